Background: an optimization exercise with open tools, aiming at small area, a short achievable clock period and few clock cycles per item. Do not read the settings as production practice. At most, simulation tests tie the RTL to the original design; equivalence was not proved. Runs are listed by start time; runs that overlapped did not see each other's results, and the first one shown may already differ from the original design. Not every run is shown, and edits may drop behaviour that the tests do not exercise. No functional check of the RTL was part of runs 3 to 7, 11 to 14, 20, 22, 23 and 27. No activity file was given, so power comes from the tool's default toggle rates.

==> flow/design.v <==
`timescale 1ns / 1ps
package pwad_pkg;
    localparam int OPCODE_W  = 2;
    localparam int PULSE_W   = 16;
    localparam int OUTCOME_W = 4;
    localparam int BIN_W     = 5;
    localparam int DIV_W     = 16;
    localparam int CFG_IDX_W = 3;
    localparam int CFG_DAT_W = 16;
    localparam int CNT_W     = 16;
    localparam int ITER_W    = 8;
    localparam int PC_W      = 5;
    localparam logic [CNT_W-1:0] CNT_MAX = 16'hFFFF;
    localparam logic [OPCODE_W-1:0] OP_PULSE = 2'd0;
    localparam logic [OPCODE_W-1:0] OP_START = 2'd1;
    localparam logic [OPCODE_W-1:0] OP_ABORT = 2'd2;
    localparam logic [OUTCOME_W-1:0] OC_IGNORED   = 4'd0;
    localparam logic [OUTCOME_W-1:0] OC_REJECTED  = 4'd1;
    localparam logic [OUTCOME_W-1:0] OC_SHORTEST  = 4'd2;
    localparam logic [OUTCOME_W-1:0] OC_MATCHED   = 4'd3;
    localparam logic [OUTCOME_W-1:0] OC_UNMATCHED = 4'd4;
    localparam logic [OUTCOME_W-1:0] OC_STARTED   = 4'd5;
    localparam logic [OUTCOME_W-1:0] OC_ABORTED   = 4'd6;
    localparam logic [OUTCOME_W-1:0] OC_SUCCESS   = 4'd7;
    localparam logic [OUTCOME_W-1:0] OC_FAIL      = 4'd8;
    localparam logic [CFG_IDX_W-1:0] CFG_MIN_WIDTH  = 3'd0;
    localparam logic [CFG_IDX_W-1:0] CFG_MAX_WIDTH  = 3'd1;
    localparam logic [CFG_IDX_W-1:0] CFG_COUNT_LIM  = 3'd2;
    localparam logic [CFG_IDX_W-1:0] CFG_UNMATCH_LIM = 3'd3;
    localparam logic [CFG_IDX_W-1:0] CFG_ITER_LIM   = 3'd4;
    localparam logic [PULSE_W-1:0] RST_MIN_WIDTH   = 16'd53;
    localparam logic [PULSE_W-1:0] RST_MAX_WIDTH   = 16'd40000;
    localparam logic [CNT_W-1:0]   RST_COUNT_LIM   = 16'd512;
    localparam logic [CNT_W-1:0]   RST_UNMATCH_LIM = 16'd112;
    localparam logic [ITER_W-1:0]  RST_ITER_LIM    = 8'd16;
    localparam logic [3:0] UOP_NOP            = 4'd0;
    localparam logic [3:0] UOP_FETCH          = 4'd1;
    localparam logic [3:0] UOP_RETRY          = 4'd2;
    localparam logic [3:0] UOP_INC_TOTAL      = 4'd3;
    localparam logic [3:0] UOP_LOAD_ACC       = 4'd4;
    localparam logic [3:0] UOP_STEP_ACC       = 4'd5;
    localparam logic [3:0] UOP_EMIT           = 4'd6;
    localparam logic [3:0] UOP_EMIT_START     = 4'd7;
    localparam logic [3:0] UOP_EMIT_ABORT     = 4'd8;
    localparam logic [3:0] UOP_EMIT_SUCCESS   = 4'd9;
    localparam logic [3:0] UOP_EMIT_FAIL      = 4'd10;
    localparam logic [3:0] UOP_EMIT_SHORT     = 4'd11;
    localparam logic [3:0] UOP_EMIT_UNMATCHED = 4'd12;
    localparam logic [3:0] CND_NEVER     = 4'd0;
    localparam logic [3:0] CND_ALWAYS    = 4'd1;
    localparam logic [3:0] CND_NO_INPUT  = 4'd2;
    localparam logic [3:0] CND_OP_START  = 4'd3;
    localparam logic [3:0] CND_OP_ABORT  = 4'd4;
    localparam logic [3:0] CND_NOT_RUN   = 4'd5;
    localparam logic [3:0] CND_NO_DECIDE = 4'd6;
    localparam logic [3:0] CND_UNM_OK    = 4'd7;
    localparam logic [3:0] CND_ATT_LE1   = 4'd8;
    localparam logic [3:0] CND_OUT_RANGE = 4'd9;
    localparam logic [3:0] CND_BELOW_LOW = 4'd10;
    localparam logic [3:0] CND_IN_WIN    = 4'd11;
    localparam logic [3:0] CND_MORE_BINS = 4'd12;
    localparam logic [PC_W-1:0] A_FETCH    = 5'd0;
    localparam logic [PC_W-1:0] A_VALID    = 5'd8;
    localparam logic [PC_W-1:0] A_LOOP     = 5'd11;
    localparam logic [PC_W-1:0] A_START    = 5'd14;
    localparam logic [PC_W-1:0] A_ABORT    = 5'd15;
    localparam logic [PC_W-1:0] A_IGNORE   = 5'd16;
    localparam logic [PC_W-1:0] A_SUCCESS  = 5'd17;
    localparam logic [PC_W-1:0] A_FAIL     = 5'd18;
    localparam logic [PC_W-1:0] A_REJECT   = 5'd19;
    localparam logic [PC_W-1:0] A_SHORT    = 5'd20;
    localparam logic [PC_W-1:0] A_MATCH    = 5'd21;
endpackage
`timescale 1ns / 1ps
import pwad_pkg::*;
module pwad_datapath
#(
    parameter int NUM_BINS   = 20,
    parameter int WIDTH_BITS = 16
)
(
    input  logic                 clk,
    input  logic                 rst_n,
    input  logic                 cfg_we,
    input  logic [CFG_IDX_W-1:0] cfg_index,
    input  logic [CFG_DAT_W-1:0] cfg_data,
    input  logic [OPCODE_W-1:0]  opcode,
    input  logic [PULSE_W-1:0]   pulse_width,
    input  logic [3:0]           ctrl_uop,
    input  logic [OUTCOME_W-1:0] ctrl_outcome,
    input  logic                 ctrl_accept,
    input  logic                 ctrl_fire,
    output logic                 f_op_start,
    output logic                 f_op_abort,
    output logic                 f_not_run,
    output logic                 f_decide,
    output logic                 f_unm_ok,
    output logic                 f_att_le1,
    output logic                 f_out_range,
    output logic                 f_below_low,
    output logic                 f_in_win,
    output logic                 f_more_bins,
    output logic [OUTCOME_W-1:0] res_outcome,
    output logic [BIN_W-1:0]     res_bin_index,
    output logic [DIV_W-1:0]     res_divisor,
    output logic                 res_engaged
);
    localparam int W      = WIDTH_BITS;
    localparam int KW     = (NUM_BINS > 1) ? $clog2(NUM_BINS) : 1;
    localparam int BW     = $clog2(NUM_BINS + 1);
    localparam int ACC_W  = W + 1 + BW;
    localparam int CW     = (ACC_W > PULSE_W) ? ACC_W : PULSE_W;
    localparam logic [W-1:0]  WMASK  = {W{1'b1}};
    localparam logic [KW-1:0] K_LAST = KW'(NUM_BINS - 1);
    logic [PULSE_W-1:0]  min_reg, max_reg;
    logic [CNT_W-1:0]    count_lim_reg, unmatch_lim_reg;
    logic [ITER_W-1:0]   iter_lim_reg;
    logic [OPCODE_W-1:0] op_reg;
    logic [PULSE_W-1:0]  pw_reg;
    logic                active_reg, active_next;
    logic [W-1:0]        short_reg;
    logic [W-1:0]        swl_reg;
    logic [W:0]          swh_reg;
    logic [CNT_W-1:0]    total_reg, unm_reg;
    logic [ITER_W-1:0]   att_reg;
    logic [ACC_W-1:0]    lo_reg, hi_reg;
    logic [KW-1:0]       k_reg;
    logic [CW-1:0]       p_ext;
    logic [W-1:0]        w_src;
    logic [W+4:0]        w14, w17;
    logic [W-1:0]        swl_new;
    logic [W:0]          swh_new;
    logic                set_short, clear_cnt, emit_fire;
    logic [KW+BIN_W-1:0] k_ext;
    logic [CW-1:0]       short_ext;
    always_ff @(posedge clk or negedge rst_n)
    begin
        if (!rst_n)
        begin
            min_reg         <= RST_MIN_WIDTH;
            max_reg         <= RST_MAX_WIDTH;
            count_lim_reg   <= RST_COUNT_LIM;
            unmatch_lim_reg <= RST_UNMATCH_LIM;
            iter_lim_reg    <= RST_ITER_LIM;
        end
        else if (cfg_we)
        begin
            case (cfg_index)
                CFG_MIN_WIDTH:   min_reg         <= cfg_data;
                CFG_MAX_WIDTH:   max_reg         <= cfg_data;
                CFG_COUNT_LIM:   count_lim_reg   <= cfg_data;
                CFG_UNMATCH_LIM: unmatch_lim_reg <= cfg_data;
                CFG_ITER_LIM:    iter_lim_reg    <= cfg_data[ITER_W-1:0];
                default: ;
            endcase
        end
    end
    always_ff @(posedge clk)
    begin
        if (ctrl_accept)
        begin
            op_reg <= opcode;
            pw_reg <= pulse_width;
        end
    end
    assign p_ext     = CW'(pw_reg);
    assign emit_fire = ctrl_fire;
    assign w_src   = (ctrl_uop == UOP_EMIT_SHORT) ? p_ext[W-1:0] : WMASK;
    assign w14     = ({5'b0, w_src} << 4) - ({5'b0, w_src} << 1);
    assign w17     = ({5'b0, w_src} << 4) + {5'b0, w_src};
    assign swl_new = (w_src == WMASK) ? WMASK : w14[W+3:4];
    assign swh_new = (w_src == WMASK) ? {1'b0, WMASK} : w17[W+4:4];
    always_comb
    begin
        set_short   = 1'b0;
        clear_cnt   = 1'b0;
        active_next = active_reg;
        case (ctrl_uop)
            UOP_RETRY:
            begin
                set_short = 1'b1;
                clear_cnt = 1'b1;
            end
            UOP_EMIT_START:
            begin
                set_short   = emit_fire;
                clear_cnt   = emit_fire;
                active_next = 1'b1;
            end
            UOP_EMIT_SHORT:
            begin
                set_short = emit_fire;
                clear_cnt = emit_fire;
            end
            UOP_EMIT_ABORT, UOP_EMIT_SUCCESS, UOP_EMIT_FAIL:
                active_next = 1'b0;
            default: ;
        endcase
    end
    always_ff @(posedge clk or negedge rst_n)
    begin
        if (!rst_n)
        begin
            active_reg <= 1'b0;
            short_reg  <= WMASK;
            swl_reg    <= WMASK;
            swh_reg    <= {1'b0, WMASK};
            total_reg  <= '0;
            unm_reg    <= '0;
            att_reg    <= '0;
            lo_reg     <= '0;
            hi_reg     <= '0;
            k_reg      <= '0;
        end
        else
        begin
            if (set_short)
            begin
                short_reg <= w_src;
                swl_reg   <= swl_new;
                swh_reg   <= swh_new;
            end
            if (clear_cnt)
            begin
                total_reg <= '0;
                unm_reg   <= '0;
            end
            if (emit_fire)
                active_reg <= active_next;
            case (ctrl_uop)
                UOP_RETRY:
                    att_reg <= att_reg - 1'b1;
                UOP_INC_TOTAL:
                    if (total_reg != CNT_MAX)
                        total_reg <= total_reg + 1'b1;
                UOP_LOAD_ACC:
                begin
                    lo_reg <= ACC_W'(swl_reg);
                    hi_reg <= ACC_W'(swh_reg);
                    k_reg  <= '0;
                end
                UOP_STEP_ACC:
                begin
                    lo_reg <= lo_reg + ACC_W'(swl_reg);
                    hi_reg <= hi_reg + ACC_W'(swh_reg);
                    k_reg  <= k_reg + 1'b1;
                end
                UOP_EMIT_START:
                    if (emit_fire)
                        att_reg <= iter_lim_reg;
                UOP_EMIT_FAIL:
                    if (emit_fire)
                        att_reg <= '0;
                UOP_EMIT_UNMATCHED:
                    if (emit_fire && unm_reg != CNT_MAX)
                        unm_reg <= unm_reg + 1'b1;
                default: ;
            endcase
        end
    end
    assign f_op_start  = (op_reg == OP_START);
    assign f_op_abort  = (op_reg == OP_ABORT);
    assign f_not_run   = (op_reg != OP_PULSE) || !active_reg;
    assign f_decide    = (total_reg > count_lim_reg);
    assign f_unm_ok    = (unm_reg <= unmatch_lim_reg);
    assign f_att_le1   = (att_reg <= ITER_W'(1));
    assign f_out_range = (pw_reg < min_reg) || (pw_reg > max_reg);
    assign f_below_low = (p_ext < CW'(swl_reg));
    assign f_in_win    = (p_ext >= CW'(lo_reg)) && (p_ext <= CW'(hi_reg));
    assign f_more_bins = (k_reg != K_LAST);
    assign k_ext     = {{BIN_W{1'b0}}, k_reg};
    assign short_ext = CW'(short_reg);
    assign res_outcome   = ctrl_outcome;
    assign res_bin_index = (ctrl_outcome == OC_MATCHED) ? k_ext[BIN_W-1:0] : '0;
    assign res_divisor   = (ctrl_uop == UOP_EMIT_SUCCESS) ? short_ext[DIV_W-1:0] : '0;
    assign res_engaged   = active_next;
endmodule
`timescale 1ns / 1ps
import pwad_pkg::*;
module pulse_width_autobaud_detector
#(
    parameter int NUM_BINS   = 20,
    parameter int WIDTH_BITS = 16
)
(
    input  logic                 clk,
    input  logic                 rst_n,
    input  logic                 pulse_valid,
    output logic                 pulse_ready,
    input  logic [OPCODE_W-1:0]  pulse_opcode,
    input  logic [PULSE_W-1:0]   pulse_width,
    output logic                 result_valid,
    input  logic                 result_ready,
    output logic [OUTCOME_W-1:0] result_outcome,
    output logic [BIN_W-1:0]     result_bin_index,
    output logic [DIV_W-1:0]     result_divisor,
    output logic                 result_engaged,
    input  logic                 cfg_we,
    input  logic [CFG_IDX_W-1:0] cfg_index,
    input  logic [CFG_DAT_W-1:0] cfg_data
);
    logic [PC_W-1:0]      pc_reg, pc_next;
    logic [3:0]           cw_uop;
    logic [3:0]           cw_cond;
    logic [PC_W-1:0]      cw_target;
    logic [OUTCOME_W-1:0] cw_outcome;
    logic                 f_op_start, f_op_abort, f_not_run, f_decide, f_unm_ok;
    logic                 f_att_le1, f_out_range, f_below_low, f_in_win, f_more_bins;
    logic [OUTCOME_W-1:0] res_outcome;
    logic [BIN_W-1:0]     res_bin_index;
    logic [DIV_W-1:0]     res_divisor;
    logic                 res_engaged;
    logic [OUTCOME_W-1:0] out_outcome;
    logic [BIN_W-1:0]     out_bin_index;
    logic [DIV_W-1:0]     out_divisor;
    logic                 out_engaged;
    logic                 out_valid_reg;
    logic                 is_emit, fire, jump, accept;
    always_comb
    begin
        cw_uop     = UOP_NOP;
        cw_cond    = CND_ALWAYS;
        cw_target  = A_FETCH;
        cw_outcome = OC_IGNORED;
        case (pc_reg)
            5'd0:  begin cw_uop = UOP_FETCH;          cw_cond = CND_NO_INPUT;  cw_target = A_FETCH;   cw_outcome = OC_IGNORED;   end
            5'd1:  begin cw_uop = UOP_NOP;            cw_cond = CND_OP_START;  cw_target = A_START;   cw_outcome = OC_IGNORED;   end
            5'd2:  begin cw_uop = UOP_NOP;            cw_cond = CND_OP_ABORT;  cw_target = A_ABORT;   cw_outcome = OC_IGNORED;   end
            5'd3:  begin cw_uop = UOP_NOP;            cw_cond = CND_NOT_RUN;   cw_target = A_IGNORE;  cw_outcome = OC_IGNORED;   end
            5'd4:  begin cw_uop = UOP_NOP;            cw_cond = CND_NO_DECIDE; cw_target = A_VALID;   cw_outcome = OC_IGNORED;   end
            5'd5:  begin cw_uop = UOP_NOP;            cw_cond = CND_UNM_OK;    cw_target = A_SUCCESS; cw_outcome = OC_IGNORED;   end
            5'd6:  begin cw_uop = UOP_NOP;            cw_cond = CND_ATT_LE1;   cw_target = A_FAIL;    cw_outcome = OC_IGNORED;   end
            5'd7:  begin cw_uop = UOP_RETRY;          cw_cond = CND_NEVER;     cw_target = A_FETCH;   cw_outcome = OC_IGNORED;   end
            5'd8:  begin cw_uop = UOP_NOP;            cw_cond = CND_OUT_RANGE; cw_target = A_REJECT;  cw_outcome = OC_IGNORED;   end
            5'd9:  begin cw_uop = UOP_INC_TOTAL;      cw_cond = CND_BELOW_LOW; cw_target = A_SHORT;   cw_outcome = OC_IGNORED;   end
            5'd10: begin cw_uop = UOP_LOAD_ACC;       cw_cond = CND_NEVER;     cw_target = A_FETCH;   cw_outcome = OC_IGNORED;   end
            5'd11: begin cw_uop = UOP_NOP;            cw_cond = CND_IN_WIN;    cw_target = A_MATCH;   cw_outcome = OC_IGNORED;   end
            5'd12: begin cw_uop = UOP_STEP_ACC;       cw_cond = CND_MORE_BINS; cw_target = A_LOOP;    cw_outcome = OC_IGNORED;   end
            5'd13: begin cw_uop = UOP_EMIT_UNMATCHED; cw_cond = CND_ALWAYS;    cw_target = A_FETCH;   cw_outcome = OC_UNMATCHED; end
            5'd14: begin cw_uop = UOP_EMIT_START;     cw_cond = CND_ALWAYS;    cw_target = A_FETCH;   cw_outcome = OC_STARTED;   end
            5'd15: begin cw_uop = UOP_EMIT_ABORT;     cw_cond = CND_ALWAYS;    cw_target = A_FETCH;   cw_outcome = OC_ABORTED;   end
            5'd16: begin cw_uop = UOP_EMIT;           cw_cond = CND_ALWAYS;    cw_target = A_FETCH;   cw_outcome = OC_IGNORED;   end
            5'd17: begin cw_uop = UOP_EMIT_SUCCESS;   cw_cond = CND_ALWAYS;    cw_target = A_FETCH;   cw_outcome = OC_SUCCESS;   end
            5'd18: begin cw_uop = UOP_EMIT_FAIL;      cw_cond = CND_ALWAYS;    cw_target = A_FETCH;   cw_outcome = OC_FAIL;      end
            5'd19: begin cw_uop = UOP_EMIT;           cw_cond = CND_ALWAYS;    cw_target = A_FETCH;   cw_outcome = OC_REJECTED;  end
            5'd20: begin cw_uop = UOP_EMIT_SHORT;     cw_cond = CND_ALWAYS;    cw_target = A_FETCH;   cw_outcome = OC_SHORTEST;  end
            5'd21: begin cw_uop = UOP_EMIT;           cw_cond = CND_ALWAYS;    cw_target = A_FETCH;   cw_outcome = OC_MATCHED;   end
            default: ;
        endcase
    end
    always_comb
    begin
        case (cw_uop)
            UOP_EMIT, UOP_EMIT_START, UOP_EMIT_ABORT, UOP_EMIT_SUCCESS,
            UOP_EMIT_FAIL, UOP_EMIT_SHORT, UOP_EMIT_UNMATCHED: is_emit = 1'b1;
            default: is_emit = 1'b0;
        endcase
    end
    assign fire        = is_emit && (!out_valid_reg || result_ready);
    assign pulse_ready = (cw_uop == UOP_FETCH);
    always_comb
    begin
        case (cw_cond)
            CND_NEVER:     jump = 1'b0;
            CND_ALWAYS:    jump = 1'b1;
            CND_NO_INPUT:  jump = !pulse_valid;
            CND_OP_START:  jump = f_op_start;
            CND_OP_ABORT:  jump = f_op_abort;
            CND_NOT_RUN:   jump = f_not_run;
            CND_NO_DECIDE: jump = !f_decide;
            CND_UNM_OK:    jump = f_unm_ok;
            CND_ATT_LE1:   jump = f_att_le1;
            CND_OUT_RANGE: jump = f_out_range;
            CND_BELOW_LOW: jump = f_below_low;
            CND_IN_WIN:    jump = f_in_win;
            CND_MORE_BINS: jump = f_more_bins;
            default:       jump = 1'b0;
        endcase
    end
    always_comb
    begin
        if (is_emit && !fire)
            pc_next = pc_reg;
        else if (jump)
            pc_next = cw_target;
        else
            pc_next = pc_reg + 1'b1;
    end
    always_ff @(posedge clk or negedge rst_n)
    begin
        if (!rst_n)
            pc_reg <= A_FETCH;
        else
            pc_reg <= pc_next;
    end
    assign accept = pulse_valid && pulse_ready;
    pwad_datapath #(
        .NUM_BINS   (NUM_BINS),
        .WIDTH_BITS (WIDTH_BITS)
    ) u_datapath (
        .clk           (clk),
        .rst_n         (rst_n),
        .cfg_we        (cfg_we),
        .cfg_index     (cfg_index),
        .cfg_data      (cfg_data),
        .opcode        (pulse_opcode),
        .pulse_width   (pulse_width),
        .ctrl_uop      (cw_uop),
        .ctrl_outcome  (cw_outcome),
        .ctrl_accept   (accept),
        .ctrl_fire     (fire),
        .f_op_start    (f_op_start),
        .f_op_abort    (f_op_abort),
        .f_not_run     (f_not_run),
        .f_decide      (f_decide),
        .f_unm_ok      (f_unm_ok),
        .f_att_le1     (f_att_le1),
        .f_out_range   (f_out_range),
        .f_below_low   (f_below_low),
        .f_in_win      (f_in_win),
        .f_more_bins   (f_more_bins),
        .res_outcome   (res_outcome),
        .res_bin_index (res_bin_index),
        .res_divisor   (res_divisor),
        .res_engaged   (res_engaged)
    );
    always_ff @(posedge clk or negedge rst_n)
    begin
        if (!rst_n)
            out_valid_reg <= 1'b0;
        else if (fire)
            out_valid_reg <= 1'b1;
        else if (result_ready)
            out_valid_reg <= 1'b0;
    end
    always_ff @(posedge clk)
    begin
        if (fire)
        begin
            out_outcome   <= res_outcome;
            out_bin_index <= res_bin_index;
            out_divisor   <= res_divisor;
            out_engaged   <= res_engaged;
        end
    end
    assign result_valid     = out_valid_reg;
    assign result_outcome   = out_outcome;
    assign result_bin_index = out_bin_index;
    assign result_divisor   = out_divisor;
    assign result_engaged   = out_engaged;
endmodule
==> flow/run.sh <==
#!/bin/bash
# synth_recipe.tcl (not shown) runs the flow's synth.tcl, then flattens the netlist and writes it again
# the make line also repeats each setting of config.mk as NAME=value (left out here)
make -C /OpenROAD-flow-scripts/flow DESIGN_CONFIG=/design/flow/config.mk WORK_HOME=/design/flow/orfs CLKGATE_MAP_FILE= SYNTH_SCRIPT=/design/flow/synth_recipe.tcl finish
==> flow/config.mk <==
export PLATFORM = sky130hd
export DESIGN_NAME = pulse_width_autobaud_detector
export DESIGN_NICKNAME = pulse_width_autobaud_detector
export VERILOG_FILES = /design/flow/design.v
export SDC_FILE = /design/flow/constraint.sdc
export NUM_CORES = 4
export LEC_CHECK = 0
export CAP_MARGIN = 20
export CORE_MARGIN = 2
export CORE_UTILIZATION = 40
export SLEW_MARGIN = 20
==> flow/constraint.sdc <==
create_clock -name core_clock -period 5.5 [get_ports {clk}]
set_input_delay 1.1000 -clock core_clock [delete_from_list [all_inputs] [get_ports {clk}]]
set_output_delay 1.1000 -clock core_clock [all_outputs]
set_load 0.01 [all_outputs]
==> flow_summary.yaml, run 1 <==
timing:
  worstMarginPinSlew_ns: 1.06
  finalHoldViolations: 0
  relative_slew_slack: 0.291
  fin_tns_setup_ns: 0
  finalWorstPathRequiredPeriod_ns: 4.89
  slew_viol_final: 0
  tightest_hold_margin_ns: 0.463
  report.final.setup_viol: 0
  rsz0062_at_grt: "no"
  finalClockSkew_ns: 0.0287
  layout_worst_path_cycle_share: 0.889
  fmaxAchievable_mhz: 204
power:
  power.clock.fraction: 0.228
  power.density_mw_per_mm2: 515
  power.total_mw: 10.1
  static-leakage-power_nw: 8.67
  p_comb_frac: 0.474
  switchingPower_mw: 4.33
  p_int_mw: 5.78
  ir_drop_mv: 0.302
  switching_fraction_of_total_power: 0.428
  power_frac_seq: 0.298
clocking:
  clk_root_buffer_cell: "sky130_fd_sc_hd__clkbuf_16"
  number_of_sinks_driven_by_the_clock_tree: 261
  h-tree-depth: 2
  post_cts_gate_resize_count: 0
  post-cts-setup-buffers: 0
  hold_buffers: 0
  clk_path_buf_depth: 3
  cts_buf_count: 34
  cts_tree: "built"
  cts.reportedPaths.clkPinSlew_ns: 0.06
  clock_insertion_delay_worst_skew_ns: 0.57
synthesis:
  netlist_area_sq_mm: 0.0172
  synth-main-ff-cell: "sky130_fd_sc_hd__dfrtp_1"
  netlist-cell-type-count: 93
  synthTopCellsByArea: "sky130_fd_sc_hd__dfrtp_1 23%, sky130_fd_sc_hd__ha_1 12%, sky130_fd_sc_hd__dfstp_2 9.5%"
  ys_seq_area_frac: 0.397
  syn-mean-instance-area_sq_um: 8.99
  synth_simple_gate_area_share: 0.167
  yosys_warnings: 2
  synth_fa_ha_area_frac: 0.128
  synth_largest_type_area_fraction: 0.225
  ys_seq_elements: 261
  yosysTopAreaCell: "sky130_fd_sc_hd__dfrtp_1"
  post_synthesis_compound_gate_area_fraction: 0.196
  yosysMostFrequentCell: "sky130_fd_sc_hd__nand2_1"
  dominant_combinational_cell_family_by_area_after_synthesis: "compound AO/OA/AOI/OAI gates"
  number_of_flops_mapped_to_enable_cells_by_yosys: 44
  post_synth_most_frequent_cells: "172 x sky130_fd_sc_hd__nand2_1, 167 x sky130_fd_sc_hd__ha_1, 166 x sky130_fd_sc_hd__nor2_1"
  synthCells: 1913
  syn_nets: 2124
  synthMuxAreaShare: 0.0220
  synth-async-reset-ratio: 0.831
  post_synthesis_share_of_cell_area_spent_on_xor_and_xnor_gates: 0.0361
floorplan:
  core_area_sq_mm: 0.0422
  die-width_microns: 211
  floorplan.rows: 75
  initial_utilization: 0.407
  fp.dieArea_sq_mm: 0.0447
  die_h_microns: 211
  pin_count: 70
cells_and_area:
  final-instance-count-excl-fill: 2535
  antennaDiodeCount: 0
  layout.core_utilization: 0.465
  fraction_of_final_layout_cells_sized_beyond_drive_strength_1: 0.108
  layout-area-overhead-vs-synth_pct: 14.2
  nets: 2181
placement:
  dp.cells: 2473
  routabilityCongestion: 0.888
  port_buffers: 69
  hpwl_microns: 34000
critical_path:
  critical_path.n_buffers_inverters: 2
  timing.critical_path.fanout_max: 14
  slowest_stage: "sky130_fd_sc_hd__dfrtp_1"
  startpoint_type: "register"
  timing.critical_path.slowest_cell_delay_ns: 0.61
  critical_path.cell_chain: "inv_1 -> ha_1 -> nor4bb_2 -> a311o_2 -> nand3_2 -> nor2_2 -> nand2_1 -> ha_1 -> inv_1 -> o21bai_1 -> a221oi_1 -> o2111ai_1 -> a21oi_1 -> o21bai_1 -> a21oi_1 -> o221ai_1 -> nand2_1 -> xnor2_1 -> o22a_1"
  worst_setup_path_end_kind: "register"
  critical_path_arrival_ns: 5.38
  timing.critical_path.max_delay_family: "compound AO/OA/AOI/OAI gates"
  cp.required_ns: 5.99
  worst-setup-path-type: "reg2reg"
global_routing:
  first_pass_grt_wire_length_microns: 77700
  grt_antenna_before_repair: 1
  grt_start_max_net_pins: 88
  via_count_of_the_first_global_routing_pass: 14042
  grt_overflow: 0
  grt_use_total: 0.222
hold_path:
  hold_class: "reg2reg"
drt:
  vias: 14278
  wl_per_cell_microns: 19.0
  post-route-drc-count: 0
  postRouteWirelength_microns: 48200
  routed_vias_inst: 5.63
  drt_first_iter_violations: 887
  final_antenna_net_count: 0
  drt_pre_antenna_iters: 5
status:
  status: "finished clean"
run:
  max_cap_check_violation_count: 0
## cells by family (layout without fill, tap and decap cells)
group	count (synthesis)	count (layout)
xor+xnor	71	71
compound gates	530	530
simple gates	601	601
fa+ha+maj	176	176
buf+inv	240	323
mux	34	34
flops	261	261
## routing by layer
layer,wire length (microns),up-vias,track usage
li1,-,6937,-
met1,21800,6902,0.296
met2,22700,359,0.368
met3,2460,80,0.0390
met4,1370,0,0.0709
met5,0,-,0
## tightest hold or removal path: stages, from the launching register on
cell and delay, ns:
sky130_fd_sc_hd__dfstp_2 0.37, sky130_fd_sc_hd__nand2_1 0.05, sky130_fd_sc_hd__nand2_1 0.04
## final cells by class
type	count	area, sq um
Clock buffer	51	955
Fill cell	4079	22600
Tap cell	539	674
Timing Repair Buffer	100	928
Clock inverter	11	173
Inverter	161	604
Multi-Input combinational cell	1412	9480
Sequential cell	261	6830
## worst paths after layout
kind / from / end / slack (ns) / cells after the start
worst max register to register: pc_reg[0] / u_datapath.swh_reg[14] / 0.61 / 19
worst max-delay path: pc_reg[0] / u_datapath.swh_reg[14] / 0.61 / 19
min in group asynchronous: rst_n / u_datapath.lo_reg[21] / 0.52 / 1
worst min register to register: u_datapath.short_reg[1] / u_datapath.short_reg[1] / 0.46 / 2
max in group asynchronous: rst_n / u_datapath.hi_reg[17] / 3.79 / 2
worst min-delay path: u_datapath.short_reg[1] / u_datapath.short_reg[1] / 0.46 / 2
## power by group through the flow
stage          logic [mW]  registers [mW]  clock network [mW]
2_1_floorplan        3.45            2.85                   0
3_3_place_gp         4.68            3.03                   0
3_5_place_dp         4.78            3.04                   0
4_1_cts              4.80            3.01                2.36
5_1_grt              5.40            3.08                2.44
6_report             4.80            3.01                2.31
## cells in the final DEF, fill, tap and decap left out, types with 7 or more instances in the layout
cell and n:
sky130_fd_sc_hd__o21a_1 10, sky130_fd_sc_hd__a21oi_1 121, sky130_fd_sc_hd__or3_1 12, sky130_fd_sc_hd__nand2_1 170, sky130_fd_sc_hd__o22a_1 14, sky130_fd_sc_hd__nor2b_1 26
sky130_fd_sc_hd__clkbuf_16 34, sky130_fd_sc_hd__dfrtp_1 155, sky130_fd_sc_hd__a22oi_1 14, sky130_fd_sc_hd__nand2b_1 20, sky130_fd_sc_hd__nand4_1 31, sky130_fd_sc_hd__o211ai_1 11
sky130_fd_sc_hd__nand3_1 55, sky130_fd_sc_hd__buf_4 31, sky130_fd_sc_hd__nor3_1 35, sky130_fd_sc_hd__inv_1 159, sky130_fd_sc_hd__nor2_1 164, sky130_fd_sc_hd__mux2_2 31
sky130_fd_sc_hd__a31oi_1 27, sky130_fd_sc_hd__o21ai_0 160, sky130_fd_sc_hd__o31ai_1 10, sky130_fd_sc_hd__xor2_1 31, sky130_fd_sc_hd__a21o_1 47, sky130_fd_sc_hd__a211oi_1 33
sky130_fd_sc_hd__or2_2 9, sky130_fd_sc_hd__and2_1 30, sky130_fd_sc_hd__clkdlybuf4s50_1 68, sky130_fd_sc_hd__xnor2_1 40, sky130_fd_sc_hd__dfstp_2 62, sky130_fd_sc_hd__nor4_1 9
sky130_fd_sc_hd__and3_1 13, sky130_fd_sc_hd__ha_1 167, sky130_fd_sc_hd__a211o_1 7, sky130_fd_sc_hd__clkbuf_1 13, sky130_fd_sc_hd__edfxtp_1 44
## stage by stage
| stage | instance area [sq um] | setup slack [ns] |
|---|---|---|
| final | 19600 | 0.610 |
| after global routing | 19600 | 0.151 |
| after CTS | 19600 | 0.699 |
| after detailed placement | 18500 | 0.752 |
| after global placement | 18500 | 0.811 |
| after floorplan | 17200 | 0.731 |
Testbench counts, summed over its fixed seeds: cycles 221,436, items 12,800.
==> run 2: changes to the inputs <==
==> flow/design.v (replaced) <==
`timescale 1ns / 1ps
package pwad_pkg;
    localparam int OPCODE_W  = 2;
    localparam int PULSE_W   = 16;
    localparam int OUTCOME_W = 4;
    localparam int BIN_W     = 5;
    localparam int DIV_W     = 16;
    localparam int CFG_IDX_W = 3;
    localparam int CFG_DAT_W = 16;
    localparam int CNT_W     = 16;
    localparam int ITER_W    = 8;
    localparam logic [CNT_W-1:0] CNT_MAX = 16'hFFFF;
    localparam logic [OPCODE_W-1:0] OP_PULSE = 2'd0;
    localparam logic [OPCODE_W-1:0] OP_START = 2'd1;
    localparam logic [OPCODE_W-1:0] OP_ABORT = 2'd2;
    localparam logic [OUTCOME_W-1:0] OC_IGNORED   = 4'd0;
    localparam logic [OUTCOME_W-1:0] OC_REJECTED  = 4'd1;
    localparam logic [OUTCOME_W-1:0] OC_SHORTEST  = 4'd2;
    localparam logic [OUTCOME_W-1:0] OC_MATCHED   = 4'd3;
    localparam logic [OUTCOME_W-1:0] OC_UNMATCHED = 4'd4;
    localparam logic [OUTCOME_W-1:0] OC_STARTED   = 4'd5;
    localparam logic [OUTCOME_W-1:0] OC_ABORTED   = 4'd6;
    localparam logic [OUTCOME_W-1:0] OC_SUCCESS   = 4'd7;
    localparam logic [OUTCOME_W-1:0] OC_FAIL      = 4'd8;
    localparam logic [CFG_IDX_W-1:0] CFG_MIN_WIDTH   = 3'd0;
    localparam logic [CFG_IDX_W-1:0] CFG_MAX_WIDTH   = 3'd1;
    localparam logic [CFG_IDX_W-1:0] CFG_COUNT_LIM   = 3'd2;
    localparam logic [CFG_IDX_W-1:0] CFG_UNMATCH_LIM = 3'd3;
    localparam logic [CFG_IDX_W-1:0] CFG_ITER_LIM    = 3'd4;
    localparam logic [PULSE_W-1:0] RST_MIN_WIDTH   = 16'd53;
    localparam logic [PULSE_W-1:0] RST_MAX_WIDTH   = 16'd40000;
    localparam logic [CNT_W-1:0]   RST_COUNT_LIM   = 16'd512;
    localparam logic [CNT_W-1:0]   RST_UNMATCH_LIM = 16'd112;
    localparam logic [ITER_W-1:0]  RST_ITER_LIM    = 8'd16;
endpackage
`timescale 1ns / 1ps
import pwad_pkg::*;
module pwad_datapath
(
    input  logic [15:0] w,
    input  logic [15:0] lo,      
    input  logic [16:0] hi,      
    input  logic [16:0] lo3,     
    input  logic [16:0] hi3,     
    input  logic [16:0] hi5,     
    output logic        matched,
    output logic [4:0]  bin
);
    logic [21:0] wx;
    logic        c1, c2, c3, c4, c5;
    logic [15:0] base_h, base_l;
    logic [15:0] rh, rl;
    logic        e1, e2, e3;
    logic        d1, d2, d3, d4;
    logic [2:0]  g;
    logic [1:0]  f1;
    assign wx = {6'd0, w};
    assign c1 = wx > {3'd0, hi, 2'd0};
    assign c2 = wx > {2'd0, hi, 3'd0};
    assign c3 = wx > {3'd0, hi3, 2'd0};
    assign c4 = wx > {1'd0, hi, 4'd0};
    assign c5 = wx > {3'd0, hi5, 2'd0};
    always_comb
    begin
        base_h = '0;
        base_l = '0;
        if (c4)
        begin
            base_h = {hi[11:0], 4'd0};
            base_l = {lo[11:0], 4'd0};
        end
        else if (c3)
        begin
            base_h = {hi3[13:0], 2'd0};
            base_l = {lo3[13:0], 2'd0};
        end
        else if (c2)
        begin
            base_h = {hi[12:0], 3'd0};
            base_l = {lo[12:0], 3'd0};
        end
        else if (c1)
        begin
            base_h = {hi[13:0], 2'd0};
            base_l = {lo[13:0], 2'd0};
        end
    end
    assign rh = w - base_h;
    assign rl = w - base_l;
    assign e1 = {1'b0, rh} > hi;
    assign e2 = {2'b0, rh} > {hi, 1'b0};
    assign e3 = {1'b0, rh} > hi3;
    assign d1 = rl >= lo;
    assign d2 = {2'b0, rl} >= {1'b0, lo, 1'b0};
    assign d3 = {1'b0, rl} >= lo3;
    assign d4 = {2'b0, rl} >= {lo, 2'b0};
    assign g  = {2'b0, c1} + {2'b0, c2} + {2'b0, c3} + {2'b0, c4};
    assign f1 = {1'b0, e1} + {1'b0, e2} + {1'b0, e3};
    assign matched = !c5 && (e3 ? d4 : e2 ? d3 : e1 ? d2 : d1);
    assign bin     = {g, f1};
endmodule
`timescale 1ns / 1ps
import pwad_pkg::*;
module pulse_width_autobaud_detector
#(
    parameter int NUM_BINS   = 20,
    parameter int WIDTH_BITS = 16
)
(
    input  logic                 clk,
    input  logic                 rst_n,
    input  logic                 pulse_valid,
    output logic                 pulse_ready,
    input  logic [OPCODE_W-1:0]  pulse_opcode,
    input  logic [PULSE_W-1:0]   pulse_width,
    output logic                 result_valid,
    input  logic                 result_ready,
    output logic [OUTCOME_W-1:0] result_outcome,
    output logic [BIN_W-1:0]     result_bin_index,
    output logic [DIV_W-1:0]     result_divisor,
    output logic                 result_engaged,
    input  logic                 cfg_we,
    input  logic [CFG_IDX_W-1:0] cfg_index,
    input  logic [CFG_DAT_W-1:0] cfg_data
);
    logic [PULSE_W-1:0]  min_reg, max_reg;
    logic [CNT_W-1:0]    count_lim_reg, unmatch_lim_reg;
    logic [ITER_W-1:0]   iter_lim_reg;
    logic                active_reg;
    logic [15:0]         short_reg;
    logic [CNT_W-1:0]    total_reg, unm_reg;
    logic [ITER_W-1:0]   att_reg;
    logic [15:0]         lo_d;
    logic [16:0]         hi_d, lo3_d, hi3_d, hi5_d;
    logic                b_valid, b_bin, b_retry, b_eng;
    logic [OUTCOME_W-1:0] b_oc;
    logic [15:0]         b_w;
    logic                out_valid;
    logic [OUTCOME_W-1:0] out_outcome;
    logic [BIN_W-1:0]    out_bin_index;
    logic [DIV_W-1:0]    out_divisor;
    logic                out_engaged;
    always_ff @(posedge clk or negedge rst_n)
    begin
        if (!rst_n)
        begin
            min_reg         <= RST_MIN_WIDTH;
            max_reg         <= RST_MAX_WIDTH;
            count_lim_reg   <= RST_COUNT_LIM;
            unmatch_lim_reg <= RST_UNMATCH_LIM;
            iter_lim_reg    <= RST_ITER_LIM;
        end
        else if (cfg_we)
        begin
            case (cfg_index)
                CFG_MIN_WIDTH:   min_reg         <= cfg_data;
                CFG_MAX_WIDTH:   max_reg         <= cfg_data;
                CFG_COUNT_LIM:   count_lim_reg   <= cfg_data;
                CFG_UNMATCH_LIM: unmatch_lim_reg <= cfg_data;
                CFG_ITER_LIM:    iter_lim_reg    <= cfg_data[ITER_W-1:0];
                default: ;
            endcase
        end
    end
    logic out_free, b_adv, b_free, decide, stall, accept;
    assign out_free    = !out_valid || result_ready;
    assign b_adv       = b_valid && out_free;
    assign b_free      = !b_valid || out_free;
    assign decide      = total_reg > count_lim_reg;
    assign stall       = b_valid && b_bin && decide;
    assign pulse_ready = b_free && !stall;
    assign accept      = pulse_valid && pulse_ready;
    logic [15:0] w;
    logic [15:0] lo_a;
    logic [18:0] s7;
    logic        is_start, is_abort, is_pulse;
    logic        unm_ok, att_le1;
    logic        a_succ, a_fail, a_retry, a_go, out_range, below;
    logic        a_rej, a_short, a_bin;
    logic [OUTCOME_W-1:0] a_oc;
    logic        a_eng;
    logic [CNT_W-1:0] total_base;
    assign w    = pulse_width;
    assign s7   = {short_reg, 3'd0} - {3'd0, short_reg};
    assign lo_a = (short_reg == 16'hFFFF) ? 16'hFFFF : s7[18:3];
    assign is_start  = (pulse_opcode == OP_START);
    assign is_abort  = (pulse_opcode == OP_ABORT);
    assign is_pulse  = (pulse_opcode == OP_PULSE) && active_reg;
    assign unm_ok    = (unm_reg <= unmatch_lim_reg);
    assign att_le1   = (att_reg <= 8'd1);
    assign a_succ    = is_pulse && decide && unm_ok;
    assign a_fail    = is_pulse && decide && !unm_ok && att_le1;
    assign a_retry   = is_pulse && decide && !unm_ok && !att_le1;
    assign a_go      = is_pulse && !(decide && (unm_ok || att_le1));
    assign out_range = (w < min_reg) || (w > max_reg);
    assign below     = a_retry ? (w != 16'hFFFF) : (w < lo_a);
    assign a_rej     = a_go && out_range;
    assign a_short   = a_go && !out_range && below;
    assign a_bin     = a_go && !out_range && !below;
    always_comb
    begin
        a_oc  = OC_IGNORED;
        a_eng = active_reg;
        if (is_start)
        begin
            a_oc  = OC_STARTED;
            a_eng = 1'b1;
        end
        else if (is_abort)
        begin
            a_oc  = OC_ABORTED;
            a_eng = 1'b0;
        end
        else if (a_succ)
        begin
            a_oc  = OC_SUCCESS;
            a_eng = 1'b0;
        end
        else if (a_fail)
        begin
            a_oc  = OC_FAIL;
            a_eng = 1'b0;
        end
        else if (a_rej)
            a_oc = OC_REJECTED;
        else if (a_short)
            a_oc = OC_SHORTEST;
        else if (a_bin)
            a_oc = OC_MATCHED;
    end
    assign total_base = a_retry ? '0 : total_reg;
    logic        bm_matched;
    logic [4:0]  bm_bin;
    logic        b_match;
    logic [4:0]  b_binidx;
    logic        b_unm_inc;
    pwad_datapath u_bins (
        .w       (b_w),
        .lo      (lo_d),
        .hi      (hi_d),
        .lo3     (lo3_d),
        .hi3     (hi3_d),
        .hi5     (hi5_d),
        .matched (bm_matched),
        .bin     (bm_bin)
    );
    assign b_match   = b_retry ? (b_w == 16'hFFFF) : bm_matched;
    assign b_binidx  = b_retry ? 5'd0 : bm_bin;
    assign b_unm_inc = b_adv && b_bin && !b_match;
    always_ff @(posedge clk or negedge rst_n)
    begin
        if (!rst_n)
        begin
            active_reg <= 1'b0;
            short_reg  <= 16'hFFFF;
            total_reg  <= '0;
            unm_reg    <= '0;
            att_reg    <= '0;
        end
        else
        begin
            if (accept)
            begin
                active_reg <= a_eng;
                if (a_short)
                    short_reg <= w;
                else if (is_start || a_retry)
                    short_reg <= 16'hFFFF;
                if (is_start || a_short)
                    total_reg <= '0;
                else if (a_bin)
                    total_reg <= (total_base == CNT_MAX) ? CNT_MAX : total_base + 1'b1;
                else if (a_rej)
                    total_reg <= total_base;
                if (is_start)
                    att_reg <= iter_lim_reg;
                else if (a_retry)
                    att_reg <= att_reg - 1'b1;
                else if (a_fail)
                    att_reg <= '0;
            end
            if (accept && (is_start || a_retry || a_short))
                unm_reg <= '0;
            else if (b_unm_inc && unm_reg != CNT_MAX)
                unm_reg <= unm_reg + 1'b1;
        end
    end
    logic [15:0] lo_n;
    logic [16:0] hi_n;
    logic [18:0] lo3_n, hi3_n, hi5_n;
    always_comb
    begin
        if (short_reg == 16'hFFFF)
        begin
            lo_n = 16'hFFFF;
            hi_n = 17'h0FFFF;
        end
        else
        begin
            lo_n = s7[18:3];
            hi_n = {1'b0, short_reg} + {5'd0, short_reg[15:4]};
        end
        lo3_n = {2'b0, lo_n, 1'b0} + {3'b0, lo_n};
        hi3_n = {1'b0, hi_n, 1'b0} + {2'b0, hi_n};
        hi5_n = {hi_n, 2'b0} + {2'b0, hi_n};
    end
    always_ff @(posedge clk)
    begin
        lo_d  <= lo_n;
        hi_d  <= hi_n;
        lo3_d <= (lo3_n[18:16] != 3'd0) ? 17'h10000 : lo3_n[16:0];
        hi3_d <= (hi3_n[18:16] != 3'd0) ? 17'h10000 : hi3_n[16:0];
        hi5_d <= (hi5_n[18:16] != 3'd0) ? 17'h10000 : hi5_n[16:0];
    end
    always_ff @(posedge clk or negedge rst_n)
    begin
        if (!rst_n)
        begin
            b_valid   <= 1'b0;
            out_valid <= 1'b0;
        end
        else
        begin
            if (accept)
                b_valid <= 1'b1;
            else if (out_free)
                b_valid <= 1'b0;
            if (b_adv)
                out_valid <= 1'b1;
            else if (result_ready)
                out_valid <= 1'b0;
        end
    end
    always_ff @(posedge clk)
    begin
        if (accept)
        begin
            b_oc    <= a_oc;
            b_bin   <= a_bin;
            b_retry <= a_retry;
            b_eng   <= a_eng;
            b_w     <= w;
        end
        if (b_adv)
        begin
            out_outcome   <= b_bin ? (b_match ? OC_MATCHED : OC_UNMATCHED) : b_oc;
            out_bin_index <= (b_bin && b_match) ? b_binidx : 5'd0;
            out_divisor   <= (b_oc == OC_SUCCESS) ? short_reg : 16'd0;
            out_engaged   <= b_eng;
        end
    end
    assign result_valid     = out_valid;
    assign result_outcome   = out_outcome;
    assign result_bin_index = out_bin_index;
    assign result_divisor   = out_divisor;
    assign result_engaged   = out_engaged;
endmodule
==> flow_summary.yaml, run 2 <==
synthesis:
  syn_nets: 2787
  synthTopCellsByArea: "sky130_fd_sc_hd__ha_1 22%, sky130_fd_sc_hd__dfrtp_1 12%, sky130_fd_sc_hd__dfxtp_1 8.0%"
  post_synth_most_frequent_cells: "363 x sky130_fd_sc_hd__ha_1, 230 x sky130_fd_sc_hd__inv_1, 181 x sky130_fd_sc_hd__a21oi_1"
  synth-async-reset-ratio: 0.496
  syn-mean-instance-area_sq_um: 8.90
  ys_seq_elements: 264
  post_synthesis_share_of_cell_area_spent_on_xor_and_xnor_gates: 0.0342
  dominant_combinational_cell_family_by_area_after_synthesis: "adder cells"
  synth_fa_ha_area_frac: 0.223
  synthMuxAreaShare: 0.0251
  netlist-cell-type-count: 92
  synth_largest_type_area_fraction: 0.215
  number_of_flops_mapped_to_enable_cells_by_yosys: 49
  netlist_area_sq_mm: 0.0211
  yosysTopAreaCell: "sky130_fd_sc_hd__ha_1"
  ys_seq_area_frac: 0.306
  yosys_warnings: 2
  synth_simple_gate_area_share: 0.171
  synth-main-ff-cell: "sky130_fd_sc_hd__dfrtp_1"
  yosysMostFrequentCell: "sky130_fd_sc_hd__ha_1"
  post_synthesis_compound_gate_area_fraction: 0.187
  synthCells: 2374
power:
  power.clock.fraction: 0.139
  switching_fraction_of_total_power: 0.458
  p_comb_frac: 0.701
  switchingPower_mw: 7.74
  static-leakage-power_nw: 12.3
  power.total_mw: 16.9
  ir_drop_mv: 0.495
  power_frac_seq: 0.160
  power.density_mw_per_mm2: 633
  p_int_mw: 9.14
timing:
  relative_slew_slack: 0.326
  finalClockSkew_ns: 0.0244
  layout_worst_path_cycle_share: 1.28
  tightest_hold_margin_ns: 0.438
  final_critical_path_setup_slack_ns: -1.55
  rsz0062_at_grt: "yes"
  slew_viol_final: 0
  worstMarginPinSlew_ns: 1.01
  finalWorstPathRequiredPeriod_ns: 7.05
  fin_tns_setup_ns: -35.15
  report.final.setup_viol: 24
  fmaxAchievable_mhz: 142
  finalHoldViolations: 0
placement:
  routabilityCongestion: 0.940
  port_buffers: 69
  hpwl_microns: 52800
  placement.cell_area_sq_mm: 0.0244
  dp.cells: 3321
drt:
  postRouteWirelength_microns: 67800
  post-route-drc-count: 0
  drt_first_iter_violations: 1395
  wl_per_cell_microns: 19.8
  drt_pre_antenna_iters: 5
  vias: 19319
  final_antenna_net_count: 0
  routed_vias_inst: 5.63
run:
  max_cap_check_violation_count: 0
critical_path:
  timing.critical_path.mode_cell: "sky130_fd_sc_hd__buf_4"
  timing.critical_path.fanout_max: 8
  worst-setup-path-type: "reg2reg"
  startpoint: "b_w[14]"
  worst_setup_path_endpoint: "unm_reg[12]"
  slowest_stage: "sky130_fd_sc_hd__edfxtp_1"
  cp.required_ns: 5.97
  rr_startpoint: "b_w[14]"
  critical_path_arrival_ns: 7.52
  r2r_slack_ns: -1.55
  worst_setup_path_end_kind: "register"
  worst-r2r-cell-count: 34
  startpoint_type: "register"
  capture_point_of_the_worst_reg_to_reg_path: "unm_reg[12]"
  timing.critical_path.slowest_cell_delay_ns: 0.49
hold_path:
  hp-start: "b_eng"
  hold_class: "reg2reg"
clocking:
  number_of_sinks_driven_by_the_clock_tree: 264
  cts.reportedPaths.clkPinSlew_ns: 0.06
  h-tree-depth: 2
  clock_insertion_delay_worst_skew_ns: 0.56
  hold_buffers: 0
  clk_root_buffer_cell: "sky130_fd_sc_hd__clkbuf_16"
  cts_tree: "built"
  clk_path_buf_depth: 3
  cts_buf_count: 34
floorplan:
  pin_count: 70
  fp.dieArea_sq_mm: 0.0547
  die-width_microns: 234
  die_h_microns: 234
  initial_utilization: 0.404
  floorplan.rows: 84
  core_area_sq_mm: 0.0523
cells_and_area:
  commonest_non_fill_non_tap_cell_in_the_layout: "sky130_fd_sc_hd__ha_1"
  layout-area-overhead-vs-synth_pct: 26.3
  final_area_sq_mm: 0.0267
  most-common-layout-cells: "353 x sky130_fd_sc_hd__ha_1, 274 x sky130_fd_sc_hd__buf_4, 228 x sky130_fd_sc_hd__inv_1, 173 x sky130_fd_sc_hd__a21oi_1, 169 x sky130_fd_sc_hd__nor2_1"
  final-instance-count-excl-fill: 3431
  nets: 3130
  antennaDiodeCount: 0
  fraction_of_final_layout_cells_sized_beyond_drive_strength_1: 0.204
global_routing:
  grt_start_max_net_pins: 50
  grt_use_total: 0.244
  first_pass_grt_wire_length_microns: 104000
  grt_overflow: 0
  grt_antenna_before_repair: 1
  via_count_of_the_first_global_routing_pass: 18530
status:
  failed_checks: "negative setup slack"
  status: "complete, but fails checks"
run 2: changes by cell type in the layout (fill, tap and decap cells not counted), moves of 52 or more:
| cell | change |
|---|---|
| sky130_fd_sc_hd__dfxtp_1 | +83 |
| sky130_fd_sc_hd__a21oi_1 | +52 |
| sky130_fd_sc_hd__ha_1 | +186 |
| sky130_fd_sc_hd__dfrtp_1 | -54 |
| sky130_fd_sc_hd__inv_1 | +69 |
| sky130_fd_sc_hd__buf_4 | +243 |
run 2: cell type report:
| class | instances | area, sq um |
|---|---|---|
| Tap cell | 688 | 861 |
| Multi-Input combinational cell | 1821 | 14300 |
| Sequential cell | 264 | 6470 |
| Clock inverter | 16 | 213 |
| Fill cell | 4897 | 25700 |
| Timing Repair Buffer | 364 | 3050 |
| Clock buffer | 46 | 948 |
| Inverter | 232 | 871 |
run 2: worst min path at each step:
stage                  endpoint  slack (ns)  cells after the start
floorplan           out_engaged        0.40                      0
global placement    out_engaged        0.41                      0
detailed placement  out_engaged        0.42                      0
CTS                 out_engaged        0.44                      0
global route        out_engaged        0.46                      0
finish              out_engaged        0.44                      0
run 2: critical path, delay by kind of cell, from the launching register on:
kind	cells	cell delay, ns
adder cells (fa/ha/maj)	3	0.81
buffers and inverters	6	0.93
AO/OA/AOI/OAI	16	3.09
AND/OR/NAND/NOR	6	1.13
multiplexers	2	0.30
flip-flops	1	0.49
XOR/XNOR	1	0.22
run 2: per-layer routing:
metal  routed length, microns  up-vias  share of wire  GRT usage
met5                       18        -        0.00027          0
met4                     1890        2          0.028     0.0700
met3                     4220      135          0.062     0.0428
met2                    29500      584           0.43      0.376
met1                    32200     9242           0.47      0.350
li1                         -     9356              -          -
run 2: per-stage QoR:
step	util	setup slack (ns)
after CTS	0.498	-1.34
final	0.510	-1.55
after detailed placement	0.467	-1.71
after global placement	0.467	-1.63
after global routing	0.510	-1.81
after floorplan	-	-1.14
run 2: what timing repair did:
item | CTS | global route
cloned | 1 | 1
setup buffers | 29 | 20
pin swaps | 34 | 52
setup endpoints to repair | 49 | 57
resized for setup | 58 | 88
run 2: cell families after synthesis:
family,Yosys count
AO/OA/AOI/OAI,605
XOR/XNOR,81
adder cells (fa/ha/maj),371
buffers and inverters,289
flip-flops,264
multiplexers,48
AND/OR/NAND/NOR,716
run 2: power groups by stage:
stage          Clock [mW]  Sequential (mW)  Combinational (mW)
2_1_floorplan           0             2.63                7.30
3_3_place_gp            0             2.71                10.4
3_5_place_dp            0             2.72                10.7
4_1_cts              2.38             2.68                11.2
5_1_grt              2.46             2.73                13.1
6_report             2.35             2.69                11.8
Testbench counts for the RTL of run 2, summed over its fixed seeds: cycles 12,867, items 12,800.
==> run 3: changes to the inputs <==
==> flow/design.v (replaced) <==
`timescale 1ns / 1ps
package pwad_pkg;
    localparam int OPCODE_W  = 2;
    localparam int PULSE_W   = 16;
    localparam int OUTCOME_W = 4;
    localparam int BIN_W     = 5;
    localparam int DIV_W     = 16;
    localparam int CFG_IDX_W = 3;
    localparam int CFG_DAT_W = 16;
    localparam int CNT_W     = 16;
    localparam int ITER_W    = 8;
    localparam logic [CNT_W-1:0] CNT_MAX = 16'hFFFF;
    localparam logic [OPCODE_W-1:0] OP_PULSE = 2'd0;
    localparam logic [OPCODE_W-1:0] OP_START = 2'd1;
    localparam logic [OPCODE_W-1:0] OP_ABORT = 2'd2;
    localparam logic [OUTCOME_W-1:0] OC_IGNORED   = 4'd0;
    localparam logic [OUTCOME_W-1:0] OC_REJECTED  = 4'd1;
    localparam logic [OUTCOME_W-1:0] OC_SHORTEST  = 4'd2;
    localparam logic [OUTCOME_W-1:0] OC_MATCHED   = 4'd3;
    localparam logic [OUTCOME_W-1:0] OC_UNMATCHED = 4'd4;
    localparam logic [OUTCOME_W-1:0] OC_STARTED   = 4'd5;
    localparam logic [OUTCOME_W-1:0] OC_ABORTED   = 4'd6;
    localparam logic [OUTCOME_W-1:0] OC_SUCCESS   = 4'd7;
    localparam logic [OUTCOME_W-1:0] OC_FAIL      = 4'd8;
    localparam logic [CFG_IDX_W-1:0] CFG_MIN_WIDTH   = 3'd0;
    localparam logic [CFG_IDX_W-1:0] CFG_MAX_WIDTH   = 3'd1;
    localparam logic [CFG_IDX_W-1:0] CFG_COUNT_LIM   = 3'd2;
    localparam logic [CFG_IDX_W-1:0] CFG_UNMATCH_LIM = 3'd3;
    localparam logic [CFG_IDX_W-1:0] CFG_ITER_LIM    = 3'd4;
    localparam logic [PULSE_W-1:0] RST_MIN_WIDTH   = 16'd53;
    localparam logic [PULSE_W-1:0] RST_MAX_WIDTH   = 16'd40000;
    localparam logic [CNT_W-1:0]   RST_COUNT_LIM   = 16'd512;
    localparam logic [CNT_W-1:0]   RST_UNMATCH_LIM = 16'd112;
    localparam logic [ITER_W-1:0]  RST_ITER_LIM    = 8'd16;
endpackage
`timescale 1ns / 1ps
import pwad_pkg::*;
module pwad_datapath
(
    input  logic [15:0] w,
    input  logic        none,    
    input  logic [15:0] lo,
    input  logic [16:0] hi,
    input  logic [16:0] lo3,     
    input  logic [16:0] hi3,     
    input  logic [16:0] hi5,     
    output logic [2:0]  g,
    output logic        over,    
    output logic [15:0] base_h,  
    output logic [15:0] base_l   
);
    logic [21:0] wx;
    logic        c1, c2, c3, c4;
    assign wx = {6'd0, w};
    assign c1   = !none && (wx > {3'd0, hi, 2'd0});
    assign c2   = !none && (wx > {2'd0, hi, 3'd0});
    assign c3   = !none && (wx > {3'd0, hi3, 2'd0});
    assign c4   = !none && (wx > {1'd0, hi, 4'd0});
    assign over = !none && (wx > {3'd0, hi5, 2'd0});
    always_comb
    begin
        g      = 3'd0;
        base_h = '0;
        base_l = '0;
        if (c4)
        begin
            g      = 3'd4;
            base_h = {hi[11:0], 4'd0};
            base_l = {lo[11:0], 4'd0};
        end
        else if (c3)
        begin
            g      = 3'd3;
            base_h = {hi3[13:0], 2'd0};
            base_l = {lo3[13:0], 2'd0};
        end
        else if (c2)
        begin
            g      = 3'd2;
            base_h = {hi[12:0], 3'd0};
            base_l = {lo[12:0], 3'd0};
        end
        else if (c1)
        begin
            g      = 3'd1;
            base_h = {hi[13:0], 2'd0};
            base_l = {lo[13:0], 2'd0};
        end
    end
endmodule
module pwad_fine
(
    input  logic [15:0] w,
    input  logic [15:0] base_h,
    input  logic [15:0] base_l,
    input  logic [2:0]  g,
    input  logic        over,
    input  logic [15:0] lo,
    input  logic [16:0] hi,
    input  logic [16:0] lo3,
    input  logic [16:0] hi3,
    output logic        matched,
    output logic [4:0]  bin
);
    function automatic logic gt3(input logic [19:0] a, input logic [19:0] b, input logic [19:0] c);
        logic [19:0] nb, nc, s, cy, t;
        nb = ~b;
        nc = ~c;
        s  = a ^ nb ^ nc;
        cy = {(a[18:0] & nb[18:0]) | (a[18:0] & nc[18:0]) | (nb[18:0] & nc[18:0]), 1'b1};
        t  = s + cy;
        gt3 = ~t[19];
    endfunction
    function automatic logic ge3(input logic [19:0] a, input logic [19:0] b, input logic [19:0] c);
        logic [19:0] na, s, cy, t;
        na = ~a;
        s  = b ^ c ^ na;
        cy = {(b[18:0] & c[18:0]) | (b[18:0] & na[18:0]) | (c[18:0] & na[18:0]), 1'b0};
        t  = s + cy;
        ge3 = t[19];
    endfunction
    logic e1, e2, e3, d1, d2, d3, d4;
    logic [1:0] f1;
    assign e1 = gt3({4'd0, w}, {4'd0, base_h}, {3'd0, hi});
    assign e2 = gt3({4'd0, w}, {4'd0, base_h}, {2'd0, hi, 1'b0});
    assign e3 = gt3({4'd0, w}, {4'd0, base_h}, {3'd0, hi3});
    assign d1 = ge3({4'd0, w}, {4'd0, base_l}, {4'd0, lo});
    assign d2 = ge3({4'd0, w}, {4'd0, base_l}, {3'd0, lo, 1'b0});
    assign d3 = ge3({4'd0, w}, {4'd0, base_l}, {3'd0, lo3});
    assign d4 = ge3({4'd0, w}, {4'd0, base_l}, {2'd0, lo, 2'b0});
    assign f1      = {1'b0, e1} + {1'b0, e2} + {1'b0, e3};
    assign matched = !over && (e3 ? d4 : e2 ? d3 : e1 ? d2 : d1);
    assign bin     = {g[2:0], f1};
endmodule
`timescale 1ns / 1ps
import pwad_pkg::*;
module pulse_width_autobaud_detector
#(
    parameter int NUM_BINS   = 20,
    parameter int WIDTH_BITS = 16
)
(
    input  logic                 clk,
    input  logic                 rst_n,
    input  logic                 pulse_valid,
    output logic                 pulse_ready,
    input  logic [OPCODE_W-1:0]  pulse_opcode,
    input  logic [PULSE_W-1:0]   pulse_width,
    output logic                 result_valid,
    input  logic                 result_ready,
    output logic [OUTCOME_W-1:0] result_outcome,
    output logic [BIN_W-1:0]     result_bin_index,
    output logic [DIV_W-1:0]     result_divisor,
    output logic                 result_engaged,
    input  logic                 cfg_we,
    input  logic [CFG_IDX_W-1:0] cfg_index,
    input  logic [CFG_DAT_W-1:0] cfg_data
);
    logic [PULSE_W-1:0]  min_reg, max_reg;
    logic [CNT_W-1:0]    count_lim_reg, unmatch_lim_reg;
    logic [ITER_W-1:0]   iter_lim_reg;
    logic                active_reg;
    logic                short_none;
    logic [15:0]         short_reg;
    logic [15:0]         lo_reg;         
    logic [CNT_W-1:0]    total_reg, unm_reg;
    logic                unm_pend;       
    logic [ITER_W-1:0]   att_reg;
    logic                stall_reg;
    logic [15:0]         lo_d;
    logic [16:0]         hi_d, lo3_d, hi3_d, hi5_d;
    logic                b1_valid, b1_bin, b1_retry, b1_eng, b1_none;
    logic [OUTCOME_W-1:0] b1_oc;
    logic [15:0]         b1_w;
    logic                b2_valid, b2_bin, b2_cnt, b2_eng, b2_none, b2_over;
    logic [OUTCOME_W-1:0] b2_oc;
    logic [15:0]         b2_w, b2_base_h, b2_base_l;
    logic [2:0]          b2_g;
    logic                out_valid;
    logic [OUTCOME_W-1:0] out_outcome;
    logic [BIN_W-1:0]    out_bin_index;
    logic [DIV_W-1:0]    out_divisor;
    logic                out_engaged;
    always_ff @(posedge clk or negedge rst_n)
    begin
        if (!rst_n)
        begin
            min_reg         <= RST_MIN_WIDTH;
            max_reg         <= RST_MAX_WIDTH;
            count_lim_reg   <= RST_COUNT_LIM;
            unmatch_lim_reg <= RST_UNMATCH_LIM;
            iter_lim_reg    <= RST_ITER_LIM;
        end
        else if (cfg_we)
        begin
            case (cfg_index)
                CFG_MIN_WIDTH:   min_reg         <= cfg_data;
                CFG_MAX_WIDTH:   max_reg         <= cfg_data;
                CFG_COUNT_LIM:   count_lim_reg   <= cfg_data;
                CFG_UNMATCH_LIM: unmatch_lim_reg <= cfg_data;
                CFG_ITER_LIM:    iter_lim_reg    <= cfg_data[ITER_W-1:0];
                default: ;
            endcase
        end
    end
    logic adv, accept;
    assign adv         = !out_valid || result_ready;
    assign pulse_ready = adv && !stall_reg;
    assign accept      = pulse_valid && pulse_ready;
    logic [15:0] w;
    logic        is_start, is_abort, is_pulse;
    logic        decide, unm_ok, att_le1;
    logic        a_succ, a_fail, a_retry, a_go, out_range, below;
    logic        a_rej, a_short, a_bin;
    logic [OUTCOME_W-1:0] a_oc;
    logic        a_eng;
    logic [CNT_W-1:0] total_inc;
    logic [18:0] w7;
    assign w = pulse_width;
    assign is_start  = (pulse_opcode == OP_START);
    assign is_abort  = (pulse_opcode == OP_ABORT);
    assign is_pulse  = (pulse_opcode == OP_PULSE) && active_reg;
    assign decide    = (total_reg > count_lim_reg);
    assign unm_ok    = (unm_reg <= unmatch_lim_reg);
    assign att_le1   = (att_reg <= 8'd1);
    assign a_succ    = is_pulse && decide && unm_ok;
    assign a_fail    = is_pulse && decide && !unm_ok && att_le1;
    assign a_retry   = is_pulse && decide && !unm_ok && !att_le1;
    assign a_go      = is_pulse && !(decide && (unm_ok || att_le1));
    assign out_range = (w < min_reg) || (w > max_reg);
    assign below     = decide ? (w != 16'hFFFF) : (w < lo_reg);
    assign a_rej     = a_go && out_range;
    assign a_short   = a_go && !out_range && below;
    assign a_bin     = a_go && !out_range && !below;
    always_comb
    begin
        a_oc  = OC_IGNORED;
        a_eng = active_reg;
        if (is_start)
        begin
            a_oc  = OC_STARTED;
            a_eng = 1'b1;
        end
        else if (is_abort)
        begin
            a_oc  = OC_ABORTED;
            a_eng = 1'b0;
        end
        else if (a_succ)
        begin
            a_oc  = OC_SUCCESS;
            a_eng = 1'b0;
        end
        else if (a_fail)
        begin
            a_oc  = OC_FAIL;
            a_eng = 1'b0;
        end
        else if (a_rej)
            a_oc = OC_REJECTED;
        else if (a_short)
            a_oc = OC_SHORTEST;
        else if (a_bin)
            a_oc = OC_MATCHED;
    end
    assign total_inc = (total_reg == CNT_MAX) ? CNT_MAX : total_reg + 1'b1;
    assign w7        = {w, 3'd0} - {3'd0, w};
    always_ff @(posedge clk or negedge rst_n)
    begin
        if (!rst_n)
        begin
            active_reg <= 1'b0;
            short_none <= 1'b1;
            lo_reg     <= 16'hFFFF;
            total_reg  <= '0;
            att_reg    <= '0;
        end
        else if (accept)
        begin
            active_reg <= a_eng;
            if (a_short)
            begin
                short_none <= 1'b0;
                lo_reg     <= w7[18:3];
            end
            else if (is_start || a_retry)
            begin
                short_none <= 1'b1;
                lo_reg     <= 16'hFFFF;
            end
            if (is_start || a_short || (a_retry && a_rej))
                total_reg <= '0;
            else if (a_bin)
                total_reg <= a_retry ? 16'd1 : total_inc;
            if (is_start)
                att_reg <= iter_lim_reg;
            else if (a_retry)
                att_reg <= att_reg - 1'b1;
            else if (a_fail)
                att_reg <= '0;
        end
    end
    always_ff @(posedge clk)
    begin
        if (accept && a_short)
            short_reg <= w;
    end
    logic b2_match, b2_unmatched;
    logic a_clr, b_pending;
    assign b2_unmatched = adv && b2_valid && b2_cnt && !b2_match;
    assign a_clr        = is_start || a_retry || a_short;
    assign b_pending    = adv ? ((accept && is_pulse) || (b1_valid && b1_bin) || (b2_valid && b2_bin))
                              : ((b1_valid && b1_bin) || (b2_valid && b2_bin));
    always_ff @(posedge clk or negedge rst_n)
    begin
        if (!rst_n)
        begin
            unm_reg   <= '0;
            unm_pend  <= 1'b0;
            stall_reg <= 1'b0;
        end
        else
        begin
            if (accept && a_clr)
            begin
                unm_reg  <= '0;
                unm_pend <= 1'b0;
            end
            else
            begin
                if (unm_pend && unm_reg != CNT_MAX)
                    unm_reg <= unm_reg + 1'b1;
                unm_pend <= b2_unmatched;
            end
            stall_reg <= b_pending && (total_reg >= count_lim_reg);
        end
    end
    logic [16:0] hi_n;
    logic [19:0] lo3_n, hi3_n, hi5_n;
    logic [19:0] h3a, h3b, h5a, h5b;
    function automatic logic [16:0] sat17(input logic [19:0] v);
        sat17 = (v[19:16] != 4'd0) ? 17'h10000 : v[16:0];
    endfunction
    always_comb
    begin
        h3a   = {3'd0, short_reg, 1'b0} ^ {4'd0, short_reg} ^ {7'd0, short_reg[15:4], 1'b0};
        h3b   = {({3'd0, short_reg, 1'b0} & {4'd0, short_reg}) |
                 ({3'd0, short_reg, 1'b0} & {7'd0, short_reg[15:4], 1'b0}) |
                 ({4'd0, short_reg} & {7'd0, short_reg[15:4], 1'b0}), 1'b0};
        h5a   = {2'd0, short_reg, 2'b0} ^ {4'd0, short_reg} ^ {6'd0, short_reg[15:4], 2'b0};
        h5b   = {({2'd0, short_reg, 2'b0} & {4'd0, short_reg}) |
                 ({2'd0, short_reg, 2'b0} & {6'd0, short_reg[15:4], 2'b0}) |
                 ({4'd0, short_reg} & {6'd0, short_reg[15:4], 2'b0}), 1'b0};
        hi_n  = short_none ? 17'h0FFFF : ({1'b0, short_reg} + {5'd0, short_reg[15:4]});
        hi3_n = short_none ? 20'h10000 : h3a + h3b + {8'd0, short_reg[15:4]};
        hi5_n = short_none ? 20'h10000 : h5a + h5b + {8'd0, short_reg[15:4]};
        lo3_n = {3'b0, lo_reg, 1'b0} + {4'b0, lo_reg};
    end
    always_ff @(posedge clk)
    begin
        if (adv)
        begin
            lo_d  <= lo_reg;
            hi_d  <= hi_n;
            lo3_d <= sat17(lo3_n);
            hi3_d <= sat17(hi3_n);
            hi5_d <= sat17(hi5_n);
        end
    end
    logic [2:0]  s1_g;
    logic        s1_over;
    logic [15:0] s1_base_h, s1_base_l;
    pwad_datapath u_coarse (
        .w      (b1_w),
        .none   (b1_retry),
        .lo     (lo_d),
        .hi     (hi_d),
        .lo3    (lo3_d),
        .hi3    (hi3_d),
        .hi5    (hi5_d),
        .g      (s1_g),
        .over   (s1_over),
        .base_h (s1_base_h),
        .base_l (s1_base_l)
    );
    logic [4:0] b2_binidx;
    pwad_fine u_fine (
        .w       (b2_w),
        .base_h  (b2_base_h),
        .base_l  (b2_base_l),
        .g       (b2_g),
        .over    (b2_over),
        .lo      (lo_d),
        .hi      (hi_d),
        .lo3     (lo3_d),
        .hi3     (hi3_d),
        .matched (b2_match),
        .bin     (b2_binidx)
    );
    always_ff @(posedge clk or negedge rst_n)
    begin
        if (!rst_n)
        begin
            b1_valid  <= 1'b0;
            b2_valid  <= 1'b0;
            out_valid <= 1'b0;
        end
        else if (adv)
        begin
            b1_valid  <= accept;
            b2_valid  <= b1_valid;
            out_valid <= b2_valid;
        end
    end
    always_ff @(posedge clk)
    begin
        if (adv)
        begin
            b1_oc     <= a_oc;
            b1_bin    <= a_bin;
            b1_retry  <= a_retry;
            b1_eng    <= a_eng;
            b1_none   <= short_none;
            b1_w      <= w;
            b2_oc     <= b1_oc;
            b2_bin    <= b1_bin;
            b2_cnt    <= b1_bin && !(accept && a_clr);
            b2_eng    <= b1_eng;
            b2_none   <= b1_none;
            b2_w      <= b1_w;
            b2_g      <= s1_g;
            b2_over   <= s1_over;
            b2_base_h <= s1_base_h;
            b2_base_l <= s1_base_l;
            out_outcome   <= b2_bin ? (b2_match ? OC_MATCHED : OC_UNMATCHED) : b2_oc;
            out_bin_index <= (b2_bin && b2_match) ? b2_binidx : 5'd0;
            out_divisor   <= (!b2_bin && b2_oc == OC_SUCCESS) ? (b2_none ? 16'hFFFF : short_reg) : 16'd0;
            out_engaged   <= b2_eng;
        end
    end
    assign result_valid     = out_valid;
    assign result_outcome   = out_outcome;
    assign result_bin_index = out_bin_index;
    assign result_divisor   = out_divisor;
    assign result_engaged   = out_engaged;
endmodule
==> flow_summary.yaml, run 3 <==
status:
  status: "finished clean"
critical_path:
  critical_path.cell_chain: "inv_1 -> fa_1 -> fa_1 -> inv_1 -> ha_1 -> a21oi_1 -> nor2b_1 -> nor3b_1 -> nor2_1 -> a2111oi_0 -> nor2_1 -> mux2_2 -> o22ai_2 -> a2111oi_0"
  worst_setup_path_endpoint: "hi3_d[12]"
  worst_setup_path_end_kind: "register"
  rr_startpoint: "short_reg[7]"
  slowest_stage: "sky130_fd_sc_hd__o22ai_2"
  cp.required_ns: 5.76
  worst-r2r-cell-count: 14
  crit_cells: 14
  critical_path.n_buffers_inverters: 2
  worst-setup-path-type: "reg2reg"
  startpoint: "short_reg[7]"
  timing.critical_path.slowest_cell_delay_ns: 0.55
  startpoint_type: "register"
  timing.critical_path.fanout_max: 17
  critical_path_arrival_ns: 5.13
  capture_point_of_the_worst_reg_to_reg_path: "hi3_d[12]"
  timing.critical_path.max_delay_family: "adder cells"
  r2r_slack_ns: 0.63
synthesis:
  ys_seq_elements: 341
  synthTopCellsByArea: "sky130_fd_sc_hd__edfxtp_1 23%, sky130_fd_sc_hd__ha_1 17%, sky130_fd_sc_hd__fa_1 11%"
  syn_nets: 3087
  synth-async-reset-ratio: 0.396
  syn-mean-instance-area_sq_um: 10.4
  netlist_area_sq_mm: 0.0264
  yosysMostFrequentCell: "sky130_fd_sc_hd__inv_1"
  netlist-cell-type-count: 94
  number_of_flops_mapped_to_enable_cells_by_yosys: 206
  post_synth_most_frequent_cells: "406 x sky130_fd_sc_hd__inv_1, 355 x sky130_fd_sc_hd__ha_1, 206 x sky130_fd_sc_hd__edfxtp_1"
  synth_largest_type_area_fraction: 0.235
  synth-main-ff-cell: "sky130_fd_sc_hd__edfxtp_1"
  yosysTopAreaCell: "sky130_fd_sc_hd__edfxtp_1"
  ys_seq_area_frac: 0.364
  synthCells: 2545
  yosys_warnings: 3
cells_and_area:
  layout-area-overhead-vs-synth_pct: 11.9
  antennaDiodeCount: 0
  fraction_of_final_layout_cells_sized_beyond_drive_strength_1: 0.0757
  most-common-layout-cells: "405 x sky130_fd_sc_hd__inv_1, 355 x sky130_fd_sc_hd__ha_1, 206 x sky130_fd_sc_hd__edfxtp_1, 163 x sky130_fd_sc_hd__nor2_1, 145 x sky130_fd_sc_hd__fa_1"
  n_fill_cell: 6069
  nets: 3182
  sequential_cell_area_sq_mm: 0.00960
  commonest_non_fill_non_tap_cell_in_the_layout: "sky130_fd_sc_hd__inv_1"
  area_of_the_multi_input_gates_sq_mm: 0.0150
timing:
  fmaxAchievable_mhz: 205
  slew_viol_final: 0
  layout_worst_path_cycle_share: 0.885
  finalWorstPathRequiredPeriod_ns: 4.87
  report.final.setup_viol: 0
  finalHoldViolations: 0
  finalClockSkew_ns: 0.0244
  relative_slew_slack: 0.298
  rsz0062_at_grt: "no"
  worstMarginPinSlew_ns: 1.04
  tightest_hold_margin_ns: 0.419
  fin_tns_setup_ns: 0
clocking:
  h-tree-depth: 2
  clock_insertion_delay_worst_skew_ns: 0.54
  hold_buffers: 0
  cts_buf_count: 37
  clk_root_buffer_cell: "sky130_fd_sc_hd__clkbuf_16"
  clk_path_buf_depth: 3
  cts_tree: "built"
  post_cts_gate_resize_count: 0
  number_of_sinks_driven_by_the_clock_tree: 341
  post-cts-setup-buffers: 0
  cts.reportedPaths.clkPinSlew_ns: 0.06
placement:
  hpwl_microns: 54200
  routabilityCongestion: 0.915
  port_buffers: 69
power:
  ir_drop_mv: 0.248
  static-leakage-power_nw: 13.4
  power.total_mw: 11.6
  power.density_mw_per_mm2: 392
floorplan:
  fp.dieArea_sq_mm: 0.0680
  initial_utilization: 0.402
  floorplan.rows: 94
  pin_count: 70
  die-width_microns: 261
  core_area_sq_mm: 0.0655
  die_h_microns: 261
global_routing:
  via_count_of_the_first_global_routing_pass: 19753
  grt_use_total: 0.208
  grt_antenna_before_repair: 0
  grt_overflow: 0
  grt_start_max_net_pins: 127
  first_pass_grt_wire_length_microns: 111000
hold_path:
  hold_class: "reg2reg"
drt:
  post-route-drc-count: 0
  drt_first_iter_violations: 1268
  routed_vias_inst: 5.43
  drt_pre_antenna_iters: 5
  final_antenna_net_count: 0
  postRouteWirelength_microns: 69100
  vias: 19177
  wl_per_cell_microns: 19.6
run:
  max_cap_check_violation_count: 0
[run 3: worst reg2reg max path: cells and delay by family (launching register included)]
| kind | cells | cell delay, ns |
|---|---|---|
| buffers and inverters | 2 | 0.43 |
| DFF | 1 | 0.51 |
| adders and majority gates | 3 | 1.39 |
| AOI/OAI and AO/OA | 4 | 1.30 |
| muxes | 1 | 0.30 |
| and+or+nand+nor | 4 | 0.70 |
[run 3: how the worst min path moves through the flow]
stage / from / end / slack [ns] / cells after the start
global route: b2_eng / out_engaged / 0.43 / 0
floorplan: b1_eng / b2_eng / 0.40 / 0
CTS: b2_eng / out_engaged / 0.42 / 0
detailed placement: b1_none / b2_none / 0.40 / 0
global placement: b1_none / b2_none / 0.40 / 0
finish: b2_eng / out_engaged / 0.42 / 0
[run 3: area by class of cell]
class | instances | area share
clock inverters | 18 | 0.00721
well taps | 864 | 0.0367
multi-input cells | 1749 | 0.510
clock buffers | 49 | 0.0361
repair buffers | 104 | 0.0328
flip-flops and latches | 341 | 0.326
inverters | 407 | 0.0519
[run 3: metal layers]
layer  GRT usage  vias up  wire length, microns  part of all wire
met3      0.0214      116                  3180             0.046
met2       0.334      495                 31300              0.45
met4      0.0676        0                  2290             0.033
li1            -     9164                     -                 -
met1       0.296     9402                 32300              0.47
met5           0        -                     0                 0
[run 3: through the flow]
stage | util | setup WS [ns] | area, sq um | instances
2_1_floorplan | - | 0.489 | 26400 | 2545
3_3_place_gp | 0.431 | 0.568 | 28200 | 3465
3_5_place_dp | 0.431 | 0.526 | 28200 | 3465
4_1_cts | 0.450 | 0.647 | 29500 | 3532
5_1_grt | 0.450 | 0.0804 | 29500 | 3532
6_report | 0.450 | 0.632 | 29500 | 3532
[run 3: report_power, final]
group | internal [mW] | total, mW | switching, mW
Combinational | 2.08 | 4.79 | 2.70
Clock | 1.56 | 2.62 | 1.06
Sequential | 3.49 | 4.16 | 0.665
Total | 7.14 | 11.6 | 4.43
[run 3: cell families (layout without fill, tap and decap cells)]
logic type,after synthesis,in the layout,share of synthesized area
adders and majority gates,501,501,0.279
buffers and inverters,455,578,0.0667
AOI/OAI and AO/OA,565,565,0.146
muxes,32,32,0.0135
DFF,341,341,0.364
xor gates and xnor gates,64,64,0.0213
and+or+nand+nor,587,587,0.109
==> run 4: changes to the inputs <==
--- a/flow/config.mk
+++ b/flow/config.mk
@@ -6,6 +6,8 @@
 export NUM_CORES = 4
 export LEC_CHECK = 0
+export ABC_CLOCK_PERIOD_IN_PS = 3500
 export CAP_MARGIN = 20
 export CORE_MARGIN = 2
-export CORE_UTILIZATION = 40
+export CORE_UTILIZATION = 50
+export SETUP_SLACK_MARGIN = 1.5
 export SLEW_MARGIN = 20
==> flow_summary.yaml, run 4 <==
status:
  status: "finished clean"
drt:
  drt_pre_antenna_iters: 5
  post-route-drc-count: 0
  final_antenna_net_count: 0
  vias: 19932
  wl_per_cell_microns: 20.9
  routed_vias_inst: 5.74
  drt_first_iter_violations: 1449
  postRouteWirelength_microns: 72600
synthesis:
  synthTopCellsByArea: "sky130_fd_sc_hd__edfxtp_1 23%, sky130_fd_sc_hd__ha_1 17%, sky130_fd_sc_hd__fa_1 11%"
  netlist-cell-type-count: 94
  synth_largest_type_area_fraction: 0.235
  synth-main-ff-cell: "sky130_fd_sc_hd__edfxtp_1"
  post_synth_most_frequent_cells: "406 x sky130_fd_sc_hd__inv_1, 355 x sky130_fd_sc_hd__ha_1, 206 x sky130_fd_sc_hd__edfxtp_1"
  yosysMostFrequentCell: "sky130_fd_sc_hd__inv_1"
  yosysTopAreaCell: "sky130_fd_sc_hd__edfxtp_1"
  netlist_area_sq_mm: 0.0264
  yosys_warnings: 3
  number_of_flops_mapped_to_enable_cells_by_yosys: 206
  ys_seq_elements: 341
  ys_seq_area_frac: 0.364
  syn-mean-instance-area_sq_um: 10.4
  syn_nets: 3087
  synthCells: 2545
  synth-async-reset-ratio: 0.396
global_routing:
  first_pass_grt_wire_length_microns: 113000
  grt_use_total: 0.270
  via_count_of_the_first_global_routing_pass: 19823
  grt_antenna_before_repair: 1
  grt_overflow: 0
  grt_start_max_net_pins: 101
power:
  static-leakage-power_nw: 14.0
  p_comb_frac: 0.431
  power.clock.fraction: 0.229
  power_frac_seq: 0.340
  power.density_mw_per_mm2: 390
  switching_fraction_of_total_power: 0.388
  p_int_mw: 7.42
  ir_drop_mv: 0.271
  switchingPower_mw: 4.70
cells_and_area:
  most-common-layout-cells: "378 x sky130_fd_sc_hd__inv_1, 338 x sky130_fd_sc_hd__ha_1, 206 x sky130_fd_sc_hd__edfxtp_1, 142 x sky130_fd_sc_hd__fa_1, 141 x sky130_fd_sc_hd__nand2_1"
  fraction_of_final_layout_cells_sized_beyond_drive_strength_1: 0.154
  nets: 3295
  n_fill_cell: 4427
  final-instance-count-excl-fill: 3472
  commonest_non_fill_non_tap_cell_in_the_layout: "sky130_fd_sc_hd__inv_1"
  antennaDiodeCount: 0
  layout-area-overhead-vs-synth_pct: 17.8
clocking:
  clk_root_buffer_cell: "sky130_fd_sc_hd__clkbuf_16"
  cts_tree: "built"
  number_of_sinks_driven_by_the_clock_tree: 341
  cts_buf_count: 39
  cts.reportedPaths.clkPinSlew_ns: 0.06
  clock_insertion_delay_worst_skew_ns: 0.58
  hold_buffers: 0
  h-tree-depth: 2
  clk_path_buf_depth: 3
hold_path:
  hp-start: "b1_oc[0]"
  holdPathEnd: "b2_oc[0]"
  hold_class: "reg2reg"
  worstHoldPathCells: 0
floorplan:
  core_area_sq_mm: 0.0523
  pin_count: 70
  die-width_microns: 234
  initial_utilization: 0.503
  floorplan.rows: 84
  die_h_microns: 234
  fp.dieArea_sq_mm: 0.0546
critical_path:
  worst-setup-path-type: "reg2reg"
  cp.required_ns: 5.80
  worst-r2r-cell-count: 16
  worst_setup_path_end_kind: "register"
  startpoint_type: "register"
  critical_path_arrival_ns: 4.37
  rr_startpoint: "short_reg[8]"
  capture_point_of_the_worst_reg_to_reg_path: "hi3_d[5]"
  timing.critical_path.fanout_max: 5
  r2r_slack_ns: 1.44
timing:
  worstMarginPinSlew_ns: 0.960
  tightest_hold_margin_ns: 0.421
  rsz0062_at_grt: "yes"
  report.final.setup_viol: 0
  layout_worst_path_cycle_share: 0.738
  slew_viol_final: 0
  finalClockSkew_ns: 0.0190
  fin_tns_setup_ns: 0
  finalHoldViolations: 0
  relative_slew_slack: 0.360
  fmaxAchievable_mhz: 246
  finalWorstPathRequiredPeriod_ns: 4.06
run:
  max_cap_check_violation_count: 0
placement:
  port_buffers: 69
  dp.cells: 3292
  hpwl_microns: 54300
  routabilityCongestion: 0.957
## run 4: how the worst max path moves through the flow
stage | from | endpoint | slack (ns) | depth (start not counted)
after floorplan | result_ready | unm_pend | 0.77 | 3
after global placement | pulse_width[5] | lo_reg[0] | 0.53 | 12
after detailed placement | pulse_width[5] | lo_reg[2] | 0.56 | 11
after CTS | short_reg[5] | hi3_d[12] | 1.47 | 16
after global routing | short_reg[10] | hi3_d[5] | 1.35 | 16
final | short_reg[8] | hi3_d[5] | 1.44 | 16
## run 4: final cells by class
class / count / area, sq um / share of cell area
clock buffers: 48 / 1100 / 0.0355
clock inverters: 24 / 274 / 0.00882
inverters: 407 / 1590 / 0.0511
multi-input cells: 1751 / 15700 / 0.506
flip-flops and latches: 341 / 9600 / 0.309
well taps: 688 / 861 / 0.0277
repair buffers: 213 / 1910 / 0.0615
## run 4: cell families (layout without fill, tap and decap cells)
| logic type | count (synthesis) | in the layout | synth area share |
|---|---|---|---|
| AND/OR/NAND/NOR | 587 | 587 | 0.109 |
| XOR/XNOR | 64 | 64 | 0.0213 |
| AO/OA/AOI/OAI | 565 | 567 | 0.146 |
| multiplexers | 32 | 32 | 0.0135 |
| buffers and inverters | 455 | 692 | 0.0667 |
| adder cells (fa/ha/maj) | 501 | 501 | 0.279 |
| flip-flops | 341 | 341 | 0.364 |
## run 4: power groups by stage
stage | combinational, mW | clock [mW] | sequential [mW]
floorplan | 3.44 | 0 | 3.94
global placement | 4.58 | 0 | 4.18
detailed placement | 4.80 | 0 | 4.19
CTS | 5.08 | 2.82 | 4.13
global route | 5.97 | 2.92 | 4.20
finish | 5.22 | 2.77 | 4.12
## run 4: critical path, cell delays in order (launching register included)
cell	delay, ns
sky130_fd_sc_hd__edfxtp_1	0.49
sky130_fd_sc_hd__clkinvlp_4	0.22
sky130_fd_sc_hd__buf_6	0.15
sky130_fd_sc_hd__fa_1	0.46
sky130_fd_sc_hd__fa_1	0.53
sky130_fd_sc_hd__inv_2	0.05
sky130_fd_sc_hd__ha_4	0.25
sky130_fd_sc_hd__nor2b_4	0.14
sky130_fd_sc_hd__nor3b_4	0.25
sky130_fd_sc_hd__nor2_4	0.07
sky130_fd_sc_hd__a2111oi_4	0.31
sky130_fd_sc_hd__nor2_2	0.10
sky130_fd_sc_hd__mux2_4	0.32
sky130_fd_sc_hd__o22ai_4	0.15
sky130_fd_sc_hd__buf_12	0.15
sky130_fd_sc_hd__buf_6	0.10
sky130_fd_sc_hd__nor3b_2	0.04
## run 4: routing by layer
layer,track usage,up-vias,share of wire
li1,-,9408,-
met1,0.393,9819,0.46
met2,0.428,607,0.46
met3,0.0303,98,0.056
met4,0.0746,0,0.025
met5,0,-,0
## run 4: stage by stage
step           setup slack (ns)  power, mW   util  area (sq um)
2_1_floorplan             0.774       7.39      -         26400
3_3_place_gp              0.534       8.76  0.536         28100
3_5_place_dp              0.556       8.99  0.536         28100
4_1_cts                    1.47       12.0  0.582         30400
5_1_grt                    1.35       13.1  0.593         31100
6_report                   1.44       12.1  0.593         31100
## run 4: repair_timing
item                                    CTS  global route
pin swaps                                34            65
resized for setup                        91            78
endpoints found under the setup margin   94           112
cloned                                    4             0
setup buffers                            67            37
==> run 5: changes to the inputs <==
--- a/flow/config.mk
+++ b/flow/config.mk
@@ -6,8 +6,8 @@
 export NUM_CORES = 4
 export LEC_CHECK = 0
-export ABC_CLOCK_PERIOD_IN_PS = 3500
+export ABC_CLOCK_PERIOD_IN_PS = 2800
 export CAP_MARGIN = 20
 export CORE_MARGIN = 2
 export CORE_UTILIZATION = 50
-export SETUP_SLACK_MARGIN = 1.5
+export SETUP_SLACK_MARGIN = 2.5
 export SLEW_MARGIN = 20
==> flow_summary.yaml, run 5 <==
floorplan:
  fp.dieArea_sq_mm: 0.0546
  core_area_sq_mm: 0.0523
  die_h_microns: 234
  initial_utilization: 0.503
  floorplan.rows: 84
  pin_count: 70
  die-width_microns: 234
cells_and_area:
  nets: 3433
  antennaDiodeCount: 0
  most-common-layout-cells: "354 x sky130_fd_sc_hd__inv_1, 303 x sky130_fd_sc_hd__ha_1, 206 x sky130_fd_sc_hd__edfxtp_1, 190 x sky130_fd_sc_hd__buf_4, 142 x sky130_fd_sc_hd__fa_1"
  fraction_of_final_layout_cells_sized_beyond_drive_strength_1: 0.293
  layout.core_utilization: 0.662
  layout-area-overhead-vs-synth_pct: 31.4
  final-instance-count-excl-fill: 3609
  n_fill_cell: 4013
  commonest_non_fill_non_tap_cell_in_the_layout: "sky130_fd_sc_hd__inv_1"
  final_area_sq_mm: 0.0346
drt:
  drt_first_iter_violations: 1459
  routed_vias_inst: 5.83
  wl_per_cell_microns: 22.1
  drt_pre_antenna_iters: 5
  postRouteWirelength_microns: 79900
  post-route-drc-count: 0
  vias: 21056
  final_antenna_net_count: 0
critical_path:
  startpoint_type: "register"
  timing.critical_path.mode_cell: "sky130_fd_sc_hd__a21oi_2"
  critical_path.cell_chain: "clkinvlp_4 -> buf_6 -> fa_1 -> fa_1 -> inv_1 -> ha_1 -> a21o_1 -> a21o_1 -> a21oi_2 -> o211ai_1 -> a21oi_2 -> a21oi_2 -> and3_4 -> o21ai_4 -> buf_6 -> buf_12 -> buf_16 -> nor2_1"
  timing.critical_path.max_delay_family: "adder cells"
  timing.critical_path.fanout_max: 8
  worst_setup_path_end_kind: "register"
  critical_path_arrival_ns: 4.38
  critical_path.n_buffers_inverters: 6
  cp.required_ns: 5.81
  worst-setup-path-type: "reg2reg"
  timing.critical_path.slowest_cell_delay_ns: 0.53
  slowest_stage: "sky130_fd_sc_hd__fa_1"
synthesis:
  yosys_warnings: 3
  yosysMostFrequentCell: "sky130_fd_sc_hd__inv_1"
  number_of_flops_mapped_to_enable_cells_by_yosys: 206
  post_synth_most_frequent_cells: "406 x sky130_fd_sc_hd__inv_1, 355 x sky130_fd_sc_hd__ha_1, 206 x sky130_fd_sc_hd__edfxtp_1"
  syn_nets: 3087
  ys_seq_elements: 341
  syn-mean-instance-area_sq_um: 10.4
  ys_seq_area_frac: 0.364
  synth-main-ff-cell: "sky130_fd_sc_hd__edfxtp_1"
  yosysTopAreaCell: "sky130_fd_sc_hd__edfxtp_1"
  netlist-cell-type-count: 94
  synth-async-reset-ratio: 0.396
  netlist_area_sq_mm: 0.0264
  synth_largest_type_area_fraction: 0.235
  synthTopCellsByArea: "sky130_fd_sc_hd__edfxtp_1 23%, sky130_fd_sc_hd__ha_1 17%, sky130_fd_sc_hd__fa_1 11%"
  synthCells: 2545
global_routing:
  grt_use_total: 0.293
  grt_antenna_before_repair: 0
  via_count_of_the_first_global_routing_pass: 21376
  first_pass_grt_wire_length_microns: 122000
  grt_overflow: 0
  grt_start_max_net_pins: 94
clocking:
  number_of_sinks_driven_by_the_clock_tree: 341
  hold_buffers: 0
  clk_path_buf_depth: 3
  cts_buf_count: 39
  cts.reportedPaths.clkPinSlew_ns: 0.06
  clk_root_buffer_cell: "sky130_fd_sc_hd__clkbuf_16"
  h-tree-depth: 2
  cts_tree: "built"
  clock_insertion_delay_worst_skew_ns: 0.57
timing:
  finalHoldViolations: 0
  finalWorstPathRequiredPeriod_ns: 4.06
  fin_tns_setup_ns: 0
  slew_viol_final: 0
  report.final.setup_viol: 0
  finalClockSkew_ns: 0.0154
  tightest_hold_margin_ns: 0.420
  fmaxAchievable_mhz: 246
  relative_slew_slack: 0.419
  rsz0062_at_grt: "yes"
  worstMarginPinSlew_ns: 0.871
  layout_worst_path_cycle_share: 0.739
hold_path:
  hold_class: "reg2reg"
power:
  static-leakage-power_nw: 15.2
  ir_drop_mv: 0.264
  power.density_mw_per_mm2: 382
placement:
  port_buffers: 69
  placement.cell_area_sq_mm: 0.0285
  hpwl_microns: 55100
  routabilityCongestion: 0.928
  dp.cells: 3282
run:
  max_cap_check_violation_count: 0
status:
  status: "finished clean"
==> run 5: cell types whose count changed in the layout (fill, tap and decap cells not counted), moves of 33 or more <==
| cell | previous run | this run |
|---|---|---|
| sky130_fd_sc_hd__buf_6 | 13 | 54 |
| sky130_fd_sc_hd__ha_4 | 14 | 49 |
| sky130_fd_sc_hd__a21oi_2 | 6 | 39 |
| sky130_fd_sc_hd__ha_1 | 338 | 303 |
| sky130_fd_sc_hd__a21oi_1 | 117 | 80 |
| sky130_fd_sc_hd__buf_4 | 125 | 190 |
==> run 5: report_power, final <==
group	internal [mW]	leakage, nW	total, mW	switching [mW]
Clock	1.65	0.670	2.77	1.12
Combinational	2.93	10.9	6.40	3.48
Sequential	3.49	3.71	4.08	0.585
Total	8.06	15.2	13.2	5.18
==> run 5: metal layers <==
layer  vias to the layer above  track usage  share of wire
li1                       9704            -              -
met1                     10482        0.409           0.44
met2                       699        0.468           0.46
met3                       171       0.0404          0.059
met4                         0        0.104          0.039
met5                         -            0              0
==> run 5: logic make-up after synthesis <==
group | count (synthesis) | synth area share
xor+xnor | 64 | 0.0213
mux | 32 | 0.0135
simple gates | 587 | 0.109
flops | 341 | 0.364
buf+inv | 455 | 0.0667
compound gates | 565 | 0.146
fa+ha+maj | 501 | 0.279
==> run 5: cell type report <==
cell class | instances | area (sq um) | share of cell area
clock buffer | 46 | 1080 | 0.0311
clock inverter | 25 | 284 | 0.00820
inverter | 407 | 1620 | 0.0468
multi-input combinational | 1754 | 17600 | 0.509
sequential | 341 | 9610 | 0.278
tap | 688 | 861 | 0.0249
timing repair buffer | 346 | 3510 | 0.101
timing repair inverter | 2 | 36.3 | 0.00105
==> run 5: metrics by stage <==
stage	total power, mW	worst slack, ns
final	13.2	1.44
after global placement	8.90	0.823
after global routing	14.2	1.28
after floorplan	7.50	0.774
after CTS	12.7	1.55
after detailed placement	9.12	0.721
==> run 5: timing repair <==
item | 4_1_cts | 5_1_grt
endpoints found under the setup margin | 173 | 173
gates resized for setup | 407 | 231
setup buffers | 176 | 59
pin swaps | 126 | 123
gates cloned | 16 | 5
==> run 5: path summary, 6_finish.rpt <==
| path | slack, ns | cells after the start | end | start |
|---|---|---|---|---|
| setup / recovery | 1.44 | 18 | hi5_d[11] | short_reg[8] |
| hold / removal | 0.42 | 0 | b2_oc[2] | b1_oc[2] |
| setup reg to reg | 1.44 | 18 | hi5_d[11] | short_reg[8] |
| hold reg to reg | 0.42 | 0 | b2_oc[2] | b1_oc[2] |
| max in group asynchronous | 3.78 | 2 | total_reg[0] | rst_n |
| min in group asynchronous | 0.62 | 1 | total_reg[1] | rst_n |
==> run 6: changes to the inputs <==
--- a/flow/design.v
+++ b/flow/design.v
@@ -44,5 +44,4 @@
     input  logic [16:0] lo3,     
     input  logic [16:0] hi3,     
-    input  logic [16:0] hi5,     
     output logic [2:0]  g,
     output logic        over,    
@@ -50,4 +49,13 @@
     output logic [15:0] base_l   
 );
+    function automatic logic gt3(input logic [21:0] a, input logic [21:0] b, input logic [21:0] c);
+        logic [21:0] nb, nc, s, cy, t;
+        nb = ~b;
+        nc = ~c;
+        s  = a ^ nb ^ nc;
+        cy = {(a[20:0] & nb[20:0]) | (a[20:0] & nc[20:0]) | (nb[20:0] & nc[20:0]), 1'b1};
+        t  = s + cy;
+        gt3 = ~t[21];
+    endfunction
     logic [21:0] wx;
     logic        c1, c2, c3, c4;
@@ -57,5 +65,5 @@
     assign c3   = !none && (wx > {3'd0, hi3, 2'd0});
     assign c4   = !none && (wx > {1'd0, hi, 4'd0});
-    assign over = !none && (wx > {3'd0, hi5, 2'd0});
+    assign over = !none && gt3(wx, {1'd0, hi, 4'd0}, {3'd0, hi, 2'd0});
     always_comb
     begin
@@ -169,5 +177,5 @@
     logic                stall_reg;
     logic [15:0]         lo_d;
-    logic [16:0]         hi_d, lo3_d, hi3_d, hi5_d;
+    logic [16:0]         hi_d, lo3_d, hi3_d;
     logic                b1_valid, b1_bin, b1_retry, b1_eng, b1_none;
     logic [OUTCOME_W-1:0] b1_oc;
@@ -337,6 +345,12 @@
     end
     logic [16:0] hi_n;
-    logic [19:0] lo3_n, hi3_n, hi5_n;
-    logic [19:0] h3a, h3b, h5a, h5b;
+    logic [19:0] lo3_n, hi3_n;
+    logic [19:0] h3a, h3b, h3c, h3d;
+    function automatic logic [19:0] csa_s(input logic [19:0] a, input logic [19:0] b, input logic [19:0] c);
+        csa_s = a ^ b ^ c;
+    endfunction
+    function automatic logic [19:0] csa_c(input logic [19:0] a, input logic [19:0] b, input logic [19:0] c);
+        csa_c = {(a[18:0] & b[18:0]) | (a[18:0] & c[18:0]) | (b[18:0] & c[18:0]), 1'b0};
+    endfunction
     function automatic logic [16:0] sat17(input logic [19:0] v);
         sat17 = (v[19:16] != 4'd0) ? 17'h10000 : v[16:0];
@@ -344,15 +358,10 @@
     always_comb
     begin
-        h3a   = {3'd0, short_reg, 1'b0} ^ {4'd0, short_reg} ^ {7'd0, short_reg[15:4], 1'b0};
-        h3b   = {({3'd0, short_reg, 1'b0} & {4'd0, short_reg}) |
-                 ({3'd0, short_reg, 1'b0} & {7'd0, short_reg[15:4], 1'b0}) |
-                 ({4'd0, short_reg} & {7'd0, short_reg[15:4], 1'b0}), 1'b0};
-        h5a   = {2'd0, short_reg, 2'b0} ^ {4'd0, short_reg} ^ {6'd0, short_reg[15:4], 2'b0};
-        h5b   = {({2'd0, short_reg, 2'b0} & {4'd0, short_reg}) |
-                 ({2'd0, short_reg, 2'b0} & {6'd0, short_reg[15:4], 2'b0}) |
-                 ({4'd0, short_reg} & {6'd0, short_reg[15:4], 2'b0}), 1'b0};
+        h3a   = csa_s({3'd0, short_reg, 1'b0}, {4'd0, short_reg}, {7'd0, short_reg[15:4], 1'b0});
+        h3b   = csa_c({3'd0, short_reg, 1'b0}, {4'd0, short_reg}, {7'd0, short_reg[15:4], 1'b0});
+        h3c   = csa_s(h3a, h3b, {8'd0, short_reg[15:4]});
+        h3d   = csa_c(h3a, h3b, {8'd0, short_reg[15:4]});
         hi_n  = short_none ? 17'h0FFFF : ({1'b0, short_reg} + {5'd0, short_reg[15:4]});
-        hi3_n = short_none ? 20'h10000 : h3a + h3b + {8'd0, short_reg[15:4]};
-        hi5_n = short_none ? 20'h10000 : h5a + h5b + {8'd0, short_reg[15:4]};
+        hi3_n = short_none ? 20'h10000 : h3c + h3d;
         lo3_n = {3'b0, lo_reg, 1'b0} + {4'b0, lo_reg};
     end
@@ -365,5 +374,4 @@
             lo3_d <= sat17(lo3_n);
             hi3_d <= sat17(hi3_n);
-            hi5_d <= sat17(hi5_n);
         end
     end
@@ -378,5 +386,4 @@
         .lo3    (lo3_d),
         .hi3    (hi3_d),
-        .hi5    (hi5_d),
         .g      (s1_g),
         .over   (s1_over),
--- a/flow/config.mk
+++ b/flow/config.mk
@@ -6,8 +6,8 @@
 export NUM_CORES = 4
 export LEC_CHECK = 0
-export ABC_CLOCK_PERIOD_IN_PS = 2800
+export ABC_CLOCK_PERIOD_IN_PS = 3500
 export CAP_MARGIN = 20
 export CORE_MARGIN = 2
 export CORE_UTILIZATION = 50
-export SETUP_SLACK_MARGIN = 2.5
+export SETUP_SLACK_MARGIN = 2.6
 export SLEW_MARGIN = 20
==> flow_summary.yaml, run 6 <==
status:
  status: "finished clean"
critical_path:
  capture_point_of_the_worst_reg_to_reg_path: "hi3_d[14]"
  timing.critical_path.fanout_max: 5
  critical_path.n_buffers_inverters: 2
  worst_setup_path_end_kind: "register"
  worst-r2r-cell-count: 11
  startpoint_type: "register"
  worst-setup-path-type: "reg2reg"
  timing.critical_path.slowest_cell_delay_ns: 0.57
  timing.critical_path.max_delay_family: "adder cells"
  rr_startpoint: "short_reg[5]"
  cp.required_ns: 5.87
  critical_path_arrival_ns: 4.13
  r2r_slack_ns: 1.74
  slowest_stage: "sky130_fd_sc_hd__fa_2"
  critical_path.cell_chain: "buf_6 -> fa_2 -> fa_2 -> ha_4 -> or4_4 -> o211ai_1 -> a31oi_2 -> nor3_2 -> o21ai_4 -> buf_6 -> nor4_4"
timing:
  slew_viol_final: 0
  finalClockSkew_ns: 0.0233
  fin_tns_setup_ns: 0
  tightest_hold_margin_ns: 0.418
  finalHoldViolations: 0
  finalWorstPathRequiredPeriod_ns: 3.76
  layout_worst_path_cycle_share: 0.684
  report.final.setup_viol: 0
  fmaxAchievable_mhz: 266
  relative_slew_slack: 0.355
  worstMarginPinSlew_ns: 0.967
  rsz0062_at_grt: "yes"
  final_critical_path_setup_slack_ns: 1.74
clocking:
  clock_insertion_delay_worst_skew_ns: 0.57
  cts.reportedPaths.clkPinSlew_ns: 0.06
  clk_root_buffer_cell: "sky130_fd_sc_hd__clkbuf_16"
  clk_path_buf_depth: 3
  h-tree-depth: 2
  cts_buf_count: 38
  cts_tree: "built"
  hold_buffers: 0
  number_of_sinks_driven_by_the_clock_tree: 324
synthesis:
  yosysMostFrequentCell: "sky130_fd_sc_hd__inv_1"
  synthCells: 2404
  netlist_area_sq_mm: 0.0253
  synthMuxAreaShare: 0.0257
  ys_seq_elements: 324
  syn_nets: 2920
  synth_largest_type_area_fraction: 0.224
  synthTopCellsByArea: "sky130_fd_sc_hd__edfxtp_1 22%, sky130_fd_sc_hd__ha_1 17%, sky130_fd_sc_hd__fa_1 11%"
  yosys_warnings: 3
  synth_simple_gate_area_share: 0.115
  yosysTopAreaCell: "sky130_fd_sc_hd__edfxtp_1"
  dominant_combinational_cell_family_by_area_after_synthesis: "adder cells"
  synth-main-ff-cell: "sky130_fd_sc_hd__edfxtp_1"
  ys_seq_area_frac: 0.360
  syn-mean-instance-area_sq_um: 10.5
  post_synth_most_frequent_cells: "348 x sky130_fd_sc_hd__inv_1, 339 x sky130_fd_sc_hd__ha_1, 189 x sky130_fd_sc_hd__edfxtp_1"
  synth-async-reset-ratio: 0.417
  synth_fa_ha_area_frac: 0.275
  number_of_flops_mapped_to_enable_cells_by_yosys: 189
  post_synthesis_compound_gate_area_fraction: 0.144
  netlist-cell-type-count: 103
  post_synthesis_share_of_cell_area_spent_on_xor_and_xnor_gates: 0.0190
placement:
  hpwl_microns: 53100
  port_buffers: 69
  dpl_worst_slack_ns: 0.647
  routabilityCongestion: 0.878
cells_and_area:
  most-common-layout-cells: "323 x sky130_fd_sc_hd__inv_1, 304 x sky130_fd_sc_hd__ha_1, 189 x sky130_fd_sc_hd__edfxtp_1, 161 x sky130_fd_sc_hd__buf_4, 147 x sky130_fd_sc_hd__nand2_1"
  commonest_non_fill_non_tap_cell_in_the_layout: "sky130_fd_sc_hd__inv_1"
  n_fill_cell: 3997
  layout.core_utilization: 0.647
  fraction_of_final_layout_cells_sized_beyond_drive_strength_1: 0.257
  antennaDiodeCount: 0
  nets: 3225
  layout-area-overhead-vs-synth_pct: 28.0
power:
  power.density_mw_per_mm2: 386
  p_int_mw: 7.56
  ir_drop_mv: 0.225
  power_frac_seq: 0.307
  p_comb_frac: 0.479
  power.clock.fraction: 0.215
  power.total_mw: 12.5
  switchingPower_mw: 4.93
  static-leakage-power_nw: 14.5
  switching_fraction_of_total_power: 0.395
floorplan:
  initial_utilization: 0.505
  pin_count: 70
  die-width_microns: 229
  core_area_sq_mm: 0.0501
  floorplan.rows: 82
  die_h_microns: 229
  fp.dieArea_sq_mm: 0.0524
global_routing:
  grt_overflow: 0
  first_pass_grt_wire_length_microns: 119000
  grt_use_total: 0.294
  grt_start_max_net_pins: 102
  via_count_of_the_first_global_routing_pass: 20512
  grt_antenna_before_repair: 1
hold_path:
  holdPathEnd: "b2_oc[3]"
  hp-start: "b1_oc[3]"
  hold_class: "reg2reg"
  worstHoldPathCells: 0
drt:
  final_antenna_net_count: 0
  vias: 20216
  drt_first_iter_violations: 1682
  post-route-drc-count: 0
  routed_vias_inst: 5.93
  drt_pre_antenna_iters: 7
  wl_per_cell_microns: 22.9
  postRouteWirelength_microns: 78000
run:
  max_cap_check_violation_count: 0
run 6: cell count changes after synthesis, sizes merged, moves of 13 or more:
cell	delta
a21oi	-26
a221oi	-24
a222oi	+25
and3	+16
clkbuf	+15
edfxtp	-17
ha	-16
inv	-57
mux2i	+27
nand2b	-17
nand3	+13
nor2	-50
nor2b	-17
run 6: how the worst max path moves through the flow:
stage | from | to | slack [ns] | depth (start not counted)
floorplan | result_ready | b1_bin | 1.26 | 2
global placement | pulse_width[15] | unm_reg[12] | 0.71 | 10
detailed placement | pulse_width[11] | unm_pend | 0.65 | 10
CTS | short_reg[5] | hi3_d[14] | 1.85 | 11
global route | short_reg[6] | hi3_d[14] | 1.62 | 11
finish | short_reg[5] | hi3_d[14] | 1.74 | 11
run 6: per-layer routing:
metal,wire length (microns),track usage
met5,13,0
met4,3110,0.0958
met3,5340,0.0422
met2,36200,0.477
met1,33400,0.408
run 6: repair_timing:
| item | in CTS | in global routing |
|---|---|---|
| setup endpoints to repair | 160 | 158 |
| gates resized for setup | 328 | 153 |
| cloned | 17 | 5 |
| setup buffers | 162 | 45 |
| hold endpoints to repair | 0 | 0 |
| pin swaps | 115 | 78 |
run 6: final cells by class:
| type | instances | area [sq um] | area share |
|---|---|---|---|
| Multi-Input combinational cell | 1676 | 16500 | 0.508 |
| Sequential cell | 324 | 9090 | 0.281 |
| Timing Repair inverter | 1 | 8.76 | 0.000271 |
| Tap cell | 672 | 841 | 0.0260 |
| Inverter | 351 | 1420 | 0.0438 |
| Clock inverter | 21 | 258 | 0.00796 |
| Clock buffer | 47 | 1060 | 0.0326 |
| Timing Repair Buffer | 317 | 3250 | 0.100 |
run 6: cells by family (layout without fill, tap and decap cells):
| logic type | count (synthesis) | in the layout |
|---|---|---|
| buf+inv | 408 | 737 |
| compound gates | 517 | 517 |
| fa+ha+maj | 475 | 475 |
| flops | 324 | 324 |
| simple gates | 564 | 568 |
| mux | 61 | 61 |
| xor+xnor | 55 | 55 |
run 6: through the flow:
step	std cells	instance area, sq um
after floorplan	2404	25700
final	3409	32400
after global placement	3112	27200
after CTS	3359	31200
after detailed placement	3112	27200
after global routing	3409	32400
run 6: power groups by stage:
stage / combinational [mW] / sequential, mW / clock (mW)
6_report: 5.98 / 3.83 / 2.68
5_1_grt: 6.74 / 3.89 / 2.82
4_1_cts: 5.66 / 3.81 / 2.73
3_5_place_dp: 4.90 / 3.93 / 0
3_3_place_gp: 4.69 / 3.91 / 0
2_1_floorplan: 3.54 / 3.70 / 0
==> run 7: changes to the inputs <==
--- a/flow/config.mk
+++ b/flow/config.mk
@@ -10,4 +10,4 @@
 export CORE_MARGIN = 2
 export CORE_UTILIZATION = 50
-export SETUP_SLACK_MARGIN = 2.6
+export SETUP_SLACK_MARGIN = 2.0
 export SLEW_MARGIN = 20
==> flow_summary.yaml, run 7 <==
critical_path:
  critical_path_arrival_ns: 4.05
  cp.required_ns: 5.79
  startpoint: "short_reg[8]"
  worst-setup-path-type: "reg2reg"
  slowest_stage: "sky130_fd_sc_hd__fa_1"
  critical_path.n_buffers_inverters: 3
  worst-r2r-cell-count: 14
  timing.critical_path.mode_cell: "sky130_fd_sc_hd__fa_1"
  timing.critical_path.fanout_max: 5
  rr_startpoint: "short_reg[8]"
  timing.critical_path.max_delay_family: "adder cells"
  worst_setup_path_end_kind: "register"
  startpoint_type: "register"
  timing.critical_path.slowest_cell_delay_ns: 0.58
  critical_path.cell_chain: "buf_6 -> fa_1 -> fa_1 -> ha_4 -> a21o_1 -> a21oi_2 -> nor2b_1 -> a311oi_2 -> buf_4 -> a21oi_4 -> o31a_1 -> o21ai_4 -> buf_8 -> a211oi_4"
  r2r_slack_ns: 1.74
  worst_setup_path_endpoint: "hi3_d[13]"
  crit_cells: 14
  capture_point_of_the_worst_reg_to_reg_path: "hi3_d[13]"
run:
  max_cap_check_violation_count: 0
cells_and_area:
  nets: 3124
  layout-area-overhead-vs-synth_pct: 18.5
  sequential_cell_area_sq_mm: 0.00909
  most-common-layout-cells: "331 x sky130_fd_sc_hd__inv_1, 326 x sky130_fd_sc_hd__ha_1, 189 x sky130_fd_sc_hd__edfxtp_1, 148 x sky130_fd_sc_hd__nand2_1, 134 x sky130_fd_sc_hd__fa_1"
  n_fill_cell: 4274
  final_area_sq_mm: 0.0300
  fraction_of_final_layout_cells_sized_beyond_drive_strength_1: 0.167
  area_of_the_multi_input_gates_sq_mm: 0.0153
  commonest_non_fill_non_tap_cell_in_the_layout: "sky130_fd_sc_hd__inv_1"
timing:
  slew_viol_final: 0
  rsz0062_at_grt: "yes"
  finalClockSkew_ns: 0.0270
  final_critical_path_setup_slack_ns: 1.74
  finalHoldViolations: 0
  fmaxAchievable_mhz: 266
  finalWorstPathRequiredPeriod_ns: 3.76
  tightest_hold_margin_ns: 0.425
  worstMarginPinSlew_ns: 1.08
  report.final.setup_viol: 0
  layout_worst_path_cycle_share: 0.683
  relative_slew_slack: 0.280
  fin_tns_setup_ns: 0
clocking:
  cts.reportedPaths.clkPinSlew_ns: 0.06
  clock_insertion_delay_worst_skew_ns: 0.57
  clk_root_buffer_cell: "sky130_fd_sc_hd__clkbuf_16"
  clk_path_buf_depth: 3
  cts_buf_count: 38
  number_of_sinks_driven_by_the_clock_tree: 324
  hold_buffers: 0
  cts_tree: "built"
  h-tree-depth: 2
floorplan:
  pin_count: 70
  initial_utilization: 0.505
  fp.dieArea_sq_mm: 0.0524
  die_h_microns: 229
  floorplan.rows: 82
  die-width_microns: 229
  core_area_sq_mm: 0.0501
synthesis:
  number_of_flops_mapped_to_enable_cells_by_yosys: 189
  synthCells: 2404
  synthTopCellsByArea: "sky130_fd_sc_hd__edfxtp_1 22%, sky130_fd_sc_hd__ha_1 17%, sky130_fd_sc_hd__fa_1 11%"
  netlist-cell-type-count: 103
  syn_nets: 2920
  yosys_warnings: 3
  netlist_area_sq_mm: 0.0253
  yosysTopAreaCell: "sky130_fd_sc_hd__edfxtp_1"
  synth-async-reset-ratio: 0.417
  syn-mean-instance-area_sq_um: 10.5
  post_synth_most_frequent_cells: "348 x sky130_fd_sc_hd__inv_1, 339 x sky130_fd_sc_hd__ha_1, 189 x sky130_fd_sc_hd__edfxtp_1"
  synth-main-ff-cell: "sky130_fd_sc_hd__edfxtp_1"
  ys_seq_elements: 324
  yosysMostFrequentCell: "sky130_fd_sc_hd__inv_1"
  synth_largest_type_area_fraction: 0.224
  ys_seq_area_frac: 0.360
placement:
  routabilityCongestion: 0.895
  hpwl_microns: 52400
  dpl_worst_slack_ns: 0.649
  placement.cell_area_sq_mm: 0.0268
  port_buffers: 69
drt:
  wl_per_cell_microns: 21.5
  wl_met3_microns: 4070
  drt_pre_antenna_iters: 7
  vias: 19228
  routed_vias_inst: 5.81
  drt_first_iter_violations: 1543
  postRouteWirelength_microns: 71000
  met2WireLength_microns: 32900
  post-route-drc-count: 0
  final_antenna_net_count: 0
  met1Wirelength_microns: 32300
  top_layer: "met4"
global_routing:
  via_count_of_the_first_global_routing_pass: 19617
  grt_overflow: 0
  first_pass_grt_wire_length_microns: 112000
  grt_antenna_before_repair: 0
  grt_start_max_net_pins: 173
  grt_use_total: 0.275
hold_path:
  hold_class: "reg2reg"
  hp-start: "b1_oc[1]"
power:
  power.total_mw: 11.9
  power.density_mw_per_mm2: 398
  static-leakage-power_nw: 13.6
  ir_drop_mv: 0.229
status:
  status: "finished clean"
[run 7: worst min-delay path by stage]
stage,to,slack (ns),cells after the start
floorplan,b2_eng,0.40,0
global placement,b2_oc[3],0.40,0
detailed placement,b2_oc[3],0.41,0
CTS,b2_oc[3],0.42,0
global route,b2_oc[1],0.43,0
finish,b2_oc[1],0.43,0
[run 7: timing repair]
action,4_1_cts,5_1_grt
pin swaps,49,49
gates cloned,5,0
setup buffers,104,18
gates resized for setup,120,91
setup endpoints to repair,120,141
[run 7: final cells by class]
| type | instances | area share |
|---|---|---|
| Multi-Input combinational cell | 1672 | 0.512 |
| Sequential cell | 324 | 0.304 |
| Timing Repair Buffer | 221 | 0.0696 |
| Inverter | 351 | 0.0461 |
| Clock buffer | 49 | 0.0335 |
| Tap cell | 672 | 0.0281 |
| Clock inverter | 19 | 0.00702 |
| Antenna cell | 1 | 0.0000835 |
[run 7: metrics by stage]
| stage | util | instances |
|---|---|---|
| 5_1_grt | 0.598 | 3308 |
| 4_1_cts | 0.590 | 3290 |
| 3_3_place_gp | 0.536 | 3113 |
| 6_report | 0.598 | 3309 |
| 3_5_place_dp | 0.536 | 3113 |
| 2_1_floorplan | - | 2404 |
[run 7: report_power, final]
group / leakage, nW / total (mW) / internal, mW / switching [mW]
registers: 3.53 / 3.84 / 3.29 / 0.542
logic: 9.48 / 5.57 / 2.48 / 3.09
clock network: 0.589 / 2.52 / 1.48 / 1.04
total: 13.6 / 11.9 / 7.25 / 4.67
[run 7: metal layers]
| layer | vias up | global-route usage |
|---|---|---|
| met3 | 103 | 0.0298 |
| li1 | 9037 | - |
| met2 | 564 | 0.442 |
| met4 | 0 | 0.0769 |
| met5 | - | 0 |
| met1 | 9524 | 0.395 |
[run 7: cell families (layout without fill, tap and decap cells)]
group,after synthesis,count (layout),share of synthesized area
XOR/XNOR,55,55,0.0190
AND/OR/NAND/NOR,564,564,0.115
AO/OA/AOI/OAI,517,517,0.144
adder cells (fa/ha/maj),475,475,0.275
buffers and inverters,408,640,0.0619
flip-flops,324,324,0.360
multiplexers,61,61,0.0257
other,0,1,0
==> run 8: changes to the inputs <==
--- a/flow/design.v
+++ b/flow/design.v
@@ -42,6 +42,6 @@
     input  logic [15:0] lo,
     input  logic [16:0] hi,
-    input  logic [16:0] lo3,     
-    input  logic [16:0] hi3,     
+    input  logic [17:0] lo3,     
+    input  logic [17:0] hi3,     
     output logic [2:0]  g,
     output logic        over,    
@@ -49,21 +49,61 @@
     output logic [15:0] base_l   
 );
-    function automatic logic gt3(input logic [21:0] a, input logic [21:0] b, input logic [21:0] c);
-        logic [21:0] nb, nc, s, cy, t;
+    function automatic logic cout24(input logic [23:0] a, input logic [23:0] b, input logic cin);
+        logic [23:0] g0, p0;
+        logic [11:0] g1, p1;
+        logic [5:0]  g2, p2;
+        logic [2:0]  g3, p3;
+        g0 = a & b;
+        p0 = a | b;
+        g0[0] = g0[0] | (p0[0] & cin);
+        for (int i = 0; i < 12; i++)
+        begin
+            g1[i] = g0[2*i+1] | (p0[2*i+1] & g0[2*i]);
+            p1[i] = p0[2*i+1] & p0[2*i];
+        end
+        for (int i = 0; i < 6; i++)
+        begin
+            g2[i] = g1[2*i+1] | (p1[2*i+1] & g1[2*i]);
+            p2[i] = p1[2*i+1] & p1[2*i];
+        end
+        for (int i = 0; i < 3; i++)
+        begin
+            g3[i] = g2[2*i+1] | (p2[2*i+1] & g2[2*i]);
+            p3[i] = p2[2*i+1] & p2[2*i];
+        end
+        cout24 = g3[2] | (p3[2] & (g3[1] | (p3[1] & g3[0])));
+    endfunction
+    function automatic logic gt24(input logic [23:0] a, input logic [23:0] b);
+        gt24 = cout24(a, ~b, 1'b0);
+    endfunction
+    function automatic logic ge24(input logic [23:0] a, input logic [23:0] b);
+        ge24 = cout24(a, ~b, 1'b1);
+    endfunction
+    function automatic logic sign24(input logic [23:0] x, input logic [23:0] y);
+        sign24 = x[23] ^ y[23] ^ cout24({x[22:0], 1'b0}, {y[22:0], 1'b0}, 1'b0);
+    endfunction
+    function automatic logic gt3(input logic [23:0] a, input logic [23:0] b, input logic [23:0] c);
+        logic [23:0] nb, nc, s, cy;
         nb = ~b;
         nc = ~c;
         s  = a ^ nb ^ nc;
-        cy = {(a[20:0] & nb[20:0]) | (a[20:0] & nc[20:0]) | (nb[20:0] & nc[20:0]), 1'b1};
-        t  = s + cy;
-        gt3 = ~t[21];
+        cy = {(a[22:0] & nb[22:0]) | (a[22:0] & nc[22:0]) | (nb[22:0] & nc[22:0]), 1'b1};
+        gt3 = !sign24(s, cy);
+    endfunction
+    function automatic logic ge3(input logic [23:0] a, input logic [23:0] b, input logic [23:0] c);
+        logic [23:0] na, s, cy;
+        na = ~a;
+        s  = b ^ c ^ na;
+        cy = {(b[22:0] & c[22:0]) | (b[22:0] & na[22:0]) | (c[22:0] & na[22:0]), 1'b0};
+        ge3 = sign24(s, cy);
     endfunction
     logic [21:0] wx;
     logic        c1, c2, c3, c4;
     assign wx = {6'd0, w};
-    assign c1   = !none && (wx > {3'd0, hi, 2'd0});
-    assign c2   = !none && (wx > {2'd0, hi, 3'd0});
-    assign c3   = !none && (wx > {3'd0, hi3, 2'd0});
-    assign c4   = !none && (wx > {1'd0, hi, 4'd0});
-    assign over = !none && gt3(wx, {1'd0, hi, 4'd0}, {3'd0, hi, 2'd0});
+    assign c1   = !none && gt24({2'd0, wx}, {5'd0, hi, 2'd0});
+    assign c2   = !none && gt24({2'd0, wx}, {4'd0, hi, 3'd0});
+    assign c3   = !none && gt24({2'd0, wx}, {4'd0, hi3, 2'd0});
+    assign c4   = !none && gt24({2'd0, wx}, {3'd0, hi, 4'd0});
+    assign over = !none && gt3({2'd0, wx}, {3'd0, hi, 4'd0}, {5'd0, hi, 2'd0});
     always_comb
     begin
@@ -106,35 +146,67 @@
     input  logic [15:0] lo,
     input  logic [16:0] hi,
-    input  logic [16:0] lo3,
-    input  logic [16:0] hi3,
+    input  logic [17:0] lo3,
+    input  logic [17:0] hi3,
     output logic        matched,
     output logic [4:0]  bin
 );
-    function automatic logic gt3(input logic [19:0] a, input logic [19:0] b, input logic [19:0] c);
-        logic [19:0] nb, nc, s, cy, t;
+    function automatic logic cout24(input logic [23:0] a, input logic [23:0] b, input logic cin);
+        logic [23:0] g0, p0;
+        logic [11:0] g1, p1;
+        logic [5:0]  g2, p2;
+        logic [2:0]  g3, p3;
+        g0 = a & b;
+        p0 = a | b;
+        g0[0] = g0[0] | (p0[0] & cin);
+        for (int i = 0; i < 12; i++)
+        begin
+            g1[i] = g0[2*i+1] | (p0[2*i+1] & g0[2*i]);
+            p1[i] = p0[2*i+1] & p0[2*i];
+        end
+        for (int i = 0; i < 6; i++)
+        begin
+            g2[i] = g1[2*i+1] | (p1[2*i+1] & g1[2*i]);
+            p2[i] = p1[2*i+1] & p1[2*i];
+        end
+        for (int i = 0; i < 3; i++)
+        begin
+            g3[i] = g2[2*i+1] | (p2[2*i+1] & g2[2*i]);
+            p3[i] = p2[2*i+1] & p2[2*i];
+        end
+        cout24 = g3[2] | (p3[2] & (g3[1] | (p3[1] & g3[0])));
+    endfunction
+    function automatic logic gt24(input logic [23:0] a, input logic [23:0] b);
+        gt24 = cout24(a, ~b, 1'b0);
+    endfunction
+    function automatic logic ge24(input logic [23:0] a, input logic [23:0] b);
+        ge24 = cout24(a, ~b, 1'b1);
+    endfunction
+    function automatic logic sign24(input logic [23:0] x, input logic [23:0] y);
+        sign24 = x[23] ^ y[23] ^ cout24({x[22:0], 1'b0}, {y[22:0], 1'b0}, 1'b0);
+    endfunction
+    function automatic logic gt3(input logic [23:0] a, input logic [23:0] b, input logic [23:0] c);
+        logic [23:0] nb, nc, s, cy;
         nb = ~b;
         nc = ~c;
         s  = a ^ nb ^ nc;
-        cy = {(a[18:0] & nb[18:0]) | (a[18:0] & nc[18:0]) | (nb[18:0] & nc[18:0]), 1'b1};
-        t  = s + cy;
-        gt3 = ~t[19];
+        cy = {(a[22:0] & nb[22:0]) | (a[22:0] & nc[22:0]) | (nb[22:0] & nc[22:0]), 1'b1};
+        gt3 = !sign24(s, cy);
     endfunction
-    function automatic logic ge3(input logic [19:0] a, input logic [19:0] b, input logic [19:0] c);
-        logic [19:0] na, s, cy, t;
+    function automatic logic ge3(input logic [23:0] a, input logic [23:0] b, input logic [23:0] c);
+        logic [23:0] na, s, cy;
         na = ~a;
         s  = b ^ c ^ na;
-        cy = {(b[18:0] & c[18:0]) | (b[18:0] & na[18:0]) | (c[18:0] & na[18:0]), 1'b0};
-        t  = s + cy;
-        ge3 = t[19];
+        cy = {(b[22:0] & c[22:0]) | (b[22:0] & na[22:0]) | (c[22:0] & na[22:0]), 1'b0};
+        ge3 = sign24(s, cy);
     endfunction
     logic e1, e2, e3, d1, d2, d3, d4;
     logic [1:0] f1;
-    assign e1 = gt3({4'd0, w}, {4'd0, base_h}, {3'd0, hi});
-    assign e2 = gt3({4'd0, w}, {4'd0, base_h}, {2'd0, hi, 1'b0});
-    assign e3 = gt3({4'd0, w}, {4'd0, base_h}, {3'd0, hi3});
-    assign d1 = ge3({4'd0, w}, {4'd0, base_l}, {4'd0, lo});
-    assign d2 = ge3({4'd0, w}, {4'd0, base_l}, {3'd0, lo, 1'b0});
-    assign d3 = ge3({4'd0, w}, {4'd0, base_l}, {3'd0, lo3});
-    assign d4 = ge3({4'd0, w}, {4'd0, base_l}, {2'd0, lo, 2'b0});
+    assign e1 = gt3({8'd0, w}, {8'd0, base_h}, {7'd0, hi});
+    assign e2 = gt3({8'd0, w}, {8'd0, base_h}, {6'd0, hi, 1'b0});
+    assign e3 = gt3({8'd0, w}, {8'd0, base_h}, {6'd0, hi3});
+    assign d1 = ge3({8'd0, w}, {8'd0, base_l}, {8'd0, lo});
+    assign d2 = ge3({8'd0, w}, {8'd0, base_l}, {7'd0, lo, 1'b0});
+    assign d3 = ge3({8'd0, w}, {8'd0, base_l}, {6'd0, lo3});
+    assign d4 = ge3({8'd0, w}, {8'd0, base_l}, {6'd0, lo, 2'b0});
     assign f1      = {1'b0, e1} + {1'b0, e2} + {1'b0, e3};
     assign matched = !over && (e3 ? d4 : e2 ? d3 : e1 ? d2 : d1);
@@ -165,4 +237,53 @@
     input  logic [CFG_DAT_W-1:0] cfg_data
 );
+    function automatic logic cout24(input logic [23:0] a, input logic [23:0] b, input logic cin);
+        logic [23:0] g0, p0;
+        logic [11:0] g1, p1;
+        logic [5:0]  g2, p2;
+        logic [2:0]  g3, p3;
+        g0 = a & b;
+        p0 = a | b;
+        g0[0] = g0[0] | (p0[0] & cin);
+        for (int i = 0; i < 12; i++)
+        begin
+            g1[i] = g0[2*i+1] | (p0[2*i+1] & g0[2*i]);
+            p1[i] = p0[2*i+1] & p0[2*i];
+        end
+        for (int i = 0; i < 6; i++)
+        begin
+            g2[i] = g1[2*i+1] | (p1[2*i+1] & g1[2*i]);
+            p2[i] = p1[2*i+1] & p1[2*i];
+        end
+        for (int i = 0; i < 3; i++)
+        begin
+            g3[i] = g2[2*i+1] | (p2[2*i+1] & g2[2*i]);
+            p3[i] = p2[2*i+1] & p2[2*i];
+        end
+        cout24 = g3[2] | (p3[2] & (g3[1] | (p3[1] & g3[0])));
+    endfunction
+    function automatic logic gt24(input logic [23:0] a, input logic [23:0] b);
+        gt24 = cout24(a, ~b, 1'b0);
+    endfunction
+    function automatic logic ge24(input logic [23:0] a, input logic [23:0] b);
+        ge24 = cout24(a, ~b, 1'b1);
+    endfunction
+    function automatic logic sign24(input logic [23:0] x, input logic [23:0] y);
+        sign24 = x[23] ^ y[23] ^ cout24({x[22:0], 1'b0}, {y[22:0], 1'b0}, 1'b0);
+    endfunction
+    function automatic logic gt3(input logic [23:0] a, input logic [23:0] b, input logic [23:0] c);
+        logic [23:0] nb, nc, s, cy;
+        nb = ~b;
+        nc = ~c;
+        s  = a ^ nb ^ nc;
+        cy = {(a[22:0] & nb[22:0]) | (a[22:0] & nc[22:0]) | (nb[22:0] & nc[22:0]), 1'b1};
+        gt3 = !sign24(s, cy);
+    endfunction
+    function automatic logic ge3(input logic [23:0] a, input logic [23:0] b, input logic [23:0] c);
+        logic [23:0] na, s, cy;
+        na = ~a;
+        s  = b ^ c ^ na;
+        cy = {(b[22:0] & c[22:0]) | (b[22:0] & na[22:0]) | (c[22:0] & na[22:0]), 1'b0};
+        ge3 = sign24(s, cy);
+    endfunction
     logic [PULSE_W-1:0]  min_reg, max_reg;
     logic [CNT_W-1:0]    count_lim_reg, unmatch_lim_reg;
@@ -177,5 +298,6 @@
     logic                stall_reg;
     logic [15:0]         lo_d;
-    logic [16:0]         hi_d, lo3_d, hi3_d;
+    logic [16:0]         hi_d;
+    logic [17:0]         lo3_d, hi3_d;
     logic                b1_valid, b1_bin, b1_retry, b1_eng, b1_none;
     logic [OUTCOME_W-1:0] b1_oc;
@@ -229,6 +351,6 @@
     assign is_abort  = (pulse_opcode == OP_ABORT);
     assign is_pulse  = (pulse_opcode == OP_PULSE) && active_reg;
-    assign decide    = (total_reg > count_lim_reg);
-    assign unm_ok    = (unm_reg <= unmatch_lim_reg);
+    assign decide    = gt24({8'd0, total_reg}, {8'd0, count_lim_reg});
+    assign unm_ok    = ge24({8'd0, unmatch_lim_reg}, {8'd0, unm_reg});
     assign att_le1   = (att_reg <= 8'd1);
     assign a_succ    = is_pulse && decide && unm_ok;
@@ -236,6 +358,6 @@
     assign a_retry   = is_pulse && decide && !unm_ok && !att_le1;
     assign a_go      = is_pulse && !(decide && (unm_ok || att_le1));
-    assign out_range = (w < min_reg) || (w > max_reg);
-    assign below     = decide ? (w != 16'hFFFF) : (w < lo_reg);
+    assign out_range = gt24({8'd0, min_reg}, {8'd0, w}) || gt24({8'd0, w}, {8'd0, max_reg});
+    assign below     = decide ? (w != 16'hFFFF) : gt24({8'd0, lo_reg}, {8'd0, w});
     assign a_rej     = a_go && out_range;
     assign a_short   = a_go && !out_range && below;
@@ -341,5 +463,5 @@
                 unm_pend <= b2_unmatched;
             end
-            stall_reg <= b_pending && (total_reg >= count_lim_reg);
+            stall_reg <= b_pending && ge24({8'd0, total_reg}, {8'd0, count_lim_reg});
         end
     end
@@ -353,7 +475,4 @@
         csa_c = {(a[18:0] & b[18:0]) | (a[18:0] & c[18:0]) | (b[18:0] & c[18:0]), 1'b0};
     endfunction
-    function automatic logic [16:0] sat17(input logic [19:0] v);
-        sat17 = (v[19:16] != 4'd0) ? 17'h10000 : v[16:0];
-    endfunction
     always_comb
     begin
@@ -363,5 +482,5 @@
         h3d   = csa_c(h3a, h3b, {8'd0, short_reg[15:4]});
         hi_n  = short_none ? 17'h0FFFF : ({1'b0, short_reg} + {5'd0, short_reg[15:4]});
-        hi3_n = short_none ? 20'h10000 : h3c + h3d;
+        hi3_n = short_none ? 20'h10000 : h3c + h3d;    
         lo3_n = {3'b0, lo_reg, 1'b0} + {4'b0, lo_reg};
     end
@@ -372,6 +491,6 @@
             lo_d  <= lo_reg;
             hi_d  <= hi_n;
-            lo3_d <= sat17(lo3_n);
-            hi3_d <= sat17(hi3_n);
+            lo3_d <= lo3_n[17:0];
+            hi3_d <= hi3_n[17:0];
         end
     end
--- a/flow/config.mk
+++ b/flow/config.mk
@@ -6,8 +6,8 @@
 export NUM_CORES = 4
 export LEC_CHECK = 0
-export ABC_CLOCK_PERIOD_IN_PS = 3500
+export ABC_CLOCK_PERIOD_IN_PS = 3200
 export CAP_MARGIN = 20
 export CORE_MARGIN = 2
 export CORE_UTILIZATION = 50
-export SETUP_SLACK_MARGIN = 2.0
+export SETUP_SLACK_MARGIN = 2.4
 export SLEW_MARGIN = 20
==> flow_summary.yaml, run 8 <==
clocking:
  clock_insertion_delay_worst_skew_ns: 0.53
  clk_root_buffer_cell: "sky130_fd_sc_hd__clkbuf_16"
  number_of_sinks_driven_by_the_clock_tree: 325
  h-tree-depth: 2
  cts_buf_count: 35
  clk_path_buf_depth: 3
  cts.reportedPaths.clkPinSlew_ns: 0.06
  hold_buffers: 0
  cts_tree: "built"
drt:
  post-route-drc-count: 0
  postRouteWirelength_microns: 68000
  vias: 18367
  drt_pre_antenna_iters: 7
  wl_per_cell_microns: 22.6
  routed_vias_inst: 6.11
  final_antenna_net_count: 0
  drt_first_iter_violations: 1564
power:
  power.density_mw_per_mm2: 388
  ir_drop_mv: 0.324
  static-leakage-power_nw: 11.0
  power.total_mw: 11.0
floorplan:
  initial_utilization: 0.504
  core_area_sq_mm: 0.0452
  floorplan.rows: 78
  fp.dieArea_sq_mm: 0.0472
  die_h_microns: 217
  die-width_microns: 217
  pin_count: 70
timing:
  fin_tns_setup_ns: 0
  report.final.setup_viol: 0
  relative_slew_slack: 0.313
  finalHoldViolations: 0
  finalWorstPathRequiredPeriod_ns: 3.71
  tightest_hold_margin_ns: 0.421
  final_critical_path_setup_slack_ns: 1.79
  worstMarginPinSlew_ns: 1.02
  fmaxAchievable_mhz: 270
  layout_worst_path_cycle_share: 0.674
  rsz0062_at_grt: "yes"
  finalClockSkew_ns: 0.0242
  slew_viol_final: 0
critical_path:
  critical_path_arrival_ns: 3.98
  worst-r2r-cell-count: 12
  rr_startpoint: "short_reg[1]"
  cp.required_ns: 5.77
  timing.critical_path.fanout_max: 3
  worst_setup_path_end_kind: "register"
  worst-setup-path-type: "reg2reg"
  startpoint: "short_reg[1]"
  startpoint_type: "register"
cells_and_area:
  nets: 2669
  max_ffs_per_register: 18
  final_area_sq_mm: 0.0282
  most-common-layout-cells: "190 x sky130_fd_sc_hd__edfxtp_1, 169 x sky130_fd_sc_hd__inv_1, 136 x sky130_fd_sc_hd__buf_4, 132 x sky130_fd_sc_hd__fa_1, 121 x sky130_fd_sc_hd__nor2_1"
  sequential_cell_area_sq_mm: 0.00912
  area_of_the_multi_input_gates_sq_mm: 0.0140
  layout-area-overhead-vs-synth_pct: 24.1
  layout.core_utilization: 0.625
  fraction_of_final_layout_cells_sized_beyond_drive_strength_1: 0.252
  final-instance-count-excl-fill: 3005
  largest-register: "hi3_d"
  commonest_non_fill_non_tap_cell_in_the_layout: "sky130_fd_sc_hd__edfxtp_1"
  n_fill_cell: 3610
global_routing:
  grt_antenna_before_repair: 1
  via_count_of_the_first_global_routing_pass: 18355
  first_pass_grt_wire_length_microns: 104000
  grt_start_max_net_pins: 102
  grt_use_total: 0.286
  grt_overflow: 0
synthesis:
  synth_largest_type_area_fraction: 0.251
  yosysTopAreaCell: "sky130_fd_sc_hd__edfxtp_1"
  synthTopCellsByArea: "sky130_fd_sc_hd__edfxtp_1 25%, sky130_fd_sc_hd__fa_1 12%, sky130_fd_sc_hd__dfrtp_1 11%"
  yosysMostFrequentCell: "sky130_fd_sc_hd__inv_1"
  syn-mean-instance-area_sq_um: 10.7
  yosys_warnings: 3
  post_synth_most_frequent_cells: "201 x sky130_fd_sc_hd__inv_1, 190 x sky130_fd_sc_hd__edfxtp_1, 142 x sky130_fd_sc_hd__nor2_1"
  ys_seq_elements: 325
  netlist_area_sq_mm: 0.0228
  syn_nets: 2413
  ys_seq_area_frac: 0.401
  netlist-cell-type-count: 90
  synth-async-reset-ratio: 0.415
  synthCells: 2124
  synth-main-ff-cell: "sky130_fd_sc_hd__edfxtp_1"
  number_of_flops_mapped_to_enable_cells_by_yosys: 190
placement:
  placement.cell_area_sq_mm: 0.0244
  routabilityCongestion: 0.895
  dpl_worst_slack_ns: 0.592
  port_buffers: 69
  hpwl_microns: 49100
  dp.cells: 2768
hold_path:
  worstHoldPathCells: 0
  hp-start: "b1_eng"
  hold_class: "reg2reg"
run:
  max_cap_check_violation_count: 0
status:
  status: "finished clean"
run 8: cell types whose count changed after synthesis, sizes merged, moves of 41 or more:
cell    before  now
ha         339  112
nand2b      10   66
inv        349  203
maj3         1   44
a21o        58   17
run 8: area by class of cell:
class                      count  area share
timing repair inverter         2    0.000443
inverter                     204      0.0295
multi-input combinational   1550       0.494
antenna                        1   0.0000886
clock buffer                  49      0.0336
timing repair buffer         262      0.0887
sequential                   325       0.323
clock inverter                12     0.00394
tap                          600      0.0266
run 8: path summary, 6_finish.rpt:
| path | to | slack, ns |
|---|---|---|
| setup / recovery | hi3_d[17] | 1.79 |
| hold / removal | b2_eng | 0.42 |
| setup reg to reg | hi3_d[17] | 1.79 |
| hold reg to reg | b2_eng | 0.42 |
| max in group asynchronous | lo_reg[15] | 3.82 |
| min in group asynchronous | total_reg[4] | 0.64 |
run 8: report_power, final:
group	switching [mW]	internal, mW
clock	0.958	1.30
sequential	0.632	3.31
combinational	2.61	2.15
total	4.20	6.75
run 8: repair_timing:
action | CTS | global route
gates resized for setup | 222 | 167
pin swaps | 61 | 75
setup buffers | 123 | 42
cloned | 5 | 5
endpoints found under the setup margin | 137 | 198
run 8: critical path: stages (launching register included):
cell and delay [ns]:
sky130_fd_sc_hd__edfxtp_1 0.49, sky130_fd_sc_hd__fa_1 0.56, sky130_fd_sc_hd__fa_1 0.46, sky130_fd_sc_hd__fa_2 0.37
sky130_fd_sc_hd__a21o_1 0.17, sky130_fd_sc_hd__a21oi_2 0.15, sky130_fd_sc_hd__nor2_1 0.07, sky130_fd_sc_hd__o21a_1 0.21
sky130_fd_sc_hd__o311ai_4 0.27, sky130_fd_sc_hd__a311oi_2 0.17, sky130_fd_sc_hd__o21ai_1 0.22, sky130_fd_sc_hd__mux2i_1 0.21
sky130_fd_sc_hd__nand3_1 0.09
run 8: layer usage:
layer  wire length (microns)  global-route usage  up-vias
li1                        -                   -     8407
met1                   29000               0.390     9219
met2                   32500               0.478      608
met3                    3590              0.0267      133
met4                    2950               0.105        0
met5                       0                   0        -
run 8: logic make-up after synthesis:
family / after synthesis / synth area share
AND/OR/NAND/NOR: 599 / 0.133
AO/OA/AOI/OAI: 542 / 0.173
flip-flops: 325 / 0.401
adder cells (fa/ha/maj): 291 / 0.200
buffers and inverters: 250 / 0.0420
multiplexers: 59 / 0.0290
XOR/XNOR: 58 / 0.0223
Testbench counts for the RTL of run 8, summed over its fixed seeds: cycles 12,908, items 12,800.
==> run 9: changes to the inputs <==
--- a/flow/config.mk
+++ b/flow/config.mk
@@ -6,8 +6,8 @@
 export NUM_CORES = 4
 export LEC_CHECK = 0
-export ABC_CLOCK_PERIOD_IN_PS = 3200
+export ABC_CLOCK_PERIOD_IN_PS = 3500
 export CAP_MARGIN = 20
 export CORE_MARGIN = 2
 export CORE_UTILIZATION = 50
-export SETUP_SLACK_MARGIN = 2.4
+export SETUP_SLACK_MARGIN = 2.0
 export SLEW_MARGIN = 20
==> flow_summary.yaml, run 9 <==
status:
  status: "finished clean"
synthesis:
  post_synth_most_frequent_cells: "201 x sky130_fd_sc_hd__inv_1, 190 x sky130_fd_sc_hd__edfxtp_1, 142 x sky130_fd_sc_hd__nor2_1"
  synth-main-ff-cell: "sky130_fd_sc_hd__edfxtp_1"
  syn-mean-instance-area_sq_um: 10.7
  synth-async-reset-ratio: 0.415
  yosys_warnings: 3
  synthCells: 2124
  yosysTopAreaCell: "sky130_fd_sc_hd__edfxtp_1"
  yosysMostFrequentCell: "sky130_fd_sc_hd__inv_1"
  synth_largest_type_area_fraction: 0.251
  syn_nets: 2413
  ys_seq_elements: 325
  number_of_flops_mapped_to_enable_cells_by_yosys: 190
  synthTopCellsByArea: "sky130_fd_sc_hd__edfxtp_1 25%, sky130_fd_sc_hd__fa_1 12%, sky130_fd_sc_hd__dfrtp_1 11%"
  ys_seq_area_frac: 0.401
  netlist_area_sq_mm: 0.0228
  netlist-cell-type-count: 90
critical_path:
  critical_path_arrival_ns: 3.92
  critical_path.cell_chain: "fa_1 -> fa_1 -> ha_1 -> a21o_1 -> a21oi_2 -> nor2b_1 -> o21a_1 -> o311a_4 -> o31ai_4 -> o21ai_2 -> a21oi_1 -> and4b_1"
  r2r_slack_ns: 1.85
  startpoint: "short_reg[1]"
  cp.required_ns: 5.77
  worst_setup_path_end_kind: "register"
  timing.critical_path.fanout_max: 4
  timing.critical_path.mode_cell: "sky130_fd_sc_hd__fa_1"
  critical_path.n_buffers_inverters: 0
  rr_startpoint: "short_reg[1]"
  slowest_stage: "sky130_fd_sc_hd__fa_1"
  worst-setup-path-type: "reg2reg"
  timing.critical_path.slowest_cell_delay_ns: 0.58
  timing.critical_path.max_delay_family: "compound AO/OA/AOI/OAI gates"
  startpoint_type: "register"
drt:
  drt_pre_antenna_iters: 8
  wl_per_cell_microns: 22.1
  post-route-drc-count: 0
  routed_vias_inst: 6.09
  postRouteWirelength_microns: 65700
  drt_first_iter_violations: 1652
  vias: 18078
  final_antenna_net_count: 0
timing:
  slew_viol_final: 0
  fin_tns_setup_ns: 0
  report.final.setup_viol: 0
  finalClockSkew_ns: 0.0172
  rsz0062_at_grt: "yes"
  relative_slew_slack: 0.297
  finalWorstPathRequiredPeriod_ns: 3.65
  worstMarginPinSlew_ns: 1.05
  finalHoldViolations: 0
  layout_worst_path_cycle_share: 0.664
  fmaxAchievable_mhz: 274
cells_and_area:
  final_area_sq_mm: 0.0274
  commonest_non_fill_non_tap_cell_in_the_layout: "sky130_fd_sc_hd__edfxtp_1"
  max_ffs_per_register: 18
  layout-area-overhead-vs-synth_pct: 20.5
  most-common-layout-cells: "190 x sky130_fd_sc_hd__edfxtp_1, 175 x sky130_fd_sc_hd__inv_1, 139 x sky130_fd_sc_hd__nor2_1, 132 x sky130_fd_sc_hd__fa_1, 119 x sky130_fd_sc_hd__buf_4"
  fraction_of_final_layout_cells_sized_beyond_drive_strength_1: 0.198
  largest-register: "hi3_d"
  nets: 2632
  layout.core_utilization: 0.607
floorplan:
  core_area_sq_mm: 0.0452
  floorplan.rows: 78
  die-width_microns: 217
  initial_utilization: 0.504
  fp.dieArea_sq_mm: 0.0472
  pin_count: 70
  die_h_microns: 217
placement:
  port_buffers: 69
  routabilityCongestion: 0.915
  hpwl_microns: 48400
  placement.cell_area_sq_mm: 0.0243
clocking:
  cts_tree: "built"
  h-tree-depth: 2
  cts_buf_count: 36
  hold_buffers: 0
  clk_root_buffer_cell: "sky130_fd_sc_hd__clkbuf_16"
  cts.reportedPaths.clkPinSlew_ns: 0.07
  clk_path_buf_depth: 3
  number_of_sinks_driven_by_the_clock_tree: 325
  clock_insertion_delay_worst_skew_ns: 0.53
power:
  ir_drop_mv: 0.295
  power.total_mw: 11.2
  static-leakage-power_nw: 10.7
  power.density_mw_per_mm2: 407
global_routing:
  first_pass_grt_wire_length_microns: 101000
  grt_start_max_net_pins: 95
  via_count_of_the_first_global_routing_pass: 17712
  grt_use_total: 0.278
  grt_antenna_before_repair: 4
  grt_overflow: 0
hold_path:
  hp-start: "b2_eng"
  hold_class: "reg2reg"
run:
  max_cap_check_violation_count: 0
[run 9: worst reg2reg max path, stage by stage (launching register included)]
cell and delay [ns]:
sky130_fd_sc_hd__edfxtp_1 0.48, sky130_fd_sc_hd__fa_1 0.58, sky130_fd_sc_hd__fa_1 0.45, sky130_fd_sc_hd__ha_1 0.29, sky130_fd_sc_hd__a21o_1 0.17, sky130_fd_sc_hd__a21oi_2 0.15
sky130_fd_sc_hd__nor2b_1 0.06, sky130_fd_sc_hd__o21a_1 0.20, sky130_fd_sc_hd__o311a_4 0.34, sky130_fd_sc_hd__o31ai_4 0.22, sky130_fd_sc_hd__o21ai_2 0.11, sky130_fd_sc_hd__a21oi_1 0.14
sky130_fd_sc_hd__and4b_1 0.19
[run 9: cells by family after synthesis]
family / after synthesis / synth area share
compound gates: 542 / 0.173
simple gates: 599 / 0.133
mux: 59 / 0.0290
xor+xnor: 58 / 0.0223
flops: 325 / 0.401
buf+inv: 250 / 0.0420
fa+ha+maj: 291 / 0.200
[run 9: worst paths after layout]
path	depth (start not counted)	endpoint
hold reg to reg	0	out_engaged
setup reg to reg	12	hi3_d[16]
max in group asynchronous	2	min_reg[0]
hold / removal	0	out_engaged
setup / recovery	12	hi3_d[16]
min in group asynchronous	1	count_lim_reg[4]
[run 9: power by group]
group          leakage [nW]  switching [mW]  internal, mW
sequential             3.50           0.641          3.31
clock                 0.589           0.992          1.48
combinational          6.65            2.57          2.17
[run 9: what timing repair did]
action,in CTS,in global routing
pin swaps,40,55
resized for setup,116,88
cloned,4,2
setup buffers,87,40
endpoints found under the hold margin,0,0
setup endpoints to repair,109,100
[run 9: metrics by stage]
| stage | std cells | hold WS, ns | setup slack (ns) |
|---|---|---|---|
| after floorplan | 2124 | 0.400 | 1.25 |
| after global placement | 2772 | 0.403 | 0.843 |
| after detailed placement | 2772 | 0.405 | 0.812 |
| after CTS | 2927 | 0.420 | 1.80 |
| after global routing | 2970 | 0.430 | 1.71 |
| final | 2970 | 0.422 | 1.85 |
[run 9: area by class of cell]
cell class / instances / area [sq um]
Fill cell: 3676 / 17800
Multi-Input combinational cell: 1549 / 13300
Sequential cell: 325 / 9120
Timing Repair Buffer: 226 / 2200
Clock buffer: 51 / 1050
Inverter: 204 / 841
Tap cell: 600 / 751
Clock inverter: 13 / 155
Timing Repair inverter: 1 / 5.00
Antenna cell: 1 / 2.50
[run 9: per-layer routing]
layer	vias to the layer above	part of all wire	GRT usage
met4	0	0.038	0.102
met5	-	0	0
met3	113	0.050	0.0264
met1	9049	0.44	0.388
li1	8324	-	-
met2	592	0.47	0.452
==> run 10: changes to the inputs <==
--- a/flow/config.mk
+++ b/flow/config.mk
@@ -6,5 +6,5 @@
 export NUM_CORES = 4
 export LEC_CHECK = 0
-export ABC_CLOCK_PERIOD_IN_PS = 3500
+export ABC_CLOCK_PERIOD_IN_PS = 5000
 export CAP_MARGIN = 20
 export CORE_MARGIN = 2
==> flow_summary.yaml, run 10 <==
synthesis:
  ys_seq_elements: 325
  syn-mean-instance-area_sq_um: 10.7
  netlist_area_sq_mm: 0.0228
  synth-main-ff-cell: "sky130_fd_sc_hd__edfxtp_1"
  synth_largest_type_area_fraction: 0.251
  post_synth_most_frequent_cells: "201 x sky130_fd_sc_hd__inv_1, 190 x sky130_fd_sc_hd__edfxtp_1, 142 x sky130_fd_sc_hd__nor2_1"
  ys_seq_area_frac: 0.401
  number_of_flops_mapped_to_enable_cells_by_yosys: 190
  synth-async-reset-ratio: 0.415
  synthCells: 2124
  yosysMostFrequentCell: "sky130_fd_sc_hd__inv_1"
  netlist-cell-type-count: 90
  syn_nets: 2413
  yosys_warnings: 3
  yosysTopAreaCell: "sky130_fd_sc_hd__edfxtp_1"
  synthTopCellsByArea: "sky130_fd_sc_hd__edfxtp_1 25%, sky130_fd_sc_hd__fa_1 12%, sky130_fd_sc_hd__dfrtp_1 11%"
timing:
  finalWorstPathRequiredPeriod_ns: 3.65
  relative_slew_slack: 0.297
  final_critical_path_setup_slack_ns: 1.85
  slew_viol_final: 0
  rsz0062_at_grt: "yes"
  tightest_hold_margin_ns: 0.422
  fin_tns_setup_ns: 0
  finalClockSkew_ns: 0.0172
  report.final.setup_viol: 0
  finalHoldViolations: 0
  fmaxAchievable_mhz: 274
  layout_worst_path_cycle_share: 0.664
  worstMarginPinSlew_ns: 1.05
global_routing:
  grt_overflow: 0
  first_pass_grt_wire_length_microns: 101000
  grt_start_max_net_pins: 95
  grt_use_total: 0.278
  grt_antenna_before_repair: 4
  via_count_of_the_first_global_routing_pass: 17712
critical_path:
  slowest_stage: "sky130_fd_sc_hd__fa_1"
  timing.critical_path.fanout_max: 4
  critical_path.cell_chain: "fa_1 -> fa_1 -> ha_1 -> a21o_1 -> a21oi_2 -> nor2b_1 -> o21a_1 -> o311a_4 -> o31ai_4 -> o21ai_2 -> a21oi_1 -> and4b_1"
  startpoint_type: "register"
  cp.required_ns: 5.77
  timing.critical_path.slowest_cell_delay_ns: 0.58
  capture_point_of_the_worst_reg_to_reg_path: "hi3_d[16]"
  r2r_slack_ns: 1.85
  worst_setup_path_end_kind: "register"
  worst-setup-path-type: "reg2reg"
  rr_startpoint: "short_reg[1]"
  worst-r2r-cell-count: 12
  timing.critical_path.mode_cell: "sky130_fd_sc_hd__fa_1"
  critical_path_arrival_ns: 3.92
clocking:
  clk_root_buffer_cell: "sky130_fd_sc_hd__clkbuf_16"
  clock_insertion_delay_worst_skew_ns: 0.53
  cts_tree: "built"
  h-tree-depth: 2
  number_of_sinks_driven_by_the_clock_tree: 325
  cts.reportedPaths.clkPinSlew_ns: 0.07
  hold_buffers: 0
  clk_path_buf_depth: 3
  cts_buf_count: 36
status:
  status: "finished clean"
power:
  p_comb_frac: 0.425
  p_int_mw: 6.96
  power.total_mw: 11.2
  ir_drop_mv: 0.295
  power.density_mw_per_mm2: 407
  switching_fraction_of_total_power: 0.377
  static-leakage-power_nw: 10.7
  power.clock.fraction: 0.221
  switchingPower_mw: 4.20
  power_frac_seq: 0.354
drt:
  wl_per_cell_microns: 22.1
  postRouteWirelength_microns: 65700
  post-route-drc-count: 0
  drt_pre_antenna_iters: 8
  final_antenna_net_count: 0
  drt_first_iter_violations: 1652
  routed_vias_inst: 6.09
  vias: 18078
cells_and_area:
  max_ffs_per_register: 18
  final_area_sq_mm: 0.0274
  most-common-layout-cells: "190 x sky130_fd_sc_hd__edfxtp_1, 175 x sky130_fd_sc_hd__inv_1, 139 x sky130_fd_sc_hd__nor2_1, 132 x sky130_fd_sc_hd__fa_1, 119 x sky130_fd_sc_hd__buf_4"
  fraction_of_final_layout_cells_sized_beyond_drive_strength_1: 0.198
  nets: 2632
  final-instance-count-excl-fill: 2970
  sequential_cell_area_sq_mm: 0.00912
  commonest_non_fill_non_tap_cell_in_the_layout: "sky130_fd_sc_hd__edfxtp_1"
  largest-register: "hi3_d"
  area_of_the_multi_input_gates_sq_mm: 0.0133
  layout-area-overhead-vs-synth_pct: 20.5
  n_fill_cell: 3676
  layout.core_utilization: 0.607
hold_path:
  holdPathEnd: "out_engaged"
  hp-start: "b2_eng"
  hold_class: "reg2reg"
  worstHoldPathCells: 0
run:
  max_cap_check_violation_count: 0
floorplan:
  die_h_microns: 217
  initial_utilization: 0.504
  floorplan.rows: 78
  fp.dieArea_sq_mm: 0.0472
  die-width_microns: 217
  core_area_sq_mm: 0.0452
  pin_count: 70
placement:
  hpwl_microns: 48400
  placement.cell_area_sq_mm: 0.0243
  routabilityCongestion: 0.915
  dpl_worst_slack_ns: 0.812
  port_buffers: 69
  dp.cells: 2772
==> run 10: what timing repair did <==
item | in CTS | in global routing
setup endpoints to repair | 109 | 100
setup buffers | 87 | 40
cloned | 4 | 2
resized for setup | 116 | 88
pin swaps | 40 | 55
==> run 10: layout make-up <==
| class | count | area share |
|---|---|---|
| clock buffers | 51 | 0.0383 |
| multi-input cells | 1549 | 0.485 |
| clock inverters | 13 | 0.00566 |
| well taps | 600 | 0.0274 |
| repair buffers | 226 | 0.0803 |
| diodes | 1 | 0.0000912 |
| flip-flops and latches | 325 | 0.333 |
| repair inverters | 1 | 0.000182 |
| inverters | 204 | 0.0307 |
==> run 10: how the worst max path moves through the flow <==
stage	depth (start not counted)	end	start
after CTS	12	hi3_d[16]	short_reg[1]
final	12	hi3_d[16]	short_reg[1]
after floorplan	2	b1_bin	result_ready
after detailed placement	10	short_reg[4]	pulse_width[5]
after global placement	10	short_reg[4]	pulse_width[5]
after global routing	12	hi3_d[16]	short_reg[1]
==> run 10: worst max-delay path: cells and delay by family (launching register included) <==
| kind | cells | cell delay, ns |
|---|---|---|
| DFF | 1 | 0.48 |
| AOI/OAI and AO/OA | 7 | 1.33 |
| and+or+nand+nor | 2 | 0.25 |
| adders and majority gates | 3 | 1.32 |
==> run 10: kinds of logic after synthesis <==
group / count (synthesis) / share of synthesized area
xor+xnor: 58 / 0.0223
fa+ha+maj: 291 / 0.200
simple gates: 599 / 0.133
flops: 325 / 0.401
buf+inv: 250 / 0.0420
mux: 59 / 0.0290
compound gates: 542 / 0.173
==> run 10: power groups by stage <==
stage          sequential [mW]  combinational (mW)  clock, mW
3_3_place_gp              3.98                3.85          0
6_report                  3.95                4.74       2.47
3_5_place_dp              4.00                3.99          0
2_1_floorplan             3.78                2.88          0
5_1_grt                   4.03                5.23       2.61
4_1_cts                   3.95                4.44       2.51
==> run 10: metal layers <==
metal	wire, microns	track usage	part of all wire
met1	29200	0.388	0.44
met2	30700	0.452	0.47
met3	3280	0.0264	0.050
met4	2520	0.102	0.038
met5	0	0	0
==> run 11: changes to the inputs <==
--- a/flow/design.v
+++ b/flow/design.v
@@ -46,6 +46,5 @@
     output logic [2:0]  g,
     output logic        over,    
-    output logic [15:0] base_h,  
-    output logic [15:0] base_l   
+    output logic [15:0] base_h   
 );
     function automatic logic cout24(input logic [23:0] a, input logic [23:0] b, input logic cin);
@@ -110,10 +109,8 @@
         g      = 3'd0;
         base_h = '0;
-        base_l = '0;
         if (c4)
         begin
             g      = 3'd4;
             base_h = {hi[11:0], 4'd0};
-            base_l = {lo[11:0], 4'd0};
         end
         else if (c3)
@@ -121,5 +118,4 @@
             g      = 3'd3;
             base_h = {hi3[13:0], 2'd0};
-            base_l = {lo3[13:0], 2'd0};
         end
         else if (c2)
@@ -127,5 +123,4 @@
             g      = 3'd2;
             base_h = {hi[12:0], 3'd0};
-            base_l = {lo[12:0], 3'd0};
         end
         else if (c1)
@@ -133,5 +128,4 @@
             g      = 3'd1;
             base_h = {hi[13:0], 2'd0};
-            base_l = {lo[13:0], 2'd0};
         end
     end
@@ -141,5 +135,4 @@
     input  logic [15:0] w,
     input  logic [15:0] base_h,
-    input  logic [15:0] base_l,
     input  logic [2:0]  g,
     input  logic        over,
@@ -200,15 +193,25 @@
         ge3 = sign24(s, cy);
     endfunction
-    logic e1, e2, e3, d1, d2, d3, d4;
+    logic e1, e2, e3, d1, d2, d3, d4, d5, d6, lo_ok;
     logic [1:0] f1;
     assign e1 = gt3({8'd0, w}, {8'd0, base_h}, {7'd0, hi});
     assign e2 = gt3({8'd0, w}, {8'd0, base_h}, {6'd0, hi, 1'b0});
     assign e3 = gt3({8'd0, w}, {8'd0, base_h}, {6'd0, hi3});
-    assign d1 = ge3({8'd0, w}, {8'd0, base_l}, {8'd0, lo});
-    assign d2 = ge3({8'd0, w}, {8'd0, base_l}, {7'd0, lo, 1'b0});
-    assign d3 = ge3({8'd0, w}, {8'd0, base_l}, {6'd0, lo3});
-    assign d4 = ge3({8'd0, w}, {8'd0, base_l}, {6'd0, lo, 2'b0});
+    assign d1 = ge24({8'd0, w}, {8'd0, lo});
+    assign d2 = ge24({8'd0, w}, {7'd0, lo, 1'b0});
+    assign d3 = ge24({8'd0, w}, {6'd0, lo3});
+    assign d4 = ge24({8'd0, w}, {6'd0, lo, 2'b0});
+    assign d5 = ge3({8'd0, w}, {6'd0, lo, 2'b0}, {8'd0, lo});
+    assign d6 = ge24({8'd0, w}, {5'd0, lo3, 1'b0});
     assign f1      = {1'b0, e1} + {1'b0, e2} + {1'b0, e3};
-    assign matched = !over && (e3 ? d4 : e2 ? d3 : e1 ? d2 : d1);
+    always_comb
+    begin
+        case (g)
+            3'd0:    lo_ok = e3 ? d4 : e2 ? d3 : e1 ? d2 : d1;
+            3'd1:    lo_ok = e2 || (e1 ? d6 : d5);
+            default: lo_ok = 1'b1;
+        endcase
+    end
+    assign matched = !over && lo_ok;
     assign bin     = {g[2:0], f1};
 endmodule
@@ -300,15 +303,15 @@
     logic [16:0]         hi_d;
     logic [17:0]         lo3_d, hi3_d;
-    logic                b1_valid, b1_bin, b1_retry, b1_eng, b1_none;
+    logic                b1_valid, b1_bin, b1_retry, b1_eng;
     logic [OUTCOME_W-1:0] b1_oc;
     logic [15:0]         b1_w;
-    logic                b2_valid, b2_bin, b2_cnt, b2_eng, b2_none, b2_over;
+    logic                b2_valid, b2_bin, b2_cnt, b2_eng, b2_over;
     logic [OUTCOME_W-1:0] b2_oc;
-    logic [15:0]         b2_w, b2_base_h, b2_base_l;
+    logic [15:0]         b2_w, b2_base_h;
     logic [2:0]          b2_g;
     logic                out_valid;
     logic [OUTCOME_W-1:0] out_outcome;
     logic [BIN_W-1:0]    out_bin_index;
-    logic [DIV_W-1:0]    out_divisor;
+    logic                out_succ;
     logic                out_engaged;
     always_ff @(posedge clk or negedge rst_n)
@@ -437,7 +440,9 @@
     end
     logic b2_match, b2_unmatched;
-    logic a_clr, b_pending;
+    logic a_clr, b_pending, succ_pending;
     assign b2_unmatched = adv && b2_valid && b2_cnt && !b2_match;
     assign a_clr        = is_start || a_retry || a_short;
+    assign succ_pending = adv ? ((accept && a_succ) || (b1_valid && b1_oc == OC_SUCCESS))
+                              : ((b1_valid && b1_oc == OC_SUCCESS) || (b2_valid && b2_oc == OC_SUCCESS));
     assign b_pending    = adv ? ((accept && is_pulse) || (b1_valid && b1_bin) || (b2_valid && b2_bin))
                               : ((b1_valid && b1_bin) || (b2_valid && b2_bin));
@@ -463,5 +468,5 @@
                 unm_pend <= b2_unmatched;
             end
-            stall_reg <= b_pending && ge24({8'd0, total_reg}, {8'd0, count_lim_reg});
+            stall_reg <= (b_pending && ge24({8'd0, total_reg}, {8'd0, count_lim_reg})) || succ_pending;
         end
     end
@@ -497,5 +502,5 @@
     logic [2:0]  s1_g;
     logic        s1_over;
-    logic [15:0] s1_base_h, s1_base_l;
+    logic [15:0] s1_base_h;
     pwad_datapath u_coarse (
         .w      (b1_w),
@@ -507,6 +512,5 @@
         .g      (s1_g),
         .over   (s1_over),
-        .base_h (s1_base_h),
-        .base_l (s1_base_l)
+        .base_h (s1_base_h)
     );
     logic [4:0] b2_binidx;
@@ -514,5 +518,4 @@
         .w       (b2_w),
         .base_h  (b2_base_h),
-        .base_l  (b2_base_l),
         .g       (b2_g),
         .over    (b2_over),
@@ -547,5 +550,4 @@
             b1_retry  <= a_retry;
             b1_eng    <= a_eng;
-            b1_none   <= short_none;
             b1_w      <= w;
             b2_oc     <= b1_oc;
@@ -553,13 +555,11 @@
             b2_cnt    <= b1_bin && !(accept && a_clr);
             b2_eng    <= b1_eng;
-            b2_none   <= b1_none;
             b2_w      <= b1_w;
             b2_g      <= s1_g;
             b2_over   <= s1_over;
             b2_base_h <= s1_base_h;
-            b2_base_l <= s1_base_l;
             out_outcome   <= b2_bin ? (b2_match ? OC_MATCHED : OC_UNMATCHED) : b2_oc;
             out_bin_index <= (b2_bin && b2_match) ? b2_binidx : 5'd0;
-            out_divisor   <= (!b2_bin && b2_oc == OC_SUCCESS) ? (b2_none ? 16'hFFFF : short_reg) : 16'd0;
+            out_succ      <= !b2_bin && b2_oc == OC_SUCCESS;
             out_engaged   <= b2_eng;
         end
@@ -568,5 +568,5 @@
     assign result_outcome   = out_outcome;
     assign result_bin_index = out_bin_index;
-    assign result_divisor   = out_divisor;
+    assign result_divisor   = !out_succ ? 16'd0 : short_none ? 16'hFFFF : short_reg;
     assign result_engaged   = out_engaged;
 endmodule
--- a/flow/config.mk
+++ b/flow/config.mk
@@ -6,5 +6,4 @@
 export NUM_CORES = 4
 export LEC_CHECK = 0
-export ABC_CLOCK_PERIOD_IN_PS = 5000
 export CAP_MARGIN = 20
 export CORE_MARGIN = 2
==> flow_summary.yaml, run 11 <==
timing:
  tightest_hold_margin_ns: 0.423
  finalWorstPathRequiredPeriod_ns: 3.86
  layout_worst_path_cycle_share: 0.702
  rsz0062_at_grt: "yes"
  slew_viol_final: 0
  fmaxAchievable_mhz: 259
  report.final.setup_viol: 0
  finalHoldViolations: 0
  fin_tns_setup_ns: 0
  relative_slew_slack: 0.315
  finalClockSkew_ns: 0.0146
  worstMarginPinSlew_ns: 1.02
floorplan:
  pin_count: 70
  die-width_microns: 209
  floorplan.rows: 75
  initial_utilization: 0.504
  die_h_microns: 209
  core_area_sq_mm: 0.0418
  fp.dieArea_sq_mm: 0.0437
cells_and_area:
  max_ffs_per_register: 18
  largest-register: "hi3_d"
  final-instance-count-excl-fill: 2862
  fraction_of_final_layout_cells_sized_beyond_drive_strength_1: 0.198
  most-common-layout-cells: "202 x sky130_fd_sc_hd__inv_1, 159 x sky130_fd_sc_hd__edfxtp_1, 144 x sky130_fd_sc_hd__nand2_1, 127 x sky130_fd_sc_hd__nor2_1, 111 x sky130_fd_sc_hd__ha_1"
  commonest_non_fill_non_tap_cell_in_the_layout: "sky130_fd_sc_hd__inv_1"
  layout.core_utilization: 0.614
  layout-area-overhead-vs-synth_pct: 21.9
  nets: 2544
synthesis:
  yosys_warnings: 3
  post_synthesis_share_of_cell_area_spent_on_xor_and_xnor_gates: 0.0241
  synth_simple_gate_area_share: 0.132
  post_synth_most_frequent_cells: "218 x sky130_fd_sc_hd__inv_1, 159 x sky130_fd_sc_hd__edfxtp_1, 147 x sky130_fd_sc_hd__nand2_1, 147 x sky130_fd_sc_hd__nor2_1"
  yosysMostFrequentCell: "sky130_fd_sc_hd__inv_1"
  post_synthesis_compound_gate_area_fraction: 0.182
  synth-async-reset-ratio: 0.459
  syn_nets: 2332
  synth-main-ff-cell: "sky130_fd_sc_hd__edfxtp_1"
  ys_seq_area_frac: 0.389
  syn-mean-instance-area_sq_um: 10.1
  synth_fa_ha_area_frac: 0.193
  yosysTopAreaCell: "sky130_fd_sc_hd__edfxtp_1"
  synth_largest_type_area_fraction: 0.227
  synthMuxAreaShare: 0.0305
  synthCells: 2084
  synthTopCellsByArea: "sky130_fd_sc_hd__edfxtp_1 23%, sky130_fd_sc_hd__dfrtp_1 12%, sky130_fd_sc_hd__fa_1 8.9%"
  ys_seq_elements: 294
  dominant_combinational_cell_family_by_area_after_synthesis: "adder cells"
  netlist_area_sq_mm: 0.0210
  number_of_flops_mapped_to_enable_cells_by_yosys: 159
  netlist-cell-type-count: 83
placement:
  routabilityCongestion: 0.882
  hpwl_microns: 44000
  dp.cells: 2680
  port_buffers: 69
global_routing:
  first_pass_grt_wire_length_microns: 94700
  grt_start_max_net_pins: 96
  grt_antenna_before_repair: 1
  grt_overflow: 0
  via_count_of_the_first_global_routing_pass: 16964
  grt_use_total: 0.277
critical_path:
  worst-r2r-cell-count: 11
  worst_setup_path_end_kind: "register"
  cp.required_ns: 5.78
  worst-setup-path-type: "reg2reg"
  rr_startpoint: "b2_w[3]"
  capture_point_of_the_worst_reg_to_reg_path: "out_outcome[2]"
  worst_setup_path_endpoint: "out_outcome[2]"
  critical_path_arrival_ns: 4.15
  startpoint: "b2_w[3]"
  timing.critical_path.fanout_max: 6
  r2r_slack_ns: 1.64
  startpoint_type: "register"
clocking:
  clk_path_buf_depth: 3
  cts_tree: "built"
  clk_root_buffer_cell: "sky130_fd_sc_hd__clkbuf_16"
  cts_buf_count: 35
  h-tree-depth: 2
  clock_insertion_delay_worst_skew_ns: 0.53
  number_of_sinks_driven_by_the_clock_tree: 294
  cts.reportedPaths.clkPinSlew_ns: 0.06
drt:
  drt_pre_antenna_iters: 6
  vias: 17016
  post-route-drc-count: 0
  drt_first_iter_violations: 1256
  routed_vias_inst: 5.95
  final_antenna_net_count: 0
  postRouteWirelength_microns: 60500
  wl_per_cell_microns: 21.1
hold_path:
  hold_class: "reg2reg"
power:
  ir_drop_mv: 0.274
  power.density_mw_per_mm2: 424
  static-leakage-power_nw: 10.3
status:
  status: "finished clean"
run:
  max_cap_check_violation_count: 0
==> run 11: cell types whose count changed in the layout (fill, tap and decap cells not counted), sizes merged, moves of 18 or more <==
cell / delta
a2bb2oi: +18
edfxtp: -31
a21oi: +25
inv: +26
nand2: +36
fa: -41
a221oi: -25
o21ai: +37
maj3: +34
nor3: -39
==> run 11: worst min path at each step <==
stage               depth (start not counted)  endpoint   start  slack, ns
floorplan                                   0    b2_eng  b1_eng       0.40
global placement                            0    b2_eng  b1_eng       0.41
detailed placement                          0    b2_eng  b1_eng       0.41
CTS                                         0    b2_eng  b1_eng       0.42
global route                                0    b2_eng  b1_eng       0.43
finish                                      0    b2_eng  b1_eng       0.42
==> run 11: power by group <==
part | leakage [nW] | internal (mW) | switching (mW)
clock network | 0.543 | 1.32 | 0.942
logic | 6.55 | 2.19 | 2.52
registers | 3.20 | 3.12 | 0.760
==> run 11: cell families after synthesis <==
| group | Yosys count |
|---|---|
| buf+inv | 269 |
| mux | 57 |
| simple gates | 571 |
| fa+ha+maj | 284 |
| compound gates | 551 |
| xor+xnor | 58 |
| flops | 294 |
==> run 11: layer usage <==
layer	track usage	vias up	routed length (microns)
met5	0	-	0
met4	0.102	0	2370
met3	0.0242	102	2740
met2	0.471	492	29400
met1	0.371	8379	26000
li1	-	8043	-
==> run 11: layout make-up <==
| cell class | count | area [sq um] |
|---|---|---|
| Sequential cell | 294 | 8190 |
| Clock buffer | 46 | 990 |
| Antenna cell | 1 | 2.50 |
| Tap cell | 539 | 674 |
| Clock inverter | 17 | 135 |
| Multi-Input combinational cell | 1521 | 12500 |
| Timing Repair Buffer | 221 | 2240 |
| Inverter | 223 | 882 |
| Fill cell | 3399 | 16100 |
==> run 11: what timing repair did <==
action	CTS	global route
setup buffers	67	43
pin swaps	48	37
hold buffers	0	0
resized for setup	127	84
endpoints found under the setup margin	102	109
cloned	7	1
endpoints found under the hold margin	0	0
==> run 11: stage by stage <==
step / worst slack [ns] / total power [mW] / instance area [sq um]
floorplan: 1.58 / 6.70 / 21200
global placement: 0.509 / 7.96 / 22600
detailed placement: 0.496 / 8.08 / 22600
CTS: 1.55 / 10.6 / 24900
global route: 1.50 / 11.6 / 25600
finish: 1.64 / 10.9 / 25600
==> run 11: critical path, stage by stage, from the launching register on <==
cell and delay (ns):
sky130_fd_sc_hd__edfxtp_1 0.53, sky130_fd_sc_hd__clkinvlp_4 0.25, sky130_fd_sc_hd__fa_1 0.46, sky130_fd_sc_hd__a222oi_1 0.42, sky130_fd_sc_hd__a2111oi_2 0.16, sky130_fd_sc_hd__o221ai_2 0.23, sky130_fd_sc_hd__a221oi_2 0.11, sky130_fd_sc_hd__a2111o_1 0.49
sky130_fd_sc_hd__or4_4 0.54, sky130_fd_sc_hd__a31oi_4 0.20, sky130_fd_sc_hd__o21ai_4 0.11, sky130_fd_sc_hd__o21a_1 0.12
==> run 12: changes to the inputs <==
--- a/flow/config.mk
+++ b/flow/config.mk
@@ -9,4 +9,6 @@
 export CORE_MARGIN = 2
 export CORE_UTILIZATION = 50
+export CTS_BUF_LIST = sky130_fd_sc_hd__clkbuf_4 sky130_fd_sc_hd__clkbuf_8
+export CTS_CLUSTER_SIZE = 30
 export SETUP_SLACK_MARGIN = 2.0
 export SLEW_MARGIN = 20
==> flow_summary.yaml, run 12 <==
drt:
  drt_first_iter_violations: 1285
  vias: 17247
  wl_per_cell_microns: 21.1
  routed_vias_inst: 5.97
  drt_pre_antenna_iters: 6
  postRouteWirelength_microns: 61100
  post-route-drc-count: 0
  final_antenna_net_count: 0
critical_path:
  critical_path_arrival_ns: 4.24
  worst-setup-path-type: "reg2reg"
  timing.critical_path.fanout_max: 6
  worst_setup_path_end_kind: "register"
  critical_path.cell_chain: "clkinvlp_4 -> fa_2 -> a222oi_1 -> a2111oi_4 -> o221ai_2 -> a221oi_2 -> a2111o_1 -> or4_4 -> a31oi_4 -> o21ai_4 -> o21a_1"
  startpoint_type: "register"
  cp.required_ns: 5.85
  slowest_stage: "sky130_fd_sc_hd__or4_4"
  timing.critical_path.slowest_cell_delay_ns: 0.54
  critical_path.n_buffers_inverters: 1
  timing.critical_path.max_delay_family: "compound AO/OA/AOI/OAI gates"
global_routing:
  grt_overflow: 0
  grt_use_total: 0.279
  grt_antenna_before_repair: 0
  via_count_of_the_first_global_routing_pass: 17203
  grt_start_max_net_pins: 96
  first_pass_grt_wire_length_microns: 95600
synthesis:
  ys_seq_area_frac: 0.389
  netlist-cell-type-count: 83
  synth_largest_type_area_fraction: 0.227
  yosysMostFrequentCell: "sky130_fd_sc_hd__inv_1"
  netlist_area_sq_mm: 0.0210
  post_synth_most_frequent_cells: "218 x sky130_fd_sc_hd__inv_1, 159 x sky130_fd_sc_hd__edfxtp_1, 147 x sky130_fd_sc_hd__nand2_1, 147 x sky130_fd_sc_hd__nor2_1"
  synthCells: 2084
  yosys_warnings: 3
  syn-mean-instance-area_sq_um: 10.1
  synthTopCellsByArea: "sky130_fd_sc_hd__edfxtp_1 23%, sky130_fd_sc_hd__dfrtp_1 12%, sky130_fd_sc_hd__fa_1 8.9%"
  yosysTopAreaCell: "sky130_fd_sc_hd__edfxtp_1"
  synth-main-ff-cell: "sky130_fd_sc_hd__edfxtp_1"
  synth-async-reset-ratio: 0.459
  syn_nets: 2332
  number_of_flops_mapped_to_enable_cells_by_yosys: 159
  ys_seq_elements: 294
clocking:
  clk_root_buffer_cell: "sky130_fd_sc_hd__clkbuf_8"
  number_of_sinks_driven_by_the_clock_tree: 294
  cts_tree: "built"
  cts_buf_count: 50
  clk_path_buf_depth: 3
  cts.reportedPaths.clkPinSlew_ns: 0.06
  h-tree-depth: 2
  hold_buffers: 0
  clock_insertion_delay_worst_skew_ns: 0.61
placement:
  routabilityCongestion: 0.882
  dpl_worst_slack_ns: 0.496
  placement.cell_area_sq_mm: 0.0226
  port_buffers: 69
  hpwl_microns: 44000
run:
  max_cap_check_violation_count: 0
cells_and_area:
  nets: 2556
  commonest_non_fill_non_tap_cell_in_the_layout: "sky130_fd_sc_hd__inv_1"
  antennaDiodeCount: 0
  max_ffs_per_register: 18
  most-common-layout-cells: "201 x sky130_fd_sc_hd__inv_1, 159 x sky130_fd_sc_hd__edfxtp_1, 145 x sky130_fd_sc_hd__nand2_1, 131 x sky130_fd_sc_hd__nor2_1, 111 x sky130_fd_sc_hd__ha_1"
  largest-register: "hi3_d"
  fraction_of_final_layout_cells_sized_beyond_drive_strength_1: 0.203
  final_area_sq_mm: 0.0255
  layout-area-overhead-vs-synth_pct: 21.3
  layout.core_utilization: 0.611
timing:
  report.final.setup_viol: 0
  finalWorstPathRequiredPeriod_ns: 3.89
  fmaxAchievable_mhz: 257
  slew_viol_final: 0
  relative_slew_slack: 0.284
  layout_worst_path_cycle_share: 0.707
  rsz0062_at_grt: "yes"
  finalClockSkew_ns: 0.0188
  fin_tns_setup_ns: 0
  finalHoldViolations: 0
  worstMarginPinSlew_ns: 1.07
  final_critical_path_setup_slack_ns: 1.61
floorplan:
  pin_count: 70
  initial_utilization: 0.504
  die-width_microns: 209
  fp.dieArea_sq_mm: 0.0437
  die_h_microns: 209
  floorplan.rows: 75
  core_area_sq_mm: 0.0418
power:
  static-leakage-power_nw: 10.3
  ir_drop_mv: 0.229
  power.density_mw_per_mm2: 421
hold_path:
  hold_class: "reg2reg"
status:
  status: "finished clean"
## run 12: kinds of logic after synthesis
logic type | after synthesis | share of synthesized area
and+or+nand+nor | 571 | 0.132
AOI/OAI and AO/OA | 551 | 0.182
DFF | 294 | 0.389
adders and majority gates | 284 | 0.193
buffers and inverters | 269 | 0.0491
xor gates and xnor gates | 58 | 0.0241
muxes | 57 | 0.0305
## run 12: what timing repair did
action,4_1_cts,5_1_grt
gates cloned,6,3
resized for setup,118,78
setup endpoints to repair,102,110
pin swaps,46,38
setup buffers,64,42
## run 12: path summary, 6_finish.rpt
check                        start  slack, ns  cells past startpoint              to
max                        b2_w[3]       1.61                     11  out_outcome[2]
min in group asynchronous    rst_n       0.57                      1       out_valid
max in group asynchronous    rst_n       3.77                      2      min_reg[2]
min                         b1_eng       0.42                      0          b2_eng
min reg2reg                 b1_eng       0.42                      0          b2_eng
max reg2reg                b2_w[3]       1.61                     11  out_outcome[2]
## run 12: layer usage
metal / routed length [microns] / vias to the layer above / global-route usage
li1: - / 8096 / -
met4: 2950 / 0 / 0.120
met3: 3040 / 135 / 0.0331
met5: 0 / - / 0
met1: 26000 / 8509 / 0.366
met2: 29100 / 507 / 0.471
## run 12: cell type report
class	instances	area [sq um]
fillers	3446	16200
well taps	539	674
multi-input cells	1521	12500
repair buffers	218	2220
clock inverters	31	280
clock buffers	62	816
inverters	223	882
flip-flops and latches	294	8200
## run 12: report_power, final
group / switching (mW) / internal (mW) / total, mW
Sequential: 0.760 / 3.13 / 3.89
Clock: 0.956 / 1.22 / 2.18
Combinational: 2.52 / 2.17 / 4.68
Total: 4.23 / 6.51 / 10.7
## run 12: stage by stage
step,hold WS (ns),power (mW),instances
floorplan,0.400,6.70,2084
global placement,0.408,7.96,2680
detailed placement,0.406,8.08,2680
CTS,0.421,10.5,2843
global route,0.427,11.5,2888
finish,0.419,10.7,2888
==> run 13: changes to the inputs <==
--- a/flow/design.v
+++ b/flow/design.v
@@ -46,5 +46,6 @@
     output logic [2:0]  g,
     output logic        over,    
-    output logic [15:0] base_h   
+    output logic [15:0] base_h,  
+    output logic [5:0]  lo_le    
 );
     function automatic logic cout24(input logic [23:0] a, input logic [23:0] b, input logic cin);
@@ -105,4 +106,10 @@
     assign c4   = !none && gt24({2'd0, wx}, {3'd0, hi, 4'd0});
     assign over = !none && gt3({2'd0, wx}, {3'd0, hi, 4'd0}, {5'd0, hi, 2'd0});
+    assign lo_le[0] = ge24({8'd0, w}, {8'd0, lo});
+    assign lo_le[1] = ge24({8'd0, w}, {7'd0, lo, 1'b0});
+    assign lo_le[2] = ge24({8'd0, w}, {6'd0, lo3});
+    assign lo_le[3] = ge24({8'd0, w}, {6'd0, lo, 2'b0});
+    assign lo_le[4] = ge3({8'd0, w}, {6'd0, lo, 2'b0}, {8'd0, lo});
+    assign lo_le[5] = ge24({8'd0, w}, {5'd0, lo3, 1'b0});
     always_comb
     begin
@@ -137,7 +144,6 @@
     input  logic [2:0]  g,
     input  logic        over,
-    input  logic [15:0] lo,
+    input  logic [5:0]  lo_le,
     input  logic [16:0] hi,
-    input  logic [17:0] lo3,
     input  logic [17:0] hi3,
     output logic        matched,
@@ -193,21 +199,15 @@
         ge3 = sign24(s, cy);
     endfunction
-    logic e1, e2, e3, d1, d2, d3, d4, d5, d6, lo_ok;
+    logic e1, e2, e3, lo_ok;
     logic [1:0] f1;
     assign e1 = gt3({8'd0, w}, {8'd0, base_h}, {7'd0, hi});
     assign e2 = gt3({8'd0, w}, {8'd0, base_h}, {6'd0, hi, 1'b0});
     assign e3 = gt3({8'd0, w}, {8'd0, base_h}, {6'd0, hi3});
-    assign d1 = ge24({8'd0, w}, {8'd0, lo});
-    assign d2 = ge24({8'd0, w}, {7'd0, lo, 1'b0});
-    assign d3 = ge24({8'd0, w}, {6'd0, lo3});
-    assign d4 = ge24({8'd0, w}, {6'd0, lo, 2'b0});
-    assign d5 = ge3({8'd0, w}, {6'd0, lo, 2'b0}, {8'd0, lo});
-    assign d6 = ge24({8'd0, w}, {5'd0, lo3, 1'b0});
     assign f1      = {1'b0, e1} + {1'b0, e2} + {1'b0, e3};
     always_comb
     begin
         case (g)
-            3'd0:    lo_ok = e3 ? d4 : e2 ? d3 : e1 ? d2 : d1;
-            3'd1:    lo_ok = e2 || (e1 ? d6 : d5);
+            3'd0:    lo_ok = e3 ? lo_le[3] : e2 ? lo_le[2] : e1 ? lo_le[1] : lo_le[0];
+            3'd1:    lo_ok = e2 || (e1 ? lo_le[5] : lo_le[4]);
             default: lo_ok = 1'b1;
         endcase
@@ -300,5 +300,4 @@
     logic [ITER_W-1:0]   att_reg;
     logic                stall_reg;
-    logic [15:0]         lo_d;
     logic [16:0]         hi_d;
     logic [17:0]         lo3_d, hi3_d;
@@ -310,4 +309,5 @@
     logic [15:0]         b2_w, b2_base_h;
     logic [2:0]          b2_g;
+    logic [5:0]          b2_lo_le;
     logic                out_valid;
     logic [OUTCOME_W-1:0] out_outcome;
@@ -494,5 +494,4 @@
         if (adv)
         begin
-            lo_d  <= lo_reg;
             hi_d  <= hi_n;
             lo3_d <= lo3_n[17:0];
@@ -503,8 +502,9 @@
     logic        s1_over;
     logic [15:0] s1_base_h;
+    logic [5:0]  s1_lo_le;
     pwad_datapath u_coarse (
         .w      (b1_w),
         .none   (b1_retry),
-        .lo     (lo_d),
+        .lo     (lo_reg),
         .hi     (hi_d),
         .lo3    (lo3_d),
@@ -512,5 +512,6 @@
         .g      (s1_g),
         .over   (s1_over),
-        .base_h (s1_base_h)
+        .base_h (s1_base_h),
+        .lo_le  (s1_lo_le)
     );
     logic [4:0] b2_binidx;
@@ -520,7 +521,6 @@
         .g       (b2_g),
         .over    (b2_over),
-        .lo      (lo_d),
+        .lo_le   (b2_lo_le),
         .hi      (hi_d),
-        .lo3     (lo3_d),
         .hi3     (hi3_d),
         .matched (b2_match),
@@ -559,4 +559,5 @@
             b2_over   <= s1_over;
             b2_base_h <= s1_base_h;
+            b2_lo_le  <= s1_lo_le;
             out_outcome   <= b2_bin ? (b2_match ? OC_MATCHED : OC_UNMATCHED) : b2_oc;
             out_bin_index <= (b2_bin && b2_match) ? b2_binidx : 5'd0;
--- a/flow/config.mk
+++ b/flow/config.mk
@@ -9,6 +9,4 @@
 export CORE_MARGIN = 2
 export CORE_UTILIZATION = 50
-export CTS_BUF_LIST = sky130_fd_sc_hd__clkbuf_4 sky130_fd_sc_hd__clkbuf_8
-export CTS_CLUSTER_SIZE = 30
 export SETUP_SLACK_MARGIN = 2.0
 export SLEW_MARGIN = 20
==> flow_summary.yaml, run 13 <==
placement:
  port_buffers: 69
  routabilityCongestion: 0.886
  hpwl_microns: 41900
critical_path:
  worst-setup-path-type: "reg2reg"
  critical_path.n_buffers_inverters: 0
  r2r_slack_ns: 1.48
  startpoint_type: "register"
  worst_setup_path_end_kind: "register"
  cp.required_ns: 5.94
  critical_path_arrival_ns: 4.46
  timing.critical_path.max_delay_family: "compound AO/OA/AOI/OAI gates"
  timing.critical_path.fanout_max: 5
  critical_path.cell_chain: "fa_1 -> fa_1 -> fa_2 -> a21o_1 -> a21oi_2 -> o21bai_1 -> a21oi_2 -> nor2b_2 -> o21a_1 -> o31a_1 -> o41ai_4 -> o21ai_2 -> a2111o_1 -> nand4_1"
  timing.critical_path.slowest_cell_delay_ns: 0.57
  slowest_stage: "sky130_fd_sc_hd__fa_1"
power:
  power.density_mw_per_mm2: 379
  switchingPower_mw: 3.51
  ir_drop_mv: 0.312
  p_comb_frac: 0.413
  p_int_mw: 5.92
  power.clock.fraction: 0.226
  power_frac_seq: 0.361
  static-leakage-power_nw: 10.0
  switching_fraction_of_total_power: 0.372
  power.total_mw: 9.44
clocking:
  clk_path_buf_depth: 3
  clock_insertion_delay_worst_skew_ns: 0.58
  hold_buffers: 0
  cts_buf_count: 31
  cts.reportedPaths.clkPinSlew_ns: 0.07
  clk_root_buffer_cell: "sky130_fd_sc_hd__clkbuf_16"
  cts_tree: "built"
  h-tree-depth: 1
  number_of_sinks_driven_by_the_clock_tree: 285
drt:
  drt_pre_antenna_iters: 5
  vias: 16434
  post-route-drc-count: 0
  routed_vias_inst: 5.95
  final_antenna_net_count: 0
  drt_first_iter_violations: 1096
  postRouteWirelength_microns: 58700
  wl_per_cell_microns: 21.2
timing:
  finalWorstPathRequiredPeriod_ns: 4.02
  finalClockSkew_ns: 0.0163
  finalHoldViolations: 0
  relative_slew_slack: 0.288
  rsz0062_at_grt: "yes"
  worstMarginPinSlew_ns: 1.06
  layout_worst_path_cycle_share: 0.730
  report.final.setup_viol: 0
  fin_tns_setup_ns: 0
  slew_viol_final: 0
  fmaxAchievable_mhz: 249
floorplan:
  fp.dieArea_sq_mm: 0.0427
  floorplan.rows: 74
  die-width_microns: 207
  core_area_sq_mm: 0.0406
  die_h_microns: 207
  pin_count: 70
  initial_utilization: 0.505
cells_and_area:
  commonest_non_fill_non_tap_cell_in_the_layout: "sky130_fd_sc_hd__inv_1"
  antennaDiodeCount: 0
  most-common-layout-cells: "175 x sky130_fd_sc_hd__inv_1, 150 x sky130_fd_sc_hd__edfxtp_1, 141 x sky130_fd_sc_hd__nor2_1, 120 x sky130_fd_sc_hd__buf_4, 112 x sky130_fd_sc_hd__nand2_1"
  layout-area-overhead-vs-synth_pct: 21.1
  fraction_of_final_layout_cells_sized_beyond_drive_strength_1: 0.230
  nets: 2456
synthesis:
  synth-main-ff-cell: "sky130_fd_sc_hd__edfxtp_1"
  synthCells: 2007
  synth-async-reset-ratio: 0.474
  syn_nets: 2256
  netlist_area_sq_mm: 0.0205
  post_synth_most_frequent_cells: "194 x sky130_fd_sc_hd__inv_1, 153 x sky130_fd_sc_hd__nor2_1, 150 x sky130_fd_sc_hd__edfxtp_1"
  synthTopCellsByArea: "sky130_fd_sc_hd__edfxtp_1 22%, sky130_fd_sc_hd__dfrtp_1 13%, sky130_fd_sc_hd__fa_1 9.2%"
  syn-mean-instance-area_sq_um: 10.2
  yosys_warnings: 3
  yosysTopAreaCell: "sky130_fd_sc_hd__edfxtp_1"
  netlist-cell-type-count: 87
  yosysMostFrequentCell: "sky130_fd_sc_hd__inv_1"
  ys_seq_elements: 285
  ys_seq_area_frac: 0.386
  number_of_flops_mapped_to_enable_cells_by_yosys: 150
  synth_largest_type_area_fraction: 0.219
global_routing:
  via_count_of_the_first_global_routing_pass: 16247
  grt_start_max_net_pins: 119
  grt_overflow: 0
  first_pass_grt_wire_length_microns: 90700
  grt_use_total: 0.276
  grt_antenna_before_repair: 0
status:
  status: "finished clean"
run:
  max_cap_check_violation_count: 0
hold_path:
  hold_class: "in2async"
==> run 13: changes by cell type in the layout (fill, tap and decap cells not counted), sizes merged, moves of 11 or more <==
cell / previous run / this run
nand2: 147 / 114
o211ai: 21 / 10
maj3: 78 / 90
a21oi: 101 / 116
a22o: 2 / 14
o22a: 2 / 16
clkbuf: 66 / 42
mux2i: 1 / 27
nand3: 50 / 24
a211oi: 21 / 8
clkinv: 28 / 15
a2bb2oi: 32 / 8
==> run 13: layer usage <==
metal,vias up,wire (microns),global-route usage
met5,-,0,0
met4,0,1960,0.0939
met3,99,2210,0.0246
met2,385,29300,0.487
met1,8215,25200,0.356
li1,7735,-,-
==> run 13: power by group through the flow <==
| stage | Sequential [mW] | Clock (mW) | Combinational, mW |
|---|---|---|---|
| CTS | 3.42 | 2.17 | 3.61 |
| global route | 3.47 | 2.26 | 4.31 |
| global placement | 3.49 | 0 | 3.16 |
| finish | 3.41 | 2.14 | 3.89 |
| floorplan | 3.29 | 0 | 2.38 |
| detailed placement | 3.50 | 0 | 3.25 |
==> run 13: through the flow <==
step                instances  cell area [sq um]   util  setup slack [ns]  hold WS (ns)
finish                   2763              24900  0.612              1.48         0.380
global route             2763              24900  0.612              1.27         0.387
CTS                      2708              24100  0.592              1.42         0.428
detailed placement       2577              22000  0.542             0.619         0.412
global placement         2577              22000  0.542             0.708         0.403
floorplan                2007              20800      -              1.55         0.400
==> run 13: worst register-to-register path, stage by stage, from the launching register on <==
cell	delay, ns
sky130_fd_sc_hd__edfxtp_1	0.51
sky130_fd_sc_hd__fa_1	0.57
sky130_fd_sc_hd__fa_1	0.46
sky130_fd_sc_hd__fa_2	0.37
sky130_fd_sc_hd__a21o_1	0.18
sky130_fd_sc_hd__a21oi_2	0.16
sky130_fd_sc_hd__o21bai_1	0.09
sky130_fd_sc_hd__a21oi_2	0.15
sky130_fd_sc_hd__nor2b_2	0.06
sky130_fd_sc_hd__o21a_1	0.18
sky130_fd_sc_hd__o31a_1	0.29
sky130_fd_sc_hd__o41ai_4	0.27
sky130_fd_sc_hd__o21ai_2	0.14
sky130_fd_sc_hd__a2111o_1	0.37
sky130_fd_sc_hd__nand4_1	0.07
==> run 13: what timing repair did <==
item                                    CTS  global route
resized for setup                       134           132
cloned                                    6             1
endpoints found under the hold margin     0             0
endpoints found under the setup margin  108           111
pin swaps                                61            84
setup buffers                            68            53
==> run 13: worst paths after layout <==
| path | from | to | cells past startpoint |
|---|---|---|---|
| setup / recovery | short_reg[1] | hi3_d[17] | 14 |
| hold / removal | rst_n | min_reg[1] | 1 |
| max in group asynchronous | rst_n | lo_reg[11] | 3 |
| min in group core_clock | b1_eng | b2_eng | 0 |
| setup reg to reg | short_reg[1] | hi3_d[17] | 14 |
| hold reg to reg | b1_eng | b2_eng | 0 |
==> run 13: cell families (layout without fill, tap and decap cells) <==
group	Yosys count	in the layout	synth area share
compound gates	529	529	0.176
simple gates	498	500	0.119
fa+ha+maj	297	297	0.205
flops	285	285	0.386
buf+inv	265	487	0.0495
mux	78	78	0.0411
xor+xnor	55	55	0.0235
==> run 13: area by class of cell <==
type,instances,area (sq um)
fillers,3390,15800
clock buffers,36,805
well taps,532,666
repair inverters,1,8.76
inverters,214,858
multi-input cells,1459,12400
flip-flops and latches,285,7920
repair buffers,215,1970
clock inverters,21,228
==> run 14: changes to the inputs <==
--- a/flow/config.mk
+++ b/flow/config.mk
@@ -8,5 +8,5 @@
 export CAP_MARGIN = 20
 export CORE_MARGIN = 2
-export CORE_UTILIZATION = 50
-export SETUP_SLACK_MARGIN = 2.0
+export CORE_UTILIZATION = 62
+export SETUP_SLACK_MARGIN = 2.2
 export SLEW_MARGIN = 20
==> flow_summary.yaml, run 14 <==
clocking:
  cts_tree: "built"
  clk_root_buffer_cell: "sky130_fd_sc_hd__clkbuf_16"
  cts_buf_count: 30
  clock_insertion_delay_worst_skew_ns: 0.56
  cts.reportedPaths.clkPinSlew_ns: 0.07
  clk_path_buf_depth: 3
  h-tree-depth: 1
  number_of_sinks_driven_by_the_clock_tree: 285
drt:
  wl_per_cell_microns: 22.4
  vias: 17367
  drt_pre_antenna_iters: 8
  postRouteWirelength_microns: 60700
  final_antenna_net_count: 0
  drt_first_iter_violations: 1595
  routed_vias_inst: 6.43
  post-route-drc-count: 0
floorplan:
  initial_utilization: 0.631
  floorplan.rows: 66
  pin_count: 70
  fp.dieArea_sq_mm: 0.0346
  die-width_microns: 186
  die_h_microns: 186
  core_area_sq_mm: 0.0325
placement:
  port_buffers: 69
  dp.cells: 2488
  hpwl_microns: 41000
  routabilityCongestion: 0.888
  placement.cell_area_sq_mm: 0.0219
synthesis:
  netlist_area_sq_mm: 0.0205
  synth-async-reset-ratio: 0.474
  yosysTopAreaCell: "sky130_fd_sc_hd__edfxtp_1"
  post_synth_most_frequent_cells: "194 x sky130_fd_sc_hd__inv_1, 153 x sky130_fd_sc_hd__nor2_1, 150 x sky130_fd_sc_hd__edfxtp_1"
  synthTopCellsByArea: "sky130_fd_sc_hd__edfxtp_1 22%, sky130_fd_sc_hd__dfrtp_1 13%, sky130_fd_sc_hd__fa_1 9.2%"
  syn-mean-instance-area_sq_um: 10.2
  synth-main-ff-cell: "sky130_fd_sc_hd__edfxtp_1"
  netlist-cell-type-count: 87
  number_of_flops_mapped_to_enable_cells_by_yosys: 150
  synthCells: 2007
  yosys_warnings: 3
  syn_nets: 2256
  ys_seq_area_frac: 0.386
  yosysMostFrequentCell: "sky130_fd_sc_hd__inv_1"
  ys_seq_elements: 285
  synth_largest_type_area_fraction: 0.219
global_routing:
  grt_start_max_net_pins: 104
  grt_antenna_before_repair: 0
  first_pass_grt_wire_length_microns: 93700
  via_count_of_the_first_global_routing_pass: 17119
  grt_use_total: 0.351
  grt_overflow: 0
timing:
  finalClockSkew_ns: 0.0169
  slew_viol_final: 0
  relative_slew_slack: 0.254
  finalWorstPathRequiredPeriod_ns: 4.05
  worstMarginPinSlew_ns: 1.09
  fmaxAchievable_mhz: 247
  finalHoldViolations: 0
  layout_worst_path_cycle_share: 0.736
  rsz0062_at_grt: "yes"
  report.final.setup_viol: 0
  fin_tns_setup_ns: 0
critical_path:
  cp.required_ns: 5.93
  critical_path_arrival_ns: 4.48
  startpoint_type: "register"
  worst_setup_path_end_kind: "register"
  worst-setup-path-type: "reg2reg"
  timing.critical_path.fanout_max: 4
cells_and_area:
  commonest_non_fill_non_tap_cell_in_the_layout: "sky130_fd_sc_hd__inv_1"
  nets: 2485
  fraction_of_final_layout_cells_sized_beyond_drive_strength_1: 0.260
  final-instance-count-excl-fill: 2702
  most-common-layout-cells: "179 x sky130_fd_sc_hd__inv_1, 150 x sky130_fd_sc_hd__edfxtp_1, 135 x sky130_fd_sc_hd__buf_4, 133 x sky130_fd_sc_hd__nor2_1, 110 x sky130_fd_sc_hd__nand2_1"
  final_area_sq_mm: 0.0256
  antennaDiodeCount: 0
  layout-area-overhead-vs-synth_pct: 24.6
  n_fill_cell: 2127
run:
  max_cap_check_violation_count: 0
status:
  status: "finished clean"
power:
  ir_drop_mv: 0.278
  power.total_mw: 9.77
  static-leakage-power_nw: 10.3
  power.density_mw_per_mm2: 382
hold_path:
  hold_class: "reg2reg"
-- run 14: kinds of logic (layout without fill, tap and decap cells) --
group / count (synthesis) / count (layout) / share of synthesized area
xor+xnor: 55 / 55 / 0.0235
compound gates: 529 / 529 / 0.176
flops: 285 / 285 / 0.386
buf+inv: 265 / 514 / 0.0495
fa+ha+maj: 297 / 297 / 0.205
simple gates: 498 / 502 / 0.119
mux: 78 / 78 / 0.0411
-- run 14: cell type report --
type | instances | area (sq um) | area share
sequential | 285 | 7930 | 0.310
inverter | 214 | 867 | 0.0339
tap | 442 | 553 | 0.0216
clock buffer | 47 | 1010 | 0.0396
clock inverter | 9 | 83.8 | 0.00328
timing repair buffer | 243 | 2390 | 0.0935
multi-input combinational | 1461 | 12700 | 0.498
timing repair inverter | 1 | 16.3 | 0.000636
-- run 14: metal layers --
layer,global-route usage,vias up,part of all wire
met5,0,-,0
met4,0.170,0,0.060
li1,-,7824,-
met1,0.452,8590,0.40
met3,0.0444,191,0.065
met2,0.590,762,0.48
-- run 14: power breakdown --
group          leakage (nW)  switching, mW  internal, mW  total (mW)
Clock                 0.541          0.869          1.32        2.18
Sequential             3.15          0.526          2.89        3.42
Combinational          6.63           2.24          1.92        4.16
-- run 14: per-stage QoR --
step	utilization	setup slack, ns	hold WS [ns]
after global routing	0.786	1.31	0.436
after global placement	0.674	0.629	0.405
final	0.786	1.45	0.416
after detailed placement	0.674	0.487	0.405
after CTS	0.763	1.53	0.422
after floorplan	-	1.55	0.400
-- run 14: worst max-delay path, cell delays in order (launching register included) --
cell	delay (ns)
sky130_fd_sc_hd__edfxtp_1	0.50
sky130_fd_sc_hd__fa_1	0.60
sky130_fd_sc_hd__fa_1	0.47
sky130_fd_sc_hd__fa_2	0.37
sky130_fd_sc_hd__a21o_1	0.17
sky130_fd_sc_hd__a21oi_2	0.15
sky130_fd_sc_hd__o21bai_1	0.08
sky130_fd_sc_hd__a21oi_1	0.15
sky130_fd_sc_hd__nor2b_1	0.08
sky130_fd_sc_hd__o21a_1	0.19
sky130_fd_sc_hd__o31a_1	0.29
sky130_fd_sc_hd__o41ai_4	0.30
sky130_fd_sc_hd__o21ai_2	0.12
sky130_fd_sc_hd__a2111o_1	0.37
sky130_fd_sc_hd__nand4_1	0.07
-- run 14: what timing repair did --
item	in CTS	in global routing
setup buffers	111	33
hold buffers	0	0
resized for setup	248	117
pin swaps	106	87
endpoints found under the hold margin	0	0
gates cloned	12	2
setup endpoints to repair	118	127
-- run 14: final timing paths --
| kind | slack [ns] | depth (start not counted) | end | from |
|---|---|---|---|---|
| setup reg to reg | 1.45 | 14 | hi3_d[17] | short_reg[1] |
| hold reg to reg | 0.42 | 0 | out_engaged | b2_eng |
| min in group asynchronous | 0.59 | 1 | max_reg[1] | rst_n |
| max in group asynchronous | 3.76 | 2 | unmatch_lim_reg[4] | rst_n |
| setup / recovery | 1.45 | 14 | hi3_d[17] | short_reg[1] |
| hold / removal | 0.42 | 0 | out_engaged | b2_eng |
==> run 15: changes to the inputs <==
--- a/flow/design.v
+++ b/flow/design.v
@@ -42,5 +42,4 @@
     input  logic [15:0] lo,
     input  logic [16:0] hi,
-    input  logic [17:0] lo3,     
     input  logic [17:0] hi3,     
     output logic [2:0]  g,
@@ -108,8 +107,8 @@
     assign lo_le[0] = ge24({8'd0, w}, {8'd0, lo});
     assign lo_le[1] = ge24({8'd0, w}, {7'd0, lo, 1'b0});
-    assign lo_le[2] = ge24({8'd0, w}, {6'd0, lo3});
+    assign lo_le[2] = ge3({8'd0, w}, {7'd0, lo, 1'b0}, {8'd0, lo});
     assign lo_le[3] = ge24({8'd0, w}, {6'd0, lo, 2'b0});
     assign lo_le[4] = ge3({8'd0, w}, {6'd0, lo, 2'b0}, {8'd0, lo});
-    assign lo_le[5] = ge24({8'd0, w}, {5'd0, lo3, 1'b0});
+    assign lo_le[5] = ge3({8'd0, w}, {6'd0, lo, 2'b0}, {7'd0, lo, 1'b0});
     always_comb
     begin
@@ -296,4 +295,5 @@
     logic [15:0]         short_reg;
     logic [15:0]         lo_reg;         
+    logic [16:0]         hi_reg;         
     logic [CNT_W-1:0]    total_reg, unm_reg;
     logic                unm_pend;       
@@ -301,5 +301,5 @@
     logic                stall_reg;
     logic [16:0]         hi_d;
-    logic [17:0]         lo3_d, hi3_d;
+    logic [17:0]         hi3_d;
     logic                b1_valid, b1_bin, b1_retry, b1_eng;
     logic [OUTCOME_W-1:0] b1_oc;
@@ -406,4 +406,5 @@
             short_none <= 1'b1;
             lo_reg     <= 16'hFFFF;
+            hi_reg     <= 17'h0FFFF;
             total_reg  <= '0;
             att_reg    <= '0;
@@ -416,4 +417,5 @@
                 short_none <= 1'b0;
                 lo_reg     <= w7[18:3];
+                hi_reg     <= {1'b0, w} + {5'd0, w[15:4]};
             end
             else if (is_start || a_retry)
@@ -421,4 +423,5 @@
                 short_none <= 1'b1;
                 lo_reg     <= 16'hFFFF;
+                hi_reg     <= 17'h0FFFF;
             end
             if (is_start || a_short || (a_retry && a_rej))
@@ -471,30 +474,10 @@
         end
     end
-    logic [16:0] hi_n;
-    logic [19:0] lo3_n, hi3_n;
-    logic [19:0] h3a, h3b, h3c, h3d;
-    function automatic logic [19:0] csa_s(input logic [19:0] a, input logic [19:0] b, input logic [19:0] c);
-        csa_s = a ^ b ^ c;
-    endfunction
-    function automatic logic [19:0] csa_c(input logic [19:0] a, input logic [19:0] b, input logic [19:0] c);
-        csa_c = {(a[18:0] & b[18:0]) | (a[18:0] & c[18:0]) | (b[18:0] & c[18:0]), 1'b0};
-    endfunction
-    always_comb
-    begin
-        h3a   = csa_s({3'd0, short_reg, 1'b0}, {4'd0, short_reg}, {7'd0, short_reg[15:4], 1'b0});
-        h3b   = csa_c({3'd0, short_reg, 1'b0}, {4'd0, short_reg}, {7'd0, short_reg[15:4], 1'b0});
-        h3c   = csa_s(h3a, h3b, {8'd0, short_reg[15:4]});
-        h3d   = csa_c(h3a, h3b, {8'd0, short_reg[15:4]});
-        hi_n  = short_none ? 17'h0FFFF : ({1'b0, short_reg} + {5'd0, short_reg[15:4]});
-        hi3_n = short_none ? 20'h10000 : h3c + h3d;    
-        lo3_n = {3'b0, lo_reg, 1'b0} + {4'b0, lo_reg};
-    end
     always_ff @(posedge clk)
     begin
         if (adv)
         begin
-            hi_d  <= hi_n;
-            lo3_d <= lo3_n[17:0];
-            hi3_d <= hi3_n[17:0];
+            hi_d  <= hi_reg;
+            hi3_d <= {hi_reg, 1'b0} + {1'b0, hi_reg};    
         end
     end
@@ -508,5 +491,4 @@
         .lo     (lo_reg),
         .hi     (hi_d),
-        .lo3    (lo3_d),
         .hi3    (hi3_d),
         .g      (s1_g),
--- a/flow/config.mk
+++ b/flow/config.mk
@@ -8,5 +8,5 @@
 export CAP_MARGIN = 20
 export CORE_MARGIN = 2
-export CORE_UTILIZATION = 62
-export SETUP_SLACK_MARGIN = 2.2
+export CORE_UTILIZATION = 50
+export SETUP_SLACK_MARGIN = 2.0
 export SLEW_MARGIN = 20
==> flow_summary.yaml, run 15 <==
power:
  power.density_mw_per_mm2: 452
  power_frac_seq: 0.321
  ir_drop_mv: 0.242
  static-leakage-power_nw: 9.68
  p_comb_frac: 0.467
  switchingPower_mw: 4.32
  p_int_mw: 6.64
  power.clock.fraction: 0.212
  switching_fraction_of_total_power: 0.394
placement:
  dpl_worst_slack_ns: 0.481
  placement.cell_area_sq_mm: 0.0215
  hpwl_microns: 41200
  port_buffers: 69
  routabilityCongestion: 0.852
critical_path:
  worst-setup-path-type: "in2reg"
  startpoint_type: "primary input"
  timing.critical_path.fanout_max: 6
  worst_setup_path_end_kind: "register"
  timing.critical_path.max_delay_family: "buffers and inverters"
  critical_path.n_buffers_inverters: 7
  critical_path_arrival_ns: 3.91
  timing.critical_path.slowest_cell_delay_ns: 0.36
  critical_path.cell_chain: "buf_12 -> inv_8 -> maj3_2 -> maj3_2 -> maj3_2 -> a2111oi_4 -> o211ai_4 -> a2111oi_4 -> buf_6 -> a221oi_4 -> buf_6 -> nor2_4 -> buf_12 -> buf_12 -> clkbuf_16 -> nor2_4"
  cp.required_ns: 5.93
  slowest_stage: "sky130_fd_sc_hd__a2111oi_4"
clocking:
  clock_insertion_delay_worst_skew_ns: 0.56
  number_of_sinks_driven_by_the_clock_tree: 283
  clk_path_buf_depth: 3
  cts_buf_count: 35
  clk_root_buffer_cell: "sky130_fd_sc_hd__clkbuf_16"
  cts_tree: "built"
  hold_buffers: 0
  cts.reportedPaths.clkPinSlew_ns: 0.06
  h-tree-depth: 2
floorplan:
  initial_utilization: 0.505
  die-width_microns: 204
  core_area_sq_mm: 0.0396
  die_h_microns: 204
  pin_count: 70
  fp.dieArea_sq_mm: 0.0417
  floorplan.rows: 73
synthesis:
  ys_seq_elements: 283
  synthCells: 1945
  netlist-cell-type-count: 84
  yosysTopAreaCell: "sky130_fd_sc_hd__edfxtp_1"
  yosysMostFrequentCell: "sky130_fd_sc_hd__inv_1"
  syn-mean-instance-area_sq_um: 10.3
  synth-async-reset-ratio: 0.537
  synth_largest_type_area_fraction: 0.196
  netlist_area_sq_mm: 0.0200
  synth-main-ff-cell: "sky130_fd_sc_hd__edfxtp_1"
  yosys_warnings: 3
  ys_seq_area_frac: 0.389
  number_of_flops_mapped_to_enable_cells_by_yosys: 131
  synthTopCellsByArea: "sky130_fd_sc_hd__edfxtp_1 20%, sky130_fd_sc_hd__dfrtp_1 13%, sky130_fd_sc_hd__fa_1 10%"
  post_synth_most_frequent_cells: "198 x sky130_fd_sc_hd__inv_1, 141 x sky130_fd_sc_hd__nand2_1, 131 x sky130_fd_sc_hd__edfxtp_1"
  syn_nets: 2175
cells_and_area:
  area_of_the_multi_input_gates_sq_mm: 0.0119
  sequential_cell_area_sq_mm: 0.00780
  final_area_sq_mm: 0.0243
  most-common-layout-cells: "177 x sky130_fd_sc_hd__inv_1, 140 x sky130_fd_sc_hd__nand2_1, 131 x sky130_fd_sc_hd__edfxtp_1, 113 x sky130_fd_sc_hd__buf_4, 105 x sky130_fd_sc_hd__dfrtp_1"
  n_fill_cell: 3345
  nets: 2363
  fraction_of_final_layout_cells_sized_beyond_drive_strength_1: 0.208
  antennaDiodeCount: 0
  commonest_non_fill_non_tap_cell_in_the_layout: "sky130_fd_sc_hd__inv_1"
  layout-area-overhead-vs-synth_pct: 21.1
run:
  max_cap_check_violation_count: 0
global_routing:
  grt_overflow: 0
  grt_use_total: 0.280
  first_pass_grt_wire_length_microns: 90100
  via_count_of_the_first_global_routing_pass: 16567
  grt_antenna_before_repair: 0
  grt_start_max_net_pins: 83
timing:
  rsz0062_at_grt: "yes"
  layout_worst_path_cycle_share: 0.633
  worstMarginPinSlew_ns: 1.11
  finalHoldViolations: 0
  finalClockSkew_ns: 0.0191
  fin_tns_setup_ns: 0
  report.final.setup_viol: 0
  relative_slew_slack: 0.260
  finalWorstPathRequiredPeriod_ns: 3.48
  slew_viol_final: 0
  fmaxAchievable_mhz: 287
  final_critical_path_setup_slack_ns: 2.02
drt:
  routed_vias_inst: 6.03
  final_antenna_net_count: 0
  wl_per_cell_microns: 21.5
  drt_pre_antenna_iters: 5
  vias: 16183
  post-route-drc-count: 0
  drt_first_iter_violations: 873
  postRouteWirelength_microns: 57700
status:
  status: "finished clean"
hold_path:
  hold_class: "reg2reg"
==> run 15: cell count changes after synthesis, moves of 16 or more <==
cell                       delta
sky130_fd_sc_hd__nand2_1     +29
sky130_fd_sc_hd__a221oi_1    +17
sky130_fd_sc_hd__ha_1        -25
sky130_fd_sc_hd__dfstp_2     +16
sky130_fd_sc_hd__edfxtp_1    -19
sky130_fd_sc_hd__mux2i_1     -22
sky130_fd_sc_hd__nor2_1      -48
sky130_fd_sc_hd__o21ai_1     -19
sky130_fd_sc_hd__o22a_1      +19
sky130_fd_sc_hd__a21oi_1     -40
==> run 15: logic make-up (layout without fill, tap and decap cells) <==
kind of cell | Yosys count | in the layout | share of synthesized area
XOR/XNOR | 54 | 54 | 0.0236
flip-flops | 283 | 283 | 0.389
multiplexers | 64 | 64 | 0.0357
adder cells (fa/ha/maj) | 267 | 267 | 0.195
AO/OA/AOI/OAI | 524 | 524 | 0.189
AND/OR/NAND/NOR | 491 | 491 | 0.119
buffers and inverters | 262 | 476 | 0.0498
==> run 15: repair_timing <==
action / in CTS / in global routing
gates cloned: 4 / 1
setup buffers: 67 / 38
gates resized for setup: 118 / 102
setup endpoints to repair: 116 / 110
pin swaps: 38 / 58
==> run 15: area by class of cell <==
cell class                      count  share of cell area
Sequential cell                   283               0.322
Clock inverter                     10             0.00490
Tap cell                          525              0.0271
Multi-Input combinational cell   1400               0.489
Inverter                          207              0.0343
Clock buffer                       53              0.0428
Timing Repair Buffer              206              0.0804
==> run 15: layer usage <==
metal	vias to the layer above	track usage	wire length [microns]
met5	-	0	0
met4	0	0.112	2020
met3	91	0.0322	2480
met2	409	0.486	28800
met1	8136	0.357	24400
li1	7547	-	-
==> run 15: power groups by stage <==
stage               clock, mW  combinational (mW)  sequential, mW
global route             2.44                5.65            3.60
finish                   2.32                5.12            3.52
CTS                      2.36                4.84            3.53
floorplan                   0                3.24            3.37
global placement            0                4.28            3.63
detailed placement          0                4.40            3.65
==> run 15: final timing paths <==
path,from,to,slack [ns],cells after the start
max,pulse_width[1],unm_reg[11],2.02,16
min,b2_eng,out_engaged,0.42,0
max reg2reg,hi_d[1],b2_base_h[9],2.07,12
min reg2reg,b2_eng,out_engaged,0.42,0
max in group asynchronous,rst_n,max_reg[7],3.91,2
min in group asynchronous,rst_n,count_lim_reg[6],0.50,1
==> run 15: through the flow <==
stage                      util  std cells  power [mW]  hold slack, ns
after floorplan               -       1945        6.61           0.400
final                     0.612       2684        11.0           0.418
after global routing      0.612       2684        11.7           0.424
after CTS                 0.596       2645        10.7           0.422
after global placement    0.541       2511        7.91           0.405
after detailed placement  0.541       2511        8.05           0.405
Testbench counts for the RTL of run 15, summed over its fixed seeds: cycles 12,910, items 12,800.
==> run 16: changes to the inputs <==
--- a/flow/config.mk
+++ b/flow/config.mk
@@ -6,4 +6,5 @@
 export NUM_CORES = 4
 export LEC_CHECK = 0
+export ABC_AREA = 1
 export CAP_MARGIN = 20
 export CORE_MARGIN = 2
==> flow_summary.yaml, run 16 <==
status:
  status: "finished clean"
floorplan:
  floorplan.rows: 74
  die_h_microns: 208
  core_area_sq_mm: 0.0410
  initial_utilization: 0.508
  pin_count: 70
  fp.dieArea_sq_mm: 0.0434
  die-width_microns: 208
timing:
  fmaxAchievable_mhz: 296
  fin_tns_setup_ns: 0
  tightest_hold_margin_ns: 0.427
  finalClockSkew_ns: 0.0130
  finalWorstPathRequiredPeriod_ns: 3.38
  rsz0062_at_grt: "no"
  finalHoldViolations: 0
  layout_worst_path_cycle_share: 0.614
  slew_viol_final: 0
  relative_slew_slack: 0.358
  worstMarginPinSlew_ns: 0.961
  report.final.setup_viol: 0
drt:
  final_antenna_net_count: 0
  drt_pre_antenna_iters: 5
  postRouteWirelength_microns: 59600
  vias: 18107
  wl_per_cell_microns: 18.3
  drt_first_iter_violations: 1171
  routed_vias_inst: 5.55
  post-route-drc-count: 0
global_routing:
  grt_start_max_net_pins: 102
  grt_overflow: 0
  via_count_of_the_first_global_routing_pass: 18164
  grt_use_total: 0.282
  first_pass_grt_wire_length_microns: 96800
  grt_antenna_before_repair: 1
power:
  static-leakage-power_nw: 10.9
  ir_drop_mv: 0.231
  power.density_mw_per_mm2: 379
cells_and_area:
  most-common-layout-cells: "585 x sky130_fd_sc_hd__nand2_1, 363 x sky130_fd_sc_hd__inv_1, 293 x sky130_fd_sc_hd__nor2_1, 268 x sky130_fd_sc_hd__o21ai_0, 131 x sky130_fd_sc_hd__edfxtp_1"
  commonest_non_fill_non_tap_cell_in_the_layout: "sky130_fd_sc_hd__nand2_1"
  nets: 2935
  sequential_cell_area_sq_mm: 0.00780
  antennaDiodeCount: 0
  area_of_the_multi_input_gates_sq_mm: 0.0114
  n_fill_cell: 3812
  fraction_of_final_layout_cells_sized_beyond_drive_strength_1: 0.0674
  layout-area-overhead-vs-synth_pct: 12.3
  final-instance-count-excl-fill: 3263
critical_path:
  r2r_slack_ns: 2.12
  crit_cells: 12
  capture_point_of_the_worst_reg_to_reg_path: "b2_base_h[2]"
  rr_startpoint: "b1_w[7]"
  worst_setup_path_endpoint: "b2_base_h[2]"
  critical_path.cell_chain: "clkinv_2 -> nand2_1 -> o21ai_0 -> nor2_1 -> o21ai_0 -> o211ai_1 -> nand3_1 -> a21boi_1 -> nand2_2 -> nand2_1 -> nand2_1 -> nor2_1"
  startpoint_type: "register"
  slowest_stage: "sky130_fd_sc_hd__edfxtp_1"
  critical_path_arrival_ns: 3.77
  cp.required_ns: 5.89
  worst-setup-path-type: "reg2reg"
  timing.critical_path.max_delay_family: "simple AND/OR/NAND/NOR gates"
  critical_path.n_buffers_inverters: 1
  worst-r2r-cell-count: 12
  timing.critical_path.slowest_cell_delay_ns: 0.63
  timing.critical_path.mode_cell: "sky130_fd_sc_hd__nand2_1"
  worst_setup_path_end_kind: "register"
  startpoint: "b1_w[7]"
  timing.critical_path.fanout_max: 14
synthesis:
  synthCells: 2624
  synth_largest_type_area_fraction: 0.189
  number_of_flops_mapped_to_enable_cells_by_yosys: 131
  ys_seq_area_frac: 0.374
  netlist-cell-type-count: 65
  yosysTopAreaCell: "sky130_fd_sc_hd__edfxtp_1"
  netlist_area_sq_mm: 0.0209
  ys_seq_elements: 283
  yosys_warnings: 3
  synthTopCellsByArea: "sky130_fd_sc_hd__edfxtp_1 19%, sky130_fd_sc_hd__dfrtp_1 13%, sky130_fd_sc_hd__nand2_1 11%"
  yosysMostFrequentCell: "sky130_fd_sc_hd__nand2_1"
  syn-mean-instance-area_sq_um: 7.95
  synth-async-reset-ratio: 0.537
  post_synth_most_frequent_cells: "586 x sky130_fd_sc_hd__nand2_1, 368 x sky130_fd_sc_hd__inv_1, 294 x sky130_fd_sc_hd__nor2_1"
  syn_nets: 2854
  synth-main-ff-cell: "sky130_fd_sc_hd__edfxtp_1"
hold_path:
  hold_class: "reg2reg"
placement:
  port_buffers: 69
  routabilityCongestion: 0.866
  hpwl_microns: 45100
  dp.cells: 3183
run:
  max_cap_check_violation_count: 0
clocking:
  clk_root_buffer_cell: "sky130_fd_sc_hd__clkbuf_16"
  clock_insertion_delay_worst_skew_ns: 0.55
  clk_path_buf_depth: 3
  number_of_sinks_driven_by_the_clock_tree: 283
  cts_tree: "built"
  cts_buf_count: 34
  h-tree-depth: 2
  cts.reportedPaths.clkPinSlew_ns: 0.06
-- run 16: cell types whose count changed after synthesis, sizes merged, moves of 31 or more --
cell	delta
inv	+175
maj3	-78
nand2b	-38
nor2	+192
a21oi	+54
nand3	+102
mux2	-59
a221oi	-31
o21ai	+179
o22a	-34
nand2	+450
nor2b	-42
-- run 16: layout make-up --
class / instances / area share
multi-input combinational: 1910 / 0.488
sequential: 283 / 0.333
inverter: 382 / 0.0624
clock buffer: 51 / 0.0457
timing repair buffer: 94 / 0.0396
tap: 532 / 0.0284
clock inverter: 11 / 0.00347
-- run 16: how the worst min path moves through the flow --
| stage | startpoint | endpoint | cells past startpoint |
|---|---|---|---|
| final | b2_eng | out_engaged | 0 |
| after CTS | b2_eng | out_engaged | 0 |
| after detailed placement | b2_eng | out_engaged | 0 |
| after floorplan | b1_eng | b2_eng | 0 |
| after global placement | b2_eng | out_engaged | 0 |
| after global routing | b2_eng | out_engaged | 0 |
-- run 16: cell families (layout without fill, tap and decap cells) --
family	after synthesis	count (layout)	share of synthesized area
buffers and inverters	432	538	0.0815
AND/OR/NAND/NOR	1108	1109	0.222
adder cells (fa/ha/maj)	189	189	0.149
XOR/XNOR	53	53	0.0223
AO/OA/AOI/OAI	559	559	0.151
flip-flops	283	283	0.374
-- run 16: metrics by stage --
stage               total power, mW  instance area, sq um  worst slack, ns   util
finish                         8.87                 23400             2.12  0.571
global route                   9.59                 23400             2.00  0.571
CTS                            8.92                 23200             2.01  0.565
global placement               6.48                 22000             1.15  0.537
detailed placement             6.57                 22000             1.08  0.537
floorplan                      5.48                 20900             2.05      -
-- run 16: layer usage --
layer	vias to the layer above	wire [microns]	track usage
li1	8858	-	-
met5	-	0	0
met2	443	29100	0.484
met1	8704	25800	0.373
met3	102	2710	0.0309
met4	0	2000	0.100
-- run 16: timing repair --
item,CTS,global route
gates cloned,0,1
pin swaps,0,3
setup buffers,0,15
endpoints found under the setup margin,70,99
hold buffers,0,0
resized for setup,14,20
-- run 16: where the power goes --
group / total, mW / switching [mW] / internal, mW
logic: 3.32 / 2.05 / 1.27
clock network: 2.31 / 0.942 / 1.36
registers: 3.25 / 0.481 / 2.77
==> run 17: changes to the inputs <==
--- a/flow/config.mk
+++ b/flow/config.mk
@@ -10,4 +10,4 @@
 export CORE_MARGIN = 2
 export CORE_UTILIZATION = 50
-export SETUP_SLACK_MARGIN = 2.0
+export SETUP_SLACK_MARGIN = 2.5
 export SLEW_MARGIN = 20
==> flow_summary.yaml, run 17 <==
cells_and_area:
  commonest_non_fill_non_tap_cell_in_the_layout: "sky130_fd_sc_hd__nand2_1"
  final_area_sq_mm: 0.0249
  fraction_of_final_layout_cells_sized_beyond_drive_strength_1: 0.137
  n_fill_cell: 3667
  nets: 3070
  final-instance-count-excl-fill: 3398
  sequential_cell_area_sq_mm: 0.00782
  antennaDiodeCount: 0
  layout.core_utilization: 0.607
  layout-area-overhead-vs-synth_pct: 19.4
  area_of_the_multi_input_gates_sq_mm: 0.0117
  most-common-layout-cells: "577 x sky130_fd_sc_hd__nand2_1, 347 x sky130_fd_sc_hd__inv_1, 283 x sky130_fd_sc_hd__nor2_1, 253 x sky130_fd_sc_hd__o21ai_0"
global_routing:
  via_count_of_the_first_global_routing_pass: 18315
  first_pass_grt_wire_length_microns: 98200
  grt_overflow: 0
  grt_antenna_before_repair: 0
  grt_use_total: 0.289
  grt_start_max_net_pins: 67
clocking:
  clk_root_buffer_cell: "sky130_fd_sc_hd__clkbuf_16"
  number_of_sinks_driven_by_the_clock_tree: 283
  clk_path_buf_depth: 3
  clock_insertion_delay_worst_skew_ns: 0.56
  cts_tree: "built"
  cts.reportedPaths.clkPinSlew_ns: 0.06
  h-tree-depth: 2
  cts_buf_count: 36
  hold_buffers: 0
floorplan:
  pin_count: 70
  initial_utilization: 0.508
  die_h_microns: 208
  core_area_sq_mm: 0.0410
  floorplan.rows: 74
  fp.dieArea_sq_mm: 0.0434
  die-width_microns: 208
timing:
  rsz0062_at_grt: "yes"
  finalWorstPathRequiredPeriod_ns: 2.92
  finalClockSkew_ns: 0.0265
  fmaxAchievable_mhz: 343
  final_critical_path_setup_slack_ns: 2.58
  report.final.setup_viol: 0
  layout_worst_path_cycle_share: 0.531
  worstMarginPinSlew_ns: 1.01
  finalHoldViolations: 0
  tightest_hold_margin_ns: 0.426
  fin_tns_setup_ns: 0
  slew_viol_final: 0
  relative_slew_slack: 0.322
synthesis:
  synthCells: 2624
  syn_nets: 2854
  yosys_warnings: 3
  synth-async-reset-ratio: 0.537
  ys_seq_area_frac: 0.374
  synth_largest_type_area_fraction: 0.189
  netlist_area_sq_mm: 0.0209
  ys_seq_elements: 283
  netlist-cell-type-count: 65
  post_synth_most_frequent_cells: "586 x sky130_fd_sc_hd__nand2_1, 368 x sky130_fd_sc_hd__inv_1, 294 x sky130_fd_sc_hd__nor2_1"
  synth-main-ff-cell: "sky130_fd_sc_hd__edfxtp_1"
  syn-mean-instance-area_sq_um: 7.95
  yosysTopAreaCell: "sky130_fd_sc_hd__edfxtp_1"
  number_of_flops_mapped_to_enable_cells_by_yosys: 131
  synthTopCellsByArea: "sky130_fd_sc_hd__edfxtp_1 19%, sky130_fd_sc_hd__dfrtp_1 13%, sky130_fd_sc_hd__nand2_1 11%"
  yosysMostFrequentCell: "sky130_fd_sc_hd__nand2_1"
drt:
  drt_first_iter_violations: 1094
  wl_per_cell_microns: 18.3
  postRouteWirelength_microns: 62100
  final_antenna_net_count: 0
  routed_vias_inst: 5.49
  vias: 18648
  post-route-drc-count: 0
  drt_pre_antenna_iters: 5
placement:
  routabilityCongestion: 0.879
  dp.cells: 3185
  hpwl_microns: 45400
  placement.cell_area_sq_mm: 0.0220
  dpl_worst_slack_ns: 1.16
  port_buffers: 69
hold_path:
  hold_class: "reg2reg"
  worstHoldPathCells: 0
power:
  power.density_mw_per_mm2: 371
  power.total_mw: 9.23
  ir_drop_mv: 0.276
  static-leakage-power_nw: 11.6
critical_path:
  critical_path_arrival_ns: 3.25
  timing.critical_path.fanout_max: 9
  r2r_slack_ns: 2.58
  worst-r2r-cell-count: 11
  startpoint_type: "register"
  worst-setup-path-type: "reg2reg"
  worst_setup_path_end_kind: "register"
  cp.required_ns: 5.83
status:
  status: "finished clean"
run:
  max_cap_check_violation_count: 0
-- run 17: changes by cell type in the layout (fill, tap and decap cells not counted), sizes merged, moves of 10 or more --
| cell | change |
|---|---|
| inv | -10 |
| buf | +132 |
| clkinvlp | +13 |
| clkdlybuf4s50 | -20 |
| dlygate4sd2 | +13 |
-- run 17: report_power, final --
| group | internal (mW) | leakage (nW) | total (mW) | switching [mW] |
|---|---|---|---|---|
| clock network | 1.50 | 0.576 | 2.43 | 0.933 |
| registers | 2.77 | 3.12 | 3.19 | 0.426 |
| logic | 1.40 | 7.86 | 3.61 | 2.21 |
| total | 5.67 | 11.6 | 9.23 | 3.57 |
-- run 17: layout make-up --
type / instances / area share
clock buffer: 45 / 0.0379
clock inverter: 19 / 0.0103
multi-input combinational: 1910 / 0.469
tap: 532 / 0.0267
timing repair inverter: 2 / 0.000704
inverter: 382 / 0.0612
timing repair buffer: 225 / 0.0800
sequential: 283 / 0.314
-- run 17: final timing paths --
kind | from | to
max in group asynchronous | rst_n | hi_reg[16]
max | lo_reg[2] | b2_lo_le[2]
min reg2reg | b2_eng | out_engaged
min in group asynchronous | rst_n | total_reg[13]
max reg2reg | lo_reg[2] | b2_lo_le[2]
min | b2_eng | out_engaged
-- run 17: worst max-delay path: stages, from the launching register on --
cell and delay [ns]:
sky130_fd_sc_hd__dfstp_4 0.71, sky130_fd_sc_hd__clkinvlp_4 0.19, sky130_fd_sc_hd__buf_4 0.20, sky130_fd_sc_hd__fa_1 0.52, sky130_fd_sc_hd__o22ai_1 0.08, sky130_fd_sc_hd__nand3_1 0.09
sky130_fd_sc_hd__o211ai_1 0.13, sky130_fd_sc_hd__a21oi_2 0.19, sky130_fd_sc_hd__a21oi_1 0.06, sky130_fd_sc_hd__nor2_1 0.09, sky130_fd_sc_hd__o21ai_1 0.09, sky130_fd_sc_hd__a21oi_2 0.34
-- run 17: logic make-up (layout without fill, tap and decap cells) --
logic type                 count (synthesis)  after routing  synth area share
DFF                                      283            283             0.374
xor gates and xnor gates                  53             53            0.0223
adders and majority gates                189            189             0.149
and+or+nand+nor                         1108           1109             0.222
AOI/OAI and AO/OA                        559            559             0.151
buffers and inverters                    432            673            0.0815
-- run 17: timing repair --
action,4_1_cts,5_1_grt
setup buffers,69,72
pin swaps,12,27
cloned,5,2
gates resized for setup,114,95
endpoints found under the setup margin,165,117
-- run 17: layer usage --
layer	share of wire	up-vias	global-route usage
li1	-	9131	-
met1	0.43	8917	0.372
met2	0.48	482	0.487
met3	0.052	118	0.0432
met4	0.045	0	0.124
met5	0	-	0
==> run 18: changes to the inputs <==
--- a/flow/design.v
+++ b/flow/design.v
@@ -111,29 +111,11 @@
     assign lo_le[4] = ge3({8'd0, w}, {6'd0, lo, 2'b0}, {8'd0, lo});
     assign lo_le[5] = ge3({8'd0, w}, {6'd0, lo, 2'b0}, {7'd0, lo, 1'b0});
-    always_comb
-    begin
-        g      = 3'd0;
-        base_h = '0;
-        if (c4)
-        begin
-            g      = 3'd4;
-            base_h = {hi[11:0], 4'd0};
-        end
-        else if (c3)
-        begin
-            g      = 3'd3;
-            base_h = {hi3[13:0], 2'd0};
-        end
-        else if (c2)
-        begin
-            g      = 3'd2;
-            base_h = {hi[12:0], 3'd0};
-        end
-        else if (c1)
-        begin
-            g      = 3'd1;
-            base_h = {hi[13:0], 2'd0};
-        end
-    end
+    logic [3:0] sel;
+    assign sel    = {c4, c3 && !c4, c2 && !c3, c1 && !c2};
+    assign g      = {c4, c2 && !c4, sel[0] || sel[2]};
+    assign base_h = ({16{sel[0]}} & {hi[13:0], 2'd0}) |
+                    ({16{sel[1]}} & {hi[12:0], 3'd0}) |
+                    ({16{sel[2]}} & {hi3[13:0], 2'd0}) |
+                    ({16{sel[3]}} & {hi[11:0], 4'd0});
 endmodule
 module pwad_fine
@@ -551,5 +533,5 @@
     assign result_outcome   = out_outcome;
     assign result_bin_index = out_bin_index;
-    assign result_divisor   = !out_succ ? 16'd0 : short_none ? 16'hFFFF : short_reg;
+    assign result_divisor   = {16{out_succ}} & (short_reg | {16{short_none}});
     assign result_engaged   = out_engaged;
 endmodule
--- a/flow/config.mk
+++ b/flow/config.mk
@@ -10,4 +10,4 @@
 export CORE_MARGIN = 2
 export CORE_UTILIZATION = 50
-export SETUP_SLACK_MARGIN = 2.5
+export SETUP_SLACK_MARGIN = 3.0
 export SLEW_MARGIN = 20
==> flow_summary.yaml, run 18 <==
hold_path:
  hold_class: "reg2reg"
  worstHoldPathCells: 0
  hp-start: "b1_eng"
  holdPathEnd: "b2_eng"
floorplan:
  die_h_microns: 208
  fp.dieArea_sq_mm: 0.0432
  initial_utilization: 0.507
  pin_count: 70
  core_area_sq_mm: 0.0409
  die-width_microns: 208
  floorplan.rows: 74
synthesis:
  yosysMostFrequentCell: "sky130_fd_sc_hd__nand2_1"
  syn_nets: 2838
  netlist-cell-type-count: 63
  synthCells: 2608
  post_synth_most_frequent_cells: "624 x sky130_fd_sc_hd__nand2_1, 337 x sky130_fd_sc_hd__inv_1, 251 x sky130_fd_sc_hd__nor2_1"
  synth_fa_ha_area_frac: 0.149
  post_synthesis_compound_gate_area_fraction: 0.145
  yosysTopAreaCell: "sky130_fd_sc_hd__edfxtp_1"
  synth-main-ff-cell: "sky130_fd_sc_hd__edfxtp_1"
  netlist_area_sq_mm: 0.0208
  number_of_flops_mapped_to_enable_cells_by_yosys: 131
  synth_simple_gate_area_share: 0.230
  post_synthesis_share_of_cell_area_spent_on_xor_and_xnor_gates: 0.0215
  synth-async-reset-ratio: 0.537
  synthTopCellsByArea: "sky130_fd_sc_hd__edfxtp_1 19%, sky130_fd_sc_hd__dfrtp_1 13%, sky130_fd_sc_hd__nand2_1 11%"
  yosys_warnings: 3
  ys_seq_area_frac: 0.376
  synth_largest_type_area_fraction: 0.190
  ys_seq_elements: 283
  syn-mean-instance-area_sq_um: 7.96
  synthMuxAreaShare: 0
  dominant_combinational_cell_family_by_area_after_synthesis: "simple AND/OR/NAND/NOR gates"
clocking:
  clock_insertion_delay_worst_skew_ns: 0.56
  h-tree-depth: 2
  number_of_sinks_driven_by_the_clock_tree: 283
  clk_root_buffer_cell: "sky130_fd_sc_hd__clkbuf_16"
  cts_tree: "built"
  hold_buffers: 0
  cts.reportedPaths.clkPinSlew_ns: 0.06
  clk_path_buf_depth: 3
  cts_buf_count: 35
timing:
  rsz0062_at_grt: "yes"
  worstMarginPinSlew_ns: 0.766
  finalHoldViolations: 0
  finalClockSkew_ns: 0.0300
  report.final.setup_viol: 0
  relative_slew_slack: 0.489
  fin_tns_setup_ns: 0
  slew_viol_final: 0
  finalWorstPathRequiredPeriod_ns: 2.73
  layout_worst_path_cycle_share: 0.497
  fmaxAchievable_mhz: 366
cells_and_area:
  layout-area-overhead-vs-synth_pct: 33.2
  most-common-layout-cells: "543 x sky130_fd_sc_hd__nand2_1, 285 x sky130_fd_sc_hd__inv_1, 206 x sky130_fd_sc_hd__buf_4, 205 x sky130_fd_sc_hd__nor2_1, 160 x sky130_fd_sc_hd__o21ai_0"
  fraction_of_final_layout_cells_sized_beyond_drive_strength_1: 0.286
  final_area_sq_mm: 0.0277
  nets: 3183
  layout.core_utilization: 0.676
  n_fill_cell: 3320
  commonest_non_fill_non_tap_cell_in_the_layout: "sky130_fd_sc_hd__nand2_1"
run:
  max_cap_check_violation_count: 0
critical_path:
  slowest_stage: "sky130_fd_sc_hd__dfstp_4"
  critical_path_arrival_ns: 1.63
  timing.critical_path.slowest_cell_delay_ns: 0.65
  startpoint_type: "register"
  timing.critical_path.fanout_max: 9
  critical_path.cell_chain: "buf_12 -> nor2_1 -> nor2_1 -> buf_2"
  worst-setup-path-type: "reg2out"
  worst_setup_path_end_kind: "output port"
  critical_path.n_buffers_inverters: 2
  worst-r2r-cell-count: 13
  r2r_slack_ns: 2.78
  cp.required_ns: 4.40
  capture_point_of_the_worst_reg_to_reg_path: "out_bin_index[0]"
  rr_startpoint: "b2_base_h[13]"
  timing.critical_path.mode_cell: "sky130_fd_sc_hd__nor2_1"
  crit_cells: 4
  timing.critical_path.max_delay_family: "flip-flops"
drt:
  postRouteWirelength_microns: 69200
  final_antenna_net_count: 0
  drt_first_iter_violations: 1310
  post-route-drc-count: 0
  vias: 19884
  wl_per_cell_microns: 19.7
  drt_pre_antenna_iters: 6
  routed_vias_inst: 5.66
power:
  ir_drop_mv: 0.262
  static-leakage-power_nw: 12.3
  power.density_mw_per_mm2: 426
placement:
  port_buffers: 69
  placement.cell_area_sq_mm: 0.0223
  hpwl_microns: 45400
  routabilityCongestion: 0.918
global_routing:
  grt_start_max_net_pins: 80
  grt_overflow: 0
  grt_use_total: 0.309
  grt_antenna_before_repair: 0
  via_count_of_the_first_global_routing_pass: 19274
  first_pass_grt_wire_length_microns: 105000
status:
  status: "finished clean"
run 18: cell types whose count changed after synthesis, sizes merged, moves of 4 or more:
cell and delta:
a21oi +17, a22oi -4, a31oi +8, clkbuf +4
inv -16, nand2 +38, nand3 +6, nand4 +20
nor2 -43, o211ai -8, o21a -5, o21ai -43
run 18: cell type report:
cell class / instances / area, sq um / share of cell area
Tap cell: 532 / 666 / 0.0241
Timing Repair Buffer: 350 / 3300 / 0.119
Inverter: 366 / 1520 / 0.0549
Clock buffer: 46 / 957 / 0.0346
Sequential cell: 283 / 7810 / 0.282
Clock inverter: 16 / 154 / 0.00556
Multi-Input combinational cell: 1917 / 13300 / 0.479
Antenna cell: 1 / 2.50 / 0.0000905
run 18: power by group:
part / switching, mW / internal, mW
sequential: 0.500 / 2.92
combinational: 3.62 / 2.46
clock: 0.929 / 1.36
total: 5.04 / 6.75
run 18: worst max path at each step:
stage                                    to             from  slack (ns)
after floorplan                      b1_bin     result_ready        2.16
after global placement           unm_reg[6]   pulse_width[5]        0.86
after detailed placement        unm_reg[15]  pulse_width[11]        0.77
after CTS                 result_divisor[0]       short_none        2.67
after global routing       out_bin_index[0]    b2_base_h[13]        2.66
final                     result_divisor[4]       short_none        2.77
run 18: metal layers:
layer	global-route usage	up-vias	share of wire
met4	0.129	0	0.047
met5	0	-	0
met3	0.0354	178	0.058
met1	0.396	9602	0.41
met2	0.533	707	0.49
li1	-	9397	-
run 18: worst reg2reg max path, cell delays in order (launching register included):
cell and delay, ns:
sky130_fd_sc_hd__edfxtp_1 0.45, sky130_fd_sc_hd__buf_4 0.17, sky130_fd_sc_hd__fa_1 0.54, sky130_fd_sc_hd__inv_2 0.05
sky130_fd_sc_hd__o21ai_4 0.14, sky130_fd_sc_hd__nor2_1 0.07, sky130_fd_sc_hd__nor3b_2 0.16, sky130_fd_sc_hd__nor2_2 0.15
sky130_fd_sc_hd__nand2_4 0.08, sky130_fd_sc_hd__nand2_4 0.09, sky130_fd_sc_hd__inv_2 0.04, sky130_fd_sc_hd__fa_1 0.43
sky130_fd_sc_hd__inv_1 0.06, sky130_fd_sc_hd__nor2_1 0.03
run 18: cell families after synthesis:
family                     after synthesis
DFF                                    283
xor gates and xnor gates                51
AOI/OAI and AO/OA                      529
adders and majority gates              188
buffers and inverters                  421
and+or+nand+nor                       1136
run 18: per-stage QoR:
step           hold slack, ns  worst slack [ns]  total power [mW]  cells
3_5_place_dp            0.427             0.773              8.11   3164
6_report                0.438              2.77              11.8   3511
3_3_place_gp            0.403             0.864              7.97   3164
2_1_floorplan           0.400              2.16              6.66   2608
5_1_grt                 0.442              2.66              12.6   3510
4_1_cts                 0.441              2.67              11.3   3427
run 18: repair_timing:
item,CTS,global route
setup endpoints to repair,263,164
setup buffers,192,73
pin swaps,119,145
cloned,9,8
resized for setup,456,267
Testbench counts for the RTL of run 18, summed over its fixed seeds: cycles 12,910, items 12,800.
==> run 19: changes to the inputs <==
--- a/flow/config.mk
+++ b/flow/config.mk
@@ -10,4 +10,4 @@
 export CORE_MARGIN = 2
 export CORE_UTILIZATION = 50
-export SETUP_SLACK_MARGIN = 3.0
+export SETUP_SLACK_MARGIN = 2.5
 export SLEW_MARGIN = 20
==> flow_summary.yaml, run 19 <==
cells_and_area:
  most-common-layout-cells: "610 x sky130_fd_sc_hd__nand2_1, 322 x sky130_fd_sc_hd__inv_1, 239 x sky130_fd_sc_hd__nor2_1, 192 x sky130_fd_sc_hd__o21ai_0, 141 x sky130_fd_sc_hd__a21oi_1"
  commonest_non_fill_non_tap_cell_in_the_layout: "sky130_fd_sc_hd__nand2_1"
  layout-area-overhead-vs-synth_pct: 17.9
  fraction_of_final_layout_cells_sized_beyond_drive_strength_1: 0.132
  n_fill_cell: 3717
  nets: 3009
  final-instance-count-excl-fill: 3337
  area_of_the_multi_input_gates_sq_mm: 0.0117
  antennaDiodeCount: 0
  sequential_cell_area_sq_mm: 0.00780
timing:
  finalHoldViolations: 0
  layout_worst_path_cycle_share: 0.538
  worstMarginPinSlew_ns: 1.12
  fmaxAchievable_mhz: 338
  rsz0062_at_grt: "no"
  finalWorstPathRequiredPeriod_ns: 2.96
  relative_slew_slack: 0.248
  slew_viol_final: 0
  report.final.setup_viol: 0
  fin_tns_setup_ns: 0
  finalClockSkew_ns: 0.0215
drt:
  final_antenna_net_count: 0
  drt_first_iter_violations: 1275
  drt_pre_antenna_iters: 6
  post-route-drc-count: 0
  top_layer: "met4"
  routed_vias_inst: 5.58
  vias: 18627
  wl_met3_microns: 3070
  wl_per_cell_microns: 18.6
  met1Wirelength_microns: 25800
  met2WireLength_microns: 30800
  postRouteWirelength_microns: 62000
synthesis:
  syn_nets: 2838
  synthCells: 2608
  syn-mean-instance-area_sq_um: 7.96
  netlist-cell-type-count: 63
  ys_seq_elements: 283
  synth-async-reset-ratio: 0.537
  ys_seq_area_frac: 0.376
  yosysMostFrequentCell: "sky130_fd_sc_hd__nand2_1"
  yosys_warnings: 3
  yosysTopAreaCell: "sky130_fd_sc_hd__edfxtp_1"
  synthTopCellsByArea: "sky130_fd_sc_hd__edfxtp_1 19%, sky130_fd_sc_hd__dfrtp_1 13%, sky130_fd_sc_hd__nand2_1 11%"
  synth-main-ff-cell: "sky130_fd_sc_hd__edfxtp_1"
  number_of_flops_mapped_to_enable_cells_by_yosys: 131
  netlist_area_sq_mm: 0.0208
  synth_largest_type_area_fraction: 0.190
  post_synth_most_frequent_cells: "624 x sky130_fd_sc_hd__nand2_1, 337 x sky130_fd_sc_hd__inv_1, 251 x sky130_fd_sc_hd__nor2_1"
hold_path:
  holdPathEnd: "out_engaged"
  hold_class: "reg2reg"
  worstHoldPathCells: 0
  hp-start: "b2_eng"
global_routing:
  grt_antenna_before_repair: 0
  grt_overflow: 0
  grt_use_total: 0.285
  via_count_of_the_first_global_routing_pass: 18209
  first_pass_grt_wire_length_microns: 97400
  grt_start_max_net_pins: 90
power:
  static-leakage-power_nw: 11.3
  power.density_mw_per_mm2: 439
  ir_drop_mv: 0.268
critical_path:
  capture_point_of_the_worst_reg_to_reg_path: "b2_over"
  worst_setup_path_end_kind: "output port"
  worst-setup-path-type: "reg2out"
  critical_path_arrival_ns: 1.86
  cp.required_ns: 4.40
  worst-r2r-cell-count: 13
  timing.critical_path.fanout_max: 5
  rr_startpoint: "hi_d[2]"
  startpoint_type: "register"
  r2r_slack_ns: 2.59
floorplan:
  core_area_sq_mm: 0.0409
  die_h_microns: 208
  pin_count: 70
  initial_utilization: 0.507
  die-width_microns: 208
  fp.dieArea_sq_mm: 0.0432
  floorplan.rows: 74
clocking:
  number_of_sinks_driven_by_the_clock_tree: 283
  clock_insertion_delay_worst_skew_ns: 0.55
  clk_root_buffer_cell: "sky130_fd_sc_hd__clkbuf_16"
  cts.reportedPaths.clkPinSlew_ns: 0.06
  cts_buf_count: 34
  clk_path_buf_depth: 3
  hold_buffers: 0
  cts_tree: "built"
  h-tree-depth: 2
placement:
  routabilityCongestion: 0.952
  hpwl_microns: 45100
  dp.cells: 3167
  port_buffers: 69
run:
  max_cap_check_violation_count: 0
status:
  status: "finished clean"
run 19: cell types whose count changed in the layout (fill, tap and decap cells not counted), sizes merged, moves of 2 or more:
| cell | delta |
|---|---|
| buf | -196 |
| clkbuf | +26 |
| clkdlybuf4s50 | +13 |
| nand2 | -10 |
| clkinv | -9 |
| inv | +8 |
| clkinvlp | -6 |
| dlymetal6s2s | +2 |
run 19: worst max path at each step:
stage	start	to	slack, ns	depth (start not counted)
after global placement	pulse_width[11]	lo_reg[12]	1.09	14
after floorplan	result_ready	b1_bin	2.16	2
after CTS	short_none	result_divisor[6]	2.49	5
final	short_none	result_divisor[4]	2.54	5
after global routing	b2_base_h[14]	out_bin_index[0]	2.49	15
after detailed placement	pulse_width[5]	lo_reg[0]	0.99	15
run 19: metal layers:
layer | up-vias | track usage
li1 | 9019 | -
met5 | - | 0
met2 | 510 | 0.497
met3 | 120 | 0.0349
met1 | 8978 | 0.365
met4 | 0 | 0.107
run 19: per-stage QoR:
stage | worst slack (ns) | hold WS, ns | power, mW | utilization | area (sq um)
after global routing | 2.49 | 0.436 | 11.6 | 0.598 | 24500
final | 2.54 | 0.427 | 10.7 | 0.598 | 24500
after detailed placement | 0.993 | 0.408 | 8.03 | 0.537 | 22000
after CTS | 2.49 | 0.426 | 10.6 | 0.584 | 23900
after floorplan | 2.16 | 0.400 | 6.57 | - | 20800
after global placement | 1.09 | 0.403 | 7.92 | 0.537 | 22000
run 19: worst max-delay path, cell delays in order (launching register included):
cell and delay, ns:
sky130_fd_sc_hd__dfstp_4 0.62, sky130_fd_sc_hd__buf_4 0.16, sky130_fd_sc_hd__buf_12 0.12, sky130_fd_sc_hd__nor2_1 0.04
sky130_fd_sc_hd__nor2_1 0.09, sky130_fd_sc_hd__dlygate4sd2_1 0.27
run 19: area by class of cell:
class	instances	share of cell area
tap	532	0.0272
multi-input combinational	1907	0.478
timing repair buffer	186	0.0689
clock buffer	55	0.0447
timing repair inverter	1	0.000204
sequential	283	0.319
inverter	366	0.0584
clock inverter	7	0.00394
run 19: timing repair:
action                                  in CTS  in global routing
endpoints found under the setup margin     130                120
gates cloned                                 5                  1
resized for setup                           99                104
setup buffers                               53                 48
pin swaps                                    9                 29
run 19: cell families (layout without fill, tap and decap cells):
logic type / Yosys count / after routing / share of synthesized area
and+or+nand+nor: 1136 / 1139 / 0.230
buffers and inverters: 421 / 615 / 0.0791
adders and majority gates: 188 / 188 / 0.149
AOI/OAI and AO/OA: 529 / 529 / 0.145
xor gates and xnor gates: 51 / 51 / 0.0215
DFF: 283 / 283 / 0.376
run 19: where the power goes:
part / leakage (nW) / internal [mW] / switching, mW
registers: 3.17 / 2.92 / 0.545
logic: 7.54 / 1.91 / 2.99
clock network: 0.581 / 1.46 / 0.919
total: 11.3 / 6.29 / 4.45
==> run 20: changes to the inputs <==
--- a/flow/design.v
+++ b/flow/design.v
@@ -42,5 +42,4 @@
     input  logic [15:0] lo,
     input  logic [16:0] hi,
-    input  logic [17:0] hi3,     
     output logic [2:0]  g,
     output logic        over,    
@@ -102,8 +101,8 @@
     assign c1   = !none && gt24({2'd0, wx}, {5'd0, hi, 2'd0});
     assign c2   = !none && gt24({2'd0, wx}, {4'd0, hi, 3'd0});
-    assign c3   = !none && gt24({2'd0, wx}, {4'd0, hi3, 2'd0});
+    assign c3   = !none && gt3({2'd0, wx}, {3'd0, hi, 3'd0}, {5'd0, hi, 2'd0});
     assign c4   = !none && gt24({2'd0, wx}, {3'd0, hi, 4'd0});
     assign over = !none && gt3({2'd0, wx}, {3'd0, hi, 4'd0}, {5'd0, hi, 2'd0});
-    assign lo_le[0] = ge24({8'd0, w}, {8'd0, lo});
+    assign lo_le[0] = none ? (w == 16'hFFFF) : ge24({8'd0, w}, {8'd0, lo});
     assign lo_le[1] = ge24({8'd0, w}, {7'd0, lo, 1'b0});
     assign lo_le[2] = ge3({8'd0, w}, {7'd0, lo, 1'b0}, {8'd0, lo});
@@ -111,10 +110,12 @@
     assign lo_le[4] = ge3({8'd0, w}, {6'd0, lo, 2'b0}, {8'd0, lo});
     assign lo_le[5] = ge3({8'd0, w}, {6'd0, lo, 2'b0}, {7'd0, lo, 1'b0});
-    logic [3:0] sel;
+    logic [3:0]  sel;
+    logic [15:0] hi12;
+    assign hi12   = {hi[12:0], 3'd0} + {hi[13:0], 2'd0};
     assign sel    = {c4, c3 && !c4, c2 && !c3, c1 && !c2};
     assign g      = {c4, c2 && !c4, sel[0] || sel[2]};
     assign base_h = ({16{sel[0]}} & {hi[13:0], 2'd0}) |
                     ({16{sel[1]}} & {hi[12:0], 3'd0}) |
-                    ({16{sel[2]}} & {hi3[13:0], 2'd0}) |
+                    ({16{sel[2]}} & hi12) |
                     ({16{sel[3]}} & {hi[11:0], 4'd0});
 endmodule
@@ -284,8 +285,5 @@
     logic [16:0]         hi_d;
     logic [17:0]         hi3_d;
-    logic                b1_valid, b1_bin, b1_retry, b1_eng;
-    logic [OUTCOME_W-1:0] b1_oc;
-    logic [15:0]         b1_w;
-    logic                b2_valid, b2_bin, b2_cnt, b2_eng, b2_over;
+    logic                b2_valid, b2_bin, b2_eng, b2_over;
     logic [OUTCOME_W-1:0] b2_oc;
     logic [15:0]         b2_w, b2_base_h;
@@ -426,10 +424,8 @@
     logic b2_match, b2_unmatched;
     logic a_clr, b_pending, succ_pending;
-    assign b2_unmatched = adv && b2_valid && b2_cnt && !b2_match;
+    assign b2_unmatched = adv && b2_valid && b2_bin && !b2_match;
     assign a_clr        = is_start || a_retry || a_short;
-    assign succ_pending = adv ? ((accept && a_succ) || (b1_valid && b1_oc == OC_SUCCESS))
-                              : ((b1_valid && b1_oc == OC_SUCCESS) || (b2_valid && b2_oc == OC_SUCCESS));
-    assign b_pending    = adv ? ((accept && is_pulse) || (b1_valid && b1_bin) || (b2_valid && b2_bin))
-                              : ((b1_valid && b1_bin) || (b2_valid && b2_bin));
+    assign succ_pending = adv ? (accept && a_succ) : (b2_valid && b2_oc == OC_SUCCESS);
+    assign b_pending    = adv ? ((accept && is_pulse) || (b2_valid && b2_bin)) : (b2_valid && b2_bin);
     always_ff @(posedge clk or negedge rst_n)
     begin
@@ -469,9 +465,8 @@
     logic [5:0]  s1_lo_le;
     pwad_datapath u_coarse (
-        .w      (b1_w),
-        .none   (b1_retry),
+        .w      (w),
+        .none   (a_retry),
         .lo     (lo_reg),
-        .hi     (hi_d),
-        .hi3    (hi3_d),
+        .hi     (hi_reg),
         .g      (s1_g),
         .over   (s1_over),
@@ -495,5 +490,4 @@
         if (!rst_n)
         begin
-            b1_valid  <= 1'b0;
             b2_valid  <= 1'b0;
             out_valid <= 1'b0;
@@ -501,6 +495,5 @@
         else if (adv)
         begin
-            b1_valid  <= accept;
-            b2_valid  <= b1_valid;
+            b2_valid  <= accept;
             out_valid <= b2_valid;
         end
@@ -510,14 +503,8 @@
         if (adv)
         begin
-            b1_oc     <= a_oc;
-            b1_bin    <= a_bin;
-            b1_retry  <= a_retry;
-            b1_eng    <= a_eng;
-            b1_w      <= w;
-            b2_oc     <= b1_oc;
-            b2_bin    <= b1_bin;
-            b2_cnt    <= b1_bin && !(accept && a_clr);
-            b2_eng    <= b1_eng;
-            b2_w      <= b1_w;
+            b2_oc     <= a_oc;
+            b2_bin    <= a_bin;
+            b2_eng    <= a_eng;
+            b2_w      <= w;
             b2_g      <= s1_g;
             b2_over   <= s1_over;
==> flow_summary.yaml, run 20 <==
drt:
  final_antenna_net_count: 0
  vias: 18645
  wl_per_cell_microns: 18.3
  routed_vias_inst: 5.50
  met2WireLength_microns: 30900
  top_layer: "met4"
  drt_first_iter_violations: 1271
  drt_pre_antenna_iters: 5
  met1Wirelength_microns: 25600
  post-route-drc-count: 0
  wl_met3_microns: 2370
  postRouteWirelength_microns: 62200
clocking:
  clk_path_buf_depth: 3
  hold_buffers: 0
  cts_buf_count: 30
  clk_root_buffer_cell: "sky130_fd_sc_hd__clkbuf_16"
  clock_insertion_delay_worst_skew_ns: 0.59
  h-tree-depth: 1
  cts_tree: "built"
  cts.reportedPaths.clkPinSlew_ns: 0.06
  number_of_sinks_driven_by_the_clock_tree: 258
timing:
  fmaxAchievable_mhz: 341
  slew_viol_final: 0
  relative_slew_slack: 0.274
  layout_worst_path_cycle_share: 0.533
  rsz0062_at_grt: "yes"
  report.final.setup_viol: 0
  finalClockSkew_ns: 0.0135
  final_critical_path_setup_slack_ns: 2.57
  fin_tns_setup_ns: 0
  finalWorstPathRequiredPeriod_ns: 2.93
  worstMarginPinSlew_ns: 1.09
  finalHoldViolations: 0
power:
  static-leakage-power_nw: 11.4
  ir_drop_mv: 0.237
  power.total_mw: 6.67
  power.density_mw_per_mm2: 269
synthesis:
  netlist_area_sq_mm: 0.0210
  synth-async-reset-ratio: 0.585
  synthTopCellsByArea: "sky130_fd_sc_hd__edfxtp_1 15%, sky130_fd_sc_hd__dfrtp_1 12%, sky130_fd_sc_hd__nand2_1 11%"
  ys_seq_area_frac: 0.336
  netlist-cell-type-count: 69
  syn_nets: 2914
  synth_largest_type_area_fraction: 0.153
  number_of_flops_mapped_to_enable_cells_by_yosys: 107
  yosysTopAreaCell: "sky130_fd_sc_hd__edfxtp_1"
  yosys_warnings: 3
  syn-mean-instance-area_sq_um: 7.98
  post_synth_most_frequent_cells: "605 x sky130_fd_sc_hd__nand2_1, 343 x sky130_fd_sc_hd__inv_1, 257 x sky130_fd_sc_hd__nor2_1"
  synth-main-ff-cell: "sky130_fd_sc_hd__edfxtp_1"
  yosysMostFrequentCell: "sky130_fd_sc_hd__nand2_1"
  synthCells: 2627
  ys_seq_elements: 258
cells_and_area:
  antennaDiodeCount: 0
  sequential_cell_area_sq_mm: 0.00710
  fraction_of_final_layout_cells_sized_beyond_drive_strength_1: 0.152
  layout-area-overhead-vs-synth_pct: 18.1
  most-common-layout-cells: "593 x sky130_fd_sc_hd__nand2_1, 316 x sky130_fd_sc_hd__inv_1, 250 x sky130_fd_sc_hd__nor2_1, 204 x sky130_fd_sc_hd__o21ai_0, 131 x sky130_fd_sc_hd__a21oi_1"
  final-instance-count-excl-fill: 3388
  commonest_non_fill_non_tap_cell_in_the_layout: "sky130_fd_sc_hd__nand2_1"
  nets: 3113
  area_of_the_multi_input_gates_sq_mm: 0.0125
  n_fill_cell: 3779
hold_path:
  hp-start: "b2_eng"
  hold_class: "reg2reg"
  worstHoldPathCells: 0
  holdPathEnd: "out_engaged"
critical_path:
  r2r_slack_ns: 2.62
  capture_point_of_the_worst_reg_to_reg_path: "b2_over"
  timing.critical_path.fanout_max: 7
  worst_setup_path_end_kind: "register"
  startpoint_type: "primary input"
  cp.required_ns: 5.80
  worst-setup-path-type: "in2reg"
  critical_path_arrival_ns: 3.23
  worst-r2r-cell-count: 11
  rr_startpoint: "hi_reg[10]"
placement:
  dp.cells: 3206
  hpwl_microns: 44200
  port_buffers: 69
  routabilityCongestion: 0.922
  dpl_worst_slack_ns: 0.898
global_routing:
  grt_start_max_net_pins: 84
  first_pass_grt_wire_length_microns: 98200
  grt_antenna_before_repair: 0
  grt_overflow: 0
  grt_use_total: 0.286
  via_count_of_the_first_global_routing_pass: 18440
floorplan:
  floorplan.rows: 75
  initial_utilization: 0.503
  die-width_microns: 209
  core_area_sq_mm: 0.0417
  fp.dieArea_sq_mm: 0.0436
  die_h_microns: 209
  pin_count: 70
status:
  status: "finished clean"
run:
  max_cap_check_violation_count: 0
==> run 20: changes by cell type after synthesis, sizes merged, moves of 7 or more <==
cell / before / now
a22oi: 8 / 15
buf: 20 / 30
clkbuf: 35 / 25
edfxtp: 131 / 107
fa: 100 / 113
ha: 88 / 132
inv: 362 / 372
nand2: 629 / 611
nand3: 141 / 127
nor3: 36 / 52
o221ai: 12 / 2
o22ai: 44 / 34
==> run 20: cell type report <==
type                       instances  area share
clock buffer                      39      0.0329
clock inverter                    16     0.00601
inverter                         374      0.0622
multi-input combinational       1943       0.505
sequential                       258       0.287
tap                              539      0.0272
timing repair buffer             215      0.0790
timing repair inverter             4    0.000809
==> run 20: how the worst max path moves through the flow <==
| stage | depth (start not counted) | from | slack [ns] | end |
|---|---|---|---|---|
| after floorplan | 3 | result_ready | 2.50 | stall_reg |
| after global placement | 14 | pulse_width[12] | 0.96 | unm_reg[15] |
| after detailed placement | 14 | pulse_width[12] | 0.90 | unm_reg[15] |
| after CTS | 15 | pulse_width[4] | 2.51 | b2_base_h[5] |
| after global routing | 17 | pulse_width[6] | 2.44 | b2_base_h[5] |
| final | 10 | pulse_width[11] | 2.57 | b2_lo_le[2] |
==> run 20: cells by family after synthesis <==
group | Yosys count | synth area share
compound gates | 509 | 0.142
simple gates | 1135 | 0.231
buf+inv | 429 | 0.0826
flops | 258 | 0.336
fa+ha+maj | 245 | 0.187
xor+xnor | 51 | 0.0213
==> run 20: through the flow <==
step           hold WS [ns]   util  cell area, sq um
6_report              0.419  0.594             24800
3_5_place_dp          0.405  0.534             22200
4_1_cts               0.420  0.575             24000
5_1_grt               0.424  0.594             24800
2_1_floorplan         0.400      -             21100
3_3_place_gp          0.403  0.534             22200
==> run 20: routing by layer <==
layer	GRT usage	vias to the layer above
li1	-	9092
met1	0.348	8943
met2	0.510	449
met3	0.0293	161
met4	0.134	0
met5	0	-
==> run 20: critical path: stages <==
cell	delay, ns
sky130_fd_sc_hd__clkbuf_2	0.14
sky130_fd_sc_hd__clkinvlp_4	0.20
sky130_fd_sc_hd__buf_4	0.19
sky130_fd_sc_hd__buf_6	0.13
sky130_fd_sc_hd__fa_1	0.54
sky130_fd_sc_hd__inv_1	0.06
sky130_fd_sc_hd__a211oi_2	0.25
sky130_fd_sc_hd__nand2_1	0.08
sky130_fd_sc_hd__o211ai_1	0.36
sky130_fd_sc_hd__a31oi_2	0.17
==> run 20: power by group <==
| part | switching [mW] | internal, mW |
|---|---|---|
| Clock | 0.837 | 1.13 |
| Combinational | 1.32 | 0.824 |
| Sequential | 0.232 | 2.32 |
| Total | 2.39 | 4.28 |
==> run 20: timing repair <==
action	4_1_cts	5_1_grt
gates cloned	5	3
gates resized for setup	137	105
setup buffers	53	65
setup endpoints to repair	133	123
pin swaps	14	13
==> run 21: changes to the inputs <==
--- a/flow/design.v
+++ b/flow/design.v
@@ -184,6 +184,6 @@
     logic [1:0] f1;
     assign e1 = gt3({8'd0, w}, {8'd0, base_h}, {7'd0, hi});
-    assign e2 = gt3({8'd0, w}, {8'd0, base_h}, {6'd0, hi, 1'b0});
-    assign e3 = gt3({8'd0, w}, {8'd0, base_h}, {6'd0, hi3});
+    assign e2 = e1 && gt3({8'd0, w}, {8'd0, base_h}, {6'd0, hi, 1'b0});
+    assign e3 = e1 && gt3({8'd0, w}, {8'd0, base_h}, {6'd0, hi3});
     assign f1      = {1'b0, e1} + {1'b0, e2} + {1'b0, e3};
     always_comb
@@ -283,6 +283,5 @@
     logic [ITER_W-1:0]   att_reg;
     logic                stall_reg;
-    logic [16:0]         hi_d;
-    logic [17:0]         hi3_d;
+    logic [17:0]         hi3_d;          
     logic                b2_valid, b2_bin, b2_eng, b2_over;
     logic [OUTCOME_W-1:0] b2_oc;
@@ -453,11 +452,5 @@
     end
     always_ff @(posedge clk)
-    begin
-        if (adv)
-        begin
-            hi_d  <= hi_reg;
-            hi3_d <= {hi_reg, 1'b0} + {1'b0, hi_reg};    
-        end
-    end
+        hi3_d <= {hi_reg, 1'b0} + {1'b0, hi_reg};
     logic [2:0]  s1_g;
     logic        s1_over;
@@ -481,5 +474,5 @@
         .over    (b2_over),
         .lo_le   (b2_lo_le),
-        .hi      (hi_d),
+        .hi      (hi_reg),
         .hi3     (hi3_d),
         .matched (b2_match),
--- a/flow/config.mk
+++ b/flow/config.mk
@@ -10,4 +10,4 @@
 export CORE_MARGIN = 2
 export CORE_UTILIZATION = 50
-export SETUP_SLACK_MARGIN = 2.5
+export SETUP_SLACK_MARGIN = 2.3
 export SLEW_MARGIN = 20
==> flow_summary.yaml, run 21 <==
synthesis:
  yosysMostFrequentCell: "sky130_fd_sc_hd__nand2_1"
  post_synth_most_frequent_cells: "608 x sky130_fd_sc_hd__nand2_1, 333 x sky130_fd_sc_hd__inv_1, 269 x sky130_fd_sc_hd__nor2_1"
  synth-main-ff-cell: "sky130_fd_sc_hd__dfrtp_1"
  synthTopCellsByArea: "sky130_fd_sc_hd__dfrtp_1 13%, sky130_fd_sc_hd__nand2_1 11%, sky130_fd_sc_hd__fa_1 11%"
  ys_seq_area_frac: 0.318
  syn_nets: 2865
  synthCells: 2578
  yosys_warnings: 3
  ys_seq_elements: 242
  number_of_flops_mapped_to_enable_cells_by_yosys: 73
  synth-async-reset-ratio: 0.624
  netlist_area_sq_mm: 0.0201
  synth_largest_type_area_fraction: 0.130
  syn-mean-instance-area_sq_um: 7.79
  yosysTopAreaCell: "sky130_fd_sc_hd__dfrtp_1"
  netlist-cell-type-count: 73
global_routing:
  grt_start_max_net_pins: 95
  via_count_of_the_first_global_routing_pass: 18093
  first_pass_grt_wire_length_microns: 96000
  grt_antenna_before_repair: 0
  grt_overflow: 0
  grt_use_total: 0.294
critical_path:
  worst-r2r-cell-count: 14
  worst_setup_path_end_kind: "output port"
  startpoint_type: "register"
  worst-setup-path-type: "reg2out"
  critical_path_arrival_ns: 2.06
  cp.required_ns: 4.40
  timing.critical_path.fanout_max: 7
clocking:
  number_of_sinks_driven_by_the_clock_tree: 242
  cts_buf_count: 29
  clk_path_buf_depth: 3
  hold_buffers: 0
  clock_insertion_delay_worst_skew_ns: 0.58
  h-tree-depth: 1
  cts.reportedPaths.clkPinSlew_ns: 0.06
  cts_tree: "built"
  clk_root_buffer_cell: "sky130_fd_sc_hd__clkbuf_16"
timing:
  fin_tns_setup_ns: 0
  final_critical_path_setup_slack_ns: 2.34
  finalClockSkew_ns: 0.0183
  fmaxAchievable_mhz: 316
  slew_viol_final: 0
  tightest_hold_margin_ns: 0.425
  relative_slew_slack: 0.355
  finalHoldViolations: 0
  layout_worst_path_cycle_share: 0.575
  report.final.setup_viol: 0
  rsz0062_at_grt: "no"
  finalWorstPathRequiredPeriod_ns: 3.16
  worstMarginPinSlew_ns: 0.967
floorplan:
  fp.dieArea_sq_mm: 0.0418
  floorplan.rows: 73
  pin_count: 70
  initial_utilization: 0.506
  die_h_microns: 204
  core_area_sq_mm: 0.0396
  die-width_microns: 204
cells_and_area:
  nets: 3031
  most-common-layout-cells: "601 x sky130_fd_sc_hd__nand2_1, 312 x sky130_fd_sc_hd__inv_1, 267 x sky130_fd_sc_hd__nor2_1, 207 x sky130_fd_sc_hd__o21ai_0, 133 x sky130_fd_sc_hd__ha_1"
  area_of_the_multi_input_gates_sq_mm: 0.0122
  commonest_non_fill_non_tap_cell_in_the_layout: "sky130_fd_sc_hd__nand2_1"
  max_ffs_per_register: 18
  layout-area-overhead-vs-synth_pct: 17.0
  sequential_cell_area_sq_mm: 0.00644
  n_fill_cell: 3665
  fraction_of_final_layout_cells_sized_beyond_drive_strength_1: 0.119
drt:
  routed_vias_inst: 5.55
  drt_pre_antenna_iters: 5
  final_antenna_net_count: 0
  vias: 18265
  drt_first_iter_violations: 1172
  post-route-drc-count: 0
  postRouteWirelength_microns: 61000
  wl_per_cell_microns: 18.5
status:
  status: "finished clean"
placement:
  dpl_worst_slack_ns: 0.737
  hpwl_microns: 43000
  routabilityCongestion: 0.898
  port_buffers: 69
run:
  max_cap_check_violation_count: 0
power:
  ir_drop_mv: 0.274
  static-leakage-power_nw: 11.0
  power.density_mw_per_mm2: 284
hold_path:
  hold_class: "reg2reg"
  worstHoldPathCells: 0
run 21: changes by cell type after synthesis, moves of 8 or more:
| cell | change |
|---|---|
| sky130_fd_sc_hd__or2_2 | +8 |
| sky130_fd_sc_hd__a22oi_1 | +13 |
| sky130_fd_sc_hd__inv_2 | -15 |
| sky130_fd_sc_hd__inv_1 | -10 |
| sky130_fd_sc_hd__dfxtp_1 | +18 |
| sky130_fd_sc_hd__a21oi_2 | -9 |
| sky130_fd_sc_hd__nor2_1 | +12 |
| sky130_fd_sc_hd__edfxtp_1 | -34 |
| sky130_fd_sc_hd__a22oi_2 | -10 |
run 21: power breakdown:
group / internal [mW] / total [mW] / switching (mW) / leakage [nW]
clock: 1.19 / 2.00 / 0.814 / 0.486
sequential: 2.16 / 2.42 / 0.253 / 2.74
combinational: 0.881 / 2.25 / 1.37 / 7.81
run 21: kinds of logic (layout without fill, tap and decap cells):
logic type / Yosys count / in the layout / share of synthesized area
AND/OR/NAND/NOR: 1141 / 1143 / 0.242
AO/OA/AOI/OAI: 494 / 494 / 0.141
buffers and inverters: 402 / 588 / 0.0807
adder cells (fa/ha/maj): 245 / 245 / 0.195
flip-flops: 242 / 242 / 0.318
XOR/XNOR: 54 / 54 / 0.0236
other: 0 / 1 / 0
run 21: per-stage QoR:
stage / utilization / instance area [sq um] / instances / power, mW
after floorplan: - / 20100 / 2578 / 3.87
after global placement: 0.538 / 21300 / 3148 / 4.50
after detailed placement: 0.538 / 21300 / 3148 / 4.56
after CTS: 0.581 / 23000 / 3255 / 6.65
after global routing: 0.592 / 23500 / 3291 / 7.13
final: 0.593 / 23500 / 3292 / 6.67
run 21: worst paths after layout:
path                       startpoint                 end  slack [ns]
min in group asynchronous       rst_n           out_valid        0.62
min reg2reg                    b2_eng         out_engaged        0.43
max reg2reg                hi_reg[12]       b2_base_h[11]        2.48
max in group asynchronous       rst_n  unmatch_lim_reg[5]        3.82
min                            b2_eng         out_engaged        0.43
max                        short_none  result_divisor[13]        2.34
run 21: critical path: stages, from the launching register on:
cell,delay [ns]
sky130_fd_sc_hd__dfstp_4,0.67
sky130_fd_sc_hd__buf_12,0.13
sky130_fd_sc_hd__nor2_1,0.05
sky130_fd_sc_hd__nor2_1,0.09
sky130_fd_sc_hd__clkdlybuf4s50_1,0.54
run 21: final cells by class:
| cell class | count | area share |
|---|---|---|
| clock inverter | 16 | 0.00756 |
| clock buffer | 37 | 0.0347 |
| tap | 525 | 0.0280 |
| timing repair inverter | 2 | 0.000799 |
| multi-input combinational | 1936 | 0.520 |
| antenna | 1 | 0.000107 |
| inverter | 351 | 0.0609 |
| timing repair buffer | 182 | 0.0731 |
| sequential | 242 | 0.274 |
run 21: what timing repair did:
action	CTS	global route
resized for setup	67	61
pin swaps	8	7
cloned	3	2
setup buffers	51	34
endpoints found under the setup margin	128	113
run 21: layer usage:
| metal | vias to the layer above | routed length, microns | track usage |
|---|---|---|---|
| li1 | 8816 | - | - |
| met1 | 8798 | 24300 | 0.359 |
| met2 | 506 | 30400 | 0.525 |
| met3 | 145 | 3130 | 0.0255 |
| met4 | 0 | 3070 | 0.131 |
| met5 | - | 0 | 0 |
Testbench counts for the RTL of run 21, summed over its fixed seeds: cycles 12,873, items 12,800.
==> run 22: changes to the inputs <==
--- a/flow/design.v
+++ b/flow/design.v
@@ -127,4 +127,5 @@
     input  logic        over,
     input  logic [5:0]  lo_le,
+    input  logic        none,    
     input  logic [16:0] hi,
     input  logic [17:0] hi3,
@@ -183,5 +184,5 @@
     logic e1, e2, e3, lo_ok;
     logic [1:0] f1;
-    assign e1 = gt3({8'd0, w}, {8'd0, base_h}, {7'd0, hi});
+    assign e1 = !none && gt3({8'd0, w}, {8'd0, base_h}, {7'd0, hi});
     assign e2 = e1 && gt3({8'd0, w}, {8'd0, base_h}, {6'd0, hi, 1'b0});
     assign e3 = e1 && gt3({8'd0, w}, {8'd0, base_h}, {6'd0, hi3});
@@ -284,5 +285,5 @@
     logic                stall_reg;
     logic [17:0]         hi3_d;          
-    logic                b2_valid, b2_bin, b2_eng, b2_over;
+    logic                b2_valid, b2_bin, b2_eng, b2_over, b2_none;
     logic [OUTCOME_W-1:0] b2_oc;
     logic [15:0]         b2_w, b2_base_h;
@@ -323,5 +324,5 @@
     logic        is_start, is_abort, is_pulse;
     logic        decide, unm_ok, att_le1;
-    logic        a_succ, a_fail, a_retry, a_go, out_range, below;
+    logic        a_succ, a_fail, a_retry, a_none, a_go, out_range, below;
     logic        a_rej, a_short, a_bin;
     logic [OUTCOME_W-1:0] a_oc;
@@ -339,7 +340,8 @@
     assign a_fail    = is_pulse && decide && !unm_ok && att_le1;
     assign a_retry   = is_pulse && decide && !unm_ok && !att_le1;
+    assign a_none    = a_retry || short_none;    
     assign a_go      = is_pulse && !(decide && (unm_ok || att_le1));
     assign out_range = gt24({8'd0, min_reg}, {8'd0, w}) || gt24({8'd0, w}, {8'd0, max_reg});
-    assign below     = decide ? (w != 16'hFFFF) : gt24({8'd0, lo_reg}, {8'd0, w});
+    assign below     = (decide || short_none) ? (w != 16'hFFFF) : gt24({8'd0, lo_reg}, {8'd0, w});
     assign a_rej     = a_go && out_range;
     assign a_short   = a_go && !out_range && below;
@@ -384,6 +386,4 @@
             active_reg <= 1'b0;
             short_none <= 1'b1;
-            lo_reg     <= 16'hFFFF;
-            hi_reg     <= 17'h0FFFF;
             total_reg  <= '0;
             att_reg    <= '0;
@@ -393,15 +393,7 @@
             active_reg <= a_eng;
             if (a_short)
-            begin
                 short_none <= 1'b0;
-                lo_reg     <= w7[18:3];
-                hi_reg     <= {1'b0, w} + {5'd0, w[15:4]};
-            end
             else if (is_start || a_retry)
-            begin
                 short_none <= 1'b1;
-                lo_reg     <= 16'hFFFF;
-                hi_reg     <= 17'h0FFFF;
-            end
             if (is_start || a_short || (a_retry && a_rej))
                 total_reg <= '0;
@@ -419,5 +411,9 @@
     begin
         if (accept && a_short)
+        begin
             short_reg <= w;
+            lo_reg    <= w7[18:3];
+            hi_reg    <= {1'b0, w} + {5'd0, w[15:4]};
+        end
     end
     logic b2_match, b2_unmatched;
@@ -459,5 +455,5 @@
     pwad_datapath u_coarse (
         .w      (w),
-        .none   (a_retry),
+        .none   (a_none),
         .lo     (lo_reg),
         .hi     (hi_reg),
@@ -474,4 +470,5 @@
         .over    (b2_over),
         .lo_le   (b2_lo_le),
+        .none    (b2_none),
         .hi      (hi_reg),
         .hi3     (hi3_d),
@@ -499,4 +496,5 @@
             b2_bin    <= a_bin;
             b2_eng    <= a_eng;
+            b2_none   <= a_none;
             b2_w      <= w;
             b2_g      <= s1_g;
--- a/flow/config.mk
+++ b/flow/config.mk
@@ -10,4 +10,4 @@
 export CORE_MARGIN = 2
 export CORE_UTILIZATION = 50
-export SETUP_SLACK_MARGIN = 2.3
+export SETUP_SLACK_MARGIN = 2.7
 export SLEW_MARGIN = 20
==> flow_summary.yaml, run 22 <==
status:
  status: "finished clean"
timing:
  tightest_hold_margin_ns: 0.434
  rsz0062_at_grt: "yes"
  report.final.setup_viol: 0
  fin_tns_setup_ns: 0
  slew_viol_final: 0
  worstMarginPinSlew_ns: 0.994
  finalWorstPathRequiredPeriod_ns: 2.89
  finalHoldViolations: 0
  layout_worst_path_cycle_share: 0.525
  relative_slew_slack: 0.336
  final_critical_path_setup_slack_ns: 2.61
  fmaxAchievable_mhz: 346
  finalClockSkew_ns: 0.0170
synthesis:
  ys_seq_elements: 243
  yosysMostFrequentCell: "sky130_fd_sc_hd__nand2_1"
  synth-async-reset-ratio: 0.486
  syn-mean-instance-area_sq_um: 7.89
  netlist_area_sq_mm: 0.0199
  ys_seq_area_frac: 0.329
  synth-main-ff-cell: "sky130_fd_sc_hd__edfxtp_1"
  synthTopCellsByArea: "sky130_fd_sc_hd__edfxtp_1 16%, sky130_fd_sc_hd__dfrtp_1 13%, sky130_fd_sc_hd__fa_1 11%"
  number_of_flops_mapped_to_enable_cells_by_yosys: 107
  syn_nets: 2804
  synth_largest_type_area_fraction: 0.162
  yosys_warnings: 3
  synthCells: 2517
  yosysTopAreaCell: "sky130_fd_sc_hd__edfxtp_1"
  netlist-cell-type-count: 64
  post_synth_most_frequent_cells: "569 x sky130_fd_sc_hd__nand2_1, 346 x sky130_fd_sc_hd__inv_1, 271 x sky130_fd_sc_hd__nor2_1"
drt:
  drt_first_iter_violations: 1316
  drt_pre_antenna_iters: 5
  final_antenna_net_count: 0
  wl_per_cell_microns: 18.7
  postRouteWirelength_microns: 62300
  vias: 18352
  routed_vias_inst: 5.52
  post-route-drc-count: 0
global_routing:
  first_pass_grt_wire_length_microns: 95500
  grt_overflow: 0
  grt_use_total: 0.297
  grt_start_max_net_pins: 78
  grt_antenna_before_repair: 0
  via_count_of_the_first_global_routing_pass: 17999
critical_path:
  critical_path_arrival_ns: 3.21
  startpoint_type: "primary input"
  r2r_slack_ns: 2.62
  worst-setup-path-type: "in2reg"
  cp.required_ns: 5.82
  worst_setup_path_end_kind: "register"
  timing.critical_path.fanout_max: 8
cells_and_area:
  most-common-layout-cells: "537 x sky130_fd_sc_hd__nand2_1, 315 x sky130_fd_sc_hd__inv_1, 247 x sky130_fd_sc_hd__nor2_1, 179 x sky130_fd_sc_hd__o21ai_0, 140 x sky130_fd_sc_hd__buf_4"
  max_ffs_per_register: 18
  n_fill_cell: 3463
  fraction_of_final_layout_cells_sized_beyond_drive_strength_1: 0.184
  layout-area-overhead-vs-synth_pct: 25.0
  nets: 3062
  antennaDiodeCount: 0
  final-instance-count-excl-fill: 3323
  commonest_non_fill_non_tap_cell_in_the_layout: "sky130_fd_sc_hd__nand2_1"
floorplan:
  pin_count: 70
  initial_utilization: 0.504
  die-width_microns: 203
  die_h_microns: 203
  fp.dieArea_sq_mm: 0.0414
  core_area_sq_mm: 0.0395
  floorplan.rows: 73
power:
  power.total_mw: 5.81
  static-leakage-power_nw: 11.5
  ir_drop_mv: 0.242
  power.density_mw_per_mm2: 234
placement:
  port_buffers: 69
  hpwl_microns: 41300
  routabilityCongestion: 0.894
  dp.cells: 3085
  dpl_worst_slack_ns: 1.11
clocking:
  number_of_sinks_driven_by_the_clock_tree: 243
  cts_tree: "built"
  clock_insertion_delay_worst_skew_ns: 0.59
  clk_root_buffer_cell: "sky130_fd_sc_hd__clkbuf_16"
  hold_buffers: 0
  cts_buf_count: 29
  h-tree-depth: 1
  clk_path_buf_depth: 3
  cts.reportedPaths.clkPinSlew_ns: 0.06
hold_path:
  hold_class: "reg2reg"
run:
  max_cap_check_violation_count: 0
==> run 22: cell types whose count changed after synthesis, moves of 5 or more <==
cell,previous run,this run
sky130_fd_sc_hd__a21oi_1,134,121
sky130_fd_sc_hd__a22oi_1,16,2
sky130_fd_sc_hd__dfstp_2,47,15
sky130_fd_sc_hd__edfxtp_1,73,107
sky130_fd_sc_hd__inv_1,333,346
sky130_fd_sc_hd__nand2_1,608,569
sky130_fd_sc_hd__nand4_1,43,50
sky130_fd_sc_hd__nor3_1,43,25
sky130_fd_sc_hd__nor4_1,6,11
sky130_fd_sc_hd__or2_2,15,10
==> run 22: metal layers <==
| layer | part of all wire | track usage | vias up |
|---|---|---|---|
| met3 | 0.050 | 0.0337 | 163 |
| met2 | 0.51 | 0.542 | 559 |
| li1 | - | - | 8800 |
| met5 | 0 | 0 | - |
| met1 | 0.39 | 0.356 | 8830 |
| met4 | 0.044 | 0.117 | 0 |
==> run 22: layout make-up <==
class / count / area, sq um / share of cell area
Clock inverter: 17 / 123 / 0.00494
Timing Repair Buffer: 271 / 2790 / 0.112
Inverter: 364 / 1480 / 0.0597
Tap cell: 525 / 657 / 0.0264
Sequential cell: 243 / 6550 / 0.264
Multi-Input combinational cell: 1866 / 12400 / 0.500
Clock buffer: 37 / 816 / 0.0328
==> run 22: metrics by stage <==
stage | utilization | area, sq um
after floorplan | - | 20000
final | 0.630 | 24800
after detailed placement | 0.538 | 21200
after global routing | 0.630 | 24800
after CTS | 0.597 | 23600
after global placement | 0.538 | 21200
==> run 22: path summary, 6_finish.rpt <==
| kind | from | end | cells after the start |
|---|---|---|---|
| setup / recovery | pulse_width[6] | b2_base_h[13] | 15 |
| setup reg to reg | hi_reg[8] | b2_base_h[12] | 13 |
| max in group asynchronous | rst_n | unm_reg[7] | 2 |
| hold / removal | b2_eng | out_engaged | 0 |
| hold reg to reg | b2_eng | out_engaged | 0 |
| min in group asynchronous | rst_n | total_reg[10] | 1 |
==> run 22: what timing repair did <==
item / CTS / global route
hold endpoints to repair: 0 / 0
pin swaps: 48 / 89
gates resized for setup: 269 / 193
setup endpoints to repair: 164 / 135
setup buffers: 100 / 69
cloned: 10 / 4
==> run 22: worst max-delay path, cell delays in order <==
cell and delay, ns:
sky130_fd_sc_hd__buf_4 0.13, sky130_fd_sc_hd__buf_12 0.14, sky130_fd_sc_hd__fa_1 0.57, sky130_fd_sc_hd__nor2_2 0.05, sky130_fd_sc_hd__a211oi_1 0.17, sky130_fd_sc_hd__o21ai_1 0.10, sky130_fd_sc_hd__nand2_1 0.14, sky130_fd_sc_hd__nand3_2 0.09
sky130_fd_sc_hd__nand2_2 0.11, sky130_fd_sc_hd__nand2_4 0.09, sky130_fd_sc_hd__nand2_8 0.15, sky130_fd_sc_hd__buf_12 0.12, sky130_fd_sc_hd__nand2_8 0.07, sky130_fd_sc_hd__nand3_2 0.08, sky130_fd_sc_hd__nand4_1 0.08
==> run 22: cells by family (layout without fill, tap and decap cells) <==
group / after synthesis / in the layout / synth area share
AND/OR/NAND/NOR: 1087 / 1090 / 0.232
AO/OA/AOI/OAI: 470 / 470 / 0.134
buffers and inverters: 411 / 689 / 0.0815
adder cells (fa/ha/maj): 245 / 245 / 0.197
XOR/XNOR: 61 / 61 / 0.0269
flip-flops: 243 / 243 / 0.329
==> run 22: where the power goes <==
group	total (mW)	leakage [nW]	switching [mW]	internal, mW
registers	2.30	2.70	0.168	2.14
clock network	1.91	0.473	0.817	1.09
logic	1.60	8.28	0.958	0.641
==> run 23: changes to the inputs <==
--- a/flow/config.mk
+++ b/flow/config.mk
@@ -10,4 +10,4 @@
 export CORE_MARGIN = 2
 export CORE_UTILIZATION = 50
-export SETUP_SLACK_MARGIN = 2.7
+export SETUP_SLACK_MARGIN = 2.5
 export SLEW_MARGIN = 20
==> flow_summary.yaml, run 23 <==
timing:
  report.final.setup_viol: 0
  finalClockSkew_ns: 0.0121
  final_critical_path_setup_slack_ns: 2.52
  layout_worst_path_cycle_share: 0.542
  relative_slew_slack: 0.302
  fin_tns_setup_ns: 0
  tightest_hold_margin_ns: 0.420
  rsz0062_at_grt: "yes"
  worstMarginPinSlew_ns: 1.05
  slew_viol_final: 0
  finalHoldViolations: 0
  fmaxAchievable_mhz: 335
  finalWorstPathRequiredPeriod_ns: 2.98
floorplan:
  initial_utilization: 0.504
  pin_count: 70
  fp.dieArea_sq_mm: 0.0414
  core_area_sq_mm: 0.0395
  die-width_microns: 203
  floorplan.rows: 73
  die_h_microns: 203
status:
  status: "finished clean"
clocking:
  clk_root_buffer_cell: "sky130_fd_sc_hd__clkbuf_16"
  number_of_sinks_driven_by_the_clock_tree: 243
  cts_buf_count: 29
  h-tree-depth: 1
  hold_buffers: 0
  clk_path_buf_depth: 3
  clock_insertion_delay_worst_skew_ns: 0.58
  cts_tree: "built"
  cts.reportedPaths.clkPinSlew_ns: 0.06
synthesis:
  synth_simple_gate_area_share: 0.232
  ys_seq_area_frac: 0.329
  synthMuxAreaShare: 0
  dominant_combinational_cell_family_by_area_after_synthesis: "simple AND/OR/NAND/NOR gates"
  synth_largest_type_area_fraction: 0.162
  post_synth_most_frequent_cells: "569 x sky130_fd_sc_hd__nand2_1, 346 x sky130_fd_sc_hd__inv_1, 271 x sky130_fd_sc_hd__nor2_1"
  syn_nets: 2804
  yosysTopAreaCell: "sky130_fd_sc_hd__edfxtp_1"
  netlist-cell-type-count: 64
  synthCells: 2517
  post_synthesis_share_of_cell_area_spent_on_xor_and_xnor_gates: 0.0269
  synthTopCellsByArea: "sky130_fd_sc_hd__edfxtp_1 16%, sky130_fd_sc_hd__dfrtp_1 13%, sky130_fd_sc_hd__fa_1 11%"
  synth-main-ff-cell: "sky130_fd_sc_hd__edfxtp_1"
  yosysMostFrequentCell: "sky130_fd_sc_hd__nand2_1"
  yosys_warnings: 3
  synth-async-reset-ratio: 0.486
  syn-mean-instance-area_sq_um: 7.89
  netlist_area_sq_mm: 0.0199
  ys_seq_elements: 243
  number_of_flops_mapped_to_enable_cells_by_yosys: 107
  synth_fa_ha_area_frac: 0.197
  post_synthesis_compound_gate_area_fraction: 0.134
drt:
  routed_vias_inst: 5.49
  post-route-drc-count: 0
  vias: 17958
  drt_first_iter_violations: 1367
  postRouteWirelength_microns: 60400
  drt_pre_antenna_iters: 6
  final_antenna_net_count: 0
  wl_per_cell_microns: 18.5
placement:
  dp.cells: 3090
  routabilityCongestion: 0.921
  hpwl_microns: 41700
  port_buffers: 69
  dpl_worst_slack_ns: 1.07
  placement.cell_area_sq_mm: 0.0212
power:
  p_comb_frac: 0.265
  ir_drop_mv: 0.221
  switchingPower_mw: 1.91
  power.density_mw_per_mm2: 242
  p_int_mw: 3.92
  static-leakage-power_nw: 11.2
  power.clock.fraction: 0.340
  switching_fraction_of_total_power: 0.328
  power.total_mw: 5.83
  power_frac_seq: 0.395
global_routing:
  grt_start_max_net_pins: 81
  grt_antenna_before_repair: 0
  first_pass_grt_wire_length_microns: 93600
  grt_overflow: 0
  via_count_of_the_first_global_routing_pass: 17730
  grt_use_total: 0.288
cells_and_area:
  layout.core_utilization: 0.611
  layout-area-overhead-vs-synth_pct: 21.3
  commonest_non_fill_non_tap_cell_in_the_layout: "sky130_fd_sc_hd__nand2_1"
  most-common-layout-cells: "537 x sky130_fd_sc_hd__nand2_1, 328 x sky130_fd_sc_hd__inv_1, 260 x sky130_fd_sc_hd__nor2_1, 199 x sky130_fd_sc_hd__o21ai_0, 131 x sky130_fd_sc_hd__ha_1"
  max_ffs_per_register: 18
  final-instance-count-excl-fill: 3272
  nets: 3011
  fraction_of_final_layout_cells_sized_beyond_drive_strength_1: 0.144
  antennaDiodeCount: 0
  final_area_sq_mm: 0.0241
critical_path:
  worst-r2r-cell-count: 15
  critical_path_arrival_ns: 3.44
  worst-setup-path-type: "in2reg"
  worst_setup_path_end_kind: "register"
  timing.critical_path.fanout_max: 11
  cp.required_ns: 5.96
  startpoint_type: "primary input"
run:
  max_cap_check_violation_count: 0
hold_path:
  worstHoldPathCells: 0
  hold_class: "reg2reg"
==> run 23: cell counts after synthesis <==
Identical to the previous run, type by type.
==> run 23: cells by family (layout without fill, tap and decap cells) <==
family,after synthesis,count (layout)
AO/OA/AOI/OAI,470,470
adder cells (fa/ha/maj),245,245
AND/OR/NAND/NOR,1087,1090
flip-flops,243,243
XOR/XNOR,61,61
buffers and inverters,411,638
==> run 23: what timing repair did <==
| action | CTS | global route |
|---|---|---|
| setup buffers | 74 | 39 |
| gates resized for setup | 160 | 138 |
| pin swaps | 24 | 39 |
| setup endpoints to repair | 156 | 119 |
| gates cloned | 7 | 7 |
==> run 23: path summary, 6_finish.rpt <==
path | startpoint | endpoint | slack [ns]
min reg2reg | b2_eng | out_engaged | 0.42
max | pulse_width[1] | total_reg[10] | 2.52
max in group asynchronous | rst_n | max_reg[11] | 3.88
min in group asynchronous | rst_n | att_reg[5] | 0.57
min | b2_eng | out_engaged | 0.42
max reg2reg | hi_reg[6] | b2_base_h[15] | 2.61
==> run 23: area by class of cell <==
type	count	area, sq um
Clock buffer	40	813
Clock inverter	14	160
Fill cell	3583	15400
Inverter	364	1460
Multi-Input combinational cell	1866	12200
Sequential cell	243	6550
Tap cell	525	657
Timing Repair Buffer	220	2230
==> run 23: metal layers <==
layer,vias to the layer above,GRT usage,routed length [microns]
li1,8718,-,-
met1,8666,0.347,24500
met5,-,0,0
met2,464,0.538,31300
met4,0,0.0978,2010
met3,110,0.0240,2610
==> run 23: critical path, stage by stage <==
cell and delay (ns):
sky130_fd_sc_hd__buf_8 0.13, sky130_fd_sc_hd__clkinvlp_4 0.11, sky130_fd_sc_hd__buf_4 0.16, sky130_fd_sc_hd__buf_4 0.14
sky130_fd_sc_hd__nor4_1 0.52, sky130_fd_sc_hd__and3_1 0.36, sky130_fd_sc_hd__nand2_1 0.09, sky130_fd_sc_hd__nand2_2 0.10
sky130_fd_sc_hd__nor2_4 0.04, sky130_fd_sc_hd__nor2_4 0.09, sky130_fd_sc_hd__nand3_4 0.20, sky130_fd_sc_hd__clkbuf_16 0.23
sky130_fd_sc_hd__nand3_1 0.06, sky130_fd_sc_hd__nand2_1 0.08
==> run 23: power groups by stage <==
stage | registers [mW] | logic (mW) | clock network [mW]
after floorplan | 2.28 | 0.940 | 0
after detailed placement | 2.34 | 1.37 | 0
after CTS | 2.30 | 1.46 | 2.02
final | 2.30 | 1.54 | 1.99
after global placement | 2.34 | 1.33 | 0
after global routing | 2.33 | 1.74 | 2.09
==> run 24: changes to the inputs <==
==> flow/design.v: back to that of run 21 <==
==> flow_summary.yaml, run 24 <==
power:
  power_frac_seq: 0.364
  p_int_mw: 4.16
  ir_drop_mv: 0.253
  static-leakage-power_nw: 11.2
  power.clock.fraction: 0.284
  switchingPower_mw: 2.45
  power.density_mw_per_mm2: 277
  switching_fraction_of_total_power: 0.371
  p_comb_frac: 0.353
clocking:
  h-tree-depth: 1
  clk_root_buffer_cell: "sky130_fd_sc_hd__clkbuf_16"
  cts_buf_count: 29
  clk_path_buf_depth: 3
  number_of_sinks_driven_by_the_clock_tree: 242
  hold_buffers: 0
  cts.reportedPaths.clkPinSlew_ns: 0.06
  cts_tree: "built"
  clock_insertion_delay_worst_skew_ns: 0.58
synthesis:
  yosys_warnings: 3
  syn-mean-instance-area_sq_um: 7.79
  ys_seq_area_frac: 0.318
  number_of_flops_mapped_to_enable_cells_by_yosys: 73
  ys_seq_elements: 242
  post_synth_most_frequent_cells: "608 x sky130_fd_sc_hd__nand2_1, 333 x sky130_fd_sc_hd__inv_1, 269 x sky130_fd_sc_hd__nor2_1"
  synthCells: 2578
  yosysMostFrequentCell: "sky130_fd_sc_hd__nand2_1"
  netlist_area_sq_mm: 0.0201
  synth_largest_type_area_fraction: 0.130
  synth-main-ff-cell: "sky130_fd_sc_hd__dfrtp_1"
  netlist-cell-type-count: 73
  yosysTopAreaCell: "sky130_fd_sc_hd__dfrtp_1"
  synth-async-reset-ratio: 0.624
  synthTopCellsByArea: "sky130_fd_sc_hd__dfrtp_1 13%, sky130_fd_sc_hd__nand2_1 11%, sky130_fd_sc_hd__fa_1 11%"
  syn_nets: 2865
placement:
  hpwl_microns: 42800
  port_buffers: 69
  dpl_worst_slack_ns: 0.971
  dp.cells: 3147
  routabilityCongestion: 0.896
global_routing:
  grt_overflow: 0
  grt_use_total: 0.298
  first_pass_grt_wire_length_microns: 97500
  via_count_of_the_first_global_routing_pass: 18459
  grt_start_max_net_pins: 100
  grt_antenna_before_repair: 0
floorplan:
  die_h_microns: 204
  fp.dieArea_sq_mm: 0.0418
  die-width_microns: 204
  core_area_sq_mm: 0.0396
  pin_count: 70
  floorplan.rows: 73
  initial_utilization: 0.506
cells_and_area:
  sequential_cell_area_sq_mm: 0.00645
  antennaDiodeCount: 0
  fraction_of_final_layout_cells_sized_beyond_drive_strength_1: 0.141
  commonest_non_fill_non_tap_cell_in_the_layout: "sky130_fd_sc_hd__nand2_1"
  final-instance-count-excl-fill: 3321
  most-common-layout-cells: "594 x sky130_fd_sc_hd__nand2_1, 308 x sky130_fd_sc_hd__inv_1, 259 x sky130_fd_sc_hd__nor2_1, 203 x sky130_fd_sc_hd__o21ai_0, 130 x sky130_fd_sc_hd__ha_1"
  nets: 3060
  layout-area-overhead-vs-synth_pct: 19.0
  max_ffs_per_register: 18
  area_of_the_multi_input_gates_sq_mm: 0.0124
  n_fill_cell: 3648
timing:
  relative_slew_slack: 0.324
  worstMarginPinSlew_ns: 1.01
  fin_tns_setup_ns: 0
  slew_viol_final: 0
  rsz0062_at_grt: "yes"
  report.final.setup_viol: 0
  finalHoldViolations: 0
  tightest_hold_margin_ns: 0.420
  final_critical_path_setup_slack_ns: 2.58
  finalWorstPathRequiredPeriod_ns: 2.92
  layout_worst_path_cycle_share: 0.531
  finalClockSkew_ns: 0.0259
  fmaxAchievable_mhz: 342
critical_path:
  critical_path.n_buffers_inverters: 4
  timing.critical_path.mode_cell: "sky130_fd_sc_hd__nand2_1"
  timing.critical_path.fanout_max: 7
  worst-setup-path-type: "in2reg"
  cp.required_ns: 5.93
  startpoint_type: "primary input"
  timing.critical_path.max_delay_family: "simple AND/OR/NAND/NOR gates"
  slowest_stage: "sky130_fd_sc_hd__fa_1"
  critical_path.cell_chain: "clkbuf_4 -> buf_12 -> fa_1 -> or2_4 -> o21ai_2 -> o211ai_1 -> a21oi_1 -> nand2_1 -> nand2_1 -> nand2_2 -> nor3_4 -> buf_6 -> buf_12 -> nand2_1 -> nand4_1"
  timing.critical_path.slowest_cell_delay_ns: 0.49
  worst_setup_path_end_kind: "register"
  critical_path_arrival_ns: 3.36
drt:
  vias: 18398
  post-route-drc-count: 0
  routed_vias_inst: 5.54
  drt_first_iter_violations: 1250
  postRouteWirelength_microns: 60900
  drt_pre_antenna_iters: 5
  final_antenna_net_count: 0
  wl_per_cell_microns: 18.3
hold_path:
  hold_class: "reg2reg"
run:
  max_cap_check_violation_count: 0
status:
  status: "finished clean"
-- run 24: changes by cell type after synthesis, sizes merged, moves of 13 or more --
cell / before / now
a21oi: 124 / 137
edfxtp: 107 / 73
nor3: 26 / 46
a22oi: 2 / 18
inv: 364 / 349
dfstp: 15 / 47
nand2: 576 / 616
-- run 24: per-layer routing --
layer  routed length, microns  track usage  up-vias  part of all wire
li1                         -            -     8879                 -
met1                    24900        0.362     8854              0.41
met2                    30000        0.528      511              0.49
met3                     2830       0.0284      154             0.046
met4                     3180        0.146        0             0.052
met5                        0            0        -                 0
-- run 24: worst register-to-register path: cells and delay by family (launching register included) --
family	cells	cell delay, ns
AO/OA/AOI/OAI	2	0.29
flip-flops	1	0.64
buffers and inverters	2	0.30
AND/OR/NAND/NOR	7	1.00
adder cells (fa/ha/maj)	1	0.47
-- run 24: final cells by class --
cell class / count / share of cell area
flip-flops and latches: 242 / 0.270
repair buffers: 212 / 0.0863
multi-input cells: 1936 / 0.517
clock inverters: 7 / 0.00178
well taps: 525 / 0.0275
inverters: 351 / 0.0602
repair inverters: 1 / 0.000314
clock buffers: 47 / 0.0366
-- run 24: logic make-up after synthesis --
group,share of synthesized area
xor gates and xnor gates,0.0236
adders and majority gates,0.195
DFF,0.318
AOI/OAI and AO/OA,0.141
and+or+nand+nor,0.242
buffers and inverters,0.0807
-- run 24: worst paths after layout --
kind                            startpoint  slack, ns       endpoint  cells past startpoint
max                        pulse_width[14]       2.58  b2_base_h[15]                     15
min                                 b2_eng       0.42    out_engaged                      0
max reg2reg                      hi_reg[2]       2.58        b2_over                     12
min reg2reg                         b2_eng       0.42    out_engaged                      0
max in group asynchronous            rst_n       3.83      lo_reg[5]                      2
min in group asynchronous            rst_n       0.63       b2_valid                      1
-- run 24: power groups by stage --
stage / clock [mW] / combinational (mW) / sequential, mW
after floorplan: 0 / 1.50 / 2.37
after global placement: 0 / 2.05 / 2.45
after detailed placement: 0 / 2.10 / 2.45
after CTS: 1.92 / 2.23 / 2.41
after global routing: 1.98 / 2.66 / 2.44
final: 1.88 / 2.33 / 2.41
-- run 24: per-stage QoR --
stage	total power [mW]	util	area, sq um
floorplan	3.87	-	20100
global placement	4.50	0.538	21300
global route	7.09	0.602	23900
finish	6.62	0.602	23900
CTS	6.56	0.591	23400
detailed placement	4.55	0.538	21300
-- run 24: what timing repair did --
item | in CTS | in global routing
gates resized for setup | 159 | 85
endpoints found under the setup margin | 131 | 106
pin swaps | 17 | 30
gates cloned | 5 | 0
setup buffers | 79 | 36
Testbench counts for the RTL of run 24, summed over its fixed seeds: cycles 12,873, items 12,800.
==> run 25: changes to the inputs <==
--- a/flow/config.mk
+++ b/flow/config.mk
@@ -7,7 +7,7 @@
 export LEC_CHECK = 0
 export ABC_AREA = 1
-export CAP_MARGIN = 20
+export CAP_MARGIN = 5
 export CORE_MARGIN = 2
 export CORE_UTILIZATION = 50
 export SETUP_SLACK_MARGIN = 2.5
-export SLEW_MARGIN = 20
+export SLEW_MARGIN = 5
==> flow_summary.yaml, run 25 <==
status:
  status: "finished clean"
global_routing:
  via_count_of_the_first_global_routing_pass: 18459
  first_pass_grt_wire_length_microns: 97500
  grt_overflow: 0
  grt_use_total: 0.298
  grt_antenna_before_repair: 0
  grt_start_max_net_pins: 100
critical_path:
  critical_path_arrival_ns: 3.36
  rr_startpoint: "hi_reg[2]"
  timing.critical_path.mode_cell: "sky130_fd_sc_hd__nand2_1"
  slowest_stage: "sky130_fd_sc_hd__fa_1"
  startpoint_type: "primary input"
  timing.critical_path.fanout_max: 7
  critical_path.cell_chain: "clkbuf_4 -> buf_12 -> fa_1 -> or2_4 -> o21ai_2 -> o211ai_1 -> a21oi_1 -> nand2_1 -> nand2_1 -> nand2_2 -> nor3_4 -> buf_6 -> buf_12 -> nand2_1 -> nand4_1"
  r2r_slack_ns: 2.58
  timing.critical_path.slowest_cell_delay_ns: 0.49
  worst-setup-path-type: "in2reg"
  worst_setup_path_end_kind: "register"
  cp.required_ns: 5.93
  capture_point_of_the_worst_reg_to_reg_path: "b2_over"
  critical_path.n_buffers_inverters: 4
  timing.critical_path.max_delay_family: "simple AND/OR/NAND/NOR gates"
  worst-r2r-cell-count: 12
floorplan:
  initial_utilization: 0.506
  floorplan.rows: 73
  fp.dieArea_sq_mm: 0.0418
  core_area_sq_mm: 0.0396
  die_h_microns: 204
  die-width_microns: 204
  pin_count: 70
drt:
  vias: 18398
  postRouteWirelength_microns: 60900
  post-route-drc-count: 0
  routed_vias_inst: 5.54
  drt_pre_antenna_iters: 5
  final_antenna_net_count: 0
  wl_per_cell_microns: 18.3
  drt_first_iter_violations: 1250
hold_path:
  hp-start: "b2_eng"
  worstHoldPathCells: 0
  holdPathEnd: "out_engaged"
  hold_class: "reg2reg"
synthesis:
  ys_seq_elements: 242
  synth_largest_type_area_fraction: 0.130
  synth-async-reset-ratio: 0.624
  post_synth_most_frequent_cells: "608 x sky130_fd_sc_hd__nand2_1, 333 x sky130_fd_sc_hd__inv_1, 269 x sky130_fd_sc_hd__nor2_1"
  number_of_flops_mapped_to_enable_cells_by_yosys: 73
  syn-mean-instance-area_sq_um: 7.79
  yosysMostFrequentCell: "sky130_fd_sc_hd__nand2_1"
  synth-main-ff-cell: "sky130_fd_sc_hd__dfrtp_1"
  yosys_warnings: 3
  ys_seq_area_frac: 0.318
  synthTopCellsByArea: "sky130_fd_sc_hd__dfrtp_1 13%, sky130_fd_sc_hd__nand2_1 11%, sky130_fd_sc_hd__fa_1 11%"
  synthCells: 2578
  netlist_area_sq_mm: 0.0201
  yosysTopAreaCell: "sky130_fd_sc_hd__dfrtp_1"
  netlist-cell-type-count: 73
  syn_nets: 2865
cells_and_area:
  antennaDiodeCount: 0
  layout.core_utilization: 0.602
  most-common-layout-cells: "594 x sky130_fd_sc_hd__nand2_1, 308 x sky130_fd_sc_hd__inv_1, 259 x sky130_fd_sc_hd__nor2_1, 203 x sky130_fd_sc_hd__o21ai_0, 130 x sky130_fd_sc_hd__ha_1"
  fraction_of_final_layout_cells_sized_beyond_drive_strength_1: 0.141
  n_fill_cell: 3648
  commonest_non_fill_non_tap_cell_in_the_layout: "sky130_fd_sc_hd__nand2_1"
  nets: 3060
  final-instance-count-excl-fill: 3321
  max_ffs_per_register: 18
  layout-area-overhead-vs-synth_pct: 19.0
timing:
  worstMarginPinSlew_ns: 1.01
  relative_slew_slack: 0.324
  slew_viol_final: 0
  finalHoldViolations: 0
  finalClockSkew_ns: 0.0259
  finalWorstPathRequiredPeriod_ns: 2.92
  fmaxAchievable_mhz: 342
  rsz0062_at_grt: "yes"
  layout_worst_path_cycle_share: 0.531
  report.final.setup_viol: 0
  fin_tns_setup_ns: 0
placement:
  port_buffers: 69
  dp.cells: 3147
  routabilityCongestion: 0.896
  hpwl_microns: 42800
power:
  static-leakage-power_nw: 11.2
  power.density_mw_per_mm2: 277
  ir_drop_mv: 0.253
run:
  max_cap_check_violation_count: 0
clocking:
  clock_insertion_delay_worst_skew_ns: 0.58
  cts_buf_count: 29
  cts_tree: "built"
  h-tree-depth: 1
  cts.reportedPaths.clkPinSlew_ns: 0.06
  clk_path_buf_depth: 3
  clk_root_buffer_cell: "sky130_fd_sc_hd__clkbuf_16"
  hold_buffers: 0
  number_of_sinks_driven_by_the_clock_tree: 242
[run 25: cell counts after synthesis]
Identical to the previous run, type by type.
[run 25: area by class of cell]
cell class                      instances  area, sq um  area share
Clock buffer                           47          875      0.0366
Timing Repair Buffer                  212         2060      0.0863
Inverter                              351         1440      0.0602
Tap cell                              525          657      0.0275
Timing Repair inverter                  1         7.51    0.000314
Multi-Input combinational cell       1936        12400       0.517
Sequential cell                       242         6450       0.270
Clock inverter                          7         42.5     0.00178
[run 25: power breakdown]
group	internal (mW)	switching, mW
sequential	2.16	0.241
clock	1.08	0.795
combinational	0.918	1.42
total	4.16	2.45
[run 25: logic make-up (layout without fill, tap and decap cells)]
group           Yosys count  in the layout  synth area share
fa+ha+maj               245            245             0.195
compound gates          494            494             0.141
simple gates           1141           1143             0.242
buf+inv                 402            618            0.0807
flops                   242            242             0.318
xor+xnor                 54             54            0.0236
[run 25: how the worst max path moves through the flow]
stage / start / to / slack [ns] / cells after the start
finish: pulse_width[14] / b2_base_h[15] / 2.58 / 15
global route: pulse_width[11] / b2_base_h[3] / 2.39 / 16
CTS: result_ready / pulse_ready / 2.50 / 4
detailed placement: pulse_width[15] / hi_reg[12] / 0.97 / 15
global placement: pulse_width[15] / lo_reg[15] / 1.09 / 15
floorplan: pulse_width[3] / b2_base_h[3] / 2.37 / 16
[run 25: worst reg2reg max path, stage by stage, from the launching register on]
cell and delay [ns]:
sky130_fd_sc_hd__dfstp_4 0.64, sky130_fd_sc_hd__clkinvlp_4 0.11, sky130_fd_sc_hd__buf_4 0.19, sky130_fd_sc_hd__fa_1 0.47
sky130_fd_sc_hd__or2_2 0.33, sky130_fd_sc_hd__nand3_1 0.09, sky130_fd_sc_hd__nand2_1 0.06, sky130_fd_sc_hd__nor2_1 0.13
sky130_fd_sc_hd__o221ai_1 0.19, sky130_fd_sc_hd__nand3_1 0.20, sky130_fd_sc_hd__a21oi_1 0.10, sky130_fd_sc_hd__nor2_1 0.13
sky130_fd_sc_hd__nor2_1 0.06
[run 25: repair_timing]
item / 4_1_cts / 5_1_grt
resized for setup: 159 / 85
pin swaps: 17 / 30
endpoints found under the setup margin: 131 / 106
setup buffers: 79 / 36
cloned: 5 / 0
hold endpoints to repair: 0 / 0
[run 25: metal layers]
layer / GRT usage / vias to the layer above / part of all wire
li1: - / 8879 / -
met1: 0.362 / 8854 / 0.41
met2: 0.528 / 511 / 0.49
met3: 0.0284 / 154 / 0.046
met4: 0.146 / 0 / 0.052
met5: 0 / - / 0
[run 25: stage by stage]
| step | setup slack, ns | hold slack [ns] | total power, mW | area [sq um] |
|---|---|---|---|---|
| final | 2.58 | 0.420 | 6.62 | 23900 |
| after global routing | 2.39 | 0.424 | 7.09 | 23900 |
| after CTS | 2.50 | 0.422 | 6.56 | 23400 |
| after detailed placement | 0.971 | 0.407 | 4.55 | 21300 |
| after global placement | 1.09 | 0.402 | 4.50 | 21300 |
| after floorplan | 2.37 | 0.400 | 3.87 | 20100 |
==> run 26: changes to the inputs <==
--- a/flow/config.mk
+++ b/flow/config.mk
@@ -7,7 +7,7 @@
 export LEC_CHECK = 0
 export ABC_AREA = 1
-export CAP_MARGIN = 5
+export CAP_MARGIN = 20
 export CORE_MARGIN = 2
-export CORE_UTILIZATION = 50
+export CORE_UTILIZATION = 40
 export SETUP_SLACK_MARGIN = 2.5
-export SLEW_MARGIN = 5
+export SLEW_MARGIN = 20
==> flow_summary.yaml, run 26 <==
status:
  status: "finished clean"
synthesis:
  synth_largest_type_area_fraction: 0.130
  ys_seq_area_frac: 0.318
  yosysTopAreaCell: "sky130_fd_sc_hd__dfrtp_1"
  synthTopCellsByArea: "sky130_fd_sc_hd__dfrtp_1 13%, sky130_fd_sc_hd__nand2_1 11%, sky130_fd_sc_hd__fa_1 11%"
  syn-mean-instance-area_sq_um: 7.79
  yosys_warnings: 3
  synth-main-ff-cell: "sky130_fd_sc_hd__dfrtp_1"
  number_of_flops_mapped_to_enable_cells_by_yosys: 73
  netlist_area_sq_mm: 0.0201
  ys_seq_elements: 242
  netlist-cell-type-count: 73
  yosysMostFrequentCell: "sky130_fd_sc_hd__nand2_1"
  syn_nets: 2865
  synth-async-reset-ratio: 0.624
  synthCells: 2578
  post_synth_most_frequent_cells: "608 x sky130_fd_sc_hd__nand2_1, 333 x sky130_fd_sc_hd__inv_1, 269 x sky130_fd_sc_hd__nor2_1"
timing:
  finalWorstPathRequiredPeriod_ns: 2.93
  finalClockSkew_ns: 0.0310
  worstMarginPinSlew_ns: 1.02
  relative_slew_slack: 0.323
  layout_worst_path_cycle_share: 0.532
  report.final.setup_viol: 0
  fmaxAchievable_mhz: 342
  rsz0062_at_grt: "yes"
  final_critical_path_setup_slack_ns: 2.57
  slew_viol_final: 0
  fin_tns_setup_ns: 0
  finalHoldViolations: 0
drt:
  drt_pre_antenna_iters: 6
  post-route-drc-count: 0
  final_antenna_net_count: 0
  postRouteWirelength_microns: 61900
  vias: 18437
  routed_vias_inst: 5.32
  drt_first_iter_violations: 1392
  wl_per_cell_microns: 17.9
hold_path:
  holdPathEnd: "out_engaged"
  worstHoldPathCells: 0
  hold_class: "reg2reg"
  hp-start: "b2_eng"
floorplan:
  core_area_sq_mm: 0.0499
  die_h_microns: 228
  initial_utilization: 0.403
  die-width_microns: 228
  fp.dieArea_sq_mm: 0.0520
  pin_count: 70
  floorplan.rows: 82
critical_path:
  cp.required_ns: 5.81
  capture_point_of_the_worst_reg_to_reg_path: "b2_base_h[10]"
  timing.critical_path.mode_cell: "sky130_fd_sc_hd__nand2_1"
  critical_path.cell_chain: "dlygate4sd2_1 -> buf_12 -> nand2_1 -> o21ai_0 -> nor2_1 -> nand2_1 -> nand2_1 -> nand2_1 -> nand2_1 -> nor2_1 -> nor2_2 -> nand3_4 -> buf_12 -> nor2_8 -> clkbuf_16"
  critical_path.n_buffers_inverters: 4
  worst-r2r-cell-count: 12
  timing.critical_path.slowest_cell_delay_ns: 0.29
  r2r_slack_ns: 2.60
  timing.critical_path.max_delay_family: "simple AND/OR/NAND/NOR gates"
  slowest_stage: "sky130_fd_sc_hd__dlygate4sd2_1"
  critical_path_arrival_ns: 3.24
  worst-setup-path-type: "in2reg"
  worst_setup_path_end_kind: "register"
  rr_startpoint: "hi_reg[13]"
  startpoint_type: "primary input"
  timing.critical_path.fanout_max: 15
clocking:
  number_of_sinks_driven_by_the_clock_tree: 242
  cts_tree: "built"
  clk_path_buf_depth: 3
  hold_buffers: 0
  clk_root_buffer_cell: "sky130_fd_sc_hd__clkbuf_16"
  clock_insertion_delay_worst_skew_ns: 0.61
  cts_buf_count: 30
  cts.reportedPaths.clkPinSlew_ns: 0.06
  h-tree-depth: 1
placement:
  dp.cells: 3298
  dpl_worst_slack_ns: 1.08
  placement.cell_area_sq_mm: 0.0216
  port_buffers: 69
  hpwl_microns: 43800
  routabilityCongestion: 0.911
global_routing:
  grt_start_max_net_pins: 97
  grt_use_total: 0.234
  grt_antenna_before_repair: 1
  via_count_of_the_first_global_routing_pass: 18507
  grt_overflow: 0
  first_pass_grt_wire_length_microns: 97600
run:
  max_cap_check_violation_count: 0
cells_and_area:
  most-common-layout-cells: "592 x sky130_fd_sc_hd__nand2_1, 308 x sky130_fd_sc_hd__inv_1, 258 x sky130_fd_sc_hd__nor2_1, 207 x sky130_fd_sc_hd__o21ai_0, 133 x sky130_fd_sc_hd__ha_1"
  nets: 3057
  layout-area-overhead-vs-synth_pct: 19.9
  final_area_sq_mm: 0.0241
  fraction_of_final_layout_cells_sized_beyond_drive_strength_1: 0.142
  final-instance-count-excl-fill: 3467
  commonest_non_fill_non_tap_cell_in_the_layout: "sky130_fd_sc_hd__nand2_1"
  max_ffs_per_register: 18
power:
  static-leakage-power_nw: 11.2
  ir_drop_mv: 0.250
  power.density_mw_per_mm2: 283
  power.total_mw: 6.81
[run 26: cell counts after synthesis]
Identical to the previous run, type by type.
[run 26: final cells by class]
class	instances	area, sq um
Sequential cell	242	6440
Multi-Input combinational cell	1936	12300
Timing Repair inverter	1	6.26
Inverter	351	1460
Antenna cell	1	2.50
Tap cell	672	841
Timing Repair Buffer	208	1950
Fill cell	4929	25800
Clock inverter	20	188
Clock buffer	36	846
[run 26: stage by stage]
step | hold WS [ns] | util
after global placement | 0.406 | 0.432
after CTS | 0.421 | 0.469
after detailed placement | 0.407 | 0.432
after global routing | 0.435 | 0.483
final | 0.423 | 0.483
after floorplan | 0.400 | -
[run 26: worst max path at each step]
stage / slack, ns / endpoint / startpoint / depth (start not counted)
3_3_place_gp: 1.12 / hi_reg[12] / pulse_width[14] / 14
4_1_cts: 2.49 / out_outcome[0] / hi_reg[4] / 17
2_1_floorplan: 2.37 / b2_base_h[3] / pulse_width[3] / 16
5_1_grt: 2.46 / unm_pend / pulse_opcode[0] / 13
6_report: 2.57 / short_reg[9] / pulse_width[5] / 15
3_5_place_dp: 1.08 / lo_reg[13] / pulse_width[14] / 14
[run 26: cells by family (layout without fill, tap and decap cells)]
family,Yosys count,in the layout,share of synthesized area
compound gates,494,494,0.141
simple gates,1141,1143,0.242
fa+ha+maj,245,245,0.195
xor+xnor,54,54,0.0236
flops,242,242,0.318
buf+inv,402,616,0.0807
other cells,0,1,0
[run 26: metal layers]
layer,vias to the layer above,global-route usage,wire length (microns),share of wire
met5,-,0,0,0
met4,0,0.101,2690,0.043
met3,146,0.0273,3020,0.049
met2,507,0.413,30600,0.49
met1,8921,0.289,25700,0.41
li1,8863,-,-,-
[run 26: worst reg2reg max path, stage by stage (launching register included)]
cell,delay [ns]
sky130_fd_sc_hd__dfstp_4,0.68
sky130_fd_sc_hd__inv_1,0.14
sky130_fd_sc_hd__ha_1,0.41
sky130_fd_sc_hd__inv_1,0.08
sky130_fd_sc_hd__a211oi_1,0.31
sky130_fd_sc_hd__o21ai_0,0.15
sky130_fd_sc_hd__nor2_1,0.22
sky130_fd_sc_hd__nand2_1,0.10
sky130_fd_sc_hd__nand2_2,0.13
sky130_fd_sc_hd__nor3_4,0.07
sky130_fd_sc_hd__buf_12,0.14
sky130_fd_sc_hd__nand2_1,0.06
sky130_fd_sc_hd__nand4_1,0.11
[run 26: repair_timing]
action,CTS,global route
resized for setup,125,103
setup buffers,53,52
setup endpoints to repair,131,112
endpoints found under the hold margin,0,0
pin swaps,11,29
gates cloned,3,3
[run 26: report_power, final]
group	total (mW)	internal, mW	switching, mW
logic	2.35	0.918	1.43
clock network	2.05	1.16	0.886
registers	2.41	2.16	0.243
==> run 27: changes to the inputs <==
==> flow/design.v: back to that of run 22 <==
==> flow_summary.yaml, run 27 <==
cells_and_area:
  layout-area-overhead-vs-synth_pct: 23.1
  most-common-layout-cells: "541 x sky130_fd_sc_hd__nand2_1, 332 x sky130_fd_sc_hd__inv_1, 248 x sky130_fd_sc_hd__nor2_1, 197 x sky130_fd_sc_hd__o21ai_0, 129 x sky130_fd_sc_hd__ha_1"
  nets: 3031
  commonest_non_fill_non_tap_cell_in_the_layout: "sky130_fd_sc_hd__nand2_1"
  max_ffs_per_register: 18
  final-instance-count-excl-fill: 3432
  antennaDiodeCount: 0
  fraction_of_final_layout_cells_sized_beyond_drive_strength_1: 0.156
  final_area_sq_mm: 0.0245
synthesis:
  number_of_flops_mapped_to_enable_cells_by_yosys: 107
  syn-mean-instance-area_sq_um: 7.89
  ys_seq_area_frac: 0.329
  yosysTopAreaCell: "sky130_fd_sc_hd__edfxtp_1"
  netlist_area_sq_mm: 0.0199
  synthTopCellsByArea: "sky130_fd_sc_hd__edfxtp_1 16%, sky130_fd_sc_hd__dfrtp_1 13%, sky130_fd_sc_hd__fa_1 11%"
  yosys_warnings: 3
  ys_seq_elements: 243
  synth_largest_type_area_fraction: 0.162
  synth-async-reset-ratio: 0.486
  synthCells: 2517
  post_synth_most_frequent_cells: "569 x sky130_fd_sc_hd__nand2_1, 346 x sky130_fd_sc_hd__inv_1, 271 x sky130_fd_sc_hd__nor2_1"
  netlist-cell-type-count: 64
  yosysMostFrequentCell: "sky130_fd_sc_hd__nand2_1"
  syn_nets: 2804
  synth-main-ff-cell: "sky130_fd_sc_hd__edfxtp_1"
status:
  status: "finished clean"
floorplan:
  initial_utilization: 0.406
  fp.dieArea_sq_mm: 0.0515
  pin_count: 70
  die-width_microns: 227
  floorplan.rows: 81
  core_area_sq_mm: 0.0490
  die_h_microns: 227
critical_path:
  worst-r2r-cell-count: 17
  rr_startpoint: "hi_reg[6]"
  capture_point_of_the_worst_reg_to_reg_path: "out_bin_index[0]"
  timing.critical_path.fanout_max: 6
  critical_path_arrival_ns: 3.28
  cp.required_ns: 5.82
  r2r_slack_ns: 2.55
  worst-setup-path-type: "reg2reg"
  worst_setup_path_end_kind: "register"
  startpoint_type: "register"
clocking:
  h-tree-depth: 1
  clk_path_buf_depth: 3
  clk_root_buffer_cell: "sky130_fd_sc_hd__clkbuf_16"
  cts_tree: "built"
  cts.reportedPaths.clkPinSlew_ns: 0.06
  cts_buf_count: 30
  number_of_sinks_driven_by_the_clock_tree: 243
  clock_insertion_delay_worst_skew_ns: 0.58
power:
  power_frac_seq: 0.397
  switchingPower_mw: 1.92
  ir_drop_mv: 0.274
  power.density_mw_per_mm2: 237
  switching_fraction_of_total_power: 0.331
  p_int_mw: 3.88
  power.clock.fraction: 0.335
  static-leakage-power_nw: 11.3
  p_comb_frac: 0.268
timing:
  relative_slew_slack: 0.313
  worstMarginPinSlew_ns: 1.03
  report.final.setup_viol: 0
  fmaxAchievable_mhz: 339
  finalWorstPathRequiredPeriod_ns: 2.95
  slew_viol_final: 0
  fin_tns_setup_ns: 0
  layout_worst_path_cycle_share: 0.537
  rsz0062_at_grt: "yes"
  finalClockSkew_ns: 0.0190
  finalHoldViolations: 0
global_routing:
  grt_overflow: 0
  grt_start_max_net_pins: 81
  grt_antenna_before_repair: 0
  first_pass_grt_wire_length_microns: 93300
  grt_use_total: 0.232
  via_count_of_the_first_global_routing_pass: 17754
hold_path:
  hold_class: "reg2reg"
  hp-start: "b2_eng"
  holdPathEnd: "out_engaged"
  worstHoldPathCells: 0
placement:
  port_buffers: 69
  hpwl_microns: 41600
  routabilityCongestion: 0.880
  placement.cell_area_sq_mm: 0.0214
  dp.cells: 3231
drt:
  vias: 18027
  post-route-drc-count: 0
  drt_pre_antenna_iters: 7
  wl_per_cell_microns: 17.4
  final_antenna_net_count: 0
  postRouteWirelength_microns: 59900
  routed_vias_inst: 5.25
  drt_first_iter_violations: 1300
run:
  max_cap_check_violation_count: 0
## run 27: changes by cell type in the layout (fill, tap and decap cells not counted), sizes merged, moves of 13 or more
cell | before | now
a22oi | 18 | 2
dfstp | 47 | 15
buf | 146 | 171
nand2 | 617 | 580
a21oi | 137 | 124
clkinvlp | 23 | 9
edfxtp | 73 | 107
nor3 | 46 | 26
inv | 336 | 359
## run 27: stage by stage
stage                util  hold slack, ns  power, mW  setup slack (ns)
floorplan               -           0.400       3.22              2.00
global placement    0.437           0.408       3.66              1.21
detailed placement  0.437           0.410       3.71              1.03
CTS                 0.486           0.421       5.78              2.36
global route        0.500           0.424       6.14              2.46
finish              0.500           0.417       5.80              2.55
## run 27: power by group through the flow
stage / registers, mW / logic, mW / clock network [mW]
4_1_cts: 2.31 / 1.47 / 2.00
3_3_place_gp: 2.34 / 1.33 / 0
5_1_grt: 2.33 / 1.75 / 2.06
2_1_floorplan: 2.28 / 0.940 / 0
3_5_place_dp: 2.34 / 1.36 / 0
6_report: 2.31 / 1.55 / 1.94
## run 27: worst max-delay path by stage
stage	from	to	slack, ns	cells past startpoint
after floorplan	pulse_width[9]	hi_reg[0]	2.00	13
after global placement	pulse_width[7]	b2_g[1]	1.21	15
after detailed placement	pulse_width[5]	b2_base_h[12]	1.03	14
after CTS	short_none	result_divisor[14]	2.36	4
after global routing	pulse_width[10]	b2_base_h[8]	2.46	13
final	hi_reg[6]	out_bin_index[0]	2.55	17
## run 27: metal layers
metal	up-vias	part of all wire	global-route usage
li1	8752	-	-
met1	8693	0.42	0.285
met2	452	0.49	0.411
met3	130	0.046	0.0259
met4	0	0.041	0.100
met5	-	0	0
## run 27: worst max-delay path, cell delays in order (launching register included)
cell and delay, ns:
sky130_fd_sc_hd__edfxtp_1 0.49, sky130_fd_sc_hd__clkinvlp_4 0.18, sky130_fd_sc_hd__fa_2 0.65, sky130_fd_sc_hd__nor2_4 0.04
sky130_fd_sc_hd__a21oi_2 0.15, sky130_fd_sc_hd__nand3_1 0.11, sky130_fd_sc_hd__nand2_2 0.14, sky130_fd_sc_hd__nand2_2 0.08
sky130_fd_sc_hd__nand2_4 0.12, sky130_fd_sc_hd__nand2_4 0.09, sky130_fd_sc_hd__nand2_1 0.10, sky130_fd_sc_hd__nand2_1 0.07
sky130_fd_sc_hd__nand2_2 0.07, sky130_fd_sc_hd__nand3_2 0.06, sky130_fd_sc_hd__nand2_2 0.08, sky130_fd_sc_hd__nand2_4 0.07
sky130_fd_sc_hd__nand3_4 0.12, sky130_fd_sc_hd__nor2_1 0.06
## run 27: timing repair
action / CTS / global route
pin swaps: 35 / 55
gates resized for setup: 188 / 129
setup endpoints to repair: 150 / 127
hold buffers: 0 / 0
endpoints found under the hold margin: 0 / 0
setup buffers: 97 / 34
cloned: 9 / 4
## run 27: area by class of cell
class                   count  area, sq um
clock buffers              44          896
clock inverters            12         87.6
fillers                  4610        24500
inverters                 364         1430
multi-input cells        1867        12300
flip-flops and latches    243         6550
well taps                 664          831
repair buffers            238         2340
## run 27: cell families after synthesis
group | after synthesis | share of synthesized area
and+or+nand+nor | 1087 | 0.232
AOI/OAI and AO/OA | 470 | 0.134
buffers and inverters | 411 | 0.0815
adders and majority gates | 245 | 0.197
DFF | 243 | 0.329
xor gates and xnor gates | 61 | 0.0269

==> static timing again, ports no longer ideal <==
How much do the figures lean on ideal ports? The routed layouts below were timed once more, with nothing changed but the port constraints.
Step 1 (the two cells are an assumption about what drives the block):
set clk [get_ports {clk}]
set_driving_cell -lib_cell sky130_fd_sc_hd__clkbuf_16 $clk
set_driving_cell -lib_cell sky130_fd_sc_hd__buf_2 [delete_from_list [all_inputs] $clk]
Step 2 adds t to the input delays and takes it off the output delays; t is the mean of the earliest and latest rising clock arrival at the registers after step 1. Input paths then give back, and output paths get back, about the clock's delay inside the block.
Three values: ideal ports, drivers, drivers and shift; two values: the first two.
run | t (ns) | setup slack, ns | cell pins on the clock port's net
run 1 | 0.603 | 0.610 / 0.610 / 0.610 | 1
run 2 | 0.603 | -1.546 / -1.546 / -1.546 | 1
run 3 | 0.589 | 0.632 / 0.632 / 0.484 | 1
run 4 | 0.621 | 1.438 / 1.438 / 1.090 | 1
run 5 | 0.623 | 1.435 / 1.435 / 1.435 | 1
run 6 | 0.615 | 1.738 / 1.738 / 1.681 | 1
run 7 | 0.612 | 1.742 / 1.742 / 1.559 | 1
run 8 | 0.577 | 1.793 / 1.793 / 1.760 | 1
run 9 | 0.581 | 1.849 / 1.849 / 1.458 | 1
run 10 | 0.581 | 1.849 / 1.849 / 1.458 | 1
run 11 | 0.580 | 1.639 / 1.639 / 1.324 | 1
run 12 | 0.651 | 1.611 / 1.611 / 1.208 | 1
run 13 | 0.630 | 1.482 / 1.482 / 1.379 | 1
run 14 | 0.609 | 1.454 / 1.454 / 1.409 | 1
run 15 | 0.605 | 2.020 / 1.996 / 1.404 | 1
run 16 | 0.599 | 2.122 / 2.122 / 1.652 | 1
run 17 | 0.599 | 2.582 / 2.561 / 2.063 | 1
run 18 | 0.600 | 2.767 / 2.706 / 2.245 | 1
run 19 | 0.592 | 2.542 / 2.488 / 2.006 | 1
run 20 | 0.638 | 2.567 / 2.544 / 1.959 | 1
run 21 | 0.626 | 2.340 / 2.282 / 1.809 | 1
run 22 | 0.637 | 2.613 / 2.570 / 2.013 | 1
run 23 | 0.626 | 2.517 / 2.521 / 1.899 | 1
run 24 | 0.628 | 2.579 / 2.565 / 1.984 | 1
run 25 | 0.628 | 2.579 / 2.565 / 1.984 | 1
run 26 | 0.653 | 2.573 / 2.536 / 1.912 | 1
run 27 | 0.629 | 2.547 / 2.508 / 1.966 | 1
For run 26, which loses most, drivers alone change the setup slack by -0.037 ns; drivers and shift together by -0.661 ns.
